Context: an optimization exercise on an open-source flow, tuned for small area, a short achievable clock period and few clock cycles per item. The choices shown serve that exercise and are no tape-out recipe.
Function was checked by simulation only, so behaviour that the tests miss may differ from the original.
Runs are listed by start time; runs that overlapped did not see each other's results, and the first one shown may already differ from the original design.
Some runs may be left out. An edit can pass the tests and still lose a function that they never use.
Power and IR drop assume default switching activity.

===== flow/config.mk =====
export PLATFORM = sky130hd
export DESIGN_NAME = cosine_similarity_core
export DESIGN_NICKNAME = cosine_similarity_core
export VERILOG_FILES = /design/flow/design.v
export SDC_FILE = /design/flow/constraint.sdc
export NUM_CORES = 4
export LEC_CHECK = 0
export CAP_MARGIN = 20
export CORE_MARGIN = 2
export CORE_UTILIZATION = 40
export SLEW_MARGIN = 20

===== flow/design.v =====
`timescale 1ns / 1ps
package cossim_pkg;
   localparam int MAX_DIM = 4096;
   localparam int PAIR_W  = $clog2(MAX_DIM + 1);
   localparam int ELEM_W  = 16;
   localparam int SUM_W   = 32 + $clog2(MAX_DIM);
   localparam int PROD_W  = 2 * SUM_W;
   localparam int QUO_W  = 33;
   localparam int ROOT_W = 17;
   localparam int SIM_W  = 16;
   localparam int MUL_STEPS  = SUM_W;
   localparam int DIV_STEPS  = QUO_W;
   localparam int SQRT_STEPS = (QUO_W + 1) / 2;
   localparam int STEP_MAX   = (MUL_STEPS > DIV_STEPS) ? MUL_STEPS : DIV_STEPS;
   localparam int STEP_W     = $clog2(STEP_MAX);
   typedef enum logic [1:0] {
      STATUS_OK       = 2'd0,
      STATUS_ZERO     = 2'd1,
      STATUS_OVERFLOW = 2'd2
   } status_type;
   typedef enum logic [2:0] {
      ST_ACCUM,
      ST_CHECK,
      ST_MUL,
      ST_DIV_LOAD,
      ST_DIV,
      ST_SQRT_LOAD,
      ST_SQRT,
      ST_EMIT
   } state_type;
   typedef struct packed {
      logic accept;
      logic clear;
   } acc_cmd_type;
   typedef struct packed {
      logic overflowed;
      logic energy_zero;
   } acc_stat_type;
   typedef struct packed {
      logic       load_mul;
      logic       mul_step;
      logic       load_div;
      logic       div_step;
      logic       load_sqrt;
      logic       sqrt_step;
      logic       emit;
      status_type status;
   } mag_cmd_type;
endpackage
`timescale 1ns / 1ps
module cossim_accum (
   input  logic                                clock,
   input  logic                                reset,
   input  cossim_pkg::acc_cmd_type             acc_cmd,
   input  logic signed [cossim_pkg::ELEM_W-1:0] x_element,
   input  logic signed [cossim_pkg::ELEM_W-1:0] y_element,
   output logic [cossim_pkg::SUM_W-1:0]        x_energy,
   output logic [cossim_pkg::SUM_W-1:0]        y_energy,
   output logic signed [cossim_pkg::SUM_W-1:0] cross_sum,
   output cossim_pkg::acc_stat_type            acc_stat
);
   logic [cossim_pkg::SUM_W-1:0]          x_energy_ff, x_energy_in;
   logic [cossim_pkg::SUM_W-1:0]          y_energy_ff, y_energy_in;
   logic signed [cossim_pkg::SUM_W-1:0]   cross_sum_ff, cross_sum_in;
   logic [cossim_pkg::PAIR_W-1:0]         pair_count_ff, pair_count_in;
   logic                                  overflowed_ff, overflowed_in;
   logic signed [2*cossim_pkg::ELEM_W-1:0] xx, yy, xy;
   logic                                  full;
   always_comb begin
      xx = x_element * x_element;
      yy = y_element * y_element;
      xy = x_element * y_element;
      full = (pair_count_ff >= cossim_pkg::PAIR_W'(cossim_pkg::MAX_DIM));
      x_energy_in   = x_energy_ff;
      y_energy_in   = y_energy_ff;
      cross_sum_in  = cross_sum_ff;
      pair_count_in = pair_count_ff;
      overflowed_in = overflowed_ff;
      if (acc_cmd.clear) begin
         x_energy_in   = '0;
         y_energy_in   = '0;
         cross_sum_in  = '0;
         pair_count_in = '0;
         overflowed_in = 1'b0;
      end else if (acc_cmd.accept) begin
         if (full) begin
            overflowed_in = 1'b1;
         end else begin
            x_energy_in   = x_energy_ff + cossim_pkg::SUM_W'($unsigned(xx));
            y_energy_in   = y_energy_ff + cossim_pkg::SUM_W'($unsigned(yy));
            cross_sum_in  = cross_sum_ff + cossim_pkg::SUM_W'(xy);
            pair_count_in = pair_count_ff + 1'b1;
         end
      end
   end
   always_ff @(posedge clock) begin
      if (reset) begin
         x_energy_ff   <= '0;
         y_energy_ff   <= '0;
         cross_sum_ff  <= '0;
         pair_count_ff <= '0;
         overflowed_ff <= 1'b0;
      end else begin
         x_energy_ff   <= x_energy_in;
         y_energy_ff   <= y_energy_in;
         cross_sum_ff  <= cross_sum_in;
         pair_count_ff <= pair_count_in;
         overflowed_ff <= overflowed_in;
      end
   end
   assign x_energy             = x_energy_ff;
   assign y_energy             = y_energy_ff;
   assign cross_sum            = cross_sum_ff;
   assign acc_stat.overflowed  = overflowed_ff;
   assign acc_stat.energy_zero = (x_energy_ff == '0) || (y_energy_ff == '0);
endmodule
`timescale 1ns / 1ps
module cossim_magnitude (
   input  logic                                clock,
   input  logic                                reset,
   input  cossim_pkg::mag_cmd_type             cmd,
   input  logic [cossim_pkg::SUM_W-1:0]        x_energy,
   input  logic [cossim_pkg::SUM_W-1:0]        y_energy,
   input  logic signed [cossim_pkg::SUM_W-1:0] cross_sum,
   input  logic                                rsp_tready,
   output logic                                rsp_tvalid,
   output logic [cossim_pkg::SIM_W-1:0]        rsp_tdata,
   output logic [1:0]                          rsp_tuser,
   output logic                                out_busy
);
   localparam int PW = cossim_pkg::PROD_W;
   localparam int SW = cossim_pkg::SUM_W;
   localparam int QW = cossim_pkg::QUO_W;
   logic [PW-1:0] pe_ff, pe_in, pd_ff, pd_in;
   logic [PW-1:0] me_ff, me_in, md_ff, md_in;
   logic [SW-1:0] re_ff, re_in, rd_ff, rd_in;
   logic          neg_ff, neg_in;
   logic [PW-1:0] rem_ff, rem_in;
   logic [QW-1:0] dbits_ff, dbits_in;
   logic [QW-1:0] quo_ff, quo_in;
   logic [QW-1:0] num_ff, num_in, res_ff, res_in, bit_ff, bit_in;
   logic                          rsp_valid_ff, rsp_valid_in;
   logic [cossim_pkg::SIM_W-1:0]  sim_ff, sim_in;
   cossim_pkg::status_type        status_ff, status_in;
   logic [SW-1:0]                 adot;
   logic [PW:0]                   shifted, diff;
   logic [QW:0]                   trial;
   logic [cossim_pkg::ROOT_W:0]   root_inc;
   logic [cossim_pkg::SIM_W-1:0]  mag;
   always_comb begin
      adot     = cross_sum[SW-1] ? SW'(-cross_sum) : SW'(cross_sum);
      shifted  = {rem_ff, dbits_ff[QW-1]};
      diff     = shifted - {1'b0, pe_ff};
      trial    = {1'b0, res_ff} + {1'b0, bit_ff};
      root_inc = {1'b0, res_ff[cossim_pkg::ROOT_W-1:0]} + 1'b1;
      mag      = root_inc[cossim_pkg::SIM_W:1];
      pe_in = pe_ff; pd_in = pd_ff; me_in = me_ff; md_in = md_ff;
      re_in = re_ff; rd_in = rd_ff; neg_in = neg_ff;
      rem_in = rem_ff; dbits_in = dbits_ff; quo_in = quo_ff;
      num_in = num_ff; res_in = res_ff; bit_in = bit_ff;
      sim_in = sim_ff; status_in = status_ff;
      if (cmd.load_mul) begin
         pe_in  = '0;
         pd_in  = '0;
         me_in  = PW'(x_energy);
         md_in  = PW'(adot);
         re_in  = y_energy;
         rd_in  = adot;
         neg_in = cross_sum[SW-1];
      end
      if (cmd.mul_step) begin
         if (re_ff[0]) pe_in = pe_ff + me_ff;
         if (rd_ff[0]) pd_in = pd_ff + md_ff;
         me_in = me_ff << 1;
         md_in = md_ff << 1;
         re_in = re_ff >> 1;
         rd_in = rd_ff >> 1;
      end
      if (cmd.load_div) begin
         rem_in   = pd_ff >> 1;
         dbits_in = {pd_ff[0], {(QW-1){1'b0}}};
         quo_in   = '0;
      end
      if (cmd.div_step) begin
         dbits_in = dbits_ff << 1;
         if (!diff[PW]) begin
            rem_in = diff[PW-1:0];
            quo_in = {quo_ff[QW-2:0], 1'b1};
         end else begin
            rem_in = shifted[PW-1:0];
            quo_in = {quo_ff[QW-2:0], 1'b0};
         end
      end
      if (cmd.load_sqrt) begin
         num_in = quo_ff;
         res_in = '0;
         bit_in = {1'b1, {(QW-1){1'b0}}};
      end
      if (cmd.sqrt_step) begin
         bit_in = bit_ff >> 2;
         if ({1'b0, num_ff} >= trial) begin
            num_in = QW'({1'b0, num_ff} - trial);
            res_in = (res_ff >> 1) + bit_ff;
         end else begin
            res_in = res_ff >> 1;
         end
      end
      if (cmd.emit) begin
         status_in = cmd.status;
         if (cmd.status != cossim_pkg::STATUS_OK) begin
            sim_in = '0;
         end else if (neg_ff) begin
            sim_in = -mag;
         end else if (mag[cossim_pkg::SIM_W-1]) begin
            sim_in = {1'b0, {(cossim_pkg::SIM_W-1){1'b1}}};
         end else begin
            sim_in = mag;
         end
      end
      if (cmd.emit) rsp_valid_in = 1'b1;
      else if (rsp_tready) rsp_valid_in = 1'b0;
      else rsp_valid_in = rsp_valid_ff;
   end
   always_ff @(posedge clock) begin
      pe_ff <= pe_in;   pd_ff <= pd_in;
      me_ff <= me_in;   md_ff <= md_in;
      re_ff <= re_in;   rd_ff <= rd_in;
      neg_ff <= neg_in;
      rem_ff <= rem_in; dbits_ff <= dbits_in; quo_ff <= quo_in;
      num_ff <= num_in; res_ff <= res_in; bit_ff <= bit_in;
      sim_ff <= sim_in; status_ff <= status_in;
   end
   always_ff @(posedge clock) begin
      if (reset) begin
         rsp_valid_ff <= 1'b0;
      end else begin
         rsp_valid_ff <= rsp_valid_in;
      end
   end
   assign rsp_tvalid = rsp_valid_ff;
   assign rsp_tdata  = sim_ff;
   assign rsp_tuser  = status_ff;
   assign out_busy   = rsp_valid_ff && !rsp_tready;
endmodule
`timescale 1ns / 1ps
module cossim_ctrl (
   input  logic                         clock,
   input  logic                         reset,
   input  logic                         req_tvalid,
   input  logic                         req_tlast,
   output logic                         req_tready,
   input  cossim_pkg::acc_stat_type     acc_stat,
   input  logic                         out_busy,
   output cossim_pkg::acc_cmd_type      acc_cmd,
   output cossim_pkg::mag_cmd_type      mag_cmd
);
   localparam int CW = cossim_pkg::STEP_W;
   cossim_pkg::state_type  state_ff, state_in;
   logic [CW-1:0]          cnt_ff, cnt_in;
   cossim_pkg::status_type status_ff, status_in;
   always_comb begin
      state_in   = state_ff;
      cnt_in     = cnt_ff;
      status_in  = status_ff;
      req_tready = 1'b0;
      acc_cmd    = '0;
      mag_cmd    = '0;
      mag_cmd.status = status_ff;
      unique case (state_ff)
         cossim_pkg::ST_ACCUM: begin
            req_tready     = 1'b1;
            acc_cmd.accept = req_tvalid;
            if (req_tvalid && req_tlast) state_in = cossim_pkg::ST_CHECK;
         end
         cossim_pkg::ST_CHECK: begin
            acc_cmd.clear = 1'b1;
            cnt_in        = '0;
            if (acc_stat.overflowed) begin
               status_in = cossim_pkg::STATUS_OVERFLOW;
               state_in  = cossim_pkg::ST_EMIT;
            end else if (acc_stat.energy_zero) begin
               status_in = cossim_pkg::STATUS_ZERO;
               state_in  = cossim_pkg::ST_EMIT;
            end else begin
               status_in        = cossim_pkg::STATUS_OK;
               mag_cmd.load_mul = 1'b1;
               state_in         = cossim_pkg::ST_MUL;
            end
         end
         cossim_pkg::ST_MUL: begin
            mag_cmd.mul_step = 1'b1;
            cnt_in = cnt_ff + 1'b1;
            if (cnt_ff == CW'(cossim_pkg::MUL_STEPS - 1)) begin
               cnt_in   = '0;
               state_in = cossim_pkg::ST_DIV_LOAD;
            end
         end
         cossim_pkg::ST_DIV_LOAD: begin
            mag_cmd.load_div = 1'b1;
            state_in = cossim_pkg::ST_DIV;
         end
         cossim_pkg::ST_DIV: begin
            mag_cmd.div_step = 1'b1;
            cnt_in = cnt_ff + 1'b1;
            if (cnt_ff == CW'(cossim_pkg::DIV_STEPS - 1)) begin
               cnt_in   = '0;
               state_in = cossim_pkg::ST_SQRT_LOAD;
            end
         end
         cossim_pkg::ST_SQRT_LOAD: begin
            mag_cmd.load_sqrt = 1'b1;
            state_in = cossim_pkg::ST_SQRT;
         end
         cossim_pkg::ST_SQRT: begin
            mag_cmd.sqrt_step = 1'b1;
            cnt_in = cnt_ff + 1'b1;
            if (cnt_ff == CW'(cossim_pkg::SQRT_STEPS - 1)) begin
               cnt_in   = '0;
               state_in = cossim_pkg::ST_EMIT;
            end
         end
         cossim_pkg::ST_EMIT: begin
            if (!out_busy) begin
               mag_cmd.emit = 1'b1;
               state_in     = cossim_pkg::ST_ACCUM;
            end
         end
         default: begin
            state_in = cossim_pkg::ST_ACCUM;
         end
      endcase
   end
   always_ff @(posedge clock) begin
      if (reset) begin
         state_ff  <= cossim_pkg::ST_ACCUM;
         cnt_ff    <= '0;
         status_ff <= cossim_pkg::STATUS_OK;
      end else begin
         state_ff  <= state_in;
         cnt_ff    <= cnt_in;
         status_ff <= status_in;
      end
   end
endmodule
`timescale 1ns / 1ps
module cosine_similarity_core (
   input  logic        clock,
   input  logic        reset,
   input  logic        req_tvalid,
   output logic        req_tready,
   input  logic [31:0] req_tdata,    
   input  logic        req_tlast,
   output logic        rsp_tvalid,
   input  logic        rsp_tready,
   output logic [15:0] rsp_tdata,    
   output logic [1:0]  rsp_tuser     
);
   cossim_pkg::acc_cmd_type  acc_cmd;
   cossim_pkg::acc_stat_type acc_stat;
   cossim_pkg::mag_cmd_type  mag_cmd;
   logic                     out_busy;
   logic [cossim_pkg::SUM_W-1:0]        x_energy;
   logic [cossim_pkg::SUM_W-1:0]        y_energy;
   logic signed [cossim_pkg::SUM_W-1:0] cross_sum;
   cossim_ctrl u_ctrl (
      .clock      (clock),
      .reset      (reset),
      .req_tvalid (req_tvalid),
      .req_tlast  (req_tlast),
      .req_tready (req_tready),
      .acc_stat   (acc_stat),
      .out_busy   (out_busy),
      .acc_cmd    (acc_cmd),
      .mag_cmd    (mag_cmd)
   );
   cossim_accum u_accum (
      .clock     (clock),
      .reset     (reset),
      .acc_cmd   (acc_cmd),
      .x_element ($signed(req_tdata[15:0])),
      .y_element ($signed(req_tdata[31:16])),
      .x_energy  (x_energy),
      .y_energy  (y_energy),
      .cross_sum (cross_sum),
      .acc_stat  (acc_stat)
   );
   cossim_magnitude u_magnitude (
      .clock      (clock),
      .reset      (reset),
      .cmd        (mag_cmd),
      .x_energy   (x_energy),
      .y_energy   (y_energy),
      .cross_sum  (cross_sum),
      .rsp_tready (rsp_tready),
      .rsp_tvalid (rsp_tvalid),
      .rsp_tdata  (rsp_tdata),
      .rsp_tuser  (rsp_tuser),
      .out_busy   (out_busy)
   );
endmodule

===== flow/run.sh =====
#!/bin/bash
# synth_recipe.tcl (not shown) runs the flow's synth.tcl, then flattens the netlist and writes it again
# the make line also repeats each setting of config.mk as NAME=value (left out here)
make -C /OpenROAD-flow-scripts/flow DESIGN_CONFIG=/design/flow/config.mk WORK_HOME=/design/flow/orfs CLKGATE_MAP_FILE= SYNTH_SCRIPT=/design/flow/synth_recipe.tcl finish

===== flow/constraint.sdc =====
create_clock -name core_clock -period 10.0 [get_ports {clock}]
set_input_delay 2.0000 -clock core_clock [delete_from_list [all_inputs] [get_ports {clock}]]
set_output_delay 2.0000 -clock core_clock [all_outputs]
set_load 0.01 [all_outputs]

==> metrics.md, run 1 <==
| Metric | Value |
|---|---|
| Outcome | `no timing/DRC/antenna violations` |
| Post-DP Area | `91,800 µm²` |
| Detailed placer's ending HPWL | `approximately 190,000 µm` |
| Area share of the largest cell type after synthesis | `19.1%` |
| Unrepaired setup endpoints after global routing | `false` |
| Worst slack at placement | `-0.477 ns` |
| Cell Area, Synth | `86,400 µm²` |
| Die height | `469 µm` |
| Maximum fanout along the worst path | `9` |
| Number of H-tree branching levels | `3` |
| Largest net degree at the start of global routing | `around 150` |
| Clock tree from TritonCTS | `built` |
| Top area cells in the synthesized netlist | `fa_1, edfxtp_1, ha_1` |
| Number of nets still failing antenna checks after routing | `0` |
| Count of nets after finishing | `11,600` |
| Maximum root-to-sink buffer count | `3` |
| Crit-path max cell delay | `0.59 ns` |
| Hold WC Path Type | `flip-flop to flip-flop` |
| Hold Vio Cnt, Final | `0` |
| Most frequent cell after synthesis | `nand2_1` |
| Primary FF master, synth | `edfxtp_1` |
| DRT Pass-1 Iters | `9` |
| TritonCTS buffer count | `96` |
| Cell type with the highest aggregate area in the netlist | `fa_1` |
| Filler cell count in the final layout | `about 21,000` |
| Count of yosys warnings during synthesis | `3` |
| Transition time at the pin with the least slew margin | `1.15 ns` |
| Fraction of layout cells with a size suffix above 1 | `under 10%` |
| Fin. max-slew vios | `0` |
| Net count of the mapped netlist | `11,500` |
| Crit path capture type | `flip-flop` |
| Post-synthesis sequential area ratio | `24.3%` |
| IO Count | `57` |
| CP Launch Type | `input port` |
| Final critical-path required period | `9.53 ns` |
| Most frequent cells after synthesis | `nand2_1, inv_1, fa_1` |
| Number of vias per cell | `~5.4` |
| Required time reported for the critical path endpoint | `~11 ns` |
| Count of maximum capacitance violations | `0` |
| DIE AREA | `220,000 µm²` |
| Final period utilization | `95.3%` |
| Synthesized area divided by synthesized cell count | `~8.7 µm²` |
| Crit path arrival time | `10.17 ns` |
| Library cells used by synthesis | `85` |
| Library cell used as clock root buffer | `clkbuf_16` |
| Number of antenna violations at the first check in global routing | `3` |
| Final RePlAce weighted congestion | `0.926` |
| Post-synthesis register bit count | `822` |
| Cell with the most instances on the worst path | `fa_1` |
| Placed Cells incl. Taps | `12,700` |
| Clock slew at the register clock pins of the worst setup and hold paths | `around 0.06 ns` |
| IO Port Bufs | `56` |
| Starting density of the core | `40.2%` |
| Sink Count | `822` |
| Total of endpoints with negative setup slack in the final report | `0` |
| Placeable Area | `approximately 210,000 µm²` |
| Number of synthesized flops with an enable pin | `450` |
| Area added between synthesis and finish | `10.2%` |
| Starting DRC count in detailed routing | `slightly above 4,000` |
| Via total after detailed routing | `~70,000` |
| Fraction of registers with async set/reset | `0%` |
| Via count of the first global-routing pass | `between 70,000 and 80,000` |
| First-pass GRT wire length | `between 300,000 and 400,000 µm` |
| Upper clock frequency limit | `0.105 GHz` |
| Slowest stage cell on the critical path | `clkdlybuf4s50_1` |
| Horizontal die dimension | `approximately 470 µm` |
| Row count | `between 150 and 200` |
| Slew margin rel. | `22.9%` |
| Critical path class | `input port to flip-flop` |
| Remaining global-route overflow | `0` |
| Syn Inst Count | `9,938` |
| Final Skew | `0.0814 ns` |
| Worst Slack Setup Final | `0.474 ns` |
| Global routing usage summed across all routing layers | `21.8%` |
| Average detailed-routed wire length per instance | `18.7 µm` |
| Total wire length | `approximately 240,000 µm` |
| Clock Latency Late Sink | `0.74 ns` |
| Post-route design area | `95,200 µm²` |
| Count of placed standard cells in the final layout, fillers left out | `between 10,000 and 15,000` |
| Remaining design rule violation count | `0` |
==> cells by family after synthesis <==
kind of cell,after synthesis,share of synthesized area (%)
AOI/OAI and AO/OA,2234,15.7
xor gates and xnor gates,592,6.01
adders and majority gates,1520,29.2
buffers and inverters,1659,7.27
DFF,822,24.3
muxes,124,1.46
and+or+nand+nor,2987,16.1
==> metal layers <==
metal | global-route usage (%) | share of wire (%) | wire length, µm
met1 | 28.5 | 45 | 108000
met2 | 37.7 | 48 | 116000
met3 | 1.92 | 3.6 | 8700
met4 | 7.32 | 3.4 | 8300
met5 | 0 | 0.0058 | 14
==> cells in the final DEF, fill, tap and decap left out, types with 250 or more instances in the layout <==
master and n:
buf_4 351, nor2_1 520, a21oi_1 696, nand2_1 1287, edfxtp_1 450, o21ai_0 615, fa_1 824, ha_1 696
inv_1 1200, xnor2_1 340, xor2_1 250, and2_1 327, dfxtp_1 371
==> sequential cells by signal (all words and copies together), names as in the netlist, 2 cells and up <==
| register | flops |
|---|---|
| u_accum.pair_count_ff | 13 |
| u_accum.cross_sum_ff | 44 |
| u_magnitude.re_ff | 44 |
| u_magnitude.pe_ff | 88 |
| u_magnitude.me_ff | 88 |
| u_magnitude.num_ff | 33 |
| u_ctrl.status_ff | 2 |
| u_magnitude.bit_ff | 17 |
| u_ctrl.state_ff | 3 |
| u_magnitude.quo_ff | 33 |
| u_magnitude.sim_ff | 16 |
| u_magnitude.pd_ff | 88 |
| u_magnitude.rd_ff | 44 |
| u_accum.y_energy_ff | 44 |
| u_accum.x_energy_ff | 44 |
| u_magnitude.md_ff | 88 |
| u_magnitude.rem_ff | 88 |
| u_ctrl.cnt_ff | 6 |
| u_magnitude.res_ff | 33 |
| u_magnitude.status_ff | 2 |
==> path summary, 6_finish.rpt <==
path | from | to | slack, ns | cells after the start
setup / recovery | req_tdata[3] | u_accum.x_energy_ff[41] | 0.47 | 31
hold / removal | u_ctrl.status_ff[0] | u_magnitude.status_ff[0] | 0.46 | 0
setup reg to reg | u_magnitude.res_ff[2] | u_magnitude.res_ff[29] | 3.50 | 19
hold reg to reg | u_ctrl.status_ff[0] | u_magnitude.status_ff[0] | 0.46 | 0
==> worst max-delay path, delay by kind of cell <==
family,cells,cell delay (ns)
xor+xnor,1,0.31
simple gates,6,1.01
fa+ha+maj,8,3.65
compound gates,8,1.67
buf+inv,8,1.53
==> what timing repair did <==
action / 4_1_cts / 5_1_grt
hold endpoints to repair: 0 / 0
hold buffers: 0 / 0
endpoints found under the setup margin: 0 / 17
setup buffers: 0 / 1
gates resized for setup: 0 / 13
==> metrics by stage <==
| step | utilization, % | TNS (ns) | hold slack, ns |
|---|---|---|---|
| 2_1_floorplan | - | 0 | 0.406 |
| 3_3_place_gp | 42.8 | -8.15 | 0.438 |
| 3_5_place_dp | 42.8 | -9.97 | 0.441 |
| 4_1_cts | 44.3 | 0 | 0.456 |
| 5_1_grt | 44.3 | 0 | 0.464 |
| 6_report | 44.3 | 0 | 0.459 |
==> layout make-up <==
class / count / area [µm²] / area share, %
Clock inverter: 49 / 614 / 0.646
Antenna cell: 2 / 5.00 / 0.00526
Tap cell: 2838 / 3550 / 3.73
Inverter: 1205 / 4520 / 4.75
Clock buffer: 133 / 2730 / 2.87
Sequential cell: 822 / 21000 / 22.0
Multi-Input combinational cell: 7457 / 59300 / 62.3
Timing Repair Buffer: 421 / 3480 / 3.66
Testbench counts, summed over its fixed seeds: cycles 65,696, items 384.
Power of run 1 is not shown: default switching activity piles up to over one toggle a cycle in this logic, so the estimate is an artifact.
==> run 2, diff against run 1 <==
==> flow/design.v (replaced) <==
`timescale 1ns / 1ps
package cossim_pkg;
   localparam int MAX_DIM = 4096;
   localparam int CNT_W   = $clog2(MAX_DIM) + 1;    
   localparam int ELEM_W  = 16;
   localparam int E_W     = 43;                     
   localparam int S_W     = 45;                     
   localparam int H_W     = 44;                     
   localparam int R_W     = 2 * H_W;                
   localparam int MUL_STEPS = H_W / 2;              
   localparam int DIV_STEPS = 33;                   
   localparam int SIM_W   = 16;
   typedef enum logic [1:0] {
      STATUS_OK       = 2'd0,
      STATUS_ZERO     = 2'd1,
      STATUS_OVERFLOW = 2'd2
   } status_type;
   function automatic logic [31:0] square16(input logic [15:0] x);
      logic        n;
      logic [14:0] v;
      logic [31:0] acc;
      n   = x[15];
      v   = x[14:0] ^ {15{n}};
      acc = {16'b0, {v, 1'b1} & {16{n}}};
      for (int i = 0; i < 15; i++) begin
         acc = acc + (32'(v[i]) << (2 * i));
         for (int j = i + 1; j < 15; j++) acc = acc + (32'(v[i] & v[j]) << (i + j + 1));
      end
      square16 = acc;
   endfunction
   function automatic logic [33:0] square17(input logic [16:0] s);
      logic        n;
      logic [15:0] v;
      logic [33:0] acc;
      n   = s[16];
      v   = s[15:0] ^ {16{n}};
      acc = {17'b0, {v, 1'b1} & {17{n}}};
      for (int i = 0; i < 16; i++) begin
         acc = acc + (34'(v[i]) << (2 * i));
         for (int j = i + 1; j < 16; j++) acc = acc + (34'(v[i] & v[j]) << (i + j + 1));
      end
      square17 = acc;
   endfunction
   typedef struct packed {
      logic prep1;      
      logic prep2;      
      logic prep3;      
      logic pmul;       
      logic nmul;       
      logic div0;       
      logic div;        
      logic sqrt;       
   } mag_cmd_type;
endpackage
`timescale 1ns / 1ps
module cossim_accum (
   input  logic                          clock,
   input  logic                          reset,
   input  logic                          req_tvalid,
   output logic                          req_tready,
   input  logic [31:0]                   req_tdata,
   input  logic                          req_tlast,
   input  logic                          take_sums,    
   output logic                          handoff,
   output logic [cossim_pkg::E_W-1:0]    x_energy,
   output logic [cossim_pkg::E_W-1:0]    y_energy,
   output logic [cossim_pkg::S_W-1:0]    s_energy,
   output logic                          overflowed
);
   localparam int EW = 43;
   localparam int SW = 45;
   localparam int CW = 13;
   logic          s1_v, s1_last;
   logic [15:0]   s1_x, s1_y;
   logic [16:0]   s1_s;
   logic [EW-1:0] xs_ff, xc_ff, ys_ff, yc_ff;
   logic [SW-1:0] ss_ff, sc_ff;
   logic [CW-1:0] cnt_ff;
   logic          ovf_ff, done_ff, fresh_ff;
   logic          acc_ok, mv, base0;
   logic [15:0]   x_in, y_in;
   logic [16:0]   s_in;
   logic [EW-1:0] xs_b, xc_b, ys_b, yc_b, xs_n, xc_n, ys_n, yc_n;
   logic [SW-1:0] ss_b, sc_b, ss_n, sc_n;
   always_comb begin
      handoff    = done_ff && take_sums;
      acc_ok     = !done_ff || take_sums;
      req_tready = !s1_v || acc_ok;
      mv         = s1_v && acc_ok;
      base0      = done_ff || fresh_ff;
      x_in       = mv ? s1_x : '0;
      y_in       = mv ? s1_y : '0;
      s_in       = mv ? s1_s : '0;
      xs_b       = base0 ? '0 : xs_ff;
      xc_b       = base0 ? '0 : xc_ff;
      ys_b       = base0 ? '0 : ys_ff;
      yc_b       = base0 ? '0 : yc_ff;
      ss_b       = base0 ? '0 : ss_ff;
      sc_b       = base0 ? '0 : sc_ff;
   end
   cossim_sqacc16 u_xx (.x(x_in), .acc_s(xs_b), .acc_c(xc_b), .sum_s(xs_n), .sum_c(xc_n));
   cossim_sqacc16 u_yy (.x(y_in), .acc_s(ys_b), .acc_c(yc_b), .sum_s(ys_n), .sum_c(yc_n));
   cossim_sqacc17 u_ss (.x(s_in), .acc_s(ss_b), .acc_c(sc_b), .sum_s(ss_n), .sum_c(sc_n));
   always_ff @(posedge clock) begin
      if (req_tready) begin
         s1_x    <= req_tdata[15:0];
         s1_y    <= req_tdata[31:16];
         s1_s    <= {req_tdata[15], req_tdata[15:0]} + {req_tdata[31], req_tdata[31:16]};
         s1_last <= req_tlast;
      end
      if (acc_ok) begin
         xs_ff  <= xs_n;
         xc_ff  <= xc_n;
         ys_ff  <= ys_n;
         yc_ff  <= yc_n;
         ss_ff  <= ss_n;
         sc_ff  <= sc_n;
         cnt_ff <= (base0 ? CW'(0) : cnt_ff) + CW'(mv);
         ovf_ff <= (base0 ? 1'b0 : ovf_ff) || (mv && !base0 && cnt_ff[CW-1]);
      end
   end
   always_ff @(posedge clock) begin
      if (reset) begin
         s1_v     <= 1'b0;
         done_ff  <= 1'b0;
         fresh_ff <= 1'b1;
      end else begin
         if (req_tready) s1_v <= req_tvalid;
         if (acc_ok) begin
            done_ff  <= mv && s1_last;
            fresh_ff <= 1'b0;
         end
      end
   end
   assign x_energy   = xs_ff + xc_ff;
   assign y_energy   = ys_ff + yc_ff;
   assign s_energy   = ss_ff + sc_ff;
   assign overflowed = ovf_ff;
endmodule
module cossim_sqacc16 (
   input  logic [15:0] x,
   input  logic [42:0] acc_s,
   input  logic [42:0] acc_c,
   output logic [42:0] sum_s,
   output logic [42:0] sum_c
);
   logic n;
   logic [14:0] v;
   assign n = x[15];
   assign v = x[14:0] ^ {15{n}};
   logic t0, t1, t2, t3, t4, t5, t6, t7, t8, t9, t10, t11, t12, t13, t14, t15, t16, t17, t18, t19, t20, t21, t22, t23, t24, t25, t26, t27, t28, t29, t30, t31, t32, t33, t34, t35, t36, t37, t38, t39, t40, t41, t42, t43, t44, t45, t46, t47, t48, t49, t50, t51, t52, t53, t54, t55, t56, t57, t58, t59, t60, t61, t62, t63, t64, t65, t66, t67, t68, t69, t70, t71, t72, t73, t74, t75, t76, t77, t78, t79, t80, t81, t82, t83, t84, t85, t86, t87, t88, t89, t90, t91, t92, t93, t94, t95, t96, t97, t98, t99, t100, t101, t102, t103, t104, t105, t106, t107, t108, t109, t110, t111, t112, t113, t114, t115, t116, t117, t118, t119, t120, t121, t122, t123, t124, t125, t126, t127, t128, t129, t130, t131, t132, t133, t134, t135, t136, t137, t138, t139, t140, t141, t142, t143, t144, t145, t146, t147, t148, t149, t150, t151, t152, t153, t154, t155, t156, t157, t158, t159, t160, t161, t162, t163, t164, t165, t166, t167, t168, t169, t170, t171, t172, t173, t174, t175, t176, t177, t178, t179, t180, t181, t182, t183, t184, t185, t186, t187, t188, t189, t190, t191, t192, t193, t194, t195, t196, t197, t198, t199, t200, t201, t202, t203, t204, t205, t206, t207, t208, t209, t210, t211, t212, t213, t214, t215, t216, t217, t218, t219, t220, t221, t222, t223, t224, t225, t226, t227, t228, t229, t230, t231, t232, t233, t234, t235, t236, t237, t238, t239, t240, t241, t242, t243, t244, t245, t246, t247, t248, t249, t250, t251, t252, t253, t254, t255, t256, t257, t258, t259, t260, t261, t262, t263, t264, t265, t266, t267, t268, t269, t270, t271, t272, t273, t274, t275, t276, t277, t278, t279, t280, t281, t282, t283, t284, t285, t286, t287, t288, t289, t290, t291, t292, t293, t294, t295, t296, t297, t298, t299, t300, t301, t302, t303, t304, t305, t306, t307, t308, t309, t310, t311, t312, t313, t314, t315, t316, t317, t318, t319, t320, t321, t322, t323, t324, t325, t326, t327, t328, t329, t330, t331, t332, t333, t334, t335, t336, t337, t338, t339, t340, t341, t342, t343, t344, t345, t346, t347, t348, t349, t350, t351, t352, t353, t354, t355, t356, t357, t358, t359, t360, t361, t362, t363, t364, t365, t366, t367, t368, t369, t370, t371, t372, t373, t374, t375, t376, t377, t378, t379, t380, t381, t382, t383, t384, t385, t386, t387, t388, t389, t390, t391, t392, t393, t394, t395, t396, t397, t398, t399, t400, t401, t402, t403, t404, t405, t406, t407, t408, t409, t410, t411, t412, t413, t414, t415, t416, t417, t418, t419, t420, t421, t422, t423, t424, t425, t426, t427, t428, t429, t430, t431, t432, t433, t434, t435, t436, t437, t438, t439, t440, t441, t442, t443, t444, t445, t446, t447, t448, t449, t450, t451, t452, t453, t454, t455, t456, t457, t458, t459, t460, t461, t462, t463, t464, t465, t466, t467, t468, t469, t470, t471, t472, t473, t474, t475;
   assign t0 = n & v[0];
   assign t1 = n & v[1];
   assign t2 = n & v[2];
   assign t3 = n & v[3];
   assign t4 = n & v[4];
   assign t5 = n & v[5];
   assign t6 = n & v[6];
   assign t7 = n & v[7];
   assign t8 = n & v[8];
   assign t9 = n & v[9];
   assign t10 = n & v[10];
   assign t11 = n & v[11];
   assign t12 = n & v[12];
   assign t13 = n & v[13];
   assign t14 = n & v[14];
   assign t15 = v[0] & v[1];
   assign t16 = v[0] & v[2];
   assign t17 = v[0] & v[3];
   assign t18 = v[0] & v[4];
   assign t19 = v[0] & v[5];
   assign t20 = v[0] & v[6];
   assign t21 = v[0] & v[7];
   assign t22 = v[0] & v[8];
   assign t23 = v[0] & v[9];
   assign t24 = v[0] & v[10];
   assign t25 = v[0] & v[11];
   assign t26 = v[0] & v[12];
   assign t27 = v[0] & v[13];
   assign t28 = v[0] & v[14];
   assign t29 = v[1] & v[2];
   assign t30 = v[1] & v[3];
   assign t31 = v[1] & v[4];
   assign t32 = v[1] & v[5];
   assign t33 = v[1] & v[6];
   assign t34 = v[1] & v[7];
   assign t35 = v[1] & v[8];
   assign t36 = v[1] & v[9];
   assign t37 = v[1] & v[10];
   assign t38 = v[1] & v[11];
   assign t39 = v[1] & v[12];
   assign t40 = v[1] & v[13];
   assign t41 = v[1] & v[14];
   assign t42 = v[2] & v[3];
   assign t43 = v[2] & v[4];
   assign t44 = v[2] & v[5];
   assign t45 = v[2] & v[6];
   assign t46 = v[2] & v[7];
   assign t47 = v[2] & v[8];
   assign t48 = v[2] & v[9];
   assign t49 = v[2] & v[10];
   assign t50 = v[2] & v[11];
   assign t51 = v[2] & v[12];
   assign t52 = v[2] & v[13];
   assign t53 = v[2] & v[14];
   assign t54 = v[3] & v[4];
   assign t55 = v[3] & v[5];
   assign t56 = v[3] & v[6];
   assign t57 = v[3] & v[7];
   assign t58 = v[3] & v[8];
   assign t59 = v[3] & v[9];
   assign t60 = v[3] & v[10];
   assign t61 = v[3] & v[11];
   assign t62 = v[3] & v[12];
   assign t63 = v[3] & v[13];
   assign t64 = v[3] & v[14];
   assign t65 = v[4] & v[5];
   assign t66 = v[4] & v[6];
   assign t67 = v[4] & v[7];
   assign t68 = v[4] & v[8];
   assign t69 = v[4] & v[9];
   assign t70 = v[4] & v[10];
   assign t71 = v[4] & v[11];
   assign t72 = v[4] & v[12];
   assign t73 = v[4] & v[13];
   assign t74 = v[4] & v[14];
   assign t75 = v[5] & v[6];
   assign t76 = v[5] & v[7];
   assign t77 = v[5] & v[8];
   assign t78 = v[5] & v[9];
   assign t79 = v[5] & v[10];
   assign t80 = v[5] & v[11];
   assign t81 = v[5] & v[12];
   assign t82 = v[5] & v[13];
   assign t83 = v[5] & v[14];
   assign t84 = v[6] & v[7];
   assign t85 = v[6] & v[8];
   assign t86 = v[6] & v[9];
   assign t87 = v[6] & v[10];
   assign t88 = v[6] & v[11];
   assign t89 = v[6] & v[12];
   assign t90 = v[6] & v[13];
   assign t91 = v[6] & v[14];
   assign t92 = v[7] & v[8];
   assign t93 = v[7] & v[9];
   assign t94 = v[7] & v[10];
   assign t95 = v[7] & v[11];
   assign t96 = v[7] & v[12];
   assign t97 = v[7] & v[13];
   assign t98 = v[7] & v[14];
   assign t99 = v[8] & v[9];
   assign t100 = v[8] & v[10];
   assign t101 = v[8] & v[11];
   assign t102 = v[8] & v[12];
   assign t103 = v[8] & v[13];
   assign t104 = v[8] & v[14];
   assign t105 = v[9] & v[10];
   assign t106 = v[9] & v[11];
   assign t107 = v[9] & v[12];
   assign t108 = v[9] & v[13];
   assign t109 = v[9] & v[14];
   assign t110 = v[10] & v[11];
   assign t111 = v[10] & v[12];
   assign t112 = v[10] & v[13];
   assign t113 = v[10] & v[14];
   assign t114 = v[11] & v[12];
   assign t115 = v[11] & v[13];
   assign t116 = v[11] & v[14];
   assign t117 = v[12] & v[13];
   assign t118 = v[12] & v[14];
   assign t119 = v[13] & v[14];
   assign t120 = t11 ^ t25;
   assign t121 = t11 & t25;
   assign t122 = t12 ^ t26;
   assign t123 = t12 & t26;
   assign t124 = t13 ^ t27 ^ t39;
   assign t125 = (t13 & t27) | (t13 & t39) | (t27 & t39);
   assign t126 = t50 ^ t60;
   assign t127 = t50 & t60;
   assign t128 = t14 ^ t28 ^ t40;
   assign t129 = (t14 & t28) | (t14 & t40) | (t28 & t40);
   assign t130 = t51 ^ t61;
   assign t131 = t51 & t61;
   assign t132 = t41 ^ t52 ^ t62;
   assign t133 = (t41 & t52) | (t41 & t62) | (t52 & t62);
   assign t134 = t71 ^ t79;
   assign t135 = t71 & t79;
   assign t136 = t53 ^ t63;
   assign t137 = t53 & t63;
   assign t138 = t64 ^ t73;
   assign t139 = t64 & t73;
   assign t140 = t5 ^ t19;
   assign t141 = t5 & t19;
   assign t142 = t6 ^ t20;
   assign t143 = t6 & t20;
   assign t144 = t7 ^ t21 ^ t33;
   assign t145 = (t7 & t21) | (t7 & t33) | (t21 & t33);
   assign t146 = t44 ^ t54;
   assign t147 = t44 & t54;
   assign t148 = t8 ^ t22 ^ t34;
   assign t149 = (t8 & t22) | (t8 & t34) | (t22 & t34);
   assign t150 = t45 ^ t55;
   assign t151 = t45 & t55;
   assign t152 = t9 ^ t23 ^ t35;
   assign t153 = (t9 & t23) | (t9 & t35) | (t23 & t35);
   assign t154 = t46 ^ t56 ^ t65;
   assign t155 = (t46 & t56) | (t46 & t65) | (t56 & t65);
   assign t156 = v[5] ^ acc_s[10];
   assign t157 = v[5] & acc_s[10];
   assign t158 = t10 ^ t24 ^ t36;
   assign t159 = (t10 & t24) | (t10 & t36) | (t24 & t36);
   assign t160 = t47 ^ t57 ^ t66;
   assign t161 = (t47 & t57) | (t47 & t66) | (t57 & t66);
   assign t162 = acc_s[11] ^ acc_c[11];
   assign t163 = acc_s[11] & acc_c[11];
   assign t164 = t120 ^ t37 ^ t48;
   assign t165 = (t120 & t37) | (t120 & t48) | (t37 & t48);
   assign t166 = t58 ^ t67 ^ t75;
   assign t167 = (t58 & t67) | (t58 & t75) | (t67 & t75);
   assign t168 = v[6] ^ acc_s[12] ^ acc_c[12];
   assign t169 = (v[6] & acc_s[12]) | (v[6] & acc_c[12]) | (acc_s[12] & acc_c[12]);
   assign t170 = t121 ^ t122 ^ t38;
   assign t171 = (t121 & t122) | (t121 & t38) | (t122 & t38);
   assign t172 = t49 ^ t59 ^ t68;
   assign t173 = (t49 & t59) | (t49 & t68) | (t59 & t68);
   assign t174 = t76 ^ acc_s[13] ^ acc_c[13];
   assign t175 = (t76 & acc_s[13]) | (t76 & acc_c[13]) | (acc_s[13] & acc_c[13]);
   assign t176 = t123 ^ t124 ^ t126;
   assign t177 = (t123 & t124) | (t123 & t126) | (t124 & t126);
   assign t178 = t69 ^ t77 ^ t84;
   assign t179 = (t69 & t77) | (t69 & t84) | (t77 & t84);
   assign t180 = v[7] ^ acc_s[14] ^ acc_c[14];
   assign t181 = (v[7] & acc_s[14]) | (v[7] & acc_c[14]) | (acc_s[14] & acc_c[14]);
   assign t182 = t125 ^ t127 ^ t128;
   assign t183 = (t125 & t127) | (t125 & t128) | (t127 & t128);
   assign t184 = t130 ^ t70 ^ t78;
   assign t185 = (t130 & t70) | (t130 & t78) | (t70 & t78);
   assign t186 = t85 ^ acc_s[15] ^ acc_c[15];
   assign t187 = (t85 & acc_s[15]) | (t85 & acc_c[15]) | (acc_s[15] & acc_c[15]);
   assign t188 = t129 ^ t131 ^ t132;
   assign t189 = (t129 & t131) | (t129 & t132) | (t131 & t132);
   assign t190 = t134 ^ t86 ^ t92;
   assign t191 = (t134 & t86) | (t134 & t92) | (t86 & t92);
   assign t192 = v[8] ^ acc_s[16] ^ acc_c[16];
   assign t193 = (v[8] & acc_s[16]) | (v[8] & acc_c[16]) | (acc_s[16] & acc_c[16]);
   assign t194 = t133 ^ t135 ^ t136;
   assign t195 = (t133 & t135) | (t133 & t136) | (t135 & t136);
   assign t196 = t72 ^ t80 ^ t87;
   assign t197 = (t72 & t80) | (t72 & t87) | (t80 & t87);
   assign t198 = t93 ^ acc_s[17] ^ acc_c[17];
   assign t199 = (t93 & acc_s[17]) | (t93 & acc_c[17]) | (acc_s[17] & acc_c[17]);
   assign t200 = t137 ^ t138 ^ t81;
   assign t201 = (t137 & t138) | (t137 & t81) | (t138 & t81);
   assign t202 = t88 ^ t94 ^ t99;
   assign t203 = (t88 & t94) | (t88 & t99) | (t94 & t99);
   assign t204 = v[9] ^ acc_s[18] ^ acc_c[18];
   assign t205 = (v[9] & acc_s[18]) | (v[9] & acc_c[18]) | (acc_s[18] & acc_c[18]);
   assign t206 = t139 ^ t74 ^ t82;
   assign t207 = (t139 & t74) | (t139 & t82) | (t74 & t82);
   assign t208 = t89 ^ t95 ^ t100;
   assign t209 = (t89 & t95) | (t89 & t100) | (t95 & t100);
   assign t210 = acc_s[19] ^ acc_c[19];
   assign t211 = acc_s[19] & acc_c[19];
   assign t212 = t83 ^ t90 ^ t96;
   assign t213 = (t83 & t90) | (t83 & t96) | (t90 & t96);
   assign t214 = t101 ^ t105 ^ v[10];
   assign t215 = (t101 & t105) | (t101 & v[10]) | (t105 & v[10]);
   assign t216 = acc_s[20] ^ acc_c[20];
   assign t217 = acc_s[20] & acc_c[20];
   assign t218 = t91 ^ t97 ^ t102;
   assign t219 = (t91 & t97) | (t91 & t102) | (t97 & t102);
   assign t220 = t106 ^ acc_s[21];
   assign t221 = t106 & acc_s[21];
   assign t222 = t98 ^ t103 ^ t107;
   assign t223 = (t98 & t103) | (t98 & t107) | (t103 & t107);
   assign t224 = t110 ^ v[11];
   assign t225 = t110 & v[11];
   assign t226 = t104 ^ t108;
   assign t227 = t104 & t108;
   assign t228 = t109 ^ t112;
   assign t229 = t109 & t112;
   assign t230 = t1 ^ t15;
   assign t231 = t1 & t15;
   assign t232 = t2 ^ t16;
   assign t233 = t2 & t16;
   assign t234 = t3 ^ t17 ^ t29;
   assign t235 = (t3 & t17) | (t3 & t29) | (t17 & t29);
   assign t236 = v[2] ^ acc_s[4];
   assign t237 = v[2] & acc_s[4];
   assign t238 = t4 ^ t18 ^ t30;
   assign t239 = (t4 & t18) | (t4 & t30) | (t18 & t30);
   assign t240 = acc_s[5] ^ acc_c[5];
   assign t241 = acc_s[5] & acc_c[5];
   assign t242 = t140 ^ t31 ^ t42;
   assign t243 = (t140 & t31) | (t140 & t42) | (t31 & t42);
   assign t244 = v[3] ^ acc_s[6] ^ acc_c[6];
   assign t245 = (v[3] & acc_s[6]) | (v[3] & acc_c[6]) | (acc_s[6] & acc_c[6]);
   assign t246 = t141 ^ t142 ^ t32;
   assign t247 = (t141 & t142) | (t141 & t32) | (t142 & t32);
   assign t248 = t43 ^ acc_s[7] ^ acc_c[7];
   assign t249 = (t43 & acc_s[7]) | (t43 & acc_c[7]) | (acc_s[7] & acc_c[7]);
   assign t250 = t143 ^ t144 ^ t146;
   assign t251 = (t143 & t144) | (t143 & t146) | (t144 & t146);
   assign t252 = v[4] ^ acc_s[8] ^ acc_c[8];
   assign t253 = (v[4] & acc_s[8]) | (v[4] & acc_c[8]) | (acc_s[8] & acc_c[8]);
   assign t254 = t145 ^ t147 ^ t148;
   assign t255 = (t145 & t147) | (t145 & t148) | (t147 & t148);
   assign t256 = t150 ^ acc_s[9] ^ acc_c[9];
   assign t257 = (t150 & acc_s[9]) | (t150 & acc_c[9]) | (acc_s[9] & acc_c[9]);
   assign t258 = t149 ^ t151 ^ t152;
   assign t259 = (t149 & t151) | (t149 & t152) | (t151 & t152);
   assign t260 = t154 ^ t156 ^ acc_c[10];
   assign t261 = (t154 & t156) | (t154 & acc_c[10]) | (t156 & acc_c[10]);
   assign t262 = t153 ^ t155 ^ t157;
   assign t263 = (t153 & t155) | (t153 & t157) | (t155 & t157);
   assign t264 = t158 ^ t160 ^ t162;
   assign t265 = (t158 & t160) | (t158 & t162) | (t160 & t162);
   assign t266 = t159 ^ t161 ^ t163;
   assign t267 = (t159 & t161) | (t159 & t163) | (t161 & t163);
   assign t268 = t164 ^ t166 ^ t168;
   assign t269 = (t164 & t166) | (t164 & t168) | (t166 & t168);
   assign t270 = t165 ^ t167 ^ t169;
   assign t271 = (t165 & t167) | (t165 & t169) | (t167 & t169);
   assign t272 = t170 ^ t172 ^ t174;
   assign t273 = (t170 & t172) | (t170 & t174) | (t172 & t174);
   assign t274 = t171 ^ t173 ^ t175;
   assign t275 = (t171 & t173) | (t171 & t175) | (t173 & t175);
   assign t276 = t176 ^ t178 ^ t180;
   assign t277 = (t176 & t178) | (t176 & t180) | (t178 & t180);
   assign t278 = t177 ^ t179 ^ t181;
   assign t279 = (t177 & t179) | (t177 & t181) | (t179 & t181);
   assign t280 = t182 ^ t184 ^ t186;
   assign t281 = (t182 & t184) | (t182 & t186) | (t184 & t186);
   assign t282 = t183 ^ t185 ^ t187;
   assign t283 = (t183 & t185) | (t183 & t187) | (t185 & t187);
   assign t284 = t188 ^ t190 ^ t192;
   assign t285 = (t188 & t190) | (t188 & t192) | (t190 & t192);
   assign t286 = t189 ^ t191 ^ t193;
   assign t287 = (t189 & t191) | (t189 & t193) | (t191 & t193);
   assign t288 = t194 ^ t196 ^ t198;
   assign t289 = (t194 & t196) | (t194 & t198) | (t196 & t198);
   assign t290 = t195 ^ t197 ^ t199;
   assign t291 = (t195 & t197) | (t195 & t199) | (t197 & t199);
   assign t292 = t200 ^ t202 ^ t204;
   assign t293 = (t200 & t202) | (t200 & t204) | (t202 & t204);
   assign t294 = t201 ^ t203 ^ t205;
   assign t295 = (t201 & t203) | (t201 & t205) | (t203 & t205);
   assign t296 = t206 ^ t208 ^ t210;
   assign t297 = (t206 & t208) | (t206 & t210) | (t208 & t210);
   assign t298 = t207 ^ t209 ^ t211;
   assign t299 = (t207 & t209) | (t207 & t211) | (t209 & t211);
   assign t300 = t212 ^ t214 ^ t216;
   assign t301 = (t212 & t214) | (t212 & t216) | (t214 & t216);
   assign t302 = t213 ^ t215 ^ t217;
   assign t303 = (t213 & t215) | (t213 & t217) | (t215 & t217);
   assign t304 = t218 ^ t220 ^ acc_c[21];
   assign t305 = (t218 & t220) | (t218 & acc_c[21]) | (t220 & acc_c[21]);
   assign t306 = t219 ^ t221 ^ t222;
   assign t307 = (t219 & t221) | (t219 & t222) | (t221 & t222);
   assign t308 = t224 ^ acc_s[22] ^ acc_c[22];
   assign t309 = (t224 & acc_s[22]) | (t224 & acc_c[22]) | (acc_s[22] & acc_c[22]);
   assign t310 = t223 ^ t225 ^ t226;
   assign t311 = (t223 & t225) | (t223 & t226) | (t225 & t226);
   assign t312 = t111 ^ acc_s[23] ^ acc_c[23];
   assign t313 = (t111 & acc_s[23]) | (t111 & acc_c[23]) | (acc_s[23] & acc_c[23]);
   assign t314 = t227 ^ t228 ^ t114;
   assign t315 = (t227 & t228) | (t227 & t114) | (t228 & t114);
   assign t316 = v[12] ^ acc_s[24] ^ acc_c[24];
   assign t317 = (v[12] & acc_s[24]) | (v[12] & acc_c[24]) | (acc_s[24] & acc_c[24]);
   assign t318 = t229 ^ t113 ^ t115;
   assign t319 = (t229 & t113) | (t229 & t115) | (t113 & t115);
   assign t320 = acc_s[25] ^ acc_c[25];
   assign t321 = acc_s[25] & acc_c[25];
   assign t322 = t116 ^ t117 ^ v[13];
   assign t323 = (t116 & t117) | (t116 & v[13]) | (t117 & v[13]);
   assign t324 = acc_s[26] ^ acc_c[26];
   assign t325 = acc_s[26] & acc_c[26];
   assign t326 = t118 ^ acc_s[27];
   assign t327 = t118 & acc_s[27];
   assign t328 = t119 ^ v[14];
   assign t329 = t119 & v[14];
   assign t330 = n ^ v[0];
   assign t331 = n & v[0];
   assign t332 = t0 ^ acc_s[1];
   assign t333 = t0 & acc_s[1];
   assign t334 = t230 ^ v[1] ^ acc_s[2];
   assign t335 = (t230 & v[1]) | (t230 & acc_s[2]) | (v[1] & acc_s[2]);
   assign t336 = t231 ^ t232 ^ acc_s[3];
   assign t337 = (t231 & t232) | (t231 & acc_s[3]) | (t232 & acc_s[3]);
   assign t338 = t233 ^ t234 ^ t236;
   assign t339 = (t233 & t234) | (t233 & t236) | (t234 & t236);
   assign t340 = t235 ^ t237 ^ t238;
   assign t341 = (t235 & t237) | (t235 & t238) | (t237 & t238);
   assign t342 = t239 ^ t241 ^ t242;
   assign t343 = (t239 & t241) | (t239 & t242) | (t241 & t242);
   assign t344 = t243 ^ t245 ^ t246;
   assign t345 = (t243 & t245) | (t243 & t246) | (t245 & t246);
   assign t346 = t247 ^ t249 ^ t250;
   assign t347 = (t247 & t249) | (t247 & t250) | (t249 & t250);
   assign t348 = t251 ^ t253 ^ t254;
   assign t349 = (t251 & t253) | (t251 & t254) | (t253 & t254);
   assign t350 = t255 ^ t257 ^ t258;
   assign t351 = (t255 & t257) | (t255 & t258) | (t257 & t258);
   assign t352 = t259 ^ t261 ^ t262;
   assign t353 = (t259 & t261) | (t259 & t262) | (t261 & t262);
   assign t354 = t263 ^ t265 ^ t266;
   assign t355 = (t263 & t265) | (t263 & t266) | (t265 & t266);
   assign t356 = t267 ^ t269 ^ t270;
   assign t357 = (t267 & t269) | (t267 & t270) | (t269 & t270);
   assign t358 = t271 ^ t273 ^ t274;
   assign t359 = (t271 & t273) | (t271 & t274) | (t273 & t274);
   assign t360 = t275 ^ t277 ^ t278;
   assign t361 = (t275 & t277) | (t275 & t278) | (t277 & t278);
   assign t362 = t279 ^ t281 ^ t282;
   assign t363 = (t279 & t281) | (t279 & t282) | (t281 & t282);
   assign t364 = t283 ^ t285 ^ t286;
   assign t365 = (t283 & t285) | (t283 & t286) | (t285 & t286);
   assign t366 = t287 ^ t289 ^ t290;
   assign t367 = (t287 & t289) | (t287 & t290) | (t289 & t290);
   assign t368 = t291 ^ t293 ^ t294;
   assign t369 = (t291 & t293) | (t291 & t294) | (t293 & t294);
   assign t370 = t295 ^ t297 ^ t298;
   assign t371 = (t295 & t297) | (t295 & t298) | (t297 & t298);
   assign t372 = t299 ^ t301 ^ t302;
   assign t373 = (t299 & t301) | (t299 & t302) | (t301 & t302);
   assign t374 = t303 ^ t305 ^ t306;
   assign t375 = (t303 & t305) | (t303 & t306) | (t305 & t306);
   assign t376 = t307 ^ t309 ^ t310;
   assign t377 = (t307 & t309) | (t307 & t310) | (t309 & t310);
   assign t378 = t311 ^ t313 ^ t314;
   assign t379 = (t311 & t313) | (t311 & t314) | (t313 & t314);
   assign t380 = t315 ^ t317 ^ t318;
   assign t381 = (t315 & t317) | (t315 & t318) | (t317 & t318);
   assign t382 = t319 ^ t321 ^ t322;
   assign t383 = (t319 & t321) | (t319 & t322) | (t321 & t322);
   assign t384 = t323 ^ t325 ^ t326;
   assign t385 = (t323 & t325) | (t323 & t326) | (t325 & t326);
   assign t386 = t327 ^ t328 ^ acc_s[28];
   assign t387 = (t327 & t328) | (t327 & acc_s[28]) | (t328 & acc_s[28]);
   assign t388 = t329 ^ acc_s[29];
   assign t389 = t329 & acc_s[29];
   assign t390 = t330 ^ acc_s[0];
   assign t391 = t330 & acc_s[0];
   assign t392 = t331 ^ t332 ^ acc_c[1];
   assign t393 = (t331 & t332) | (t331 & acc_c[1]) | (t332 & acc_c[1]);
   assign t394 = t333 ^ t334 ^ acc_c[2];
   assign t395 = (t333 & t334) | (t333 & acc_c[2]) | (t334 & acc_c[2]);
   assign t396 = t335 ^ t336 ^ acc_c[3];
   assign t397 = (t335 & t336) | (t335 & acc_c[3]) | (t336 & acc_c[3]);
   assign t398 = t337 ^ t338 ^ acc_c[4];
   assign t399 = (t337 & t338) | (t337 & acc_c[4]) | (t338 & acc_c[4]);
   assign t400 = t339 ^ t340 ^ t240;
   assign t401 = (t339 & t340) | (t339 & t240) | (t340 & t240);
   assign t402 = t341 ^ t342 ^ t244;
   assign t403 = (t341 & t342) | (t341 & t244) | (t342 & t244);
   assign t404 = t343 ^ t344 ^ t248;
   assign t405 = (t343 & t344) | (t343 & t248) | (t344 & t248);
   assign t406 = t345 ^ t346 ^ t252;
   assign t407 = (t345 & t346) | (t345 & t252) | (t346 & t252);
   assign t408 = t347 ^ t348 ^ t256;
   assign t409 = (t347 & t348) | (t347 & t256) | (t348 & t256);
   assign t410 = t349 ^ t350 ^ t260;
   assign t411 = (t349 & t350) | (t349 & t260) | (t350 & t260);
   assign t412 = t351 ^ t352 ^ t264;
   assign t413 = (t351 & t352) | (t351 & t264) | (t352 & t264);
   assign t414 = t353 ^ t354 ^ t268;
   assign t415 = (t353 & t354) | (t353 & t268) | (t354 & t268);
   assign t416 = t355 ^ t356 ^ t272;
   assign t417 = (t355 & t356) | (t355 & t272) | (t356 & t272);
   assign t418 = t357 ^ t358 ^ t276;
   assign t419 = (t357 & t358) | (t357 & t276) | (t358 & t276);
   assign t420 = t359 ^ t360 ^ t280;
   assign t421 = (t359 & t360) | (t359 & t280) | (t360 & t280);
   assign t422 = t361 ^ t362 ^ t284;
   assign t423 = (t361 & t362) | (t361 & t284) | (t362 & t284);
   assign t424 = t363 ^ t364 ^ t288;
   assign t425 = (t363 & t364) | (t363 & t288) | (t364 & t288);
   assign t426 = t365 ^ t366 ^ t292;
   assign t427 = (t365 & t366) | (t365 & t292) | (t366 & t292);
   assign t428 = t367 ^ t368 ^ t296;
   assign t429 = (t367 & t368) | (t367 & t296) | (t368 & t296);
   assign t430 = t369 ^ t370 ^ t300;
   assign t431 = (t369 & t370) | (t369 & t300) | (t370 & t300);
   assign t432 = t371 ^ t372 ^ t304;
   assign t433 = (t371 & t372) | (t371 & t304) | (t372 & t304);
   assign t434 = t373 ^ t374 ^ t308;
   assign t435 = (t373 & t374) | (t373 & t308) | (t374 & t308);
   assign t436 = t375 ^ t376 ^ t312;
   assign t437 = (t375 & t376) | (t375 & t312) | (t376 & t312);
   assign t438 = t377 ^ t378 ^ t316;
   assign t439 = (t377 & t378) | (t377 & t316) | (t378 & t316);
   assign t440 = t379 ^ t380 ^ t320;
   assign t441 = (t379 & t380) | (t379 & t320) | (t380 & t320);
   assign t442 = t381 ^ t382 ^ t324;
   assign t443 = (t381 & t382) | (t381 & t324) | (t382 & t324);
   assign t444 = t383 ^ t384 ^ acc_c[27];
   assign t445 = (t383 & t384) | (t383 & acc_c[27]) | (t384 & acc_c[27]);
   assign t446 = t385 ^ t386 ^ acc_c[28];
   assign t447 = (t385 & t386) | (t385 & acc_c[28]) | (t386 & acc_c[28]);
   assign t448 = t387 ^ t388 ^ acc_c[29];
   assign t449 = (t387 & t388) | (t387 & acc_c[29]) | (t388 & acc_c[29]);
   assign t450 = t389 ^ acc_s[30] ^ acc_c[30];
   assign t451 = (t389 & acc_s[30]) | (t389 & acc_c[30]) | (acc_s[30] & acc_c[30]);
   assign t452 = acc_s[31] ^ acc_c[31];
   assign t453 = acc_s[31] & acc_c[31];
   assign t454 = acc_s[32] ^ acc_c[32];
   assign t455 = acc_s[32] & acc_c[32];
   assign t456 = acc_s[33] ^ acc_c[33];
   assign t457 = acc_s[33] & acc_c[33];
   assign t458 = acc_s[34] ^ acc_c[34];
   assign t459 = acc_s[34] & acc_c[34];
   assign t460 = acc_s[35] ^ acc_c[35];
   assign t461 = acc_s[35] & acc_c[35];
   assign t462 = acc_s[36] ^ acc_c[36];
   assign t463 = acc_s[36] & acc_c[36];
   assign t464 = acc_s[37] ^ acc_c[37];
   assign t465 = acc_s[37] & acc_c[37];
   assign t466 = acc_s[38] ^ acc_c[38];
   assign t467 = acc_s[38] & acc_c[38];
   assign t468 = acc_s[39] ^ acc_c[39];
   assign t469 = acc_s[39] & acc_c[39];
   assign t470 = acc_s[40] ^ acc_c[40];
   assign t471 = acc_s[40] & acc_c[40];
   assign t472 = acc_s[41] ^ acc_c[41];
   assign t473 = acc_s[41] & acc_c[41];
   assign t474 = acc_s[42] ^ acc_c[42];
   assign t475 = acc_s[42] & acc_c[42];
   assign sum_s[0] = t390;
   assign sum_c[0] = acc_c[0];
   assign sum_s[1] = t391;
   assign sum_c[1] = t392;
   assign sum_s[2] = t393;
   assign sum_c[2] = t394;
   assign sum_s[3] = t395;
   assign sum_c[3] = t396;
   assign sum_s[4] = t397;
   assign sum_c[4] = t398;
   assign sum_s[5] = t399;
   assign sum_c[5] = t400;
   assign sum_s[6] = t401;
   assign sum_c[6] = t402;
   assign sum_s[7] = t403;
   assign sum_c[7] = t404;
   assign sum_s[8] = t405;
   assign sum_c[8] = t406;
   assign sum_s[9] = t407;
   assign sum_c[9] = t408;
   assign sum_s[10] = t409;
   assign sum_c[10] = t410;
   assign sum_s[11] = t411;
   assign sum_c[11] = t412;
   assign sum_s[12] = t413;
   assign sum_c[12] = t414;
   assign sum_s[13] = t415;
   assign sum_c[13] = t416;
   assign sum_s[14] = t417;
   assign sum_c[14] = t418;
   assign sum_s[15] = t419;
   assign sum_c[15] = t420;
   assign sum_s[16] = t421;
   assign sum_c[16] = t422;
   assign sum_s[17] = t423;
   assign sum_c[17] = t424;
   assign sum_s[18] = t425;
   assign sum_c[18] = t426;
   assign sum_s[19] = t427;
   assign sum_c[19] = t428;
   assign sum_s[20] = t429;
   assign sum_c[20] = t430;
   assign sum_s[21] = t431;
   assign sum_c[21] = t432;
   assign sum_s[22] = t433;
   assign sum_c[22] = t434;
   assign sum_s[23] = t435;
   assign sum_c[23] = t436;
   assign sum_s[24] = t437;
   assign sum_c[24] = t438;
   assign sum_s[25] = t439;
   assign sum_c[25] = t440;
   assign sum_s[26] = t441;
   assign sum_c[26] = t442;
   assign sum_s[27] = t443;
   assign sum_c[27] = t444;
   assign sum_s[28] = t445;
   assign sum_c[28] = t446;
   assign sum_s[29] = t447;
   assign sum_c[29] = t448;
   assign sum_s[30] = t449;
   assign sum_c[30] = t450;
   assign sum_s[31] = t451;
   assign sum_c[31] = t452;
   assign sum_s[32] = t453;
   assign sum_c[32] = t454;
   assign sum_s[33] = t455;
   assign sum_c[33] = t456;
   assign sum_s[34] = t457;
   assign sum_c[34] = t458;
   assign sum_s[35] = t459;
   assign sum_c[35] = t460;
   assign sum_s[36] = t461;
   assign sum_c[36] = t462;
   assign sum_s[37] = t463;
   assign sum_c[37] = t464;
   assign sum_s[38] = t465;
   assign sum_c[38] = t466;
   assign sum_s[39] = t467;
   assign sum_c[39] = t468;
   assign sum_s[40] = t469;
   assign sum_c[40] = t470;
   assign sum_s[41] = t471;
   assign sum_c[41] = t472;
   assign sum_s[42] = t473;
   assign sum_c[42] = t474;
endmodule
module cossim_sqacc17 (
   input  logic [16:0] x,
   input  logic [44:0] acc_s,
   input  logic [44:0] acc_c,
   output logic [44:0] sum_s,
   output logic [44:0] sum_c
);
   logic n;
   logic [15:0] v;
   assign n = x[16];
   assign v = x[15:0] ^ {16{n}};
   logic t0, t1, t2, t3, t4, t5, t6, t7, t8, t9, t10, t11, t12, t13, t14, t15, t16, t17, t18, t19, t20, t21, t22, t23, t24, t25, t26, t27, t28, t29, t30, t31, t32, t33, t34, t35, t36, t37, t38, t39, t40, t41, t42, t43, t44, t45, t46, t47, t48, t49, t50, t51, t52, t53, t54, t55, t56, t57, t58, t59, t60, t61, t62, t63, t64, t65, t66, t67, t68, t69, t70, t71, t72, t73, t74, t75, t76, t77, t78, t79, t80, t81, t82, t83, t84, t85, t86, t87, t88, t89, t90, t91, t92, t93, t94, t95, t96, t97, t98, t99, t100, t101, t102, t103, t104, t105, t106, t107, t108, t109, t110, t111, t112, t113, t114, t115, t116, t117, t118, t119, t120, t121, t122, t123, t124, t125, t126, t127, t128, t129, t130, t131, t132, t133, t134, t135, t136, t137, t138, t139, t140, t141, t142, t143, t144, t145, t146, t147, t148, t149, t150, t151, t152, t153, t154, t155, t156, t157, t158, t159, t160, t161, t162, t163, t164, t165, t166, t167, t168, t169, t170, t171, t172, t173, t174, t175, t176, t177, t178, t179, t180, t181, t182, t183, t184, t185, t186, t187, t188, t189, t190, t191, t192, t193, t194, t195, t196, t197, t198, t199, t200, t201, t202, t203, t204, t205, t206, t207, t208, t209, t210, t211, t212, t213, t214, t215, t216, t217, t218, t219, t220, t221, t222, t223, t224, t225, t226, t227, t228, t229, t230, t231, t232, t233, t234, t235, t236, t237, t238, t239, t240, t241, t242, t243, t244, t245, t246, t247, t248, t249, t250, t251, t252, t253, t254, t255, t256, t257, t258, t259, t260, t261, t262, t263, t264, t265, t266, t267, t268, t269, t270, t271, t272, t273, t274, t275, t276, t277, t278, t279, t280, t281, t282, t283, t284, t285, t286, t287, t288, t289, t290, t291, t292, t293, t294, t295, t296, t297, t298, t299, t300, t301, t302, t303, t304, t305, t306, t307, t308, t309, t310, t311, t312, t313, t314, t315, t316, t317, t318, t319, t320, t321, t322, t323, t324, t325, t326, t327, t328, t329, t330, t331, t332, t333, t334, t335, t336, t337, t338, t339, t340, t341, t342, t343, t344, t345, t346, t347, t348, t349, t350, t351, t352, t353, t354, t355, t356, t357, t358, t359, t360, t361, t362, t363, t364, t365, t366, t367, t368, t369, t370, t371, t372, t373, t374, t375, t376, t377, t378, t379, t380, t381, t382, t383, t384, t385, t386, t387, t388, t389, t390, t391, t392, t393, t394, t395, t396, t397, t398, t399, t400, t401, t402, t403, t404, t405, t406, t407, t408, t409, t410, t411, t412, t413, t414, t415, t416, t417, t418, t419, t420, t421, t422, t423, t424, t425, t426, t427, t428, t429, t430, t431, t432, t433, t434, t435, t436, t437, t438, t439, t440, t441, t442, t443, t444, t445, t446, t447, t448, t449, t450, t451, t452, t453, t454, t455, t456, t457, t458, t459, t460, t461, t462, t463, t464, t465, t466, t467, t468, t469, t470, t471, t472, t473, t474, t475, t476, t477, t478, t479, t480, t481, t482, t483, t484, t485, t486, t487, t488, t489, t490, t491, t492, t493, t494, t495, t496, t497, t498, t499, t500, t501, t502, t503, t504, t505, t506, t507, t508, t509, t510, t511, t512, t513, t514, t515, t516, t517, t518, t519, t520, t521, t522, t523, t524, t525, t526, t527, t528, t529;
   assign t0 = n & v[0];
   assign t1 = n & v[1];
   assign t2 = n & v[2];
   assign t3 = n & v[3];
   assign t4 = n & v[4];
   assign t5 = n & v[5];
   assign t6 = n & v[6];
   assign t7 = n & v[7];
   assign t8 = n & v[8];
   assign t9 = n & v[9];
   assign t10 = n & v[10];
   assign t11 = n & v[11];
   assign t12 = n & v[12];
   assign t13 = n & v[13];
   assign t14 = n & v[14];
   assign t15 = n & v[15];
   assign t16 = v[0] & v[1];
   assign t17 = v[0] & v[2];
   assign t18 = v[0] & v[3];
   assign t19 = v[0] & v[4];
   assign t20 = v[0] & v[5];
   assign t21 = v[0] & v[6];
   assign t22 = v[0] & v[7];
   assign t23 = v[0] & v[8];
   assign t24 = v[0] & v[9];
   assign t25 = v[0] & v[10];
   assign t26 = v[0] & v[11];
   assign t27 = v[0] & v[12];
   assign t28 = v[0] & v[13];
   assign t29 = v[0] & v[14];
   assign t30 = v[0] & v[15];
   assign t31 = v[1] & v[2];
   assign t32 = v[1] & v[3];
   assign t33 = v[1] & v[4];
   assign t34 = v[1] & v[5];
   assign t35 = v[1] & v[6];
   assign t36 = v[1] & v[7];
   assign t37 = v[1] & v[8];
   assign t38 = v[1] & v[9];
   assign t39 = v[1] & v[10];
   assign t40 = v[1] & v[11];
   assign t41 = v[1] & v[12];
   assign t42 = v[1] & v[13];
   assign t43 = v[1] & v[14];
   assign t44 = v[1] & v[15];
   assign t45 = v[2] & v[3];
   assign t46 = v[2] & v[4];
   assign t47 = v[2] & v[5];
   assign t48 = v[2] & v[6];
   assign t49 = v[2] & v[7];
   assign t50 = v[2] & v[8];
   assign t51 = v[2] & v[9];
   assign t52 = v[2] & v[10];
   assign t53 = v[2] & v[11];
   assign t54 = v[2] & v[12];
   assign t55 = v[2] & v[13];
   assign t56 = v[2] & v[14];
   assign t57 = v[2] & v[15];
   assign t58 = v[3] & v[4];
   assign t59 = v[3] & v[5];
   assign t60 = v[3] & v[6];
   assign t61 = v[3] & v[7];
   assign t62 = v[3] & v[8];
   assign t63 = v[3] & v[9];
   assign t64 = v[3] & v[10];
   assign t65 = v[3] & v[11];
   assign t66 = v[3] & v[12];
   assign t67 = v[3] & v[13];
   assign t68 = v[3] & v[14];
   assign t69 = v[3] & v[15];
   assign t70 = v[4] & v[5];
   assign t71 = v[4] & v[6];
   assign t72 = v[4] & v[7];
   assign t73 = v[4] & v[8];
   assign t74 = v[4] & v[9];
   assign t75 = v[4] & v[10];
   assign t76 = v[4] & v[11];
   assign t77 = v[4] & v[12];
   assign t78 = v[4] & v[13];
   assign t79 = v[4] & v[14];
   assign t80 = v[4] & v[15];
   assign t81 = v[5] & v[6];
   assign t82 = v[5] & v[7];
   assign t83 = v[5] & v[8];
   assign t84 = v[5] & v[9];
   assign t85 = v[5] & v[10];
   assign t86 = v[5] & v[11];
   assign t87 = v[5] & v[12];
   assign t88 = v[5] & v[13];
   assign t89 = v[5] & v[14];
   assign t90 = v[5] & v[15];
   assign t91 = v[6] & v[7];
   assign t92 = v[6] & v[8];
   assign t93 = v[6] & v[9];
   assign t94 = v[6] & v[10];
   assign t95 = v[6] & v[11];
   assign t96 = v[6] & v[12];
   assign t97 = v[6] & v[13];
   assign t98 = v[6] & v[14];
   assign t99 = v[6] & v[15];
   assign t100 = v[7] & v[8];
   assign t101 = v[7] & v[9];
   assign t102 = v[7] & v[10];
   assign t103 = v[7] & v[11];
   assign t104 = v[7] & v[12];
   assign t105 = v[7] & v[13];
   assign t106 = v[7] & v[14];
   assign t107 = v[7] & v[15];
   assign t108 = v[8] & v[9];
   assign t109 = v[8] & v[10];
   assign t110 = v[8] & v[11];
   assign t111 = v[8] & v[12];
   assign t112 = v[8] & v[13];
   assign t113 = v[8] & v[14];
   assign t114 = v[8] & v[15];
   assign t115 = v[9] & v[10];
   assign t116 = v[9] & v[11];
   assign t117 = v[9] & v[12];
   assign t118 = v[9] & v[13];
   assign t119 = v[9] & v[14];
   assign t120 = v[9] & v[15];
   assign t121 = v[10] & v[11];
   assign t122 = v[10] & v[12];
   assign t123 = v[10] & v[13];
   assign t124 = v[10] & v[14];
   assign t125 = v[10] & v[15];
   assign t126 = v[11] & v[12];
   assign t127 = v[11] & v[13];
   assign t128 = v[11] & v[14];
   assign t129 = v[11] & v[15];
   assign t130 = v[12] & v[13];
   assign t131 = v[12] & v[14];
   assign t132 = v[12] & v[15];
   assign t133 = v[13] & v[14];
   assign t134 = v[13] & v[15];
   assign t135 = v[14] & v[15];
   assign t136 = t11 ^ t26;
   assign t137 = t11 & t26;
   assign t138 = t12 ^ t27;
   assign t139 = t12 & t27;
   assign t140 = t13 ^ t28 ^ t41;
   assign t141 = (t13 & t28) | (t13 & t41) | (t28 & t41);
   assign t142 = t53 ^ t64;
   assign t143 = t53 & t64;
   assign t144 = t14 ^ t29 ^ t42;
   assign t145 = (t14 & t29) | (t14 & t42) | (t29 & t42);
   assign t146 = t54 ^ t65;
   assign t147 = t54 & t65;
   assign t148 = t15 ^ t30 ^ t43;
   assign t149 = (t15 & t30) | (t15 & t43) | (t30 & t43);
   assign t150 = t55 ^ t66 ^ t76;
   assign t151 = (t55 & t66) | (t55 & t76) | (t66 & t76);
   assign t152 = t85 ^ t93;
   assign t153 = t85 & t93;
   assign t154 = t44 ^ t56 ^ t67;
   assign t155 = (t44 & t56) | (t44 & t67) | (t56 & t67);
   assign t156 = t77 ^ t86;
   assign t157 = t77 & t86;
   assign t158 = t57 ^ t68 ^ t78;
   assign t159 = (t57 & t68) | (t57 & t78) | (t68 & t78);
   assign t160 = t87 ^ t95;
   assign t161 = t87 & t95;
   assign t162 = t69 ^ t79;
   assign t163 = t69 & t79;
   assign t164 = t80 ^ t89;
   assign t165 = t80 & t89;
   assign t166 = t5 ^ t20;
   assign t167 = t5 & t20;
   assign t168 = t6 ^ t21;
   assign t169 = t6 & t21;
   assign t170 = t7 ^ t22 ^ t35;
   assign t171 = (t7 & t22) | (t7 & t35) | (t22 & t35);
   assign t172 = t47 ^ t58;
   assign t173 = t47 & t58;
   assign t174 = t8 ^ t23 ^ t36;
   assign t175 = (t8 & t23) | (t8 & t36) | (t23 & t36);
   assign t176 = t48 ^ t59;
   assign t177 = t48 & t59;
   assign t178 = t9 ^ t24 ^ t37;
   assign t179 = (t9 & t24) | (t9 & t37) | (t24 & t37);
   assign t180 = t49 ^ t60 ^ t70;
   assign t181 = (t49 & t60) | (t49 & t70) | (t60 & t70);
   assign t182 = v[5] ^ acc_s[10];
   assign t183 = v[5] & acc_s[10];
   assign t184 = t10 ^ t25 ^ t38;
   assign t185 = (t10 & t25) | (t10 & t38) | (t25 & t38);
   assign t186 = t50 ^ t61 ^ t71;
   assign t187 = (t50 & t61) | (t50 & t71) | (t61 & t71);
   assign t188 = acc_s[11] ^ acc_c[11];
   assign t189 = acc_s[11] & acc_c[11];
   assign t190 = t136 ^ t39 ^ t51;
   assign t191 = (t136 & t39) | (t136 & t51) | (t39 & t51);
   assign t192 = t62 ^ t72 ^ t81;
   assign t193 = (t62 & t72) | (t62 & t81) | (t72 & t81);
   assign t194 = v[6] ^ acc_s[12] ^ acc_c[12];
   assign t195 = (v[6] & acc_s[12]) | (v[6] & acc_c[12]) | (acc_s[12] & acc_c[12]);
   assign t196 = t137 ^ t138 ^ t40;
   assign t197 = (t137 & t138) | (t137 & t40) | (t138 & t40);
   assign t198 = t52 ^ t63 ^ t73;
   assign t199 = (t52 & t63) | (t52 & t73) | (t63 & t73);
   assign t200 = t82 ^ acc_s[13] ^ acc_c[13];
   assign t201 = (t82 & acc_s[13]) | (t82 & acc_c[13]) | (acc_s[13] & acc_c[13]);
   assign t202 = t139 ^ t140 ^ t142;
   assign t203 = (t139 & t140) | (t139 & t142) | (t140 & t142);
   assign t204 = t74 ^ t83 ^ t91;
   assign t205 = (t74 & t83) | (t74 & t91) | (t83 & t91);
   assign t206 = v[7] ^ acc_s[14] ^ acc_c[14];
   assign t207 = (v[7] & acc_s[14]) | (v[7] & acc_c[14]) | (acc_s[14] & acc_c[14]);
   assign t208 = t141 ^ t143 ^ t144;
   assign t209 = (t141 & t143) | (t141 & t144) | (t143 & t144);
   assign t210 = t146 ^ t75 ^ t84;
   assign t211 = (t146 & t75) | (t146 & t84) | (t75 & t84);
   assign t212 = t92 ^ acc_s[15] ^ acc_c[15];
   assign t213 = (t92 & acc_s[15]) | (t92 & acc_c[15]) | (acc_s[15] & acc_c[15]);
   assign t214 = t145 ^ t147 ^ t148;
   assign t215 = (t145 & t147) | (t145 & t148) | (t147 & t148);
   assign t216 = t150 ^ t152 ^ t100;
   assign t217 = (t150 & t152) | (t150 & t100) | (t152 & t100);
   assign t218 = v[8] ^ acc_s[16] ^ acc_c[16];
   assign t219 = (v[8] & acc_s[16]) | (v[8] & acc_c[16]) | (acc_s[16] & acc_c[16]);
   assign t220 = t149 ^ t151 ^ t153;
   assign t221 = (t149 & t151) | (t149 & t153) | (t151 & t153);
   assign t222 = t154 ^ t156 ^ t94;
   assign t223 = (t154 & t156) | (t154 & t94) | (t156 & t94);
   assign t224 = t101 ^ acc_s[17] ^ acc_c[17];
   assign t225 = (t101 & acc_s[17]) | (t101 & acc_c[17]) | (acc_s[17] & acc_c[17]);
   assign t226 = t155 ^ t157 ^ t158;
   assign t227 = (t155 & t157) | (t155 & t158) | (t157 & t158);
   assign t228 = t160 ^ t102 ^ t108;
   assign t229 = (t160 & t102) | (t160 & t108) | (t102 & t108);
   assign t230 = v[9] ^ acc_s[18] ^ acc_c[18];
   assign t231 = (v[9] & acc_s[18]) | (v[9] & acc_c[18]) | (acc_s[18] & acc_c[18]);
   assign t232 = t159 ^ t161 ^ t162;
   assign t233 = (t159 & t161) | (t159 & t162) | (t161 & t162);
   assign t234 = t88 ^ t96 ^ t103;
   assign t235 = (t88 & t96) | (t88 & t103) | (t96 & t103);
   assign t236 = t109 ^ acc_s[19] ^ acc_c[19];
   assign t237 = (t109 & acc_s[19]) | (t109 & acc_c[19]) | (acc_s[19] & acc_c[19]);
   assign t238 = t163 ^ t164 ^ t97;
   assign t239 = (t163 & t164) | (t163 & t97) | (t164 & t97);
   assign t240 = t104 ^ t110 ^ t115;
   assign t241 = (t104 & t110) | (t104 & t115) | (t110 & t115);
   assign t242 = v[10] ^ acc_s[20] ^ acc_c[20];
   assign t243 = (v[10] & acc_s[20]) | (v[10] & acc_c[20]) | (acc_s[20] & acc_c[20]);
   assign t244 = t165 ^ t90 ^ t98;
   assign t245 = (t165 & t90) | (t165 & t98) | (t90 & t98);
   assign t246 = t105 ^ t111 ^ t116;
   assign t247 = (t105 & t111) | (t105 & t116) | (t111 & t116);
   assign t248 = acc_s[21] ^ acc_c[21];
   assign t249 = acc_s[21] & acc_c[21];
   assign t250 = t99 ^ t106 ^ t112;
   assign t251 = (t99 & t106) | (t99 & t112) | (t106 & t112);
   assign t252 = t117 ^ t121 ^ v[11];
   assign t253 = (t117 & t121) | (t117 & v[11]) | (t121 & v[11]);
   assign t254 = acc_s[22] ^ acc_c[22];
   assign t255 = acc_s[22] & acc_c[22];
   assign t256 = t107 ^ t113 ^ t118;
   assign t257 = (t107 & t113) | (t107 & t118) | (t113 & t118);
   assign t258 = t122 ^ acc_s[23];
   assign t259 = t122 & acc_s[23];
   assign t260 = t114 ^ t119 ^ t123;
   assign t261 = (t114 & t119) | (t114 & t123) | (t119 & t123);
   assign t262 = t126 ^ v[12];
   assign t263 = t126 & v[12];
   assign t264 = t120 ^ t124;
   assign t265 = t120 & t124;
   assign t266 = t125 ^ t128;
   assign t267 = t125 & t128;
   assign t268 = t1 ^ t16;
   assign t269 = t1 & t16;
   assign t270 = t2 ^ t17;
   assign t271 = t2 & t17;
   assign t272 = t3 ^ t18 ^ t31;
   assign t273 = (t3 & t18) | (t3 & t31) | (t18 & t31);
   assign t274 = v[2] ^ acc_s[4];
   assign t275 = v[2] & acc_s[4];
   assign t276 = t4 ^ t19 ^ t32;
   assign t277 = (t4 & t19) | (t4 & t32) | (t19 & t32);
   assign t278 = acc_s[5] ^ acc_c[5];
   assign t279 = acc_s[5] & acc_c[5];
   assign t280 = t166 ^ t33 ^ t45;
   assign t281 = (t166 & t33) | (t166 & t45) | (t33 & t45);
   assign t282 = v[3] ^ acc_s[6] ^ acc_c[6];
   assign t283 = (v[3] & acc_s[6]) | (v[3] & acc_c[6]) | (acc_s[6] & acc_c[6]);
   assign t284 = t167 ^ t168 ^ t34;
   assign t285 = (t167 & t168) | (t167 & t34) | (t168 & t34);
   assign t286 = t46 ^ acc_s[7] ^ acc_c[7];
   assign t287 = (t46 & acc_s[7]) | (t46 & acc_c[7]) | (acc_s[7] & acc_c[7]);
   assign t288 = t169 ^ t170 ^ t172;
   assign t289 = (t169 & t170) | (t169 & t172) | (t170 & t172);
   assign t290 = v[4] ^ acc_s[8] ^ acc_c[8];
   assign t291 = (v[4] & acc_s[8]) | (v[4] & acc_c[8]) | (acc_s[8] & acc_c[8]);
   assign t292 = t171 ^ t173 ^ t174;
   assign t293 = (t171 & t173) | (t171 & t174) | (t173 & t174);
   assign t294 = t176 ^ acc_s[9] ^ acc_c[9];
   assign t295 = (t176 & acc_s[9]) | (t176 & acc_c[9]) | (acc_s[9] & acc_c[9]);
   assign t296 = t175 ^ t177 ^ t178;
   assign t297 = (t175 & t177) | (t175 & t178) | (t177 & t178);
   assign t298 = t180 ^ t182 ^ acc_c[10];
   assign t299 = (t180 & t182) | (t180 & acc_c[10]) | (t182 & acc_c[10]);
   assign t300 = t179 ^ t181 ^ t183;
   assign t301 = (t179 & t181) | (t179 & t183) | (t181 & t183);
   assign t302 = t184 ^ t186 ^ t188;
   assign t303 = (t184 & t186) | (t184 & t188) | (t186 & t188);
   assign t304 = t185 ^ t187 ^ t189;
   assign t305 = (t185 & t187) | (t185 & t189) | (t187 & t189);
   assign t306 = t190 ^ t192 ^ t194;
   assign t307 = (t190 & t192) | (t190 & t194) | (t192 & t194);
   assign t308 = t191 ^ t193 ^ t195;
   assign t309 = (t191 & t193) | (t191 & t195) | (t193 & t195);
   assign t310 = t196 ^ t198 ^ t200;
   assign t311 = (t196 & t198) | (t196 & t200) | (t198 & t200);
   assign t312 = t197 ^ t199 ^ t201;
   assign t313 = (t197 & t199) | (t197 & t201) | (t199 & t201);
   assign t314 = t202 ^ t204 ^ t206;
   assign t315 = (t202 & t204) | (t202 & t206) | (t204 & t206);
   assign t316 = t203 ^ t205 ^ t207;
   assign t317 = (t203 & t205) | (t203 & t207) | (t205 & t207);
   assign t318 = t208 ^ t210 ^ t212;
   assign t319 = (t208 & t210) | (t208 & t212) | (t210 & t212);
   assign t320 = t209 ^ t211 ^ t213;
   assign t321 = (t209 & t211) | (t209 & t213) | (t211 & t213);
   assign t322 = t214 ^ t216 ^ t218;
   assign t323 = (t214 & t216) | (t214 & t218) | (t216 & t218);
   assign t324 = t215 ^ t217 ^ t219;
   assign t325 = (t215 & t217) | (t215 & t219) | (t217 & t219);
   assign t326 = t220 ^ t222 ^ t224;
   assign t327 = (t220 & t222) | (t220 & t224) | (t222 & t224);
   assign t328 = t221 ^ t223 ^ t225;
   assign t329 = (t221 & t223) | (t221 & t225) | (t223 & t225);
   assign t330 = t226 ^ t228 ^ t230;
   assign t331 = (t226 & t228) | (t226 & t230) | (t228 & t230);
   assign t332 = t227 ^ t229 ^ t231;
   assign t333 = (t227 & t229) | (t227 & t231) | (t229 & t231);
   assign t334 = t232 ^ t234 ^ t236;
   assign t335 = (t232 & t234) | (t232 & t236) | (t234 & t236);
   assign t336 = t233 ^ t235 ^ t237;
   assign t337 = (t233 & t235) | (t233 & t237) | (t235 & t237);
   assign t338 = t238 ^ t240 ^ t242;
   assign t339 = (t238 & t240) | (t238 & t242) | (t240 & t242);
   assign t340 = t239 ^ t241 ^ t243;
   assign t341 = (t239 & t241) | (t239 & t243) | (t241 & t243);
   assign t342 = t244 ^ t246 ^ t248;
   assign t343 = (t244 & t246) | (t244 & t248) | (t246 & t248);
   assign t344 = t245 ^ t247 ^ t249;
   assign t345 = (t245 & t247) | (t245 & t249) | (t247 & t249);
   assign t346 = t250 ^ t252 ^ t254;
   assign t347 = (t250 & t252) | (t250 & t254) | (t252 & t254);
   assign t348 = t251 ^ t253 ^ t255;
   assign t349 = (t251 & t253) | (t251 & t255) | (t253 & t255);
   assign t350 = t256 ^ t258 ^ acc_c[23];
   assign t351 = (t256 & t258) | (t256 & acc_c[23]) | (t258 & acc_c[23]);
   assign t352 = t257 ^ t259 ^ t260;
   assign t353 = (t257 & t259) | (t257 & t260) | (t259 & t260);
   assign t354 = t262 ^ acc_s[24] ^ acc_c[24];
   assign t355 = (t262 & acc_s[24]) | (t262 & acc_c[24]) | (acc_s[24] & acc_c[24]);
   assign t356 = t261 ^ t263 ^ t264;
   assign t357 = (t261 & t263) | (t261 & t264) | (t263 & t264);
   assign t358 = t127 ^ acc_s[25] ^ acc_c[25];
   assign t359 = (t127 & acc_s[25]) | (t127 & acc_c[25]) | (acc_s[25] & acc_c[25]);
   assign t360 = t265 ^ t266 ^ t130;
   assign t361 = (t265 & t266) | (t265 & t130) | (t266 & t130);
   assign t362 = v[13] ^ acc_s[26] ^ acc_c[26];
   assign t363 = (v[13] & acc_s[26]) | (v[13] & acc_c[26]) | (acc_s[26] & acc_c[26]);
   assign t364 = t267 ^ t129 ^ t131;
   assign t365 = (t267 & t129) | (t267 & t131) | (t129 & t131);
   assign t366 = acc_s[27] ^ acc_c[27];
   assign t367 = acc_s[27] & acc_c[27];
   assign t368 = t132 ^ t133 ^ v[14];
   assign t369 = (t132 & t133) | (t132 & v[14]) | (t133 & v[14]);
   assign t370 = acc_s[28] ^ acc_c[28];
   assign t371 = acc_s[28] & acc_c[28];
   assign t372 = t134 ^ acc_s[29];
   assign t373 = t134 & acc_s[29];
   assign t374 = t135 ^ v[15];
   assign t375 = t135 & v[15];
   assign t376 = n ^ v[0];
   assign t377 = n & v[0];
   assign t378 = t0 ^ acc_s[1];
   assign t379 = t0 & acc_s[1];
   assign t380 = t268 ^ v[1] ^ acc_s[2];
   assign t381 = (t268 & v[1]) | (t268 & acc_s[2]) | (v[1] & acc_s[2]);
   assign t382 = t269 ^ t270 ^ acc_s[3];
   assign t383 = (t269 & t270) | (t269 & acc_s[3]) | (t270 & acc_s[3]);
   assign t384 = t271 ^ t272 ^ t274;
   assign t385 = (t271 & t272) | (t271 & t274) | (t272 & t274);
   assign t386 = t273 ^ t275 ^ t276;
   assign t387 = (t273 & t275) | (t273 & t276) | (t275 & t276);
   assign t388 = t277 ^ t279 ^ t280;
   assign t389 = (t277 & t279) | (t277 & t280) | (t279 & t280);
   assign t390 = t281 ^ t283 ^ t284;
   assign t391 = (t281 & t283) | (t281 & t284) | (t283 & t284);
   assign t392 = t285 ^ t287 ^ t288;
   assign t393 = (t285 & t287) | (t285 & t288) | (t287 & t288);
   assign t394 = t289 ^ t291 ^ t292;
   assign t395 = (t289 & t291) | (t289 & t292) | (t291 & t292);
   assign t396 = t293 ^ t295 ^ t296;
   assign t397 = (t293 & t295) | (t293 & t296) | (t295 & t296);
   assign t398 = t297 ^ t299 ^ t300;
   assign t399 = (t297 & t299) | (t297 & t300) | (t299 & t300);
   assign t400 = t301 ^ t303 ^ t304;
   assign t401 = (t301 & t303) | (t301 & t304) | (t303 & t304);
   assign t402 = t305 ^ t307 ^ t308;
   assign t403 = (t305 & t307) | (t305 & t308) | (t307 & t308);
   assign t404 = t309 ^ t311 ^ t312;
   assign t405 = (t309 & t311) | (t309 & t312) | (t311 & t312);
   assign t406 = t313 ^ t315 ^ t316;
   assign t407 = (t313 & t315) | (t313 & t316) | (t315 & t316);
   assign t408 = t317 ^ t319 ^ t320;
   assign t409 = (t317 & t319) | (t317 & t320) | (t319 & t320);
   assign t410 = t321 ^ t323 ^ t324;
   assign t411 = (t321 & t323) | (t321 & t324) | (t323 & t324);
   assign t412 = t325 ^ t327 ^ t328;
   assign t413 = (t325 & t327) | (t325 & t328) | (t327 & t328);
   assign t414 = t329 ^ t331 ^ t332;
   assign t415 = (t329 & t331) | (t329 & t332) | (t331 & t332);
   assign t416 = t333 ^ t335 ^ t336;
   assign t417 = (t333 & t335) | (t333 & t336) | (t335 & t336);
   assign t418 = t337 ^ t339 ^ t340;
   assign t419 = (t337 & t339) | (t337 & t340) | (t339 & t340);
   assign t420 = t341 ^ t343 ^ t344;
   assign t421 = (t341 & t343) | (t341 & t344) | (t343 & t344);
   assign t422 = t345 ^ t347 ^ t348;
   assign t423 = (t345 & t347) | (t345 & t348) | (t347 & t348);
   assign t424 = t349 ^ t351 ^ t352;
   assign t425 = (t349 & t351) | (t349 & t352) | (t351 & t352);
   assign t426 = t353 ^ t355 ^ t356;
   assign t427 = (t353 & t355) | (t353 & t356) | (t355 & t356);
   assign t428 = t357 ^ t359 ^ t360;
   assign t429 = (t357 & t359) | (t357 & t360) | (t359 & t360);
   assign t430 = t361 ^ t363 ^ t364;
   assign t431 = (t361 & t363) | (t361 & t364) | (t363 & t364);
   assign t432 = t365 ^ t367 ^ t368;
   assign t433 = (t365 & t367) | (t365 & t368) | (t367 & t368);
   assign t434 = t369 ^ t371 ^ t372;
   assign t435 = (t369 & t371) | (t369 & t372) | (t371 & t372);
   assign t436 = t373 ^ t374 ^ acc_s[30];
   assign t437 = (t373 & t374) | (t373 & acc_s[30]) | (t374 & acc_s[30]);
   assign t438 = t375 ^ acc_s[31];
   assign t439 = t375 & acc_s[31];
   assign t440 = t376 ^ acc_s[0];
   assign t441 = t376 & acc_s[0];
   assign t442 = t377 ^ t378 ^ acc_c[1];
   assign t443 = (t377 & t378) | (t377 & acc_c[1]) | (t378 & acc_c[1]);
   assign t444 = t379 ^ t380 ^ acc_c[2];
   assign t445 = (t379 & t380) | (t379 & acc_c[2]) | (t380 & acc_c[2]);
   assign t446 = t381 ^ t382 ^ acc_c[3];
   assign t447 = (t381 & t382) | (t381 & acc_c[3]) | (t382 & acc_c[3]);
   assign t448 = t383 ^ t384 ^ acc_c[4];
   assign t449 = (t383 & t384) | (t383 & acc_c[4]) | (t384 & acc_c[4]);
   assign t450 = t385 ^ t386 ^ t278;
   assign t451 = (t385 & t386) | (t385 & t278) | (t386 & t278);
   assign t452 = t387 ^ t388 ^ t282;
   assign t453 = (t387 & t388) | (t387 & t282) | (t388 & t282);
   assign t454 = t389 ^ t390 ^ t286;
   assign t455 = (t389 & t390) | (t389 & t286) | (t390 & t286);
   assign t456 = t391 ^ t392 ^ t290;
   assign t457 = (t391 & t392) | (t391 & t290) | (t392 & t290);
   assign t458 = t393 ^ t394 ^ t294;
   assign t459 = (t393 & t394) | (t393 & t294) | (t394 & t294);
   assign t460 = t395 ^ t396 ^ t298;
   assign t461 = (t395 & t396) | (t395 & t298) | (t396 & t298);
   assign t462 = t397 ^ t398 ^ t302;
   assign t463 = (t397 & t398) | (t397 & t302) | (t398 & t302);
   assign t464 = t399 ^ t400 ^ t306;
   assign t465 = (t399 & t400) | (t399 & t306) | (t400 & t306);
   assign t466 = t401 ^ t402 ^ t310;
   assign t467 = (t401 & t402) | (t401 & t310) | (t402 & t310);
   assign t468 = t403 ^ t404 ^ t314;
   assign t469 = (t403 & t404) | (t403 & t314) | (t404 & t314);
   assign t470 = t405 ^ t406 ^ t318;
   assign t471 = (t405 & t406) | (t405 & t318) | (t406 & t318);
   assign t472 = t407 ^ t408 ^ t322;
   assign t473 = (t407 & t408) | (t407 & t322) | (t408 & t322);
   assign t474 = t409 ^ t410 ^ t326;
   assign t475 = (t409 & t410) | (t409 & t326) | (t410 & t326);
   assign t476 = t411 ^ t412 ^ t330;
   assign t477 = (t411 & t412) | (t411 & t330) | (t412 & t330);
   assign t478 = t413 ^ t414 ^ t334;
   assign t479 = (t413 & t414) | (t413 & t334) | (t414 & t334);
   assign t480 = t415 ^ t416 ^ t338;
   assign t481 = (t415 & t416) | (t415 & t338) | (t416 & t338);
   assign t482 = t417 ^ t418 ^ t342;
   assign t483 = (t417 & t418) | (t417 & t342) | (t418 & t342);
   assign t484 = t419 ^ t420 ^ t346;
   assign t485 = (t419 & t420) | (t419 & t346) | (t420 & t346);
   assign t486 = t421 ^ t422 ^ t350;
   assign t487 = (t421 & t422) | (t421 & t350) | (t422 & t350);
   assign t488 = t423 ^ t424 ^ t354;
   assign t489 = (t423 & t424) | (t423 & t354) | (t424 & t354);
   assign t490 = t425 ^ t426 ^ t358;
   assign t491 = (t425 & t426) | (t425 & t358) | (t426 & t358);
   assign t492 = t427 ^ t428 ^ t362;
   assign t493 = (t427 & t428) | (t427 & t362) | (t428 & t362);
   assign t494 = t429 ^ t430 ^ t366;
   assign t495 = (t429 & t430) | (t429 & t366) | (t430 & t366);
   assign t496 = t431 ^ t432 ^ t370;
   assign t497 = (t431 & t432) | (t431 & t370) | (t432 & t370);
   assign t498 = t433 ^ t434 ^ acc_c[29];
   assign t499 = (t433 & t434) | (t433 & acc_c[29]) | (t434 & acc_c[29]);
   assign t500 = t435 ^ t436 ^ acc_c[30];
   assign t501 = (t435 & t436) | (t435 & acc_c[30]) | (t436 & acc_c[30]);
   assign t502 = t437 ^ t438 ^ acc_c[31];
   assign t503 = (t437 & t438) | (t437 & acc_c[31]) | (t438 & acc_c[31]);
   assign t504 = t439 ^ acc_s[32] ^ acc_c[32];
   assign t505 = (t439 & acc_s[32]) | (t439 & acc_c[32]) | (acc_s[32] & acc_c[32]);
   assign t506 = acc_s[33] ^ acc_c[33];
   assign t507 = acc_s[33] & acc_c[33];
   assign t508 = acc_s[34] ^ acc_c[34];
   assign t509 = acc_s[34] & acc_c[34];
   assign t510 = acc_s[35] ^ acc_c[35];
   assign t511 = acc_s[35] & acc_c[35];
   assign t512 = acc_s[36] ^ acc_c[36];
   assign t513 = acc_s[36] & acc_c[36];
   assign t514 = acc_s[37] ^ acc_c[37];
   assign t515 = acc_s[37] & acc_c[37];
   assign t516 = acc_s[38] ^ acc_c[38];
   assign t517 = acc_s[38] & acc_c[38];
   assign t518 = acc_s[39] ^ acc_c[39];
   assign t519 = acc_s[39] & acc_c[39];
   assign t520 = acc_s[40] ^ acc_c[40];
   assign t521 = acc_s[40] & acc_c[40];
   assign t522 = acc_s[41] ^ acc_c[41];
   assign t523 = acc_s[41] & acc_c[41];
   assign t524 = acc_s[42] ^ acc_c[42];
   assign t525 = acc_s[42] & acc_c[42];
   assign t526 = acc_s[43] ^ acc_c[43];
   assign t527 = acc_s[43] & acc_c[43];
   assign t528 = acc_s[44] ^ acc_c[44];
   assign t529 = acc_s[44] & acc_c[44];
   assign sum_s[0] = t440;
   assign sum_c[0] = acc_c[0];
   assign sum_s[1] = t441;
   assign sum_c[1] = t442;
   assign sum_s[2] = t443;
   assign sum_c[2] = t444;
   assign sum_s[3] = t445;
   assign sum_c[3] = t446;
   assign sum_s[4] = t447;
   assign sum_c[4] = t448;
   assign sum_s[5] = t449;
   assign sum_c[5] = t450;
   assign sum_s[6] = t451;
   assign sum_c[6] = t452;
   assign sum_s[7] = t453;
   assign sum_c[7] = t454;
   assign sum_s[8] = t455;
   assign sum_c[8] = t456;
   assign sum_s[9] = t457;
   assign sum_c[9] = t458;
   assign sum_s[10] = t459;
   assign sum_c[10] = t460;
   assign sum_s[11] = t461;
   assign sum_c[11] = t462;
   assign sum_s[12] = t463;
   assign sum_c[12] = t464;
   assign sum_s[13] = t465;
   assign sum_c[13] = t466;
   assign sum_s[14] = t467;
   assign sum_c[14] = t468;
   assign sum_s[15] = t469;
   assign sum_c[15] = t470;
   assign sum_s[16] = t471;
   assign sum_c[16] = t472;
   assign sum_s[17] = t473;
   assign sum_c[17] = t474;
   assign sum_s[18] = t475;
   assign sum_c[18] = t476;
   assign sum_s[19] = t477;
   assign sum_c[19] = t478;
   assign sum_s[20] = t479;
   assign sum_c[20] = t480;
   assign sum_s[21] = t481;
   assign sum_c[21] = t482;
   assign sum_s[22] = t483;
   assign sum_c[22] = t484;
   assign sum_s[23] = t485;
   assign sum_c[23] = t486;
   assign sum_s[24] = t487;
   assign sum_c[24] = t488;
   assign sum_s[25] = t489;
   assign sum_c[25] = t490;
   assign sum_s[26] = t491;
   assign sum_c[26] = t492;
   assign sum_s[27] = t493;
   assign sum_c[27] = t494;
   assign sum_s[28] = t495;
   assign sum_c[28] = t496;
   assign sum_s[29] = t497;
   assign sum_c[29] = t498;
   assign sum_s[30] = t499;
   assign sum_c[30] = t500;
   assign sum_s[31] = t501;
   assign sum_c[31] = t502;
   assign sum_s[32] = t503;
   assign sum_c[32] = t504;
   assign sum_s[33] = t505;
   assign sum_c[33] = t506;
   assign sum_s[34] = t507;
   assign sum_c[34] = t508;
   assign sum_s[35] = t509;
   assign sum_c[35] = t510;
   assign sum_s[36] = t511;
   assign sum_c[36] = t512;
   assign sum_s[37] = t513;
   assign sum_c[37] = t514;
   assign sum_s[38] = t515;
   assign sum_c[38] = t516;
   assign sum_s[39] = t517;
   assign sum_c[39] = t518;
   assign sum_s[40] = t519;
   assign sum_c[40] = t520;
   assign sum_s[41] = t521;
   assign sum_c[41] = t522;
   assign sum_s[42] = t523;
   assign sum_c[42] = t524;
   assign sum_s[43] = t525;
   assign sum_c[43] = t526;
   assign sum_s[44] = t527;
   assign sum_c[44] = t528;
endmodule
`timescale 1ns / 1ps
module cossim_magnitude (
   input  logic                          clock,
   input  logic                          reset,
   input  cossim_pkg::mag_cmd_type       cmd,
   input  logic                          emit,
   input  logic                          handoff,
   input  logic [cossim_pkg::E_W-1:0]    x_energy,
   input  logic [cossim_pkg::E_W-1:0]    y_energy,
   input  logic [cossim_pkg::S_W-1:0]    s_energy,
   input  logic                          overflowed,
   input  logic                          rsp_tready,
   output logic                          rsp_tvalid,
   output logic [cossim_pkg::SIM_W-1:0]  rsp_tdata,
   output logic [1:0]                    rsp_tuser,
   output logic                          out_free
);
   localparam int EW = 43;
   localparam int SW = 45;
   localparam int HW = 44;
   localparam int RW = 88;
   logic [EW-1:0] ra_ff;             
   logic [SW-1:0] rd_ff;             
   logic [HW-1:0] ph_ff, pl_ff;      
   logic [HW-1:0] nh_ff, nl_ff;      
   logic          ovf_ff, zero_ff, neg_ff;
   logic [1:0]    qsh_ff;            
   logic [18:0]   rem_ff;            
   logic [16:0]   root_ff;           
   logic          rsp_valid_ff;
   logic [15:0]   sim_ff;
   logic [1:0]    status_ff;
   logic [RW-1:0] preg, nreg, da, db, dsum;
   logic          dcin, sneg;
   logic [HW+1:0] psum, nsum;
   logic [HW-2:0] dmag;
   logic [19:0]   rem4, sdiff;
   logic [18:0]   trial;
   logic [16:0]   rinc;
   logic [15:0]   mag;
   logic [15:0]   sim;
   logic [1:0]    status;
   always_comb begin
      preg = {ph_ff, pl_ff};
      nreg = {nh_ff, nl_ff};
      sneg = nh_ff[HW-1];
      da   = {nreg[RW-2:0], 1'b0};
      db   = sneg ? preg : ~preg;
      dcin = !sneg;
      if (cmd.prep1) begin
         da = {{(RW-SW){1'b0}}, rd_ff};
         db = ~{{(RW-HW){1'b0}}, pl_ff};
         dcin = 1'b1;
      end else if (cmd.prep2) begin
         da = nreg;
         db = ~{{(RW-EW){1'b0}}, ra_ff};
         dcin = 1'b1;
      end else if (cmd.prep3) begin
         da = '0;
         db = ~nreg;
         dcin = 1'b1;
      end else if (cmd.div0) begin
         da = nreg;
         db = ~preg;
         dcin = 1'b1;
      end
      dsum = da + db + RW'(dcin);
      dmag = sneg ? dsum[HW-1:1] : nreg[HW-1:1];
      psum = (HW+2)'(ph_ff) + (pl_ff[0] ? (HW+2)'(ra_ff) : '0)
                            + (pl_ff[1] ? {(HW+2)'(ra_ff), 1'b0} : '0);
      nsum = (HW+2)'(nh_ff) + (nl_ff[0] ? (HW+2)'(rd_ff) : '0)
                            + (nl_ff[1] ? {(HW+2)'(rd_ff), 1'b0} : '0);
      rem4  = {rem_ff[17:0], qsh_ff};
      trial = {root_ff, 2'b01};
      sdiff = rem4 - 20'(trial);
      rinc = root_ff + 17'd1;
      mag  = rinc[16:1];
      if (ovf_ff) begin
         status = cossim_pkg::STATUS_OVERFLOW;
         sim    = '0;
      end else if (zero_ff) begin
         status = cossim_pkg::STATUS_ZERO;
         sim    = '0;
      end else begin
         status = cossim_pkg::STATUS_OK;
         if (neg_ff) sim = -mag;
         else if (mag[15]) sim = 16'h7fff;
         else sim = mag;
      end
      out_free = !rsp_valid_ff || rsp_tready;
   end
   always_ff @(posedge clock) begin
      if (handoff) begin
         ra_ff  <= x_energy;
         rd_ff  <= s_energy;
         ph_ff  <= '0;
         pl_ff  <= HW'(y_energy);
         ovf_ff <= overflowed;
      end else begin
         if (cmd.pmul) begin
            ph_ff <= psum[HW+1:2];
            pl_ff <= {psum[1:0], pl_ff[HW-1:2]};
         end
         if (cmd.prep3) rd_ff <= SW'(dmag);
      end
      if (cmd.prep1) zero_ff <= (ra_ff == '0) || (pl_ff == '0);
      if (cmd.prep3) neg_ff <= sneg;
      if (cmd.prep1 || cmd.prep2 || cmd.div) begin
         nh_ff <= dsum[RW-1:HW];
         nl_ff <= dsum[HW-1:0];
      end else if (cmd.prep3) begin
         nh_ff <= '0;
         nl_ff <= HW'(dmag);
      end else if (cmd.nmul) begin
         nh_ff <= nsum[HW+1:2];
         nl_ff <= {nsum[1:0], nl_ff[HW-1:2]};
      end
      if (cmd.prep1) begin
         qsh_ff  <= '0;
         rem_ff  <= '0;
         root_ff <= '0;
      end else begin
         if (cmd.div) qsh_ff <= {qsh_ff[0], !dsum[RW-1]};
         if (cmd.sqrt) begin
            if (!sdiff[19]) begin
               rem_ff  <= sdiff[18:0];
               root_ff <= {root_ff[15:0], 1'b1};
            end else begin
               rem_ff  <= rem4[18:0];
               root_ff <= {root_ff[15:0], 1'b0};
            end
         end
      end
      if (emit) begin
         sim_ff    <= sim;
         status_ff <= status;
      end
   end
   always_ff @(posedge clock) begin
      if (reset) rsp_valid_ff <= 1'b0;
      else if (emit) rsp_valid_ff <= 1'b1;
      else if (rsp_tready) rsp_valid_ff <= 1'b0;
   end
   assign rsp_tvalid = rsp_valid_ff;
   assign rsp_tdata  = sim_ff;
   assign rsp_tuser  = status_ff;
endmodule
`timescale 1ns / 1ps
module cossim_ctrl (
   input  logic                    clock,
   input  logic                    reset,
   input  logic                    handoff,
   input  logic                    out_free,
   output logic                    take_sums,
   output logic                    emit,
   output cossim_pkg::mag_cmd_type cmd
);
   logic       idle_ff, run_ff, emit_ff;
   logic [5:0] c_ff, c_in;
   logic       run_in;
   cossim_pkg::mag_cmd_type cmd_ff, cmd_in;
   always_comb begin
      emit      = emit_ff && out_free;
      take_sums = idle_ff;
      run_in = run_ff;
      c_in   = c_ff + 6'd1;
      if (handoff) begin
         run_in = 1'b1;
         c_in   = 6'd1;
      end else if (run_ff && c_ff == 6'd59) begin
         run_in = 1'b0;
      end
      cmd_in       = '0;
      cmd_in.prep1 = run_in && (c_in == 6'd1);
      cmd_in.prep2 = run_in && (c_in == 6'd2);
      cmd_in.prep3 = run_in && (c_in == 6'd3);
      cmd_in.pmul  = run_in && (c_in >= 6'd1) && (c_in <= 6'd22);
      cmd_in.nmul  = run_in && (c_in >= 6'd4) && (c_in <= 6'd25);
      cmd_in.div0  = run_in && (c_in == 6'd26);
      cmd_in.div   = run_in && (c_in >= 6'd26) && (c_in <= 6'd58);
      cmd_in.sqrt  = run_in && (c_in >= 6'd27) && c_in[0];
   end
   always_ff @(posedge clock) begin
      c_ff <= c_in;
      if (reset) begin
         idle_ff <= 1'b1;
         run_ff  <= 1'b0;
         emit_ff <= 1'b0;
         cmd_ff  <= '0;
      end else begin
         run_ff <= run_in;
         cmd_ff <= cmd_in;
         if (handoff) idle_ff <= 1'b0;
         else if (emit) idle_ff <= 1'b1;
         if (run_ff && c_ff == 6'd59) emit_ff <= 1'b1;
         else if (emit) emit_ff <= 1'b0;
      end
   end
   assign cmd = cmd_ff;
endmodule
`timescale 1ns / 1ps
module cosine_similarity_core (
   input  logic        clock,
   input  logic        reset,
   input  logic        req_tvalid,
   output logic        req_tready,
   input  logic [31:0] req_tdata,    
   input  logic        req_tlast,
   output logic        rsp_tvalid,
   input  logic        rsp_tready,
   output logic [15:0] rsp_tdata,    
   output logic [1:0]  rsp_tuser     
);
   cossim_pkg::mag_cmd_type              cmd;
   logic                                 take_sums, emit, handoff, out_free, overflowed;
   logic [cossim_pkg::E_W-1:0]           x_energy, y_energy;
   logic [cossim_pkg::S_W-1:0]           s_energy;
   cossim_accum u_accum (
      .clock      (clock),
      .reset      (reset),
      .req_tvalid (req_tvalid),
      .req_tready (req_tready),
      .req_tdata  (req_tdata),
      .req_tlast  (req_tlast),
      .take_sums  (take_sums),
      .handoff    (handoff),
      .x_energy   (x_energy),
      .y_energy   (y_energy),
      .s_energy   (s_energy),
      .overflowed (overflowed)
   );
   cossim_ctrl u_ctrl (
      .clock     (clock),
      .reset     (reset),
      .handoff   (handoff),
      .out_free  (out_free),
      .take_sums (take_sums),
      .emit      (emit),
      .cmd       (cmd)
   );
   cossim_magnitude u_magnitude (
      .clock      (clock),
      .reset      (reset),
      .cmd        (cmd),
      .emit       (emit),
      .handoff    (handoff),
      .x_energy   (x_energy),
      .y_energy   (y_energy),
      .s_energy   (s_energy),
      .overflowed (overflowed),
      .rsp_tready (rsp_tready),
      .rsp_tvalid (rsp_tvalid),
      .rsp_tdata  (rsp_tdata),
      .rsp_tuser  (rsp_tuser),
      .out_free   (out_free)
   );
endmodule
==> run 2 against run 1 <==
Highest routed layer unchanged. Still clean on timing, DRC and antenna. Non-clock buffer count fell by 320. Synthesized cell count decreased by 25%. Critical path depth down 11. Final cell count down 27%. Register-to-register slack lost 0.11 ns. First-iteration DRC count increased by 8.8%. Critical endpoint is now u_magnitude.nh_ff[42]. Critical path type is now flip-flop to flip-flop. Maximum frequency up 44%.
==> metrics.md, run 2 <==
| Metric | Value |
|---|---|
| Count of yosys warnings during synthesis | `3` |
| Number of antenna violations at the first check in global routing | `3` |
| CP Launch Type | `flip-flop` |
| Number of vias per cell | `5.53` |
| Met3 GRT Util | `2.93%` |
| Number of H-tree branching levels | `3` |
| Final RePlAce weighted congestion | `~0.95` |
| DRT Pass-1 Iters | `6` |
| Hold WC Path Type | `flip-flop to flip-flop` |
| Capture point of the worst reg-to-reg path | `u_magnitude.nh_ff[42]` |
| Crit path capture type | `flip-flop` |
| Row count | `148` |
| IO Port Bufs | `56` |
| Multiplexer fraction of the synthesized cell area | `1.58%` |
| Cell Area, Synth | `65,800 µm²` |
| Fin. max-slew vios | `0` |
| Unrepaired setup endpoints after global routing | `false` |
| Global routing usage summed across all routing layers | `~22%` |
| Share of power burned in combinational logic | `51.7%` |
| Library cells used by synthesis | `87` |
| Primary FF master, synth | `edfxtp_1` |
| Post-CTS Resized | `0` |
| Maximum fanout along the worst path | `approximately 50` |
| Final period utilization | `66.1%` |
| Starting density of the core | `40.4%` |
| Worst reg-to-reg path cell count | `20` |
| Largest net degree at the start of global routing | `177` |
| Net load switching power | `6350 µW` |
| Accumulated negative setup slack | `0 ns` |
| Count of maximum capacitance violations | `0` |
| Total of endpoints with negative setup slack in the final report | `0` |
| Final critical-path required period | `~6.6 ns` |
| Clock Latency Late Sink | `around 0.71 ns` |
| Highest-count cells in the layout ignoring fill and taps | `inv_1, nor2_1, nand2_1, edfxtp_1, a21oi_1` |
| Synthesized-area fraction occupied by and/or/nand/nor cells | `16.2%` |
| Detailed placer's ending HPWL | `144,000 µm` |
| Area occupied by multi-input gates | `42,300 µm²` |
| Crit-path max cell delay | `0.73 ns` |
| Hold Vio Cnt, Final | `0` |
| Post-synthesis register bit count | `666` |
| Seq pwr share | `27.7%` |
| Via count of the first global-routing pass | `51,300` |
| Upper clock frequency limit | `0.151 GHz` |
| Cell Pwr Density | `209 nW/µm²` |
| Filler cell count in the final layout | `16,000` |
| Final Skew | `between 0.03 and 0.04 ns` |
| IR Drop Worst-Case VDD | `0.149 mV` |
| Most frequent cell after synthesis | `inv_1` |
| Fraction of power consumed by the clock network | `between 20% and 30%` |
| Startpoint of the tightest hold check path | `u_accum.ovf_ff` |
| FF-to-FF setup slack | `3.39 ns` |
| Number of synthesized flops with an enable pin | `563` |
| Top Usage Layer GRT | `met2` |
| Main combinational cell family by area after synthesis | `adder cells` |
| Sink Count | `666` |
| Worst slack at placement | `between 3 and 4 ns` |
| Cell-by-cell listing of the critical path | `inv_4 -> buf_4 -> nand2_1 -> o21ai_2 -> buf_4 -> nand2_1 -> o21ai_0 -> fa_1 -> fa_1 -> nand2b_1 -> a21oi_1 -> o21ai_1 -> a211oi_1 -> a32oi_1 -> a41oi_1 -> a31oi_1 -> a32oi_1 -> a221oi_1 -> xor2_1 -> o22ai_1` |
| Area share of the largest cell type after synthesis | `between 20% and 30%` |
| Remaining design rule violation count | `0` |
| Average detailed-routed wire length per instance | `19.8 µm` |
| Outcome | `no timing/DRC/antenna violations` |
| Maximum root-to-sink buffer count | `3` |
| Top area cells in the synthesized netlist | `edfxtp_1, fa_1, ha_1` |
| Reported leakage power | `0.0315 µW` |
| Horizontal die dimension | `410 µm` |
| Fraction of layout cells with a size suffix above 1 | `4.38%` |
| GR met1 Demand/Resource | `31.1%` |
| Compound-gate portion of the synthesized area | `16.2%` |
| Critical path class | `flip-flop to flip-flop` |
| Total wire length | `~190,000 µm` |
| Largest registers in the final layout | `u_accum.ss_ff: 45 flops, u_magnitude.rd_ff: 45 flops` |
| Count of nets after finishing | `8,292` |
| Via total after detailed routing | `52,400` |
| Slew margin rel. | `26.4%` |
| Crit path arrival time | `7.04 ns` |
| Transition time at the pin with the least slew margin | `1.09 ns` |
| Endpoint of the worst hold-timing path | `u_magnitude.ovf_ff` |
| Cell type with the highest aggregate area in the netlist | `edfxtp_1` |
| Placeable Area | `~160,000 µm²` |
| Area added between synthesis and finish | `7.70%` |
| Starting DRC count in detailed routing | `4,501` |
| Number of nets still failing antenna checks after routing | `0` |
| Slowest stage cell on the critical path | `a41oi_1` |
| Required time reported for the critical path endpoint | `10.43 ns` |
| First-pass GRT wire length | `295,000 µm` |
| Start of the worst register-to-register path | `u_ctrl.cmd_ff[5]` |
| Number of setup buffers added after CTS | `0` |
| Syn Inst Count | `7,413` |
| Die height | `410 µm` |
| Remaining global-route overflow | `0` |
| Combined flip-flop and latch cell area | `19,000 µm²` |
| Clock tree from TritonCTS | `built` |
| Cell count of the worst hold path | `0` |
| Ant. Diodes | `0` |
| Switching power share of the total | `between 40% and 50%` |
| Pint | `8470 µW` |
| TritonCTS buffer count | `84` |
| DIE AREA | `168,000 µm²` |
| IO Count | `57` |
| Post-synthesis adder-cell area fraction | `25.1%` |
| Clock slew at the register clock pins of the worst setup and hold paths | `0.06 ns` |
| Post-CTS Hold Fix Bufs | `0` |
| Library cell used as clock root buffer | `clkbuf_16` |
| Net count of the mapped netlist | `8,465` |
| Met2 global-route usage | `between 30% and 40%` |
| Most frequent cells after synthesis | `inv_1, nor2_1, nand2_1` |
| Synthesized area divided by synthesized cell count | `8.87 µm²` |
| Worst Slack Setup Final | `approximately 3.4 ns` |
| Post-synthesis sequential area ratio | `~29%` |
| Xor and xnor area share after synthesis | `5.15%` |
| Fraction of registers with async set/reset | `0%` |
| Most frequent standard cell in the layout excluding fill and tap cells | `inv_1` |
run 2: cells by family (layout without fill, tap and decap cells):
family / after synthesis / count (layout)
XOR/XNOR: 387 / 387
AO/OA/AOI/OAI: 1694 / 1694
adder cells (fa/ha/maj): 1015 / 1015
multiplexers: 103 / 103
AND/OR/NAND/NOR: 2332 / 2332
flip-flops: 666 / 666
buffers and inverters: 1216 / 1111
run 2: worst max-delay path, delay by kind of cell, from the launching register on:
kind / cells / cell delay (ns)
compound gates: 11 / 3.10
xor+xnor: 1 / 0.17
fa+ha+maj: 2 / 0.93
buf+inv: 3 / 0.98
flops: 1 / 0.68
simple gates: 3 / 0.42
run 2: worst max path at each step:
stage	from	cells after the start	endpoint	slack, ns
finish	u_ctrl.cmd_ff[5]	20	u_magnitude.nh_ff[42]	3.39
global placement	u_ctrl.cmd_ff[5]	20	u_magnitude.nh_ff[42]	3.60
global route	u_ctrl.cmd_ff[5]	18	u_magnitude.nh_ff[42]	3.04
floorplan	u_accum.done_ff	2	u_accum.cnt_ff[0]	3.61
CTS	u_ctrl.cmd_ff[5]	20	u_magnitude.nh_ff[42]	3.55
detailed placement	u_ctrl.cmd_ff[5]	20	u_magnitude.nh_ff[42]	3.54
run 2: per-stage QoR:
step	instances	area [µm²]	total power, µW	hold WS [ns]	util, %
global placement	9328	68200	11600	0.437	41.8
CTS	9483	70800	14800	0.453	43.5
floorplan	7413	65800	9770	0.417	-
detailed placement	9329	68200	11700	0.442	41.8
finish	9483	70900	14800	0.449	43.5
global route	9483	70900	15900	0.466	43.5
run 2: routing by layer:
layer	wire length, µm	vias to the layer above
li1	-	24900
met1	86100	25600
met2	83700	1578
met3	10800	281
met4	6850	2
met5	13	-
run 2: power groups by stage:
| stage | clock network, µW | registers [µW] | logic [µW] |
|---|---|---|---|
| 3_3_place_gp | 0 | 4150 | 7480 |
| 4_1_cts | 3120 | 4100 | 7630 |
| 6_report | 3050 | 4110 | 7670 |
| 2_1_floorplan | 0 | 3970 | 5800 |
| 5_1_grt | 3210 | 4160 | 8570 |
| 3_5_place_dp | 0 | 4150 | 7570 |
run 2: layout make-up:
class                   count  share of cell area (%)
clock buffers             108                    3.21
clock inverters            46                   0.572
inverters                 856                    4.55
multi-input cells        5531                    59.7
flip-flops and latches    666                    26.8
well taps                2175                    3.84
repair buffers            101                    1.30
Testbench counts for the RTL of run 2, summed over its fixed seeds: cycles 31,875, items 384.
==> run 3, diff against run 2 <==
--- a/flow/design.v
+++ b/flow/design.v
@@ -44,10 +44,8 @@
    typedef struct packed {
       logic prep1;      
       logic prep2;      
-      logic prep3;      
       logic pmul;       
       logic nmul;       
-      logic div0;       
       logic div;        
       logic sqrt;       
    } mag_cmd_type;
@@ -87,7 +85,7 @@
       acc_ok     = !done_ff || take_sums;
       req_tready = !s1_v || acc_ok;
       mv         = s1_v && acc_ok;
-      base0      = done_ff || fresh_ff;
+      base0      = handoff || fresh_ff;
       x_in       = mv ? s1_x : '0;
       y_in       = mv ? s1_y : '0;
       s_in       = mv ? s1_s : '0;
@@ -108,13 +106,13 @@
          s1_s    <= {req_tdata[15], req_tdata[15:0]} + {req_tdata[31], req_tdata[31:16]};
          s1_last <= req_tlast;
       end
+      xs_ff <= xs_n;
+      xc_ff <= xc_n;
+      ys_ff <= ys_n;
+      yc_ff <= yc_n;
+      ss_ff <= ss_n;
+      sc_ff <= sc_n;
       if (acc_ok) begin
-         xs_ff  <= xs_n;
-         xc_ff  <= xc_n;
-         ys_ff  <= ys_n;
-         yc_ff  <= yc_n;
-         ss_ff  <= ss_n;
-         sc_ff  <= sc_n;
          cnt_ff <= (base0 ? CW'(0) : cnt_ff) + CW'(mv);
          ovf_ff <= (base0 ? 1'b0 : ovf_ff) || (mv && !base0 && cnt_ff[CW-1]);
       end
@@ -1360,7 +1358,8 @@
    output logic                          rsp_tvalid,
    output logic [cossim_pkg::SIM_W-1:0]  rsp_tdata,
    output logic [1:0]                    rsp_tuser,
-   output logic                          out_free
+   output logic                          out_free,
+   output logic                          out_empty
 );
    localparam int EW = 43;
    localparam int SW = 45;
@@ -1369,7 +1368,8 @@
    logic [EW-1:0] ra_ff;             
    logic [SW-1:0] rd_ff;             
    logic [HW-1:0] ph_ff, pl_ff;      
-   logic [HW-1:0] nh_ff, nl_ff;      
+   logic [HW:0]   nh_ff;             
+   logic [HW-1:0] nl_ff;
    logic          ovf_ff, zero_ff, neg_ff;
    logic [1:0]    qsh_ff;            
    logic [18:0]   rem_ff;            
@@ -1377,10 +1377,12 @@
    logic          rsp_valid_ff;
    logic [15:0]   sim_ff;
    logic [1:0]    status_ff;
-   logic [RW-1:0] preg, nreg, da, db, dsum;
-   logic          dcin, sneg;
-   logic [HW+1:0] psum, nsum;
-   logic [HW-2:0] dmag;
+   logic [RW-1:0] preg;
+   logic [RW:0]   nreg, db, dsum;
+   logic          sneg, tneg;
+   logic [HW+2:0] na, nb, nc, nsum;
+   logic [1:0]    nk;
+   logic [HW+1:0] psum;
    logic [19:0]   rem4, sdiff;
    logic [18:0]   trial;
    logic [16:0]   rinc;
@@ -1390,33 +1392,28 @@
    always_comb begin
       preg = {ph_ff, pl_ff};
       nreg = {nh_ff, nl_ff};
-      sneg = nh_ff[HW-1];
-      da   = {nreg[RW-2:0], 1'b0};
-      db   = sneg ? preg : ~preg;
-      dcin = !sneg;
+      sneg = nh_ff[HW];
+      tneg = rd_ff[SW-1];
+      db   = sneg ? {preg, 1'b0} : ~{preg, 1'b0};
+      dsum = {nreg[RW-1:0], 1'b0} + db + (RW+1)'(!sneg);
+      psum = (HW+2)'(ph_ff) + (pl_ff[0] ? (HW+2)'(ra_ff) : '0)
+                            + (pl_ff[1] ? {(HW+2)'(ra_ff), 1'b0} : '0);
+      na = (HW+3)'(nh_ff);
+      nb = nl_ff[0] ? (HW+3)'(rd_ff) : '0;
+      nc = nl_ff[1] ? {(HW+2)'(rd_ff), 1'b0} : '0;
+      nk = 2'd0;
       if (cmd.prep1) begin
-         da = {{(RW-SW){1'b0}}, rd_ff};
-         db = ~{{(RW-HW){1'b0}}, pl_ff};
-         dcin = 1'b1;
+         na = (HW+3)'(rd_ff);
+         nb = ~{{(HW+3-EW){1'b0}}, ra_ff};
+         nc = ~{3'b0, pl_ff};
+         nk = 2'd2;
       end else if (cmd.prep2) begin
-         da = nreg;
-         db = ~{{(RW-EW){1'b0}}, ra_ff};
-         dcin = 1'b1;
-      end else if (cmd.prep3) begin
-         da = '0;
-         db = ~nreg;
-         dcin = 1'b1;
-      end else if (cmd.div0) begin
-         da = nreg;
-         db = ~preg;
-         dcin = 1'b1;
+         na = {{(HW+3-SW){tneg}}, rd_ff ^ {SW{tneg}}};
+         nb = '0;
+         nc = '0;
+         nk = {1'b0, tneg};
       end
-      dsum = da + db + RW'(dcin);
-      dmag = sneg ? dsum[HW-1:1] : nreg[HW-1:1];
-      psum = (HW+2)'(ph_ff) + (pl_ff[0] ? (HW+2)'(ra_ff) : '0)
-                            + (pl_ff[1] ? {(HW+2)'(ra_ff), 1'b0} : '0);
-      nsum = (HW+2)'(nh_ff) + (nl_ff[0] ? (HW+2)'(rd_ff) : '0)
-                            + (nl_ff[1] ? {(HW+2)'(rd_ff), 1'b0} : '0);
+      nsum = na + nb + nc + (HW+3)'(nk);
       rem4  = {rem_ff[17:0], qsh_ff};
       trial = {root_ff, 2'b01};
       sdiff = rem4 - 20'(trial);
@@ -1448,18 +1445,19 @@
             ph_ff <= psum[HW+1:2];
             pl_ff <= {psum[1:0], pl_ff[HW-1:2]};
          end
-         if (cmd.prep3) rd_ff <= SW'(dmag);
+         if (cmd.prep1) rd_ff <= nsum[SW-1:0];
+         if (cmd.prep2) rd_ff <= SW'(nsum[SW-1:1]);
       end
       if (cmd.prep1) zero_ff <= (ra_ff == '0) || (pl_ff == '0);
-      if (cmd.prep3) neg_ff <= sneg;
-      if (cmd.prep1 || cmd.prep2 || cmd.div) begin
-         nh_ff <= dsum[RW-1:HW];
+      if (cmd.prep2) neg_ff <= tneg;
+      if (cmd.div) begin
+         nh_ff <= dsum[RW:HW];
          nl_ff <= dsum[HW-1:0];
-      end else if (cmd.prep3) begin
+      end else if (cmd.prep2) begin
          nh_ff <= '0;
-         nl_ff <= HW'(dmag);
+         nl_ff <= HW'(nsum[SW-1:1]);
       end else if (cmd.nmul) begin
-         nh_ff <= nsum[HW+1:2];
+         nh_ff <= (HW+1)'(nsum[HW+1:2]);
          nl_ff <= {nsum[1:0], nl_ff[HW-1:2]};
       end
       if (cmd.prep1) begin
@@ -1467,7 +1465,7 @@
          rem_ff  <= '0;
          root_ff <= '0;
       end else begin
-         if (cmd.div) qsh_ff <= {qsh_ff[0], !dsum[RW-1]};
+         if (cmd.div) qsh_ff <= {qsh_ff[0], !dsum[RW]};
          if (cmd.sqrt) begin
             if (!sdiff[19]) begin
                rem_ff  <= sdiff[18:0];
@@ -1489,6 +1487,7 @@
       else if (rsp_tready) rsp_valid_ff <= 1'b0;
    end
    assign rsp_tvalid = rsp_valid_ff;
+   assign out_empty  = !rsp_valid_ff;
    assign rsp_tdata  = sim_ff;
    assign rsp_tuser  = status_ff;
 endmodule
@@ -1498,6 +1497,7 @@
    input  logic                    reset,
    input  logic                    handoff,
    input  logic                    out_free,
+   input  logic                    out_empty,
    output logic                    take_sums,
    output logic                    emit,
    output cossim_pkg::mag_cmd_type cmd
@@ -1508,24 +1508,22 @@
    cossim_pkg::mag_cmd_type cmd_ff, cmd_in;
    always_comb begin
       emit      = emit_ff && out_free;
-      take_sums = idle_ff;
+      take_sums = idle_ff || (emit_ff && out_empty);
       run_in = run_ff;
       c_in   = c_ff + 6'd1;
       if (handoff) begin
          run_in = 1'b1;
          c_in   = 6'd1;
-      end else if (run_ff && c_ff == 6'd59) begin
+      end else if (run_ff && c_ff == 6'd58) begin
          run_in = 1'b0;
       end
       cmd_in       = '0;
       cmd_in.prep1 = run_in && (c_in == 6'd1);
       cmd_in.prep2 = run_in && (c_in == 6'd2);
-      cmd_in.prep3 = run_in && (c_in == 6'd3);
       cmd_in.pmul  = run_in && (c_in >= 6'd1) && (c_in <= 6'd22);
-      cmd_in.nmul  = run_in && (c_in >= 6'd4) && (c_in <= 6'd25);
-      cmd_in.div0  = run_in && (c_in == 6'd26);
-      cmd_in.div   = run_in && (c_in >= 6'd26) && (c_in <= 6'd58);
-      cmd_in.sqrt  = run_in && (c_in >= 6'd27) && c_in[0];
+      cmd_in.nmul  = run_in && (c_in >= 6'd3) && (c_in <= 6'd24);
+      cmd_in.div   = run_in && (c_in >= 6'd25) && (c_in <= 6'd57);
+      cmd_in.sqrt  = run_in && (c_in >= 6'd26) && !c_in[0];
    end
    always_ff @(posedge clock) begin
       c_ff <= c_in;
@@ -1539,7 +1537,7 @@
          cmd_ff <= cmd_in;
          if (handoff) idle_ff <= 1'b0;
          else if (emit) idle_ff <= 1'b1;
-         if (run_ff && c_ff == 6'd59) emit_ff <= 1'b1;
+         if (run_ff && c_ff == 6'd58) emit_ff <= 1'b1;
          else if (emit) emit_ff <= 1'b0;
       end
    end
@@ -1559,7 +1557,7 @@
    output logic [1:0]  rsp_tuser     
 );
    cossim_pkg::mag_cmd_type              cmd;
-   logic                                 take_sums, emit, handoff, out_free, overflowed;
+   logic                                 take_sums, emit, handoff, out_free, out_empty, overflowed;
    logic [cossim_pkg::E_W-1:0]           x_energy, y_energy;
    logic [cossim_pkg::S_W-1:0]           s_energy;
    cossim_accum u_accum (
@@ -1581,6 +1579,7 @@
       .reset     (reset),
       .handoff   (handoff),
       .out_free  (out_free),
+      .out_empty (out_empty),
       .take_sums (take_sums),
       .emit      (emit),
       .cmd       (cmd)
@@ -1599,6 +1598,7 @@
       .rsp_tvalid (rsp_tvalid),
       .rsp_tdata  (rsp_tdata),
       .rsp_tuser  (rsp_tuser),
-      .out_free   (out_free)
+      .out_free   (out_free),
+      .out_empty  (out_empty)
    );
 endmodule
==> run 3 against run 2 <==
Worst hold slack worse by 0.053 ns. Clock skew up 0.017 ns. Count of clock-buffer cells in the layout up 18. Non-clock buffer count down 4. Synthesized area down 7.0%. Synthesized cell count down 7.6%. Register-to-register slack worse by 0.64 ns. Final cell count down 6.8%. Critical endpoint is now u_magnitude.rd_ff[41]. Highest routed layer unchanged.
==> metrics.md, run 3 <==
| Metric | Value |
|---|---|
| Number of vias per cell | `5.47` |
| Share of power burned in combinational logic | `53.0%` |
| Via count of the first global-routing pass | `~48,000` |
| Fraction of layout cells with a size suffix above 1 | `4.88%` |
| First element of the critical path | `u_ctrl.cmd_ff[5]` |
| Maximum fanout along the worst path | `92` |
| Synthesized area divided by synthesized cell count | `8.94 µm²` |
| Largest net degree at the start of global routing | `179` |
| Largest registers in the final layout | `u_accum.ss_ff: 45 flops, u_magnitude.nh_ff: 45 flops, u_magnitude.rd_ff: 45 flops` |
| Slew margin rel. | `about 15%` |
| Post-synthesis sequential area ratio | `a little over a quarter` |
| Worst reg-to-reg path cell count | `23` |
| Filler cell count in the final layout | `15,000` |
| Horizontal die dimension | `395 µm` |
| Detailed placer's ending HPWL | `143,000 µm` |
| Fin. max-slew vios | `0` |
| Seq pwr share | `25.6%` |
| Final RePlAce weighted congestion | `0.980` |
| Pint | `8610 µW` |
| DIE AREA | `156,000 µm²` |
| Total of endpoints with negative setup slack in the final report | `0` |
| Top area cells in the synthesized netlist | `fa_1, edfxtp_1, dfxtp_1` |
| Average detailed-routed wire length per instance | `20.6 µm` |
| Via total after detailed routing | `48,300` |
| Final critical-path required period | `7.25 ns` |
| CP Launch Type | `flip-flop` |
| Upper clock frequency limit | `~0.14 GHz` |
| Library cell used as clock root buffer | `clkbuf_16` |
| Placeable Area | `152,000 µm²` |
| Remaining global-route overflow | `0` |
| Total wire length | `182,000 µm` |
| Cell count of the worst hold path | `0` |
| Fraction of power consumed by the clock network | `21.4%` |
| Most frequent cell after synthesis | `inv_1` |
| IO Count | `57` |
| Remaining design rule violation count | `0` |
| Most frequent cells after synthesis | `inv_1, nand2_1, nor2_1` |
| Number of nets still failing antenna checks after routing | `0` |
| Hold WC Path Type | `flip-flop to flip-flop` |
| Start of the worst register-to-register path | `u_ctrl.cmd_ff[5]` |
| Area added between synthesis and finish | `8.77%` |
| Most frequent standard cell in the layout excluding fill and tap cells | `inv_1` |
| IO Port Bufs | `56` |
| Library cells used by synthesis | `92` |
| Accumulated negative setup slack | `0 ns` |
| Count of yosys warnings during synthesis | `3` |
| Critical path class | `flip-flop to flip-flop` |
| Worst slack at placement | `about 2.8 ns` |
| Cell Pwr Density | `230 nW/µm²` |
| Clock slew at the register clock pins of the worst setup and hold paths | `0.06 ns` |
| Number of setup buffers added after CTS | `0` |
| Maximum root-to-sink buffer count | `3` |
| Post-Route Utilization | `a little over two fifths` |
| Number of synthesized flops with an enable pin | `305` |
| Count of maximum capacitance violations | `0` |
| IR Drop Worst-Case VDD | `about 0.13 mV` |
| Area share of the largest cell type after synthesis | `between 10% and 20%` |
| Post-synthesis register bit count | `665` |
| Outcome | `no timing/DRC/antenna violations` |
| Die height | `395 µm` |
| Row count | `143` |
| Syn Inst Count | `6,847` |
| Cell Area, Synth | `61,200 µm²` |
| Number of H-tree branching levels | `3` |
| Crit path arrival time | `7.71 ns` |
| Unrepaired setup endpoints after global routing | `false` |
| Combined flip-flop and latch cell area | `approximately 16,000 µm²` |
| Reported leakage power | `0.0298 µW` |
| Sink Count | `between 600 and 700` |
| Highest-count cells in the layout ignoring fill and taps | `inv_1, nand2_1, nor2_1, ha_1, fa_1` |
| Count of nets after finishing | `7,827` |
| Final Skew | `0.0554 ns` |
| Startpoint of the tightest hold check path | `u_accum.xs_ff[0]` |
| Clock tree from TritonCTS | `built` |
| Clock Latency Late Sink | `between 0.7 and 0.8 ns` |
| Switching power share of the total | `43.8%` |
| Required time reported for the critical path endpoint | `10.45 ns` |
| Crit path capture type | `flip-flop` |
| Starting DRC count in detailed routing | `3,350` |
| Hold Vio Cnt, Final | `0` |
| Area occupied by multi-input gates | `41,000 µm²` |
| First-pass GRT wire length | `about 280,000 µm` |
| Final period utilization | `72.5%` |
| Worst Slack Setup Final | `2.75 ns` |
| Cell type with the highest aggregate area in the netlist | `fa_1` |
| Net load switching power | `between 6000 and 7000 µW` |
| Global routing usage summed across all routing layers | `a little under a quarter` |
| Starting density of the core | `slightly above 40%` |
| FF-to-FF setup slack | `2.75 ns` |
| Transition time at the pin with the least slew margin | `1.27 ns` |
| DRT Pass-1 Iters | `5` |
| Net count of the mapped netlist | `between 7,000 and 8,000` |
| Post-CTS Hold Fix Bufs | `0` |
| Capture point of the worst reg-to-reg path | `u_magnitude.rd_ff[41]` |
| Number of antenna violations at the first check in global routing | `5` |
| Post-CTS Resized | `0` |
| Primary FF master, synth | `dfxtp_1` |
| Crit path capture | `u_magnitude.rd_ff[41]` |
| TritonCTS buffer count | `85` |
| Fraction of registers with async set/reset | `0%` |
-- run 3: layer usage --
metal | wire length (µm) | global-route usage (%) | up-vias | part of all wire [%]
met5 | 116 | 0.246 | - | 0.064
met4 | 8640 | 9.90 | 12 | 4.7
met3 | 10300 | 3.36 | 345 | 5.6
met2 | 83400 | 37.7 | 1398 | 46
met1 | 79500 | 30.3 | 23600 | 44
li1 | - | - | 22900 | -
-- run 3: through the flow --
step	power, µW	area [µm²]	hold WS, ns	cells
after detailed placement	12000	63600	0.409	8673
after global routing	16400	66500	0.420	8832
after CTS	15300	66500	0.393	8832
final	15300	66600	0.396	8835
after global placement	11900	63600	0.406	8673
after floorplan	9730	61200	0.400	6847
-- run 3: cells by family after synthesis --
| group | count (synthesis) | synth area share (%) |
|---|---|---|
| xor gates and xnor gates | 482 | 6.90 |
| DFF | 665 | 26.7 |
| buffers and inverters | 1037 | 6.37 |
| adders and majority gates | 1060 | 27.9 |
| muxes | 88 | 1.48 |
| AOI/OAI and AO/OA | 1508 | 15.5 |
| and+or+nand+nor | 2007 | 15.2 |
-- run 3: worst min path at each step --
stage,to,slack (ns)
floorplan,u_magnitude.ra_ff[0],0.40
global route,u_magnitude.ra_ff[0],0.42
detailed placement,u_magnitude.ra_ff[0],0.41
CTS,u_magnitude.ra_ff[0],0.39
finish,u_magnitude.ra_ff[0],0.40
global placement,u_magnitude.ra_ff[0],0.41
-- run 3: layout make-up --
class,count,share of cell area (%)
repair buffers,97,1.32
multi-input cells,5145,61.6
well taps,2030,3.82
clock buffers,126,3.76
clock inverters,33,0.726
inverters,736,4.16
diodes,3,0.0113
flip-flops and latches,665,24.6
-- run 3: power groups by stage --
stage / combinational (µW) / clock (µW) / sequential (µW)
after floorplan: 5940 / 0 / 3780
after global placement: 7910 / 0 / 3960
after detailed placement: 8010 / 0 / 3970
after CTS: 8070 / 3350 / 3920
after global routing: 9010 / 3460 / 3960
final: 8130 / 3280 / 3920
-- run 3: critical path, cell delays in order, from the launching register on --
cell and delay, ns:
dfxtp_2 0.31, buf_4 0.32, inv_2 0.10, buf_4 0.64
and2_1 0.23, buf_4 0.48, nand2_1 0.09, o21ai_0 0.13
fa_1 0.50, fa_1 0.51, ha_1 0.22, inv_1 0.08
fa_1 0.46, nand2b_1 0.20, a21oi_2 0.19, o2111ai_1 0.17
a211o_1 0.40, a2111oi_4 0.43, nor2_2 0.14, o31ai_4 0.43
a31oi_1 0.17, mux2_4 0.33, and3_1 0.16, a211o_1 0.25
Testbench counts for the RTL of run 3, summed over its fixed seeds: cycles 31,567, items 384.
==> run 4, diff against run 3 <==
--- a/flow/design.v
+++ b/flow/design.v
@@ -59,6 +59,7 @@
    input  logic [31:0]                   req_tdata,
    input  logic                          req_tlast,
    input  logic                          take_sums,    
+   input  logic                          take_next,    
    output logic                          handoff,
    output logic [cossim_pkg::E_W-1:0]    x_energy,
    output logic [cossim_pkg::E_W-1:0]    y_energy,
@@ -68,66 +69,83 @@
    localparam int EW = 43;
    localparam int SW = 45;
    localparam int CW = 13;
+   logic          s0_v, s0_last;
+   logic [15:0]   s0_x, s0_y;
    logic          s1_v, s1_last;
-   logic [15:0]   s1_x, s1_y;
-   logic [16:0]   s1_s;
+   logic [14:0]   s1_xv, s1_yv;
+   logic [15:0]   s1_sv;
+   logic          s1_xn, s1_yn, s1_sn;
    logic [EW-1:0] xs_ff, xc_ff, ys_ff, yc_ff;
    logic [SW-1:0] ss_ff, sc_ff;
    logic [CW-1:0] cnt_ff;
-   logic          ovf_ff, done_ff, fresh_ff;
-   logic          acc_ok, mv, base0;
-   logic [15:0]   x_in, y_in;
-   logic [16:0]   s_in;
+   logic          ovf_ff, done_ff, stall_ff, mv_ff, base0_ff;
+   logic          s1_v_n, done_n, stall_n;
+   logic [16:0]   s0_s;
+   logic [14:0]   x_v, y_v;
+   logic [15:0]   s_v;
+   logic          x_n, y_n, s_n;
    logic [EW-1:0] xs_b, xc_b, ys_b, yc_b, xs_n, xc_n, ys_n, yc_n;
    logic [SW-1:0] ss_b, sc_b, ss_n, sc_n;
    always_comb begin
       handoff    = done_ff && take_sums;
-      acc_ok     = !done_ff || take_sums;
-      req_tready = !s1_v || acc_ok;
-      mv         = s1_v && acc_ok;
-      base0      = handoff || fresh_ff;
-      x_in       = mv ? s1_x : '0;
-      y_in       = mv ? s1_y : '0;
-      s_in       = mv ? s1_s : '0;
-      xs_b       = base0 ? '0 : xs_ff;
-      xc_b       = base0 ? '0 : xc_ff;
-      ys_b       = base0 ? '0 : ys_ff;
-      yc_b       = base0 ? '0 : yc_ff;
-      ss_b       = base0 ? '0 : ss_ff;
-      sc_b       = base0 ? '0 : sc_ff;
+      req_tready = !stall_ff;
+      s0_s       = {s0_x[15], s0_x} + {s0_y[15], s0_y};
+      s1_v_n  = stall_ff ? s1_v : s0_v;
+      done_n  = stall_ff ? done_ff : (s1_v && s1_last);
+      stall_n = done_n && !take_next;
+      x_v  = mv_ff ? s1_xv : '0;
+      y_v  = mv_ff ? s1_yv : '0;
+      s_v  = mv_ff ? s1_sv : '0;
+      x_n  = mv_ff && s1_xn;
+      y_n  = mv_ff && s1_yn;
+      s_n  = mv_ff && s1_sn;
+      xs_b = base0_ff ? '0 : xs_ff;
+      xc_b = base0_ff ? '0 : xc_ff;
+      ys_b = base0_ff ? '0 : ys_ff;
+      yc_b = base0_ff ? '0 : yc_ff;
+      ss_b = base0_ff ? '0 : ss_ff;
+      sc_b = base0_ff ? '0 : sc_ff;
    end
-   cossim_sqacc16 u_xx (.x(x_in), .acc_s(xs_b), .acc_c(xc_b), .sum_s(xs_n), .sum_c(xc_n));
-   cossim_sqacc16 u_yy (.x(y_in), .acc_s(ys_b), .acc_c(yc_b), .sum_s(ys_n), .sum_c(yc_n));
-   cossim_sqacc17 u_ss (.x(s_in), .acc_s(ss_b), .acc_c(sc_b), .sum_s(ss_n), .sum_c(sc_n));
+   cossim_sqacc16 u_xx (.v(x_v), .n(x_n), .acc_s(xs_b), .acc_c(xc_b), .sum_s(xs_n), .sum_c(xc_n));
+   cossim_sqacc16 u_yy (.v(y_v), .n(y_n), .acc_s(ys_b), .acc_c(yc_b), .sum_s(ys_n), .sum_c(yc_n));
+   cossim_sqacc17 u_ss (.v(s_v), .n(s_n), .acc_s(ss_b), .acc_c(sc_b), .sum_s(ss_n), .sum_c(sc_n));
    always_ff @(posedge clock) begin
-      if (req_tready) begin
-         s1_x    <= req_tdata[15:0];
-         s1_y    <= req_tdata[31:16];
-         s1_s    <= {req_tdata[15], req_tdata[15:0]} + {req_tdata[31], req_tdata[31:16]};
-         s1_last <= req_tlast;
-      end
-      xs_ff <= xs_n;
-      xc_ff <= xc_n;
-      ys_ff <= ys_n;
-      yc_ff <= yc_n;
-      ss_ff <= ss_n;
-      sc_ff <= sc_n;
-      if (acc_ok) begin
-         cnt_ff <= (base0 ? CW'(0) : cnt_ff) + CW'(mv);
-         ovf_ff <= (base0 ? 1'b0 : ovf_ff) || (mv && !base0 && cnt_ff[CW-1]);
+      if (!stall_ff) begin
+         s0_x    <= req_tdata[15:0];
+         s0_y    <= req_tdata[31:16];
+         s0_last <= req_tlast;
+         s1_xn   <= s0_x[15];
+         s1_xv   <= s0_x[14:0] ^ {15{s0_x[15]}};
+         s1_yn   <= s0_y[15];
+         s1_yv   <= s0_y[14:0] ^ {15{s0_y[15]}};
+         s1_sn   <= s0_s[16];
+         s1_sv   <= s0_s[15:0] ^ {16{s0_s[16]}};
+         s1_last <= s0_last;
       end
+      xs_ff  <= xs_n;
+      xc_ff  <= xc_n;
+      ys_ff  <= ys_n;
+      yc_ff  <= yc_n;
+      ss_ff  <= ss_n;
+      sc_ff  <= sc_n;
+      cnt_ff <= (base0_ff ? CW'(0) : cnt_ff) + CW'(mv_ff);
+      ovf_ff <= (base0_ff ? 1'b0 : ovf_ff) || (mv_ff && !base0_ff && cnt_ff[CW-1]);
    end
    always_ff @(posedge clock) begin
       if (reset) begin
+         s0_v     <= 1'b0;
          s1_v     <= 1'b0;
          done_ff  <= 1'b0;
-         fresh_ff <= 1'b1;
+         stall_ff <= 1'b0;
+         mv_ff    <= 1'b0;
+         base0_ff <= 1'b1;
       end else begin
-         if (req_tready) s1_v <= req_tvalid;
-         if (acc_ok) begin
-            done_ff  <= mv && s1_last;
-            fresh_ff <= 1'b0;
-         end
+         if (!stall_ff) s0_v <= req_tvalid;
+         s1_v     <= s1_v_n;
+         done_ff  <= done_n;
+         stall_ff <= stall_n;
+         mv_ff    <= s1_v_n && !stall_n;
+         base0_ff <= done_n && take_next;
       end
    end
    assign x_energy   = xs_ff + xc_ff;
@@ -136,16 +154,13 @@
    assign overflowed = ovf_ff;
 endmodule
 module cossim_sqacc16 (
-   input  logic [15:0] x,
+   input  logic [14:0] v,       
+   input  logic           n,       
    input  logic [42:0] acc_s,
    input  logic [42:0] acc_c,
    output logic [42:0] sum_s,
    output logic [42:0] sum_c
 );
-   logic n;
-   logic [14:0] v;
-   assign n = x[15];
-   assign v = x[14:0] ^ {15{n}};
    logic t0, t1, t2, t3, t4, t5, t6, t7, t8, t9, t10, t11, t12, t13, t14, t15, t16, t17, t18, t19, t20, t21, t22, t23, t24, t25, t26, t27, t28, t29, t30, t31, t32, t33, t34, t35, t36, t37, t38, t39, t40, t41, t42, t43, t44, t45, t46, t47, t48, t49, t50, t51, t52, t53, t54, t55, t56, t57, t58, t59, t60, t61, t62, t63, t64, t65, t66, t67, t68, t69, t70, t71, t72, t73, t74, t75, t76, t77, t78, t79, t80, t81, t82, t83, t84, t85, t86, t87, t88, t89, t90, t91, t92, t93, t94, t95, t96, t97, t98, t99, t100, t101, t102, t103, t104, t105, t106, t107, t108, t109, t110, t111, t112, t113, t114, t115, t116, t117, t118, t119, t120, t121, t122, t123, t124, t125, t126, t127, t128, t129, t130, t131, t132, t133, t134, t135, t136, t137, t138, t139, t140, t141, t142, t143, t144, t145, t146, t147, t148, t149, t150, t151, t152, t153, t154, t155, t156, t157, t158, t159, t160, t161, t162, t163, t164, t165, t166, t167, t168, t169, t170, t171, t172, t173, t174, t175, t176, t177, t178, t179, t180, t181, t182, t183, t184, t185, t186, t187, t188, t189, t190, t191, t192, t193, t194, t195, t196, t197, t198, t199, t200, t201, t202, t203, t204, t205, t206, t207, t208, t209, t210, t211, t212, t213, t214, t215, t216, t217, t218, t219, t220, t221, t222, t223, t224, t225, t226, t227, t228, t229, t230, t231, t232, t233, t234, t235, t236, t237, t238, t239, t240, t241, t242, t243, t244, t245, t246, t247, t248, t249, t250, t251, t252, t253, t254, t255, t256, t257, t258, t259, t260, t261, t262, t263, t264, t265, t266, t267, t268, t269, t270, t271, t272, t273, t274, t275, t276, t277, t278, t279, t280, t281, t282, t283, t284, t285, t286, t287, t288, t289, t290, t291, t292, t293, t294, t295, t296, t297, t298, t299, t300, t301, t302, t303, t304, t305, t306, t307, t308, t309, t310, t311, t312, t313, t314, t315, t316, t317, t318, t319, t320, t321, t322, t323, t324, t325, t326, t327, t328, t329, t330, t331, t332, t333, t334, t335, t336, t337, t338, t339, t340, t341, t342, t343, t344, t345, t346, t347, t348, t349, t350, t351, t352, t353, t354, t355, t356, t357, t358, t359, t360, t361, t362, t363, t364, t365, t366, t367, t368, t369, t370, t371, t372, t373, t374, t375, t376, t377, t378, t379, t380, t381, t382, t383, t384, t385, t386, t387, t388, t389, t390, t391, t392, t393, t394, t395, t396, t397, t398, t399, t400, t401, t402, t403, t404, t405, t406, t407, t408, t409, t410, t411, t412, t413, t414, t415, t416, t417, t418, t419, t420, t421, t422, t423, t424, t425, t426, t427, t428, t429, t430, t431, t432, t433, t434, t435, t436, t437, t438, t439, t440, t441, t442, t443, t444, t445, t446, t447, t448, t449, t450, t451, t452, t453, t454, t455, t456, t457, t458, t459, t460, t461, t462, t463, t464, t465, t466, t467, t468, t469, t470, t471, t472, t473, t474, t475;
    assign t0 = n & v[0];
    assign t1 = n & v[1];
@@ -711,16 +726,13 @@
    assign sum_c[42] = t474;
 endmodule
 module cossim_sqacc17 (
-   input  logic [16:0] x,
+   input  logic [15:0] v,       
+   input  logic           n,       
    input  logic [44:0] acc_s,
    input  logic [44:0] acc_c,
    output logic [44:0] sum_s,
    output logic [44:0] sum_c
 );
-   logic n;
-   logic [15:0] v;
-   assign n = x[16];
-   assign v = x[15:0] ^ {16{n}};
    logic t0, t1, t2, t3, t4, t5, t6, t7, t8, t9, t10, t11, t12, t13, t14, t15, t16, t17, t18, t19, t20, t21, t22, t23, t24, t25, t26, t27, t28, t29, t30, t31, t32, t33, t34, t35, t36, t37, t38, t39, t40, t41, t42, t43, t44, t45, t46, t47, t48, t49, t50, t51, t52, t53, t54, t55, t56, t57, t58, t59, t60, t61, t62, t63, t64, t65, t66, t67, t68, t69, t70, t71, t72, t73, t74, t75, t76, t77, t78, t79, t80, t81, t82, t83, t84, t85, t86, t87, t88, t89, t90, t91, t92, t93, t94, t95, t96, t97, t98, t99, t100, t101, t102, t103, t104, t105, t106, t107, t108, t109, t110, t111, t112, t113, t114, t115, t116, t117, t118, t119, t120, t121, t122, t123, t124, t125, t126, t127, t128, t129, t130, t131, t132, t133, t134, t135, t136, t137, t138, t139, t140, t141, t142, t143, t144, t145, t146, t147, t148, t149, t150, t151, t152, t153, t154, t155, t156, t157, t158, t159, t160, t161, t162, t163, t164, t165, t166, t167, t168, t169, t170, t171, t172, t173, t174, t175, t176, t177, t178, t179, t180, t181, t182, t183, t184, t185, t186, t187, t188, t189, t190, t191, t192, t193, t194, t195, t196, t197, t198, t199, t200, t201, t202, t203, t204, t205, t206, t207, t208, t209, t210, t211, t212, t213, t214, t215, t216, t217, t218, t219, t220, t221, t222, t223, t224, t225, t226, t227, t228, t229, t230, t231, t232, t233, t234, t235, t236, t237, t238, t239, t240, t241, t242, t243, t244, t245, t246, t247, t248, t249, t250, t251, t252, t253, t254, t255, t256, t257, t258, t259, t260, t261, t262, t263, t264, t265, t266, t267, t268, t269, t270, t271, t272, t273, t274, t275, t276, t277, t278, t279, t280, t281, t282, t283, t284, t285, t286, t287, t288, t289, t290, t291, t292, t293, t294, t295, t296, t297, t298, t299, t300, t301, t302, t303, t304, t305, t306, t307, t308, t309, t310, t311, t312, t313, t314, t315, t316, t317, t318, t319, t320, t321, t322, t323, t324, t325, t326, t327, t328, t329, t330, t331, t332, t333, t334, t335, t336, t337, t338, t339, t340, t341, t342, t343, t344, t345, t346, t347, t348, t349, t350, t351, t352, t353, t354, t355, t356, t357, t358, t359, t360, t361, t362, t363, t364, t365, t366, t367, t368, t369, t370, t371, t372, t373, t374, t375, t376, t377, t378, t379, t380, t381, t382, t383, t384, t385, t386, t387, t388, t389, t390, t391, t392, t393, t394, t395, t396, t397, t398, t399, t400, t401, t402, t403, t404, t405, t406, t407, t408, t409, t410, t411, t412, t413, t414, t415, t416, t417, t418, t419, t420, t421, t422, t423, t424, t425, t426, t427, t428, t429, t430, t431, t432, t433, t434, t435, t436, t437, t438, t439, t440, t441, t442, t443, t444, t445, t446, t447, t448, t449, t450, t451, t452, t453, t454, t455, t456, t457, t458, t459, t460, t461, t462, t463, t464, t465, t466, t467, t468, t469, t470, t471, t472, t473, t474, t475, t476, t477, t478, t479, t480, t481, t482, t483, t484, t485, t486, t487, t488, t489, t490, t491, t492, t493, t494, t495, t496, t497, t498, t499, t500, t501, t502, t503, t504, t505, t506, t507, t508, t509, t510, t511, t512, t513, t514, t515, t516, t517, t518, t519, t520, t521, t522, t523, t524, t525, t526, t527, t528, t529;
    assign t0 = n & v[0];
    assign t1 = n & v[1];
@@ -1498,17 +1510,24 @@
    input  logic                    handoff,
    input  logic                    out_free,
    input  logic                    out_empty,
+   input  logic                    rsp_tready,
+   output logic                    take_next,
    output logic                    take_sums,
    output logic                    emit,
    output cossim_pkg::mag_cmd_type cmd
 );
-   logic       idle_ff, run_ff, emit_ff;
+   logic       idle_ff, run_ff, emit_ff, take_ff;
+   logic       idle_n, emit_n, empty_n;
    logic [5:0] c_ff, c_in;
    logic       run_in;
    cossim_pkg::mag_cmd_type cmd_ff, cmd_in;
    always_comb begin
       emit      = emit_ff && out_free;
-      take_sums = idle_ff || (emit_ff && out_empty);
+      take_sums = take_ff;
+      idle_n    = handoff ? 1'b0 : (emit ? 1'b1 : idle_ff);
+      emit_n    = (run_ff && c_ff == 6'd58) ? 1'b1 : (emit ? 1'b0 : emit_ff);
+      empty_n   = !emit && (out_empty || rsp_tready);
+      take_next = idle_n || (emit_n && empty_n);
       run_in = run_ff;
       c_in   = c_ff + 6'd1;
       if (handoff) begin
@@ -1529,16 +1548,16 @@
       c_ff <= c_in;
       if (reset) begin
          idle_ff <= 1'b1;
+         take_ff <= 1'b1;
          run_ff  <= 1'b0;
          emit_ff <= 1'b0;
          cmd_ff  <= '0;
       end else begin
          run_ff <= run_in;
          cmd_ff <= cmd_in;
-         if (handoff) idle_ff <= 1'b0;
-         else if (emit) idle_ff <= 1'b1;
-         if (run_ff && c_ff == 6'd58) emit_ff <= 1'b1;
-         else if (emit) emit_ff <= 1'b0;
+         idle_ff <= idle_n;
+         emit_ff <= emit_n;
+         take_ff <= take_next;
       end
    end
    assign cmd = cmd_ff;
@@ -1557,7 +1576,7 @@
    output logic [1:0]  rsp_tuser     
 );
    cossim_pkg::mag_cmd_type              cmd;
-   logic                                 take_sums, emit, handoff, out_free, out_empty, overflowed;
+   logic                                 take_sums, take_next, emit, handoff, out_free, out_empty, overflowed;
    logic [cossim_pkg::E_W-1:0]           x_energy, y_energy;
    logic [cossim_pkg::S_W-1:0]           s_energy;
    cossim_accum u_accum (
@@ -1568,6 +1587,7 @@
       .req_tdata  (req_tdata),
       .req_tlast  (req_tlast),
       .take_sums  (take_sums),
+      .take_next  (take_next),
       .handoff    (handoff),
       .x_energy   (x_energy),
       .y_energy   (y_energy),
@@ -1580,6 +1600,8 @@
       .handoff   (handoff),
       .out_free  (out_free),
       .out_empty (out_empty),
+      .rsp_tready(rsp_tready),
+      .take_next (take_next),
       .take_sums (take_sums),
       .emit      (emit),
       .cmd       (cmd)
==> run 4 against run 3 <==
Sequential power is essentially flat. Worst hold slack gained 0.055 ns. Clock skew grew 0.011 ns. Synthesized cell count grew 2.6%. Routed wire length grew 3.9%. Critical endpoint unchanged. Largest cell class unchanged. Largest power group unchanged.
==> metrics.md, run 4 <==
| Metric | Value |
|---|---|
| Outcome | `no timing/DRC/antenna violations` |
| DRT Pass-1 Iters | `6` |
| Number of synthesized flops with an enable pin | `324` |
| Worst slack at placement | `3.64 ns` |
| Total wire length | `189,000 µm` |
| Post-DP Area | `approximately 65,000 µm²` |
| Maximum fanout along the worst path | `59` |
| Row count | `145` |
| Largest net degree at the start of global routing | `95` |
| Share of power burned in combinational logic | `41.9%` |
| Required time reported for the critical path endpoint | `10.44 ns` |
| Number of nets still failing antenna checks after routing | `0` |
| Clock Latency Late Sink | `0.74 ns` |
| Top area cells in the synthesized netlist | `fa_1, edfxtp_1, dfxtp_1` |
| Number of antenna violations at the first check in global routing | `6` |
| Cell Area, Synth | `roughly 63,000 µm²` |
| Fraction of registers with async set/reset | `0%` |
| Pint | `7530 µW` |
| First-pass GRT wire length | `291,000 µm` |
| Area share of the largest cell type after synthesis | `16.0%` |
| Starting density of the core | `around two fifths` |
| Count of maximum capacitance violations | `0` |
| Sink Count | `702` |
| Via total after detailed routing | `49,600` |
| Count of yosys warnings during synthesis | `3` |
| Synthesized area divided by synthesized cell count | `9.01 µm²` |
| Cell Pwr Density | `~180 nW/µm²` |
| Syn Inst Count | `7,028` |
| Remaining global-route overflow | `0` |
| Post-CTS Hold Fix Bufs | `0` |
| IO Port Bufs | `56` |
| Worst Hold Margin | `0.451 ns` |
| Highest-count cells in the layout ignoring fill and taps | `inv_1, nand2_1, ha_1, fa_1, o21ai_0` |
| CP Launch Type | `flip-flop` |
| Post-synthesis adder-cell area fraction | `between 20% and 30%` |
| Number of vias per cell | `5.51` |
| Via count of the first global-routing pass | `49,100` |
| IO Count | `57` |
| Critical path class | `flip-flop to flip-flop` |
| Post-route design area | `68,600 µm²` |
| Primary FF master, synth | `dfxtp_1` |
| Accumulated negative setup slack | `0 ns` |
| Post-synthesis sequential area ratio | `27.3%` |
| DIE AREA | `161,000 µm²` |
| Unrepaired setup endpoints after global routing | `false` |
| Cell type with the highest aggregate area in the netlist | `fa_1` |
| Reported leakage power | `0.0312 µW` |
| Most frequent standard cell in the layout excluding fill and tap cells | `inv_1` |
| Fraction of layout cells with a size suffix above 1 | `under 10%` |
| Starting DRC count in detailed routing | `4,202` |
| Die height | `402 µm` |
| Clock slew at the register clock pins of the worst setup and hold paths | `about 0.060 ns` |
| Library cells used by synthesis | `93` |
| Compound-gate portion of the synthesized area | `14.4%` |
| Number of H-tree branching levels | `3` |
| Library cell used as clock root buffer | `clkbuf_16` |
| Upper clock frequency limit | `about 0.15 GHz` |
| Maximum root-to-sink buffer count | `3` |
| Average detailed-routed wire length per instance | `between 20 and 25 µm` |
| Post-synthesis register bit count | `702` |
| Filler cell count in the final layout | `between 15,000 and 20,000` |
| Xor and xnor area share after synthesis | `7.29%` |
| Final RePlAce weighted congestion | `0.958` |
| Fin. max-slew vios | `0` |
| Main combinational cell family by area after synthesis | `adder cells` |
| Clock tree from TritonCTS | `built` |
| Count of nets after finishing | `7,922` |
| Final period utilization | `65.0%` |
| Worst Slack Setup Final | `3.50 ns` |
| Total of endpoints with negative setup slack in the final report | `0` |
| Most frequent cell after synthesis | `inv_1` |
| Placeable Area | `157,000 µm²` |
| Multiplexer fraction of the synthesized cell area | `1.79%` |
| Fraction of power consumed by the clock network | `26.9%` |
| Detailed placer's ending HPWL | `146,000 µm` |
| Slew margin rel. | `25.1%` |
| Remaining design rule violation count | `0` |
| Most frequent cells after synthesis | `inv_1, nand2_1, ha_1` |
| Crit path capture type | `flip-flop` |
| TritonCTS buffer count | `90` |
| Final critical-path required period | `6.50 ns` |
| Horizontal die dimension | `between 400 and 500 µm` |
| Net count of the mapped netlist | `8,082` |
| Post-CTS Resized | `0` |
| Transition time at the pin with the least slew margin | `1.12 ns` |
| Area added between synthesis and finish | `8.31%` |
| Seq pwr share | `31.2%` |
| Largest registers in the final layout | `u_accum.ss_ff: 45 flops, u_magnitude.nh_ff: 45 flops, u_magnitude.rd_ff: 45 flops` |
| Synthesized-area fraction occupied by and/or/nand/nor cells | `16.5%` |
| Switching power share of the total | `40.2%` |
| Final Skew | `0.0659 ns` |
| Number of setup buffers added after CTS | `0` |
| Global routing usage summed across all routing layers | `23.1%` |
| IR Drop Worst-Case VDD | `0.162 mV` |
| Crit path arrival time | `6.93 ns` |
| Hold Vio Cnt, Final | `0` |
| Hold WC Path Type | `flip-flop to flip-flop` |
| Net load switching power | `5060 µW` |
-- run 4: layout make-up --
| type | instances | area [µm²] | share of cell area (%) |
|---|---|---|---|
| well taps | 2058 | 2570 | 3.76 |
| flip-flops and latches | 702 | 17300 | 25.3 |
| diodes | 3 | 7.51 | 0.0109 |
| inverters | 753 | 2830 | 4.13 |
| clock buffers | 121 | 2580 | 3.77 |
| repair buffers | 99 | 891 | 1.30 |
| clock inverters | 48 | 472 | 0.688 |
| multi-input cells | 5222 | 41900 | 61.1 |
-- run 4: power by group through the flow --
stage / logic, µW / registers [µW] / clock network, µW
floorplan: 3990 / 3710 / 0
global placement: 5130 / 3980 / 0
detailed placement: 5200 / 3980 / 0
CTS: 5230 / 3920 / 3470
global route: 5870 / 3970 / 3580
finish: 5270 / 3930 / 3390
-- run 4: metal layers --
metal / wire length (µm) / global-route usage (%) / vias up
li1: - / - / 23600
met1: 84500 / 31.3 / 24300
met2: 85000 / 37.1 / 1431
met3: 9650 / 2.73 / 364
met4: 9860 / 10.5 / 0
met5: 0 / 0 / -
-- run 4: worst paths after layout --
kind / startpoint / to / slack, ns / cells after the start
min: u_accum.ovf_ff / u_magnitude.ovf_ff / 0.45 / 0
max: u_ctrl.cmd_ff[5] / u_magnitude.rd_ff[41] / 3.50 / 18
max reg2reg: u_ctrl.cmd_ff[5] / u_magnitude.rd_ff[41] / 3.50 / 18
min reg2reg: u_accum.ovf_ff / u_magnitude.ovf_ff / 0.45 / 0
-- run 4: worst max-delay path, stage by stage, from the launching register on --
cell	delay (ns)
dfxtp_2	0.31
buf_4	0.31
nor2_4	0.14
buf_4	0.30
buf_4	0.65
o21ai_0	0.28
fa_1	0.60
ha_1	0.23
ha_1	0.36
a21oi_1	0.33
a21oi_1	0.17
o21ai_0	0.32
a21boi_0	0.14
a21boi_1	0.20
o41ai_1	0.93
o21ai_1	0.19
xor2_1	0.25
a221oi_1	0.30
o21ai_0	0.11
-- run 4: cells by family (layout without fill, tap and decap cells) --
| kind of cell | after synthesis | in the layout |
|---|---|---|
| AOI/OAI and AO/OA | 1456 | 1456 |
| xor gates and xnor gates | 527 | 527 |
| adders and majority gates | 1017 | 1017 |
| buffers and inverters | 1104 | 1021 |
| DFF | 702 | 702 |
| muxes | 111 | 111 |
| other | 0 | 3 |
| and+or+nand+nor | 2111 | 2111 |
-- run 4: per-stage QoR --
| stage | total power [µW] | cells | util (%) |
|---|---|---|---|
| floorplan | 7700 | 7028 | - |
| global placement | 9100 | 8832 | 41.8 |
| detailed placement | 9180 | 8833 | 41.8 |
| CTS | 12600 | 9002 | 43.7 |
| global route | 13400 | 9003 | 43.7 |
| finish | 12600 | 9006 | 43.7 |
Testbench counts for the RTL of run 4, summed over its fixed seeds: cycles 31,575, items 384.
==> run 5, diff against run 4 <==
--- a/flow/config.mk
+++ b/flow/config.mk
@@ -8,4 +8,5 @@
 export CAP_MARGIN = 20
 export CORE_MARGIN = 2
 export CORE_UTILIZATION = 40
+export SETUP_SLACK_MARGIN = 4.5
 export SLEW_MARGIN = 20
==> run 5 against run 4 <==
Final cell count is 0.36% higher. Total power is 2.2% higher. Critical path type unchanged. Design area is 1.1% higher.
==> metrics.md, run 5 <==
| Metric | Value |
|---|---|
| Outcome | `no timing/DRC/antenna violations` |
| Worst reg-to-reg path cell count | `20` |
| Seq pwr share | `between 30% and 40%` |
| Row count | `approximately 150` |
| Top area cells in the synthesized netlist | `fa_1, edfxtp_1, dfxtp_1` |
| Post-route design area | `just under 70,000 µm²` |
| CP Launch Type | `flip-flop` |
| Via count of the first global-routing pass | `roughly 50,000` |
| Detailed placer's ending HPWL | `146,000 µm` |
| Clock slew at the register clock pins of the worst setup and hold paths | `0.06 ns` |
| Upper clock frequency limit | `0.186 GHz` |
| Largest registers in the final layout | `u_accum.ss_ff: 45 flops, u_magnitude.nh_ff: 45 flops, u_magnitude.rd_ff: 45 flops` |
| Slew margin rel. | `22.9%` |
| Power consumption | `12,900 µW` |
| Final period utilization | `53.8%` |
| First-pass GRT wire length | `295,000 µm` |
| Average detailed-routed wire length per instance | `21.1 µm` |
| Horizontal die dimension | `402 µm` |
| Net load switching power | `5150 µW` |
| Post-DP Area | `65,600 µm²` |
| Largest net degree at the start of global routing | `between 150 and 200` |
| Count of maximum capacitance violations | `0` |
| Cell-by-cell listing of the critical path | `nor2_4 -> buf_12 -> and2_4 -> buf_4 -> nand2_1 -> o21ai_0 -> fa_1 -> ha_1 -> ha_1 -> a21o_1 -> a21o_1 -> a21oi_1 -> o22a_1 -> and4_1 -> a21boi_2 -> o41ai_4 -> o21ai_1 -> xor2_2 -> a221oi_1 -> o21ai_0` |
| Most frequent cell after synthesis | `inv_1` |
| TritonCTS buffer count | `91` |
| Share of power burned in combinational logic | `41.6%` |
| Die height | `roughly 400 µm` |
| Area added between synthesis and finish | `9.53%` |
| Library cell used as clock root buffer | `clkbuf_16` |
| Number of nets still failing antenna checks after routing | `0` |
| Sink Count | `702` |
| Fraction of registers with async set/reset | `0%` |
| Placeable Area | `157,000 µm²` |
| Start of the worst register-to-register path | `u_ctrl.cmd_ff[4]` |
| Crit path capture type | `flip-flop` |
| Startpoint of the tightest hold check path | `u_accum.s0_last` |
| Hold WC Path Type | `flip-flop to flip-flop` |
| Number of synthesized flops with an enable pin | `324` |
| Count of yosys warnings during synthesis | `3` |
| Synthesized area divided by synthesized cell count | `9.01 µm²` |
| Crit-path max cell delay | `0.49 ns` |
| Net count of the mapped netlist | `8,082` |
| Count of nets after finishing | `7,952` |
| Fin. max-slew vios | `0` |
| Reported leakage power | `~0.032 µW` |
| IO Count | `57` |
| Global routing usage summed across all routing layers | `23.4%` |
| Cell Pwr Density | `185 nW/µm²` |
| Total wire length | `between 150,000 and 200,000 µm` |
| Most frequent standard cell in the layout excluding fill and tap cells | `inv_1` |
| Slowest stage cell on the critical path | `o41ai_4` |
| Post-synthesis register bit count | `702` |
| Switching power share of the total | `about 40%` |
| Combined flip-flop and latch cell area | `~17,000 µm²` |
| Endpoint of the worst hold-timing path | `u_accum.s1_last` |
| Critical path class | `flip-flop to flip-flop` |
| Pint | `7710 µW` |
| DRT Pass-1 Iters | `5` |
| Placed Cells incl. Taps | `8,839` |
| Most frequent cells after synthesis | `inv_1, nand2_1, ha_1` |
| Remaining global-route overflow | `0` |
| Total of endpoints with negative setup slack in the final report | `0` |
| Syn Inst Count | `between 7,000 and 8,000` |
| Maximum fanout along the worst path | `37` |
| Capture point of the worst reg-to-reg path | `u_magnitude.rd_ff[41]` |
| Area share of the largest cell type after synthesis | `16.0%` |
| Filler cell count in the final layout | `15,300` |
| Via total after detailed routing | `50,000` |
| Crit path arrival time | `between 5 and 6 ns` |
| Clock tree from TritonCTS | `built` |
| Cell Area, Synth | `around 63,000 µm²` |
| Fraction of power consumed by the clock network | `28.0%` |
| Number of vias per cell | `5.53` |
| Primary FF master, synth | `dfxtp_1` |
| Library cells used by synthesis | `93` |
| Fraction of layout cells with a size suffix above 1 | `4.72%` |
| Area occupied by multi-input gates | `about 42,000 µm²` |
| Number of H-tree branching levels | `3` |
| Remaining design rule violation count | `0` |
| Cell type with the highest aggregate area in the netlist | `fa_1` |
| Post-synthesis sequential area ratio | `27.3%` |
| Unrepaired setup endpoints after global routing | `true` |
| DIE AREA | `161,000 µm²` |
| Clock Latency Late Sink | `~0.77 ns` |
| Maximum root-to-sink buffer count | `3` |
| Required time reported for the critical path endpoint | `10.45 ns` |
| Accumulated negative setup slack | `0 ns` |
| Final critical-path required period | `5.38 ns` |
| Starting DRC count in detailed routing | `4,306` |
| Final Skew | `0.0713 ns` |
| IO Port Bufs | `56` |
| Transition time at the pin with the least slew margin | `1.16 ns` |
| Hold Vio Cnt, Final | `0` |
| Number of antenna violations at the first check in global routing | `11` |
| Starting density of the core | `40.4%` |
| IR Drop Worst-Case VDD | `~0.15 mV` |
| Count of placed standard cells in the final layout, fillers left out | `9,038` |
| Cell count of the worst hold path | `0` |
| FF-to-FF setup slack | `around 4.6 ns` |
| Highest-count cells in the layout ignoring fill and taps | `inv_1, nand2_1, ha_1, fa_1, o21ai_0` |
| Final RePlAce weighted congestion | `0.987` |
run 5: stage by stage:
stage | utilization [%] | setup slack, ns | hold slack (ns)
2_1_floorplan | - | 4.55 | 0.400
3_5_place_dp | 41.8 | 3.14 | 0.421
5_1_grt | 44.2 | 4.42 | 0.450
3_3_place_gp | 41.8 | 3.18 | 0.413
6_report | 44.2 | 4.62 | 0.432
4_1_cts | 44.1 | 4.50 | 0.435
run 5: cell families (layout without fill, tap and decap cells):
logic type,count (synthesis),after routing,synth area share (%)
buf+inv,1104,1052,6.58
other cells,0,3,0
compound gates,1456,1456,14.4
mux,111,111,1.79
xor+xnor,527,527,7.29
fa+ha+maj,1017,1017,26.1
simple gates,2111,2112,16.5
flops,702,702,27.3
run 5: how the worst max path moves through the flow:
stage | startpoint | end | cells after the start
CTS | u_ctrl.cmd_ff[4] | u_magnitude.nh_ff[43] | 21
floorplan | u_ctrl.cmd_ff[5] | u_magnitude.nh_ff[43] | 24
global route | u_ctrl.cmd_ff[4] | u_magnitude.rd_ff[41] | 22
finish | u_ctrl.cmd_ff[4] | u_magnitude.rd_ff[41] | 20
global placement | u_ctrl.cmd_ff[4] | u_magnitude.rd_ff[41] | 19
detailed placement | u_ctrl.cmd_ff[4] | u_magnitude.rd_ff[41] | 19
run 5: power by group through the flow:
stage	Sequential, µW	Combinational, µW	Clock (µW)
after floorplan	3710	3990	0
after global placement	3960	5160	0
after CTS	3910	5290	3670
after global routing	3960	5940	3790
after detailed placement	3970	5230	0
final	3920	5340	3600
run 5: worst max-delay path: cells and delay by family (launching register included):
family / cells / cell delay [ns]
fa+ha+maj: 3 / 1.10
flops: 1 / 0.40
xor+xnor: 1 / 0.21
buf+inv: 2 / 0.44
compound gates: 10 / 2.17
simple gates: 4 / 0.76
run 5: area by class of cell:
type                            instances  area share, %
Antenna cell                            3         0.0108
Clock buffer                          128           3.83
Clock inverter                         44          0.940
Inverter                              753           4.08
Multi-Input combinational cell       5223           60.6
Sequential cell                       702           25.0
Tap cell                             2058           3.71
Timing Repair Buffer                  127           1.81
run 5: timing repair:
item                                   in CTS  in global routing
setup endpoints to repair                  93                 59
setup buffers                              11                 12
pin swaps                                   1                  3
cloned                                      1                  0
endpoints found under the hold margin       0                  0
gates resized for setup                    26                 19
hold buffers                                0                  0
run 5: routing by layer:
metal	vias up	track usage, %	wire length, µm
li1	23600	-	-
met1	24500	31.2	84000
met2	1485	37.5	85900
met3	375	3.50	11600
met4	4	10.8	9310
met5	-	0	28
==> run 6, diff against run 5 <==
--- a/flow/config.mk
+++ b/flow/config.mk
@@ -8,5 +8,5 @@
 export CAP_MARGIN = 20
 export CORE_MARGIN = 2
 export CORE_UTILIZATION = 40
-export SETUP_SLACK_MARGIN = 4.5
+export SETUP_SLACK_MARGIN = 5.0
 export SLEW_MARGIN = 20
==> run 6 against run 5 <==
Still clean on timing, DRC and antenna. Worst hold slack better by 0.021 ns. Via count up 0.63%. Clock power down 7.2%. Synthesized area unchanged. First-iteration DRC count down 7.9%. Register-to-register slack better by 0.30 ns. Clock skew down 0.0043 ns. Count of clock-buffer cells in the layout down 10. Critical path depth up 2. Die area unchanged. Synthesized cell count unchanged. Largest cell class unchanged. Highest routed layer is now met4.
==> metrics.md, run 6 <==
| Metric | Value |
|---|---|
| Outcome | `no timing/DRC/antenna violations` |
| Crit path capture type | `flip-flop` |
| Endpoint of the worst hold-timing path | `u_accum.s1_last` |
| FF-to-FF setup slack | `approximately 4.9 ns` |
| Fraction of power consumed by the clock network | `between 20% and 30%` |
| Clock slew at the register clock pins of the worst setup and hold paths | `0.06 ns` |
| Average detailed-routed wire length per instance | `21.2 µm` |
| DIE AREA | `161,000 µm²` |
| Worst reg-to-reg path cell count | `22` |
| Unrepaired setup endpoints after global routing | `true` |
| Syn Inst Count | `7,028` |
| Row count | `145` |
| TritonCTS buffer count | `87` |
| Seq pwr share | `a little under a third` |
| Die height | `402 µm` |
| Total of endpoints with negative setup slack in the final report | `0` |
| Fraction of layout cells with a size suffix above 1 | `between 6 and 7%` |
| Count of nets after finishing | `7,986` |
| Number of antenna violations at the first check in global routing | `5` |
| Post-synthesis sequential area ratio | `27.3%` |
| Fin. max-slew vios | `0` |
| Net count of the mapped netlist | `8,082` |
| Final period utilization | `approximately 51%` |
| Number of H-tree branching levels | `3` |
| Worst Hold Margin | `around 0.45 ns` |
| Count of maximum capacitance violations | `0` |
| Area share of the largest cell type after synthesis | `around 16%` |
| Maximum root-to-sink buffer count | `3` |
| Largest net degree at the start of global routing | `154` |
| DRT Pass-1 Iters | `7` |
| Accumulated negative setup slack | `0 ns` |
| Starting density of the core | `between 40 and 50%` |
| Count of yosys warnings during synthesis | `3` |
| Library cell used as clock root buffer | `clkbuf_16` |
| Synthesized area divided by synthesized cell count | `9.01 µm²` |
| Upper clock frequency limit | `0.197 GHz` |
| Maximum fanout along the worst path | `4` |
| Hold Vio Cnt, Final | `0` |
| Slew margin rel. | `23.5%` |
| Number of synthesized flops with an enable pin | `between 300 and 400` |
| Final critical-path required period | `5.08 ns` |
| Cell count of the worst hold path | `0` |
| Starting DRC count in detailed routing | `3,966` |
| Fraction of registers with async set/reset | `0%` |
| Clock tree from TritonCTS | `built` |
| IR Drop Worst-Case VDD | `0.158 mV` |
| Remaining design rule violation count | `0` |
| Number of vias per cell | `5.55` |
| Start of the worst register-to-register path | `u_magnitude.nl_ff[0]` |
| Cell Area, Synth | `63,300 µm²` |
| Detailed placer's ending HPWL | `145,000 µm` |
| CP Launch Type | `flip-flop` |
| Net load switching power | `5120 µW` |
| Via total after detailed routing | `50,300` |
| Capture point of the worst reg-to-reg path | `u_magnitude.rd_ff[29]` |
| Remaining global-route overflow | `0` |
| Largest registers in the final layout | `u_accum.ss_ff: 45 flops, u_magnitude.nh_ff: 45 flops, u_magnitude.rd_ff: 45 flops` |
| First-pass GRT wire length | `294,000 µm` |
| Most frequent cells after synthesis | `inv_1, nand2_1, ha_1` |
| Top area cells in the synthesized netlist | `fa_1, edfxtp_1, dfxtp_1` |
| Primary FF master, synth | `dfxtp_1` |
| Critical path class | `flip-flop to flip-flop` |
| Hold WC Path Type | `flip-flop to flip-flop` |
| Total wire length | `192,000 µm` |
| Number of nets still failing antenna checks after routing | `0` |
| Required time reported for the critical path endpoint | `10.59 ns` |
| Share of power burned in combinational logic | `between 40% and 50%` |
| Clock Latency Late Sink | `0.75 ns` |
| Placed Cells incl. Taps | `8,833` |
| Sink Count | `702` |
| Most frequent standard cell in the layout excluding fill and tap cells | `inv_1` |
| Highest-count cells in the layout ignoring fill and taps | `inv_1, nand2_1, fa_1, ha_1, o21ai_0` |
| Pint | `7590 µW` |
| Startpoint of the tightest hold check path | `u_accum.s0_last` |
| IO Count | `57` |
| Reported leakage power | `around 0.032 µW` |
| Via count of the first global-routing pass | `just under 50,000` |
| Final RePlAce weighted congestion | `0.964` |
| Cell type with the highest aggregate area in the netlist | `fa_1` |
| Cell Pwr Density | `181 nW/µm²` |
| Horizontal die dimension | `402 µm` |
| Global routing usage summed across all routing layers | `23.4%` |
| Post-synthesis register bit count | `702` |
| Final Skew | `0.0670 ns` |
| Count of placed standard cells in the final layout, fillers left out | `9,064` |
| Most frequent cell after synthesis | `inv_1` |
| Area added between synthesis and finish | `10.8%` |
| Placeable Area | `roughly 160,000 µm²` |
| Library cells used by synthesis | `93` |
| Crit path arrival time | `5.67 ns` |
| IO Port Bufs | `56` |
| Switching power share of the total | `40.3%` |
| Transition time at the pin with the least slew margin | `1.14 ns` |
run 6: area by class of cell:
cell class	instances	area, µm²
fillers	15300	86600
multi-input cells	5223	42600
flip-flops and latches	702	17300
inverters	753	2830
well taps	2058	2570
clock buffers	118	2450
repair buffers	165	1810
clock inverters	44	561
diodes	1	2.50
run 6: critical path, cell delays in order, from the launching register on:
cell and delay, ns:
edfxtp_1 0.51, nor2b_4 0.18, and2_4 0.16, buf_12 0.14
nand2_4 0.06, o21ai_2 0.06, fa_1 0.49, fa_1 0.50
ha_2 0.19, inv_2 0.04, fa_2 0.37, inv_2 0.06
a21oi_2 0.05, o21bai_2 0.22, a31oi_4 0.12, o21ba_4 0.25
o31ai_4 0.37, a221oi_4 0.19, buf_4 0.18, o21bai_4 0.15
xor2_4 0.25, nand2_2 0.11, a22oi_2 0.23
run 6: per-layer routing:
layer  track usage, %  share of wire, %  up-vias
met4             10.2               4.8        0
met1             31.5                44    24600
met3             2.91               5.8      387
met5                0                 0        -
met2             37.7                45     1596
li1                 -                 -    23700
run 6: repair_timing:
action	CTS	global route
hold buffers	0	0
endpoints found under the setup margin	113	96
pin swaps	16	36
setup buffers	39	18
gates resized for setup	68	123
cloned	7	4
run 6: how the worst max path moves through the flow:
stage                          from                     to  slack [ns]  cells past startpoint
2_1_floorplan      u_ctrl.cmd_ff[5]  u_magnitude.rd_ff[41]        5.01                     22
3_3_place_gp       u_ctrl.cmd_ff[4]  u_magnitude.rd_ff[41]        3.55                     19
3_5_place_dp       u_ctrl.cmd_ff[4]  u_magnitude.rd_ff[41]        3.45                     19
4_1_cts            u_ctrl.cmd_ff[5]  u_magnitude.nl_ff[43]        4.97                     20
5_1_grt        u_magnitude.nl_ff[0]  u_magnitude.rd_ff[37]        4.84                     22
6_report       u_magnitude.nl_ff[0]  u_magnitude.rd_ff[29]        4.92                     22
run 6: kinds of logic after synthesis:
family	share of synthesized area (%)
muxes	1.79
AOI/OAI and AO/OA	14.4
adders and majority gates	26.1
buffers and inverters	6.58
and+or+nand+nor	16.5
xor gates and xnor gates	7.29
DFF	27.3
run 6: power by group through the flow:
| stage | Sequential (µW) | Combinational (µW) | Clock [µW] |
|---|---|---|---|
| final | 3920 | 5460 | 3340 |
| after global routing | 3970 | 6060 | 3540 |
| after floorplan | 3710 | 4000 | 0 |
| after global placement | 3970 | 5150 | 0 |
| after detailed placement | 3970 | 5210 | 0 |
| after CTS | 3920 | 5320 | 3420 |
run 6: stage by stage:
stage / util (%) / cell area [µm²] / total power, µW / setup WS, ns
after floorplan: - / 63400 / 7700 / 5.01
after global placement: 41.8 / 65500 / 9120 / 3.55
after detailed placement: 41.8 / 65500 / 9180 / 3.45
after CTS: 44.3 / 69400 / 12700 / 4.97
after global routing: 44.7 / 70100 / 13600 / 4.84
final: 44.7 / 70100 / 12700 / 4.92
==> run 7, diff against run 6 <==
--- a/flow/design.v
+++ b/flow/design.v
@@ -5,6 +5,7 @@
    localparam int ELEM_W  = 16;
    localparam int E_W     = 43;                     
    localparam int S_W     = 45;                     
+   localparam int T_W     = 45;                     
    localparam int H_W     = 44;                     
    localparam int R_W     = 2 * H_W;                
    localparam int MUL_STEPS = H_W / 2;              
@@ -42,10 +43,8 @@
       square17 = acc;
    endfunction
    typedef struct packed {
-      logic prep1;      
-      logic prep2;      
-      logic pmul;       
-      logic nmul;       
+      logic first;      
+      logic mul;        
       logic div;        
       logic sqrt;       
    } mag_cmd_type;
@@ -63,7 +62,7 @@
    output logic                          handoff,
    output logic [cossim_pkg::E_W-1:0]    x_energy,
    output logic [cossim_pkg::E_W-1:0]    y_energy,
-   output logic [cossim_pkg::S_W-1:0]    s_energy,
+   output logic [cossim_pkg::T_W-1:0]    dot,           
    output logic                          overflowed
 );
    localparam int EW = 43;
@@ -150,7 +149,10 @@
    end
    assign x_energy   = xs_ff + xc_ff;
    assign y_energy   = ys_ff + yc_ff;
-   assign s_energy   = ss_ff + sc_ff;
+   logic [SW:0] dot2;
+   assign dot2       = {1'b0, ss_ff} + {1'b0, sc_ff} - {3'b0, xs_ff} - {3'b0, xc_ff}
+                       - {3'b0, ys_ff} - {3'b0, yc_ff};
+   assign dot        = dot2[SW:1];
    assign overflowed = ovf_ff;
 endmodule
 module cossim_sqacc16 (
@@ -1364,7 +1366,7 @@
    input  logic                          handoff,
    input  logic [cossim_pkg::E_W-1:0]    x_energy,
    input  logic [cossim_pkg::E_W-1:0]    y_energy,
-   input  logic [cossim_pkg::S_W-1:0]    s_energy,
+   input  logic [cossim_pkg::T_W-1:0]    dot,
    input  logic                          overflowed,
    input  logic                          rsp_tready,
    output logic                          rsp_tvalid,
@@ -1374,14 +1376,16 @@
    output logic                          out_empty
 );
    localparam int EW = 43;
-   localparam int SW = 45;
+   localparam int TW = 45;
    localparam int HW = 44;
    localparam int RW = 88;
+   localparam int AW = 47;           
    logic [EW-1:0] ra_ff;             
-   logic [SW-1:0] rd_ff;             
+   logic [TW-1:0] rd_ff;             
    logic [HW-1:0] ph_ff, pl_ff;      
    logic [HW:0]   nh_ff;             
    logic [HW-1:0] nl_ff;
+   logic          pb_ff, nb_ff;      
    logic          ovf_ff, zero_ff, neg_ff;
    logic [1:0]    qsh_ff;            
    logic [18:0]   rem_ff;            
@@ -1391,44 +1395,38 @@
    logic [1:0]    status_ff;
    logic [RW-1:0] preg;
    logic [RW:0]   nreg, db, dsum;
-   logic          sneg, tneg;
-   logic [HW+2:0] na, nb, nc, nsum;
-   logic [1:0]    nk;
-   logic [HW+1:0] psum;
+   logic          sneg;
+   logic [AW-1:0] psum, nsum;
    logic [19:0]   rem4, sdiff;
    logic [18:0]   trial;
    logic [16:0]   rinc;
    logic [15:0]   mag;
    logic [15:0]   sim;
    logic [1:0]    status;
+   function automatic logic [AW-1:0] booth_step(input logic [AW-1:0] acc,
+                                                 input logic [AW-1:0] m,
+                                                 input logic b1, input logic b0, input logic bp);
+      logic          one, two, neg;
+      logic [AW-1:0] op;
+      one = b0 ^ bp;
+      two = (b1 & !b0 & !bp) | (!b1 & b0 & bp);
+      neg = b1;
+      op  = ((one ? m : '0) | (two ? {m[AW-2:0], 1'b0} : '0)) ^ {AW{neg}};
+      booth_step = acc + op + {{(AW-1){1'b0}}, neg};
+   endfunction
    always_comb begin
       preg = {ph_ff, pl_ff};
       nreg = {nh_ff, nl_ff};
       sneg = nh_ff[HW];
-      tneg = rd_ff[SW-1];
       db   = sneg ? {preg, 1'b0} : ~{preg, 1'b0};
-      dsum = {nreg[RW-1:0], 1'b0} + db + (RW+1)'(!sneg);
-      psum = (HW+2)'(ph_ff) + (pl_ff[0] ? (HW+2)'(ra_ff) : '0)
-                            + (pl_ff[1] ? {(HW+2)'(ra_ff), 1'b0} : '0);
-      na = (HW+3)'(nh_ff);
-      nb = nl_ff[0] ? (HW+3)'(rd_ff) : '0;
-      nc = nl_ff[1] ? {(HW+2)'(rd_ff), 1'b0} : '0;
-      nk = 2'd0;
-      if (cmd.prep1) begin
-         na = (HW+3)'(rd_ff);
-         nb = ~{{(HW+3-EW){1'b0}}, ra_ff};
-         nc = ~{3'b0, pl_ff};
-         nk = 2'd2;
-      end else if (cmd.prep2) begin
-         na = {{(HW+3-SW){tneg}}, rd_ff ^ {SW{tneg}}};
-         nb = '0;
-         nc = '0;
-         nk = {1'b0, tneg};
-      end
-      nsum = na + nb + nc + (HW+3)'(nk);
+      dsum = {nreg[RW-1:0], 1'b0} + db + {{RW{1'b0}}, !sneg};
+      psum = booth_step({{(AW-HW){ph_ff[HW-1]}}, ph_ff}, {{(AW-EW){1'b0}}, ra_ff},
+                        pl_ff[1], pl_ff[0], pb_ff);
+      nsum = booth_step({{(AW-HW-1){nh_ff[HW]}}, nh_ff}, {{(AW-TW){rd_ff[TW-1]}}, rd_ff},
+                        nl_ff[1], nl_ff[0], nb_ff);
       rem4  = {rem_ff[17:0], qsh_ff};
       trial = {root_ff, 2'b01};
-      sdiff = rem4 - 20'(trial);
+      sdiff = rem4 - {1'b0, trial};
       rinc = root_ff + 17'd1;
       mag  = rinc[16:1];
       if (ovf_ff) begin
@@ -1448,31 +1446,28 @@
    always_ff @(posedge clock) begin
       if (handoff) begin
          ra_ff  <= x_energy;
-         rd_ff  <= s_energy;
+         rd_ff  <= dot;
          ph_ff  <= '0;
-         pl_ff  <= HW'(y_energy);
+         pl_ff  <= {1'b0, y_energy};
+         pb_ff  <= 1'b0;
+         nh_ff  <= '0;
+         nl_ff  <= dot[HW-1:0];
+         nb_ff  <= 1'b0;
          ovf_ff <= overflowed;
-      end else begin
-         if (cmd.pmul) begin
-            ph_ff <= psum[HW+1:2];
-            pl_ff <= {psum[1:0], pl_ff[HW-1:2]};
-         end
-         if (cmd.prep1) rd_ff <= nsum[SW-1:0];
-         if (cmd.prep2) rd_ff <= SW'(nsum[SW-1:1]);
-      end
-      if (cmd.prep1) zero_ff <= (ra_ff == '0) || (pl_ff == '0);
-      if (cmd.prep2) neg_ff <= tneg;
-      if (cmd.div) begin
+         neg_ff <= dot[TW-1];
+      end else if (cmd.mul) begin
+         ph_ff <= psum[HW+1:2];
+         pl_ff <= {psum[1:0], pl_ff[HW-1:2]};
+         pb_ff <= pl_ff[1];
+         nh_ff <= nsum[HW+2:2];
+         nl_ff <= {nsum[1:0], nl_ff[HW-1:2]};
+         nb_ff <= nl_ff[1];
+      end else if (cmd.div) begin
          nh_ff <= dsum[RW:HW];
          nl_ff <= dsum[HW-1:0];
-      end else if (cmd.prep2) begin
-         nh_ff <= '0;
-         nl_ff <= HW'(nsum[SW-1:1]);
-      end else if (cmd.nmul) begin
-         nh_ff <= (HW+1)'(nsum[HW+1:2]);
-         nl_ff <= {nsum[1:0], nl_ff[HW-1:2]};
       end
-      if (cmd.prep1) begin
+      if (cmd.first) zero_ff <= (ra_ff == '0) || (pl_ff == '0);
+      if (cmd.first) begin
          qsh_ff  <= '0;
          rem_ff  <= '0;
          root_ff <= '0;
@@ -1525,7 +1520,7 @@
       emit      = emit_ff && out_free;
       take_sums = take_ff;
       idle_n    = handoff ? 1'b0 : (emit ? 1'b1 : idle_ff);
-      emit_n    = (run_ff && c_ff == 6'd58) ? 1'b1 : (emit ? 1'b0 : emit_ff);
+      emit_n    = (run_ff && c_ff == 6'd56) ? 1'b1 : (emit ? 1'b0 : emit_ff);
       empty_n   = !emit && (out_empty || rsp_tready);
       take_next = idle_n || (emit_n && empty_n);
       run_in = run_ff;
@@ -1533,16 +1528,14 @@
       if (handoff) begin
          run_in = 1'b1;
          c_in   = 6'd1;
-      end else if (run_ff && c_ff == 6'd58) begin
+      end else if (run_ff && c_ff == 6'd56) begin
          run_in = 1'b0;
       end
       cmd_in       = '0;
-      cmd_in.prep1 = run_in && (c_in == 6'd1);
-      cmd_in.prep2 = run_in && (c_in == 6'd2);
-      cmd_in.pmul  = run_in && (c_in >= 6'd1) && (c_in <= 6'd22);
-      cmd_in.nmul  = run_in && (c_in >= 6'd3) && (c_in <= 6'd24);
-      cmd_in.div   = run_in && (c_in >= 6'd25) && (c_in <= 6'd57);
-      cmd_in.sqrt  = run_in && (c_in >= 6'd26) && !c_in[0];
+      cmd_in.first = run_in && (c_in == 6'd1);
+      cmd_in.mul   = run_in && (c_in >= 6'd1) && (c_in <= 6'd22);
+      cmd_in.div   = run_in && (c_in >= 6'd23) && (c_in <= 6'd55);
+      cmd_in.sqrt  = run_in && (c_in >= 6'd24) && !c_in[0];
    end
    always_ff @(posedge clock) begin
       c_ff <= c_in;
@@ -1578,7 +1571,7 @@
    cossim_pkg::mag_cmd_type              cmd;
    logic                                 take_sums, take_next, emit, handoff, out_free, out_empty, overflowed;
    logic [cossim_pkg::E_W-1:0]           x_energy, y_energy;
-   logic [cossim_pkg::S_W-1:0]           s_energy;
+   logic [cossim_pkg::T_W-1:0]           dot;
    cossim_accum u_accum (
       .clock      (clock),
       .reset      (reset),
@@ -1591,7 +1584,7 @@
       .handoff    (handoff),
       .x_energy   (x_energy),
       .y_energy   (y_energy),
-      .s_energy   (s_energy),
+      .dot        (dot),
       .overflowed (overflowed)
    );
    cossim_ctrl u_ctrl (
@@ -1614,7 +1607,7 @@
       .handoff    (handoff),
       .x_energy   (x_energy),
       .y_energy   (y_energy),
-      .s_energy   (s_energy),
+      .dot        (dot),
       .overflowed (overflowed),
       .rsp_tready (rsp_tready),
       .rsp_tvalid (rsp_tvalid),
==> run 7 against run 6 <==
Still clean. Worst hold slack got worse by 0.033 ns. Register-to-register slack got worse by 0.20 ns. Non-clock buffer count decreased by 13. Design area increased by 3.4%. Via count increased by 2.1%. Maximum frequency decreased by 3.8%. Routed wire length decreased by 0.70%. Die area increased by 4.1%. Global-route usage decreased by 1.1 points.
==> metrics.md, run 7 <==
| Metric | Value |
|---|---|
| CP Launch Type | `flip-flop` |
| Slew margin rel. | `26.3%` |
| Final period utilization | `52.8%` |
| DRT Pass-1 Iters | `5` |
| IO Port Bufs | `56` |
| Fraction of layout cells with a size suffix above 1 | `under 10%` |
| Row count | `149` |
| Remaining design rule violation count | `0` |
| Unrepaired setup endpoints after global routing | `true` |
| Total of endpoints with negative setup slack in the final report | `0` |
| Crit-path max cell delay | `0.53 ns` |
| Fraction of registers with async set/reset | `0%` |
| Highest-count cells in the layout ignoring fill and taps | `inv_1, fa_1, a21oi_1, nand2_1, ha_1` |
| Post-synthesis sequential area ratio | `between 20% and 30%` |
| Cell count of the worst hold path | `0` |
| Hold WC Path Type | `flip-flop to flip-flop` |
| Post-CTS Hold Fix Bufs | `0` |
| Most frequent cells after synthesis | `inv_1, a21oi_1, fa_1` |
| Cell-by-cell listing of the critical path | `inv_1 -> fa_1 -> inv_1 -> fa_1 -> inv_1 -> fa_1 -> inv_1 -> ha_1 -> a21oi_2 -> o21ai_2 -> a21oi_2 -> o21ai_2 -> a21o_4 -> a2111oi_4 -> o21a_1 -> o21ai_2 -> a21o_1 -> o31a_1 -> a311oi_2 -> xnor2_1 -> o22a_1` |
| Die height | `410 µm` |
| Fin. max-slew vios | `0` |
| Via count of the first global-routing pass | `51,300` |
| IO Count | `57` |
| Synthesized area divided by synthesized cell count | `a little under 9 µm²` |
| Global routing usage summed across all routing layers | `around 22%` |
| Via total after detailed routing | `between 50,000 and 60,000` |
| Hold Vio Cnt, Final | `0` |
| Clock slew at the register clock pins of the worst setup and hold paths | `about 0.06 ns` |
| Count of nets after finishing | `8,419` |
| Area share of the largest cell type after synthesis | `17.9%` |
| Area added between synthesis and finish | `9.89%` |
| Detailed placer's ending HPWL | `148,000 µm` |
| Net count of the mapped netlist | `between 8,000 and 9,000` |
| TritonCTS buffer count | `89` |
| Outcome | `no timing/DRC/antenna violations` |
| Startpoint of the tightest hold check path | `u_accum.s0_last` |
| Total wire length | `191,000 µm` |
| Remaining global-route overflow | `0` |
| Most frequent standard cell in the layout excluding fill and tap cells | `inv_1` |
| Critical path class | `flip-flop to flip-flop` |
| Crit path capture type | `flip-flop` |
| Largest net degree at the start of global routing | `158` |
| Top area cells in the synthesized netlist | `fa_1, dfxtp_1, edfxtp_1` |
| Primary FF master, synth | `dfxtp_1` |
| Clock tree from TritonCTS | `built` |
| Filler cell count in the final layout | `approximately 16,000` |
| Starting density of the core | `40.1%` |
| Count of maximum capacitance violations | `0` |
| Final RePlAce weighted congestion | `0.934` |
| Slowest stage cell on the critical path | `fa_1` |
| Worst reg-to-reg path cell count | `21` |
| Number of antenna violations at the first check in global routing | `11` |
| Placeable Area | `164,000 µm²` |
| Syn Inst Count | `7,417` |
| Upper clock frequency limit | `0.189 GHz` |
| Starting DRC count in detailed routing | `3,771` |
| First element of the critical path | `u_accum.sc_ff[4]` |
| Crit path arrival time | `5.73 ns` |
| Start of the worst register-to-register path | `u_accum.sc_ff[4]` |
| Library cell used as clock root buffer | `clkbuf_16` |
| Sink Count | `701` |
| Accumulated negative setup slack | `0 ns` |
| Maximum root-to-sink buffer count | `3` |
| Number of nets still failing antenna checks after routing | `0` |
| Number of synthesized flops with an enable pin | `between 200 and 300` |
| Cell Area, Synth | `66,000 µm²` |
| DIE AREA | `168,000 µm²` |
| Final Skew | `0.0342 ns` |
| Number of vias per cell | `5.38` |
| First-pass GRT wire length | `296,000 µm` |
| Cell type with the highest aggregate area in the netlist | `fa_1` |
| Post-synthesis register bit count | `between 700 and 800` |
| Required time reported for the critical path endpoint | `between 10 and 15 ns` |
| Count of yosys warnings during synthesis | `3` |
| Largest registers in the final layout | `u_accum.ss_ff: 45 flops, u_magnitude.nh_ff: 45 flops` |
| Library cells used by synthesis | `81` |
| Number of H-tree branching levels | `3` |
| Maximum fanout along the worst path | `4` |
| Horizontal die dimension | `410 µm` |
| Transition time at the pin with the least slew margin | `1.10 ns` |
| Final critical-path required period | `5.28 ns` |
| Average detailed-routed wire length per instance | `20.0 µm` |
| Cell with the most instances on the worst path | `inv_1` |
| Clock Latency Late Sink | `0.71 ns` |
| Most frequent cell after synthesis | `inv_1` |
## run 7: cell types whose count changed after synthesis, sizes merged, moves of 46 or more
cell	delta
a21oi	+202
nand2	-190
inv	+174
nor2	+166
o21ai	-152
o22ai	+91
maj3	+86
fa	+82
nor2b	-69
nand2b	+47
edfxtp	-46
## run 7: routing by layer
layer	track usage, %	vias to the layer above	share of wire [%]
li1	-	24700	-
met1	29.1	25100	44
met2	38.0	1167	48
met3	2.42	316	4.3
met4	8.42	0	4.2
met5	0	-	0
## run 7: worst max-delay path, delay by kind of cell, from the launching register on
kind	cells	cell delay, ns
compound gates	12	2.48
buf+inv	4	0.20
fa+ha+maj	4	1.88
flops	1	0.30
xor+xnor	1	0.13
## run 7: cell families (layout without fill, tap and decap cells)
group | after synthesis | count (layout) | synth area share, %
muxes | 84 | 84 | 1.28
and+or+nand+nor | 1979 | 1979 | 14.6
other | 0 | 2 | 0
xor gates and xnor gates | 496 | 496 | 6.59
buffers and inverters | 1309 | 1240 | 7.47
adders and majority gates | 1189 | 1189 | 28.9
AOI/OAI and AO/OA | 1659 | 1659 | 15.6
DFF | 701 | 701 | 25.5
## run 7: path summary, 6_finish.rpt
path | to | slack [ns]
setup / recovery | u_magnitude.nl_ff[43] | 4.72
hold reg to reg | u_accum.s1_last | 0.42
hold / removal | u_accum.s1_last | 0.42
setup reg to reg | u_magnitude.nl_ff[43] | 4.72
## run 7: through the flow
stage | hold WS, ns | area, µm² | worst slack (ns) | utilization, % | cells
after floorplan | 0.400 | 66000 | 4.99 | - | 7417
after global placement | 0.406 | 68200 | 4.12 | 41.5 | 9320
after detailed placement | 0.409 | 68200 | 4.12 | 41.5 | 9320
after CTS | 0.423 | 71800 | 4.66 | 43.7 | 9503
after global routing | 0.437 | 72500 | 4.56 | 44.1 | 9538
final | 0.421 | 72500 | 4.72 | 44.1 | 9539
## run 7: area by class of cell
type | instances | area (µm²) | area share, %
tap | 2189 | 2740 | 3.78
timing repair buffer | 152 | 1580 | 2.18
antenna | 2 | 5.00 | 0.00691
clock inverter | 44 | 546 | 0.753
multi-input combinational | 5407 | 44800 | 61.8
clock buffer | 116 | 2480 | 3.43
inverter | 928 | 3490 | 4.82
sequential | 701 | 16800 | 23.2
## run 7: repair_timing
action                                  in CTS  in global routing
resized for setup                           76                 77
setup buffers                               21                 33
gates cloned                                 2                  1
endpoints found under the setup margin      94                 98
pin swaps                                   31                 48
Testbench counts for the RTL of run 7, summed over its fixed seeds: cycles 31,273, items 384.
Power of run 7 is not shown: the default activity estimate is doubtful for this run.
==> run 8, diff against run 7 <==
==> flow/design.v: back to that of run 4 <==
--- a/flow/config.mk
+++ b/flow/config.mk
@@ -5,6 +5,7 @@
 export SDC_FILE = /design/flow/constraint.sdc
 export NUM_CORES = 4
 export LEC_CHECK = 0
+export ABC_AREA = 1
 export CAP_MARGIN = 20
 export CORE_MARGIN = 2
 export CORE_UTILIZATION = 40
==> run 8 against run 7 <==
Maximum frequency is 9.2% higher. Flip-flop and latch count is 1 higher. First-iteration DRC count is 63% higher. Count of clock-buffer cells in the layout is 7 lower. Via count is 26% higher. Design area is 5.5% higher. Critical path depth is 1 higher. Non-clock buffer count is 40 lower. Largest cell class unchanged. Global-route usage is 8.4 points higher. Sequential share of layout area is 0.60 points lower. Register-to-register slack better by 0.44 ns.
==> metrics.md, run 8 <==
| Metric | Value |
|---|---|
| Clock Latency Late Sink | `between 0.7 and 0.8 ns` |
| Cell Area, Synth | `69,900 µm²` |
| Library cells used by synthesis | `between 50 and 60` |
| Row count | `153` |
| Startpoint of the tightest hold check path | `u_accum.xs_ff[0]` |
| Most frequent cell after synthesis | `nand2_1` |
| Post-synthesis adder-cell area fraction | `23.6%` |
| Endpoint of the worst hold-timing path | `u_magnitude.ra_ff[0]` |
| Most frequent standard cell in the layout excluding fill and tap cells | `nand2_1` |
| Unrepaired setup endpoints after global routing | `true` |
| Syn Inst Count | `between 9,000 and 10,000` |
| Primary FF master, synth | `dfxtp_1` |
| Remaining design rule violation count | `0` |
| Fraction of registers with async set/reset | `0%` |
| Cell Pwr Density | `roughly 190 nW/µm²` |
| Sink Count | `~700` |
| Horizontal die dimension | `between 400 and 500 µm` |
| Count of yosys warnings during synthesis | `3` |
| Crit path arrival time | `5.29 ns` |
| Required time reported for the critical path endpoint | `10.46 ns` |
| Accumulated negative setup slack | `0 ns` |
| Placeable Area | `174,000 µm²` |
| Final RePlAce weighted congestion | `about 0.99` |
| Remaining global-route overflow | `0` |
| Critical path class | `flip-flop to flip-flop` |
| DIE AREA | `roughly 180,000 µm²` |
| Number of vias per cell | `5.24` |
| Total wire length | `278,000 µm` |
| DRT Pass-1 Iters | `7` |
| Worst Hold Margin | `0.429 ns` |
| Library cell used as clock root buffer | `clkbuf_16` |
| Number of synthesized flops with an enable pin | `324` |
| Global routing usage summed across all routing layers | `30.7%` |
| Hold Vio Cnt, Final | `0` |
| Xor and xnor area share after synthesis | `4.09%` |
| First-pass GRT wire length | `408,000 µm` |
| Placed Cells incl. Taps | `12,200` |
| Via count of the first global-routing pass | `63,000` |
| Synthesized-area fraction occupied by and/or/nand/nor cells | `26.9%` |
| Main combinational cell family by area after synthesis | `simple AND/OR/NAND/NOR gates` |
| Worst reg-to-reg path cell count | `22` |
| Final critical-path required period | `4.84 ns` |
| Start of the worst register-to-register path | `u_ctrl.cmd_ff[4]` |
| IO Count | `57` |
| Reported leakage power | `around 0.038 µW` |
| Filler cell count in the final layout | `between 15,000 and 20,000` |
| Top area cells in the synthesized netlist | `fa_1, nand2_1, edfxtp_1` |
| Synthesized area divided by synthesized cell count | `about 7.0 µm²` |
| Post-synthesis sequential area ratio | `24.7%` |
| Final Skew | `0.0349 ns` |
| Crit path capture type | `flip-flop` |
| Largest net degree at the start of global routing | `84` |
| Count of maximum capacitance violations | `0` |
| IR Drop Worst-Case VDD | `0.130 mV` |
| Slew margin rel. | `23.4%` |
| Clock slew at the register clock pins of the worst setup and hold paths | `0.07 ns` |
| Detailed placer's ending HPWL | `233,000 µm` |
| Net count of the mapped netlist | `about 11,000` |
| Compound-gate portion of the synthesized area | `9.30%` |
| Most frequent cells after synthesis | `nand2_1, inv_1, nor2_1` |
| Number of nets still failing antenna checks after routing | `0` |
| Upper clock frequency limit | `0.207 GHz` |
| Outcome | `no timing/DRC/antenna violations` |
| Transition time at the pin with the least slew margin | `between 1 and 1.5 ns` |
| Capture point of the worst reg-to-reg path | `u_magnitude.rd_ff[26]` |
| Clock tree from TritonCTS | `built` |
| Starting density of the core | `between 40% and 50%` |
| TritonCTS buffer count | `88` |
| Final period utilization | `48.4%` |
| Maximum root-to-sink buffer count | `3` |
| Area added between synthesis and finish | `9.31%` |
| Die height | `422 µm` |
| Fraction of layout cells with a size suffix above 1 | `3.06%` |
| Highest-count cells in the layout ignoring fill and taps | `nand2_1, inv_1, nor2_1, a21oi_1, ha_1` |
| Starting DRC count in detailed routing | `6,136` |
| Cell count of the worst hold path | `0` |
| Average detailed-routed wire length per instance | `22.5 µm` |
| Hold WC Path Type | `flip-flop to flip-flop` |
| Count of nets after finishing | `approximately 11,000` |
| Maximum fanout along the worst path | `45` |
| Largest registers in the final layout | `u_accum.ss_ff: 45 flops, u_magnitude.nh_ff: 45 flops, u_magnitude.rd_ff: 45 flops` |
| Area share of the largest cell type after synthesis | `between 10% and 20%` |
| FF-to-FF setup slack | `5.16 ns` |
| CP Launch Type | `flip-flop` |
| Number of H-tree branching levels | `3` |
| Total of endpoints with negative setup slack in the final report | `0` |
| Fin. max-slew vios | `0` |
| Multiplexer fraction of the synthesized cell area | `0%` |
| Number of antenna violations at the first check in global routing | `12` |
| IO Port Bufs | `between 50 and 60` |
| Post-synthesis register bit count | `between 700 and 800` |
| Count of placed standard cells in the final layout, fillers left out | `~12,000` |
| Cell type with the highest aggregate area in the netlist | `fa_1` |
| Via total after detailed routing | `roughly 65,000` |
==> run 8: changes by cell type after synthesis, moves of 82 or more <==
cell,previous run,this run
nor2_1,511,1169
o21ai_0,268,360
inv_1,924,1879
clkbuf_1,330,151
xnor2_1,325,132
maj3_1,86,0
nand3_1,93,441
nor2b_1,207,0
nand2b_1,119,0
a21o_1,222,23
nand2_1,526,2699
fa_1,589,507
and3_1,264,9
==> run 8: where the power goes <==
group | internal [µW] | leakage [µW] | switching (µW)
Clock | 1920 | 0.00143 | 1420
Combinational | 2160 | 0.0304 | 4670
Sequential | 3490 | 0.00617 | 481
Total | 7570 | 0.0380 | 6580
==> run 8: layer usage <==
| layer | vias up | share of wire [%] | global-route usage [%] |
|---|---|---|---|
| met1 | 30800 | 43 | 40.6 |
| li1 | 31200 | - | - |
| met3 | 474 | 6.7 | 4.21 |
| met4 | 2 | 5.7 | 15.8 |
| met5 | - | 0.0047 | 0 |
| met2 | 2406 | 45 | 49.0 |
==> run 8: cell type report <==
type                            count  area [µm²]  share of cell area [%]
Antenna cell                       13        32.5                  0.0426
Clock buffer                      109        2400                    3.14
Timing Repair Buffer              112        1190                    1.56
Multi-Input combinational cell   7170       44800                    58.7
Clock inverter                     56         564                   0.738
Inverter                         1903        7190                    9.40
Tap cell                         2325        2910                    3.81
Sequential cell                   702       17300                    22.6
==> run 8: repair_timing <==
action,4_1_cts,5_1_grt
gates cloned,1,2
endpoints found under the hold margin,0,0
gates resized for setup,26,35
setup buffers,2,7
setup endpoints to repair,122,86
hold buffers,0,0
pin swaps,2,1
==> run 8: per-stage QoR <==
stage	worst slack, ns	utilization [%]	area, µm²	total power (µW)
global route	4.98	44.0	76400	15200
CTS	5.01	43.8	76100	14100
floorplan	5.70	-	69900	8450
global placement	4.18	42.0	73000	10700
finish	5.16	44.0	76400	14200
detailed placement	4.19	42.0	73000	10700
==> run 8: critical path, stage by stage, from the launching register on <==
cell	delay (ns)
dfxtp_2	0.37
buf_12	0.20
nor2_2	0.17
buf_12	0.20
buf_8	0.20
inv_2	0.06
buf_12	0.18
nand2_1	0.11
nand2_1	0.09
fa_1	0.50
ha_1	0.30
ha_1	0.40
nand2_1	0.11
nor2_1	0.35
nand2_1	0.20
nor2_1	0.29
nand2_1	0.11
nand3_1	0.07
nand2_1	0.12
nand3_1	0.21
nand2_1	0.07
nand2_1	0.07
nand2_1	0.06
==> run 8: worst max-delay path by stage <==
| stage | endpoint | from | cells after the start |
|---|---|---|---|
| final | u_magnitude.rd_ff[26] | u_ctrl.cmd_ff[4] | 22 |
| after global routing | u_magnitude.rd_ff[19] | u_ctrl.cmd_ff[4] | 21 |
| after CTS | u_magnitude.nl_ff[28] | u_ctrl.cmd_ff[4] | 25 |
| after detailed placement | u_magnitude.rd_ff[33] | u_ctrl.cmd_ff[4] | 23 |
| after global placement | u_magnitude.rd_ff[40] | u_ctrl.cmd_ff[4] | 23 |
| after floorplan | u_magnitude.nl_ff[28] | u_ctrl.cmd_ff[4] | 25 |
==> run 8: cells by family (layout without fill, tap and decap cells) <==
logic type / after synthesis / after routing
xor+xnor: 323 / 323
compound gates: 1193 / 1193
flops: 702 / 702
other cells: 0 / 13
simple gates: 4637 / 4637
fa+ha+maj: 1017 / 1017
buf+inv: 2101 / 2180
Testbench counts for the RTL of run 8, summed over its fixed seeds: cycles 31,575, items 384.
==> run 9, diff against run 8 <==
--- a/flow/config.mk
+++ b/flow/config.mk
@@ -5,9 +5,8 @@
 export SDC_FILE = /design/flow/constraint.sdc
 export NUM_CORES = 4
 export LEC_CHECK = 0
-export ABC_AREA = 1
 export CAP_MARGIN = 20
 export CORE_MARGIN = 2
-export CORE_UTILIZATION = 40
+export CORE_UTILIZATION = 55
 export SETUP_SLACK_MARGIN = 5.0
 export SLEW_MARGIN = 20
==> run 9 against run 8 <==
Worst hold slack improved by 0.032 ns. First-iteration DRC count fell by 32%. Die area shrank 34%. Non-clock buffer count grew 42. Count of clock-buffer cells in the layout up 11. Register-to-register slack got worse by 0.15 ns. Final cell count decreased by 31%. Total power is 11% lower. Synthesized cell count shrank 30%.
==> metrics.md, run 9 <==
| Metric | Value |
|---|---|
| Maximum root-to-sink buffer count | `3` |
| Clock tree from TritonCTS | `built` |
| Clock slew at the register clock pins of the worst setup and hold paths | `approximately 0.070 ns` |
| First-pass GRT wire length | `289,000 µm` |
| Crit path arrival time | `5.52 ns` |
| Transition time at the pin with the least slew margin | `~1.3 ns` |
| Startpoint of the tightest hold check path | `u_accum.xs_ff[0]` |
| Hold WC Path Type | `flip-flop to flip-flop` |
| Count of nets after finishing | `around 8,000` |
| Global routing usage summed across all routing layers | `31.8%` |
| Cell count of the worst hold path | `0` |
| DIE AREA | `roughly 120,000 µm²` |
| Cell Area, Synth | `roughly 63,000 µm²` |
| Remaining design rule violation count | `0` |
| Count of yosys warnings during synthesis | `3` |
| DRT Pass-1 Iters | `6` |
| Final period utilization | `around 50%` |
| Count of maximum capacitance violations | `0` |
| Library cells used by synthesis | `93` |
| Post-synthesis sequential area ratio | `27.3%` |
| Worst slack at placement | `2.68 ns` |
| Via total after detailed routing | `50,200` |
| Synthesized area divided by synthesized cell count | `between 9 and 10 µm²` |
| Total wire length | `189,000 µm` |
| Net count of the mapped netlist | `8,082` |
| Final Skew | `roughly 0.023 ns` |
| Row count | `124` |
| Worst Slack Setup Final | `5.01 ns` |
| Largest registers in the final layout | `u_accum.ss_ff: 45 flops, u_magnitude.nh_ff: 45 flops, u_magnitude.rd_ff: 45 flops` |
| Instance count on the critical path | `21` |
| Outcome | `no timing/DRC/antenna violations` |
| Fraction of layout cells with a size suffix above 1 | `a little over 6%` |
| Required time reported for the critical path endpoint | `10.53 ns` |
| Cell-by-cell listing of the critical path | `buf_12 -> nor2_4 -> buf_12 -> and2_4 -> clkbuf_16 -> nand2_4 -> o21ai_4 -> fa_1 -> ha_4 -> ha_4 -> a21o_1 -> a21o_1 -> a21oi_2 -> o22a_1 -> and4_4 -> a21boi_4 -> o41ai_4 -> mux2i_1 -> nand4_1 -> and2_1 -> a22oi_2` |
| IO Count | `57` |
| IO Port Bufs | `56` |
| Accumulated negative setup slack | `0 ns` |
| IR Drop Worst-Case VDD | `0.162 mV` |
| Maximum fanout along the worst path | `8` |
| TritonCTS buffer count | `86` |
| Total of endpoints with negative setup slack in the final report | `0` |
| CP Launch Type | `flip-flop` |
| Cell type with the highest aggregate area in the netlist | `fa_1` |
| Upper clock frequency limit | `about 0.20 GHz` |
| Worst Hold Margin | `0.460 ns` |
| Final RePlAce weighted congestion | `1.00` |
| Largest net degree at the start of global routing | `roughly 140` |
| Post-CTS Hold Fix Bufs | `0` |
| Most frequent standard cell in the layout excluding fill and tap cells | `inv_1` |
| Final critical-path required period | `4.99 ns` |
| Cell family with most CP delay | `compound AO/OA/AOI/OAI gates` |
| Critical path class | `flip-flop to flip-flop` |
| Syn Inst Count | `7,028` |
| Number of nets still failing antenna checks after routing | `0` |
| Slowest stage cell on the critical path | `o41ai_4` |
| Horizontal die dimension | `343 µm` |
| Cell Pwr Density | `182 nW/µm²` |
| Ant. Diodes | `0` |
| Worst reg-to-reg path cell count | `21` |
| Number of vias per cell | `5.91` |
| Via count of the first global-routing pass | `49,000` |
| Crit path capture type | `flip-flop` |
| FF-to-FF setup slack | `5.01 ns` |
| Endpoint of the worst hold-timing path | `u_magnitude.ra_ff[0]` |
| Starting density of the core | `55.4%` |
| Area added between synthesis and finish | `9.35%` |
| Capture point of the worst reg-to-reg path | `u_magnitude.rd_ff[38]` |
| Clock Latency Late Sink | `0.69 ns` |
| Hold Vio Cnt, Final | `0` |
| Number of H-tree branching levels | `3` |
| Slew margin rel. | `13.6%` |
| Library cell used as clock root buffer | `clkbuf_16` |
| Number of synthesized flops with an enable pin | `324` |
| Starting DRC count in detailed routing | `4,153` |
| Top area cells in the synthesized netlist | `fa_1, edfxtp_1, dfxtp_1` |
| Die height | `approximately 340 µm` |
| Highest-count cells in the layout ignoring fill and taps | `inv_1, nand2_1, fa_1, ha_1, o21ai_0` |
| Average detailed-routed wire length per instance | `22.2 µm` |
| Area share of the largest cell type after synthesis | `approximately 16%` |
| Start of the worst register-to-register path | `u_ctrl.cmd_ff[5]` |
| Filler cell count in the final layout | `10,200` |
| WP buf/inv | `3` |
| Primary FF master, synth | `dfxtp_1` |
| Remaining global-route overflow | `0` |
| Fraction of registers with async set/reset | `0%` |
| Sink Count | `702` |
| Crit-path max cell delay | `roughly 0.51 ns` |
| Post-synthesis register bit count | `between 700 and 800` |
| Number of antenna violations at the first check in global routing | `7` |
| Reported leakage power | `0.0318 µW` |
| Most frequent cell after synthesis | `inv_1` |
| Unrepaired setup endpoints after global routing | `true` |
| Most frequent cells after synthesis | `inv_1, nand2_1, ha_1` |
| Fin. max-slew vios | `0` |
| Detailed placer's ending HPWL | `142,000 µm` |
| Placeable Area | `114,000 µm²` |
| Post-Route Utilization | `60.6%` |
[run 9: cell count changes after synthesis, sizes merged, moves of 153 or more]
cell and delta:
and3 +258, nand2 -1994, nand3 -346, a21o +174, clkbuf +153, inv -1139
nor2b +276, xnor2 +219, nor2 -830
[run 9: how the worst max path moves through the flow]
stage | startpoint | endpoint | slack, ns
6_report | u_ctrl.cmd_ff[5] | u_magnitude.rd_ff[38] | 5.01
5_1_grt | u_ctrl.cmd_ff[5] | u_magnitude.rd_ff[40] | 4.87
4_1_cts | u_ctrl.cmd_ff[5] | u_magnitude.rd_ff[41] | 4.96
3_3_place_gp | u_ctrl.cmd_ff[5] | u_magnitude.rd_ff[41] | 2.79
3_5_place_dp | u_ctrl.cmd_ff[5] | u_magnitude.rd_ff[41] | 2.68
2_1_floorplan | u_ctrl.cmd_ff[5] | u_magnitude.rd_ff[41] | 5.01
[run 9: timing repair]
| item | in CTS | in global routing |
|---|---|---|
| cloned | 9 | 4 |
| pin swaps | 19 | 67 |
| endpoints found under the setup margin | 137 | 77 |
| gates resized for setup | 63 | 138 |
| setup buffers | 22 | 21 |
[run 9: cell families (layout without fill, tap and decap cells)]
logic type,Yosys count,count (layout),synth area share (%)
xor+xnor,527,527,7.29
fa+ha+maj,1017,1017,26.1
simple gates,2111,2112,16.5
flops,702,702,27.3
mux,111,111,1.79
compound gates,1456,1456,14.4
buf+inv,1104,1070,6.58
[run 9: report_power, final]
group	internal, µW	switching [µW]	total [µW]
combinational	2200	3250	5450
sequential	3460	492	3950
clock	1850	1360	3200
[run 9: worst reg2reg max path, cell delays in order, from the launching register on]
cell,delay (ns)
dfxtp_4,0.35
buf_12,0.15
nor2_4,0.14
buf_12,0.13
and2_4,0.27
clkbuf_16,0.21
nand2_4,0.06
o21ai_4,0.06
fa_1,0.48
ha_4,0.27
ha_4,0.25
a21o_1,0.17
a21o_1,0.17
a21oi_2,0.19
o22a_1,0.19
and4_4,0.27
a21boi_4,0.10
o41ai_4,0.51
mux2i_1,0.32
nand4_1,0.16
and2_1,0.23
a22oi_2,0.15
[run 9: layout make-up]
class	count	area, µm²	area share [%]
clock inverters	41	355	0.513
inverters	753	2860	4.13
well taps	1512	1890	2.73
repair inverters	2	20.0	0.0289
multi-input cells	5223	42600	61.5
clock buffers	120	2480	3.59
repair buffers	154	1690	2.44
flip-flops and latches	702	17300	25.0
[run 9: metal layers]
layer	global-route usage [%]	routed length (µm)	vias to the layer above	part of all wire, %
met5	0	55	-	0.029
met4	12.6	8400	8	4.4
met3	4.91	12400	369	6.6
met2	49.5	83500	1653	44
met1	44.7	84700	24500	45
li1	-	-	23700	-
[run 9: stage by stage]
step / instances / total power, µW / cell area (µm²)
after detailed placement: 8290 / 9170 / 64900
after CTS: 8482 / 12500 / 68400
after global placement: 8289 / 9110 / 64900
after global routing: 8507 / 13400 / 69200
after floorplan: 7028 / 7700 / 63400
final: 8507 / 12600 / 69200
==> run 10, diff against run 9 <==
--- a/flow/design.v
+++ b/flow/design.v
@@ -42,6 +42,7 @@
       square17 = acc;
    endfunction
    typedef struct packed {
+      logic sums;       
       logic prep1;      
       logic prep2;      
       logic pmul;       
@@ -61,9 +62,12 @@
    input  logic                          take_sums,    
    input  logic                          take_next,    
    output logic                          handoff,
-   output logic [cossim_pkg::E_W-1:0]    x_energy,
-   output logic [cossim_pkg::E_W-1:0]    y_energy,
-   output logic [cossim_pkg::S_W-1:0]    s_energy,
+   output logic [cossim_pkg::E_W-1:0]    xs,           
+   output logic [cossim_pkg::E_W-1:0]    xc,
+   output logic [cossim_pkg::E_W-1:0]    ys,
+   output logic [cossim_pkg::E_W-1:0]    yc,
+   output logic [cossim_pkg::S_W-1:0]    ss,
+   output logic [cossim_pkg::S_W-1:0]    sc,
    output logic                          overflowed
 );
    localparam int EW = 43;
@@ -148,9 +152,12 @@
          base0_ff <= done_n && take_next;
       end
    end
-   assign x_energy   = xs_ff + xc_ff;
-   assign y_energy   = ys_ff + yc_ff;
-   assign s_energy   = ss_ff + sc_ff;
+   assign xs         = xs_ff;
+   assign xc         = xc_ff;
+   assign ys         = ys_ff;
+   assign yc         = yc_ff;
+   assign ss         = ss_ff;
+   assign sc         = sc_ff;
    assign overflowed = ovf_ff;
 endmodule
 module cossim_sqacc16 (
@@ -1362,9 +1369,12 @@
    input  cossim_pkg::mag_cmd_type       cmd,
    input  logic                          emit,
    input  logic                          handoff,
-   input  logic [cossim_pkg::E_W-1:0]    x_energy,
-   input  logic [cossim_pkg::E_W-1:0]    y_energy,
-   input  logic [cossim_pkg::S_W-1:0]    s_energy,
+   input  logic [cossim_pkg::E_W-1:0]    xs,       
+   input  logic [cossim_pkg::E_W-1:0]    xc,
+   input  logic [cossim_pkg::E_W-1:0]    ys,       
+   input  logic [cossim_pkg::E_W-1:0]    yc,
+   input  logic [cossim_pkg::S_W-1:0]    ss,       
+   input  logic [cossim_pkg::S_W-1:0]    sc,
    input  logic                          overflowed,
    input  logic                          rsp_tready,
    output logic                          rsp_tvalid,
@@ -1377,7 +1387,7 @@
    localparam int SW = 45;
    localparam int HW = 44;
    localparam int RW = 88;
-   logic [EW-1:0] ra_ff;             
+   logic [SW-1:0] ra_ff;             
    logic [SW-1:0] rd_ff;             
    logic [HW-1:0] ph_ff, pl_ff;      
    logic [HW:0]   nh_ff;             
@@ -1407,16 +1417,20 @@
       sneg = nh_ff[HW];
       tneg = rd_ff[SW-1];
       db   = sneg ? {preg, 1'b0} : ~{preg, 1'b0};
-      dsum = {nreg[RW-1:0], 1'b0} + db + (RW+1)'(!sneg);
-      psum = (HW+2)'(ph_ff) + (pl_ff[0] ? (HW+2)'(ra_ff) : '0)
-                            + (pl_ff[1] ? {(HW+2)'(ra_ff), 1'b0} : '0);
-      na = (HW+3)'(nh_ff);
-      nb = nl_ff[0] ? (HW+3)'(rd_ff) : '0;
-      nc = nl_ff[1] ? {(HW+2)'(rd_ff), 1'b0} : '0;
+      dsum = {nreg[RW-1:0], 1'b0} + db + {{RW{1'b0}}, !sneg};
+      psum = {1'b0, ph_ff} + (pl_ff[0] ? {1'b0, ra_ff} : '0)
+                           + (pl_ff[1] ? {ra_ff, 1'b0} : '0);
+      na = {2'b0, nh_ff};
+      nb = nl_ff[0] ? {2'b0, rd_ff} : '0;
+      nc = nl_ff[1] ? {1'b0, rd_ff, 1'b0} : '0;
       nk = 2'd0;
-      if (cmd.prep1) begin
-         na = (HW+3)'(rd_ff);
-         nb = ~{{(HW+3-EW){1'b0}}, ra_ff};
+      if (cmd.sums) begin
+         na = {2'b0, rd_ff};
+         nb = {2'b0, ra_ff};
+         nc = '0;
+      end else if (cmd.prep1) begin
+         na = {2'b0, rd_ff};
+         nb = ~{2'b0, ra_ff};
          nc = ~{3'b0, pl_ff};
          nk = 2'd2;
       end else if (cmd.prep2) begin
@@ -1425,10 +1439,10 @@
          nc = '0;
          nk = {1'b0, tneg};
       end
-      nsum = na + nb + nc + (HW+3)'(nk);
+      nsum = na + nb + nc + {{(HW+1){1'b0}}, nk};
       rem4  = {rem_ff[17:0], qsh_ff};
       trial = {root_ff, 2'b01};
-      sdiff = rem4 - 20'(trial);
+      sdiff = rem4 - {1'b0, trial};
       rinc = root_ff + 17'd1;
       mag  = rinc[16:1];
       if (ovf_ff) begin
@@ -1447,31 +1461,37 @@
    end
    always_ff @(posedge clock) begin
       if (handoff) begin
-         ra_ff  <= x_energy;
-         rd_ff  <= s_energy;
-         ph_ff  <= '0;
-         pl_ff  <= HW'(y_energy);
+         ra_ff  <= sc;
+         rd_ff  <= ss;
+         ph_ff  <= {1'b0, yc};
+         pl_ff  <= {1'b0, xc};
+         nh_ff  <= {2'b10, ys};
+         nl_ff  <= {1'b0, xs};
          ovf_ff <= overflowed;
       end else begin
-         if (cmd.pmul) begin
+         if (cmd.sums) begin
+            ra_ff <= {2'b0, dsum[EW:1]};
+            ph_ff <= '0;
+            pl_ff <= {1'b0, dsum[HW+EW:HW+1]};
+         end else if (cmd.pmul) begin
             ph_ff <= psum[HW+1:2];
             pl_ff <= {psum[1:0], pl_ff[HW-1:2]};
          end
-         if (cmd.prep1) rd_ff <= nsum[SW-1:0];
-         if (cmd.prep2) rd_ff <= SW'(nsum[SW-1:1]);
+         if (cmd.sums || cmd.prep1) rd_ff <= nsum[SW-1:0];
+         if (cmd.prep2) rd_ff <= {1'b0, nsum[SW-1:1]};
+         if (cmd.div) begin
+            nh_ff <= dsum[RW:HW];
+            nl_ff <= dsum[HW-1:0];
+         end else if (cmd.prep2) begin
+            nh_ff <= '0;
+            nl_ff <= nsum[HW:1];
+         end else if (cmd.nmul) begin
+            nh_ff <= {1'b0, nsum[HW+1:2]};
+            nl_ff <= {nsum[1:0], nl_ff[HW-1:2]};
+         end
       end
       if (cmd.prep1) zero_ff <= (ra_ff == '0) || (pl_ff == '0);
       if (cmd.prep2) neg_ff <= tneg;
-      if (cmd.div) begin
-         nh_ff <= dsum[RW:HW];
-         nl_ff <= dsum[HW-1:0];
-      end else if (cmd.prep2) begin
-         nh_ff <= '0;
-         nl_ff <= HW'(nsum[SW-1:1]);
-      end else if (cmd.nmul) begin
-         nh_ff <= (HW+1)'(nsum[HW+1:2]);
-         nl_ff <= {nsum[1:0], nl_ff[HW-1:2]};
-      end
       if (cmd.prep1) begin
          qsh_ff  <= '0;
          rem_ff  <= '0;
@@ -1525,7 +1545,7 @@
       emit      = emit_ff && out_free;
       take_sums = take_ff;
       idle_n    = handoff ? 1'b0 : (emit ? 1'b1 : idle_ff);
-      emit_n    = (run_ff && c_ff == 6'd58) ? 1'b1 : (emit ? 1'b0 : emit_ff);
+      emit_n    = (run_ff && c_ff == 6'd59) ? 1'b1 : (emit ? 1'b0 : emit_ff);
       empty_n   = !emit && (out_empty || rsp_tready);
       take_next = idle_n || (emit_n && empty_n);
       run_in = run_ff;
@@ -1533,16 +1553,17 @@
       if (handoff) begin
          run_in = 1'b1;
          c_in   = 6'd1;
-      end else if (run_ff && c_ff == 6'd58) begin
+      end else if (run_ff && c_ff == 6'd59) begin
          run_in = 1'b0;
       end
       cmd_in       = '0;
-      cmd_in.prep1 = run_in && (c_in == 6'd1);
-      cmd_in.prep2 = run_in && (c_in == 6'd2);
-      cmd_in.pmul  = run_in && (c_in >= 6'd1) && (c_in <= 6'd22);
-      cmd_in.nmul  = run_in && (c_in >= 6'd3) && (c_in <= 6'd24);
-      cmd_in.div   = run_in && (c_in >= 6'd25) && (c_in <= 6'd57);
-      cmd_in.sqrt  = run_in && (c_in >= 6'd26) && !c_in[0];
+      cmd_in.sums  = run_in && (c_in == 6'd1);
+      cmd_in.prep1 = run_in && (c_in == 6'd2);
+      cmd_in.prep2 = run_in && (c_in == 6'd3);
+      cmd_in.pmul  = run_in && (c_in >= 6'd2) && (c_in <= 6'd23);
+      cmd_in.nmul  = run_in && (c_in >= 6'd4) && (c_in <= 6'd25);
+      cmd_in.div   = run_in && (c_in >= 6'd26) && (c_in <= 6'd58);
+      cmd_in.sqrt  = run_in && (c_in >= 6'd27) && c_in[0];
    end
    always_ff @(posedge clock) begin
       c_ff <= c_in;
@@ -1577,8 +1598,8 @@
 );
    cossim_pkg::mag_cmd_type              cmd;
    logic                                 take_sums, take_next, emit, handoff, out_free, out_empty, overflowed;
-   logic [cossim_pkg::E_W-1:0]           x_energy, y_energy;
-   logic [cossim_pkg::S_W-1:0]           s_energy;
+   logic [cossim_pkg::E_W-1:0]           xs, xc, ys, yc;
+   logic [cossim_pkg::S_W-1:0]           ss, sc;
    cossim_accum u_accum (
       .clock      (clock),
       .reset      (reset),
@@ -1589,9 +1610,12 @@
       .take_sums  (take_sums),
       .take_next  (take_next),
       .handoff    (handoff),
-      .x_energy   (x_energy),
-      .y_energy   (y_energy),
-      .s_energy   (s_energy),
+      .xs         (xs),
+      .xc         (xc),
+      .ys         (ys),
+      .yc         (yc),
+      .ss         (ss),
+      .sc         (sc),
       .overflowed (overflowed)
    );
    cossim_ctrl u_ctrl (
@@ -1612,9 +1636,12 @@
       .cmd        (cmd),
       .emit       (emit),
       .handoff    (handoff),
-      .x_energy   (x_energy),
-      .y_energy   (y_energy),
-      .s_energy   (s_energy),
+      .xs         (xs),
+      .xc         (xc),
+      .ys         (ys),
+      .yc         (yc),
+      .ss         (ss),
+      .sc         (sc),
       .overflowed (overflowed),
       .rsp_tready (rsp_tready),
       .rsp_tvalid (rsp_tvalid),
==> run 10 against run 9 <==
Design area down 3.7%. Count of clock-buffer cells in the layout down 8. Clock power about the same. Routed wire length up 10%. Via count down 2.9%. Largest cell class unchanged.
==> metrics.md, run 10 <==
| Metric | Value |
|---|---|
| Global routing usage summed across all routing layers | `approximately 37%` |
| Endpoint of the worst hold-timing path | `u_accum.s1_last` |
| Area share of the largest cell type after synthesis | `18.6%` |
| Number of vias per cell | `6.13` |
| Largest net degree at the start of global routing | `about 190` |
| Starting density of the core | `55.4%` |
| Row count | `120` |
| Post-DP Area | `60,600 µm²` |
| Hold Vio Cnt, Final | `0` |
| Placeable Area | `107,000 µm²` |
| Horizontal die dimension | `around 330 µm` |
| Library cells used by synthesis | `85` |
| Primary FF master, synth | `edfxtp_1` |
| Final RePlAce weighted congestion | `1.02` |
| Cell type with the highest aggregate area in the netlist | `edfxtp_1` |
| Final period utilization | `53.8%` |
| Average detailed-routed wire length per instance | `26.3 µm` |
| Cell Pwr Density | `around 220 nW/µm²` |
| Crit-path max cell delay | `0.52 ns` |
| Start of the worst register-to-register path | `u_ctrl.cmd_ff[5]` |
| Unrepaired setup endpoints after global routing | `true` |
| Crit path capture type | `flip-flop` |
| Hold WC Path Type | `flip-flop to flip-flop` |
| IR Drop Worst-Case VDD | `roughly 0.15 mV` |
| Filler cell count in the final layout | `about 9,000` |
| Power consumption | `14,700 µW` |
| WP buf/inv | `6` |
| Critical path class | `flip-flop to flip-flop` |
| Total wire length | `209,000 µm` |
| Worst reg-to-reg path cell count | `25` |
| Top area cells in the synthesized netlist | `edfxtp_1, fa_1, dfxtp_1` |
| IO Port Bufs | `56` |
| Combined flip-flop and latch cell area | `17,800 µm²` |
| Maximum root-to-sink buffer count | `3` |
| Most frequent cell after synthesis | `inv_1` |
| Starting DRC count in detailed routing | `5,467` |
| Final Skew | `approximately 0.037 ns` |
| Area added between synthesis and finish | `12.6%` |
| Number of antenna violations at the first check in global routing | `15` |
| Startpoint of the tightest hold check path | `u_accum.s0_last` |
| Maximum fanout along the worst path | `5` |
| Clock tree from TritonCTS | `built` |
| Total of endpoints with negative setup slack in the final report | `0` |
| Outcome | `no timing/DRC/antenna violations` |
| Remaining design rule violation count | `0` |
| Fraction of registers with async set/reset | `0%` |
| Transition time at the pin with the least slew margin | `1.15 ns` |
| Accumulated negative setup slack | `0 ns` |
| IO Count | `57` |
| Reported leakage power | `0.0294 µW` |
| Count of nets after finishing | `7,400` |
| Number of nets still failing antenna checks after routing | `0` |
| Capture point of the worst reg-to-reg path | `u_magnitude.nh_ff[37]` |
| Post-CTS Hold Fix Bufs | `0` |
| Detailed placer's ending HPWL | `about 150,000 µm` |
| Syn Inst Count | `6,543` |
| Slowest stage cell on the critical path | `fa_2` |
| Most frequent standard cell in the layout excluding fill and tap cells | `inv_1` |
| Highest-count cells in the layout ignoring fill and taps | `inv_1, nand2_1, fa_1, edfxtp_1, a21oi_1` |
| Post-route design area | `66,600 µm²` |
| Count of yosys warnings during synthesis | `3` |
| Synthesized area divided by synthesized cell count | `9.05 µm²` |
| Cell count of the worst hold path | `0` |
| Crit path arrival time | `5.81 ns` |
| Via count of the first global-routing pass | `~48,000` |
| First-pass GRT wire length | `309,000 µm` |
| Fin. max-slew vios | `0` |
| Final critical-path required period | `about 5.4 ns` |
| Net count of the mapped netlist | `approximately 7,500` |
| Cell family with most CP delay | `compound AO/OA/AOI/OAI gates` |
| DIE AREA | `110,000 µm²` |
| Area occupied by multi-input gates | `between 30,000 and 40,000 µm²` |
| Die height | `approximately 330 µm` |
| Slew margin rel. | `between 20% and 30%` |
| TritonCTS buffer count | `83` |
| Required time reported for the critical path endpoint | `10.44 ns` |
| Sink Count | `705` |
| Fraction of layout cells with a size suffix above 1 | `8.79%` |
| FF-to-FF setup slack | `4.62 ns` |
| Cell Area, Synth | `59,200 µm²` |
| Number of synthesized flops with an enable pin | `roughly 370` |
| CP Launch Type | `flip-flop` |
| Clock Latency Late Sink | `0.71 ns` |
| Via total after detailed routing | `48,800` |
| Most frequent cells after synthesis | `inv_1, nand2_1, fa_1` |
| Number of H-tree branching levels | `3` |
| Post-synthesis register bit count | `705` |
| Upper clock frequency limit | `0.186 GHz` |
| Count of maximum capacitance violations | `0` |
| Post-synthesis sequential area ratio | `between 30 and 40%` |
| Remaining global-route overflow | `0` |
| DRT Pass-1 Iters | `6` |
| Clock slew at the register clock pins of the worst setup and hold paths | `0.06 ns` |
| Library cell used as clock root buffer | `clkbuf_16` |
-- run 10: cell count changes after synthesis, moves of 53 or more --
cell	previous run	this run
a21o_1	197	89
xor2_1	176	123
o21ai_0	425	364
ha_1	510	385
xnor2_1	351	257
a221oi_1	15	82
-- run 10: cells by family (layout without fill, tap and decap cells) --
family / after synthesis / in the layout / share of synthesized area [%]
other: 0 / 4 / 0
adders and majority gates: 890 / 890 / 25.2
and+or+nand+nor: 2028 / 2029 / 16.7
DFF: 705 / 705 / 30.0
xor gates and xnor gates: 381 / 381 / 5.65
muxes: 76 / 76 / 1.31
buffers and inverters: 1153 / 1152 / 7.34
AOI/OAI and AO/OA: 1310 / 1310 / 13.7
-- run 10: metrics by stage --
step	hold slack, ns	setup WS (ns)	std cells	utilization (%)
6_report	0.440	4.62	7950	62.3
5_1_grt	0.446	4.43	7946	62.3
4_1_cts	0.438	4.85	7892	60.9
3_5_place_dp	0.413	3.13	7667	56.7
3_3_place_gp	0.417	3.18	7667	56.6
2_1_floorplan	0.400	5.00	6543	-
-- run 10: layout make-up --
type                    instances  area share [%]
diodes                          4          0.0150
clock buffers                 112            3.48
clock inverters                43           0.809
inverters                     773            4.39
multi-input cells            4686            58.3
flip-flops and latches        705            26.7
well taps                    1403            2.63
repair buffers                224            3.68
-- run 10: repair_timing --
item | CTS | global route
pin swaps | 50 | 99
setup buffers | 61 | 50
setup endpoints to repair | 186 | 110
gates resized for setup | 186 | 202
gates cloned | 9 | 4
-- run 10: report_power, final --
| part | internal, µW | leakage, µW | switching, µW | total [µW] |
|---|---|---|---|---|
| sequential | 3560 | 0.00622 | 510 | 4070 |
| clock | 1840 | 0.00138 | 1380 | 3220 |
| combinational | 2790 | 0.0218 | 4600 | 7390 |
| total | 8200 | 0.0294 | 6490 | 14700 |
-- run 10: worst max-delay path by stage --
stage / start / to / slack (ns) / depth (start not counted)
6_report: u_ctrl.cmd_ff[5] / u_magnitude.nh_ff[37] / 4.62 / 25
5_1_grt: u_ctrl.cmd_ff[5] / u_magnitude.nh_ff[37] / 4.43 / 22
4_1_cts: u_ctrl.cmd_ff[5] / u_magnitude.nh_ff[37] / 4.85 / 25
3_5_place_dp: u_ctrl.cmd_ff[5] / u_magnitude.nh_ff[39] / 3.13 / 22
3_3_place_gp: u_ctrl.cmd_ff[5] / u_magnitude.rd_ff[41] / 3.18 / 22
2_1_floorplan: u_ctrl.cmd_ff[5] / u_magnitude.nh_ff[37] / 5.00 / 26
-- run 10: routing by layer --
metal	wire [µm]	share of wire, %	GRT usage (%)	vias up
li1	-	-	-	22000
met1	82900	40	48.8	23800
met2	89500	43	56.3	2398
met3	19000	9.1	7.64	587
met4	17200	8.2	25.6	16
met5	99	0.047	0	-
Testbench counts for the RTL of run 10, summed over its fixed seeds: cycles 31,730, items 384.
==> run 11, diff against run 10 <==
--- a/flow/design.v
+++ b/flow/design.v
@@ -73,8 +73,7 @@
    localparam int EW = 43;
    localparam int SW = 45;
    localparam int CW = 13;
-   logic          s0_v, s0_last;
-   logic [15:0]   s0_x, s0_y;
+   logic [15:0]   in_x, in_y;
    logic          s1_v, s1_last;
    logic [14:0]   s1_xv, s1_yv;
    logic [15:0]   s1_sv;
@@ -84,7 +83,7 @@
    logic [CW-1:0] cnt_ff;
    logic          ovf_ff, done_ff, stall_ff, mv_ff, base0_ff;
    logic          s1_v_n, done_n, stall_n;
-   logic [16:0]   s0_s;
+   logic [16:0]   in_s;
    logic [14:0]   x_v, y_v;
    logic [15:0]   s_v;
    logic          x_n, y_n, s_n;
@@ -93,8 +92,10 @@
    always_comb begin
       handoff    = done_ff && take_sums;
       req_tready = !stall_ff;
-      s0_s       = {s0_x[15], s0_x} + {s0_y[15], s0_y};
-      s1_v_n  = stall_ff ? s1_v : s0_v;
+      in_x       = req_tdata[15:0];
+      in_y       = req_tdata[31:16];
+      in_s       = {in_x[15], in_x} + {in_y[15], in_y};
+      s1_v_n  = stall_ff ? s1_v : req_tvalid;
       done_n  = stall_ff ? done_ff : (s1_v && s1_last);
       stall_n = done_n && !take_next;
       x_v  = mv_ff ? s1_xv : '0;
@@ -115,16 +116,13 @@
    cossim_sqacc17 u_ss (.v(s_v), .n(s_n), .acc_s(ss_b), .acc_c(sc_b), .sum_s(ss_n), .sum_c(sc_n));
    always_ff @(posedge clock) begin
       if (!stall_ff) begin
-         s0_x    <= req_tdata[15:0];
-         s0_y    <= req_tdata[31:16];
-         s0_last <= req_tlast;
-         s1_xn   <= s0_x[15];
-         s1_xv   <= s0_x[14:0] ^ {15{s0_x[15]}};
-         s1_yn   <= s0_y[15];
-         s1_yv   <= s0_y[14:0] ^ {15{s0_y[15]}};
-         s1_sn   <= s0_s[16];
-         s1_sv   <= s0_s[15:0] ^ {16{s0_s[16]}};
-         s1_last <= s0_last;
+         s1_xn   <= in_x[15];
+         s1_xv   <= in_x[14:0] ^ {15{in_x[15]}};
+         s1_yn   <= in_y[15];
+         s1_yv   <= in_y[14:0] ^ {15{in_y[15]}};
+         s1_sn   <= in_s[16];
+         s1_sv   <= in_s[15:0] ^ {16{in_s[16]}};
+         s1_last <= req_tlast;
       end
       xs_ff  <= xs_n;
       xc_ff  <= xc_n;
@@ -137,14 +135,12 @@
    end
    always_ff @(posedge clock) begin
       if (reset) begin
-         s0_v     <= 1'b0;
          s1_v     <= 1'b0;
          done_ff  <= 1'b0;
          stall_ff <= 1'b0;
          mv_ff    <= 1'b0;
          base0_ff <= 1'b1;
       end else begin
-         if (!stall_ff) s0_v <= req_tvalid;
          s1_v     <= s1_v_n;
          done_ff  <= done_n;
          stall_ff <= stall_n;
@@ -1407,8 +1403,7 @@
    logic [HW+1:0] psum;
    logic [19:0]   rem4, sdiff;
    logic [18:0]   trial;
-   logic [16:0]   rinc;
-   logic [15:0]   mag;
+   logic [15:0]   mag, sgn_c, kval;
    logic [15:0]   sim;
    logic [1:0]    status;
    always_comb begin
@@ -1443,8 +1438,11 @@
       rem4  = {rem_ff[17:0], qsh_ff};
       trial = {root_ff, 2'b01};
       sdiff = rem4 - {1'b0, trial};
-      rinc = root_ff + 17'd1;
-      mag  = rinc[16:1];
+      mag  = root_ff[16:1] ^ {16{neg_ff}};
+      for (int i = 0; i < 16; i++) begin
+         sgn_c[i] = (i == 0) ? (root_ff[0] ^ neg_ff) : (sgn_c[i-1] & mag[i-1]);
+      end
+      kval = mag ^ sgn_c;
       if (ovf_ff) begin
          status = cossim_pkg::STATUS_OVERFLOW;
          sim    = '0;
@@ -1453,9 +1451,8 @@
          sim    = '0;
       end else begin
          status = cossim_pkg::STATUS_OK;
-         if (neg_ff) sim = -mag;
-         else if (mag[15]) sim = 16'h7fff;
-         else sim = mag;
+         if (!neg_ff && kval[15]) sim = 16'h7fff;
+         else sim = kval;
       end
       out_free = !rsp_valid_ff || rsp_tready;
    end
==> run 11 against run 10 <==
Maximum frequency up 2.2%. Clock skew down 0.00072 ns. Utilization down 0.31 points. Flip-flop and latch count down 34. Sequential power up 9.1%. Routed wire length up 0.44%. Still clean on timing, DRC and antenna. Largest power group unchanged. Final cell count down 2.0%. Setup slack better by 0.11 ns. Critical endpoint is now u_magnitude.nh_ff[29]. Total power up 31%. Synthesized cell count down 1.8%. Worst hold slack better by 0.0026 ns. Non-clock buffer count down 25.
==> metrics.md, run 11 <==
| Metric | Value |
|---|---|
| Clock Latency Late Sink | `between 0.7 and 0.8 ns` |
| Library cells used by synthesis | `88` |
| DRT Pass-1 Iters | `6` |
| IO Count | `57` |
| Library cell used as clock root buffer | `clkbuf_16` |
| Critical path class | `flip-flop to flip-flop` |
| Crit-path max cell delay | `0.60 ns` |
| Number of H-tree branching levels | `3` |
| Endpoint of the worst hold-timing path | `u_magnitude.ovf_ff` |
| Slew margin rel. | `17.8%` |
| FF-to-FF setup slack | `4.74 ns` |
| Count of nets after finishing | `~7,300` |
| Post-route design area | `65,100 µm²` |
| Highest-count cells in the layout ignoring fill and taps | `inv_1, nand2_1, fa_1, ha_1, a21oi_1` |
| Pint | `10,100 µW` |
| Fraction of power consumed by the clock network | `16.8%` |
| Average detailed-routed wire length per instance | `26.9 µm` |
| Maximum root-to-sink buffer count | `3` |
| Hold Vio Cnt, Final | `0` |
| Final RePlAce weighted congestion | `1.01` |
| Post-synthesis register bit count | `671` |
| Worst Slack Setup Final | `4.74 ns` |
| Final Skew | `roughly 0.036 ns` |
| Count of yosys warnings during synthesis | `3` |
| Start of the worst register-to-register path | `u_magnitude.nl_ff[0]` |
| First-pass GRT wire length | `307,000 µm` |
| IR Drop Worst-Case VDD | `0.343 mV` |
| Cell Pwr Density | `between 200 and 300 nW/µm²` |
| Placeable Area | `105,000 µm²` |
| Count of maximum capacitance violations | `0` |
| Die height | `roughly 330 µm` |
| Number of synthesized flops with an enable pin | `333` |
| Syn Inst Count | `between 6,000 and 7,000` |
| First element of the critical path | `u_magnitude.nl_ff[0]` |
| Clock slew at the register clock pins of the worst setup and hold paths | `around 0.07 ns` |
| Synthesized area divided by synthesized cell count | `9.04 µm²` |
| Net load switching power | `9210 µW` |
| Seq pwr share | `23.0%` |
| Required time reported for the critical path endpoint | `10.46 ns` |
| Filler cell count in the final layout | `around 9,100` |
| Transition time at the pin with the least slew margin | `1.22 ns` |
| Startpoint of the tightest hold check path | `u_accum.ovf_ff` |
| Accumulated negative setup slack | `0 ns` |
| Combined flip-flop and latch cell area | `about 17,000 µm²` |
| Unrepaired setup endpoints after global routing | `true` |
| Most frequent cells after synthesis | `inv_1, nand2_1, fa_1` |
| Area added between synthesis and finish | `12.1%` |
| Horizontal die dimension | `329 µm` |
| Largest net degree at the start of global routing | `173` |
| Hold WC Path Type | `flip-flop to flip-flop` |
| Instance count on the critical path | `23` |
| Total wire length | `210,000 µm` |
| DIE AREA | `between 100,000 and 150,000 µm²` |
| Cell with the most instances on the worst path | `o21a_1` |
| Detailed placer's ending HPWL | `around 160,000 µm` |
| Clock tree from TritonCTS | `built` |
| Reported leakage power | `a little under 0.03 µW` |
| Cell type with the highest aggregate area in the netlist | `fa_1` |
| Slowest stage cell on the critical path | `fa_1` |
| TritonCTS buffer count | `82` |
| Global routing usage summed across all routing layers | `38.5%` |
| Fraction of layout cells with a size suffix above 1 | `8.30%` |
| Upper clock frequency limit | `0.190 GHz` |
| Number of nets still failing antenna checks after routing | `0` |
| Share of power burned in combinational logic | `60.2%` |
| Cell Area, Synth | `between 50,000 and 60,000 µm²` |
| Remaining design rule violation count | `0` |
| Final critical-path required period | `around 5.3 ns` |
| Row count | `around 120` |
| Via total after detailed routing | `48,000` |
| Total of endpoints with negative setup slack in the final report | `0` |
| Placed Cells incl. Taps | `between 7,000 and 8,000` |
| Most frequent cell after synthesis | `inv_1` |
| Cell-by-cell listing of the critical path | `nor3b_4 -> buf_6 -> buf_12 -> buf_4 -> buf_8 -> a221oi_2 -> a21oi_2 -> fa_1 -> ha_4 -> ha_4 -> buf_4 -> o21a_1 -> a21oi_1 -> o21ai_1 -> o21ba_4 -> o211a_1 -> a211o_1 -> a31oi_4 -> o21a_1 -> xor2_2 -> nand2b_4 -> o211ai_1 -> o21a_1` |
| Final period utilization | `between 50% and 60%` |
| Post-synthesis sequential area ratio | `28.9%` |
| Fraction of registers with async set/reset | `0%` |
| Worst reg-to-reg path cell count | `23` |
| Switching power share of the total | `47.7%` |
| Number of antenna violations at the first check in global routing | `6` |
| CP Launch Type | `flip-flop` |
| Crit path arrival time | `5.73 ns` |
| Area occupied by multi-input gates | `38,600 µm²` |
| Number of vias per cell | `around 6` |
| Area share of the largest cell type after synthesis | `17.4%` |
| Maximum fanout along the worst path | `4` |
| Sink Count | `671` |
| Count of placed standard cells in the final layout, fillers left out | `~7,800` |
| Worst slack at placement | `3.25 ns` |
| Outcome | `no timing/DRC/antenna violations` |
| Most frequent standard cell in the layout excluding fill and tap cells | `inv_1` |
| Cell family with most CP delay | `compound AO/OA/AOI/OAI gates` |
| WP buf/inv | `5` |
| Cell count of the worst hold path | `0` |
| Net count of the mapped netlist | `around 7,400` |
| Remaining global-route overflow | `0` |
| Via count of the first global-routing pass | `46,400` |
| Worst Hold Margin | `0.442 ns` |
| Starting DRC count in detailed routing | `5,185` |
| Post-DP Area | `59,500 µm²` |
| Capture point of the worst reg-to-reg path | `u_magnitude.nh_ff[29]` |
| Fin. max-slew vios | `0` |
| IO Port Bufs | `56` |
| Starting density of the core | `55.3%` |
| Primary FF master, synth | `dfxtp_1` |
| Top area cells in the synthesized netlist | `fa_1, edfxtp_1, dfxtp_1` |
| Crit path capture type | `flip-flop` |
## run 11: power groups by stage
stage          Combinational [µW]  Clock (µW)  Sequential, µW
2_1_floorplan                7140           0            4010
3_3_place_gp                 9850           0            4500
3_5_place_dp                 9920           0            4490
4_1_cts                     10500        3270            4410
5_1_grt                     12500        3370            4460
6_report                    11600        3240            4440
## run 11: logic make-up (layout without fill, tap and decap cells)
family	count (synthesis)	in the layout	share of synthesized area, %
AO/OA/AOI/OAI	1354	1354	14.7
XOR/XNOR	365	365	5.50
adder cells (fa/ha/maj)	902	902	26.0
buffers and inverters	1144	1120	7.43
flip-flops	671	671	28.9
multiplexers	84	84	1.47
other	0	2	0
AND/OR/NAND/NOR	1903	1905	16.1
## run 11: worst max-delay path by stage
stage / end
floorplan: u_magnitude.nh_ff[41]
global route: u_magnitude.nh_ff[38]
CTS: u_magnitude.nh_ff[32]
detailed placement: u_magnitude.nh_ff[23]
finish: u_magnitude.nh_ff[29]
global placement: u_magnitude.nh_ff[23]
## run 11: layout make-up
class | count | area share (%)
Antenna cell | 2 | 0.00769
Clock buffer | 111 | 3.47
Clock inverter | 43 | 0.992
Inverter | 767 | 4.45
Multi-Input combinational cell | 4610 | 59.2
Sequential cell | 671 | 25.8
Tap cell | 1391 | 2.67
Timing Repair Buffer | 199 | 3.39
## run 11: per-layer routing
metal / vias to the layer above / global-route usage [%] / routed length, µm
met1: 23500 / 51.3 / 84100
met2: 2380 / 57.2 / 89300
met4: 6 / 25.7 / 17400
met5: - / 0 / 44
li1: 21500 / - / -
met3: 564 / 7.50 / 18800
## run 11: timing repair
action,in CTS,in global routing
hold buffers,0,0
gates cloned,7,2
resized for setup,172,178
setup endpoints to repair,184,136
setup buffers,42,41
pin swaps,46,59
## run 11: metrics by stage
step	util (%)	power, µW
after floorplan	-	11100
after global placement	56.7	14300
after detailed placement	56.7	14400
after CTS	60.8	18200
after global routing	62.0	20400
final	62.0	19300
Testbench counts for the RTL of run 11, summed over its fixed seeds: cycles 31,722, items 384.
==> run 12, diff against run 11 <==
--- a/flow/config.mk
+++ b/flow/config.mk
@@ -8,5 +8,7 @@
 export CAP_MARGIN = 20
 export CORE_MARGIN = 2
 export CORE_UTILIZATION = 55
+export CTS_BUF_LIST = sky130_fd_sc_hd__clkbuf_8
+export CTS_CLUSTER_SIZE = 30
 export SETUP_SLACK_MARGIN = 5.0
 export SLEW_MARGIN = 20
==> run 12 against run 11 <==
Still clean on timing, DRC and antenna. Flip-flop and latch count unchanged. Sequential power is essentially flat. Clock skew is 0.020 ns higher. Utilization grew 0.26 points. Die area stayed put. Sequential share of layout area decreased by 0.11 points. Count of clock-buffer cells in the layout up 40. Synthesized area unchanged. Highest routed layer unchanged.
==> metrics.md, run 12 <==
| Metric | Value |
|---|---|
| Post-CTS Hold Fix Bufs | `0` |
| Reported leakage power | `0.0293 µW` |
| Final RePlAce weighted congestion | `1.01` |
| Filler cell count in the final layout | `9,126` |
| Clock tree from TritonCTS | `built` |
| Fraction of power consumed by the clock network | `about 15%` |
| Maximum fanout along the worst path | `13` |
| Cell Pwr Density | `around 290 nW/µm²` |
| Area added between synthesis and finish | `12.6%` |
| First-pass GRT wire length | `slightly above 300,000 µm` |
| Library cells used by synthesis | `88` |
| Count of maximum capacitance violations | `0` |
| Fraction of layout cells with a size suffix above 1 | `under 10%` |
| Transition time at the pin with the least slew margin | `1.19 ns` |
| Post-synthesis register bit count | `671` |
| Cell type with the highest aggregate area in the netlist | `fa_1` |
| Required time reported for the critical path endpoint | `between 10 and 15 ns` |
| Post-synthesis sequential area ratio | `between 20 and 30%` |
| Highest-count cells in the layout ignoring fill and taps | `inv_1, nand2_1, fa_1, ha_1, edfxtp_1` |
| Hold WC Path Type | `flip-flop to flip-flop` |
| Crit path capture type | `flip-flop` |
| Net load switching power | `9220 µW` |
| Outcome | `no timing/DRC/antenna violations` |
| Starting density of the core | `55.3%` |
| Syn Inst Count | `6,423` |
| Count of yosys warnings during synthesis | `3` |
| Number of antenna violations at the first check in global routing | `10` |
| Share of power burned in combinational logic | `approximately 60%` |
| Critical path class | `flip-flop to flip-flop` |
| Horizontal die dimension | `329 µm` |
| Number of synthesized flops with an enable pin | `333` |
| Final critical-path required period | `5.14 ns` |
| Unrepaired setup endpoints after global routing | `true` |
| Most frequent cell after synthesis | `inv_1` |
| Accumulated negative setup slack | `0 ns` |
| Upper clock frequency limit | `0.194 GHz` |
| Sink Count | `671` |
| Remaining design rule violation count | `0` |
| Starting DRC count in detailed routing | `4,853` |
| CP Launch Type | `flip-flop` |
| Placeable Area | `105,000 µm²` |
| Top area cells in the synthesized netlist | `fa_1, edfxtp_1, dfxtp_1` |
| Area share of the largest cell type after synthesis | `17.4%` |
| Crit path arrival time | `5.73 ns` |
| Number of vias per cell | `6.15` |
| Cell Area, Synth | `58,100 µm²` |
| Average detailed-routed wire length per instance | `26.8 µm` |
| Clock Latency Late Sink | `0.89 ns` |
| Fraction of registers with async set/reset | `0%` |
| Total of endpoints with negative setup slack in the final report | `0` |
| Total wire length | `212,000 µm` |
| DRT Pass-1 Iters | `8` |
| Worst Slack Setup Final | `4.86 ns` |
| Global routing usage summed across all routing layers | `roughly 39%` |
| Combined flip-flop and latch cell area | `~17,000 µm²` |
| Hold Vio Cnt, Final | `0` |
| Most frequent standard cell in the layout excluding fill and tap cells | `inv_1` |
| Post-DP Area | `about 59,000 µm²` |
| Fin. max-slew vios | `0` |
| Count of nets after finishing | `7,343` |
| Post-route design area | `65,400 µm²` |
| IR Drop Worst-Case VDD | `0.326 mV` |
| Primary FF master, synth | `dfxtp_1` |
| Detailed placer's ending HPWL | `157,000 µm` |
| Worst slack at placement | `3.25 ns` |
| Synthesized area divided by synthesized cell count | `9.04 µm²` |
| Number of nets still failing antenna checks after routing | `0` |
| Most frequent cells after synthesis | `inv_1, nand2_1, fa_1` |
| TritonCTS buffer count | `130` |
| IO Count | `57` |
| IO Port Bufs | `56` |
| Switching power share of the total | `around half` |
| Die height | `329 µm` |
| Pint | `9700 µW` |
| Via count of the first global-routing pass | `47,000` |
| Remaining global-route overflow | `0` |
| DIE AREA | `108,000 µm²` |
| Library cell used as clock root buffer | `clkbuf_8` |
| Maximum root-to-sink buffer count | `3` |
| Row count | `119` |
| Final Skew | `0.0554 ns` |
| Via total after detailed routing | `48,600` |
| Number of H-tree branching levels | `4` |
| Area occupied by multi-input gates | `38,800 µm²` |
| Power consumption | `18,900 µW` |
| Clock slew at the register clock pins of the worst setup and hold paths | `0.08 ns` |
| Largest net degree at the start of global routing | `roughly 170` |
| Net count of the mapped netlist | `7,362` |
| Slew margin rel. | `20.0%` |
| Final period utilization | `around half` |
| Seq pwr share | `about a quarter` |
## run 12: cell counts after synthesis
No cell type changed its count.
## run 12: timing repair
item / in CTS / in global routing
pin swaps: 42 / 82
gates cloned: 11 / 6
setup buffers: 45 / 56
setup endpoints to repair: 185 / 129
resized for setup: 163 / 232
## run 12: power groups by stage
stage	sequential, µW	combinational, µW	clock [µW]
6_report	4450	11600	2850
5_1_grt	4470	12500	3000
4_1_cts	4410	10500	2880
3_5_place_dp	4490	9920	0
3_3_place_gp	4500	9850	0
2_1_floorplan	4010	7140	0
## run 12: final timing paths
check / from / endpoint / slack (ns) / depth (start not counted)
max: u_ctrl.cmd_ff[5] / u_magnitude.nh_ff[32] / 4.86 / 20
min: u_accum.ovf_ff / u_magnitude.ovf_ff / 0.44 / 0
max reg2reg: u_ctrl.cmd_ff[5] / u_magnitude.nh_ff[32] / 4.86 / 20
min reg2reg: u_accum.ovf_ff / u_magnitude.ovf_ff / 0.44 / 0
## run 12: area by class of cell
class                           instances  share of cell area (%)
Multi-Input combinational cell       4612                    59.3
Timing Repair Buffer                  222                    3.88
Antenna cell                            7                  0.0268
Clock inverter                         89                   0.865
Sequential cell                       671                    25.7
Tap cell                             1391                    2.66
Inverter                              767                    4.43
Clock buffer                          151                    3.18
## run 12: stage by stage
stage / instances / util (%) / hold slack [ns]
after floorplan: 6423 / - / 0.409
after global placement: 7545 / 56.7 / 0.414
after detailed placement: 7545 / 56.7 / 0.418
after CTS: 7841 / 60.6 / 0.434
after global routing: 7904 / 62.3 / 0.450
final: 7910 / 62.3 / 0.435
## run 12: critical path, stage by stage (launching register included)
cell and delay, ns:
dfxtp_4 0.39, nor3b_4 0.29, buf_6 0.17, bufbuf_16 0.29
a221oi_1 0.08, a21oi_1 0.21, fa_1 0.47, ha_1 0.33
ha_4 0.27, a21oi_1 0.22, o21a_1 0.18, o21ai_0 0.12
a31oi_1 0.30, o22ai_1 0.13, a211oi_2 0.31, nor2_2 0.07
a221o_1 0.35, a21oi_2 0.18, xnor2_2 0.12, a221oi_2 0.28
nor2_1 0.06
## run 12: per-layer routing
| metal | vias up | routed length, µm | global-route usage, % |
|---|---|---|---|
| met5 | - | 34 | 0 |
| met4 | 6 | 17600 | 27.1 |
| met3 | 628 | 19400 | 8.35 |
| met2 | 2448 | 90000 | 57.5 |
| met1 | 23800 | 84800 | 51.0 |
| li1 | 21700 | - | - |
## run 12: cell families (layout without fill, tap and decap cells)
family | count (synthesis) | after routing | synth area share [%]
muxes | 84 | 84 | 1.47
adders and majority gates | 902 | 902 | 26.0
xor gates and xnor gates | 365 | 365 | 5.50
buffers and inverters | 1144 | 1229 | 7.43
DFF | 671 | 671 | 28.9
other | 0 | 7 | 0
and+or+nand+nor | 1903 | 1907 | 16.1
AOI/OAI and AO/OA | 1354 | 1354 | 14.7
==> run 13, diff against run 12 <==
--- a/flow/config.mk
+++ b/flow/config.mk
@@ -7,7 +7,7 @@
 export LEC_CHECK = 0
 export CAP_MARGIN = 20
 export CORE_MARGIN = 2
-export CORE_UTILIZATION = 55
+export CORE_UTILIZATION = 60
 export CTS_BUF_LIST = sky130_fd_sc_hd__clkbuf_8
 export CTS_CLUSTER_SIZE = 30
 export SETUP_SLACK_MARGIN = 5.0
==> run 13 against run 12 <==
Setup slack got worse by 0.14 ns. Clock power fell by 4%. Synthesized area did not move. Highest routed layer unchanged. Die area fell by 8.2%. Combinational power barely moved.
==> metrics.md, run 13 <==
| Metric | Value |
|---|---|
| Outcome | `no timing/DRC/antenna violations` |
| Placed Cells incl. Taps | `7,424` |
| Top area cells in the synthesized netlist | `fa_1, edfxtp_1, dfxtp_1` |
| IO Port Bufs | `56` |
| Hold Vio Cnt, Final | `0` |
| Critical path class | `flip-flop to flip-flop` |
| Via count of the first global-routing pass | `~47,000` |
| Maximum fanout along the worst path | `4` |
| Clock Latency Late Sink | `a little under 0.9 ns` |
| Cell family with most CP delay | `compound AO/OA/AOI/OAI gates` |
| Cell Pwr Density | `289 nW/µm²` |
| Final RePlAce weighted congestion | `just over 1` |
| Hold WC Path Type | `flip-flop to flip-flop` |
| Global routing usage summed across all routing layers | `41.0%` |
| Post-synthesis sequential area ratio | `roughly 29%` |
| TritonCTS buffer count | `120` |
| DRT Pass-1 Iters | `7` |
| Most frequent standard cell in the layout excluding fill and tap cells | `inv_1` |
| Clock tree from TritonCTS | `built` |
| Pint | `9510 µW` |
| Post-route design area | `64,300 µm²` |
| Most frequent cells after synthesis | `inv_1, nand2_1, fa_1` |
| Transition time at the pin with the least slew margin | `1.24 ns` |
| Area added between synthesis and finish | `10.7%` |
| Worst Slack Setup Final | `4.72 ns` |
| Library cell used as clock root buffer | `clkbuf_8` |
| Count of maximum capacitance violations | `0` |
| Fin. max-slew vios | `0` |
| Remaining global-route overflow | `0` |
| Via total after detailed routing | `48,700` |
| Maximum root-to-sink buffer count | `3` |
| Count of nets after finishing | `between 7,000 and 8,000` |
| Compound-gate portion of the synthesized area | `14.7%` |
| Net load switching power | `9080 µW` |
| Clock slew at the register clock pins of the worst setup and hold paths | `0.06 ns` |
| Count of yosys warnings during synthesis | `3` |
| Fraction of layout cells with a size suffix above 1 | `8.26%` |
| Unrepaired setup endpoints after global routing | `true` |
| Synthesized area divided by synthesized cell count | `9.04 µm²` |
| Crit path arrival time | `5.89 ns` |
| Required time reported for the critical path endpoint | `10.61 ns` |
| Xor and xnor area share after synthesis | `under 10%` |
| Row count | `114` |
| Slew margin rel. | `16.8%` |
| Number of vias per cell | `6.30` |
| Synthesized-area fraction occupied by and/or/nand/nor cells | `16.1%` |
| Number of antenna violations at the first check in global routing | `8` |
| Upper clock frequency limit | `0.189 GHz` |
| Fraction of registers with async set/reset | `0%` |
| Fraction of power consumed by the clock network | `14.7%` |
| Number of synthesized flops with an enable pin | `around 330` |
| Cell with the most instances on the worst path | `inv_2` |
| Post-Route Utilization | `66.8%` |
| Crit-path max cell delay | `0.50 ns` |
| DIE AREA | `between 90,000 and 100,000 µm²` |
| Highest-count cells in the layout ignoring fill and taps | `inv_1, nand2_1, fa_1, ha_1, a21oi_1` |
| Detailed placer's ending HPWL | `approximately 150,000 µm` |
| Total of endpoints with negative setup slack in the final report | `0` |
| Cell-by-cell listing of the critical path | `nor3b_4 -> buf_12 -> a221oi_4 -> a21oi_2 -> fa_1 -> inv_2 -> fa_2 -> inv_2 -> ha_4 -> inv_2 -> fa_2 -> nor2b_4 -> o31ai_4 -> a211oi_2 -> buf_4 -> o21ai_2 -> a21oi_2 -> o21ai_4 -> o211ai_1 -> a31oi_2 -> xor2_1 -> o21ai_0 -> o22a_1` |
| Multiplexer fraction of the synthesized cell area | `1.47%` |
| Seq pwr share | `24.0%` |
| Final critical-path required period | `5.28 ns` |
| Post-synthesis adder-cell area fraction | `26.0%` |
| WP buf/inv | `5` |
| Net count of the mapped netlist | `7,362` |
| Area share of the largest cell type after synthesis | `17.4%` |
| Filler cell count in the final layout | `7,945` |
| First-pass GRT wire length | `301,000 µm` |
| Die height | `315 µm` |
| Switching power share of the total | `about half` |
| Syn Inst Count | `6,423` |
| Share of power burned in combinational logic | `approximately three fifths` |
| Horizontal die dimension | `315 µm` |
| CP Launch Type | `flip-flop` |
| Number of H-tree branching levels | `3` |
| Main combinational cell family by area after synthesis | `adder cells` |
| Primary FF master, synth | `dfxtp_1` |
| IO Count | `57` |
| Worst slack at placement | `2.95 ns` |
| Final Skew | `0.0704 ns` |
| Accumulated negative setup slack | `0 ns` |
| Largest net degree at the start of global routing | `approximately 200` |
| Library cells used by synthesis | `between 80 and 90` |
| Final period utilization | `52.8%` |
| Reported leakage power | `0.0289 µW` |
| Count of placed standard cells in the final layout, fillers left out | `7,735` |
| Cell type with the highest aggregate area in the netlist | `fa_1` |
| Total wire length | `204,000 µm` |
| Average detailed-routed wire length per instance | `26.4 µm` |
| Post-synthesis register bit count | `671` |
| Placeable Area | `96,300 µm²` |
| Slowest stage cell on the critical path | `fa_1` |
| Sink Count | `between 600 and 700` |
| Number of nets still failing antenna checks after routing | `0` |
| Starting DRC count in detailed routing | `5,169` |
| Crit path capture type | `flip-flop` |
| IR Drop Worst-Case VDD | `between 0.15 and 0.2 mV` |
| Starting density of the core | `60.3%` |
| Post-DP Area | `between 50,000 and 60,000 µm²` |
| Cell Area, Synth | `58,100 µm²` |
| Most frequent cell after synthesis | `inv_1` |
| Remaining design rule violation count | `0` |
## run 13: cell types whose count changed in the layout (fill, tap and decap cells not counted), moves of 12 or more
cell | previous run | this run
o21ai_0 | 324 | 341
o22ai_1 | 46 | 60
ha_1 | 357 | 369
a21oi_2 | 44 | 22
a21oi_1 | 328 | 350
clkbuf_8 | 151 | 133
buf_4 | 109 | 82
## run 13: final timing paths
kind / slack (ns) / endpoint / from / cells after the start
setup / recovery: 4.72 / u_magnitude.rd_ff[40] / u_magnitude.nl_ff[0] / 23
setup reg to reg: 4.72 / u_magnitude.rd_ff[40] / u_magnitude.nl_ff[0] / 23
hold reg to reg: 0.45 / u_magnitude.ovf_ff / u_accum.ovf_ff / 0
hold / removal: 0.45 / u_magnitude.ovf_ff / u_accum.ovf_ff / 0
## run 13: metrics by stage
stage	power (µW)	hold slack, ns
floorplan	11100	0.409
global placement	14300	0.422
detailed placement	14400	0.424
CTS	17800	0.441
global route	19600	0.459
finish	18600	0.445
## run 13: layer usage
metal / GRT usage [%] / up-vias / routed length (µm)
met4: 29.3 / 8 / 17500
met5: 0 / - / 57
li1: - / 21600 / -
met3: 7.95 / 616 / 19500
met1: 54.0 / 23900 / 79800
met2: 60.6 / 2556 / 87400
## run 13: what timing repair did
item,CTS,global route
pin swaps,68,44
setup endpoints to repair,197,171
setup buffers,42,24
resized for setup,193,106
gates cloned,9,3
hold buffers,0,0
## run 13: worst register-to-register path, stage by stage (launching register included)
cell      delay [ns]
edfxtp_1        0.49
nor3b_4         0.23
buf_12          0.15
a221oi_4        0.25
a21oi_2         0.06
fa_1            0.50
inv_2           0.04
fa_2            0.44
inv_2           0.08
ha_4            0.15
inv_2           0.05
fa_2            0.43
nor2b_4         0.17
o31ai_4         0.08
a211oi_2        0.29
buf_4           0.16
o21ai_2         0.06
a21oi_2         0.22
o21ai_4         0.11
o211ai_1        0.23
a31oi_2         0.18
xor2_1          0.29
o21ai_0         0.15
o22a_1          0.23
## run 13: cell type report
cell class | count | area [µm²] | share of cell area, %
well taps | 1276 | 1600 | 2.48
clock inverters | 94 | 653 | 1.02
inverters | 767 | 2890 | 4.49
diodes | 6 | 15.0 | 0.0234
flip-flops and latches | 671 | 16800 | 26.1
clock buffers | 133 | 1830 | 2.85
multi-input cells | 4608 | 38400 | 59.8
repair buffers | 180 | 2090 | 3.26
## run 13: kinds of logic (layout without fill, tap and decap cells)
group	after synthesis	after routing
xor+xnor	365	365
buf+inv	1144	1174
compound gates	1354	1354
mux	84	84
simple gates	1903	1903
fa+ha+maj	902	902
flops	671	671
other cells	0	6
## run 13: power groups by stage
stage	clock network (µW)	logic, µW	registers, µW
after floorplan	0	7140	4010
after global placement	0	9780	4490
after detailed placement	0	9890	4490
after CTS	2750	10600	4410
after global routing	2880	12300	4460
final	2730	11400	4450
==> run 14, diff against run 13 <==
--- a/flow/design.v
+++ b/flow/design.v
@@ -43,6 +43,7 @@
    endfunction
    typedef struct packed {
       logic sums;       
+      logic sp;         
       logic prep1;      
       logic prep2;      
       logic pmul;       
@@ -1363,6 +1364,7 @@
    input  logic                          clock,
    input  logic                          reset,
    input  cossim_pkg::mag_cmd_type       cmd,
+   input  cossim_pkg::mag_cmd_type       cmd_next,    
    input  logic                          emit,
    input  logic                          handoff,
    input  logic [cossim_pkg::E_W-1:0]    xs,       
@@ -1389,6 +1391,7 @@
    logic [HW:0]   nh_ff;             
    logic [HW-1:0] nl_ff;
    logic          ovf_ff, zero_ff, neg_ff;
+   logic          sel0_ff, sel1_ff;  
    logic [1:0]    qsh_ff;            
    logic [18:0]   rem_ff;            
    logic [16:0]   root_ff;           
@@ -1415,25 +1418,15 @@
       dsum = {nreg[RW-1:0], 1'b0} + db + {{RW{1'b0}}, !sneg};
       psum = {1'b0, ph_ff} + (pl_ff[0] ? {1'b0, ra_ff} : '0)
                            + (pl_ff[1] ? {ra_ff, 1'b0} : '0);
-      na = {2'b0, nh_ff};
-      nb = nl_ff[0] ? {2'b0, rd_ff} : '0;
-      nc = nl_ff[1] ? {1'b0, rd_ff, 1'b0} : '0;
-      nk = 2'd0;
-      if (cmd.sums) begin
-         na = {2'b0, rd_ff};
-         nb = {2'b0, ra_ff};
-         nc = '0;
-      end else if (cmd.prep1) begin
-         na = {2'b0, rd_ff};
-         nb = ~{2'b0, ra_ff};
-         nc = ~{3'b0, pl_ff};
-         nk = 2'd2;
-      end else if (cmd.prep2) begin
-         na = {{(HW+3-SW){tneg}}, rd_ff ^ {SW{tneg}}};
-         nb = '0;
-         nc = '0;
-         nk = {1'b0, tneg};
-      end
+      na = ({2'b0, nh_ff} & {(HW+3){cmd.nmul}})
+         | ({2'b0, rd_ff} & {(HW+3){cmd.sp}})
+         | ({{(HW+3-SW){tneg}}, rd_ff ^ {SW{tneg}}} & {(HW+3){cmd.prep2}});
+      nb = ({2'b0, rd_ff} & {(HW+3){sel0_ff}})
+         | ({2'b0, ra_ff} & {(HW+3){cmd.sums}})
+         | (~{2'b0, ra_ff} & {(HW+3){cmd.prep1}});
+      nc = ({1'b0, rd_ff, 1'b0} & {(HW+3){sel1_ff}})
+         | (~{3'b0, pl_ff} & {(HW+3){cmd.prep1}});
+      nk = {cmd.prep1, cmd.prep2 & tneg};
       nsum = na + nb + nc + {{(HW+1){1'b0}}, nk};
       rem4  = {rem_ff[17:0], qsh_ff};
       trial = {root_ff, 2'b01};
@@ -1511,6 +1504,15 @@
       end
    end
    always_ff @(posedge clock) begin
+      if (reset) begin
+         sel0_ff <= 1'b0;
+         sel1_ff <= 1'b0;
+      end else begin
+         sel0_ff <= cmd_next.nmul && (cmd.prep2 ? nsum[1] : nl_ff[2]);
+         sel1_ff <= cmd_next.nmul && (cmd.prep2 ? nsum[2] : nl_ff[3]);
+      end
+   end
+   always_ff @(posedge clock) begin
       if (reset) rsp_valid_ff <= 1'b0;
       else if (emit) rsp_valid_ff <= 1'b1;
       else if (rsp_tready) rsp_valid_ff <= 1'b0;
@@ -1531,7 +1533,8 @@
    output logic                    take_next,
    output logic                    take_sums,
    output logic                    emit,
-   output cossim_pkg::mag_cmd_type cmd
+   output cossim_pkg::mag_cmd_type cmd,
+   output cossim_pkg::mag_cmd_type cmd_next
 );
    logic       idle_ff, run_ff, emit_ff, take_ff;
    logic       idle_n, emit_n, empty_n;
@@ -1556,6 +1559,7 @@
       cmd_in       = '0;
       cmd_in.sums  = run_in && (c_in == 6'd1);
       cmd_in.prep1 = run_in && (c_in == 6'd2);
+      cmd_in.sp    = run_in && (c_in == 6'd1 || c_in == 6'd2);
       cmd_in.prep2 = run_in && (c_in == 6'd3);
       cmd_in.pmul  = run_in && (c_in >= 6'd2) && (c_in <= 6'd23);
       cmd_in.nmul  = run_in && (c_in >= 6'd4) && (c_in <= 6'd25);
@@ -1578,7 +1582,8 @@
          take_ff <= take_next;
       end
    end
-   assign cmd = cmd_ff;
+   assign cmd      = cmd_ff;
+   assign cmd_next = cmd_in;
 endmodule
 `timescale 1ns / 1ps
 module cosine_similarity_core (
@@ -1593,7 +1598,7 @@
    output logic [15:0] rsp_tdata,    
    output logic [1:0]  rsp_tuser     
 );
-   cossim_pkg::mag_cmd_type              cmd;
+   cossim_pkg::mag_cmd_type              cmd, cmd_next;
    logic                                 take_sums, take_next, emit, handoff, out_free, out_empty, overflowed;
    logic [cossim_pkg::E_W-1:0]           xs, xc, ys, yc;
    logic [cossim_pkg::S_W-1:0]           ss, sc;
@@ -1625,12 +1630,14 @@
       .take_next (take_next),
       .take_sums (take_sums),
       .emit      (emit),
-      .cmd       (cmd)
+      .cmd       (cmd),
+      .cmd_next  (cmd_next)
    );
    cossim_magnitude u_magnitude (
       .clock      (clock),
       .reset      (reset),
       .cmd        (cmd),
+      .cmd_next   (cmd_next),
       .emit       (emit),
       .handoff    (handoff),
       .xs         (xs),
--- a/flow/config.mk
+++ b/flow/config.mk
@@ -7,7 +7,7 @@
 export LEC_CHECK = 0
 export CAP_MARGIN = 20
 export CORE_MARGIN = 2
-export CORE_UTILIZATION = 60
+export CORE_UTILIZATION = 55
 export CTS_BUF_LIST = sky130_fd_sc_hd__clkbuf_8
 export CTS_CLUSTER_SIZE = 30
 export SETUP_SLACK_MARGIN = 5.0
==> run 14 against run 13 <==
Sequential power fell by 6.1%. Synthesized area fell by 0.24%. Combinational power fell by 35%. Non-clock buffer count fell by 1. Final cell count rose by 0.88%. Still clean. Largest power group unchanged.
==> metrics.md, run 14 <==
| Metric | Value |
|---|---|
| TritonCTS buffer count | `131` |
| Row count | `119` |
| Clock slew at the register clock pins of the worst setup and hold paths | `about 0.070 ns` |
| Remaining global-route overflow | `0` |
| Starting density of the core | `55.3%` |
| Highest-count cells in the layout ignoring fill and taps | `nand2_1, inv_1, fa_1, ha_1, nor2_1` |
| DRT Pass-1 Iters | `8` |
| Total wire length | `201,000 µm` |
| Horizontal die dimension | `329 µm` |
| IO Port Bufs | `between 50 and 60` |
| Hold Vio Cnt, Final | `0` |
| Area added between synthesis and finish | `10.5%` |
| Detailed placer's ending HPWL | `150,000 µm` |
| Library cells used by synthesis | `101` |
| Startpoint of the tightest hold check path | `u_accum.ovf_ff` |
| Area share of the largest cell type after synthesis | `around 17%` |
| Final Skew | `0.0408 ns` |
| Fraction of registers with async set/reset | `0%` |
| Accumulated negative setup slack | `0 ns` |
| Cell type with the highest aggregate area in the netlist | `fa_1` |
| Crit path arrival time | `5.75 ns` |
| Slowest stage cell on the critical path | `fa_1` |
| Most frequent cell after synthesis | `nand2_1` |
| Number of H-tree branching levels | `4` |
| Maximum fanout along the worst path | `8` |
| Cell Pwr Density | `228 nW/µm²` |
| Placed Cells incl. Taps | `7,481` |
| Number of synthesized flops with an enable pin | `333` |
| Starting DRC count in detailed routing | `4,629` |
| IO Count | `57` |
| Unrepaired setup endpoints after global routing | `true` |
| Primary FF master, synth | `dfxtp_1` |
| FF-to-FF setup slack | `4.84 ns` |
| Average detailed-routed wire length per instance | `25.8 µm` |
| Maximum root-to-sink buffer count | `3` |
| Most frequent cells after synthesis | `nand2_1, inv_1, fa_1` |
| Final RePlAce weighted congestion | `1.01` |
| Hold WC Path Type | `flip-flop to flip-flop` |
| Cell-by-cell listing of the critical path | `inv_2 -> a21o_4 -> buf_12 -> a221o_1 -> fa_1 -> ha_4 -> ha_4 -> and2_4 -> a221o_1 -> a221oi_4 -> buf_4 -> buf_6 -> nand2_4 -> a221oi_4 -> o41a_1 -> nand4_1 -> a31oi_2 -> xnor2_2 -> a22oi_1 -> o21ai_1` |
| Post-synthesis register bit count | `between 600 and 700` |
| Start of the worst register-to-register path | `u_magnitude.rd_ff[44]` |
| Upper clock frequency limit | `0.194 GHz` |
| Worst Hold Margin | `about 0.45 ns` |
| Power consumption | `14,600 µW` |
| Sink Count | `674` |
| Crit-path max cell delay | `between 0.5 and 0.6 ns` |
| Fraction of layout cells with a size suffix above 1 | `8.17%` |
| Crit path capture type | `flip-flop` |
| Transition time at the pin with the least slew margin | `between 1 and 1.5 ns` |
| Total of endpoints with negative setup slack in the final report | `0` |
| Cell count of the worst hold path | `0` |
| Remaining design rule violation count | `0` |
| Net count of the mapped netlist | `7,278` |
| Critical path class | `flip-flop to flip-flop` |
| Slew margin rel. | `between 20% and 30%` |
| Largest net degree at the start of global routing | `151` |
| Count of placed standard cells in the final layout, fillers left out | `7,803` |
| Syn Inst Count | `6,339` |
| First-pass GRT wire length | `295,000 µm` |
| Cell Area, Synth | `57,900 µm²` |
| Clock Latency Late Sink | `0.86 ns` |
| Final critical-path required period | `~5.2 ns` |
| Placeable Area | `105,000 µm²` |
| Number of nets still failing antenna checks after routing | `0` |
| Via count of the first global-routing pass | `45,900` |
| Reported leakage power | `just under 0.03 µW` |
| Library cell used as clock root buffer | `clkbuf_8` |
| Required time reported for the critical path endpoint | `10.59 ns` |
| Number of antenna violations at the first check in global routing | `10` |
| Clock tree from TritonCTS | `built` |
| Die height | `329 µm` |
| Outcome | `no timing/DRC/antenna violations` |
| Capture point of the worst reg-to-reg path | `u_magnitude.nh_ff[38]` |
| IR Drop Worst-Case VDD | `0.142 mV` |
| Number of vias per cell | `approximately 6.0` |
| Top area cells in the synthesized netlist | `fa_1, edfxtp_1, dfxtp_1` |
| Count of yosys warnings during synthesis | `3` |
| Synthesized area divided by synthesized cell count | `roughly 9.1 µm²` |
| Endpoint of the worst hold-timing path | `u_magnitude.ovf_ff` |
| Fin. max-slew vios | `0` |
| Final period utilization | `51.6%` |
| Worst reg-to-reg path cell count | `20` |
| Count of maximum capacitance violations | `0` |
| CP Launch Type | `flip-flop` |
| Post-CTS Hold Fix Bufs | `0` |
| DIE AREA | `~110,000 µm²` |
| Post-Route Utilization | `61.1%` |
| Post-synthesis sequential area ratio | `29.0%` |
| Via total after detailed routing | `47,100` |
| Global routing usage summed across all routing layers | `37.1%` |
| Count of nets after finishing | `roughly 7,200` |
| Most frequent standard cell in the layout excluding fill and tap cells | `nand2_1` |
==> run 14: cell count changes in the layout (fill, tap and decap cells not counted), moves of 31 or more <==
cell	delta
a21oi_1	-104
a221o_1	+36
a221oi_1	-31
inv_1	-31
nand2_1	+92
nand3_1	-43
nor2_1	+82
o211ai_1	+34
o22ai_1	-58
==> run 14: metrics by stage <==
step | setup slack [ns] | area (µm²)
after floorplan | 5.01 | 58000
after global placement | 3.91 | 59200
after detailed placement | 3.85 | 59200
after CTS | 5.00 | 62900
after global routing | 4.72 | 64100
final | 4.84 | 64100
==> run 14: per-layer routing <==
layer / up-vias / GRT usage (%) / share of wire [%] / wire length, µm
met5: - / 0 / 0.024 / 49
met2: 2153 / 56.1 / 43 / 87500
met3: 496 / 6.32 / 8.1 / 16300
li1: 21300 / - / - / -
met4: 8 / 23.7 / 7.6 / 15300
met1: 23200 / 49.3 / 41 / 82200
==> run 14: worst max-delay path, delay by kind of cell, from the launching register on <==
kind | cells | cell delay [ns]
AOI/OAI and AO/OA | 9 | 2.46
adders and majority gates | 3 | 1.05
buffers and inverters | 4 | 0.47
DFF | 1 | 0.39
and+or+nand+nor | 3 | 0.35
xor gates and xnor gates | 1 | 0.14
==> run 14: what timing repair did <==
item / 4_1_cts / 5_1_grt
endpoints found under the hold margin: 0 / 0
resized for setup: 102 / 134
endpoints found under the setup margin: 193 / 157
setup buffers: 28 / 43
cloned: 5 / 3
pin swaps: 28 / 71
==> run 14: how the worst max path moves through the flow <==
stage	start	cells after the start	to	slack (ns)
floorplan	u_ctrl.cmd_ff[4]	19	u_magnitude.nh_ff[26]	5.01
global placement	req_tdata[16]	14	u_accum.s1_sv[13]	3.91
detailed placement	req_tdata[16]	14	u_accum.s1_sv[13]	3.85
CTS	u_magnitude.rd_ff[44]	19	u_magnitude.nh_ff[42]	5.00
global route	u_magnitude.rd_ff[44]	19	u_magnitude.nh_ff[42]	4.72
finish	u_magnitude.rd_ff[44]	20	u_magnitude.nh_ff[38]	4.84
==> run 14: cell type report <==
| class | instances | area (µm²) |
|---|---|---|
| antenna | 1 | 2.50 |
| clock buffer | 153 | 2110 |
| clock inverter | 89 | 638 |
| fill | 9239 | 40800 |
| inverter | 723 | 2740 |
| multi-input combinational | 4593 | 38000 |
| sequential | 674 | 16900 |
| tap | 1391 | 1740 |
| timing repair buffer | 179 | 1960 |
==> run 14: cells by family (layout without fill, tap and decap cells) <==
family	Yosys count	after routing	synth area share [%]
compound gates	1194	1194	13.5
xor+xnor	364	364	5.53
fa+ha+maj	902	902	26.0
buf+inv	1072	1144	7.27
flops	674	674	29.0
mux	104	104	1.82
other cells	0	1	0
simple gates	2029	2029	16.9
==> run 14: where the power goes <==
part	leakage [µW]	switching (µW)	total (µW)	internal, µW
Sequential	0.00594	649	4180	3530
Combinational	0.0216	4690	7460	2780
Clock	0.00157	1360	2930	1570
Total	0.0291	6690	14600	7880
Testbench counts for the RTL of run 14, summed over its fixed seeds: cycles 31,722, items 384.
==> run 15, diff against run 14 <==
--- a/flow/config.mk
+++ b/flow/config.mk
@@ -7,7 +7,7 @@
 export LEC_CHECK = 0
 export CAP_MARGIN = 20
 export CORE_MARGIN = 2
-export CORE_UTILIZATION = 55
+export CORE_UTILIZATION = 60
 export CTS_BUF_LIST = sky130_fd_sc_hd__clkbuf_8
 export CTS_CLUSTER_SIZE = 30
 export SETUP_SLACK_MARGIN = 5.0
==> run 15 against run 14 <==
Total power decreased by 2.1%. Critical path depth decreased by 1. Flip-flop and latch count unchanged. Clock power decreased by 6%. Synthesized area unchanged. Register-to-register slack got worse by 0.02 ns. Critical path type unchanged. Synthesized cell count unchanged. Still clean on timing, DRC and antenna. Design area decreased by 1.1%. Via count increased by 0.78%. Clock skew increased by 0.0063 ns. Largest cell class unchanged.
==> metrics.md, run 15 <==
| Metric | Value |
|---|---|
| Starting density of the core | `60.8%` |
| Post-synthesis sequential area ratio | `29.0%` |
| WP buf/inv | `2` |
| Compound-gate portion of the synthesized area | `13.5%` |
| Main combinational cell family by area after synthesis | `adder cells` |
| Top area cells in the synthesized netlist | `fa_1, edfxtp_1, dfxtp_1` |
| CP Launch Type | `flip-flop` |
| Clock slew at the register clock pins of the worst setup and hold paths | `0.07 ns` |
| Cell-by-cell listing of the critical path | `buf_4 -> nand2_8 -> buf_12 -> nor2_1 -> a221o_1 -> fa_1 -> ha_4 -> ha_4 -> and2_1 -> a221o_1 -> a221oi_4 -> a21oi_4 -> o2111ai_4 -> a211oi_2 -> or3_4 -> a221oi_4 -> xnor2_4 -> a221oi_2 -> nor2_1` |
| Final RePlAce weighted congestion | `approximately 1.0` |
| Net count of the mapped netlist | `just over 7,000` |
| Library cell used as clock root buffer | `clkbuf_8` |
| Placed Cells incl. Taps | `around 7,400` |
| Horizontal die dimension | `approximately 310 µm` |
| Switching power share of the total | `46.1%` |
| TritonCTS buffer count | `118` |
| Post-synthesis adder-cell area fraction | `26.0%` |
| Count of placed standard cells in the final layout, fillers left out | `7,645` |
| Slowest stage cell on the critical path | `fa_1` |
| DRT Pass-1 Iters | `7` |
| Multiplexer fraction of the synthesized cell area | `1.82%` |
| Synthesized-area fraction occupied by and/or/nand/nor cells | `16.9%` |
| Most frequent cell after synthesis | `nand2_1` |
| Outcome | `no timing/DRC/antenna violations` |
| Detailed placer's ending HPWL | `146,000 µm` |
| Remaining global-route overflow | `0` |
| Number of vias per cell | `about 6.2` |
| Accumulated negative setup slack | `0 ns` |
| First-pass GRT wire length | `288,000 µm` |
| Required time reported for the critical path endpoint | `about 11 ns` |
| Cell Pwr Density | `225 nW/µm²` |
| Pint | `7690 µW` |
| Number of nets still failing antenna checks after routing | `0` |
| Final critical-path required period | `5.18 ns` |
| Worst slack at placement | `3.76 ns` |
| Library cells used by synthesis | `101` |
| Average detailed-routed wire length per instance | `25.5 µm` |
| Area added between synthesis and finish | `9.35%` |
| Upper clock frequency limit | `0.193 GHz` |
| IO Port Bufs | `56` |
| Crit-path max cell delay | `0.52 ns` |
| Final period utilization | `around 52%` |
| Fraction of layout cells with a size suffix above 1 | `roughly 7.6%` |
| Transition time at the pin with the least slew margin | `1.14 ns` |
| Cell family with most CP delay | `compound AO/OA/AOI/OAI gates` |
| Post-synthesis register bit count | `about 670` |
| Clock Latency Late Sink | `0.85 ns` |
| Most frequent standard cell in the layout excluding fill and tap cells | `nand2_1` |
| Critical path class | `flip-flop to flip-flop` |
| Hold WC Path Type | `flip-flop to flip-flop` |
| Area share of the largest cell type after synthesis | `17.4%` |
| Via count of the first global-routing pass | `roughly 46,000` |
| Total of endpoints with negative setup slack in the final report | `0` |
| Fin. max-slew vios | `0` |
| Hold Vio Cnt, Final | `0` |
| Number of synthesized flops with an enable pin | `between 300 and 400` |
| Sink Count | `~670` |
| Most frequent cells after synthesis | `nand2_1, inv_1, fa_1` |
| Fraction of power consumed by the clock network | `19.2%` |
| Placeable Area | `95,300 µm²` |
| Count of maximum capacitance violations | `0` |
| Crit path capture type | `flip-flop` |
| Count of yosys warnings during synthesis | `3` |
| Highest-count cells in the layout ignoring fill and taps | `nand2_1, inv_1, fa_1, ha_1, nor2_1` |
| Maximum fanout along the worst path | `7` |
| Crit path arrival time | `5.76 ns` |
| Reported leakage power | `0.0288 µW` |
| Slew margin rel. | `23.5%` |
| Maximum root-to-sink buffer count | `3` |
| Number of antenna violations at the first check in global routing | `4` |
| IO Count | `57` |
| Syn Inst Count | `6,339` |
| Cell type with the highest aggregate area in the netlist | `fa_1` |
| Worst Slack Setup Final | `approximately 4.8 ns` |
| Die height | `315 µm` |
| Number of H-tree branching levels | `3` |
| Final Skew | `0.0470 ns` |
| Seq pwr share | `29.2%` |
| Count of nets after finishing | `between 7,000 and 8,000` |
| Via total after detailed routing | `between 40,000 and 50,000` |
| Unrepaired setup endpoints after global routing | `true` |
| Filler cell count in the final layout | `7,982` |
| Cell Area, Synth | `57,900 µm²` |
| Net load switching power | `6580 µW` |
| Synthesized area divided by synthesized cell count | `9.14 µm²` |
| IR Drop Worst-Case VDD | `between 0.15 and 0.2 mV` |
| Total wire length | `195,000 µm` |
| Fraction of registers with async set/reset | `0%` |
| Clock tree from TritonCTS | `built` |
| Xor and xnor area share after synthesis | `roughly 5.5%` |
| Power consumption | `between 10,000 and 15,000 µW` |
| Primary FF master, synth | `dfxtp_1` |
| Largest net degree at the start of global routing | `136` |
| Row count | `roughly 110` |
| Post-CTS Hold Fix Bufs | `0` |
| Remaining design rule violation count | `0` |
| Starting DRC count in detailed routing | `a little over 5,000` |
| Share of power burned in combinational logic | `51.6%` |
| Global routing usage summed across all routing layers | `39.0%` |
| DIE AREA | `99,100 µm²` |
-- run 15: repair_timing --
| item | CTS | global route |
|---|---|---|
| setup endpoints to repair | 186 | 108 |
| setup buffers | 27 | 25 |
| pin swaps | 23 | 43 |
| cloned | 2 | 6 |
| resized for setup | 112 | 100 |
-- run 15: final cells by class --
class                           instances  area (µm²)  area share [%]
Tap cell                             1265        1580            2.50
Sequential cell                       674       16900            26.6
Inverter                              723        2730            4.31
Multi-Input combinational cell       4593       37900            59.9
Antenna cell                            5        12.5          0.0197
Clock buffer                          142        1950            3.08
Clock inverter                         83         559           0.883
Timing Repair Buffer                  160        1720            2.71
-- run 15: routing by layer --
layer / wire [µm] / track usage [%]
met5: 13 / 0
met4: 16200 / 27.0
met3: 17900 / 6.86
met2: 84600 / 59.5
met1: 75800 / 50.8
-- run 15: path summary, 6_finish.rpt --
path,slack [ns],depth (start not counted),start,end
max,4.82,19,u_magnitude.rd_ff[44],u_magnitude.nh_ff[42]
min,0.46,0,u_accum.ovf_ff,u_magnitude.ovf_ff
max reg2reg,4.82,19,u_magnitude.rd_ff[44],u_magnitude.nh_ff[42]
min reg2reg,0.46,0,u_accum.ovf_ff,u_magnitude.ovf_ff
-- run 15: power groups by stage --
stage	registers, µW	logic (µW)	clock network [µW]
2_1_floorplan	3790	5150	0
3_3_place_gp	4200	6810	0
3_5_place_dp	4200	6910	0
4_1_cts	4130	7080	2770
5_1_grt	4180	7960	2880
6_report	4160	7360	2740
-- run 15: logic make-up (layout without fill, tap and decap cells) --
| logic type | after synthesis | in the layout |
|---|---|---|
| buffers and inverters | 1072 | 1108 |
| adders and majority gates | 902 | 902 |
| and+or+nand+nor | 2029 | 2029 |
| AOI/OAI and AO/OA | 1194 | 1194 |
| DFF | 674 | 674 |
| other | 0 | 5 |
| xor gates and xnor gates | 364 | 364 |
| muxes | 104 | 104 |
-- run 15: worst register-to-register path, stage by stage, from the launching register on --
cell	delay (ns)
edfxtp_1	0.42
buf_4	0.19
nand2_8	0.12
buf_12	0.16
nor2_1	0.05
a221o_1	0.28
fa_1	0.52
ha_4	0.30
ha_4	0.20
and2_1	0.18
a221o_1	0.35
a221oi_4	0.36
a21oi_4	0.15
o2111ai_4	0.24
a211oi_2	0.13
or3_4	0.43
a221oi_4	0.36
xnor2_4	0.16
a221oi_2	0.26
nor2_1	0.07
-- run 15: stage by stage --
| stage | utilization (%) | area [µm²] | hold WS, ns |
|---|---|---|---|
| final | 66.5 | 63400 | 0.464 |
| after global routing | 66.5 | 63300 | 0.484 |
| after CTS | 65.5 | 62400 | 0.467 |
| after detailed placement | 62.0 | 59000 | 0.446 |
| after global placement | 62.0 | 59000 | 0.447 |
| after floorplan | - | 58000 | 0.409 |

## static timing again, ports no longer ideal
How much do the figures lean on ideal ports? The routed layouts below were timed once more, with nothing changed but the port constraints.
Step 1 (the two cells are an assumption about what drives the block):
set clk [get_ports {clock}]
set_driving_cell -lib_cell sky130_fd_sc_hd__clkbuf_16 $clk
set_driving_cell -lib_cell sky130_fd_sc_hd__buf_2 [delete_from_list [all_inputs] $clk]
Step 2 also shifts input and output timing later by t, the mid clock arrival at the registers, as if the neighbouring blocks saw the same clock.
a / b / c = ideal / step 1 / step 2; a / b = the first two.
run | t (ns) | setup slack, ns | hold slack, ns | worst slew at a driven data input, ns
run 1 | 0.796 | 0.474 / 0.546 / -0.251 | 0.459 / 0.459 / 0.459 | 0.11
run 2 | 0.776 | 3.390 / 3.390 / 3.390 | 0.449 / 0.449 / 0.449 | 0.05
run 3 | 0.762 | 2.747 / 2.747 / 2.747 | 0.396 / 0.396 / 0.396 | 0.08
run 4 | 0.785 | 3.504 / 3.504 / 3.504 | 0.451 / 0.451 / 0.451 | 0.05
run 5 | 0.814 | 4.619 / 4.619 / 4.619 | 0.432 / 0.432 / 0.432 | 0.04
run 6 | 0.803 | 4.918 / 4.918 / 4.918 | 0.453 / 0.453 / 0.453 | 0.05
run 7 | 0.778 | 4.719 / 4.719 / 4.719 | 0.421 / 0.421 / 0.421 | 0.07
run 8 | 0.804 | 5.162 / 5.162 / 5.162 | 0.429 / 0.429 / 0.429 | 0.05
run 9 | 0.754 | 5.014 / 5.014 / 5.014 | 0.460 / 0.460 / 0.460 | 0.04
run 10 | 0.767 | 4.622 / 4.622 / 4.622 | 0.440 / 0.440 / 0.440 | 0.04
run 11 | 0.769 | 4.736 / 4.736 / 4.601 | 0.442 / 0.442 / 0.442 | 0.04
run 12 | 0.934 | 4.858 / 4.858 / 4.327 | 0.435 / 0.435 / 0.435 | 0.04
run 13 | 0.905 | 4.719 / 4.719 / 4.405 | 0.445 / 0.445 / 0.445 | 0.03
run 14 | 0.910 | 4.842 / 4.842 / 4.306 | 0.445 / 0.445 / 0.445 | 0.05
run 15 | 0.898 | 4.819 / 4.819 / 4.394 | 0.464 / 0.464 / 0.464 | 0.04
With both steps, setup timing fails in run 1, where it was met with ideal ports. The setup slack of run 1, which loses most, moves by +0.072 ns with the drivers and by -0.725 ns with both steps.
